Context: an optimization exercise on an open-source flow, tuned for small area, a short achievable clock period and few clock cycles per item. The choices shown serve that exercise and are no tape-out recipe. At most, simulation tests tie the RTL to the original design; equivalence was not proved. Runs are listed by start time; runs that overlapped did not see each other's results, and the first one shown may already differ from the original design. The series may have gaps, and a smaller design here may also do less where the tests do not look. The RTL of runs 3 to 7 and 11 was laid out without a check of its function.

==> flow/design.v <==
package osh64_pkg;
  localparam int unsigned HASH_W = 64;
  localparam int unsigned HALF_W = 32;
  localparam int unsigned LEN_W  = 32;
  localparam logic [HASH_W-1:0] LCG_MUL = 64'd6364136223846793005;
  localparam logic [HASH_W-1:0] LCG_ADD = 64'd1442695040888963407;
  localparam logic [HALF_W-1:0] LCG_MUL_LO = LCG_MUL[HALF_W-1:0];
  localparam logic [HALF_W-1:0] LCG_MUL_HI = LCG_MUL[HASH_W-1:HALF_W];
  localparam int unsigned MIX_SH_A  = 21;
  localparam int unsigned MIX_SH_B  = 37;
  localparam int unsigned MIX_SH_C  = 4;
  localparam int unsigned JOIN_SH_A = 11;
  localparam int unsigned JOIN_SH_B = 8;
  localparam int unsigned JOIN_SH_C = 19;
  localparam logic CMD_START = 1'b0;
  localparam logic CMD_ELEM  = 1'b1;
endpackage
module ordered_sequence_hash_64_top (
  input  logic                             clk,
  input  logic                             rst_n,
  input  logic                             in_valid,
  output logic                             in_stall,
  input  logic                             in_cmd,
  input  logic [osh64_pkg::LEN_W-1:0]      in_seq_length,
  input  logic [osh64_pkg::HASH_W-1:0]     in_element_bits,
  output logic                             out_valid,
  input  logic                             out_stall,
  output logic [osh64_pkg::HASH_W-1:0]     out_hash
);
  localparam int unsigned HW = osh64_pkg::HASH_W;
  localparam int unsigned LW = osh64_pkg::HALF_W;
  logic          s1_v_r;
  logic          s1_cmd_r;
  logic [HW-1:0] s1_p0_r;
  logic [LW-1:0] s1_p1_r;
  logic [LW-1:0] s1_p2_r;
  logic          s2_v_r;
  logic          s2_cmd_r;
  logic [HW-1:0] s2_mix_r;
  logic          out_v_r;
  logic [HW-1:0] out_hash_r;
  logic s1_adv, s2_adv, out_free, in_take;
  assign out_free = !out_v_r || !out_stall;
  assign s2_adv   = s2_v_r && out_free;
  assign s1_adv   = s1_v_r && (!s2_v_r || s2_adv);
  assign in_stall = s1_v_r && !s1_adv;
  assign in_take  = in_valid && !in_stall;
  logic [HW-1:0] src;
  logic [HW-1:0] pp0;
  logic [LW-1:0] pp1, pp2;
  always_comb begin
    if (in_cmd == osh64_pkg::CMD_START) begin
      src = {{(HW-osh64_pkg::LEN_W){1'b0}}, in_seq_length};
    end else begin
      src = in_element_bits;
    end
    pp0 = src[LW-1:0]  * osh64_pkg::LCG_MUL_LO;
    pp1 = src[LW-1:0]  * osh64_pkg::LCG_MUL_HI;
    pp2 = src[HW-1:LW] * osh64_pkg::LCG_MUL_LO;
  end
  logic [HW-1:0] lcg, x1, x2, x3;
  logic [LW-1:0] mid_sum;
  always_comb begin
    mid_sum = s1_p1_r + s1_p2_r;
    lcg     = s1_p0_r + {mid_sum, {LW{1'b0}}} + osh64_pkg::LCG_ADD;
    x1      = lcg ^ (lcg >> osh64_pkg::MIX_SH_A);
    x2      = x1 ^ (x1 << osh64_pkg::MIX_SH_B);
    x3      = x2 ^ (x2 >> osh64_pkg::MIX_SH_C);
  end
  localparam int unsigned TW = LW + osh64_pkg::JOIN_SH_A;
  logic [LW-1:0] acc_hi, top;
  logic [TW-1:0] t1, t2;
  logic [HW-1:0] joined, hash_nxt;
  always_comb begin
    acc_hi = out_hash_r[HW-1:LW];
    t1     = {{osh64_pkg::JOIN_SH_A{1'b0}}, s2_mix_r[LW-1:0]};
    t1     = t1 ^ (t1 << osh64_pkg::JOIN_SH_A);
    t2     = t1 ^ (t1 >> osh64_pkg::JOIN_SH_B);
    top    = t2[LW-1:0] ^ acc_hi ^ (acc_hi >> osh64_pkg::JOIN_SH_C);
    joined = {top, acc_hi} ^ {out_hash_r[LW-1:0], s2_mix_r[HW-1:LW]};
    if (s2_cmd_r == osh64_pkg::CMD_START) begin
      hash_nxt = s2_mix_r;
    end else begin
      hash_nxt = joined;
    end
  end
  always_ff @(posedge clk) begin
    if (!rst_n) begin
      s1_v_r     <= 1'b0;
      s2_v_r     <= 1'b0;
      out_v_r    <= 1'b0;
      out_hash_r <= '0;
    end else begin
      if (!s1_v_r || s1_adv) begin
        s1_v_r <= in_take;
      end
      if (!s2_v_r || s2_adv) begin
        s2_v_r <= s1_adv;
      end
      if (out_free) begin
        out_v_r <= s2_adv;
      end
      if (s2_adv) begin
        out_hash_r <= hash_nxt;
      end
    end
  end
  always_ff @(posedge clk) begin
    if (in_take) begin
      s1_cmd_r <= in_cmd;
      s1_p0_r  <= pp0;
      s1_p1_r  <= pp1;
      s1_p2_r  <= pp2;
    end
    if (s1_adv) begin
      s2_cmd_r <= s1_cmd_r;
      s2_mix_r <= x3;
    end
  end
  assign out_valid = out_v_r;
  assign out_hash  = out_hash_r;
endmodule
==> flow/run.sh <==
#!/bin/bash
# synth_recipe.tcl (not shown) runs the flow's synth.tcl, then flattens the netlist and writes it again
# the make line also repeats each setting of config.mk as NAME=value (left out here)
make -C /OpenROAD-flow-scripts/flow DESIGN_CONFIG=/design/flow/config.mk WORK_HOME=/design/flow/orfs CLKGATE_MAP_FILE= SYNTH_SCRIPT=/design/flow/synth_recipe.tcl finish
==> flow/config.mk <==
export PLATFORM = sky130hd
export DESIGN_NAME = ordered_sequence_hash_64_top
export DESIGN_NICKNAME = ordered_sequence_hash_64_top
export VERILOG_FILES = /design/flow/design.v
export SDC_FILE = /design/flow/constraint.sdc
export NUM_CORES = 4
export LEC_CHECK = 0
export CAP_MARGIN = 20
export CORE_MARGIN = 2
export CORE_UTILIZATION = 40
export SLEW_MARGIN = 20
==> flow/constraint.sdc <==
create_clock -name core_clock -period 9.5 [get_ports {clk}]
set_input_delay 1.9000 -clock core_clock [delete_from_list [all_inputs] [get_ports {clk}]]
set_output_delay 1.9000 -clock core_clock [all_outputs]
set_load 0.01 [all_outputs]
==> impl_results.md, run 1 <==
- Slew headroom: 30.0%
- Data arrival, critical path: 9.52 ns
- Setup-failing EPs final: 0
- CTS Sinks: 252
- Total number of vias: 36500
- Initial Utilization: 40.4%
- Hold buffers post-CTS: 0
- Drc violations: 0
- Routed len/inst: 21.5 microns
- H-tree depth: 1
- Period utilisation layout: 96.8%
- CTS tree: done
- CP max stage delay: 0.52 ns
- Gpl congestion: 0.988
- Post-Place Cells: 7221
- 1st-pass router iterations: 6
- Worst path required time: 9.82 ns
- DR vias/cell: 5.01
- Setup crit start kind: primary input
- Hold/Removal Path Class: reg2reg
- Slew Viols, Final: 0
- Vias in the first global route: 39000
- Total Nets Final: 7310
- Syn avg cell area: 10.1 sq um
- Final hold vios: 0
- Iteration-0 DRC Markers: 2310
- Worst skew pair latency: 0.59 ns
- Skew final: 0.0182 ns
- Crit path max fanout: 6
- Run status: no timing/DRC/antenna violations
- Largest net degree at the start of global routing: 97
- # diodes: 0
- Top_reg_cell synth: edfxtp_1
- Cell chosen for the clock root: clkbuf_16
- Post-synthesis cell count: 5126
- Fillers: 12100
- Fraction of layout cells with a size suffix above 1: 8.76%
- Cell variety after synth: 87
- IO Pins: 167
- Fin crit period: 9.20 ns
- All-Layer GR Usage: 24.0%
- Fin cells: 7280
- Ys Warns: 1
- F_max: 0.109 GHz
- Slowest CP cell: fa_1
- IO Port Bufs: 166
- Sequential area share after synthesis: 13.4%
- Die height: 363 microns
- TritonCTS Buffers: 29
- Area grow syn2layout: 14.5%
- Post-DRT Antenna Nets: 0
- Post-synth EDFFs: 185
- First-pass GRT wire length: 236 mm
- Reg2Reg Setup Slack: 3.13 ns
- Die footprint: 0.132 sq mm
- CP Class: in2reg
- Initial antenna violation count: 1
- HPWL after DPL: 140 mm
- Clk buf depth: 3
- Least-Margin Pin Slew: 1.05 ns
- Total Wirelength: 156 mm
- Chip width: 363 microns
- Core ar.: 0.128 sq mm
- Max Cap Viol: 0
- Post-Syn Area: 0.0515 sq mm
- GRT overflow: 0
- # rows: 131
- Fraction of registers with async set/reset: 0%
- Crit path top cell by count: fa_1
- Synth Register Bits: 252
- Worst setup EP type: flip-flop
- Clock-pin slew on the worst setup and hold paths: 0.06 ns
## state kept, by name, summed over array words and instances, names as in the netlist
signal and flops:
out_hash_r 64, out_v_r 1, s1_cmd_r 1, s1_p0_r 55
s1_p1_r 32, s1_p2_r 32, s1_v_r 1, s2_cmd_r 1
s2_mix_r 64, s2_v_r 1
## synth_stat cells, drive strengths merged (5+ instances only)
library cell     n  area, sq um
clkbuf          79          297
nor2b           30          190
nand2b          25          156
inv           1324         4970
dfxtp           67         1340
ha             802        10000
o21bai          34          255
fa             812        16300
o22ai           15         93.8
nor3            27          135
nand2          191          717
o311ai           5         61.3
o211ai          45          343
nand4           36          225
buf             12         46.3
a2111oi          8         82.6
o21ai           77          389
or2              8         50.1
nand3           40          200
a21o           107          805
nor2           122          458
xor2           127         1120
mux2i           52          521
and3            14         88.8
a221oi           8         76.3
xnor3           22          498
xnor2          386         3400
o21a            27          203
and2            43          270
o211a           14          140
a211oi          25          193
a41oi            9         97.6
a21oi          198          995
a21boi          36          270
o31ai           13          108
a31oi           18          119
nor4             5         37.5
a31o             5         43.8
mux2             6         67.6
a211o            7         61.3
or3              7         43.8
nor3b            6         45.0
edfxtp         185         5560
## critical path: cells and delay by family
kind	cells	cell delay (ns)
AO/OA/AOI/OAI	9	1.88
XOR/XNOR	1	0.15
adder cells (fa/ha/maj)	9	4.00
multiplexers	1	0.25
buffers and inverters	10	1.36
## per-stage QoR
step / utilization [%] / hold WS, ns / worst slack [ns] / TNS (ns) / cell area [sq um]
4_1_cts: 46.1 / 0.425 / 0.145 / 0 / 58900
2_1_floorplan: - / 0.400 / -0.0201 / -0.0201 / 51700
6_report: 46.2 / 0.423 / 0.303 / 0 / 59000
5_1_grt: 46.2 / 0.447 / -0.00629 / -0.00629 / 59000
3_3_place_gp: 45.3 / 0.407 / -0.316 / -2.80 / 57800
3_5_place_dp: 45.3 / 0.409 / -0.472 / -5.28 / 57800
## cell families (layout without fill, tap and decap cells)
kind of cell / count (synthesis) / after routing / share of synthesized area, %
buffers and inverters: 1415 / 1907 / 10.3
adders and majority gates: 1614 / 1614 / 51.0
muxes: 58 / 58 / 1.14
xor gates and xnor gates: 538 / 538 / 9.88
AOI/OAI and AO/OA: 682 / 682 / 8.99
and+or+nand+nor: 567 / 567 / 5.29
DFF: 252 / 252 / 13.4
## metal layers
layer	wire [microns]	up-vias	track usage [%]
met1	69500	18100	32.2
met2	72600	878	39.9
met4	5400	2	7.19
li1	-	17300	-
met3	8780	193	3.75
met5	10	-	0
## worst paths after layout
| check | from | to | cells after the start |
|---|---|---|---|
| hold reg to reg | s1_cmd_r$_DFFE_PP_ | s2_cmd_r$_DFFE_PP_ | 0 |
| setup / recovery | in_element_bits[10] | s1_p0_r[59]$_DFFE_PP_ | 30 |
| hold / removal | s1_cmd_r$_DFFE_PP_ | s2_cmd_r$_DFFE_PP_ | 0 |
| setup reg to reg | s1_p1_r[5]$_DFFE_PP_ | s2_mix_r[37]$_DFFE_PP_ | 20 |
## placed cells by master (no fill, tap or decap), drive strengths merged, types with 9 or more instances in the layout
cell type | synthesis | final
xnor3 | 22 | 22
nand4 | 36 | 36
clkdlybuf4s50 | 0 | 164
o21bai | 34 | 34
a21o | 107 | 107
fa | 812 | 812
clkbuf | 79 | 36
edfxtp | 185 | 185
nor2 | 122 | 122
nand2 | 191 | 191
and2 | 43 | 43
a41oi | 9 | 9
o211a | 14 | 14
dfxtp | 67 | 67
xor2 | 127 | 127
buf | 12 | 365
nor3 | 27 | 27
o22ai | 15 | 15
o21ai | 77 | 77
ha | 802 | 802
mux2i | 52 | 52
o21a | 27 | 27
xnor2 | 386 | 386
and3 | 14 | 14
a21boi | 36 | 36
o31ai | 13 | 13
a21oi | 198 | 198
a211oi | 25 | 25
nand3 | 40 | 40
inv | 1324 | 1326
nor2b | 30 | 30
o211ai | 45 | 45
nand2b | 25 | 25
a31oi | 18 | 18
## final cells by class
cell class	count	area, sq um	area share [%]
tap	1662	2080	3.52
sequential	252	6900	11.7
inverter	1324	4970	8.43
clock buffer	36	772	1.31
clock inverter	18	322	0.545
timing repair buffer	529	4460	7.56
multi-input combinational	3459	39500	66.9
## timing repair
| item | 4_1_cts | 5_1_grt |
|---|---|---|
| gates resized for setup | 0 | 9 |
| endpoints found under the setup margin | 0 | 10 |
| setup buffers | 0 | 5 |
Testbench counts, summed over its fixed seeds: cycles 12,024, items 12,000.
Power of run 1 is left out: the tool's default activity adds up to more than one toggle a clock period on the data nets, which glitch-free logic cannot reach.
==> run 2: too many edits to list; what changed since run 1 <==
flow/design.v: 122 -> 1003 lines; modules unchanged: 0
  ordered_sequence_hash_64_top: edited, 105 -> 978 lines, shown in part
  osh64_fa: new, 4 lines
  osh64_ha: new, 4 lines
==> module ordered_sequence_hash_64_top, changes in run 2, first 52 of 1033 lines <==
@@ -12,94 +12,967 @@
 );
   localparam int unsigned HW = osh64_pkg::HASH_W;
   localparam int unsigned LW = osh64_pkg::HALF_W;
-  logic          s1_v_r;
-  logic          s1_cmd_r;
-  logic [HW-1:0] s1_p0_r;
-  logic [LW-1:0] s1_p1_r;
-  logic [LW-1:0] s1_p2_r;
-  logic          s2_v_r;
-  logic          s2_cmd_r;
-  logic [HW-1:0] s2_mix_r;
-  logic          out_v_r;
+  logic          s0_v, s1_v, out_v;
+  logic          s0_cmd, s1_cmd;
+  logic [HW-1:0] s0_src;
+  logic [HW-1:0] s1_a, s1_b;
   logic [HW-1:0] out_hash_r;
-  logic s1_adv, s2_adv, out_free, in_take;
-  assign out_free = !out_v_r || !out_stall;
-  assign s2_adv   = s2_v_r && out_free;
-  assign s1_adv   = s1_v_r && (!s2_v_r || s2_adv);
-  assign in_stall = s1_v_r && !s1_adv;
-  assign in_take  = in_valid && !in_stall;
-  logic [HW-1:0] src;
-  logic [HW-1:0] pp0;
-  logic [LW-1:0] pp1, pp2;
-  always_comb begin
-    if (in_cmd == osh64_pkg::CMD_START) begin
-      src = {{(HW-osh64_pkg::LEN_W){1'b0}}, in_seq_length};
-    end else begin
-      src = in_element_bits;
+  logic out_free, s1_adv, s0_adv, s0_ready, in_take;
+  assign out_free = !out_v || !out_stall;
+  assign s1_adv   = s1_v && out_free;
+  assign s0_adv   = s0_v && (!s1_v || s1_adv);
+  assign s0_ready = !s0_v || s0_adv;
+  logic [HW-1:0] in_src;
+  assign in_src = (in_cmd == osh64_pkg::CMD_START) ?
+                  {{(HW-osh64_pkg::LEN_W){1'b0}}, in_seq_length} : in_element_bits;
+  logic          sk_v, sk_cmd;
+  logic [HW-1:0] sk_src;
+  assign in_stall = sk_v;
+  assign in_take  = in_valid && !sk_v;
+  always_ff @(posedge clk) begin
+    if (!rst_n) begin
+      sk_v <= 1'b0;
+    end else if (s0_ready) begin
+      sk_v <= 1'b0;
+    end else if (in_take) begin
+      sk_v <= 1'b1;
     end
==> module osh64_fa as of run 2 <==
module osh64_fa (input logic a, b, c, output logic s, co);
  assign s  = a ^ b ^ c;
  assign co = (a & b) | (a & c) | (b & c);
endmodule
==> module osh64_ha as of run 2 <==
module osh64_ha (input logic a, b, output logic s, co);
  assign s  = a ^ b;
  assign co = a & b;
endmodule
--- a/flow/config.mk
+++ b/flow/config.mk
@@ -9,3 +9,4 @@
 export CORE_MARGIN = 2
 export CORE_UTILIZATION = 40
 export SLEW_MARGIN = 20
+export SYNTH_HIERARCHICAL = 1
==> impl_results.md, run 2 <==
- Run status: no timing/DRC/antenna violations
- Worst skew pair latency: 0.58 ns
- Fin cells: 3980
- CTS tree: done
- Cell chosen for the clock root: clkbuf_16
- Synth area leader: fa_1
- Fin crit period: 5.48 ns
- Initial antenna violation count: 2
- Iteration-0 DRC Markers: 1603
- Area grow syn2layout: 12.8%
- HPWL after DPL: 92.4 mm
- Top-area cell type share of the netlist area: 38.5%
- Setup crit start kind: flip-flop
- Fraction of layout cells with a size suffix above 1: 9.28%
- Least-Margin Pin Slew: 1.15 ns
- Clock-pin slew on the worst setup and hold paths: 0.06 ns
- GRT overflow: 0
- Post-synth EDFFs: 256
- Die footprint: 0.0889 sq mm
- Min Hold Slack: 0.494 ns
- Setup-failing EPs final: 0
- Data arrival, critical path: 5.79 ns
- Synth cell count leaders: fa_1 (665), edfxtp_1 (256), xnor2_1 (240)
- Period utilisation layout: 57.7%
- Cell variety after synth: 90
- Initial Utilization: 40.5%
- Post-Place Cells: 3906
- Ys Warns: 7
- Commonest cells after routing, fill and taps aside: fa_1 (665), edfxtp_1 (256), xnor2_1 (240), inv_1 (182), clkdlybuf4s50_1 (165)
- Post-Syn Area: 0.0346 sq mm
- Slew headroom: 23.3%
- Post-synthesis cell count: 2635
- All-Layer GR Usage: 26.6%
- Met1 global-route usage: 33.9%
- Fillers: 7754
- Drc violations: 0
- CTS Sinks: 324
- Top_reg_cell synth: edfxtp_1
- Gr busiest metal: met2
- Clk buf depth: 3
- Crit path max fanout: 8
- Die height: 298 microns
- Slew Viols, Final: 0
- Largest cells by area after synthesis: fa_1 (38%), edfxtp_1 (22%), xnor2_1 (6.1%), ha_1 (4.3%), dfxtp_1 (3.9%)
- First-pass GRT wire length: 171 mm
- Syn avg cell area: 13.1 sq um
- Post_cts resized: 0
- Routed len/inst: 29.0 microns
- Total Wirelength: 115 mm
- Post-CTS setup buffers: 0
- Max Cap Viol: 0
- Unrepaired setup endpoints after global routing: no
- Skew final: 0.0254 ns
- 1st-pass router iterations: 5
- Final hold vios: 0
- Area of the multi-input gates: 0.0246 sq mm
- Met3 GRT Util: 4.89%
- IO Pins: 167
- Fraction of registers with async set/reset: 0%
- Hold/Removal Path Class: reg2reg
- F_max: 0.182 GHz
- Worst path required time: 9.81 ns
- Worst setup EP type: flip-flop
- Total Nets Final: 3688
- Met2 Track Usage GR: 43.9%
- DR vias/cell: 5.54
- TritonCTS Buffers: 40
- Post-DRT Antenna Nets: 0
- Chip width: 298 microns
- # rows: 107
- Hold buffers post-CTS: 0
- IO Port Bufs: 166
- Synth Register Bits: 324
- Count leader, synth: fa_1
- Gpl congestion: 1.01
- Sequential area share after synthesis: 26.1%
- Core ar.: 0.0854 sq mm
- Total number of vias: 22100
- Commonest non-fill, non-tap cell in the layout: fa_1
- Largest net degree at the start of global routing: 83
- Register area: 0.00905 sq mm
- Vias in the first global route: 24600
- CP Class: reg2reg
- H-tree depth: 2
- TNS Setup: 0 ns
## run 2: changes by cell type in the layout (fill, tap and decap cells not counted), sizes merged, moves of 35 or more
cell	change
inv	-1140
ha	-684
buf	-323
fa	-147
xnor2	-133
mux2	+92
a21o	-86
nand2	-81
edfxtp	+71
a21oi	-57
mux2i	-37
o211ai	-35
## run 2: kinds of logic after synthesis
| family | count (synthesis) | synth area share [%] |
|---|---|---|
| adder cells (fa/ha/maj) | 783 | 42.7 |
| AO/OA/AOI/OAI | 400 | 7.56 |
| XOR/XNOR | 389 | 12.0 |
| AND/OR/NAND/NOR | 362 | 4.98 |
| flip-flops | 324 | 26.1 |
| buffers and inverters | 264 | 2.95 |
| multiplexers | 113 | 3.62 |
## run 2: path summary, 6_finish.rpt
kind                                endpoint  slack (ns)                       start  depth (start not counted)
setup reg to reg          s1_a[63]$_DFFE_PP_        4.02        s0_src[28]$_DFFE_PP_                         13
hold / removal    out_hash_r[2]$_SDFFE_PN0P_        0.49  out_hash_r[2]$_SDFFE_PN0P_                          2
setup / recovery          s1_a[63]$_DFFE_PP_        4.02        s0_src[28]$_DFFE_PP_                         13
hold reg to reg   out_hash_r[2]$_SDFFE_PN0P_        0.49  out_hash_r[2]$_SDFFE_PN0P_                          2
## run 2: worst max-delay path, stage by stage (launching register included)
cell and delay (ns):
edfxtp_1 0.74, inv_1 0.44, fa_1 0.63, fa_1 0.46, fa_1 0.54, fa_1 0.48
fa_1 0.55, fa_1 0.45, xnor2_1 0.15, xnor2_1 0.22, xnor2_1 0.15, xnor2_1 0.10
xnor2_1 0.23, xnor2_1 0.09
## run 2: layout make-up
class,instances,area share (%)
multi-input combinational,2047,62.9
sequential,324,23.2
timing repair buffer,207,5.04
tap,1144,3.66
clock buffer,52,2.91
inverter,184,1.77
clock inverter,21,0.529
antenna,1,0.00641
## run 2: per-layer routing
| layer | up-vias | part of all wire [%] |
|---|---|---|
| li1 | 9274 | - |
| met1 | 11600 | 41 |
| met3 | 269 | 6.1 |
| met2 | 904 | 48 |
| met4 | 0 | 5.7 |
| met5 | - | 0 |
## run 2: through the flow
| stage | setup slack (ns) | utilization (%) | cell area, sq um |
|---|---|---|---|
| 2_1_floorplan | 0.442 | - | 34600 |
| 3_3_place_gp | 3.84 | 44.1 | 37700 |
| 3_5_place_dp | 4.00 | 44.1 | 37700 |
| 4_1_cts | 3.99 | 45.7 | 39100 |
| 5_1_grt | 3.75 | 45.7 | 39100 |
| 6_report | 4.02 | 45.7 | 39100 |
## run 2: per-module statistics from Yosys, one instance, submodules excluded
| module | cells inside | times used | area, sq um |
|---|---|---|---|
| osh64_fa | 1 | 665 | 20.0 |
| osh64_ha | 1 | 29 | 12.5 |
| ordered_sequence_hash_64_top | 1941 | 1 | 20900 |
Testbench counts for the RTL of run 2, summed over its fixed seeds: cycles 12,024, items 12,000.
Power of run 2 is left out for the same reason.
==> inputs of run 3 (changes only) <==
--- a/flow/design.v
+++ b/flow/design.v
@@ -29,23 +29,22 @@
 );
   localparam int unsigned HW = osh64_pkg::HASH_W;
   localparam int unsigned LW = osh64_pkg::HALF_W;
-  logic          s0_v, s1_v, out_v;
-  logic          s0_cmd, s1_cmd;
-  logic [HW-1:0] s0_src;
-  logic [HW-1:0] s1_a, s1_b;
+  localparam int unsigned PW = 183;   
+  logic          sk_v, s0_v, s1_v, out_v;
+  logic          sk_cmd, s0_cmd, s1_cmd;
+  logic [HW-1:0] sk_src, s0_src;
+  logic [PW-1:0] s1_p;
   logic [HW-1:0] out_hash_r;
   logic out_free, s1_adv, s0_adv, s0_ready, in_take;
   assign out_free = !out_v || !out_stall;
   assign s1_adv   = s1_v && out_free;
   assign s0_adv   = s0_v && (!s1_v || s1_adv);
   assign s0_ready = !s0_v || s0_adv;
+  assign in_stall = sk_v;
+  assign in_take  = in_valid && !sk_v;
   logic [HW-1:0] in_src;
   assign in_src = (in_cmd == osh64_pkg::CMD_START) ?
                   {{(HW-osh64_pkg::LEN_W){1'b0}}, in_seq_length} : in_element_bits;
-  logic          sk_v, sk_cmd;
-  logic [HW-1:0] sk_src;
-  assign in_stall = sk_v;
-  assign in_take  = in_valid && !sk_v;
   always_ff @(posedge clk) begin
     if (!rst_n) begin
       sk_v <= 1'b0;
@@ -554,53 +553,53 @@
   osh64_ha u_hs749 (.a(nsrc[3]), .b(nsrc[1]), .s(hs749), .co(hc750));
   osh64_fa u_fs751 (.a(nsrc[17]), .b(src[15]), .c(nsrc[13]), .s(fs751), .co(fc752));
   osh64_fa u_fs753 (.a(nsrc[6]), .b(nsrc[4]), .c(nsrc[2]), .s(fs753), .co(fc754));
-  assign fs755 = src[0] ^ 1'b1 ^ hs429;
-  assign fc756 = (src[0] & 1'b1) | (src[0] & hs429) | (1'b1 & hs429);
+  assign fs755 = ~(src[0] ^ hs429);
+  assign fc756 = src[0] | hs429;
   osh64_fa u_fs757 (.a(src[16]), .b(nsrc[14]), .c(nsrc[7]), .s(fs757), .co(fc758));
   osh64_fa u_fs759 (.a(nsrc[5]), .b(nsrc[3]), .c(src[1]), .s(fs759), .co(fc760));
-  assign fs761 = 1'b1 ^ fs431 ^ hc430;
-  assign fc762 = (1'b1 & fs431) | (1'b1 & hc430) | (fs431 & hc430);
+  assign fs761 = ~(fs431 ^ hc430);
+  assign fc762 = fs431 | hc430;
   osh64_fa u_fs763 (.a(src[17]), .b(nsrc[15]), .c(nsrc[8]), .s(fs763), .co(fc764));
   osh64_fa u_fs765 (.a(nsrc[6]), .b(nsrc[4]), .c(src[2]), .s(fs765), .co(fc766));
   osh64_fa u_fs767 (.a(src[0]), .b(fs433), .c(fc432), .s(fs767), .co(fc768));
   osh64_fa u_fs769 (.a(nsrc[9]), .b(nsrc[7]), .c(nsrc[5]), .s(fs769), .co(fc770));
   osh64_fa u_fs771 (.a(src[3]), .b(src[1]), .c(fs435), .s(fs771), .co(fc772));
-  assign fs773 = 1'b1 ^ hs437 ^ fc434;
-  assign fc774 = (1'b1 & hs437) | (1'b1 & fc434) | (hs437 & fc434);
+  assign fs773 = ~(hs437 ^ fc434);
+  assign fc774 = hs437 | fc434;
   osh64_fa u_fs775 (.a(nsrc[8]), .b(nsrc[6]), .c(src[4]), .s(fs775), .co(fc776));
   osh64_fa u_fs777 (.a(src[2]), .b(fs439), .c(fs441), .s(fs777), .co(fc778));
-  assign fs779 = 1'b1 ^ fc436 ^ hc438;
-  assign fc780 = (1'b1 & fc436) | (1'b1 & hc438) | (fc436 & hc438);
+  assign fs779 = ~(fc436 ^ hc438);
+  assign fc780 = fc436 | hc438;
   osh64_fa u_fs781 (.a(nsrc[9]), .b(nsrc[7]), .c(src[5]), .s(fs781), .co(fc782));
   osh64_fa u_fs783 (.a(src[3]), .b(nsrc[0]), .c(fs443), .s(fs783), .co(fc784));
   osh64_fa u_fs785 (.a(fs445), .b(fc440), .c(fc442), .s(fs785), .co(fc786));
   osh64_fa u_fs787 (.a(src[6]), .b(src[4]), .c(nsrc[1]), .s(fs787), .co(fc788));
   osh64_fa u_fs789 (.a(fs447), .b(fs449), .c(hs451), .s(fs789), .co(fc790));
-  assign fs791 = 1'b1 ^ fc444 ^ fc446;
-  assign fc792 = (1'b1 & fc444) | (1'b1 & fc446) | (fc444 & fc446);
+  assign fs791 = ~(fc444 ^ fc446);
+  assign fc792 = fc444 | fc446;
   osh64_fa u_fs793 (.a(src[0]), .b(fs453), .c(fs455), .s(fs793), .co(fc794));
   osh64_fa u_fs795 (.a(fs457), .b(hs459), .c(fc448), .s(fs795), .co(fc796));
-  assign fs797 = 1'b1 ^ fc450 ^ hc452;
-  assign fc798 = (1'b1 & fc450) | (1'b1 & hc452) | (fc450 & hc452);
+  assign fs797 = ~(fc450 ^ hc452);
+  assign fc798 = fc450 | hc452;
   osh64_fa u_fs799 (.a(fs461), .b(fs463), .c(fs465), .s(fs799), .co(fc800));
   osh64_fa u_fs801 (.a(fs467), .b(fc454), .c(fc456), .s(fs801), .co(fc802));
-  assign fs803 = 1'b1 ^ fc458 ^ hc460;
-  assign fc804 = (1'b1 & fc458) | (1'b1 & hc460) | (fc458 & hc460);
+  assign fs803 = ~(fc458 ^ hc460);
+  assign fc804 = fc458 | hc460;
   osh64_fa u_fs805 (.a(fs469), .b(fs471), .c(fs473), .s(fs805), .co(fc806));
   osh64_fa u_fs807 (.a(fs475), .b(fc462), .c(fc464), .s(fs807), .co(fc808));
-  assign fs809 = 1'b1 ^ fc466 ^ fc468;
-  assign fc810 = (1'b1 & fc466) | (1'b1 & fc468) | (fc466 & fc468);
+  assign fs809 = ~(fc466 ^ fc468);
+  assign fc810 = fc466 | fc468;
   osh64_fa u_fs811 (.a(fs477), .b(fs479), .c(fs481), .s(fs811), .co(fc812));
   osh64_fa u_fs813 (.a(fs483), .b(fc470), .c(fc472), .s(fs813), .co(fc814));
-  assign fs815 = 1'b1 ^ fc474 ^ fc476;
-  assign fc816 = (1'b1 & fc474) | (1'b1 & fc476) | (fc474 & fc476);
+  assign fs815 = ~(fc474 ^ fc476);
+  assign fc816 = fc474 | fc476;
   osh64_fa u_fs817 (.a(fc108), .b(fs485), .c(fs487), .s(fs817), .co(fc818));
   osh64_fa u_fs819 (.a(fs489), .b(fs491), .c(fc478), .s(fs819), .co(fc820));
   osh64_fa u_fs821 (.a(fc480), .b(fc482), .c(fc484), .s(fs821), .co(fc822));
   osh64_fa u_fs823 (.a(fs493), .b(fs495), .c(fs497), .s(fs823), .co(fc824));
   osh64_fa u_fs825 (.a(fs499), .b(fc486), .c(fc488), .s(fs825), .co(fc826));
-  assign fs827 = 1'b1 ^ fc490 ^ fc492;
-  assign fc828 = (1'b1 & fc490) | (1'b1 & fc492) | (fc490 & fc492);
+  assign fs827 = ~(fc490 ^ fc492);
+  assign fc828 = fc490 | fc492;
   osh64_fa u_fs829 (.a(hc114), .b(fs501), .c(fs503), .s(fs829), .co(fc830));
   osh64_fa u_fs831 (.a(fs505), .b(fs507), .c(fc494), .s(fs831), .co(fc832));
   osh64_fa u_fs833 (.a(fc496), .b(fc498), .c(fc500), .s(fs833), .co(fc834));
@@ -609,8 +608,8 @@
   osh64_fa u_fs839 (.a(fc504), .b(fc506), .c(fc508), .s(fs839), .co(fc840));
   osh64_fa u_fs841 (.a(fs517), .b(fs519), .c(fs521), .s(fs841), .co(fc842));
   osh64_fa u_fs843 (.a(fs523), .b(fc510), .c(fc512), .s(fs843), .co(fc844));
-  assign fs845 = 1'b1 ^ fc514 ^ fc516;
-  assign fc846 = (1'b1 & fc514) | (1'b1 & fc516) | (fc514 & fc516);
+  assign fs845 = ~(fc514 ^ fc516);
+  assign fc846 = fc514 | fc516;
   osh64_fa u_fs847 (.a(fc128), .b(fs525), .c(fs527), .s(fs847), .co(fc848));
   osh64_fa u_fs849 (.a(fs529), .b(fs531), .c(fc518), .s(fs849), .co(fc850));
   osh64_fa u_fs851 (.a(fc520), .b(fc522), .c(fc524), .s(fs851), .co(fc852));
@@ -619,23 +618,23 @@
   osh64_fa u_fs857 (.a(fc528), .b(fc530), .c(fc532), .s(fs857), .co(fc858));
   osh64_fa u_fs859 (.a(fs541), .b(fs543), .c(fs545), .s(fs859), .co(fc860));
   osh64_fa u_fs861 (.a(fs547), .b(fc534), .c(fc536), .s(fs861), .co(fc862));
-  assign fs863 = 1'b1 ^ fc538 ^ fc540;
-  assign fc864 = (1'b1 & fc538) | (1'b1 & fc540) | (fc538 & fc540);
+  assign fs863 = ~(fc538 ^ fc540);
+  assign fc864 = fc538 | fc540;
   osh64_fa u_fs865 (.a(fs549), .b(fs551), .c(fs553), .s(fs865), .co(fc866));
   osh64_fa u_fs867 (.a(fs555), .b(fc542), .c(fc544), .s(fs867), .co(fc868));
-  assign fs869 = 1'b1 ^ fc546 ^ fc548;
-  assign fc870 = (1'b1 & fc546) | (1'b1 & fc548) | (fc546 & fc548);
+  assign fs869 = ~(fc546 ^ fc548);
+  assign fc870 = fc546 | fc548;
   osh64_fa u_fs871 (.a(fs557), .b(fs559), .c(fs561), .s(fs871), .co(fc872));
   osh64_fa u_fs873 (.a(fs563), .b(fc550), .c(fc552), .s(fs873), .co(fc874));
-  assign fs875 = 1'b1 ^ fc554 ^ fc556;
-  assign fc876 = (1'b1 & fc554) | (1'b1 & fc556) | (fc554 & fc556);
+  assign fs875 = ~(fc554 ^ fc556);
+  assign fc876 = fc554 | fc556;
   osh64_fa u_fs877 (.a(fc172), .b(fs565), .c(fs567), .s(fs877), .co(fc878));
   osh64_fa u_fs879 (.a(fs569), .b(fs571), .c(fc558), .s(fs879), .co(fc880));
   osh64_fa u_fs881 (.a(fc560), .b(fc562), .c(fc564), .s(fs881), .co(fc882));
   osh64_fa u_fs883 (.a(fs573), .b(fs575), .c(fs577), .s(fs883), .co(fc884));
   osh64_fa u_fs885 (.a(fs579), .b(fc566), .c(fc568), .s(fs885), .co(fc886));
-  assign fs887 = 1'b1 ^ fc570 ^ fc572;
-  assign fc888 = (1'b1 & fc570) | (1'b1 & fc572) | (fc570 & fc572);
+  assign fs887 = ~(fc570 ^ fc572);
+  assign fc888 = fc570 | fc572;
   osh64_fa u_fs889 (.a(hc194), .b(fs581), .c(fs583), .s(fs889), .co(fc890));
   osh64_fa u_fs891 (.a(fs585), .b(fs587), .c(fc574), .s(fs891), .co(fc892));
   osh64_fa u_fs893 (.a(fc576), .b(fc578), .c(fc580), .s(fs893), .co(fc894));
@@ -647,19 +646,19 @@
   osh64_fa u_fs905 (.a(fc592), .b(fc594), .c(fc596), .s(fs905), .co(fc906));
   osh64_fa u_fs907 (.a(fs605), .b(fs607), .c(fs609), .s(fs907), .co(fc908));
   osh64_fa u_fs909 (.a(fs611), .b(fc598), .c(fc600), .s(fs909), .co(fc910));
-  assign fs911 = 1'b1 ^ fc602 ^ fc604;
-  assign fc912 = (1'b1 & fc602) | (1'b1 & fc604) | (fc602 & fc604);
+  assign fs911 = ~(fc602 ^ fc604);
+  assign fc912 = fc602 | fc604;
   osh64_fa u_fs913 (.a(fs613), .b(fs615), .c(fs617), .s(fs913), .co(fc914));
   osh64_fa u_fs915 (.a(fs619), .b(fc606), .c(fc608), .s(fs915), .co(fc916));
-  assign fs917 = 1'b1 ^ fc610 ^ fc612;
-  assign fc918 = (1'b1 & fc610) | (1'b1 & fc612) | (fc610 & fc612);
+  assign fs917 = ~(fc610 ^ fc612);
+  assign fc918 = fc610 | fc612;
   osh64_fa u_fs919 (.a(fc254), .b(fs621), .c(fs623), .s(fs919), .co(fc920));
   osh64_fa u_fs921 (.a(fs625), .b(fs627), .c(fc614), .s(fs921), .co(fc922));
   osh64_fa u_fs923 (.a(fc616), .b(fc618), .c(fc620), .s(fs923), .co(fc924));
   osh64_fa u_fs925 (.a(fs629), .b(fs631), .c(fs633), .s(fs925), .co(fc926));
   osh64_fa u_fs927 (.a(fs635), .b(fc622), .c(fc624), .s(fs927), .co(fc928));
-  assign fs929 = 1'b1 ^ fc626 ^ fc628;
-  assign fc930 = (1'b1 & fc626) | (1'b1 & fc628) | (fc626 & fc628);
+  assign fs929 = ~(fc626 ^ fc628);
+  assign fc930 = fc626 | fc628;
   osh64_fa u_fs931 (.a(fc278), .b(fs637), .c(fs639), .s(fs931), .co(fc932));
   osh64_fa u_fs933 (.a(fs641), .b(fs643), .c(fc630), .s(fs933), .co(fc934));
   osh64_fa u_fs935 (.a(fc632), .b(fc634), .c(fc636), .s(fs935), .co(fc936));
@@ -683,20 +682,20 @@
   osh64_fa u_fs971 (.a(fc680), .b(fc682), .c(fc684), .s(fs971), .co(fc972));
   osh64_fa u_fs973 (.a(fs693), .b(fs695), .c(fs697), .s(fs973), .co(fc974));
   osh64_fa u_fs975 (.a(fs699), .b(fc686), .c(fc688), .s(fs975), .co(fc976));
-  assign fs977 = 1'b1 ^ fc690 ^ fc692;
-  assign fc978 = (1'b1 & fc690) | (1'b1 & fc692) | (fc690 & fc692);
+  assign fs977 = ~(fc690 ^ fc692);
+  assign fc978 = fc690 | fc692;
   osh64_fa u_fs979 (.a(fs701), .b(fs703), .c(fs705), .s(fs979), .co(fc980));
   osh64_fa u_fs981 (.a(fs707), .b(fc694), .c(fc696), .s(fs981), .co(fc982));
-  assign fs983 = 1'b1 ^ fc698 ^ fc700;
-  assign fc984 = (1'b1 & fc698) | (1'b1 & fc700) | (fc698 & fc700);
+  assign fs983 = ~(fc698 ^ fc700);
+  assign fc984 = fc698 | fc700;
   osh64_fa u_fs985 (.a(fs709), .b(fs711), .c(fs713), .s(fs985), .co(fc986));
   osh64_fa u_fs987 (.a(fs715), .b(fc702), .c(fc704), .s(fs987), .co(fc988));
-  assign fs989 = 1'b1 ^ fc706 ^ fc708;
-  assign fc990 = (1'b1 & fc706) | (1'b1 & fc708) | (fc706 & fc708);
+  assign fs989 = ~(fc706 ^ fc708);
+  assign fc990 = fc706 | fc708;
   osh64_fa u_fs991 (.a(fs717), .b(fs719), .c(fs721), .s(fs991), .co(fc992));
   osh64_fa u_fs993 (.a(fs723), .b(fc710), .c(fc712), .s(fs993), .co(fc994));
-  assign fs995 = 1'b1 ^ fc714 ^ fc716;
-  assign fc996 = (1'b1 & fc714) | (1'b1 & fc716) | (fc714 & fc716);
+  assign fs995 = ~(fc714 ^ fc716);
+  assign fc996 = fc714 | fc716;
   osh64_fa u_fs997 (.a(fc410), .b(fs725), .c(fs727), .s(fs997), .co(fc998));
   osh64_fa u_fs999 (.a(fs729), .b(fs731), .c(fc718), .s(fs999), .co(fc1000));
   osh64_fa u_fs1001 (.a(fc720), .b(fc722), .c(fc724), .s(fs1001), .co(fc1002));
@@ -723,15 +722,15 @@
   osh64_fa u_fs1040 (.a(src[16]), .b(nsrc[14]), .c(nsrc[12]), .s(fs1040), .co(fc1041));
   osh64_fa u_fs1042 (.a(src[10]), .b(nsrc[8]), .c(nsrc[1]), .s(fs1042), .co(fc1043));
   osh64_fa u_fs1044 (.a(src[11]), .b(nsrc[9]), .c(nsrc[2]), .s(fs1044), .co(fc1045));
-  assign fs1046 = nsrc[0] ^ 1'b1 ^ fs737;
-  assign fc1047 = (nsrc[0] & 1'b1) | (nsrc[0] & fs737) | (1'b1 & fs737);
+  assign fs1046 = ~(nsrc[0] ^ fs737);
+  assign fc1047 = nsrc[0] | fs737;
   osh64_fa u_fs1048 (.a(src[12]), .b(nsrc[10]), .c(nsrc[3]), .s(fs1048), .co(fc1049));
   osh64_fa u_fs1050 (.a(nsrc[1]), .b(fs739), .c(fc738), .s(fs1050), .co(fc1051));
   osh64_fa u_fs1052 (.a(nsrc[4]), .b(nsrc[2]), .c(nsrc[0]), .s(fs1052), .co(fc1053));
   osh64_fa u_fs1054 (.a(fs741), .b(hs743), .c(fc740), .s(fs1054), .co(fc1055));
   osh64_fa u_fs1056 (.a(fs745), .b(fs747), .c(hs749), .s(fs1056), .co(fc1057));
-  assign fs1058 = 1'b1 ^ fc742 ^ hc744;
-  assign fc1059 = (1'b1 & fc742) | (1'b1 & hc744) | (fc742 & hc744);
+  assign fs1058 = ~(fc742 ^ hc744);
+  assign fc1059 = fc742 | hc744;
   osh64_fa u_fs1060 (.a(fs751), .b(fs753), .c(fs755), .s(fs1060), .co(fc1061));
   osh64_fa u_fs1062 (.a(fc746), .b(fc748), .c(hc750), .s(fs1062), .co(fc1063));
   osh64_fa u_fs1064 (.a(fs757), .b(fs759), .c(fs761), .s(fs1064), .co(fc1065));
@@ -877,72 +876,8 @@
   osh64_fa u_fs1342 (.a(fs1220), .b(fs1222), .c(fc1217), .s(fs1342), .co(fc1343));
   osh64_fa u_fs1344 (.a(fs1224), .b(fs1226), .c(fc1221), .s(fs1344), .co(fc1345));
   assign fs1346 = fs1228 ^ fs1229 ^ fc1225;
-  osh64_ha u_hs1347 (.a(src[4]), .b(nsrc[2]), .s(hs1347), .co(hc1348));
-  assign fs1349 = nsrc[1] ^ 1'b1 ^ hs1230;
-  assign fc1350 = (nsrc[1] & 1'b1) | (nsrc[1] & hs1230) | (1'b1 & hs1230);
-  assign fs1351 = 1'b1 ^ fs1232 ^ hc1231;
-  assign fc1352 = (1'b1 & fs1232) | (1'b1 & hc1231) | (fs1232 & hc1231);
-  osh64_fa u_fs1353 (.a(hc1007), .b(fs1234), .c(fc1233), .s(fs1353), .co(fc1354));
-  osh64_fa u_fs1355 (.a(hc1009), .b(fs1236), .c(fc1235), .s(fs1355), .co(fc1356));
-  assign fs1357 = 1'b1 ^ fs1238 ^ fc1237;
-  assign fc1358 = (1'b1 & fs1238) | (1'b1 & fc1237) | (fs1238 & fc1237);
-  osh64_fa u_fs1359 (.a(hc1015), .b(fs1240), .c(fc1239), .s(fs1359), .co(fc1360));
-  osh64_fa u_fs1361 (.a(hc1019), .b(fs1242), .c(fc1241), .s(fs1361), .co(fc1362));
-  osh64_fa u_fs1363 (.a(hc1023), .b(fs1244), .c(fc1243), .s(fs1363), .co(fc1364));
-  osh64_fa u_fs1365 (.a(hc1027), .b(fs1246), .c(fc1245), .s(fs1365), .co(fc1366));
-  osh64_fa u_fs1367 (.a(hc1031), .b(fs1248), .c(fc1247), .s(fs1367), .co(fc1368));
-  osh64_fa u_fs1369 (.a(hc1035), .b(fs1250), .c(fc1249), .s(fs1369), .co(fc1370));
-  osh64_fa u_fs1371 (.a(fc1039), .b(fs1252), .c(fc1251), .s(fs1371), .co(fc1372));
-  osh64_fa u_fs1373 (.a(fc1043), .b(fs1254), .c(fc1253), .s(fs1373), .co(fc1374));
-  osh64_fa u_fs1375 (.a(fc1047), .b(fs1256), .c(fc1255), .s(fs1375), .co(fc1376));
-  osh64_fa u_fs1377 (.a(fc1051), .b(fs1258), .c(fc1257), .s(fs1377), .co(fc1378));
-  osh64_fa u_fs1379 (.a(fc1055), .b(fs1260), .c(fc1259), .s(fs1379), .co(fc1380));
-  osh64_fa u_fs1381 (.a(fc1059), .b(fs1262), .c(fc1261), .s(fs1381), .co(fc1382));
-  osh64_fa u_fs1383 (.a(fc1063), .b(fs1264), .c(fc1263), .s(fs1383), .co(fc1384));
-  osh64_fa u_fs1385 (.a(fc1067), .b(fs1266), .c(fc1265), .s(fs1385), .co(fc1386));
-  osh64_fa u_fs1387 (.a(fc1071), .b(fs1268), .c(fc1267), .s(fs1387), .co(fc1388));
-  osh64_fa u_fs1389 (.a(fc1075), .b(fs1270), .c(fc1269), .s(fs1389), .co(fc1390));
-  osh64_fa u_fs1391 (.a(fc1079), .b(fs1272), .c(fc1271), .s(fs1391), .co(fc1392));
-  osh64_fa u_fs1393 (.a(fc1083), .b(fs1274), .c(fc1273), .s(fs1393), .co(fc1394));
-  osh64_fa u_fs1395 (.a(fc1087), .b(fs1276), .c(fc1275), .s(fs1395), .co(fc1396));
-  osh64_fa u_fs1397 (.a(fc1091), .b(fs1278), .c(fc1277), .s(fs1397), .co(fc1398));
-  osh64_fa u_fs1399 (.a(fc1095), .b(fs1280), .c(fc1279), .s(fs1399), .co(fc1400));
-  osh64_fa u_fs1401 (.a(fc1099), .b(fs1282), .c(fc1281), .s(fs1401), .co(fc1402));
-  osh64_fa u_fs1403 (.a(fc1103), .b(fs1284), .c(fc1283), .s(fs1403), .co(fc1404));
-  osh64_fa u_fs1405 (.a(fc1107), .b(fs1286), .c(fc1285), .s(fs1405), .co(fc1406));
-  osh64_fa u_fs1407 (.a(fc1111), .b(fs1288), .c(fc1287), .s(fs1407), .co(fc1408));
-  osh64_fa u_fs1409 (.a(fc1115), .b(fs1290), .c(fc1289), .s(fs1409), .co(fc1410));
-  osh64_fa u_fs1411 (.a(fc1119), .b(fs1292), .c(fc1291), .s(fs1411), .co(fc1412));
-  osh64_fa u_fs1413 (.a(fc1123), .b(fs1294), .c(fc1293), .s(fs1413), .co(fc1414));
-  osh64_fa u_fs1415 (.a(fc1127), .b(fs1296), .c(fc1295), .s(fs1415), .co(fc1416));
-  osh64_fa u_fs1417 (.a(fc1131), .b(fs1298), .c(fc1297), .s(fs1417), .co(fc1418));
-  osh64_fa u_fs1419 (.a(fc1135), .b(fs1300), .c(fc1299), .s(fs1419), .co(fc1420));
-  osh64_fa u_fs1421 (.a(fc1139), .b(fs1302), .c(fc1301), .s(fs1421), .co(fc1422));
-  osh64_fa u_fs1423 (.a(fc1143), .b(fs1304), .c(fc1303), .s(fs1423), .co(fc1424));
-  osh64_fa u_fs1425 (.a(fc1147), .b(fs1306), .c(fc1305), .s(fs1425), .co(fc1426));
-  osh64_fa u_fs1427 (.a(fc1151), .b(fs1308), .c(fc1307), .s(fs1427), .co(fc1428));
-  osh64_fa u_fs1429 (.a(fc1155), .b(fs1310), .c(fc1309), .s(fs1429), .co(fc1430));
-  osh64_fa u_fs1431 (.a(fc1159), .b(fs1312), .c(fc1311), .s(fs1431), .co(fc1432));
-  osh64_fa u_fs1433 (.a(fc1163), .b(fs1314), .c(fc1313), .s(fs1433), .co(fc1434));
-  osh64_fa u_fs1435 (.a(fc1167), .b(fs1316), .c(fc1315), .s(fs1435), .co(fc1436));
-  osh64_fa u_fs1437 (.a(fc1171), .b(fs1318), .c(fc1317), .s(fs1437), .co(fc1438));
-  osh64_fa u_fs1439 (.a(fc1175), .b(fs1320), .c(fc1319), .s(fs1439), .co(fc1440));
-  osh64_fa u_fs1441 (.a(fc1179), .b(fs1322), .c(fc1321), .s(fs1441), .co(fc1442));
-  osh64_fa u_fs1443 (.a(fc1183), .b(fs1324), .c(fc1323), .s(fs1443), .co(fc1444));
-  osh64_fa u_fs1445 (.a(fc1187), .b(fs1326), .c(fc1325), .s(fs1445), .co(fc1446));
-  osh64_fa u_fs1447 (.a(fc1191), .b(fs1328), .c(fc1327), .s(fs1447), .co(fc1448));
-  osh64_fa u_fs1449 (.a(fc1195), .b(fs1330), .c(fc1329), .s(fs1449), .co(fc1450));
-  osh64_fa u_fs1451 (.a(fc1199), .b(fs1332), .c(fc1331), .s(fs1451), .co(fc1452));
-  osh64_fa u_fs1453 (.a(fc1203), .b(fs1334), .c(fc1333), .s(fs1453), .co(fc1454));
-  osh64_fa u_fs1455 (.a(fc1207), .b(fs1336), .c(fc1335), .s(fs1455), .co(fc1456));
-  osh64_fa u_fs1457 (.a(fc1211), .b(fs1338), .c(fc1337), .s(fs1457), .co(fc1458));
-  osh64_fa u_fs1459 (.a(fc1215), .b(fs1340), .c(fc1339), .s(fs1459), .co(fc1460));
-  osh64_fa u_fs1461 (.a(fc1219), .b(fs1342), .c(fc1341), .s(fs1461), .co(fc1462));
-  osh64_fa u_fs1463 (.a(fc1223), .b(fs1344), .c(fc1343), .s(fs1463), .co(fc1464));
-  assign fs1465 = fc1227 ^ fs1346 ^ fc1345;
-  logic [HW-1:0] row_a, row_b;
-  assign row_a = {fs1465, fs1463, fs1461, fs1459, fs1457, fs1455, fs1453, fs1451, fs1449, fs1447, fs1445, fs1443, fs1441, fs1439, fs1437, fs1435, fs1433, fs1431, fs1429, fs1427, fs1425, fs1423, fs1421, fs1419, fs1417, fs1415, fs1413, fs1411, fs1409, fs1407, fs1405, fs1403, fs1401, fs1399, fs1397, fs1395, fs1393, fs1391, fs1389, fs1387, fs1385, fs1383, fs1381, fs1379, fs1377, fs1375, fs1373, fs1371, fs1369, fs1367, fs1365, fs1363, fs1361, fs1359, fs1357, fs1355, fs1353, fs1351, fs1349, nsrc[0], src[3], src[2], src[1], src[0]};
-  assign row_b = {fc1464, fc1462, fc1460, fc1458, fc1456, fc1454, fc1452, fc1450, fc1448, fc1446, fc1444, fc1442, fc1440, fc1438, fc1436, fc1434, fc1432, fc1430, fc1428, fc1426, fc1424, fc1422, fc1420, fc1418, fc1416, fc1414, fc1412, fc1410, fc1408, fc1406, fc1404, fc1402, fc1400, fc1398, fc1396, fc1394, fc1392, fc1390, fc1388, fc1386, fc1384, fc1382, fc1380, fc1378, fc1376, fc1374, fc1372, fc1370, fc1368, fc1366, fc1364, fc1362, fc1360, fc1358, fc1356, fc1354, fc1352, fc1350, hc1348, hs1347, nsrc[1], nsrc[0], 1'b1, 1'b1};
+  logic [PW-1:0] s1_p_nxt;
+  assign s1_p_nxt = {fc1345, fs1346, fc1227, fc1343, fs1344, fc1223, fc1341, fs1342, fc1219, fc1339, fs1340, fc1215, fc1337, fs1338, fc1211, fc1335, fs1336, fc1207, fc1333, fs1334, fc1203, fc1331, fs1332, fc1199, fc1329, fs1330, fc1195, fc1327, fs1328, fc1191, fc1325, fs1326, fc1187, fc1323, fs1324, fc1183, fc1321, fs1322, fc1179, fc1319, fs1320, fc1175, fc1317, fs1318, fc1171, fc1315, fs1316, fc1167, fc1313, fs1314, fc1163, fc1311, fs1312, fc1159, fc1309, fs1310, fc1155, fc1307, fs1308, fc1151, fc1305, fs1306, fc1147, fc1303, fs1304, fc1143, fc1301, fs1302, fc1139, fc1299, fs1300, fc1135, fc1297, fs1298, fc1131, fc1295, fs1296, fc1127, fc1293, fs1294, fc1123, fc1291, fs1292, fc1119, fc1289, fs1290, fc1115, fc1287, fs1288, fc1111, fc1285, fs1286, fc1107, fc1283, fs1284, fc1103, fc1281, fs1282, fc1099, fc1279, fs1280, fc1095, fc1277, fs1278, fc1091, fc1275, fs1276, fc1087, fc1273, fs1274, fc1083, fc1271, fs1272, fc1079, fc1269, fs1270, fc1075, fc1267, fs1268, fc1071, fc1265, fs1266, fc1067, fc1263, fs1264, fc1063, fc1261, fs1262, fc1059, fc1259, fs1260, fc1055, fc1257, fs1258, fc1051, fc1255, fs1256, fc1047, fc1253, fs1254, fc1043, fc1251, fs1252, fc1039, fc1249, fs1250, hc1035, fc1247, fs1248, hc1031, fc1245, fs1246, hc1027, fc1243, fs1244, hc1023, fc1241, fs1242, hc1019, fc1239, fs1240, hc1015, fc1237, fs1238, fc1235, fs1236, hc1009, fc1233, fs1234, hc1007, hc1231, fs1232, hs1230, nsrc[1], nsrc[0], nsrc[2], src[4], nsrc[1], src[3], nsrc[0], src[2], src[1], src[0]};
   always_ff @(posedge clk) begin
     if (!rst_n) begin
       s1_v <= 1'b0;
@@ -953,14 +888,76 @@
   always_ff @(posedge clk) begin
     if (s0_adv) begin
       s1_cmd <= s0_cmd;
-      s1_a   <= row_a;
-      s1_b   <= row_b;
+      s1_p   <= s1_p_nxt;
     end
   end
-  logic [HW-1:0] lcg, x1, x2, x3;
-  localparam logic [HW-1:0] POL_A = 64'h0000000000000000;
-  localparam logic [HW-1:0] POL_B = 64'h0000000000000000;
-  assign lcg = (s1_a ^ POL_A) + (s1_b ^ POL_B);
+  osh64_ha u_hs1347 (.a(s1_p[6]), .b(s1_p[7]), .s(hs1347), .co(hc1348));
+  assign fs1349 = ~(s1_p[9] ^ s1_p[10]);
+  assign fc1350 = s1_p[9] | s1_p[10];
+  assign fs1351 = ~(s1_p[11] ^ s1_p[12]);
+  assign fc1352 = s1_p[11] | s1_p[12];
+  osh64_fa u_fs1353 (.a(s1_p[13]), .b(s1_p[14]), .c(s1_p[15]), .s(fs1353), .co(fc1354));
+  osh64_fa u_fs1355 (.a(s1_p[16]), .b(s1_p[17]), .c(s1_p[18]), .s(fs1355), .co(fc1356));
+  assign fs1357 = ~(s1_p[19] ^ s1_p[20]);
+  assign fc1358 = s1_p[19] | s1_p[20];
+  osh64_fa u_fs1359 (.a(s1_p[21]), .b(s1_p[22]), .c(s1_p[23]), .s(fs1359), .co(fc1360));
+  osh64_fa u_fs1361 (.a(s1_p[24]), .b(s1_p[25]), .c(s1_p[26]), .s(fs1361), .co(fc1362));
+  osh64_fa u_fs1363 (.a(s1_p[27]), .b(s1_p[28]), .c(s1_p[29]), .s(fs1363), .co(fc1364));
+  osh64_fa u_fs1365 (.a(s1_p[30]), .b(s1_p[31]), .c(s1_p[32]), .s(fs1365), .co(fc1366));
+  osh64_fa u_fs1367 (.a(s1_p[33]), .b(s1_p[34]), .c(s1_p[35]), .s(fs1367), .co(fc1368));
+  osh64_fa u_fs1369 (.a(s1_p[36]), .b(s1_p[37]), .c(s1_p[38]), .s(fs1369), .co(fc1370));
+  osh64_fa u_fs1371 (.a(s1_p[39]), .b(s1_p[40]), .c(s1_p[41]), .s(fs1371), .co(fc1372));
+  osh64_fa u_fs1373 (.a(s1_p[42]), .b(s1_p[43]), .c(s1_p[44]), .s(fs1373), .co(fc1374));
+  osh64_fa u_fs1375 (.a(s1_p[45]), .b(s1_p[46]), .c(s1_p[47]), .s(fs1375), .co(fc1376));
+  osh64_fa u_fs1377 (.a(s1_p[48]), .b(s1_p[49]), .c(s1_p[50]), .s(fs1377), .co(fc1378));
+  osh64_fa u_fs1379 (.a(s1_p[51]), .b(s1_p[52]), .c(s1_p[53]), .s(fs1379), .co(fc1380));
+  osh64_fa u_fs1381 (.a(s1_p[54]), .b(s1_p[55]), .c(s1_p[56]), .s(fs1381), .co(fc1382));
+  osh64_fa u_fs1383 (.a(s1_p[57]), .b(s1_p[58]), .c(s1_p[59]), .s(fs1383), .co(fc1384));
+  osh64_fa u_fs1385 (.a(s1_p[60]), .b(s1_p[61]), .c(s1_p[62]), .s(fs1385), .co(fc1386));
+  osh64_fa u_fs1387 (.a(s1_p[63]), .b(s1_p[64]), .c(s1_p[65]), .s(fs1387), .co(fc1388));
+  osh64_fa u_fs1389 (.a(s1_p[66]), .b(s1_p[67]), .c(s1_p[68]), .s(fs1389), .co(fc1390));
+  osh64_fa u_fs1391 (.a(s1_p[69]), .b(s1_p[70]), .c(s1_p[71]), .s(fs1391), .co(fc1392));
+  osh64_fa u_fs1393 (.a(s1_p[72]), .b(s1_p[73]), .c(s1_p[74]), .s(fs1393), .co(fc1394));
+  osh64_fa u_fs1395 (.a(s1_p[75]), .b(s1_p[76]), .c(s1_p[77]), .s(fs1395), .co(fc1396));
+  osh64_fa u_fs1397 (.a(s1_p[78]), .b(s1_p[79]), .c(s1_p[80]), .s(fs1397), .co(fc1398));
+  osh64_fa u_fs1399 (.a(s1_p[81]), .b(s1_p[82]), .c(s1_p[83]), .s(fs1399), .co(fc1400));
+  osh64_fa u_fs1401 (.a(s1_p[84]), .b(s1_p[85]), .c(s1_p[86]), .s(fs1401), .co(fc1402));
+  osh64_fa u_fs1403 (.a(s1_p[87]), .b(s1_p[88]), .c(s1_p[89]), .s(fs1403), .co(fc1404));
+  osh64_fa u_fs1405 (.a(s1_p[90]), .b(s1_p[91]), .c(s1_p[92]), .s(fs1405), .co(fc1406));
+  osh64_fa u_fs1407 (.a(s1_p[93]), .b(s1_p[94]), .c(s1_p[95]), .s(fs1407), .co(fc1408));
+  osh64_fa u_fs1409 (.a(s1_p[96]), .b(s1_p[97]), .c(s1_p[98]), .s(fs1409), .co(fc1410));
+  osh64_fa u_fs1411 (.a(s1_p[99]), .b(s1_p[100]), .c(s1_p[101]), .s(fs1411), .co(fc1412));
+  osh64_fa u_fs1413 (.a(s1_p[102]), .b(s1_p[103]), .c(s1_p[104]), .s(fs1413), .co(fc1414));
+  osh64_fa u_fs1415 (.a(s1_p[105]), .b(s1_p[106]), .c(s1_p[107]), .s(fs1415), .co(fc1416));
+  osh64_fa u_fs1417 (.a(s1_p[108]), .b(s1_p[109]), .c(s1_p[110]), .s(fs1417), .co(fc1418));
+  osh64_fa u_fs1419 (.a(s1_p[111]), .b(s1_p[112]), .c(s1_p[113]), .s(fs1419), .co(fc1420));
+  osh64_fa u_fs1421 (.a(s1_p[114]), .b(s1_p[115]), .c(s1_p[116]), .s(fs1421), .co(fc1422));
+  osh64_fa u_fs1423 (.a(s1_p[117]), .b(s1_p[118]), .c(s1_p[119]), .s(fs1423), .co(fc1424));
+  osh64_fa u_fs1425 (.a(s1_p[120]), .b(s1_p[121]), .c(s1_p[122]), .s(fs1425), .co(fc1426));
+  osh64_fa u_fs1427 (.a(s1_p[123]), .b(s1_p[124]), .c(s1_p[125]), .s(fs1427), .co(fc1428));
+  osh64_fa u_fs1429 (.a(s1_p[126]), .b(s1_p[127]), .c(s1_p[128]), .s(fs1429), .co(fc1430));
+  osh64_fa u_fs1431 (.a(s1_p[129]), .b(s1_p[130]), .c(s1_p[131]), .s(fs1431), .co(fc1432));
+  osh64_fa u_fs1433 (.a(s1_p[132]), .b(s1_p[133]), .c(s1_p[134]), .s(fs1433), .co(fc1434));
+  osh64_fa u_fs1435 (.a(s1_p[135]), .b(s1_p[136]), .c(s1_p[137]), .s(fs1435), .co(fc1436));
+  osh64_fa u_fs1437 (.a(s1_p[138]), .b(s1_p[139]), .c(s1_p[140]), .s(fs1437), .co(fc1438));
+  osh64_fa u_fs1439 (.a(s1_p[141]), .b(s1_p[142]), .c(s1_p[143]), .s(fs1439), .co(fc1440));
+  osh64_fa u_fs1441 (.a(s1_p[144]), .b(s1_p[145]), .c(s1_p[146]), .s(fs1441), .co(fc1442));
+  osh64_fa u_fs1443 (.a(s1_p[147]), .b(s1_p[148]), .c(s1_p[149]), .s(fs1443), .co(fc1444));
+  osh64_fa u_fs1445 (.a(s1_p[150]), .b(s1_p[151]), .c(s1_p[152]), .s(fs1445), .co(fc1446));
+  osh64_fa u_fs1447 (.a(s1_p[153]), .b(s1_p[154]), .c(s1_p[155]), .s(fs1447), .co(fc1448));
+  osh64_fa u_fs1449 (.a(s1_p[156]), .b(s1_p[157]), .c(s1_p[158]), .s(fs1449), .co(fc1450));
+  osh64_fa u_fs1451 (.a(s1_p[159]), .b(s1_p[160]), .c(s1_p[161]), .s(fs1451), .co(fc1452));
+  osh64_fa u_fs1453 (.a(s1_p[162]), .b(s1_p[163]), .c(s1_p[164]), .s(fs1453), .co(fc1454));
+  osh64_fa u_fs1455 (.a(s1_p[165]), .b(s1_p[166]), .c(s1_p[167]), .s(fs1455), .co(fc1456));
+  osh64_fa u_fs1457 (.a(s1_p[168]), .b(s1_p[169]), .c(s1_p[170]), .s(fs1457), .co(fc1458));
+  osh64_fa u_fs1459 (.a(s1_p[171]), .b(s1_p[172]), .c(s1_p[173]), .s(fs1459), .co(fc1460));
+  osh64_fa u_fs1461 (.a(s1_p[174]), .b(s1_p[175]), .c(s1_p[176]), .s(fs1461), .co(fc1462));
+  osh64_fa u_fs1463 (.a(s1_p[177]), .b(s1_p[178]), .c(s1_p[179]), .s(fs1463), .co(fc1464));
+  assign fs1465 = s1_p[180] ^ s1_p[181] ^ s1_p[182];
+  logic [HW-1:0] row_a, row_b, lcg, x1, x2, x3;
+  assign row_a = {fs1465, fs1463, fs1461, fs1459, fs1457, fs1455, fs1453, fs1451, fs1449, fs1447, fs1445, fs1443, fs1441, fs1439, fs1437, fs1435, fs1433, fs1431, fs1429, fs1427, fs1425, fs1423, fs1421, fs1419, fs1417, fs1415, fs1413, fs1411, fs1409, fs1407, fs1405, fs1403, fs1401, fs1399, fs1397, fs1395, fs1393, fs1391, fs1389, fs1387, fs1385, fs1383, fs1381, fs1379, fs1377, fs1375, fs1373, fs1371, fs1369, fs1367, fs1365, fs1363, fs1361, fs1359, fs1357, fs1355, fs1353, fs1351, fs1349, s1_p[8], s1_p[4], s1_p[2], s1_p[1], s1_p[0]};
+  assign row_b = {fc1464, fc1462, fc1460, fc1458, fc1456, fc1454, fc1452, fc1450, fc1448, fc1446, fc1444, fc1442, fc1440, fc1438, fc1436, fc1434, fc1432, fc1430, fc1428, fc1426, fc1424, fc1422, fc1420, fc1418, fc1416, fc1414, fc1412, fc1410, fc1408, fc1406, fc1404, fc1402, fc1400, fc1398, fc1396, fc1394, fc1392, fc1390, fc1388, fc1386, fc1384, fc1382, fc1380, fc1378, fc1376, fc1374, fc1372, fc1370, fc1368, fc1366, fc1364, fc1362, fc1360, fc1358, fc1356, fc1354, fc1352, fc1350, hc1348, hs1347, s1_p[5], s1_p[3], 1'b1, 1'b1};
+  assign lcg = row_a + row_b;
   assign x1  = lcg ^ (lcg >> osh64_pkg::MIX_SH_A);
   assign x2  = x1 ^ (x1 << osh64_pkg::MIX_SH_B);
   assign x3  = x2 ^ (x2 >> osh64_pkg::MIX_SH_C);
--- a/flow/config.mk
+++ b/flow/config.mk
@@ -5,8 +5,10 @@
 export SDC_FILE = /design/flow/constraint.sdc
 export NUM_CORES = 4
 export LEC_CHECK = 0
+export ABC_CLOCK_PERIOD_IN_PS = 3500
 export CAP_MARGIN = 20
 export CORE_MARGIN = 2
 export CORE_UTILIZATION = 40
+export SETUP_SLACK_MARGIN = 5
 export SLEW_MARGIN = 20
 export SYNTH_HIERARCHICAL = 1
==> impl_results.md, run 3 <==
- Post-Place Cells: 4008
- Cell chosen for the clock root: clkbuf_16
- HPWL after DPL: 94.7 mm
- Synth cell count leaders: fa_1 (665), edfxtp_1 (312), xnor2_1 (235)
- Period utilisation layout: 47.0%
- Fillers: 7753
- Iteration-0 DRC Markers: 1916
- Slew headroom: 17.1%
- Synth area leader: fa_1
- Synth Register Bits: 380
- Total Nets Final: 3900
- Setup crit start kind: flip-flop
- Hold/Removal Path Class: reg2reg
- Worst setup EP type: flip-flop
- Fin cells: 4227
- Slew Viols, Final: 0
- Initial Utilization: 40.4%
- Top-area cell type share of the netlist area: 36.5%
- Count leader, synth: fa_1
- GRT overflow: 0
- Post-synthesis cell count: 2697
- Fraction of layout cells with a size suffix above 1: 20.9%
- Total number of vias: 23500
- Run status: no timing/DRC/antenna violations
- Reg2Reg Setup Slack: 5.04 ns
- Design Area, Final: 0.0438 sq mm
- Final hold vios: 0
- H-tree depth: 2
- Clk buf depth: 3
- Total Wirelength: 123 mm
- Clock-pin slew on the worst setup and hold paths: 0.06 ns
- 1st-pass router iterations: 5
- Final Util: 48.6%
- Ys Warns: 7
- Post-Syn Area: 0.0364 sq mm
- Max Cap Viol: 0
- IO Port Bufs: 166
- Unrepaired setup endpoints after global routing: yes
- Worst path required time: 10.01 ns
- Max reg flops: 181
- IO Pins: 167
- CP max stage delay: 0.58 ns
- Vias in the first global route: 25600
- DR vias/cell: 5.56
- Area grow syn2layout: 20.1%
- All-Layer GR Usage: 26.7%
- CP Class: reg2reg
- Fin crit period: 4.46 ns
- Syn avg cell area: 13.5 sq um
- Skew final: 0.0239 ns
- Dpl cell area: 0.0396 sq mm
- Routed len/inst: 29.1 microns
- Biggest register: s1_p
- TNS Setup: 0 ns
- CTS tree: done
- Sequential area share after synthesis: 29.5%
- # rows: 110
- Hold buffers post-CTS: 0
- CTS Sinks: 380
- F_max: 0.224 GHz
- First-pass GRT wire length: 179 mm
- Chip width: 306 microns
- Least-Margin Pin Slew: 1.24 ns
- Slowest CP cell: fa_1
- Largest cells by area after synthesis: fa_1 (37%), edfxtp_1 (26%), xnor2_1 (5.6%), ha_1 (4.1%), dfxtp_1 (3.7%)
- Initial antenna violation count: 0
- Data arrival, critical path: 4.98 ns
- Die footprint: 0.0935 sq mm
- Commonest non-fill, non-tap cell in the layout: fa_1
- Core ar.: 0.0901 sq mm
- Crit path max fanout: 6
- Die height: 306 microns
- Post-DRT Antenna Nets: 0
- Cell variety after synth: 98
- Fraction of registers with async set/reset: 0%
- Largest net degree at the start of global routing: 183
- Commonest cells after routing, fill and taps aside: fa_1 (656), edfxtp_1 (312), xnor2_1 (204), buf_4 (174), inv_1 (167)
- Post-synth EDFFs: 312
- Drc violations: 0
- Top_reg_cell synth: edfxtp_1
- Worst skew pair latency: 0.62 ns
- Setup-failing EPs final: 0
- TritonCTS Buffers: 46
- Gpl congestion: 0.975
- Critical-path cell list: fa_1 > ha_2 > a21oi_1 > o21ai_1 > a21oi_2 > a21boi_2 > o21ba_1 > xnor3_2 > buf_4 > xnor2_4 > xor2_2 > xnor2_1 > and3_1 > o31a_1
==> run 3: cell types whose count changed after synthesis, sizes merged, moves of 6 or more <==
cell,change
buf,+7
edfxtp,+56
a21o,+10
a31oi,+6
o22ai,-9
o21ai,+13
clkbuf,-8
xnor2,+6
mux2i,-8
o21a,-7
a21oi,+9
and2,-6
==> run 3: final timing paths <==
kind,depth (start not counted),endpoint,start
max,14,out_hash_r[39]$_SDFFE_PN0P_,s1_p[48]$_DFFE_PP_
min,0,s1_cmd$_DFFE_PP_,s0_cmd$_DFFE_PP_
max reg2reg,14,out_hash_r[39]$_SDFFE_PN0P_,s1_p[48]$_DFFE_PP_
min reg2reg,0,s1_cmd$_DFFE_PP_,s0_cmd$_DFFE_PP_
==> run 3: kinds of logic (layout without fill, tap and decap cells) <==
| family | Yosys count | count (layout) | synth area share [%] |
|---|---|---|---|
| flip-flops | 380 | 380 | 29.5 |
| buffers and inverters | 266 | 619 | 2.91 |
| multiplexers | 105 | 105 | 3.22 |
| AO/OA/AOI/OAI | 422 | 422 | 7.62 |
| other | 0 | 1 | 0 |
| XOR/XNOR | 390 | 390 | 11.6 |
| AND/OR/NAND/NOR | 350 | 350 | 4.59 |
| adder cells (fa/ha/maj) | 784 | 784 | 40.6 |
==> run 3: critical path, delay by kind of cell (launching register included) <==
kind	cells	cell delay [ns]
buf+inv	1	0.20
fa+ha+maj	2	0.91
compound gates	6	1.52
xor+xnor	4	1.12
simple gates	1	0.19
flops	1	0.42
==> run 3: area by class of cell <==
class,count,area (sq um),share of cell area [%]
multi-input cells,2051,26200,59.8
flip-flops and latches,380,10700,24.5
repair buffers,349,3130,7.16
well taps,1176,1470,3.36
clock buffers,51,1170,2.67
inverters,187,766,1.75
clock inverters,32,338,0.772
diodes,1,2.50,0.00572
==> run 3: Yosys stat by module (local to each module, per instance) <==
module | flops+latches | area [sq um] | cells inside | times used
ordered_sequence_hash_64_top | 380 | 22800 | 2003 | 1
osh64_fa | 0 | 20.0 | 1 | 665
osh64_ha | 0 | 12.5 | 1 | 29
==> run 3: what timing repair did <==
| item | in CTS | in global routing |
|---|---|---|
| endpoints found under the setup margin | 101 | 70 |
| endpoints found under the hold margin | 0 | 0 |
| setup buffers | 58 | 77 |
| resized for setup | 127 | 160 |
| pin swaps | 21 | 61 |
==> run 3: through the flow <==
step	hold WS [ns]	setup slack, ns
after global placement	0.412	4.20
final	0.429	5.04
after floorplan	0.400	4.30
after CTS	0.428	4.93
after global routing	0.471	4.91
after detailed placement	0.414	4.23
==> run 3: routing by layer <==
metal,vias up,GRT usage (%),routed length (microns)
li1,9828,-,-
met1,12300,33.9,48800
met2,1052,44.6,59100
met3,288,4.64,7940
met4,0,12.4,7070
met5,-,0,0
Power of run 3 is left out for the same reason.
==> inputs of run 4 (changes only) <==
==> flow/flow/run.sh (new file) <==
#!/bin/bash
set -euo pipefail
MARGIN=$(cat flow/margin.txt)
bash standard.sh SETUP_SLACK_MARGIN=$MARGIN finish > standard.log 2>&1
==> flow/flow/margin.txt (new file) <==
6
==> flow/standard.sh (new file) <==
#!/bin/bash
# synth_recipe.tcl (not shown) runs the flow's synth.tcl, then flattens the netlist and writes it again
# the make line also repeats each setting of config.mk as NAME=value (left out here)
make -C /OpenROAD-flow-scripts/flow DESIGN_CONFIG=/design/flow/config.mk WORK_HOME=/design/flow/orfs CLKGATE_MAP_FILE= SYNTH_SCRIPT=/design/flow/synth_recipe.tcl "${@:-finish}"
--- a/flow/config.mk
+++ b/flow/config.mk
@@ -5,10 +5,9 @@
 export SDC_FILE = /design/flow/constraint.sdc
 export NUM_CORES = 4
 export LEC_CHECK = 0
-export ABC_CLOCK_PERIOD_IN_PS = 3500
+export ABC_CLOCK_PERIOD_IN_PS = 3000
 export CAP_MARGIN = 20
 export CORE_MARGIN = 2
 export CORE_UTILIZATION = 40
-export SETUP_SLACK_MARGIN = 5
 export SLEW_MARGIN = 20
 export SYNTH_HIERARCHICAL = 1
removed: flow/run.sh
==> impl_results.md, run 4 <==
- HPWL after DPL: 94.6 mm
- Met3 routed WL: 8.20 mm
- Hold Path Depth: 2
- Iteration-0 DRC Markers: 2140
- Worst path required time: 9.99 ns
- Total Wirelength: 132 mm
- Synth cell count leaders: fa_1 (665), edfxtp_1 (312), xnor2_1 (235)
- Design Area, Final: 0.0500 sq mm
- Biggest register: s1_p
- Top-area cell type share of the netlist area: 36.5%
- TNS Setup: 0 ns
- Final Util: 55.4%
- Initial antenna violation count: 0
- Met1 WL: 51.4 mm
- Cell chosen for the clock root: clkbuf_16
- Max Cap Viol: 0
- Synth Register Bits: 380
- Post-synth EDFFs: 312
- Fin crit period: 4.33 ns
- Die footprint: 0.0935 sq mm
- Die height: 306 microns
- Setup-failing EPs final: 0
- CTS Sinks: 380
- Setup crit start kind: flip-flop
- Period utilisation layout: 45.6%
- IO Pins: 167
- Cell variety after synth: 98
- All-Layer GR Usage: 28.3%
- # diodes: 0
- Worst skew pair latency: 0.63 ns
- Uppermost layer routed: met4
- DR vias/cell: 5.56
- Hold_sp: out_hash_r[1]$_SDFFE_PN0P_
- TritonCTS Buffers: 46
- Fraction of registers with async set/reset: 0%
- IO Port Bufs: 166
- Clk buf depth: 3
- Initial Utilization: 40.4%
- Dpl cell area: 0.0405 sq mm
- Hold buffers post-CTS: 0
- 1st-pass router iterations: 5
- WL met2: 61.9 mm
- Least-Margin Pin Slew: 1.23 ns
- Total number of vias: 25100
- Crit path max fanout: 6
- R2r startpoint: s1_p[16]$_DFFE_PP_
- Max reg flops: 181
- Largest net degree at the start of global routing: 78
- Largest cells by area after synthesis: fa_1 (37%), edfxtp_1 (26%), xnor2_1 (5.6%), ha_1 (4.1%), dfxtp_1 (3.7%)
- Ys Warns: 7
- Gpl congestion: 0.996
- Synth area leader: fa_1
- H-tree depth: 2
- Run status: no timing/DRC/antenna violations
- Clock-pin slew on the worst setup and hold paths: 0.07 ns
- Data arrival, critical path: 4.82 ns
- Routed len/inst: 29.2 microns
- Fraction of layout cells with a size suffix above 1: 39.3%
- CP Class: reg2reg
- Hold/Removal Path Class: reg2reg
- Total Nets Final: 4194
- F_max: 0.231 GHz
- Slew Viols, Final: 0
- Sequential area share after synthesis: 29.5%
- Final hold vios: 0
- Area grow syn2layout: 37.2%
- Drc violations: 0
- Post-Syn Area: 0.0364 sq mm
- Worst setup EP type: flip-flop
- Chip width: 306 microns
- # rows: 110
- Syn avg cell area: 13.5 sq um
- Count leader, synth: fa_1
- Core ar.: 0.0901 sq mm
- Reg2Reg Depth: 17
- Post-synthesis cell count: 2697
- Vias in the first global route: 27400
- Worst setup path startpoint: s1_p[16]$_DFFE_PP_
- GRT overflow: 0
- Commonest cells after routing, fill and taps aside: fa_1 (522), edfxtp_1 (312), buf_4 (292), xnor2_1 (145), fa_2 (143)
- Top_reg_cell synth: edfxtp_1
- Slew headroom: 17.8%
- CTS tree: done
- Unrepaired setup endpoints after global routing: yes
- Commonest non-fill, non-tap cell in the layout: fa_1
- Post-DRT Antenna Nets: 0
- Skew final: 0.0528 ns
- First-pass GRT wire length: 190 mm
[run 4: cell count changes in the layout (fill, tap and decap cells not counted), moves of 28 or more]
cell | before | now
xnor2_4 | 25 | 63
buf_4 | 174 | 292
fa_1 | 656 | 522
clkdlybuf4s50_1 | 165 | 123
inv_1 | 167 | 137
xnor2_1 | 204 | 145
dfxtp_1 | 67 | 39
fa_2 | 9 | 143
buf_6 | 3 | 118
buf_12 | 7 | 59
dlygate4sd2_1 | 0 | 30
[run 4: layout make-up]
type | count | area [sq um]
Tap cell | 1176 | 1470
Clock inverter | 30 | 317
Multi-Input combinational cell | 2052 | 28900
Inverter | 187 | 862
Sequential cell | 380 | 10800
Clock buffer | 50 | 1190
Fill cell | 7096 | 40200
Timing Repair Buffer | 642 | 6490
[run 4: worst paths after layout]
kind	endpoint	slack [ns]
worst max-delay path	out_hash_r[54]$_SDFFE_PN0P_	5.17
worst max register to register	out_hash_r[54]$_SDFFE_PN0P_	5.17
worst min register to register	out_hash_r[1]$_SDFFE_PN0P_	0.48
worst min-delay path	out_hash_r[1]$_SDFFE_PN0P_	0.48
[run 4: per-stage QoR]
stage | hold WS (ns) | cells | worst slack [ns]
final | 0.479 | 4517 | 5.17
after global routing | 0.521 | 4517 | 5.04
after CTS | 0.483 | 4415 | 5.29
after detailed placement | 0.473 | 3998 | 4.48
after global placement | 0.477 | 3997 | 4.47
after floorplan | 0.400 | 2697 | 4.30
[run 4: layer usage]
layer	global-route usage [%]	up-vias
met3	4.28	413
met4	16.9	0
met5	0	-
li1	-	10400
met2	46.1	1235
met1	35.8	13000
[run 4: cells by family after synthesis]
| family | share of synthesized area, % |
|---|---|
| flops | 29.5 |
| compound gates | 7.62 |
| simple gates | 4.59 |
| xor+xnor | 11.6 |
| buf+inv | 2.91 |
| mux | 3.22 |
| fa+ha+maj | 40.6 |
[run 4: per-module statistics from Yosys, one instance, submodules excluded]
| module | copies in the design | cells inside | area (sq um) |
|---|---|---|---|
| osh64_fa | 665 | 1 | 20.0 |
| osh64_ha | 29 | 1 | 12.5 |
| ordered_sequence_hash_64_top | 1 | 2003 | 22800 |
[run 4: repair_timing]
action                     4_1_cts  5_1_grt
pin swaps                      294      253
setup endpoints to repair      388      212
cloned                           2        0
setup buffers                  335      102
resized for setup              666      199
[run 4: worst max-delay path, stage by stage, from the launching register on]
cell	delay, ns
edfxtp_1	0.39
fa_1	0.54
ha_4	0.35
nand4_1	0.18
buf_4	0.20
nor2_4	0.12
a311oi_4	0.09
buf_6	0.16
o2111ai_4	0.26
a31oi_4	0.18
xnor2_4	0.26
xnor2_4	0.11
buf_12	0.14
xnor2_4	0.24
xor2_2	0.21
xnor3_1	0.42
a222oi_1	0.28
nor2_1	0.08
Power of run 4 is left out for the same reason.
==> inputs of run 5 (changes only) <==
--- a/flow/design.v
+++ b/flow/design.v
@@ -29,7 +29,7 @@
 );
   localparam int unsigned HW = osh64_pkg::HASH_W;
   localparam int unsigned LW = osh64_pkg::HALF_W;
-  localparam int unsigned PW = 183;   
+  localparam int unsigned PW = 126;   
   logic          sk_v, s0_v, s1_v, out_v;
   logic          sk_cmd, s0_cmd, s1_cmd;
   logic [HW-1:0] sk_src, s0_src;
@@ -876,8 +876,71 @@
   osh64_fa u_fs1342 (.a(fs1220), .b(fs1222), .c(fc1217), .s(fs1342), .co(fc1343));
   osh64_fa u_fs1344 (.a(fs1224), .b(fs1226), .c(fc1221), .s(fs1344), .co(fc1345));
   assign fs1346 = fs1228 ^ fs1229 ^ fc1225;
+  osh64_ha u_hs1347 (.a(src[4]), .b(nsrc[2]), .s(hs1347), .co(hc1348));
+  assign fs1349 = ~(nsrc[1] ^ hs1230);
+  assign fc1350 = nsrc[1] | hs1230;
+  assign fs1351 = ~(fs1232 ^ hc1231);
+  assign fc1352 = fs1232 | hc1231;
+  osh64_fa u_fs1353 (.a(hc1007), .b(fs1234), .c(fc1233), .s(fs1353), .co(fc1354));
+  osh64_fa u_fs1355 (.a(hc1009), .b(fs1236), .c(fc1235), .s(fs1355), .co(fc1356));
+  assign fs1357 = ~(fs1238 ^ fc1237);
+  assign fc1358 = fs1238 | fc1237;
+  osh64_fa u_fs1359 (.a(hc1015), .b(fs1240), .c(fc1239), .s(fs1359), .co(fc1360));
+  osh64_fa u_fs1361 (.a(hc1019), .b(fs1242), .c(fc1241), .s(fs1361), .co(fc1362));
+  osh64_fa u_fs1363 (.a(hc1023), .b(fs1244), .c(fc1243), .s(fs1363), .co(fc1364));
+  osh64_fa u_fs1365 (.a(hc1027), .b(fs1246), .c(fc1245), .s(fs1365), .co(fc1366));
+  osh64_fa u_fs1367 (.a(hc1031), .b(fs1248), .c(fc1247), .s(fs1367), .co(fc1368));
+  osh64_fa u_fs1369 (.a(hc1035), .b(fs1250), .c(fc1249), .s(fs1369), .co(fc1370));
+  osh64_fa u_fs1371 (.a(fc1039), .b(fs1252), .c(fc1251), .s(fs1371), .co(fc1372));
+  osh64_fa u_fs1373 (.a(fc1043), .b(fs1254), .c(fc1253), .s(fs1373), .co(fc1374));
+  osh64_fa u_fs1375 (.a(fc1047), .b(fs1256), .c(fc1255), .s(fs1375), .co(fc1376));
+  osh64_fa u_fs1377 (.a(fc1051), .b(fs1258), .c(fc1257), .s(fs1377), .co(fc1378));
+  osh64_fa u_fs1379 (.a(fc1055), .b(fs1260), .c(fc1259), .s(fs1379), .co(fc1380));
+  osh64_fa u_fs1381 (.a(fc1059), .b(fs1262), .c(fc1261), .s(fs1381), .co(fc1382));
+  osh64_fa u_fs1383 (.a(fc1063), .b(fs1264), .c(fc1263), .s(fs1383), .co(fc1384));
+  osh64_fa u_fs1385 (.a(fc1067), .b(fs1266), .c(fc1265), .s(fs1385), .co(fc1386));
+  osh64_fa u_fs1387 (.a(fc1071), .b(fs1268), .c(fc1267), .s(fs1387), .co(fc1388));
+  osh64_fa u_fs1389 (.a(fc1075), .b(fs1270), .c(fc1269), .s(fs1389), .co(fc1390));
+  osh64_fa u_fs1391 (.a(fc1079), .b(fs1272), .c(fc1271), .s(fs1391), .co(fc1392));
+  osh64_fa u_fs1393 (.a(fc1083), .b(fs1274), .c(fc1273), .s(fs1393), .co(fc1394));
+  osh64_fa u_fs1395 (.a(fc1087), .b(fs1276), .c(fc1275), .s(fs1395), .co(fc1396));
+  osh64_fa u_fs1397 (.a(fc1091), .b(fs1278), .c(fc1277), .s(fs1397), .co(fc1398));
+  osh64_fa u_fs1399 (.a(fc1095), .b(fs1280), .c(fc1279), .s(fs1399), .co(fc1400));
+  osh64_fa u_fs1401 (.a(fc1099), .b(fs1282), .c(fc1281), .s(fs1401), .co(fc1402));
+  osh64_fa u_fs1403 (.a(fc1103), .b(fs1284), .c(fc1283), .s(fs1403), .co(fc1404));
+  osh64_fa u_fs1405 (.a(fc1107), .b(fs1286), .c(fc1285), .s(fs1405), .co(fc1406));
+  osh64_fa u_fs1407 (.a(fc1111), .b(fs1288), .c(fc1287), .s(fs1407), .co(fc1408));
+  osh64_fa u_fs1409 (.a(fc1115), .b(fs1290), .c(fc1289), .s(fs1409), .co(fc1410));
+  osh64_fa u_fs1411 (.a(fc1119), .b(fs1292), .c(fc1291), .s(fs1411), .co(fc1412));
+  osh64_fa u_fs1413 (.a(fc1123), .b(fs1294), .c(fc1293), .s(fs1413), .co(fc1414));
+  osh64_fa u_fs1415 (.a(fc1127), .b(fs1296), .c(fc1295), .s(fs1415), .co(fc1416));
+  osh64_fa u_fs1417 (.a(fc1131), .b(fs1298), .c(fc1297), .s(fs1417), .co(fc1418));
+  osh64_fa u_fs1419 (.a(fc1135), .b(fs1300), .c(fc1299), .s(fs1419), .co(fc1420));
+  osh64_fa u_fs1421 (.a(fc1139), .b(fs1302), .c(fc1301), .s(fs1421), .co(fc1422));
+  osh64_fa u_fs1423 (.a(fc1143), .b(fs1304), .c(fc1303), .s(fs1423), .co(fc1424));
+  osh64_fa u_fs1425 (.a(fc1147), .b(fs1306), .c(fc1305), .s(fs1425), .co(fc1426));
+  osh64_fa u_fs1427 (.a(fc1151), .b(fs1308), .c(fc1307), .s(fs1427), .co(fc1428));
+  osh64_fa u_fs1429 (.a(fc1155), .b(fs1310), .c(fc1309), .s(fs1429), .co(fc1430));
+  osh64_fa u_fs1431 (.a(fc1159), .b(fs1312), .c(fc1311), .s(fs1431), .co(fc1432));
+  osh64_fa u_fs1433 (.a(fc1163), .b(fs1314), .c(fc1313), .s(fs1433), .co(fc1434));
+  osh64_fa u_fs1435 (.a(fc1167), .b(fs1316), .c(fc1315), .s(fs1435), .co(fc1436));
+  osh64_fa u_fs1437 (.a(fc1171), .b(fs1318), .c(fc1317), .s(fs1437), .co(fc1438));
+  osh64_fa u_fs1439 (.a(fc1175), .b(fs1320), .c(fc1319), .s(fs1439), .co(fc1440));
+  osh64_fa u_fs1441 (.a(fc1179), .b(fs1322), .c(fc1321), .s(fs1441), .co(fc1442));
+  osh64_fa u_fs1443 (.a(fc1183), .b(fs1324), .c(fc1323), .s(fs1443), .co(fc1444));
+  osh64_fa u_fs1445 (.a(fc1187), .b(fs1326), .c(fc1325), .s(fs1445), .co(fc1446));
+  osh64_fa u_fs1447 (.a(fc1191), .b(fs1328), .c(fc1327), .s(fs1447), .co(fc1448));
+  osh64_fa u_fs1449 (.a(fc1195), .b(fs1330), .c(fc1329), .s(fs1449), .co(fc1450));
+  osh64_fa u_fs1451 (.a(fc1199), .b(fs1332), .c(fc1331), .s(fs1451), .co(fc1452));
+  osh64_fa u_fs1453 (.a(fc1203), .b(fs1334), .c(fc1333), .s(fs1453), .co(fc1454));
+  osh64_fa u_fs1455 (.a(fc1207), .b(fs1336), .c(fc1335), .s(fs1455), .co(fc1456));
+  osh64_fa u_fs1457 (.a(fc1211), .b(fs1338), .c(fc1337), .s(fs1457), .co(fc1458));
+  osh64_fa u_fs1459 (.a(fc1215), .b(fs1340), .c(fc1339), .s(fs1459), .co(fc1460));
+  osh64_fa u_fs1461 (.a(fc1219), .b(fs1342), .c(fc1341), .s(fs1461), .co(fc1462));
+  osh64_fa u_fs1463 (.a(fc1223), .b(fs1344), .c(fc1343), .s(fs1463), .co(fc1464));
+  assign fs1465 = fc1227 ^ fs1346 ^ fc1345;
   logic [PW-1:0] s1_p_nxt;
-  assign s1_p_nxt = {fc1345, fs1346, fc1227, fc1343, fs1344, fc1223, fc1341, fs1342, fc1219, fc1339, fs1340, fc1215, fc1337, fs1338, fc1211, fc1335, fs1336, fc1207, fc1333, fs1334, fc1203, fc1331, fs1332, fc1199, fc1329, fs1330, fc1195, fc1327, fs1328, fc1191, fc1325, fs1326, fc1187, fc1323, fs1324, fc1183, fc1321, fs1322, fc1179, fc1319, fs1320, fc1175, fc1317, fs1318, fc1171, fc1315, fs1316, fc1167, fc1313, fs1314, fc1163, fc1311, fs1312, fc1159, fc1309, fs1310, fc1155, fc1307, fs1308, fc1151, fc1305, fs1306, fc1147, fc1303, fs1304, fc1143, fc1301, fs1302, fc1139, fc1299, fs1300, fc1135, fc1297, fs1298, fc1131, fc1295, fs1296, fc1127, fc1293, fs1294, fc1123, fc1291, fs1292, fc1119, fc1289, fs1290, fc1115, fc1287, fs1288, fc1111, fc1285, fs1286, fc1107, fc1283, fs1284, fc1103, fc1281, fs1282, fc1099, fc1279, fs1280, fc1095, fc1277, fs1278, fc1091, fc1275, fs1276, fc1087, fc1273, fs1274, fc1083, fc1271, fs1272, fc1079, fc1269, fs1270, fc1075, fc1267, fs1268, fc1071, fc1265, fs1266, fc1067, fc1263, fs1264, fc1063, fc1261, fs1262, fc1059, fc1259, fs1260, fc1055, fc1257, fs1258, fc1051, fc1255, fs1256, fc1047, fc1253, fs1254, fc1043, fc1251, fs1252, fc1039, fc1249, fs1250, hc1035, fc1247, fs1248, hc1031, fc1245, fs1246, hc1027, fc1243, fs1244, hc1023, fc1241, fs1242, hc1019, fc1239, fs1240, hc1015, fc1237, fs1238, fc1235, fs1236, hc1009, fc1233, fs1234, hc1007, hc1231, fs1232, hs1230, nsrc[1], nsrc[0], nsrc[2], src[4], nsrc[1], src[3], nsrc[0], src[2], src[1], src[0]};
+  assign s1_p_nxt = {fc1464, fs1465, fc1462, fs1463, fc1460, fs1461, fc1458, fs1459, fc1456, fs1457, fc1454, fs1455, fc1452, fs1453, fc1450, fs1451, fc1448, fs1449, fc1446, fs1447, fc1444, fs1445, fc1442, fs1443, fc1440, fs1441, fc1438, fs1439, fc1436, fs1437, fc1434, fs1435, fc1432, fs1433, fc1430, fs1431, fc1428, fs1429, fc1426, fs1427, fc1424, fs1425, fc1422, fs1423, fc1420, fs1421, fc1418, fs1419, fc1416, fs1417, fc1414, fs1415, fc1412, fs1413, fc1410, fs1411, fc1408, fs1409, fc1406, fs1407, fc1404, fs1405, fc1402, fs1403, fc1400, fs1401, fc1398, fs1399, fc1396, fs1397, fc1394, fs1395, fc1392, fs1393, fc1390, fs1391, fc1388, fs1389, fc1386, fs1387, fc1384, fs1385, fc1382, fs1383, fc1380, fs1381, fc1378, fs1379, fc1376, fs1377, fc1374, fs1375, fc1372, fs1373, fc1370, fs1371, fc1368, fs1369, fc1366, fs1367, fc1364, fs1365, fc1362, fs1363, fc1360, fs1361, fc1358, fs1359, fc1356, fs1357, fc1354, fs1355, fc1352, fs1353, fc1350, fs1351, hc1348, fs1349, hs1347, nsrc[0], nsrc[1], src[3], nsrc[0], src[2], src[1], src[0]};
   always_ff @(posedge clk) begin
     if (!rst_n) begin
       s1_v <= 1'b0;
@@ -891,72 +954,9 @@
       s1_p   <= s1_p_nxt;
     end
   end
-  osh64_ha u_hs1347 (.a(s1_p[6]), .b(s1_p[7]), .s(hs1347), .co(hc1348));
-  assign fs1349 = ~(s1_p[9] ^ s1_p[10]);
-  assign fc1350 = s1_p[9] | s1_p[10];
-  assign fs1351 = ~(s1_p[11] ^ s1_p[12]);
-  assign fc1352 = s1_p[11] | s1_p[12];
-  osh64_fa u_fs1353 (.a(s1_p[13]), .b(s1_p[14]), .c(s1_p[15]), .s(fs1353), .co(fc1354));
-  osh64_fa u_fs1355 (.a(s1_p[16]), .b(s1_p[17]), .c(s1_p[18]), .s(fs1355), .co(fc1356));
-  assign fs1357 = ~(s1_p[19] ^ s1_p[20]);
-  assign fc1358 = s1_p[19] | s1_p[20];
-  osh64_fa u_fs1359 (.a(s1_p[21]), .b(s1_p[22]), .c(s1_p[23]), .s(fs1359), .co(fc1360));
-  osh64_fa u_fs1361 (.a(s1_p[24]), .b(s1_p[25]), .c(s1_p[26]), .s(fs1361), .co(fc1362));
-  osh64_fa u_fs1363 (.a(s1_p[27]), .b(s1_p[28]), .c(s1_p[29]), .s(fs1363), .co(fc1364));
-  osh64_fa u_fs1365 (.a(s1_p[30]), .b(s1_p[31]), .c(s1_p[32]), .s(fs1365), .co(fc1366));
-  osh64_fa u_fs1367 (.a(s1_p[33]), .b(s1_p[34]), .c(s1_p[35]), .s(fs1367), .co(fc1368));
-  osh64_fa u_fs1369 (.a(s1_p[36]), .b(s1_p[37]), .c(s1_p[38]), .s(fs1369), .co(fc1370));
-  osh64_fa u_fs1371 (.a(s1_p[39]), .b(s1_p[40]), .c(s1_p[41]), .s(fs1371), .co(fc1372));
-  osh64_fa u_fs1373 (.a(s1_p[42]), .b(s1_p[43]), .c(s1_p[44]), .s(fs1373), .co(fc1374));
-  osh64_fa u_fs1375 (.a(s1_p[45]), .b(s1_p[46]), .c(s1_p[47]), .s(fs1375), .co(fc1376));
-  osh64_fa u_fs1377 (.a(s1_p[48]), .b(s1_p[49]), .c(s1_p[50]), .s(fs1377), .co(fc1378));
-  osh64_fa u_fs1379 (.a(s1_p[51]), .b(s1_p[52]), .c(s1_p[53]), .s(fs1379), .co(fc1380));
-  osh64_fa u_fs1381 (.a(s1_p[54]), .b(s1_p[55]), .c(s1_p[56]), .s(fs1381), .co(fc1382));
-  osh64_fa u_fs1383 (.a(s1_p[57]), .b(s1_p[58]), .c(s1_p[59]), .s(fs1383), .co(fc1384));
-  osh64_fa u_fs1385 (.a(s1_p[60]), .b(s1_p[61]), .c(s1_p[62]), .s(fs1385), .co(fc1386));
-  osh64_fa u_fs1387 (.a(s1_p[63]), .b(s1_p[64]), .c(s1_p[65]), .s(fs1387), .co(fc1388));
-  osh64_fa u_fs1389 (.a(s1_p[66]), .b(s1_p[67]), .c(s1_p[68]), .s(fs1389), .co(fc1390));
-  osh64_fa u_fs1391 (.a(s1_p[69]), .b(s1_p[70]), .c(s1_p[71]), .s(fs1391), .co(fc1392));
-  osh64_fa u_fs1393 (.a(s1_p[72]), .b(s1_p[73]), .c(s1_p[74]), .s(fs1393), .co(fc1394));
-  osh64_fa u_fs1395 (.a(s1_p[75]), .b(s1_p[76]), .c(s1_p[77]), .s(fs1395), .co(fc1396));
-  osh64_fa u_fs1397 (.a(s1_p[78]), .b(s1_p[79]), .c(s1_p[80]), .s(fs1397), .co(fc1398));
-  osh64_fa u_fs1399 (.a(s1_p[81]), .b(s1_p[82]), .c(s1_p[83]), .s(fs1399), .co(fc1400));
-  osh64_fa u_fs1401 (.a(s1_p[84]), .b(s1_p[85]), .c(s1_p[86]), .s(fs1401), .co(fc1402));
-  osh64_fa u_fs1403 (.a(s1_p[87]), .b(s1_p[88]), .c(s1_p[89]), .s(fs1403), .co(fc1404));
-  osh64_fa u_fs1405 (.a(s1_p[90]), .b(s1_p[91]), .c(s1_p[92]), .s(fs1405), .co(fc1406));
-  osh64_fa u_fs1407 (.a(s1_p[93]), .b(s1_p[94]), .c(s1_p[95]), .s(fs1407), .co(fc1408));
-  osh64_fa u_fs1409 (.a(s1_p[96]), .b(s1_p[97]), .c(s1_p[98]), .s(fs1409), .co(fc1410));
-  osh64_fa u_fs1411 (.a(s1_p[99]), .b(s1_p[100]), .c(s1_p[101]), .s(fs1411), .co(fc1412));
-  osh64_fa u_fs1413 (.a(s1_p[102]), .b(s1_p[103]), .c(s1_p[104]), .s(fs1413), .co(fc1414));
-  osh64_fa u_fs1415 (.a(s1_p[105]), .b(s1_p[106]), .c(s1_p[107]), .s(fs1415), .co(fc1416));
-  osh64_fa u_fs1417 (.a(s1_p[108]), .b(s1_p[109]), .c(s1_p[110]), .s(fs1417), .co(fc1418));
-  osh64_fa u_fs1419 (.a(s1_p[111]), .b(s1_p[112]), .c(s1_p[113]), .s(fs1419), .co(fc1420));
-  osh64_fa u_fs1421 (.a(s1_p[114]), .b(s1_p[115]), .c(s1_p[116]), .s(fs1421), .co(fc1422));
-  osh64_fa u_fs1423 (.a(s1_p[117]), .b(s1_p[118]), .c(s1_p[119]), .s(fs1423), .co(fc1424));
-  osh64_fa u_fs1425 (.a(s1_p[120]), .b(s1_p[121]), .c(s1_p[122]), .s(fs1425), .co(fc1426));
-  osh64_fa u_fs1427 (.a(s1_p[123]), .b(s1_p[124]), .c(s1_p[125]), .s(fs1427), .co(fc1428));
-  osh64_fa u_fs1429 (.a(s1_p[126]), .b(s1_p[127]), .c(s1_p[128]), .s(fs1429), .co(fc1430));
-  osh64_fa u_fs1431 (.a(s1_p[129]), .b(s1_p[130]), .c(s1_p[131]), .s(fs1431), .co(fc1432));
-  osh64_fa u_fs1433 (.a(s1_p[132]), .b(s1_p[133]), .c(s1_p[134]), .s(fs1433), .co(fc1434));
-  osh64_fa u_fs1435 (.a(s1_p[135]), .b(s1_p[136]), .c(s1_p[137]), .s(fs1435), .co(fc1436));
-  osh64_fa u_fs1437 (.a(s1_p[138]), .b(s1_p[139]), .c(s1_p[140]), .s(fs1437), .co(fc1438));
-  osh64_fa u_fs1439 (.a(s1_p[141]), .b(s1_p[142]), .c(s1_p[143]), .s(fs1439), .co(fc1440));
-  osh64_fa u_fs1441 (.a(s1_p[144]), .b(s1_p[145]), .c(s1_p[146]), .s(fs1441), .co(fc1442));
-  osh64_fa u_fs1443 (.a(s1_p[147]), .b(s1_p[148]), .c(s1_p[149]), .s(fs1443), .co(fc1444));
-  osh64_fa u_fs1445 (.a(s1_p[150]), .b(s1_p[151]), .c(s1_p[152]), .s(fs1445), .co(fc1446));
-  osh64_fa u_fs1447 (.a(s1_p[153]), .b(s1_p[154]), .c(s1_p[155]), .s(fs1447), .co(fc1448));
-  osh64_fa u_fs1449 (.a(s1_p[156]), .b(s1_p[157]), .c(s1_p[158]), .s(fs1449), .co(fc1450));
-  osh64_fa u_fs1451 (.a(s1_p[159]), .b(s1_p[160]), .c(s1_p[161]), .s(fs1451), .co(fc1452));
-  osh64_fa u_fs1453 (.a(s1_p[162]), .b(s1_p[163]), .c(s1_p[164]), .s(fs1453), .co(fc1454));
-  osh64_fa u_fs1455 (.a(s1_p[165]), .b(s1_p[166]), .c(s1_p[167]), .s(fs1455), .co(fc1456));
-  osh64_fa u_fs1457 (.a(s1_p[168]), .b(s1_p[169]), .c(s1_p[170]), .s(fs1457), .co(fc1458));
-  osh64_fa u_fs1459 (.a(s1_p[171]), .b(s1_p[172]), .c(s1_p[173]), .s(fs1459), .co(fc1460));
-  osh64_fa u_fs1461 (.a(s1_p[174]), .b(s1_p[175]), .c(s1_p[176]), .s(fs1461), .co(fc1462));
-  osh64_fa u_fs1463 (.a(s1_p[177]), .b(s1_p[178]), .c(s1_p[179]), .s(fs1463), .co(fc1464));
-  assign fs1465 = s1_p[180] ^ s1_p[181] ^ s1_p[182];
   logic [HW-1:0] row_a, row_b, lcg, x1, x2, x3;
-  assign row_a = {fs1465, fs1463, fs1461, fs1459, fs1457, fs1455, fs1453, fs1451, fs1449, fs1447, fs1445, fs1443, fs1441, fs1439, fs1437, fs1435, fs1433, fs1431, fs1429, fs1427, fs1425, fs1423, fs1421, fs1419, fs1417, fs1415, fs1413, fs1411, fs1409, fs1407, fs1405, fs1403, fs1401, fs1399, fs1397, fs1395, fs1393, fs1391, fs1389, fs1387, fs1385, fs1383, fs1381, fs1379, fs1377, fs1375, fs1373, fs1371, fs1369, fs1367, fs1365, fs1363, fs1361, fs1359, fs1357, fs1355, fs1353, fs1351, fs1349, s1_p[8], s1_p[4], s1_p[2], s1_p[1], s1_p[0]};
-  assign row_b = {fc1464, fc1462, fc1460, fc1458, fc1456, fc1454, fc1452, fc1450, fc1448, fc1446, fc1444, fc1442, fc1440, fc1438, fc1436, fc1434, fc1432, fc1430, fc1428, fc1426, fc1424, fc1422, fc1420, fc1418, fc1416, fc1414, fc1412, fc1410, fc1408, fc1406, fc1404, fc1402, fc1400, fc1398, fc1396, fc1394, fc1392, fc1390, fc1388, fc1386, fc1384, fc1382, fc1380, fc1378, fc1376, fc1374, fc1372, fc1370, fc1368, fc1366, fc1364, fc1362, fc1360, fc1358, fc1356, fc1354, fc1352, fc1350, hc1348, hs1347, s1_p[5], s1_p[3], 1'b1, 1'b1};
+  assign row_a = {s1_p[124], s1_p[122], s1_p[120], s1_p[118], s1_p[116], s1_p[114], s1_p[112], s1_p[110], s1_p[108], s1_p[106], s1_p[104], s1_p[102], s1_p[100], s1_p[98], s1_p[96], s1_p[94], s1_p[92], s1_p[90], s1_p[88], s1_p[86], s1_p[84], s1_p[82], s1_p[80], s1_p[78], s1_p[76], s1_p[74], s1_p[72], s1_p[70], s1_p[68], s1_p[66], s1_p[64], s1_p[62], s1_p[60], s1_p[58], s1_p[56], s1_p[54], s1_p[52], s1_p[50], s1_p[48], s1_p[46], s1_p[44], s1_p[42], s1_p[40], s1_p[38], s1_p[36], s1_p[34], s1_p[32], s1_p[30], s1_p[28], s1_p[26], s1_p[24], s1_p[22], s1_p[20], s1_p[18], s1_p[16], s1_p[14], s1_p[12], s1_p[10], s1_p[8], s1_p[6], s1_p[4], s1_p[2], s1_p[1], s1_p[0]};
+  assign row_b = {s1_p[125], s1_p[123], s1_p[121], s1_p[119], s1_p[117], s1_p[115], s1_p[113], s1_p[111], s1_p[109], s1_p[107], s1_p[105], s1_p[103], s1_p[101], s1_p[99], s1_p[97], s1_p[95], s1_p[93], s1_p[91], s1_p[89], s1_p[87], s1_p[85], s1_p[83], s1_p[81], s1_p[79], s1_p[77], s1_p[75], s1_p[73], s1_p[71], s1_p[69], s1_p[67], s1_p[65], s1_p[63], s1_p[61], s1_p[59], s1_p[57], s1_p[55], s1_p[53], s1_p[51], s1_p[49], s1_p[47], s1_p[45], s1_p[43], s1_p[41], s1_p[39], s1_p[37], s1_p[35], s1_p[33], s1_p[31], s1_p[29], s1_p[27], s1_p[25], s1_p[23], s1_p[21], s1_p[19], s1_p[17], s1_p[15], s1_p[13], s1_p[11], s1_p[9], s1_p[7], s1_p[5], s1_p[3], 1'b1, 1'b1};
   assign lcg = row_a + row_b;
   assign x1  = lcg ^ (lcg >> osh64_pkg::MIX_SH_A);
   assign x2  = x1 ^ (x1 << osh64_pkg::MIX_SH_B);
==> impl_results.md, run 5 <==
- Run status: no timing/DRC/antenna violations
- Total Wirelength: 128 mm
- Commonest non-fill, non-tap cell in the layout: fa_1
- Post-synth EDFFs: 256
- Count leader, synth: fa_1
- # rows: 107
- DR vias/cell: 5.57
- IO Pins: 167
- TNS Setup: 0 ns
- Iteration-0 DRC Markers: 1652
- Crit path max fanout: 2
- R2r startpoint: s0_src[45]$_DFFE_PP_
- Initial Utilization: 40.4%
- All-Layer GR Usage: 29.0%
- Die footprint: 0.0887 sq mm
- Skew final: 0.0327 ns
- Fin cells: 4406
- GRT overflow: 0
- Chip width: 298 microns
- Largest net degree at the start of global routing: 80
- Die height: 298 microns
- Hold_sp: s0_cmd$_DFFE_PP_
- Unrepaired setup endpoints after global routing: yes
- CTS Sinks: 324
- Gr busiest metal: met2
- CP Class: reg2reg
- Slew Viols, Final: 0
- F_max: 0.212 GHz
- # diodes: 0
- Hold Path Depth: 0
- Least-Margin Pin Slew: 1.20 ns
- Top_reg_cell synth: edfxtp_1
- Largest cells by area after synthesis: fa_1 (39%), edfxtp_1 (22%), xnor2_1 (6.7%), ha_1 (4.3%), dfxtp_1 (3.9%)
- Setup-failing EPs final: 0
- Hold/Removal Path Class: reg2reg
- Clock-pin slew on the worst setup and hold paths: 0.06 ns
- WHS Endpoint: s1_cmd$_DFFE_PP_
- Fraction of layout cells with a size suffix above 1: 38.7%
- Fraction of registers with async set/reset: 0%
- IO Port Bufs: 166
- Post-synthesis cell count: 2639
- Area grow syn2layout: 38.0%
- H-tree depth: 2
- Synth Register Bits: 324
- Post-Place Cells: 3916
- Slew headroom: 19.5%
- Commonest cells after routing, fill and taps aside: fa_1 (484), buf_4 (259), edfxtp_1 (256), fa_2 (181), xnor2_1 (151)
- Data arrival, critical path: 5.05 ns
- Worst path required time: 9.83 ns
- Clk buf depth: 3
- Met3 GRT Util: 4.81%
- TritonCTS Buffers: 40
- Period utilisation layout: 49.7%
- Vias in the first global route: 26900
- Top-area cell type share of the netlist area: 38.6%
- Setup crit start kind: flip-flop
- Post-DRT Antenna Nets: 0
- Worst setup EP type: flip-flop
- Routed len/inst: 29.1 microns
- Initial antenna violation count: 2
- Cell chosen for the clock root: clkbuf_16
- Met2 Track Usage GR: 48.6%
- Biggest register: s1_p
- Final hold vios: 0
- Reg2Reg Setup Slack: 4.78 ns
- Post-Syn Area: 0.0345 sq mm
- CTS tree: done
- Met1 global-route usage: 35.5%
- Synth area leader: fa_1
- Total Nets Final: 4117
- Synth cell count leaders: fa_1 (665), xnor2_1 (264), edfxtp_1 (256)
- HPWL after DPL: 93.8 mm
- First-pass GRT wire length: 186 mm
- Ys Warns: 7
- Fin crit period: 4.72 ns
- Drc violations: 0
- Max Cap Viol: 0
- Max reg flops: 125
- Reg2Reg Depth: 14
- Worst skew pair latency: 0.59 ns
- Total number of vias: 24500
- Cell variety after synth: 87
- Worst R2R End: s1_p[124]$_DFFE_PP_
- Sequential area share after synthesis: 26.2%
- Gpl congestion: 1.03
- Core ar.: 0.0854 sq mm
- Syn avg cell area: 13.1 sq um
- 1st-pass router iterations: 5
[run 5: changes by cell type after synthesis, sizes merged, moves of 7 or more]
| cell | delta |
|---|---|
| a21oi | -21 |
| buf | -18 |
| clkbuf | +17 |
| edfxtp | -56 |
| mux2i | +14 |
| nand2 | -14 |
| nor2 | -28 |
| xnor2 | +12 |
| xor2 | -7 |
[run 5: routing by layer]
layer | wire length, microns | up-vias | share of wire, %
li1 | - | 10200 | -
met1 | 48600 | 12700 | 38
met2 | 61400 | 1199 | 48
met3 | 8060 | 413 | 6.3
met4 | 9970 | 2 | 7.8
met5 | 13 | - | 0.010
[run 5: timing repair]
action | in CTS | in global routing
hold endpoints to repair | 0 | 0
gates resized for setup | 719 | 204
endpoints found under the setup margin | 329 | 157
gates cloned | 3 | 0
hold buffers | 0 | 0
setup buffers | 337 | 79
pin swaps | 289 | 243
[run 5: cell type report]
type	count	area, sq um
well taps	1144	1430
clock buffers	52	1080
repair buffers	628	6440
inverters	187	876
fillers	6914	37800
clock inverters	19	158
flip-flops and latches	324	9090
multi-input cells	2052	28600
[run 5: worst max-delay path: stages, from the launching register on]
cell and delay [ns]:
edfxtp_1 0.45, clkinvlp_4 0.15, buf_6 0.14, fa_1 0.50, fa_1 0.43, fa_1 0.52
fa_1 0.44, fa_1 0.51, fa_2 0.38, xnor2_2 0.15, xnor2_1 0.14, xnor2_1 0.23
xnor2_1 0.16, xnor2_1 0.11, xnor2_1 0.15
[run 5: modules after synthesis, one instance, submodules excluded]
| module | flip-flops and latches | area (sq um) |
|---|---|---|
| osh64_fa | 0 | 20.0 |
| ordered_sequence_hash_64_top | 324 | 20800 |
| osh64_ha | 0 | 12.5 |
[run 5: worst max path at each step]
stage	startpoint	endpoint	slack [ns]	cells past startpoint
2_1_floorplan	s0_src[26]$_DFFE_PP_	s1_p[124]$_DFFE_PP_	4.67	13
3_3_place_gp	s0_src[26]$_DFFE_PP_	s1_p[124]$_DFFE_PP_	3.95	13
3_5_place_dp	s0_src[26]$_DFFE_PP_	s1_p[124]$_DFFE_PP_	3.96	13
4_1_cts	s0_src[45]$_DFFE_PP_	s1_p[124]$_DFFE_PP_	4.78	14
5_1_grt	s0_src[45]$_DFFE_PP_	s1_p[124]$_DFFE_PP_	4.70	14
6_report	s0_src[45]$_DFFE_PP_	s1_p[124]$_DFFE_PP_	4.78	14
[run 5: cells by family (layout without fill, tap and decap cells)]
logic type / Yosys count / after routing / share of synthesized area [%]
buffers and inverters: 265 / 886 / 2.93
and+or+nand+nor: 334 / 336 / 4.70
adders and majority gates: 783 / 783 / 42.8
muxes: 119 / 119 / 3.81
xor gates and xnor gates: 392 / 392 / 11.7
DFF: 324 / 324 / 26.2
AOI/OAI and AO/OA: 422 / 422 / 7.87
[run 5: metrics by stage]
stage               util, %  worst slack (ns)  hold slack (ns)  area [sq um]
finish                 55.8              4.78            0.470         47600
global route           55.8              4.70            0.478         47600
CTS                    53.8              4.78            0.468         46000
detailed placement     44.9              3.96            0.453         38300
global placement       44.9              3.95            0.453         38300
floorplan                 -              4.67            0.400         35300
Power of run 5 is left out for the same reason.
==> inputs of run 6 (changes only) <==
==> flow/design.v (replaced) <==
package osh64_pkg;
  localparam int unsigned HASH_W = 64;
  localparam int unsigned HALF_W = 32;
  localparam int unsigned LEN_W  = 32;
  localparam logic [HASH_W-1:0] LCG_MUL = 64'd6364136223846793005;
  localparam logic [HASH_W-1:0] LCG_ADD = 64'd1442695040888963407;
  localparam logic [HALF_W-1:0] LCG_MUL_LO = LCG_MUL[HALF_W-1:0];
  localparam logic [HALF_W-1:0] LCG_MUL_HI = LCG_MUL[HASH_W-1:HALF_W];
  localparam int unsigned MIX_SH_A  = 21;
  localparam int unsigned MIX_SH_B  = 37;
  localparam int unsigned MIX_SH_C  = 4;
  localparam int unsigned JOIN_SH_A = 11;
  localparam int unsigned JOIN_SH_B = 8;
  localparam int unsigned JOIN_SH_C = 19;
  localparam logic CMD_START = 1'b0;
  localparam logic CMD_ELEM  = 1'b1;
endpackage
module ordered_sequence_hash_64_top (
  input  logic                             clk,
  input  logic                             rst_n,
  input  logic                             in_valid,
  output logic                             in_stall,
  input  logic                             in_cmd,
  input  logic [osh64_pkg::LEN_W-1:0]      in_seq_length,
  input  logic [osh64_pkg::HASH_W-1:0]     in_element_bits,
  output logic                             out_valid,
  input  logic                             out_stall,
  output logic [osh64_pkg::HASH_W-1:0]     out_hash
);
  localparam int unsigned HW = osh64_pkg::HASH_W;
  localparam int unsigned LW = osh64_pkg::HALF_W;
  localparam int unsigned PW = 124;   
  logic          sk_v, s0_v, s1_v, out_v;
  logic          sk_cmd, s0_cmd, s1_cmd;
  logic [HW-1:0] sk_src, s0_src, s0_msrc;
  logic [PW-1:0] s1_p;
  logic [HW-1:0] out_hash_r;
  logic out_free, s1_adv, s0_adv, s0_ready, in_take;
  assign out_free = !out_v || !out_stall;
  assign s1_adv   = s1_v && out_free;
  assign s0_adv   = s0_v && (!s1_v || s1_adv);
  assign s0_ready = !s0_v || s0_adv;
  assign in_stall = sk_v;
  assign in_take  = in_valid && !sk_v;
  logic [HW-1:0] in_src;
  assign in_src = (in_cmd == osh64_pkg::CMD_START) ?
                  {{(HW-osh64_pkg::LEN_W){1'b0}}, in_seq_length} : in_element_bits;
  always_ff @(posedge clk) begin
    if (!rst_n) begin
      sk_v <= 1'b0;
    end else if (s0_ready) begin
      sk_v <= 1'b0;
    end else if (in_take) begin
      sk_v <= 1'b1;
    end
  end
  always_ff @(posedge clk) begin
    if (in_take && !s0_ready) begin
      sk_cmd <= in_cmd;
      sk_src <= in_src;
    end
  end
  always_ff @(posedge clk) begin
    if (!rst_n) begin
      s0_v <= 1'b0;
    end else if (s0_ready) begin
      s0_v <= sk_v || in_take;
    end
  end
  logic [HW-1:0] nxt_src;
  assign nxt_src = sk_v ? sk_src : in_src;
  always_ff @(posedge clk) begin
    if (s0_ready) begin
      s0_cmd  <= sk_v ? sk_cmd : in_cmd;
      s0_src  <= nxt_src;
      s0_msrc <= nxt_src * 5;
    end
  end
  logic [HW-1:0] src, nsrc, msrc, nmsrc;
  assign src   = s0_src;
  assign nsrc  = ~s0_src;
  assign msrc  = s0_msrc;
  assign nmsrc = ~s0_msrc;
  logic hs1, hc2, hs3, hc4, fs5, fc6, fs7, fc8, fs9, fc10, fs11, fc12, fs13, fc14, fs15, fc16;
  logic fs17, fc18, hs19, hc20, fs21, fc22, fs23, fc24, hs25, hc26, fs27, fc28, fs29, fc30, fs31, fc32;
  logic fs33, fc34, fs35, fc36, hs37, hc38, fs39, fc40, fs41, fc42, hs43, hc44, fs45, fs46, fs47, hs48;
  logic hc49, fs50, fc51, fs52, fc53, hs54, hc55, fs56, fc57, fs58, fc59, fs60, fc61, fs62, fc63, fs64;
  logic fc65, fs66, fc67, fs68, fc69, hs70, hc71, fs72, fc73, fs74, fc75, fs76, fc77, fs78, fc79, fs80;
  logic fc81, fs82, fc83, fs84, fc85, fs86, fc87, hs88, hc89, fs90, fc91, fs92, fc93, fs94, fc95, fs96;
  logic fc97, fs98, fc99, fs100, fc101, fs102, fc103, fs104, fc105, fs106, fc107, fs108, fc109, fs110, fc111, fs112;
  logic fc113, hs114, hc115, fs116, fc117, fs118, fc119, fs120, fc121, fs122, fc123, fs124, fc125, fs126, fc127, fs128;
  logic fc129, fs130, fc131, fs132, fc133, fs134, fc135, fs136, fc137, fs138, fc139, fs140, fc141, fs142, fc143, fs144;
  logic fc145, fs146, fc147, fs148, fc149, fs150, fc151, fs152, fc153, fs154, fc155, fs156, fc157, fs158, fc159, fs160;
  logic fc161, fs162, fc163, fs164, fc165, fs166, fc167, fs168, fc169, fs170, fc171, fs172, fc173, fs174, fc175, fs176;
  logic fc177, fs178, fc179, fs180, fc181, fs182, fc183, fs184, fc185, fs186, fc187, fs188, fc189, fs190, fc191, fs192;
  logic fc193, fs194, fc195, fs196, fc197, fs198, fc199, fs200, fc201, fs202, fc203, fs204, fc205, fs206, fc207, fs208;
  logic fc209, fs210, fc211, fs212, fc213, fs214, fc215, fs216, fc217, fs218, fc219, fs220, fc221, fs222, fc223, fs224;
  logic fc225, fs226, fc227, fs228, fc229, fs230, fc231, fs232, fc233, fs234, fc235, fs236, fs237, fs238, fs239, hs240;
  logic hc241, fs242, fc243, hs244, hc245, fs246, fc247, fs248, fc249, fs250, fc251, fs252, fc253, hs254, hc255, fs256;
  logic fc257, fs258, fc259, hs260, hc261, fs262, fc263, fs264, fc265, fs266, fc267, fs268, fc269, fs270, fc271, fs272;
  logic fc273, fs274, fc275, fs276, fc277, fs278, fc279, fs280, fc281, fs282, fc283, fs284, fc285, fs286, fc287, fs288;
  logic fc289, fs290, fc291, fs292, fc293, fs294, fc295, fs296, fc297, fs298, fc299, fs300, fc301, fs302, fc303, fs304;
  logic fc305, fs306, fc307, fs308, fc309, fs310, fc311, fs312, fc313, fs314, fc315, fs316, fc317, fs318, fc319, fs320;
  logic fc321, fs322, fc323, fs324, fc325, fs326, fc327, fs328, fc329, fs330, fc331, fs332, fc333, fs334, fc335, fs336;
  logic fc337, fs338, fc339, fs340, fc341, fs342, fc343, fs344, fc345, fs346, fc347, fs348, fc349, fs350, fc351, fs352;
  logic fc353, fs354, fc355, fs356, fc357, fs358, fc359, fs360, fc361, fs362, fc363, fs364, fc365, fs366, fc367, fs368;
  logic fc369, fs370, fc371, fs372, fc373, fs374, fc375, fs376, fc377, fs378, fc379, fs380, fc381, fs382, fc383, fs384;
  logic fc385, fs386, fc387, fs388, fc389, fs390, fc391, fs392, fc393, fs394, fc395, fs396, fc397, fs398, fc399, fs400;
  logic fc401, fs402, fc403, fs404, fc405, fs406, fc407, fs408, fc409, fs410, fc411, fs412, fc413, fs414, fc415, fs416;
  logic fc417, fs418, fc419, fs420, fc421, fs422, fc423, fs424, fc425, fs426, fc427, fs428, fc429, fs430, fc431, fs432;
  logic fc433, fs434, fc435, fs436, fc437, fs438, fc439, fs440, fc441, fs442, fc443, fs444, fc445, fs446, fc447, fs448;
  logic fc449, fs450, fc451, fs452, fc453, fs454, fc455, fs456, fc457, fs458, fc459, fs460, fc461, fs462, fc463, fs464;
  logic fc465, fs466, fs467, fs468, hs469, hc470, fs471, fc472, hs473, hc474, fs475, fc476, fs477, fc478, fs479, fc480;
  logic fs481, fc482, fs483, fc484, fs485, fc486, fs487, fc488, fs489, fc490, fs491, fc492, fs493, fc494, fs495, fc496;
  logic fs497, fc498, fs499, fc500, fs501, fc502, fs503, fc504, fs505, fc506, fs507, fc508, fs509, fc510, fs511, fc512;
  logic fs513, fc514, fs515, fc516, fs517, fc518, fs519, fc520, fs521, fc522, fs523, fc524, fs525, fc526, fs527, fc528;
  logic fs529, fc530, fs531, fc532, fs533, fc534, fs535, fc536, fs537, fc538, fs539, fc540, fs541, fc542, fs543, fc544;
  logic fs545, fc546, fs547, fc548, fs549, fc550, fs551, fc552, fs553, fc554, fs555, fc556, fs557, fc558, fs559, fc560;
  logic fs561, fc562, fs563, fc564, fs565, fc566, fs567, fc568, fs569, fc570, fs571, fc572, fs573, fc574, fs575, fc576;
  logic fs577, fc578, fs579, fc580, fs581, fc582, fs583, fc584, fs585, fc586, fs587, fc588, fs589, fc590, fs591, fc592;
  logic fs593, fc594, fs595, fc596, fs597, fc598, fs599, fc600, fs601, fc602, fs603, fc604, fs605, fc606, fs607, fc608;
  logic fs609, fc610, fs611, fc612, fs613, fc614, fs615, fc616, fs617, fc618, fs619, fc620, fs621, fc622, fs623, fc624;
  logic fs625, fc626, fs627, fc628, fs629, fc630, fs631, fc632, fs633, fc634, fs635, fc636, fs637, fc638, fs639, fc640;
  logic fs641, fc642, fs643, fs644, hs645, hc646, hs647, hc648, hs649, hc650, hs651, hc652, hs653, hc654, hs655, hc656;
  logic fs657, fc658, fs659, fc660, fs661, fc662, fs663, fc664, fs665, fc666, fs667, fc668, fs669, fc670, fs671, fc672;
  logic fs673, fc674, fs675, fc676, fs677, fc678, fs679, fc680, fs681, fc682, fs683, fc684, fs685, fc686, fs687, fc688;
  logic fs689, fc690, fs691, fc692, fs693, fc694, fs695, fc696, fs697, fc698, fs699, fc700, fs701, fc702, fs703, fc704;
  logic fs705, fc706, fs707, fc708, fs709, fc710, fs711, fc712, fs713, fc714, fs715, fc716, fs717, fc718, fs719, fc720;
  logic fs721, fc722, fs723, fc724, fs725, fc726, fs727, fc728, fs729, fc730, fs731, fc732, fs733, fc734, fs735, fc736;
  logic fs737, fc738, fs739, fc740, fs741, fc742, fs743, fc744, fs745, fc746, fs747, fc748, fs749, fc750, fs751, fc752;
  logic fs753, hs754, hc755, hs756, hc757, hs758, hc759, fs760, fc761, hs762, hc763, fs764, fc765, fs766, fc767, fs768;
  logic fc769, fs770, fc771, fs772, fc773, fs774, fc775, fs776, fc777, fs778, fc779, fs780, fc781, fs782, fc783, fs784;
  logic fc785, fs786, fc787, fs788, fc789, fs790, fc791, fs792, fc793, fs794, fc795, fs796, fc797, fs798, fc799, fs800;
  logic fc801, fs802, fc803, fs804, fc805, fs806, fc807, fs808, fc809, fs810, fc811, fs812, fc813, fs814, fc815, fs816;
  logic fc817, fs818, fc819, fs820, fc821, fs822, fc823, fs824, fc825, fs826, fc827, fs828, fc829, fs830, fc831, fs832;
  logic fc833, fs834, fc835, fs836, fc837, fs838, fc839, fs840, fc841, fs842, fc843, fs844, fc845, fs846, fc847, fs848;
  logic fc849, fs850, fc851, fs852, fc853, fs854, fc855, fs856, fc857, fs858, fc859, fs860, fc861, fs862, fc863, fs864;
  logic fc865, fs866, fc867, fs868, fc869, fs870, fc871, fs872, fc873, fs874;
  osh64_ha u_hs1 (.a(msrc[50]), .b(msrc[47]), .s(hs1), .co(hc2));
  osh64_ha u_hs3 (.a(msrc[51]), .b(msrc[48]), .s(hs3), .co(hc4));
  osh64_fa u_fs5 (.a(msrc[52]), .b(msrc[49]), .c(nsrc[44]), .s(fs5), .co(fc6));
  osh64_fa u_fs7 (.a(msrc[53]), .b(msrc[50]), .c(nsrc[45]), .s(fs7), .co(fc8));
  osh64_fa u_fs9 (.a(msrc[54]), .b(msrc[51]), .c(nsrc[46]), .s(fs9), .co(fc10));
  osh64_fa u_fs11 (.a(msrc[55]), .b(msrc[52]), .c(nsrc[47]), .s(fs11), .co(fc12));
  osh64_fa u_fs13 (.a(msrc[56]), .b(msrc[53]), .c(nsrc[48]), .s(fs13), .co(fc14));
  osh64_fa u_fs15 (.a(msrc[57]), .b(msrc[54]), .c(nsrc[49]), .s(fs15), .co(fc16));
  osh64_fa u_fs17 (.a(msrc[58]), .b(msrc[55]), .c(nsrc[50]), .s(fs17), .co(fc18));
  osh64_ha u_hs19 (.a(nmsrc[43]), .b(nsrc[39]), .s(hs19), .co(hc20));
  osh64_fa u_fs21 (.a(msrc[59]), .b(msrc[56]), .c(nsrc[51]), .s(fs21), .co(fc22));
  osh64_fa u_fs23 (.a(nmsrc[44]), .b(nsrc[40]), .c(msrc[38]), .s(fs23), .co(fc24));
  osh64_ha u_hs25 (.a(nsrc[33]), .b(msrc[31]), .s(hs25), .co(hc26));
  osh64_fa u_fs27 (.a(msrc[60]), .b(msrc[57]), .c(nsrc[52]), .s(fs27), .co(fc28));
  osh64_fa u_fs29 (.a(nmsrc[45]), .b(nsrc[41]), .c(msrc[39]), .s(fs29), .co(fc30));
  osh64_fa u_fs31 (.a(nsrc[34]), .b(msrc[32]), .c(msrc[28]), .s(fs31), .co(fc32));
  osh64_fa u_fs33 (.a(msrc[61]), .b(msrc[58]), .c(nsrc[53]), .s(fs33), .co(fc34));
  osh64_fa u_fs35 (.a(nmsrc[46]), .b(nsrc[42]), .c(msrc[40]), .s(fs35), .co(fc36));
  osh64_ha u_hs37 (.a(nsrc[35]), .b(msrc[33]), .s(hs37), .co(hc38));
  osh64_fa u_fs39 (.a(msrc[62]), .b(msrc[59]), .c(nsrc[54]), .s(fs39), .co(fc40));
  osh64_fa u_fs41 (.a(nmsrc[47]), .b(nsrc[43]), .c(msrc[41]), .s(fs41), .co(fc42));
  osh64_ha u_hs43 (.a(nsrc[36]), .b(msrc[34]), .s(hs43), .co(hc44));
  osh64_x3 u_fs45 (.a(msrc[63]), .b(msrc[60]), .c(nsrc[55]), .s(fs45));
  osh64_x3 u_fs46 (.a(nmsrc[48]), .b(nsrc[44]), .c(msrc[42]), .s(fs46));
  osh64_x3 u_fs47 (.a(nsrc[37]), .b(msrc[35]), .c(msrc[31]), .s(fs47));
  osh64_ha u_hs48 (.a(msrc[33]), .b(msrc[30]), .s(hs48), .co(hc49));
  osh64_fa u_fs50 (.a(msrc[34]), .b(msrc[31]), .c(nsrc[26]), .s(fs50), .co(fc51));
  osh64_fa u_fs52 (.a(msrc[35]), .b(msrc[32]), .c(nsrc[27]), .s(fs52), .co(fc53));
  osh64_ha u_hs54 (.a(nmsrc[20]), .b(nsrc[16]), .s(hs54), .co(hc55));
  osh64_fa u_fs56 (.a(msrc[36]), .b(msrc[33]), .c(nsrc[28]), .s(fs56), .co(fc57));
  osh64_fa u_fs58 (.a(nmsrc[21]), .b(nsrc[17]), .c(msrc[15]), .s(fs58), .co(fc59));
  osh64_fa u_fs60 (.a(msrc[37]), .b(msrc[34]), .c(nsrc[29]), .s(fs60), .co(fc61));
  osh64_fa u_fs62 (.a(nmsrc[22]), .b(nsrc[18]), .c(msrc[16]), .s(fs62), .co(fc63));
  osh64_fa u_fs64 (.a(msrc[38]), .b(msrc[35]), .c(nsrc[30]), .s(fs64), .co(fc65));
  osh64_fa u_fs66 (.a(nmsrc[23]), .b(nsrc[19]), .c(msrc[17]), .s(fs66), .co(fc67));
  osh64_fa u_fs68 (.a(msrc[39]), .b(msrc[36]), .c(nsrc[31]), .s(fs68), .co(fc69));
  osh64_ha u_hs70 (.a(nmsrc[24]), .b(nsrc[20]), .s(hs70), .co(hc71));
  osh64_fa u_fs72 (.a(msrc[40]), .b(msrc[37]), .c(nsrc[32]), .s(fs72), .co(fc73));
  osh64_fa u_fs74 (.a(nmsrc[25]), .b(nsrc[21]), .c(msrc[19]), .s(fs74), .co(fc75));
  osh64_fa u_fs76 (.a(msrc[41]), .b(msrc[38]), .c(nsrc[33]), .s(fs76), .co(fc77));
  osh64_fa u_fs78 (.a(nmsrc[26]), .b(nsrc[22]), .c(msrc[20]), .s(fs78), .co(fc79));
  osh64_fa u_fs80 (.a(msrc[42]), .b(msrc[39]), .c(nsrc[34]), .s(fs80), .co(fc81));
  osh64_fa u_fs82 (.a(nmsrc[27]), .b(nsrc[23]), .c(msrc[21]), .s(fs82), .co(fc83));
  osh64_fa u_fs84 (.a(msrc[43]), .b(msrc[40]), .c(nsrc[35]), .s(fs84), .co(fc85));
  osh64_fa u_fs86 (.a(nmsrc[28]), .b(nsrc[24]), .c(msrc[22]), .s(fs86), .co(fc87));
  osh64_ha u_hs88 (.a(nsrc[17]), .b(msrc[15]), .s(hs88), .co(hc89));
  osh64_fa u_fs90 (.a(msrc[44]), .b(msrc[41]), .c(nsrc[36]), .s(fs90), .co(fc91));
  osh64_fa u_fs92 (.a(nmsrc[29]), .b(nsrc[25]), .c(msrc[23]), .s(fs92), .co(fc93));
  osh64_fa u_fs94 (.a(nsrc[18]), .b(msrc[16]), .c(msrc[12]), .s(fs94), .co(fc95));
  osh64_fa u_fs96 (.a(msrc[45]), .b(msrc[42]), .c(nsrc[37]), .s(fs96), .co(fc97));
  osh64_fa u_fs98 (.a(nmsrc[30]), .b(nsrc[26]), .c(msrc[24]), .s(fs98), .co(fc99));
  osh64_fa u_fs100 (.a(nsrc[19]), .b(msrc[17]), .c(msrc[13]), .s(fs100), .co(fc101));
  osh64_fa u_fs102 (.a(msrc[46]), .b(msrc[43]), .c(nsrc[38]), .s(fs102), .co(fc103));
  osh64_fa u_fs104 (.a(nmsrc[31]), .b(nsrc[27]), .c(msrc[25]), .s(fs104), .co(fc105));
  osh64_fa u_fs106 (.a(nsrc[20]), .b(msrc[18]), .c(msrc[14]), .s(fs106), .co(fc107));
  osh64_fa u_fs108 (.a(msrc[47]), .b(msrc[44]), .c(nsrc[39]), .s(fs108), .co(fc109));
  osh64_fa u_fs110 (.a(nmsrc[32]), .b(nsrc[28]), .c(msrc[26]), .s(fs110), .co(fc111));
  osh64_fa u_fs112 (.a(nsrc[21]), .b(msrc[19]), .c(msrc[15]), .s(fs112), .co(fc113));
  osh64_ha u_hs114 (.a(msrc[12]), .b(msrc[5]), .s(hs114), .co(hc115));
  osh64_fa u_fs116 (.a(msrc[48]), .b(msrc[45]), .c(nsrc[40]), .s(fs116), .co(fc117));
  osh64_fa u_fs118 (.a(nmsrc[33]), .b(nsrc[29]), .c(msrc[27]), .s(fs118), .co(fc119));
  osh64_fa u_fs120 (.a(nsrc[22]), .b(msrc[20]), .c(msrc[16]), .s(fs120), .co(fc121));
  osh64_fa u_fs122 (.a(msrc[13]), .b(msrc[6]), .c(nsrc[3]), .s(fs122), .co(fc123));
  osh64_fa u_fs124 (.a(msrc[49]), .b(msrc[46]), .c(nsrc[41]), .s(fs124), .co(fc125));
  osh64_fa u_fs126 (.a(nmsrc[34]), .b(nsrc[30]), .c(msrc[28]), .s(fs126), .co(fc127));
  osh64_fa u_fs128 (.a(nsrc[23]), .b(msrc[21]), .c(msrc[17]), .s(fs128), .co(fc129));
  osh64_fa u_fs130 (.a(msrc[14]), .b(msrc[7]), .c(nsrc[4]), .s(fs130), .co(fc131));
  osh64_fa u_fs132 (.a(nsrc[42]), .b(nmsrc[35]), .c(nsrc[31]), .s(fs132), .co(fc133));
  osh64_fa u_fs134 (.a(msrc[29]), .b(nsrc[24]), .c(msrc[22]), .s(fs134), .co(fc135));
  osh64_fa u_fs136 (.a(msrc[18]), .b(msrc[15]), .c(msrc[8]), .s(fs136), .co(fc137));
  osh64_fa u_fs138 (.a(nsrc[5]), .b(src[1]), .c(hs1), .s(fs138), .co(fc139));
  osh64_fa u_fs140 (.a(nsrc[43]), .b(nmsrc[36]), .c(nsrc[32]), .s(fs140), .co(fc141));
  osh64_fa u_fs142 (.a(msrc[30]), .b(nsrc[25]), .c(msrc[23]), .s(fs142), .co(fc143));
  osh64_fa u_fs144 (.a(msrc[19]), .b(msrc[16]), .c(msrc[9]), .s(fs144), .co(fc145));
  osh64_fa u_fs146 (.a(nsrc[6]), .b(src[2]), .c(hs3), .s(fs146), .co(fc147));
  osh64_fa u_fs148 (.a(nmsrc[37]), .b(nsrc[33]), .c(msrc[31]), .s(fs148), .co(fc149));
  osh64_fa u_fs150 (.a(nsrc[26]), .b(msrc[24]), .c(msrc[20]), .s(fs150), .co(fc151));
  osh64_fa u_fs152 (.a(msrc[17]), .b(msrc[10]), .c(nsrc[7]), .s(fs152), .co(fc153));
  osh64_fa u_fs154 (.a(src[3]), .b(msrc[0]), .c(fs5), .s(fs154), .co(fc155));
  osh64_fa u_fs156 (.a(nmsrc[38]), .b(nsrc[34]), .c(msrc[32]), .s(fs156), .co(fc157));
  osh64_fa u_fs158 (.a(nsrc[27]), .b(msrc[25]), .c(msrc[21]), .s(fs158), .co(fc159));
  osh64_fa u_fs160 (.a(msrc[18]), .b(msrc[11]), .c(nsrc[8]), .s(fs160), .co(fc161));
  osh64_fa u_fs162 (.a(src[4]), .b(msrc[1]), .c(fs7), .s(fs162), .co(fc163));
  osh64_fa u_fs164 (.a(nmsrc[39]), .b(nsrc[35]), .c(msrc[33]), .s(fs164), .co(fc165));
  osh64_fa u_fs166 (.a(nsrc[28]), .b(msrc[26]), .c(msrc[22]), .s(fs166), .co(fc167));
  osh64_fa u_fs168 (.a(msrc[19]), .b(msrc[12]), .c(nsrc[9]), .s(fs168), .co(fc169));
  osh64_fa u_fs170 (.a(src[5]), .b(msrc[2]), .c(fs9), .s(fs170), .co(fc171));
  osh64_fa u_fs172 (.a(nmsrc[40]), .b(nsrc[36]), .c(msrc[34]), .s(fs172), .co(fc173));
  osh64_fa u_fs174 (.a(nsrc[29]), .b(msrc[27]), .c(msrc[23]), .s(fs174), .co(fc175));
  osh64_fa u_fs176 (.a(msrc[20]), .b(msrc[13]), .c(nsrc[10]), .s(fs176), .co(fc177));
  osh64_fa u_fs178 (.a(src[6]), .b(msrc[3]), .c(fs11), .s(fs178), .co(fc179));
  osh64_fa u_fs180 (.a(nmsrc[41]), .b(nsrc[37]), .c(msrc[35]), .s(fs180), .co(fc181));
  osh64_fa u_fs182 (.a(nsrc[30]), .b(msrc[28]), .c(msrc[24]), .s(fs182), .co(fc183));
  osh64_fa u_fs184 (.a(msrc[21]), .b(msrc[14]), .c(nsrc[11]), .s(fs184), .co(fc185));
  osh64_fa u_fs186 (.a(src[7]), .b(msrc[4]), .c(fs13), .s(fs186), .co(fc187));
  osh64_fa u_fs188 (.a(nmsrc[42]), .b(nsrc[38]), .c(msrc[36]), .s(fs188), .co(fc189));
  osh64_fa u_fs190 (.a(nsrc[31]), .b(msrc[29]), .c(msrc[25]), .s(fs190), .co(fc191));
  osh64_fa u_fs192 (.a(msrc[22]), .b(msrc[15]), .c(nsrc[12]), .s(fs192), .co(fc193));
  osh64_fa u_fs194 (.a(src[8]), .b(msrc[5]), .c(fs15), .s(fs194), .co(fc195));
  osh64_fa u_fs196 (.a(msrc[37]), .b(nsrc[32]), .c(msrc[30]), .s(fs196), .co(fc197));
  osh64_fa u_fs198 (.a(msrc[26]), .b(msrc[23]), .c(msrc[16]), .s(fs198), .co(fc199));
  osh64_fa u_fs200 (.a(nsrc[13]), .b(src[9]), .c(msrc[6]), .s(fs200), .co(fc201));
  osh64_fa u_fs202 (.a(fs17), .b(hs19), .c(fc16), .s(fs202), .co(fc203));
  osh64_fa u_fs204 (.a(msrc[27]), .b(msrc[24]), .c(msrc[17]), .s(fs204), .co(fc205));
  osh64_fa u_fs206 (.a(nsrc[14]), .b(src[10]), .c(msrc[7]), .s(fs206), .co(fc207));
  osh64_fa u_fs208 (.a(nmsrc[0]), .b(fs21), .c(fs23), .s(fs208), .co(fc209));
  osh64_fa u_fs210 (.a(hs25), .b(fc18), .c(hc20), .s(fs210), .co(fc211));
  osh64_fa u_fs212 (.a(msrc[25]), .b(msrc[18]), .c(nsrc[15]), .s(fs212), .co(fc213));
  osh64_fa u_fs214 (.a(src[11]), .b(msrc[8]), .c(nmsrc[1]), .s(fs214), .co(fc215));
  osh64_fa u_fs216 (.a(fs27), .b(fs29), .c(fs31), .s(fs216), .co(fc217));
  osh64_fa u_fs218 (.a(fc22), .b(fc24), .c(hc26), .s(fs218), .co(fc219));
  osh64_fa u_fs220 (.a(msrc[29]), .b(msrc[26]), .c(msrc[19]), .s(fs220), .co(fc221));
  osh64_fa u_fs222 (.a(nsrc[16]), .b(src[12]), .c(msrc[9]), .s(fs222), .co(fc223));
  osh64_fa u_fs224 (.a(nmsrc[2]), .b(fs33), .c(fs35), .s(fs224), .co(fc225));
  osh64_fa u_fs226 (.a(hs37), .b(fc28), .c(fc30), .s(fs226), .co(fc227));
  osh64_fa u_fs228 (.a(msrc[30]), .b(msrc[27]), .c(msrc[20]), .s(fs228), .co(fc229));
  osh64_fa u_fs230 (.a(nsrc[17]), .b(src[13]), .c(msrc[10]), .s(fs230), .co(fc231));
  osh64_fa u_fs232 (.a(nmsrc[3]), .b(fs39), .c(fs41), .s(fs232), .co(fc233));
  osh64_fa u_fs234 (.a(hs43), .b(fc34), .c(fc36), .s(fs234), .co(fc235));
  osh64_x3 u_fs236 (.a(msrc[28]), .b(msrc[21]), .c(nsrc[18]), .s(fs236));
  osh64_x3 u_fs237 (.a(src[14]), .b(msrc[11]), .c(nmsrc[4]), .s(fs237));
  osh64_x3 u_fs238 (.a(src[0]), .b(fs45), .c(fs46), .s(fs238));
  osh64_x3 u_fs239 (.a(fs47), .b(fc40), .c(fc42), .s(fs239));
  osh64_ha u_hs240 (.a(msrc[21]), .b(msrc[18]), .s(hs240), .co(hc241));
  osh64_fa u_fs242 (.a(msrc[22]), .b(msrc[19]), .c(nsrc[14]), .s(fs242), .co(fc243));
  osh64_ha u_hs244 (.a(msrc[23]), .b(msrc[20]), .s(hs244), .co(hc245));
  osh64_fa u_fs246 (.a(msrc[24]), .b(msrc[21]), .c(nsrc[16]), .s(fs246), .co(fc247));
  osh64_fa u_fs248 (.a(msrc[25]), .b(msrc[22]), .c(nsrc[17]), .s(fs248), .co(fc249));
  osh64_fa u_fs250 (.a(msrc[26]), .b(msrc[23]), .c(nsrc[18]), .s(fs250), .co(fc251));
  osh64_fa u_fs252 (.a(msrc[27]), .b(msrc[24]), .c(nsrc[19]), .s(fs252), .co(fc253));
  osh64_ha u_hs254 (.a(nmsrc[12]), .b(nsrc[8]), .s(hs254), .co(hc255));
  osh64_fa u_fs256 (.a(msrc[28]), .b(msrc[25]), .c(nsrc[20]), .s(fs256), .co(fc257));
  osh64_fa u_fs258 (.a(nmsrc[13]), .b(nsrc[9]), .c(msrc[7]), .s(fs258), .co(fc259));
  osh64_ha u_hs260 (.a(nsrc[2]), .b(msrc[0]), .s(hs260), .co(hc261));
  osh64_fa u_fs262 (.a(msrc[29]), .b(msrc[26]), .c(nsrc[21]), .s(fs262), .co(fc263));
  osh64_fa u_fs264 (.a(nmsrc[14]), .b(nsrc[10]), .c(msrc[8]), .s(fs264), .co(fc265));
  assign fs266 = ~(nsrc[3] ^ msrc[1]);
  assign fc267 = nsrc[3] | msrc[1];
  osh64_fa u_fs268 (.a(msrc[30]), .b(msrc[27]), .c(nsrc[22]), .s(fs268), .co(fc269));
  osh64_fa u_fs270 (.a(nmsrc[15]), .b(nsrc[11]), .c(msrc[9]), .s(fs270), .co(fc271));
  assign fs272 = ~(nsrc[4] ^ msrc[2]);
  assign fc273 = nsrc[4] | msrc[2];
  osh64_fa u_fs274 (.a(msrc[31]), .b(msrc[28]), .c(nsrc[23]), .s(fs274), .co(fc275));
  osh64_fa u_fs276 (.a(nmsrc[16]), .b(nsrc[12]), .c(msrc[10]), .s(fs276), .co(fc277));
  assign fs278 = ~(nsrc[5] ^ msrc[3]);
  assign fc279 = nsrc[5] | msrc[3];
  osh64_fa u_fs280 (.a(msrc[32]), .b(msrc[29]), .c(nsrc[24]), .s(fs280), .co(fc281));
  osh64_fa u_fs282 (.a(nmsrc[17]), .b(nsrc[13]), .c(msrc[11]), .s(fs282), .co(fc283));
  osh64_fa u_fs284 (.a(nsrc[6]), .b(msrc[4]), .c(msrc[0]), .s(fs284), .co(fc285));
  osh64_fa u_fs286 (.a(nsrc[25]), .b(nmsrc[18]), .c(nsrc[14]), .s(fs286), .co(fc287));
  osh64_fa u_fs288 (.a(msrc[12]), .b(nsrc[7]), .c(msrc[5]), .s(fs288), .co(fc289));
  assign fs290 = ~(msrc[1] ^ hs48);
  assign fc291 = msrc[1] | hs48;
  osh64_fa u_fs292 (.a(nmsrc[19]), .b(nsrc[15]), .c(msrc[13]), .s(fs292), .co(fc293));
  osh64_fa u_fs294 (.a(nsrc[8]), .b(msrc[6]), .c(msrc[2]), .s(fs294), .co(fc295));
  assign fs296 = ~(fs50 ^ hc49);
  assign fc297 = fs50 | hc49;
  osh64_fa u_fs298 (.a(msrc[14]), .b(nsrc[9]), .c(msrc[7]), .s(fs298), .co(fc299));
  osh64_fa u_fs300 (.a(msrc[3]), .b(msrc[0]), .c(fs52), .s(fs300), .co(fc301));
  assign fs302 = ~(hs54 ^ fc51);
  assign fc303 = hs54 | fc51;
  osh64_fa u_fs304 (.a(nsrc[10]), .b(msrc[8]), .c(msrc[4]), .s(fs304), .co(fc305));
  osh64_fa u_fs306 (.a(msrc[1]), .b(fs56), .c(fs58), .s(fs306), .co(fc307));
  assign fs308 = ~(fc53 ^ hc55);
  assign fc309 = fc53 | hc55;
  osh64_fa u_fs310 (.a(nsrc[11]), .b(msrc[9]), .c(msrc[5]), .s(fs310), .co(fc311));
  osh64_fa u_fs312 (.a(msrc[2]), .b(fs60), .c(fs62), .s(fs312), .co(fc313));
  assign fs314 = ~(fc57 ^ fc59);
  assign fc315 = fc57 | fc59;
  osh64_fa u_fs316 (.a(nsrc[12]), .b(msrc[10]), .c(msrc[6]), .s(fs316), .co(fc317));
  osh64_fa u_fs318 (.a(msrc[3]), .b(fs64), .c(fs66), .s(fs318), .co(fc319));
  assign fs320 = ~(fc61 ^ fc63);
  assign fc321 = fc61 | fc63;
  osh64_fa u_fs322 (.a(msrc[18]), .b(nsrc[13]), .c(msrc[11]), .s(fs322), .co(fc323));
  osh64_fa u_fs324 (.a(msrc[7]), .b(msrc[4]), .c(fs68), .s(fs324), .co(fc325));
  osh64_fa u_fs326 (.a(hs70), .b(fc65), .c(fc67), .s(fs326), .co(fc327));
  osh64_fa u_fs328 (.a(nsrc[14]), .b(msrc[12]), .c(msrc[8]), .s(fs328), .co(fc329));
  osh64_fa u_fs330 (.a(msrc[5]), .b(fs72), .c(fs74), .s(fs330), .co(fc331));
  assign fs332 = ~(fc69 ^ hc71);
  assign fc333 = fc69 | hc71;
  osh64_fa u_fs334 (.a(nsrc[15]), .b(msrc[13]), .c(msrc[9]), .s(fs334), .co(fc335));
  osh64_fa u_fs336 (.a(msrc[6]), .b(fs76), .c(fs78), .s(fs336), .co(fc337));
  assign fs338 = ~(fc73 ^ fc75);
  assign fc339 = fc73 | fc75;
  osh64_fa u_fs340 (.a(nsrc[16]), .b(msrc[14]), .c(msrc[10]), .s(fs340), .co(fc341));
  osh64_fa u_fs342 (.a(msrc[7]), .b(msrc[0]), .c(fs80), .s(fs342), .co(fc343));
  osh64_fa u_fs344 (.a(fs82), .b(fc77), .c(fc79), .s(fs344), .co(fc345));
  osh64_fa u_fs346 (.a(msrc[11]), .b(msrc[8]), .c(msrc[1]), .s(fs346), .co(fc347));
  osh64_fa u_fs348 (.a(fs84), .b(fs86), .c(hs88), .s(fs348), .co(fc349));
  assign fs350 = ~(fc81 ^ fc83);
  assign fc351 = fc81 | fc83;
  osh64_fa u_fs352 (.a(msrc[9]), .b(msrc[2]), .c(fs90), .s(fs352), .co(fc353));
  osh64_fa u_fs354 (.a(fs92), .b(fs94), .c(fc85), .s(fs354), .co(fc355));
  assign fs356 = ~(fc87 ^ hc89);
  assign fc357 = fc87 | hc89;
  osh64_fa u_fs358 (.a(msrc[10]), .b(msrc[3]), .c(nsrc[0]), .s(fs358), .co(fc359));
  osh64_fa u_fs360 (.a(fs96), .b(fs98), .c(fs100), .s(fs360), .co(fc361));
  osh64_fa u_fs362 (.a(fc91), .b(fc93), .c(fc95), .s(fs362), .co(fc363));
  osh64_fa u_fs364 (.a(msrc[11]), .b(msrc[4]), .c(nsrc[1]), .s(fs364), .co(fc365));
  osh64_fa u_fs366 (.a(fs102), .b(fs104), .c(fs106), .s(fs366), .co(fc367));
  osh64_fa u_fs368 (.a(fc97), .b(fc99), .c(fc101), .s(fs368), .co(fc369));
  osh64_fa u_fs370 (.a(nsrc[2]), .b(fs108), .c(fs110), .s(fs370), .co(fc371));
  osh64_fa u_fs372 (.a(fs112), .b(hs114), .c(fc103), .s(fs372), .co(fc373));
  assign fs374 = ~(fc105 ^ fc107);
  assign fc375 = fc105 | fc107;
  osh64_fa u_fs376 (.a(fs116), .b(fs118), .c(fs120), .s(fs376), .co(fc377));
  osh64_fa u_fs378 (.a(fs122), .b(fc109), .c(fc111), .s(fs378), .co(fc379));
  assign fs380 = ~(fc113 ^ hc115);
  assign fc381 = fc113 | hc115;
  osh64_fa u_fs382 (.a(src[0]), .b(fs124), .c(fs126), .s(fs382), .co(fc383));
  osh64_fa u_fs384 (.a(fs128), .b(fs130), .c(fc117), .s(fs384), .co(fc385));
  osh64_fa u_fs386 (.a(fc119), .b(fc121), .c(fc123), .s(fs386), .co(fc387));
  osh64_fa u_fs388 (.a(fs132), .b(fs134), .c(fs136), .s(fs388), .co(fc389));
  osh64_fa u_fs390 (.a(fs138), .b(fc125), .c(fc127), .s(fs390), .co(fc391));
  assign fs392 = ~(fc129 ^ fc131);
  assign fc393 = fc129 | fc131;
  osh64_fa u_fs394 (.a(hc2), .b(fs140), .c(fs142), .s(fs394), .co(fc395));
  osh64_fa u_fs396 (.a(fs144), .b(fs146), .c(fc133), .s(fs396), .co(fc397));
  osh64_fa u_fs398 (.a(fc135), .b(fc137), .c(fc139), .s(fs398), .co(fc399));
  osh64_fa u_fs400 (.a(hc4), .b(fs148), .c(fs150), .s(fs400), .co(fc401));
  osh64_fa u_fs402 (.a(fs152), .b(fs154), .c(fc141), .s(fs402), .co(fc403));
  osh64_fa u_fs404 (.a(fc143), .b(fc145), .c(fc147), .s(fs404), .co(fc405));
  osh64_fa u_fs406 (.a(fc6), .b(fs156), .c(fs158), .s(fs406), .co(fc407));
  osh64_fa u_fs408 (.a(fs160), .b(fs162), .c(fc149), .s(fs408), .co(fc409));
  osh64_fa u_fs410 (.a(fc151), .b(fc153), .c(fc155), .s(fs410), .co(fc411));
  osh64_fa u_fs412 (.a(fc8), .b(fs164), .c(fs166), .s(fs412), .co(fc413));
  osh64_fa u_fs414 (.a(fs168), .b(fs170), .c(fc157), .s(fs414), .co(fc415));
  osh64_fa u_fs416 (.a(fc159), .b(fc161), .c(fc163), .s(fs416), .co(fc417));
  osh64_fa u_fs418 (.a(fc10), .b(fs172), .c(fs174), .s(fs418), .co(fc419));
  osh64_fa u_fs420 (.a(fs176), .b(fs178), .c(fc165), .s(fs420), .co(fc421));
  osh64_fa u_fs422 (.a(fc167), .b(fc169), .c(fc171), .s(fs422), .co(fc423));
  osh64_fa u_fs424 (.a(fc12), .b(fs180), .c(fs182), .s(fs424), .co(fc425));
  osh64_fa u_fs426 (.a(fs184), .b(fs186), .c(fc173), .s(fs426), .co(fc427));
  osh64_fa u_fs428 (.a(fc175), .b(fc177), .c(fc179), .s(fs428), .co(fc429));
  osh64_fa u_fs430 (.a(fc14), .b(fs188), .c(fs190), .s(fs430), .co(fc431));
  osh64_fa u_fs432 (.a(fs192), .b(fs194), .c(fc181), .s(fs432), .co(fc433));
  osh64_fa u_fs434 (.a(fc183), .b(fc185), .c(fc187), .s(fs434), .co(fc435));
  osh64_fa u_fs436 (.a(fs196), .b(fs198), .c(fs200), .s(fs436), .co(fc437));
  osh64_fa u_fs438 (.a(fs202), .b(fc189), .c(fc191), .s(fs438), .co(fc439));
  assign fs440 = ~(fc193 ^ fc195);
  assign fc441 = fc193 | fc195;
  osh64_fa u_fs442 (.a(fs204), .b(fs206), .c(fs208), .s(fs442), .co(fc443));
  osh64_fa u_fs444 (.a(fs210), .b(fc197), .c(fc199), .s(fs444), .co(fc445));
  assign fs446 = ~(fc201 ^ fc203);
  assign fc447 = fc201 | fc203;
  osh64_fa u_fs448 (.a(fs212), .b(fs214), .c(fs216), .s(fs448), .co(fc449));
  osh64_fa u_fs450 (.a(fs218), .b(fc205), .c(fc207), .s(fs450), .co(fc451));
  assign fs452 = ~(fc209 ^ fc211);
  assign fc453 = fc209 | fc211;
  osh64_fa u_fs454 (.a(fc32), .b(fs220), .c(fs222), .s(fs454), .co(fc455));
  osh64_fa u_fs456 (.a(fs224), .b(fs226), .c(fc213), .s(fs456), .co(fc457));
  osh64_fa u_fs458 (.a(fc215), .b(fc217), .c(fc219), .s(fs458), .co(fc459));
  osh64_fa u_fs460 (.a(hc38), .b(fs228), .c(fs230), .s(fs460), .co(fc461));
  osh64_fa u_fs462 (.a(fs232), .b(fs234), .c(fc221), .s(fs462), .co(fc463));
  osh64_fa u_fs464 (.a(fc223), .b(fc225), .c(fc227), .s(fs464), .co(fc465));
  osh64_x3 u_fs466 (.a(hc44), .b(fs236), .c(fs237), .s(fs466));
  osh64_x3 u_fs467 (.a(fs238), .b(fs239), .c(fc229), .s(fs467));
  osh64_x3 u_fs468 (.a(fc231), .b(fc233), .c(fc235), .s(fs468));
  osh64_ha u_hs469 (.a(msrc[19]), .b(msrc[16]), .s(hs469), .co(hc470));
  osh64_fa u_fs471 (.a(msrc[20]), .b(msrc[17]), .c(nsrc[12]), .s(fs471), .co(fc472));
  osh64_ha u_hs473 (.a(nmsrc[5]), .b(nsrc[1]), .s(hs473), .co(hc474));
  osh64_fa u_fs475 (.a(nsrc[13]), .b(nmsrc[6]), .c(nsrc[2]), .s(fs475), .co(fc476));
  assign fs477 = ~(msrc[0] ^ hs240);
  assign fc478 = msrc[0] | hs240;
  osh64_fa u_fs479 (.a(nmsrc[7]), .b(nsrc[3]), .c(msrc[1]), .s(fs479), .co(fc480));
  assign fs481 = ~(fs242 ^ hc241);
  assign fc482 = fs242 | hc241;
  osh64_fa u_fs483 (.a(nsrc[15]), .b(nmsrc[8]), .c(nsrc[4]), .s(fs483), .co(fc484));
  osh64_fa u_fs485 (.a(msrc[2]), .b(hs244), .c(fc243), .s(fs485), .co(fc486));
  osh64_fa u_fs487 (.a(nmsrc[9]), .b(nsrc[5]), .c(msrc[3]), .s(fs487), .co(fc488));
  assign fs489 = ~(fs246 ^ hc245);
  assign fc490 = fs246 | hc245;
  osh64_fa u_fs491 (.a(nmsrc[10]), .b(nsrc[6]), .c(msrc[4]), .s(fs491), .co(fc492));
  assign fs493 = ~(fs248 ^ fc247);
  assign fc494 = fs248 | fc247;
  osh64_fa u_fs495 (.a(nmsrc[11]), .b(nsrc[7]), .c(msrc[5]), .s(fs495), .co(fc496));
  osh64_fa u_fs497 (.a(nsrc[0]), .b(fs250), .c(fc249), .s(fs497), .co(fc498));
  osh64_fa u_fs499 (.a(msrc[6]), .b(nsrc[1]), .c(fs252), .s(fs499), .co(fc500));
  assign fs501 = ~(hs254 ^ fc251);
  assign fc502 = hs254 | fc251;
  osh64_fa u_fs503 (.a(fs256), .b(fs258), .c(hs260), .s(fs503), .co(fc504));
  assign fs505 = ~(fc253 ^ hc255);
  assign fc506 = fc253 | hc255;
  osh64_fa u_fs507 (.a(fs262), .b(fs264), .c(fs266), .s(fs507), .co(fc508));
  osh64_fa u_fs509 (.a(fc257), .b(fc259), .c(hc261), .s(fs509), .co(fc510));
  osh64_fa u_fs511 (.a(fs268), .b(fs270), .c(fs272), .s(fs511), .co(fc512));
  osh64_fa u_fs513 (.a(fc263), .b(fc265), .c(fc267), .s(fs513), .co(fc514));
  osh64_fa u_fs515 (.a(fs274), .b(fs276), .c(fs278), .s(fs515), .co(fc516));
  osh64_fa u_fs517 (.a(fc269), .b(fc271), .c(fc273), .s(fs517), .co(fc518));
  osh64_fa u_fs519 (.a(fs280), .b(fs282), .c(fs284), .s(fs519), .co(fc520));
  osh64_fa u_fs521 (.a(fc275), .b(fc277), .c(fc279), .s(fs521), .co(fc522));
  osh64_fa u_fs523 (.a(fs286), .b(fs288), .c(fs290), .s(fs523), .co(fc524));
  osh64_fa u_fs525 (.a(fc281), .b(fc283), .c(fc285), .s(fs525), .co(fc526));
  osh64_fa u_fs527 (.a(fs292), .b(fs294), .c(fs296), .s(fs527), .co(fc528));
  osh64_fa u_fs529 (.a(fc287), .b(fc289), .c(fc291), .s(fs529), .co(fc530));
  osh64_fa u_fs531 (.a(fs298), .b(fs300), .c(fs302), .s(fs531), .co(fc532));
  osh64_fa u_fs533 (.a(fc293), .b(fc295), .c(fc297), .s(fs533), .co(fc534));
  osh64_fa u_fs535 (.a(fs304), .b(fs306), .c(fs308), .s(fs535), .co(fc536));
  osh64_fa u_fs537 (.a(fc299), .b(fc301), .c(fc303), .s(fs537), .co(fc538));
  osh64_fa u_fs539 (.a(fs310), .b(fs312), .c(fs314), .s(fs539), .co(fc540));
  osh64_fa u_fs541 (.a(fc305), .b(fc307), .c(fc309), .s(fs541), .co(fc542));
  osh64_fa u_fs543 (.a(fs316), .b(fs318), .c(fs320), .s(fs543), .co(fc544));
  osh64_fa u_fs545 (.a(fc311), .b(fc313), .c(fc315), .s(fs545), .co(fc546));
  osh64_fa u_fs547 (.a(fs322), .b(fs324), .c(fs326), .s(fs547), .co(fc548));
  osh64_fa u_fs549 (.a(fc317), .b(fc319), .c(fc321), .s(fs549), .co(fc550));
  osh64_fa u_fs551 (.a(fs328), .b(fs330), .c(fs332), .s(fs551), .co(fc552));
  osh64_fa u_fs553 (.a(fc323), .b(fc325), .c(fc327), .s(fs553), .co(fc554));
  osh64_fa u_fs555 (.a(fs334), .b(fs336), .c(fs338), .s(fs555), .co(fc556));
  osh64_fa u_fs557 (.a(fc329), .b(fc331), .c(fc333), .s(fs557), .co(fc558));
  osh64_fa u_fs559 (.a(fs340), .b(fs342), .c(fs344), .s(fs559), .co(fc560));
  osh64_fa u_fs561 (.a(fc335), .b(fc337), .c(fc339), .s(fs561), .co(fc562));
  osh64_fa u_fs563 (.a(fs346), .b(fs348), .c(fs350), .s(fs563), .co(fc564));
  osh64_fa u_fs565 (.a(fc341), .b(fc343), .c(fc345), .s(fs565), .co(fc566));
  osh64_fa u_fs567 (.a(fs352), .b(fs354), .c(fs356), .s(fs567), .co(fc568));
  osh64_fa u_fs569 (.a(fc347), .b(fc349), .c(fc351), .s(fs569), .co(fc570));
  osh64_fa u_fs571 (.a(fs358), .b(fs360), .c(fs362), .s(fs571), .co(fc572));
  osh64_fa u_fs573 (.a(fc353), .b(fc355), .c(fc357), .s(fs573), .co(fc574));
  osh64_fa u_fs575 (.a(fs364), .b(fs366), .c(fs368), .s(fs575), .co(fc576));
  osh64_fa u_fs577 (.a(fc359), .b(fc361), .c(fc363), .s(fs577), .co(fc578));
  osh64_fa u_fs579 (.a(fs370), .b(fs372), .c(fs374), .s(fs579), .co(fc580));
  osh64_fa u_fs581 (.a(fc365), .b(fc367), .c(fc369), .s(fs581), .co(fc582));
  osh64_fa u_fs583 (.a(fs376), .b(fs378), .c(fs380), .s(fs583), .co(fc584));
  osh64_fa u_fs585 (.a(fc371), .b(fc373), .c(fc375), .s(fs585), .co(fc586));
  osh64_fa u_fs587 (.a(fs382), .b(fs384), .c(fs386), .s(fs587), .co(fc588));
  osh64_fa u_fs589 (.a(fc377), .b(fc379), .c(fc381), .s(fs589), .co(fc590));
  osh64_fa u_fs591 (.a(fs388), .b(fs390), .c(fs392), .s(fs591), .co(fc592));
  osh64_fa u_fs593 (.a(fc383), .b(fc385), .c(fc387), .s(fs593), .co(fc594));
  osh64_fa u_fs595 (.a(fs394), .b(fs396), .c(fs398), .s(fs595), .co(fc596));
  osh64_fa u_fs597 (.a(fc389), .b(fc391), .c(fc393), .s(fs597), .co(fc598));
  osh64_fa u_fs599 (.a(fs400), .b(fs402), .c(fs404), .s(fs599), .co(fc600));
  osh64_fa u_fs601 (.a(fc395), .b(fc397), .c(fc399), .s(fs601), .co(fc602));
  osh64_fa u_fs603 (.a(fs406), .b(fs408), .c(fs410), .s(fs603), .co(fc604));
  osh64_fa u_fs605 (.a(fc401), .b(fc403), .c(fc405), .s(fs605), .co(fc606));
  osh64_fa u_fs607 (.a(fs412), .b(fs414), .c(fs416), .s(fs607), .co(fc608));
  osh64_fa u_fs609 (.a(fc407), .b(fc409), .c(fc411), .s(fs609), .co(fc610));
  osh64_fa u_fs611 (.a(fs418), .b(fs420), .c(fs422), .s(fs611), .co(fc612));
  osh64_fa u_fs613 (.a(fc413), .b(fc415), .c(fc417), .s(fs613), .co(fc614));
  osh64_fa u_fs615 (.a(fs424), .b(fs426), .c(fs428), .s(fs615), .co(fc616));
  osh64_fa u_fs617 (.a(fc419), .b(fc421), .c(fc423), .s(fs617), .co(fc618));
  osh64_fa u_fs619 (.a(fs430), .b(fs432), .c(fs434), .s(fs619), .co(fc620));
  osh64_fa u_fs621 (.a(fc425), .b(fc427), .c(fc429), .s(fs621), .co(fc622));
  osh64_fa u_fs623 (.a(fs436), .b(fs438), .c(fs440), .s(fs623), .co(fc624));
  osh64_fa u_fs625 (.a(fc431), .b(fc433), .c(fc435), .s(fs625), .co(fc626));
  osh64_fa u_fs627 (.a(fs442), .b(fs444), .c(fs446), .s(fs627), .co(fc628));
  osh64_fa u_fs629 (.a(fc437), .b(fc439), .c(fc441), .s(fs629), .co(fc630));
  osh64_fa u_fs631 (.a(fs448), .b(fs450), .c(fs452), .s(fs631), .co(fc632));
  osh64_fa u_fs633 (.a(fc443), .b(fc445), .c(fc447), .s(fs633), .co(fc634));
  osh64_fa u_fs635 (.a(fs454), .b(fs456), .c(fs458), .s(fs635), .co(fc636));
  osh64_fa u_fs637 (.a(fc449), .b(fc451), .c(fc453), .s(fs637), .co(fc638));
  osh64_fa u_fs639 (.a(fs460), .b(fs462), .c(fs464), .s(fs639), .co(fc640));
  osh64_fa u_fs641 (.a(fc455), .b(fc457), .c(fc459), .s(fs641), .co(fc642));
  osh64_x3 u_fs643 (.a(fs466), .b(fs467), .c(fs468), .s(fs643));
  osh64_x3 u_fs644 (.a(fc461), .b(fc463), .c(fc465), .s(fs644));
  osh64_ha u_hs645 (.a(msrc[9]), .b(msrc[6]), .s(hs645), .co(hc646));
  osh64_ha u_hs647 (.a(msrc[10]), .b(msrc[7]), .s(hs647), .co(hc648));
  osh64_ha u_hs649 (.a(msrc[11]), .b(msrc[8]), .s(hs649), .co(hc650));
  osh64_ha u_hs651 (.a(msrc[12]), .b(msrc[9]), .s(hs651), .co(hc652));
  osh64_ha u_hs653 (.a(msrc[13]), .b(msrc[10]), .s(hs653), .co(hc654));
  osh64_ha u_hs655 (.a(msrc[14]), .b(msrc[11]), .s(hs655), .co(hc656));
  osh64_fa u_fs657 (.a(msrc[15]), .b(msrc[12]), .c(nsrc[7]), .s(fs657), .co(fc658));
  osh64_fa u_fs659 (.a(msrc[16]), .b(msrc[13]), .c(nsrc[8]), .s(fs659), .co(fc660));
  osh64_fa u_fs661 (.a(msrc[17]), .b(msrc[14]), .c(nsrc[9]), .s(fs661), .co(fc662));
  osh64_fa u_fs663 (.a(msrc[18]), .b(msrc[15]), .c(nsrc[10]), .s(fs663), .co(fc664));
  osh64_fa u_fs665 (.a(nsrc[11]), .b(nmsrc[4]), .c(nsrc[0]), .s(fs665), .co(fc666));
  osh64_fa u_fs667 (.a(fs471), .b(hs473), .c(hc470), .s(fs667), .co(fc668));
  osh64_fa u_fs669 (.a(fs475), .b(fs477), .c(fc472), .s(fs669), .co(fc670));
  osh64_fa u_fs671 (.a(fs479), .b(fs481), .c(fc476), .s(fs671), .co(fc672));
  osh64_fa u_fs673 (.a(fs483), .b(fs485), .c(fc480), .s(fs673), .co(fc674));
  osh64_fa u_fs675 (.a(fs487), .b(fs489), .c(fc484), .s(fs675), .co(fc676));
  osh64_fa u_fs677 (.a(fs491), .b(fs493), .c(fc488), .s(fs677), .co(fc678));
  osh64_fa u_fs679 (.a(fs495), .b(fs497), .c(fc492), .s(fs679), .co(fc680));
  osh64_fa u_fs681 (.a(fs499), .b(fs501), .c(fc496), .s(fs681), .co(fc682));
  osh64_fa u_fs683 (.a(fs503), .b(fs505), .c(fc500), .s(fs683), .co(fc684));
  osh64_fa u_fs685 (.a(fs507), .b(fs509), .c(fc504), .s(fs685), .co(fc686));
  osh64_fa u_fs687 (.a(fs511), .b(fs513), .c(fc508), .s(fs687), .co(fc688));
  osh64_fa u_fs689 (.a(fs515), .b(fs517), .c(fc512), .s(fs689), .co(fc690));
  osh64_fa u_fs691 (.a(fs519), .b(fs521), .c(fc516), .s(fs691), .co(fc692));
  osh64_fa u_fs693 (.a(fs523), .b(fs525), .c(fc520), .s(fs693), .co(fc694));
  osh64_fa u_fs695 (.a(fs527), .b(fs529), .c(fc524), .s(fs695), .co(fc696));
  osh64_fa u_fs697 (.a(fs531), .b(fs533), .c(fc528), .s(fs697), .co(fc698));
  osh64_fa u_fs699 (.a(fs535), .b(fs537), .c(fc532), .s(fs699), .co(fc700));
  osh64_fa u_fs701 (.a(fs539), .b(fs541), .c(fc536), .s(fs701), .co(fc702));
  osh64_fa u_fs703 (.a(fs543), .b(fs545), .c(fc540), .s(fs703), .co(fc704));
  osh64_fa u_fs705 (.a(fs547), .b(fs549), .c(fc544), .s(fs705), .co(fc706));
  osh64_fa u_fs707 (.a(fs551), .b(fs553), .c(fc548), .s(fs707), .co(fc708));
  osh64_fa u_fs709 (.a(fs555), .b(fs557), .c(fc552), .s(fs709), .co(fc710));
  osh64_fa u_fs711 (.a(fs559), .b(fs561), .c(fc556), .s(fs711), .co(fc712));
  osh64_fa u_fs713 (.a(fs563), .b(fs565), .c(fc560), .s(fs713), .co(fc714));
  osh64_fa u_fs715 (.a(fs567), .b(fs569), .c(fc564), .s(fs715), .co(fc716));
  osh64_fa u_fs717 (.a(fs571), .b(fs573), .c(fc568), .s(fs717), .co(fc718));
  osh64_fa u_fs719 (.a(fs575), .b(fs577), .c(fc572), .s(fs719), .co(fc720));
  osh64_fa u_fs721 (.a(fs579), .b(fs581), .c(fc576), .s(fs721), .co(fc722));
  osh64_fa u_fs723 (.a(fs583), .b(fs585), .c(fc580), .s(fs723), .co(fc724));
  osh64_fa u_fs725 (.a(fs587), .b(fs589), .c(fc584), .s(fs725), .co(fc726));
  osh64_fa u_fs727 (.a(fs591), .b(fs593), .c(fc588), .s(fs727), .co(fc728));
  osh64_fa u_fs729 (.a(fs595), .b(fs597), .c(fc592), .s(fs729), .co(fc730));
  osh64_fa u_fs731 (.a(fs599), .b(fs601), .c(fc596), .s(fs731), .co(fc732));
  osh64_fa u_fs733 (.a(fs603), .b(fs605), .c(fc600), .s(fs733), .co(fc734));
  osh64_fa u_fs735 (.a(fs607), .b(fs609), .c(fc604), .s(fs735), .co(fc736));
  osh64_fa u_fs737 (.a(fs611), .b(fs613), .c(fc608), .s(fs737), .co(fc738));
  osh64_fa u_fs739 (.a(fs615), .b(fs617), .c(fc612), .s(fs739), .co(fc740));
  osh64_fa u_fs741 (.a(fs619), .b(fs621), .c(fc616), .s(fs741), .co(fc742));
  osh64_fa u_fs743 (.a(fs623), .b(fs625), .c(fc620), .s(fs743), .co(fc744));
  osh64_fa u_fs745 (.a(fs627), .b(fs629), .c(fc624), .s(fs745), .co(fc746));
  osh64_fa u_fs747 (.a(fs631), .b(fs633), .c(fc628), .s(fs747), .co(fc748));
  osh64_fa u_fs749 (.a(fs635), .b(fs637), .c(fc632), .s(fs749), .co(fc750));
  osh64_fa u_fs751 (.a(fs639), .b(fs641), .c(fc636), .s(fs751), .co(fc752));
  osh64_x3 u_fs753 (.a(fs643), .b(fs644), .c(fc640), .s(fs753));
  osh64_ha u_hs754 (.a(msrc[3]), .b(msrc[0]), .s(hs754), .co(hc755));
  osh64_ha u_hs756 (.a(msrc[4]), .b(msrc[1]), .s(hs756), .co(hc757));
  osh64_ha u_hs758 (.a(msrc[5]), .b(msrc[2]), .s(hs758), .co(hc759));
  assign fs760 = ~(msrc[6] ^ msrc[3]);
  assign fc761 = msrc[6] | msrc[3];
  osh64_ha u_hs762 (.a(msrc[7]), .b(msrc[4]), .s(hs762), .co(hc763));
  osh64_fa u_fs764 (.a(msrc[8]), .b(msrc[5]), .c(nsrc[0]), .s(fs764), .co(fc765));
  assign fs766 = ~(nsrc[1] ^ hs645);
  assign fc767 = nsrc[1] | hs645;
  osh64_fa u_fs768 (.a(nsrc[2]), .b(hs647), .c(hc646), .s(fs768), .co(fc769));
  osh64_fa u_fs770 (.a(nsrc[3]), .b(hs649), .c(hc648), .s(fs770), .co(fc771));
  osh64_fa u_fs772 (.a(nsrc[4]), .b(hs651), .c(hc650), .s(fs772), .co(fc773));
  osh64_fa u_fs774 (.a(nsrc[5]), .b(hs653), .c(hc652), .s(fs774), .co(fc775));
  osh64_fa u_fs776 (.a(nsrc[6]), .b(hs655), .c(hc654), .s(fs776), .co(fc777));
  osh64_fa u_fs778 (.a(nmsrc[0]), .b(fs657), .c(hc656), .s(fs778), .co(fc779));
  osh64_fa u_fs780 (.a(nmsrc[1]), .b(fs659), .c(fc658), .s(fs780), .co(fc781));
  osh64_fa u_fs782 (.a(nmsrc[2]), .b(fs661), .c(fc660), .s(fs782), .co(fc783));
  osh64_fa u_fs784 (.a(nmsrc[3]), .b(fs663), .c(fc662), .s(fs784), .co(fc785));
  osh64_fa u_fs786 (.a(hs469), .b(fs665), .c(fc664), .s(fs786), .co(fc787));
  assign fs788 = ~(fs667 ^ fc666);
  assign fc789 = fs667 | fc666;
  osh64_fa u_fs790 (.a(hc474), .b(fs669), .c(fc668), .s(fs790), .co(fc791));
  osh64_fa u_fs792 (.a(fc478), .b(fs671), .c(fc670), .s(fs792), .co(fc793));
  osh64_fa u_fs794 (.a(fc482), .b(fs673), .c(fc672), .s(fs794), .co(fc795));
  osh64_fa u_fs796 (.a(fc486), .b(fs675), .c(fc674), .s(fs796), .co(fc797));
  osh64_fa u_fs798 (.a(fc490), .b(fs677), .c(fc676), .s(fs798), .co(fc799));
  osh64_fa u_fs800 (.a(fc494), .b(fs679), .c(fc678), .s(fs800), .co(fc801));
  osh64_fa u_fs802 (.a(fc498), .b(fs681), .c(fc680), .s(fs802), .co(fc803));
  osh64_fa u_fs804 (.a(fc502), .b(fs683), .c(fc682), .s(fs804), .co(fc805));
  osh64_fa u_fs806 (.a(fc506), .b(fs685), .c(fc684), .s(fs806), .co(fc807));
  osh64_fa u_fs808 (.a(fc510), .b(fs687), .c(fc686), .s(fs808), .co(fc809));
  osh64_fa u_fs810 (.a(fc514), .b(fs689), .c(fc688), .s(fs810), .co(fc811));
  osh64_fa u_fs812 (.a(fc518), .b(fs691), .c(fc690), .s(fs812), .co(fc813));
  osh64_fa u_fs814 (.a(fc522), .b(fs693), .c(fc692), .s(fs814), .co(fc815));
  osh64_fa u_fs816 (.a(fc526), .b(fs695), .c(fc694), .s(fs816), .co(fc817));
  osh64_fa u_fs818 (.a(fc530), .b(fs697), .c(fc696), .s(fs818), .co(fc819));
  osh64_fa u_fs820 (.a(fc534), .b(fs699), .c(fc698), .s(fs820), .co(fc821));
  osh64_fa u_fs822 (.a(fc538), .b(fs701), .c(fc700), .s(fs822), .co(fc823));
  osh64_fa u_fs824 (.a(fc542), .b(fs703), .c(fc702), .s(fs824), .co(fc825));
  osh64_fa u_fs826 (.a(fc546), .b(fs705), .c(fc704), .s(fs826), .co(fc827));
  osh64_fa u_fs828 (.a(fc550), .b(fs707), .c(fc706), .s(fs828), .co(fc829));
  osh64_fa u_fs830 (.a(fc554), .b(fs709), .c(fc708), .s(fs830), .co(fc831));
  osh64_fa u_fs832 (.a(fc558), .b(fs711), .c(fc710), .s(fs832), .co(fc833));
  osh64_fa u_fs834 (.a(fc562), .b(fs713), .c(fc712), .s(fs834), .co(fc835));
  osh64_fa u_fs836 (.a(fc566), .b(fs715), .c(fc714), .s(fs836), .co(fc837));
  osh64_fa u_fs838 (.a(fc570), .b(fs717), .c(fc716), .s(fs838), .co(fc839));
  osh64_fa u_fs840 (.a(fc574), .b(fs719), .c(fc718), .s(fs840), .co(fc841));
  osh64_fa u_fs842 (.a(fc578), .b(fs721), .c(fc720), .s(fs842), .co(fc843));
  osh64_fa u_fs844 (.a(fc582), .b(fs723), .c(fc722), .s(fs844), .co(fc845));
  osh64_fa u_fs846 (.a(fc586), .b(fs725), .c(fc724), .s(fs846), .co(fc847));
  osh64_fa u_fs848 (.a(fc590), .b(fs727), .c(fc726), .s(fs848), .co(fc849));
  osh64_fa u_fs850 (.a(fc594), .b(fs729), .c(fc728), .s(fs850), .co(fc851));
  osh64_fa u_fs852 (.a(fc598), .b(fs731), .c(fc730), .s(fs852), .co(fc853));
  osh64_fa u_fs854 (.a(fc602), .b(fs733), .c(fc732), .s(fs854), .co(fc855));
  osh64_fa u_fs856 (.a(fc606), .b(fs735), .c(fc734), .s(fs856), .co(fc857));
  osh64_fa u_fs858 (.a(fc610), .b(fs737), .c(fc736), .s(fs858), .co(fc859));
  osh64_fa u_fs860 (.a(fc614), .b(fs739), .c(fc738), .s(fs860), .co(fc861));
  osh64_fa u_fs862 (.a(fc618), .b(fs741), .c(fc740), .s(fs862), .co(fc863));
  osh64_fa u_fs864 (.a(fc622), .b(fs743), .c(fc742), .s(fs864), .co(fc865));
  osh64_fa u_fs866 (.a(fc626), .b(fs745), .c(fc744), .s(fs866), .co(fc867));
  osh64_fa u_fs868 (.a(fc630), .b(fs747), .c(fc746), .s(fs868), .co(fc869));
  osh64_fa u_fs870 (.a(fc634), .b(fs749), .c(fc748), .s(fs870), .co(fc871));
  osh64_fa u_fs872 (.a(fc638), .b(fs751), .c(fc750), .s(fs872), .co(fc873));
  osh64_x3 u_fs874 (.a(fc642), .b(fs753), .c(fc752), .s(fs874));
  logic [PW-1:0] s1_p_nxt;
  assign s1_p_nxt = {fc873, fs874, fc871, fs872, fc869, fs870, fc867, fs868, fc865, fs866, fc863, fs864, fc861, fs862, fc859, fs860, fc857, fs858, fc855, fs856, fc853, fs854, fc851, fs852, fc849, fs850, fc847, fs848, fc845, fs846, fc843, fs844, fc841, fs842, fc839, fs840, fc837, fs838, fc835, fs836, fc833, fs834, fc831, fs832, fc829, fs830, fc827, fs828, fc825, fs826, fc823, fs824, fc821, fs822, fc819, fs820, fc817, fs818, fc815, fs816, fc813, fs814, fc811, fs812, fc809, fs810, fc807, fs808, fc805, fs806, fc803, fs804, fc801, fs802, fc799, fs800, fc797, fs798, fc795, fs796, fc793, fs794, fc791, fs792, fc789, fs790, fc787, fs788, fc785, fs786, fc783, fs784, fc781, fs782, fc779, fs780, fc777, fs778, fc775, fs776, fc773, fs774, fc771, fs772, fc769, fs770, fc767, fs768, fc765, fs766, hc763, fs764, fc761, hs762, hc759, fs760, hc757, hs758, hc755, hs756, hs754, msrc[2], msrc[1], msrc[0]};
  always_ff @(posedge clk) begin
    if (!rst_n) begin
      s1_v <= 1'b0;
    end else if (!s1_v || s1_adv) begin
      s1_v <= s0_adv;
    end
  end
  always_ff @(posedge clk) begin
    if (s0_adv) begin
      s1_cmd <= s0_cmd;
      s1_p   <= s1_p_nxt;
    end
  end
  logic [HW-1:0] row_a, row_b, lcg, x1, x2, x3;
  assign row_a = {s1_p[122], s1_p[120], s1_p[118], s1_p[116], s1_p[114], s1_p[112], s1_p[110], s1_p[108], s1_p[106], s1_p[104], s1_p[102], s1_p[100], s1_p[98], s1_p[96], s1_p[94], s1_p[92], s1_p[90], s1_p[88], s1_p[86], s1_p[84], s1_p[82], s1_p[80], s1_p[78], s1_p[76], s1_p[74], s1_p[72], s1_p[70], s1_p[68], s1_p[66], s1_p[64], s1_p[62], s1_p[60], s1_p[58], s1_p[56], s1_p[54], s1_p[52], s1_p[50], s1_p[48], s1_p[46], s1_p[44], s1_p[42], s1_p[40], s1_p[38], s1_p[36], s1_p[34], s1_p[32], s1_p[30], s1_p[28], s1_p[26], s1_p[24], s1_p[22], s1_p[20], s1_p[18], s1_p[16], s1_p[14], s1_p[12], s1_p[10], s1_p[8], s1_p[6], s1_p[4], s1_p[3], s1_p[2], s1_p[1], s1_p[0]};
  assign row_b = {s1_p[123], s1_p[121], s1_p[119], s1_p[117], s1_p[115], s1_p[113], s1_p[111], s1_p[109], s1_p[107], s1_p[105], s1_p[103], s1_p[101], s1_p[99], s1_p[97], s1_p[95], s1_p[93], s1_p[91], s1_p[89], s1_p[87], s1_p[85], s1_p[83], s1_p[81], s1_p[79], s1_p[77], s1_p[75], s1_p[73], s1_p[71], s1_p[69], s1_p[67], s1_p[65], s1_p[63], s1_p[61], s1_p[59], s1_p[57], s1_p[55], s1_p[53], s1_p[51], s1_p[49], s1_p[47], s1_p[45], s1_p[43], s1_p[41], s1_p[39], s1_p[37], s1_p[35], s1_p[33], s1_p[31], s1_p[29], s1_p[27], s1_p[25], s1_p[23], s1_p[21], s1_p[19], s1_p[17], s1_p[15], s1_p[13], s1_p[11], s1_p[9], s1_p[7], s1_p[5], 1'b1, 1'b1, 1'b1, 1'b1};
  assign lcg = row_a + row_b;
  assign x1  = lcg ^ (lcg >> osh64_pkg::MIX_SH_A);
  assign x2  = x1 ^ (x1 << osh64_pkg::MIX_SH_B);
  assign x3  = x2 ^ (x2 >> osh64_pkg::MIX_SH_C);
  localparam int unsigned TW = LW + osh64_pkg::JOIN_SH_A;
  logic [LW-1:0] acc_hi, top;
  logic [TW-1:0] t1, t2;
  logic [HW-1:0] joined, hash_nxt;
  always_comb begin
    acc_hi = out_hash_r[HW-1:LW];
    t1     = {{osh64_pkg::JOIN_SH_A{1'b0}}, x3[LW-1:0]};
    t1     = t1 ^ (t1 << osh64_pkg::JOIN_SH_A);
    t2     = t1 ^ (t1 >> osh64_pkg::JOIN_SH_B);
    top    = t2[LW-1:0] ^ acc_hi ^ (acc_hi >> osh64_pkg::JOIN_SH_C);
    joined = {top, acc_hi} ^ {out_hash_r[LW-1:0], x3[HW-1:LW]};
    hash_nxt = (s1_cmd == osh64_pkg::CMD_START) ? x3 : joined;
  end
  always_ff @(posedge clk) begin
    if (!rst_n) begin
      out_v      <= 1'b0;
      out_hash_r <= '0;
    end else begin
      if (out_free) begin
        out_v <= s1_adv;
      end
      if (s1_adv) begin
        out_hash_r <= hash_nxt;
      end
    end
  end
  assign out_valid = out_v;
  assign out_hash  = out_hash_r;
endmodule
module osh64_fa (input logic a, b, c, output logic s, co);
  assign s  = a ^ b ^ c;
  assign co = (a & b) | (a & c) | (b & c);
endmodule
module osh64_x3 (input logic a, b, c, output logic s);
  assign s = a ^ b ^ c;
endmodule
module osh64_ha (input logic a, b, output logic s, co);
  assign s  = a ^ b;
  assign co = a & b;
endmodule
==> flow/run.sh (new file) <==
#!/bin/bash
# synth_recipe.tcl (not shown) runs the flow's synth.tcl, then flattens the netlist and writes it again
# the make line also repeats each setting of config.mk as NAME=value (left out here)
make -C /OpenROAD-flow-scripts/flow DESIGN_CONFIG=/design/flow/config.mk WORK_HOME=/design/flow/orfs CLKGATE_MAP_FILE= SYNTH_SCRIPT=/design/flow/synth_recipe.tcl finish
--- a/flow/config.mk
+++ b/flow/config.mk
@@ -5,9 +5,9 @@
 export SDC_FILE = /design/flow/constraint.sdc
 export NUM_CORES = 4
 export LEC_CHECK = 0
-export ABC_CLOCK_PERIOD_IN_PS = 3000
 export CAP_MARGIN = 20
 export CORE_MARGIN = 2
 export CORE_UTILIZATION = 40
+export SETUP_SLACK_MARGIN = 5
 export SLEW_MARGIN = 20
 export SYNTH_HIERARCHICAL = 1
removed: flow/flow/run.sh
removed: flow/flow/margin.txt
removed: flow/standard.sh
==> impl_results.md, run 6 <==
- Top-area cell type share of the netlist area: 26.9%
- Total Nets Final: 3831
- Fin cells: 4300
- DR vias/cell: 5.54
- CP Class: in2reg
- Slew Viols, Final: 0
- Fraction of registers with async set/reset: 0%
- Post-Syn Area: 0.0345 sq mm
- Gpl congestion: 1.00
- Area of the multi-input gates: 0.0241 sq mm
- Largest net degree at the start of global routing: 83
- Hold buffers post-CTS: 0
- Crit path top cell by count: ha_4
- Slowest CP cell: clkdlybuf4s50_1
- Die height: 298 microns
- Iteration-0 DRC Markers: 1798
- Dpl cell area: 0.0377 sq mm
- Slew headroom: 32.8%
- Worst path required time: 9.86 ns
- Register area: 0.0106 sq mm
- Count leader, synth: fa_1
- Data arrival, critical path: 5.98 ns
- CP top delay family: compound AO/OA/AOI/OAI gates
- Total number of vias: 23800
- Post-DRT Antenna Nets: 0
- Synth cell count leaders: fa_1 (376), edfxtp_1 (309), inv_1 (238)
- Period utilisation layout: 59.2%
- Post-synthesis cell count: 2912
- Largest cells by area after synthesis: edfxtp_1 (27%), fa_1 (22%), ha_1 (8.6%), xnor2_1 (4.8%), dfxtp_1 (4.0%)
- Critical path buffer and inverter count: 1
- Cell variety after synth: 94
- First-pass GRT wire length: 158 mm
- Fillers: 7648
- Fin crit period: 5.62 ns
- Design Area, Final: 0.0410 sq mm
- Vias in the first global route: 24900
- Area grow syn2layout: 19.0%
- Setup-failing EPs final: 0
- Syn avg cell area: 11.8 sq um
- GRT overflow: 0
- Chip width: 298 microns
- Unrepaired setup endpoints after global routing: yes
- CTS Sinks: 377
- F_max: 0.178 GHz
- Run status: no timing/DRC/antenna violations
- Post-Place Cells: 4160
- Post-synth EDFFs: 309
- Sequential area share after synthesis: 30.9%
- CTS tree: done
- Commonest non-fill, non-tap cell in the layout: fa_1
- TritonCTS Buffers: 46
- 1st-pass router iterations: 7
- Clk buf depth: 3
- All-Layer GR Usage: 23.8%
- TNS Setup: 0 ns
- Max Cap Viol: 0
- Top_reg_cell synth: edfxtp_1
- Skew final: 0.0675 ns
- Clock-pin slew on the worst setup and hold paths: 0.06 ns
- Hold/Removal Path Class: reg2reg
- CP max stage delay: 0.43 ns
- HPWL after DPL: 84.1 mm
- Setup crit start kind: primary input
- Routed len/inst: 24.7 microns
- Met2 Track Usage GR: 39.3%
- IO Pins: 167
- Drc violations: 0
- Initial Utilization: 40.4%
- Met1 global-route usage: 30.5%
- Met3 GRT Util: 3.24%
- Die footprint: 0.0885 sq mm
- Core ar.: 0.0853 sq mm
- Cell chosen for the clock root: clkbuf_16
- IO Port Bufs: 166
- Gr busiest metal: met2
- Worst setup EP type: flip-flop
- Biggest register: s1_p
- Worst skew pair latency: 0.65 ns
- Critical-path cell list: clkdlybuf4s50_1 > mux2_2 > mux2_4 > ha_4 > ha_4 > a21oi_4 > o21ai_2 > a31oi_2 > o21ai_1 > a221o_1 > and3_4 > a211o_4 > a31oi_4 > o31ai_2 > a311o_1 > a311oi_2 > xnor2_1
- Synth Register Bits: 377
- Max reg flops: 124
- Total Wirelength: 106 mm
- Final hold vios: 0
- Least-Margin Pin Slew: 1.01 ns
- # rows: 107
- Crit path max fanout: 6
- H-tree depth: 2
- Ys Warns: 7
- Fraction of layout cells with a size suffix above 1: 15.3%
- # diodes: 0
- Initial antenna violation count: 0
- Synth area leader: edfxtp_1
- Commonest cells after routing, fill and taps aside: fa_1 (375), edfxtp_1 (309), inv_1 (238), ha_1 (187), xnor2_1 (170)
-- run 6: path summary, 6_finish.rpt --
check        slack (ns)                          to  cells past startpoint                  startpoint
min                0.48  out_hash_r[9]$_SDFFE_PN0P_                      2  out_hash_r[9]$_SDFFE_PN0P_
min reg2reg        0.48  out_hash_r[9]$_SDFFE_PN0P_                      2  out_hash_r[9]$_SDFFE_PN0P_
max reg2reg        4.52       s0_msrc[63]$_DFFE_PP_                     16           sk_v$_SDFFE_PP0P_
max                3.88       s0_msrc[63]$_DFFE_PP_                     17         in_element_bits[22]
-- run 6: metrics by stage --
stage / setup slack (ns) / hold WS [ns] / util [%]
after floorplan: 3.46 / 0.400 / -
after detailed placement: 2.53 / 0.472 / 44.2
after global placement: 2.51 / 0.468 / 44.2
after global routing: 3.79 / 0.505 / 48.1
final: 3.88 / 0.479 / 48.1
after CTS: 3.84 / 0.480 / 47.0
-- run 6: cells by family after synthesis --
kind of cell | count (synthesis) | synth area share, %
XOR/XNOR | 382 | 13.0
multiplexers | 112 | 3.62
flip-flops | 377 | 30.9
adder cells (fa/ha/maj) | 612 | 30.4
AO/OA/AOI/OAI | 574 | 10.8
AND/OR/NAND/NOR | 531 | 7.69
buffers and inverters | 324 | 3.58
-- run 6: repair_timing --
action                     in CTS  in global routing
pin swaps                      34                 40
gates resized for setup       107                121
setup endpoints to repair     103                 95
hold endpoints to repair        0                  0
cloned                          3                  0
setup buffers                  28                 22
-- run 6: metal layers --
| metal | share of wire (%) | vias up |
|---|---|---|
| li1 | - | 10700 |
| met4 | 6.1 | 0 |
| met5 | 0 | - |
| met1 | 41 | 11900 |
| met3 | 5.5 | 266 |
| met2 | 47 | 958 |
-- run 6: worst min-delay path: cells and delay by family (launching register included) --
kind             cells  cell delay (ns)
and+or+nand+nor      2             0.10
DFF                  1             0.33
-- run 6: cell type report --
| cell class | count | area share [%] |
|---|---|---|
| Multi-Input combinational cell | 2211 | 58.8 |
| Sequential cell | 377 | 26.0 |
| Timing Repair Buffer | 244 | 5.81 |
| Tap cell | 1144 | 3.49 |
| Clock buffer | 49 | 2.83 |
| Inverter | 238 | 2.18 |
| Clock inverter | 37 | 0.921 |
-- run 6: modules after synthesis (local to each module, per instance) --
module                        cell area, sq um  times used
ordered_sequence_hash_64_top             26300           1
osh64_x3                                  23.8          14
osh64_fa                                  20.0         375
osh64_ha                                  12.5          27
Power of run 6 is left out for the same reason.
==> inputs of run 7 (changes only) <==
--- a/flow/config.mk
+++ b/flow/config.mk
@@ -5,6 +5,7 @@
 export SDC_FILE = /design/flow/constraint.sdc
 export NUM_CORES = 4
 export LEC_CHECK = 0
+export ABC_CLOCK_PERIOD_IN_PS = 4000
 export CAP_MARGIN = 20
 export CORE_MARGIN = 2
 export CORE_UTILIZATION = 40
==> impl_results.md, run 7 <==
- Worst path required time: 9.86 ns
- CP Class: in2reg
- Worst setup EP type: flip-flop
- Count leader, synth: fa_1
- TritonCTS Buffers: 46
- XOR/XNOR share of the synthesized area: 13.0%
- Mux share of post-synthesis cell area: 3.62%
- H-tree depth: 2
- Setup-failing EPs final: 0
- R2r startpoint: sk_v$_SDFFE_PP0P_
- Period utilisation layout: 59.2%
- CP max stage delay: 0.43 ns
- Synth area leader: edfxtp_1
- Core ar.: 0.0853 sq mm
- Area fraction in compound gates after synthesis: 10.8%
- Worst skew pair latency: 0.65 ns
- Largest cells by area after synthesis: edfxtp_1 (27%), fa_1 (22%), ha_1 (8.6%), xnor2_1 (4.8%), dfxtp_1 (4.0%)
- Syn avg cell area: 11.8 sq um
- Hold/Removal Path Class: reg2reg
- Hold_sp: out_hash_r[9]$_SDFFE_PN0P_
- Setup crit start kind: primary input
- Slew headroom: 32.8%
- Top_reg_cell synth: edfxtp_1
- Data arrival, critical path: 5.98 ns
- TNS Setup: 0 ns
- Initial Utilization: 40.4%
- Simple-gate area share of the yosys netlist: 7.69%
- Vias in the first global route: 24900
- Max Cap Viol: 0
- Commonest cells after routing, fill and taps aside: fa_1 (375), edfxtp_1 (309), inv_1 (238), ha_1 (187), xnor2_1 (170)
- Area grow syn2layout: 19.0%
- Final hold vios: 0
- Gpl congestion: 1.00
- Reg2Reg Setup Slack: 4.52 ns
- Largest net degree at the start of global routing: 83
- Worst R2R End: s0_msrc[63]$_DFFE_PP_
- Die footprint: 0.0885 sq mm
- Drc violations: 0
- Ys Warns: 7
- Critical-path cell list: clkdlybuf4s50_1 > mux2_2 > mux2_4 > ha_4 > ha_4 > a21oi_4 > o21ai_2 > a31oi_2 > o21ai_1 > a221o_1 > and3_4 > a211o_4 > a31oi_4 > o31ai_2 > a311o_1 > a311oi_2 > xnor2_1
- Total number of vias: 23800
- Largest family of logic cells by synthesized area: adder cells
- Commonest non-fill, non-tap cell in the layout: fa_1
- Max reg flops: 124
- Run status: no timing/DRC/antenna violations
- Post-Syn Area: 0.0345 sq mm
- Sequential area share after synthesis: 30.9%
- WHS Endpoint: out_hash_r[9]$_SDFFE_PN0P_
- Min Hold Slack: 0.479 ns
- Initial antenna violation count: 0
- Hold Path Depth: 2
- Biggest register: s1_p
- Slew Viols, Final: 0
- Post-DRT Antenna Nets: 0
- Fraction of layout cells with a size suffix above 1: 15.3%
- Post-synthesis cell count: 2912
- Synth cell count leaders: fa_1 (376), edfxtp_1 (309), inv_1 (238)
- Routed len/inst: 24.7 microns
- CTS Sinks: 377
- HPWL after DPL: 84.1 mm
- DR vias/cell: 5.54
- Fraction of registers with async set/reset: 0%
- # rows: 107
- Iteration-0 DRC Markers: 1798
- Unrepaired setup endpoints after global routing: yes
- Clock-pin slew on the worst setup and hold paths: 0.06 ns
- Top-area cell type share of the netlist area: 26.9%
- Least-Margin Pin Slew: 1.01 ns
- Post-synth EDFFs: 309
- Synth Register Bits: 377
- GRT overflow: 0
- Cell chosen for the clock root: clkbuf_16
- F_max: 0.178 GHz
- CTS tree: done
- Reg2Reg Depth: 16
- Clk buf depth: 3
- 1st-pass router iterations: 7
- IO Pins: 167
- Crit path top cell by count: ha_4
- Skew final: 0.0675 ns
- Fin crit period: 5.62 ns
- # diodes: 0
- Chip width: 298 microns
- First-pass GRT wire length: 158 mm
- Slowest CP cell: clkdlybuf4s50_1
- All-Layer GR Usage: 23.8%
- Area share of fa/ha/maj cells after synthesis: 30.4%
- Total Nets Final: 3831
- Cell variety after synth: 94
- Crit path max fanout: 6
- Die height: 298 microns
- IO Port Bufs: 166
- Total Wirelength: 106 mm
==> run 7: cell counts in the layout (fill, tap and decap cells not counted) <==
Identical to the previous run, type by type.
==> run 7: per-stage QoR <==
| step | utilization, % | setup WS (ns) | instance area [sq um] | cells |
|---|---|---|---|---|
| after floorplan | - | 3.46 | 34800 | 2912 |
| after global placement | 44.2 | 2.51 | 37700 | 4160 |
| final | 48.1 | 3.88 | 41000 | 4300 |
| after CTS | 47.0 | 3.84 | 40100 | 4277 |
| after detailed placement | 44.2 | 2.53 | 37700 | 4160 |
| after global routing | 48.1 | 3.79 | 41000 | 4300 |
==> run 7: repair_timing <==
item	4_1_cts	5_1_grt
setup buffers	28	22
gates cloned	3	0
hold buffers	0	0
hold endpoints to repair	0	0
setup endpoints to repair	103	95
pin swaps	34	40
resized for setup	107	121
==> run 7: worst max-delay path by stage <==
stage / start / end / slack [ns] / depth (start not counted)
4_1_cts: in_cmd / s0_msrc[63]$_DFFE_PP_ / 3.84 / 19
3_5_place_dp: in_cmd / s0_msrc[63]$_DFFE_PP_ / 2.53 / 18
5_1_grt: in_cmd / s0_msrc[63]$_DFFE_PP_ / 3.79 / 19
3_3_place_gp: in_cmd / s0_msrc[63]$_DFFE_PP_ / 2.51 / 18
2_1_floorplan: in_cmd / s0_msrc[63]$_DFFE_PP_ / 3.46 / 19
6_report: in_element_bits[22] / s0_msrc[63]$_DFFE_PP_ / 3.88 / 17
==> run 7: cell type report <==
cell class / count / area, sq um
fill: 7648 / 44300
multi-input combinational: 2211 / 24100
sequential: 377 / 10600
timing repair buffer: 244 / 2380
tap: 1144 / 1430
clock buffer: 49 / 1160
inverter: 238 / 893
clock inverter: 37 / 378
==> run 7: cells by family after synthesis <==
group	count (synthesis)
adder cells (fa/ha/maj)	612
AO/OA/AOI/OAI	574
AND/OR/NAND/NOR	531
XOR/XNOR	382
flip-flops	377
buffers and inverters	324
multiplexers	112
==> run 7: layer usage <==
metal | GRT usage, % | share of wire (%) | wire length, microns | vias to the layer above
met3 | 3.24 | 5.5 | 5870 | 266
met5 | 0 | 0 | 0 | -
met4 | 12.6 | 6.1 | 6480 | 0
met2 | 39.3 | 47 | 50300 | 958
met1 | 30.5 | 41 | 43400 | 11900
li1 | - | - | - | 10700
==> run 7: critical path: cells and delay by family <==
family | cells | cell delay [ns]
AO/OA/AOI/OAI | 10 | 2.25
multiplexers | 2 | 0.60
adder cells (fa/ha/maj) | 2 | 0.50
buffers and inverters | 1 | 0.43
AND/OR/NAND/NOR | 1 | 0.20
XOR/XNOR | 1 | 0.10
==> run 7: Yosys stat by module, one instance, submodules excluded <==
| module | flip-flops and latches | copies in the design | area [sq um] | cells inside |
|---|---|---|---|---|
| ordered_sequence_hash_64_top | 377 | 1 | 26300 | 2496 |
| osh64_fa | 0 | 375 | 20.0 | 1 |
| osh64_ha | 0 | 27 | 12.5 | 1 |
| osh64_x3 | 0 | 14 | 23.8 | 1 |
Power of run 7 is left out for the same reason.
==> inputs of run 8 (changes only) <==
--- a/flow/design.v
+++ b/flow/design.v
@@ -67,13 +67,15 @@
       s0_v <= sk_v || in_take;
     end
   end
-  logic [HW-1:0] nxt_src;
+  logic [HW-1:0] nxt_src, nxt_msrc;
   assign nxt_src = sk_v ? sk_src : in_src;
+  assign nxt_msrc[1:0] = nxt_src[1:0];
+  osh64_add62 u_madd (.a(nxt_src[HW-1:2]), .b(nxt_src[HW-1-2:0]), .s(nxt_msrc[HW-1:2]));
   always_ff @(posedge clk) begin
     if (s0_ready) begin
       s0_cmd  <= sk_v ? sk_cmd : in_cmd;
       s0_src  <= nxt_src;
-      s0_msrc <= nxt_src * 5;
+      s0_msrc <= nxt_msrc;
     end
   end
   logic [HW-1:0] src, nsrc, msrc, nmsrc;
@@ -626,7 +628,7 @@
   logic [HW-1:0] row_a, row_b, lcg, x1, x2, x3;
   assign row_a = {s1_p[122], s1_p[120], s1_p[118], s1_p[116], s1_p[114], s1_p[112], s1_p[110], s1_p[108], s1_p[106], s1_p[104], s1_p[102], s1_p[100], s1_p[98], s1_p[96], s1_p[94], s1_p[92], s1_p[90], s1_p[88], s1_p[86], s1_p[84], s1_p[82], s1_p[80], s1_p[78], s1_p[76], s1_p[74], s1_p[72], s1_p[70], s1_p[68], s1_p[66], s1_p[64], s1_p[62], s1_p[60], s1_p[58], s1_p[56], s1_p[54], s1_p[52], s1_p[50], s1_p[48], s1_p[46], s1_p[44], s1_p[42], s1_p[40], s1_p[38], s1_p[36], s1_p[34], s1_p[32], s1_p[30], s1_p[28], s1_p[26], s1_p[24], s1_p[22], s1_p[20], s1_p[18], s1_p[16], s1_p[14], s1_p[12], s1_p[10], s1_p[8], s1_p[6], s1_p[4], s1_p[3], s1_p[2], s1_p[1], s1_p[0]};
   assign row_b = {s1_p[123], s1_p[121], s1_p[119], s1_p[117], s1_p[115], s1_p[113], s1_p[111], s1_p[109], s1_p[107], s1_p[105], s1_p[103], s1_p[101], s1_p[99], s1_p[97], s1_p[95], s1_p[93], s1_p[91], s1_p[89], s1_p[87], s1_p[85], s1_p[83], s1_p[81], s1_p[79], s1_p[77], s1_p[75], s1_p[73], s1_p[71], s1_p[69], s1_p[67], s1_p[65], s1_p[63], s1_p[61], s1_p[59], s1_p[57], s1_p[55], s1_p[53], s1_p[51], s1_p[49], s1_p[47], s1_p[45], s1_p[43], s1_p[41], s1_p[39], s1_p[37], s1_p[35], s1_p[33], s1_p[31], s1_p[29], s1_p[27], s1_p[25], s1_p[23], s1_p[21], s1_p[19], s1_p[17], s1_p[15], s1_p[13], s1_p[11], s1_p[9], s1_p[7], s1_p[5], 1'b1, 1'b1, 1'b1, 1'b1};
-  assign lcg = row_a + row_b;
+  osh64_add64 u_cpa (.a(row_a), .b(row_b), .s(lcg));
   assign x1  = lcg ^ (lcg >> osh64_pkg::MIX_SH_A);
   assign x2  = x1 ^ (x1 << osh64_pkg::MIX_SH_B);
   assign x3  = x2 ^ (x2 >> osh64_pkg::MIX_SH_C);
@@ -670,3 +672,1258 @@
   assign s  = a ^ b;
   assign co = a & b;
 endmodule
+module osh64_add62 (input logic [61:0] a, b, output logic [61:0] s);
+  logic [61:0] p, g;
+  assign p = a ^ b;
+  assign g = a & b;
+  logic g1_1, p1_1;
+  assign g1_1 = g[1] | (p[1] & g[0]);
+  assign p1_1 = 1'b0;
+  logic g1_3, p1_3;
+  assign g1_3 = g[3] | (p[3] & g[2]);
+  assign p1_3 = p[3] & p[2];
+  logic g1_5, p1_5;
+  assign g1_5 = g[5] | (p[5] & g[4]);
+  assign p1_5 = p[5] & p[4];
+  logic g1_7, p1_7;
+  assign g1_7 = g[7] | (p[7] & g[6]);
+  assign p1_7 = p[7] & p[6];
+  logic g1_9, p1_9;
+  assign g1_9 = g[9] | (p[9] & g[8]);
+  assign p1_9 = p[9] & p[8];
+  logic g1_11, p1_11;
+  assign g1_11 = g[11] | (p[11] & g[10]);
+  assign p1_11 = p[11] & p[10];
+  logic g1_13, p1_13;
+  assign g1_13 = g[13] | (p[13] & g[12]);
+  assign p1_13 = p[13] & p[12];
+  logic g1_15, p1_15;
+  assign g1_15 = g[15] | (p[15] & g[14]);
+  assign p1_15 = p[15] & p[14];
+  logic g1_17, p1_17;
+  assign g1_17 = g[17] | (p[17] & g[16]);
+  assign p1_17 = p[17] & p[16];
+  logic g1_19, p1_19;
+  assign g1_19 = g[19] | (p[19] & g[18]);
+  assign p1_19 = p[19] & p[18];
+  logic g1_21, p1_21;
+  assign g1_21 = g[21] | (p[21] & g[20]);
+  assign p1_21 = p[21] & p[20];
+  logic g1_23, p1_23;
+  assign g1_23 = g[23] | (p[23] & g[22]);
+  assign p1_23 = p[23] & p[22];
+  logic g1_25, p1_25;
+  assign g1_25 = g[25] | (p[25] & g[24]);
+  assign p1_25 = p[25] & p[24];
+  logic g1_27, p1_27;
+  assign g1_27 = g[27] | (p[27] & g[26]);
+  assign p1_27 = p[27] & p[26];
+  logic g1_29, p1_29;
+  assign g1_29 = g[29] | (p[29] & g[28]);
+  assign p1_29 = p[29] & p[28];
+  logic g1_31, p1_31;
+  assign g1_31 = g[31] | (p[31] & g[30]);
+  assign p1_31 = p[31] & p[30];
+  logic g1_33, p1_33;
+  assign g1_33 = g[33] | (p[33] & g[32]);
+  assign p1_33 = p[33] & p[32];
+  logic g1_35, p1_35;
+  assign g1_35 = g[35] | (p[35] & g[34]);
+  assign p1_35 = p[35] & p[34];
+  logic g1_37, p1_37;
+  assign g1_37 = g[37] | (p[37] & g[36]);
+  assign p1_37 = p[37] & p[36];
+  logic g1_39, p1_39;
+  assign g1_39 = g[39] | (p[39] & g[38]);
+  assign p1_39 = p[39] & p[38];
+  logic g1_41, p1_41;
+  assign g1_41 = g[41] | (p[41] & g[40]);
+  assign p1_41 = p[41] & p[40];
+  logic g1_43, p1_43;
+  assign g1_43 = g[43] | (p[43] & g[42]);
+  assign p1_43 = p[43] & p[42];
+  logic g1_45, p1_45;
+  assign g1_45 = g[45] | (p[45] & g[44]);
+  assign p1_45 = p[45] & p[44];
+  logic g1_47, p1_47;
+  assign g1_47 = g[47] | (p[47] & g[46]);
+  assign p1_47 = p[47] & p[46];
+  logic g1_49, p1_49;
+  assign g1_49 = g[49] | (p[49] & g[48]);
+  assign p1_49 = p[49] & p[48];
+  logic g1_51, p1_51;
+  assign g1_51 = g[51] | (p[51] & g[50]);
+  assign p1_51 = p[51] & p[50];
+  logic g1_53, p1_53;
+  assign g1_53 = g[53] | (p[53] & g[52]);
+  assign p1_53 = p[53] & p[52];
+  logic g1_55, p1_55;
+  assign g1_55 = g[55] | (p[55] & g[54]);
+  assign p1_55 = p[55] & p[54];
+  logic g1_57, p1_57;
+  assign g1_57 = g[57] | (p[57] & g[56]);
+  assign p1_57 = p[57] & p[56];
+  logic g1_59, p1_59;
+  assign g1_59 = g[59] | (p[59] & g[58]);
+  assign p1_59 = p[59] & p[58];
+  logic g1_61, p1_61;
+  assign g1_61 = g[61] | (p[61] & g[60]);
+  assign p1_61 = p[61] & p[60];
+  logic g2_2, p2_2;
+  assign g2_2 = g[2] | (p[2] & g1_1);
+  assign p2_2 = 1'b0;
+  logic g2_3, p2_3;
+  assign g2_3 = g1_3 | (p1_3 & g1_1);
+  assign p2_3 = 1'b0;
+  logic g2_6, p2_6;
+  assign g2_6 = g[6] | (p[6] & g1_5);
+  assign p2_6 = p[6] & p1_5;
+  logic g2_7, p2_7;
+  assign g2_7 = g1_7 | (p1_7 & g1_5);
+  assign p2_7 = p1_7 & p1_5;
+  logic g2_10, p2_10;
+  assign g2_10 = g[10] | (p[10] & g1_9);
+  assign p2_10 = p[10] & p1_9;
+  logic g2_11, p2_11;
+  assign g2_11 = g1_11 | (p1_11 & g1_9);
+  assign p2_11 = p1_11 & p1_9;
+  logic g2_14, p2_14;
+  assign g2_14 = g[14] | (p[14] & g1_13);
+  assign p2_14 = p[14] & p1_13;
+  logic g2_15, p2_15;
+  assign g2_15 = g1_15 | (p1_15 & g1_13);
+  assign p2_15 = p1_15 & p1_13;
+  logic g2_18, p2_18;
+  assign g2_18 = g[18] | (p[18] & g1_17);
+  assign p2_18 = p[18] & p1_17;
+  logic g2_19, p2_19;
+  assign g2_19 = g1_19 | (p1_19 & g1_17);
+  assign p2_19 = p1_19 & p1_17;
+  logic g2_22, p2_22;
+  assign g2_22 = g[22] | (p[22] & g1_21);
+  assign p2_22 = p[22] & p1_21;
+  logic g2_23, p2_23;
+  assign g2_23 = g1_23 | (p1_23 & g1_21);
+  assign p2_23 = p1_23 & p1_21;
+  logic g2_26, p2_26;
+  assign g2_26 = g[26] | (p[26] & g1_25);
+  assign p2_26 = p[26] & p1_25;
+  logic g2_27, p2_27;
+  assign g2_27 = g1_27 | (p1_27 & g1_25);
+  assign p2_27 = p1_27 & p1_25;
+  logic g2_30, p2_30;
+  assign g2_30 = g[30] | (p[30] & g1_29);
+  assign p2_30 = p[30] & p1_29;
+  logic g2_31, p2_31;
+  assign g2_31 = g1_31 | (p1_31 & g1_29);
+  assign p2_31 = p1_31 & p1_29;
+  logic g2_34, p2_34;
+  assign g2_34 = g[34] | (p[34] & g1_33);
+  assign p2_34 = p[34] & p1_33;
+  logic g2_35, p2_35;
+  assign g2_35 = g1_35 | (p1_35 & g1_33);
+  assign p2_35 = p1_35 & p1_33;
+  logic g2_38, p2_38;
+  assign g2_38 = g[38] | (p[38] & g1_37);
+  assign p2_38 = p[38] & p1_37;
+  logic g2_39, p2_39;
+  assign g2_39 = g1_39 | (p1_39 & g1_37);
+  assign p2_39 = p1_39 & p1_37;
+  logic g2_42, p2_42;
+  assign g2_42 = g[42] | (p[42] & g1_41);
+  assign p2_42 = p[42] & p1_41;
+  logic g2_43, p2_43;
+  assign g2_43 = g1_43 | (p1_43 & g1_41);
+  assign p2_43 = p1_43 & p1_41;
+  logic g2_46, p2_46;
+  assign g2_46 = g[46] | (p[46] & g1_45);
+  assign p2_46 = p[46] & p1_45;
+  logic g2_47, p2_47;
+  assign g2_47 = g1_47 | (p1_47 & g1_45);
+  assign p2_47 = p1_47 & p1_45;
+  logic g2_50, p2_50;
+  assign g2_50 = g[50] | (p[50] & g1_49);
+  assign p2_50 = p[50] & p1_49;
+  logic g2_51, p2_51;
+  assign g2_51 = g1_51 | (p1_51 & g1_49);
+  assign p2_51 = p1_51 & p1_49;
+  logic g2_54, p2_54;
+  assign g2_54 = g[54] | (p[54] & g1_53);
+  assign p2_54 = p[54] & p1_53;
+  logic g2_55, p2_55;
+  assign g2_55 = g1_55 | (p1_55 & g1_53);
+  assign p2_55 = p1_55 & p1_53;
+  logic g2_58, p2_58;
+  assign g2_58 = g[58] | (p[58] & g1_57);
+  assign p2_58 = p[58] & p1_57;
+  logic g2_59, p2_59;
+  assign g2_59 = g1_59 | (p1_59 & g1_57);
+  assign p2_59 = p1_59 & p1_57;
+  logic g3_4, p3_4;
+  assign g3_4 = g[4] | (p[4] & g2_3);
+  assign p3_4 = 1'b0;
+  logic g3_5, p3_5;
+  assign g3_5 = g1_5 | (p1_5 & g2_3);
+  assign p3_5 = 1'b0;
+  logic g3_6, p3_6;
+  assign g3_6 = g2_6 | (p2_6 & g2_3);
+  assign p3_6 = 1'b0;
+  logic g3_7, p3_7;
+  assign g3_7 = g2_7 | (p2_7 & g2_3);
+  assign p3_7 = 1'b0;
+  logic g3_12, p3_12;
+  assign g3_12 = g[12] | (p[12] & g2_11);
+  assign p3_12 = p[12] & p2_11;
+  logic g3_13, p3_13;
+  assign g3_13 = g1_13 | (p1_13 & g2_11);
+  assign p3_13 = p1_13 & p2_11;
+  logic g3_14, p3_14;
+  assign g3_14 = g2_14 | (p2_14 & g2_11);
+  assign p3_14 = p2_14 & p2_11;
+  logic g3_15, p3_15;
+  assign g3_15 = g2_15 | (p2_15 & g2_11);
+  assign p3_15 = p2_15 & p2_11;
+  logic g3_20, p3_20;
+  assign g3_20 = g[20] | (p[20] & g2_19);
+  assign p3_20 = p[20] & p2_19;
+  logic g3_21, p3_21;
+  assign g3_21 = g1_21 | (p1_21 & g2_19);
+  assign p3_21 = p1_21 & p2_19;
+  logic g3_22, p3_22;
+  assign g3_22 = g2_22 | (p2_22 & g2_19);
+  assign p3_22 = p2_22 & p2_19;
+  logic g3_23, p3_23;
+  assign g3_23 = g2_23 | (p2_23 & g2_19);
+  assign p3_23 = p2_23 & p2_19;
+  logic g3_28, p3_28;
+  assign g3_28 = g[28] | (p[28] & g2_27);
+  assign p3_28 = p[28] & p2_27;
+  logic g3_29, p3_29;
+  assign g3_29 = g1_29 | (p1_29 & g2_27);
+  assign p3_29 = p1_29 & p2_27;
+  logic g3_30, p3_30;
+  assign g3_30 = g2_30 | (p2_30 & g2_27);
+  assign p3_30 = p2_30 & p2_27;
+  logic g3_31, p3_31;
+  assign g3_31 = g2_31 | (p2_31 & g2_27);
+  assign p3_31 = p2_31 & p2_27;
+  logic g3_36, p3_36;
+  assign g3_36 = g[36] | (p[36] & g2_35);
+  assign p3_36 = p[36] & p2_35;
+  logic g3_37, p3_37;
+  assign g3_37 = g1_37 | (p1_37 & g2_35);
+  assign p3_37 = p1_37 & p2_35;
+  logic g3_38, p3_38;
+  assign g3_38 = g2_38 | (p2_38 & g2_35);
+  assign p3_38 = p2_38 & p2_35;
+  logic g3_39, p3_39;
+  assign g3_39 = g2_39 | (p2_39 & g2_35);
+  assign p3_39 = p2_39 & p2_35;
+  logic g3_44, p3_44;
+  assign g3_44 = g[44] | (p[44] & g2_43);
+  assign p3_44 = p[44] & p2_43;
+  logic g3_45, p3_45;
+  assign g3_45 = g1_45 | (p1_45 & g2_43);
+  assign p3_45 = p1_45 & p2_43;
+  logic g3_46, p3_46;
+  assign g3_46 = g2_46 | (p2_46 & g2_43);
+  assign p3_46 = p2_46 & p2_43;
+  logic g3_47, p3_47;
+  assign g3_47 = g2_47 | (p2_47 & g2_43);
+  assign p3_47 = p2_47 & p2_43;
+  logic g3_52, p3_52;
+  assign g3_52 = g[52] | (p[52] & g2_51);
+  assign p3_52 = p[52] & p2_51;
+  logic g3_53, p3_53;
+  assign g3_53 = g1_53 | (p1_53 & g2_51);
+  assign p3_53 = p1_53 & p2_51;
+  logic g3_54, p3_54;
+  assign g3_54 = g2_54 | (p2_54 & g2_51);
+  assign p3_54 = p2_54 & p2_51;
+  logic g3_55, p3_55;
+  assign g3_55 = g2_55 | (p2_55 & g2_51);
+  assign p3_55 = p2_55 & p2_51;
+  logic g3_60, p3_60;
+  assign g3_60 = g[60] | (p[60] & g2_59);
+  assign p3_60 = p[60] & p2_59;
+  logic g3_61, p3_61;
+  assign g3_61 = g1_61 | (p1_61 & g2_59);
+  assign p3_61 = p1_61 & p2_59;
+  logic g4_8, p4_8;
+  assign g4_8 = g[8] | (p[8] & g3_7);
+  assign p4_8 = 1'b0;
+  logic g4_9, p4_9;
+  assign g4_9 = g1_9 | (p1_9 & g3_7);
+  assign p4_9 = 1'b0;
+  logic g4_10, p4_10;
+  assign g4_10 = g2_10 | (p2_10 & g3_7);
+  assign p4_10 = 1'b0;
+  logic g4_11, p4_11;
+  assign g4_11 = g2_11 | (p2_11 & g3_7);
+  assign p4_11 = 1'b0;
+  logic g4_12, p4_12;
+  assign g4_12 = g3_12 | (p3_12 & g3_7);
+  assign p4_12 = 1'b0;
+  logic g4_13, p4_13;
+  assign g4_13 = g3_13 | (p3_13 & g3_7);
+  assign p4_13 = 1'b0;
+  logic g4_14, p4_14;
+  assign g4_14 = g3_14 | (p3_14 & g3_7);
+  assign p4_14 = 1'b0;
+  logic g4_15, p4_15;
+  assign g4_15 = g3_15 | (p3_15 & g3_7);
+  assign p4_15 = 1'b0;
+  logic g4_24, p4_24;
+  assign g4_24 = g[24] | (p[24] & g3_23);
+  assign p4_24 = p[24] & p3_23;
+  logic g4_25, p4_25;
+  assign g4_25 = g1_25 | (p1_25 & g3_23);
+  assign p4_25 = p1_25 & p3_23;
+  logic g4_26, p4_26;
+  assign g4_26 = g2_26 | (p2_26 & g3_23);
+  assign p4_26 = p2_26 & p3_23;
+  logic g4_27, p4_27;
+  assign g4_27 = g2_27 | (p2_27 & g3_23);
+  assign p4_27 = p2_27 & p3_23;
+  logic g4_28, p4_28;
+  assign g4_28 = g3_28 | (p3_28 & g3_23);
+  assign p4_28 = p3_28 & p3_23;
+  logic g4_29, p4_29;
+  assign g4_29 = g3_29 | (p3_29 & g3_23);
+  assign p4_29 = p3_29 & p3_23;
+  logic g4_30, p4_30;
+  assign g4_30 = g3_30 | (p3_30 & g3_23);
+  assign p4_30 = p3_30 & p3_23;
+  logic g4_31, p4_31;
+  assign g4_31 = g3_31 | (p3_31 & g3_23);
+  assign p4_31 = p3_31 & p3_23;
+  logic g4_40, p4_40;
+  assign g4_40 = g[40] | (p[40] & g3_39);
+  assign p4_40 = p[40] & p3_39;
+  logic g4_41, p4_41;
+  assign g4_41 = g1_41 | (p1_41 & g3_39);
+  assign p4_41 = p1_41 & p3_39;
+  logic g4_42, p4_42;
+  assign g4_42 = g2_42 | (p2_42 & g3_39);
+  assign p4_42 = p2_42 & p3_39;
+  logic g4_43, p4_43;
+  assign g4_43 = g2_43 | (p2_43 & g3_39);
+  assign p4_43 = p2_43 & p3_39;
+  logic g4_44, p4_44;
+  assign g4_44 = g3_44 | (p3_44 & g3_39);
+  assign p4_44 = p3_44 & p3_39;
+  logic g4_45, p4_45;
+  assign g4_45 = g3_45 | (p3_45 & g3_39);
+  assign p4_45 = p3_45 & p3_39;
+  logic g4_46, p4_46;
+  assign g4_46 = g3_46 | (p3_46 & g3_39);
+  assign p4_46 = p3_46 & p3_39;
+  logic g4_47, p4_47;
+  assign g4_47 = g3_47 | (p3_47 & g3_39);
+  assign p4_47 = p3_47 & p3_39;
+  logic g4_56, p4_56;
+  assign g4_56 = g[56] | (p[56] & g3_55);
+  assign p4_56 = p[56] & p3_55;
+  logic g4_57, p4_57;
+  assign g4_57 = g1_57 | (p1_57 & g3_55);
+  assign p4_57 = p1_57 & p3_55;
+  logic g4_58, p4_58;
+  assign g4_58 = g2_58 | (p2_58 & g3_55);
+  assign p4_58 = p2_58 & p3_55;
+  logic g4_59, p4_59;
+  assign g4_59 = g2_59 | (p2_59 & g3_55);
+  assign p4_59 = p2_59 & p3_55;
+  logic g4_60, p4_60;
+  assign g4_60 = g3_60 | (p3_60 & g3_55);
+  assign p4_60 = p3_60 & p3_55;
+  logic g4_61, p4_61;
+  assign g4_61 = g3_61 | (p3_61 & g3_55);
+  assign p4_61 = p3_61 & p3_55;
+  logic g5_16, p5_16;
+  assign g5_16 = g[16] | (p[16] & g4_15);
+  assign p5_16 = 1'b0;
+  logic g5_17, p5_17;
+  assign g5_17 = g1_17 | (p1_17 & g4_15);
+  assign p5_17 = 1'b0;
+  logic g5_18, p5_18;
+  assign g5_18 = g2_18 | (p2_18 & g4_15);
+  assign p5_18 = 1'b0;
+  logic g5_19, p5_19;
+  assign g5_19 = g2_19 | (p2_19 & g4_15);
+  assign p5_19 = 1'b0;
+  logic g5_20, p5_20;
+  assign g5_20 = g3_20 | (p3_20 & g4_15);
+  assign p5_20 = 1'b0;
+  logic g5_21, p5_21;
+  assign g5_21 = g3_21 | (p3_21 & g4_15);
+  assign p5_21 = 1'b0;
+  logic g5_22, p5_22;
+  assign g5_22 = g3_22 | (p3_22 & g4_15);
+  assign p5_22 = 1'b0;
+  logic g5_23, p5_23;
+  assign g5_23 = g3_23 | (p3_23 & g4_15);
+  assign p5_23 = 1'b0;
+  logic g5_24, p5_24;
+  assign g5_24 = g4_24 | (p4_24 & g4_15);
+  assign p5_24 = 1'b0;
+  logic g5_25, p5_25;
+  assign g5_25 = g4_25 | (p4_25 & g4_15);
+  assign p5_25 = 1'b0;
+  logic g5_26, p5_26;
+  assign g5_26 = g4_26 | (p4_26 & g4_15);
+  assign p5_26 = 1'b0;
+  logic g5_27, p5_27;
+  assign g5_27 = g4_27 | (p4_27 & g4_15);
+  assign p5_27 = 1'b0;
+  logic g5_28, p5_28;
+  assign g5_28 = g4_28 | (p4_28 & g4_15);
+  assign p5_28 = 1'b0;
+  logic g5_29, p5_29;
+  assign g5_29 = g4_29 | (p4_29 & g4_15);
+  assign p5_29 = 1'b0;
+  logic g5_30, p5_30;
+  assign g5_30 = g4_30 | (p4_30 & g4_15);
+  assign p5_30 = 1'b0;
+  logic g5_31, p5_31;
+  assign g5_31 = g4_31 | (p4_31 & g4_15);
+  assign p5_31 = 1'b0;
+  logic g5_48, p5_48;
+  assign g5_48 = g[48] | (p[48] & g4_47);
+  assign p5_48 = p[48] & p4_47;
+  logic g5_49, p5_49;
+  assign g5_49 = g1_49 | (p1_49 & g4_47);
+  assign p5_49 = p1_49 & p4_47;
+  logic g5_50, p5_50;
+  assign g5_50 = g2_50 | (p2_50 & g4_47);
+  assign p5_50 = p2_50 & p4_47;
+  logic g5_51, p5_51;
+  assign g5_51 = g2_51 | (p2_51 & g4_47);
+  assign p5_51 = p2_51 & p4_47;
+  logic g5_52, p5_52;
+  assign g5_52 = g3_52 | (p3_52 & g4_47);
+  assign p5_52 = p3_52 & p4_47;
+  logic g5_53, p5_53;
+  assign g5_53 = g3_53 | (p3_53 & g4_47);
+  assign p5_53 = p3_53 & p4_47;
+  logic g5_54, p5_54;
+  assign g5_54 = g3_54 | (p3_54 & g4_47);
+  assign p5_54 = p3_54 & p4_47;
+  logic g5_55, p5_55;
+  assign g5_55 = g3_55 | (p3_55 & g4_47);
+  assign p5_55 = p3_55 & p4_47;
+  logic g5_56, p5_56;
+  assign g5_56 = g4_56 | (p4_56 & g4_47);
+  assign p5_56 = p4_56 & p4_47;
+  logic g5_57, p5_57;
+  assign g5_57 = g4_57 | (p4_57 & g4_47);
+  assign p5_57 = p4_57 & p4_47;
+  logic g5_58, p5_58;
+  assign g5_58 = g4_58 | (p4_58 & g4_47);
+  assign p5_58 = p4_58 & p4_47;
+  logic g5_59, p5_59;
+  assign g5_59 = g4_59 | (p4_59 & g4_47);
+  assign p5_59 = p4_59 & p4_47;
+  logic g5_60, p5_60;
+  assign g5_60 = g4_60 | (p4_60 & g4_47);
+  assign p5_60 = p4_60 & p4_47;
+  logic g5_61, p5_61;
+  assign g5_61 = g4_61 | (p4_61 & g4_47);
+  assign p5_61 = p4_61 & p4_47;
+  logic g6_32, p6_32;
+  assign g6_32 = g[32] | (p[32] & g5_31);
+  assign p6_32 = 1'b0;
+  logic g6_33, p6_33;
+  assign g6_33 = g1_33 | (p1_33 & g5_31);
+  assign p6_33 = 1'b0;
+  logic g6_34, p6_34;
+  assign g6_34 = g2_34 | (p2_34 & g5_31);
+  assign p6_34 = 1'b0;
+  logic g6_35, p6_35;
+  assign g6_35 = g2_35 | (p2_35 & g5_31);
+  assign p6_35 = 1'b0;
+  logic g6_36, p6_36;
+  assign g6_36 = g3_36 | (p3_36 & g5_31);
+  assign p6_36 = 1'b0;
+  logic g6_37, p6_37;
+  assign g6_37 = g3_37 | (p3_37 & g5_31);
+  assign p6_37 = 1'b0;
+  logic g6_38, p6_38;
+  assign g6_38 = g3_38 | (p3_38 & g5_31);
+  assign p6_38 = 1'b0;
+  logic g6_39, p6_39;
+  assign g6_39 = g3_39 | (p3_39 & g5_31);
+  assign p6_39 = 1'b0;
+  logic g6_40, p6_40;
+  assign g6_40 = g4_40 | (p4_40 & g5_31);
+  assign p6_40 = 1'b0;
+  logic g6_41, p6_41;
+  assign g6_41 = g4_41 | (p4_41 & g5_31);
+  assign p6_41 = 1'b0;
+  logic g6_42, p6_42;
+  assign g6_42 = g4_42 | (p4_42 & g5_31);
+  assign p6_42 = 1'b0;
+  logic g6_43, p6_43;
+  assign g6_43 = g4_43 | (p4_43 & g5_31);
+  assign p6_43 = 1'b0;
+  logic g6_44, p6_44;
+  assign g6_44 = g4_44 | (p4_44 & g5_31);
+  assign p6_44 = 1'b0;
+  logic g6_45, p6_45;
+  assign g6_45 = g4_45 | (p4_45 & g5_31);
+  assign p6_45 = 1'b0;
+  logic g6_46, p6_46;
+  assign g6_46 = g4_46 | (p4_46 & g5_31);
+  assign p6_46 = 1'b0;
+  logic g6_47, p6_47;
+  assign g6_47 = g4_47 | (p4_47 & g5_31);
+  assign p6_47 = 1'b0;
+  logic g6_48, p6_48;
+  assign g6_48 = g5_48 | (p5_48 & g5_31);
+  assign p6_48 = 1'b0;
+  logic g6_49, p6_49;
+  assign g6_49 = g5_49 | (p5_49 & g5_31);
+  assign p6_49 = 1'b0;
+  logic g6_50, p6_50;
+  assign g6_50 = g5_50 | (p5_50 & g5_31);
+  assign p6_50 = 1'b0;
+  logic g6_51, p6_51;
+  assign g6_51 = g5_51 | (p5_51 & g5_31);
+  assign p6_51 = 1'b0;
+  logic g6_52, p6_52;
+  assign g6_52 = g5_52 | (p5_52 & g5_31);
+  assign p6_52 = 1'b0;
+  logic g6_53, p6_53;
+  assign g6_53 = g5_53 | (p5_53 & g5_31);
+  assign p6_53 = 1'b0;
+  logic g6_54, p6_54;
+  assign g6_54 = g5_54 | (p5_54 & g5_31);
+  assign p6_54 = 1'b0;
+  logic g6_55, p6_55;
+  assign g6_55 = g5_55 | (p5_55 & g5_31);
+  assign p6_55 = 1'b0;
+  logic g6_56, p6_56;
+  assign g6_56 = g5_56 | (p5_56 & g5_31);
+  assign p6_56 = 1'b0;
+  logic g6_57, p6_57;
+  assign g6_57 = g5_57 | (p5_57 & g5_31);
+  assign p6_57 = 1'b0;
+  logic g6_58, p6_58;
+  assign g6_58 = g5_58 | (p5_58 & g5_31);
+  assign p6_58 = 1'b0;
+  logic g6_59, p6_59;
+  assign g6_59 = g5_59 | (p5_59 & g5_31);
+  assign p6_59 = 1'b0;
+  logic g6_60, p6_60;
+  assign g6_60 = g5_60 | (p5_60 & g5_31);
+  assign p6_60 = 1'b0;
+  logic g6_61, p6_61;
+  assign g6_61 = g5_61 | (p5_61 & g5_31);
+  assign p6_61 = 1'b0;
+  assign s[0] = p[0];
+  assign s[1] = p[1] ^ g[0];
+  assign s[2] = p[2] ^ g1_1;
+  assign s[3] = p[3] ^ g2_2;
+  assign s[4] = p[4] ^ g2_3;
+  assign s[5] = p[5] ^ g3_4;
+  assign s[6] = p[6] ^ g3_5;
+  assign s[7] = p[7] ^ g3_6;
+  assign s[8] = p[8] ^ g3_7;
+  assign s[9] = p[9] ^ g4_8;
+  assign s[10] = p[10] ^ g4_9;
+  assign s[11] = p[11] ^ g4_10;
+  assign s[12] = p[12] ^ g4_11;
+  assign s[13] = p[13] ^ g4_12;
+  assign s[14] = p[14] ^ g4_13;
+  assign s[15] = p[15] ^ g4_14;
+  assign s[16] = p[16] ^ g4_15;
+  assign s[17] = p[17] ^ g5_16;
+  assign s[18] = p[18] ^ g5_17;
+  assign s[19] = p[19] ^ g5_18;
+  assign s[20] = p[20] ^ g5_19;
+  assign s[21] = p[21] ^ g5_20;
+  assign s[22] = p[22] ^ g5_21;
+  assign s[23] = p[23] ^ g5_22;
+  assign s[24] = p[24] ^ g5_23;
+  assign s[25] = p[25] ^ g5_24;
+  assign s[26] = p[26] ^ g5_25;
+  assign s[27] = p[27] ^ g5_26;
+  assign s[28] = p[28] ^ g5_27;
+  assign s[29] = p[29] ^ g5_28;
+  assign s[30] = p[30] ^ g5_29;
+  assign s[31] = p[31] ^ g5_30;
+  assign s[32] = p[32] ^ g5_31;
+  assign s[33] = p[33] ^ g6_32;
+  assign s[34] = p[34] ^ g6_33;
+  assign s[35] = p[35] ^ g6_34;
+  assign s[36] = p[36] ^ g6_35;
+  assign s[37] = p[37] ^ g6_36;
+  assign s[38] = p[38] ^ g6_37;
+  assign s[39] = p[39] ^ g6_38;
+  assign s[40] = p[40] ^ g6_39;
+  assign s[41] = p[41] ^ g6_40;
+  assign s[42] = p[42] ^ g6_41;
+  assign s[43] = p[43] ^ g6_42;
+  assign s[44] = p[44] ^ g6_43;
+  assign s[45] = p[45] ^ g6_44;
+  assign s[46] = p[46] ^ g6_45;
+  assign s[47] = p[47] ^ g6_46;
+  assign s[48] = p[48] ^ g6_47;
+  assign s[49] = p[49] ^ g6_48;
+  assign s[50] = p[50] ^ g6_49;
+  assign s[51] = p[51] ^ g6_50;
+  assign s[52] = p[52] ^ g6_51;
+  assign s[53] = p[53] ^ g6_52;
+  assign s[54] = p[54] ^ g6_53;
+  assign s[55] = p[55] ^ g6_54;
+  assign s[56] = p[56] ^ g6_55;
+  assign s[57] = p[57] ^ g6_56;
+  assign s[58] = p[58] ^ g6_57;
+  assign s[59] = p[59] ^ g6_58;
+  assign s[60] = p[60] ^ g6_59;
+  assign s[61] = p[61] ^ g6_60;
+endmodule
+module osh64_add64 (input logic [63:0] a, b, output logic [63:0] s);
+  logic [63:0] p, g;
+  assign p = a ^ b;
+  assign g = a & b;
+  logic g1_1, p1_1;
+  assign g1_1 = g[1] | (p[1] & g[0]);
+  assign p1_1 = 1'b0;
+  logic g1_3, p1_3;
+  assign g1_3 = g[3] | (p[3] & g[2]);
+  assign p1_3 = p[3] & p[2];
+  logic g1_5, p1_5;
+  assign g1_5 = g[5] | (p[5] & g[4]);
+  assign p1_5 = p[5] & p[4];
+  logic g1_7, p1_7;
+  assign g1_7 = g[7] | (p[7] & g[6]);
+  assign p1_7 = p[7] & p[6];
+  logic g1_9, p1_9;
+  assign g1_9 = g[9] | (p[9] & g[8]);
+  assign p1_9 = p[9] & p[8];
+  logic g1_11, p1_11;
+  assign g1_11 = g[11] | (p[11] & g[10]);
+  assign p1_11 = p[11] & p[10];
+  logic g1_13, p1_13;
+  assign g1_13 = g[13] | (p[13] & g[12]);
+  assign p1_13 = p[13] & p[12];
+  logic g1_15, p1_15;
+  assign g1_15 = g[15] | (p[15] & g[14]);
+  assign p1_15 = p[15] & p[14];
+  logic g1_17, p1_17;
+  assign g1_17 = g[17] | (p[17] & g[16]);
+  assign p1_17 = p[17] & p[16];
+  logic g1_19, p1_19;
+  assign g1_19 = g[19] | (p[19] & g[18]);
+  assign p1_19 = p[19] & p[18];
+  logic g1_21, p1_21;
+  assign g1_21 = g[21] | (p[21] & g[20]);
+  assign p1_21 = p[21] & p[20];
+  logic g1_23, p1_23;
+  assign g1_23 = g[23] | (p[23] & g[22]);
+  assign p1_23 = p[23] & p[22];
+  logic g1_25, p1_25;
+  assign g1_25 = g[25] | (p[25] & g[24]);
+  assign p1_25 = p[25] & p[24];
+  logic g1_27, p1_27;
+  assign g1_27 = g[27] | (p[27] & g[26]);
+  assign p1_27 = p[27] & p[26];
+  logic g1_29, p1_29;
+  assign g1_29 = g[29] | (p[29] & g[28]);
+  assign p1_29 = p[29] & p[28];
+  logic g1_31, p1_31;
+  assign g1_31 = g[31] | (p[31] & g[30]);
+  assign p1_31 = p[31] & p[30];
+  logic g1_33, p1_33;
+  assign g1_33 = g[33] | (p[33] & g[32]);
+  assign p1_33 = p[33] & p[32];
+  logic g1_35, p1_35;
+  assign g1_35 = g[35] | (p[35] & g[34]);
+  assign p1_35 = p[35] & p[34];
+  logic g1_37, p1_37;
+  assign g1_37 = g[37] | (p[37] & g[36]);
+  assign p1_37 = p[37] & p[36];
+  logic g1_39, p1_39;
+  assign g1_39 = g[39] | (p[39] & g[38]);
+  assign p1_39 = p[39] & p[38];
+  logic g1_41, p1_41;
+  assign g1_41 = g[41] | (p[41] & g[40]);
+  assign p1_41 = p[41] & p[40];
+  logic g1_43, p1_43;
+  assign g1_43 = g[43] | (p[43] & g[42]);
+  assign p1_43 = p[43] & p[42];
+  logic g1_45, p1_45;
+  assign g1_45 = g[45] | (p[45] & g[44]);
+  assign p1_45 = p[45] & p[44];
+  logic g1_47, p1_47;
+  assign g1_47 = g[47] | (p[47] & g[46]);
+  assign p1_47 = p[47] & p[46];
+  logic g1_49, p1_49;
+  assign g1_49 = g[49] | (p[49] & g[48]);
+  assign p1_49 = p[49] & p[48];
+  logic g1_51, p1_51;
+  assign g1_51 = g[51] | (p[51] & g[50]);
+  assign p1_51 = p[51] & p[50];
+  logic g1_53, p1_53;
+  assign g1_53 = g[53] | (p[53] & g[52]);
+  assign p1_53 = p[53] & p[52];
+  logic g1_55, p1_55;
+  assign g1_55 = g[55] | (p[55] & g[54]);
+  assign p1_55 = p[55] & p[54];
+  logic g1_57, p1_57;
+  assign g1_57 = g[57] | (p[57] & g[56]);
+  assign p1_57 = p[57] & p[56];
+  logic g1_59, p1_59;
+  assign g1_59 = g[59] | (p[59] & g[58]);
+  assign p1_59 = p[59] & p[58];
+  logic g1_61, p1_61;
+  assign g1_61 = g[61] | (p[61] & g[60]);
+  assign p1_61 = p[61] & p[60];
+  logic g1_63, p1_63;
+  assign g1_63 = g[63] | (p[63] & g[62]);
+  assign p1_63 = p[63] & p[62];
+  logic g2_2, p2_2;
+  assign g2_2 = g[2] | (p[2] & g1_1);
+  assign p2_2 = 1'b0;
+  logic g2_3, p2_3;
+  assign g2_3 = g1_3 | (p1_3 & g1_1);
+  assign p2_3 = 1'b0;
+  logic g2_6, p2_6;
+  assign g2_6 = g[6] | (p[6] & g1_5);
+  assign p2_6 = p[6] & p1_5;
+  logic g2_7, p2_7;
+  assign g2_7 = g1_7 | (p1_7 & g1_5);
+  assign p2_7 = p1_7 & p1_5;
+  logic g2_10, p2_10;
+  assign g2_10 = g[10] | (p[10] & g1_9);
+  assign p2_10 = p[10] & p1_9;
+  logic g2_11, p2_11;
+  assign g2_11 = g1_11 | (p1_11 & g1_9);
+  assign p2_11 = p1_11 & p1_9;
+  logic g2_14, p2_14;
+  assign g2_14 = g[14] | (p[14] & g1_13);
+  assign p2_14 = p[14] & p1_13;
+  logic g2_15, p2_15;
+  assign g2_15 = g1_15 | (p1_15 & g1_13);
+  assign p2_15 = p1_15 & p1_13;
+  logic g2_18, p2_18;
+  assign g2_18 = g[18] | (p[18] & g1_17);
+  assign p2_18 = p[18] & p1_17;
+  logic g2_19, p2_19;
+  assign g2_19 = g1_19 | (p1_19 & g1_17);
+  assign p2_19 = p1_19 & p1_17;
+  logic g2_22, p2_22;
+  assign g2_22 = g[22] | (p[22] & g1_21);
+  assign p2_22 = p[22] & p1_21;
+  logic g2_23, p2_23;
+  assign g2_23 = g1_23 | (p1_23 & g1_21);
+  assign p2_23 = p1_23 & p1_21;
+  logic g2_26, p2_26;
+  assign g2_26 = g[26] | (p[26] & g1_25);
+  assign p2_26 = p[26] & p1_25;
+  logic g2_27, p2_27;
+  assign g2_27 = g1_27 | (p1_27 & g1_25);
+  assign p2_27 = p1_27 & p1_25;
+  logic g2_30, p2_30;
+  assign g2_30 = g[30] | (p[30] & g1_29);
+  assign p2_30 = p[30] & p1_29;
+  logic g2_31, p2_31;
+  assign g2_31 = g1_31 | (p1_31 & g1_29);
+  assign p2_31 = p1_31 & p1_29;
+  logic g2_34, p2_34;
+  assign g2_34 = g[34] | (p[34] & g1_33);
+  assign p2_34 = p[34] & p1_33;
+  logic g2_35, p2_35;
+  assign g2_35 = g1_35 | (p1_35 & g1_33);
+  assign p2_35 = p1_35 & p1_33;
+  logic g2_38, p2_38;
+  assign g2_38 = g[38] | (p[38] & g1_37);
+  assign p2_38 = p[38] & p1_37;
+  logic g2_39, p2_39;
+  assign g2_39 = g1_39 | (p1_39 & g1_37);
+  assign p2_39 = p1_39 & p1_37;
+  logic g2_42, p2_42;
+  assign g2_42 = g[42] | (p[42] & g1_41);
+  assign p2_42 = p[42] & p1_41;
+  logic g2_43, p2_43;
+  assign g2_43 = g1_43 | (p1_43 & g1_41);
+  assign p2_43 = p1_43 & p1_41;
+  logic g2_46, p2_46;
+  assign g2_46 = g[46] | (p[46] & g1_45);
+  assign p2_46 = p[46] & p1_45;
+  logic g2_47, p2_47;
+  assign g2_47 = g1_47 | (p1_47 & g1_45);
+  assign p2_47 = p1_47 & p1_45;
+  logic g2_50, p2_50;
+  assign g2_50 = g[50] | (p[50] & g1_49);
+  assign p2_50 = p[50] & p1_49;
+  logic g2_51, p2_51;
+  assign g2_51 = g1_51 | (p1_51 & g1_49);
+  assign p2_51 = p1_51 & p1_49;
+  logic g2_54, p2_54;
+  assign g2_54 = g[54] | (p[54] & g1_53);
+  assign p2_54 = p[54] & p1_53;
+  logic g2_55, p2_55;
+  assign g2_55 = g1_55 | (p1_55 & g1_53);
+  assign p2_55 = p1_55 & p1_53;
+  logic g2_58, p2_58;
+  assign g2_58 = g[58] | (p[58] & g1_57);
+  assign p2_58 = p[58] & p1_57;
+  logic g2_59, p2_59;
+  assign g2_59 = g1_59 | (p1_59 & g1_57);
+  assign p2_59 = p1_59 & p1_57;
+  logic g2_62, p2_62;
+  assign g2_62 = g[62] | (p[62] & g1_61);
+  assign p2_62 = p[62] & p1_61;
+  logic g2_63, p2_63;
+  assign g2_63 = g1_63 | (p1_63 & g1_61);
+  assign p2_63 = p1_63 & p1_61;
+  logic g3_4, p3_4;
+  assign g3_4 = g[4] | (p[4] & g2_3);
+  assign p3_4 = 1'b0;
+  logic g3_5, p3_5;
+  assign g3_5 = g1_5 | (p1_5 & g2_3);
+  assign p3_5 = 1'b0;
+  logic g3_6, p3_6;
+  assign g3_6 = g2_6 | (p2_6 & g2_3);
+  assign p3_6 = 1'b0;
+  logic g3_7, p3_7;
+  assign g3_7 = g2_7 | (p2_7 & g2_3);
+  assign p3_7 = 1'b0;
+  logic g3_12, p3_12;
+  assign g3_12 = g[12] | (p[12] & g2_11);
+  assign p3_12 = p[12] & p2_11;
+  logic g3_13, p3_13;
+  assign g3_13 = g1_13 | (p1_13 & g2_11);
+  assign p3_13 = p1_13 & p2_11;
+  logic g3_14, p3_14;
+  assign g3_14 = g2_14 | (p2_14 & g2_11);
+  assign p3_14 = p2_14 & p2_11;
+  logic g3_15, p3_15;
+  assign g3_15 = g2_15 | (p2_15 & g2_11);
+  assign p3_15 = p2_15 & p2_11;
+  logic g3_20, p3_20;
+  assign g3_20 = g[20] | (p[20] & g2_19);
+  assign p3_20 = p[20] & p2_19;
+  logic g3_21, p3_21;
+  assign g3_21 = g1_21 | (p1_21 & g2_19);
+  assign p3_21 = p1_21 & p2_19;
+  logic g3_22, p3_22;
+  assign g3_22 = g2_22 | (p2_22 & g2_19);
+  assign p3_22 = p2_22 & p2_19;
+  logic g3_23, p3_23;
+  assign g3_23 = g2_23 | (p2_23 & g2_19);
+  assign p3_23 = p2_23 & p2_19;
+  logic g3_28, p3_28;
+  assign g3_28 = g[28] | (p[28] & g2_27);
+  assign p3_28 = p[28] & p2_27;
+  logic g3_29, p3_29;
+  assign g3_29 = g1_29 | (p1_29 & g2_27);
+  assign p3_29 = p1_29 & p2_27;
+  logic g3_30, p3_30;
+  assign g3_30 = g2_30 | (p2_30 & g2_27);
+  assign p3_30 = p2_30 & p2_27;
+  logic g3_31, p3_31;
+  assign g3_31 = g2_31 | (p2_31 & g2_27);
+  assign p3_31 = p2_31 & p2_27;
+  logic g3_36, p3_36;
+  assign g3_36 = g[36] | (p[36] & g2_35);
+  assign p3_36 = p[36] & p2_35;
+  logic g3_37, p3_37;
+  assign g3_37 = g1_37 | (p1_37 & g2_35);
+  assign p3_37 = p1_37 & p2_35;
+  logic g3_38, p3_38;
+  assign g3_38 = g2_38 | (p2_38 & g2_35);
+  assign p3_38 = p2_38 & p2_35;
+  logic g3_39, p3_39;
+  assign g3_39 = g2_39 | (p2_39 & g2_35);
+  assign p3_39 = p2_39 & p2_35;
+  logic g3_44, p3_44;
+  assign g3_44 = g[44] | (p[44] & g2_43);
+  assign p3_44 = p[44] & p2_43;
+  logic g3_45, p3_45;
+  assign g3_45 = g1_45 | (p1_45 & g2_43);
+  assign p3_45 = p1_45 & p2_43;
+  logic g3_46, p3_46;
+  assign g3_46 = g2_46 | (p2_46 & g2_43);
+  assign p3_46 = p2_46 & p2_43;
+  logic g3_47, p3_47;
+  assign g3_47 = g2_47 | (p2_47 & g2_43);
+  assign p3_47 = p2_47 & p2_43;
+  logic g3_52, p3_52;
+  assign g3_52 = g[52] | (p[52] & g2_51);
+  assign p3_52 = p[52] & p2_51;
+  logic g3_53, p3_53;
+  assign g3_53 = g1_53 | (p1_53 & g2_51);
+  assign p3_53 = p1_53 & p2_51;
+  logic g3_54, p3_54;
+  assign g3_54 = g2_54 | (p2_54 & g2_51);
+  assign p3_54 = p2_54 & p2_51;
+  logic g3_55, p3_55;
+  assign g3_55 = g2_55 | (p2_55 & g2_51);
+  assign p3_55 = p2_55 & p2_51;
+  logic g3_60, p3_60;
+  assign g3_60 = g[60] | (p[60] & g2_59);
+  assign p3_60 = p[60] & p2_59;
+  logic g3_61, p3_61;
+  assign g3_61 = g1_61 | (p1_61 & g2_59);
+  assign p3_61 = p1_61 & p2_59;
+  logic g3_62, p3_62;
+  assign g3_62 = g2_62 | (p2_62 & g2_59);
+  assign p3_62 = p2_62 & p2_59;
+  logic g3_63, p3_63;
+  assign g3_63 = g2_63 | (p2_63 & g2_59);
+  assign p3_63 = p2_63 & p2_59;
+  logic g4_8, p4_8;
+  assign g4_8 = g[8] | (p[8] & g3_7);
+  assign p4_8 = 1'b0;
+  logic g4_9, p4_9;
+  assign g4_9 = g1_9 | (p1_9 & g3_7);
+  assign p4_9 = 1'b0;
+  logic g4_10, p4_10;
+  assign g4_10 = g2_10 | (p2_10 & g3_7);
+  assign p4_10 = 1'b0;
+  logic g4_11, p4_11;
+  assign g4_11 = g2_11 | (p2_11 & g3_7);
+  assign p4_11 = 1'b0;
+  logic g4_12, p4_12;
+  assign g4_12 = g3_12 | (p3_12 & g3_7);
+  assign p4_12 = 1'b0;
+  logic g4_13, p4_13;
+  assign g4_13 = g3_13 | (p3_13 & g3_7);
+  assign p4_13 = 1'b0;
+  logic g4_14, p4_14;
+  assign g4_14 = g3_14 | (p3_14 & g3_7);
+  assign p4_14 = 1'b0;
+  logic g4_15, p4_15;
+  assign g4_15 = g3_15 | (p3_15 & g3_7);
+  assign p4_15 = 1'b0;
+  logic g4_24, p4_24;
+  assign g4_24 = g[24] | (p[24] & g3_23);
+  assign p4_24 = p[24] & p3_23;
+  logic g4_25, p4_25;
+  assign g4_25 = g1_25 | (p1_25 & g3_23);
+  assign p4_25 = p1_25 & p3_23;
+  logic g4_26, p4_26;
+  assign g4_26 = g2_26 | (p2_26 & g3_23);
+  assign p4_26 = p2_26 & p3_23;
+  logic g4_27, p4_27;
+  assign g4_27 = g2_27 | (p2_27 & g3_23);
+  assign p4_27 = p2_27 & p3_23;
+  logic g4_28, p4_28;
+  assign g4_28 = g3_28 | (p3_28 & g3_23);
+  assign p4_28 = p3_28 & p3_23;
+  logic g4_29, p4_29;
+  assign g4_29 = g3_29 | (p3_29 & g3_23);
+  assign p4_29 = p3_29 & p3_23;
+  logic g4_30, p4_30;
+  assign g4_30 = g3_30 | (p3_30 & g3_23);
+  assign p4_30 = p3_30 & p3_23;
+  logic g4_31, p4_31;
+  assign g4_31 = g3_31 | (p3_31 & g3_23);
+  assign p4_31 = p3_31 & p3_23;
+  logic g4_40, p4_40;
+  assign g4_40 = g[40] | (p[40] & g3_39);
+  assign p4_40 = p[40] & p3_39;
+  logic g4_41, p4_41;
+  assign g4_41 = g1_41 | (p1_41 & g3_39);
+  assign p4_41 = p1_41 & p3_39;
+  logic g4_42, p4_42;
+  assign g4_42 = g2_42 | (p2_42 & g3_39);
+  assign p4_42 = p2_42 & p3_39;
+  logic g4_43, p4_43;
+  assign g4_43 = g2_43 | (p2_43 & g3_39);
+  assign p4_43 = p2_43 & p3_39;
+  logic g4_44, p4_44;
+  assign g4_44 = g3_44 | (p3_44 & g3_39);
+  assign p4_44 = p3_44 & p3_39;
+  logic g4_45, p4_45;
+  assign g4_45 = g3_45 | (p3_45 & g3_39);
+  assign p4_45 = p3_45 & p3_39;
+  logic g4_46, p4_46;
+  assign g4_46 = g3_46 | (p3_46 & g3_39);
+  assign p4_46 = p3_46 & p3_39;
+  logic g4_47, p4_47;
+  assign g4_47 = g3_47 | (p3_47 & g3_39);
+  assign p4_47 = p3_47 & p3_39;
+  logic g4_56, p4_56;
+  assign g4_56 = g[56] | (p[56] & g3_55);
+  assign p4_56 = p[56] & p3_55;
+  logic g4_57, p4_57;
+  assign g4_57 = g1_57 | (p1_57 & g3_55);
+  assign p4_57 = p1_57 & p3_55;
+  logic g4_58, p4_58;
+  assign g4_58 = g2_58 | (p2_58 & g3_55);
+  assign p4_58 = p2_58 & p3_55;
+  logic g4_59, p4_59;
+  assign g4_59 = g2_59 | (p2_59 & g3_55);
+  assign p4_59 = p2_59 & p3_55;
+  logic g4_60, p4_60;
+  assign g4_60 = g3_60 | (p3_60 & g3_55);
+  assign p4_60 = p3_60 & p3_55;
+  logic g4_61, p4_61;
+  assign g4_61 = g3_61 | (p3_61 & g3_55);
+  assign p4_61 = p3_61 & p3_55;
+  logic g4_62, p4_62;
+  assign g4_62 = g3_62 | (p3_62 & g3_55);
+  assign p4_62 = p3_62 & p3_55;
+  logic g4_63, p4_63;
+  assign g4_63 = g3_63 | (p3_63 & g3_55);
+  assign p4_63 = p3_63 & p3_55;
+  logic g5_16, p5_16;
+  assign g5_16 = g[16] | (p[16] & g4_15);
+  assign p5_16 = 1'b0;
+  logic g5_17, p5_17;
+  assign g5_17 = g1_17 | (p1_17 & g4_15);
+  assign p5_17 = 1'b0;
+  logic g5_18, p5_18;
+  assign g5_18 = g2_18 | (p2_18 & g4_15);
+  assign p5_18 = 1'b0;
+  logic g5_19, p5_19;
+  assign g5_19 = g2_19 | (p2_19 & g4_15);
+  assign p5_19 = 1'b0;
+  logic g5_20, p5_20;
+  assign g5_20 = g3_20 | (p3_20 & g4_15);
+  assign p5_20 = 1'b0;
+  logic g5_21, p5_21;
+  assign g5_21 = g3_21 | (p3_21 & g4_15);
+  assign p5_21 = 1'b0;
+  logic g5_22, p5_22;
+  assign g5_22 = g3_22 | (p3_22 & g4_15);
+  assign p5_22 = 1'b0;
+  logic g5_23, p5_23;
+  assign g5_23 = g3_23 | (p3_23 & g4_15);
+  assign p5_23 = 1'b0;
+  logic g5_24, p5_24;
+  assign g5_24 = g4_24 | (p4_24 & g4_15);
+  assign p5_24 = 1'b0;
+  logic g5_25, p5_25;
+  assign g5_25 = g4_25 | (p4_25 & g4_15);
+  assign p5_25 = 1'b0;
+  logic g5_26, p5_26;
+  assign g5_26 = g4_26 | (p4_26 & g4_15);
+  assign p5_26 = 1'b0;
+  logic g5_27, p5_27;
+  assign g5_27 = g4_27 | (p4_27 & g4_15);
+  assign p5_27 = 1'b0;
+  logic g5_28, p5_28;
+  assign g5_28 = g4_28 | (p4_28 & g4_15);
+  assign p5_28 = 1'b0;
+  logic g5_29, p5_29;
+  assign g5_29 = g4_29 | (p4_29 & g4_15);
+  assign p5_29 = 1'b0;
+  logic g5_30, p5_30;
+  assign g5_30 = g4_30 | (p4_30 & g4_15);
+  assign p5_30 = 1'b0;
+  logic g5_31, p5_31;
+  assign g5_31 = g4_31 | (p4_31 & g4_15);
+  assign p5_31 = 1'b0;
+  logic g5_48, p5_48;
+  assign g5_48 = g[48] | (p[48] & g4_47);
+  assign p5_48 = p[48] & p4_47;
+  logic g5_49, p5_49;
+  assign g5_49 = g1_49 | (p1_49 & g4_47);
+  assign p5_49 = p1_49 & p4_47;
+  logic g5_50, p5_50;
+  assign g5_50 = g2_50 | (p2_50 & g4_47);
+  assign p5_50 = p2_50 & p4_47;
+  logic g5_51, p5_51;
+  assign g5_51 = g2_51 | (p2_51 & g4_47);
+  assign p5_51 = p2_51 & p4_47;
+  logic g5_52, p5_52;
+  assign g5_52 = g3_52 | (p3_52 & g4_47);
+  assign p5_52 = p3_52 & p4_47;
+  logic g5_53, p5_53;
+  assign g5_53 = g3_53 | (p3_53 & g4_47);
+  assign p5_53 = p3_53 & p4_47;
+  logic g5_54, p5_54;
+  assign g5_54 = g3_54 | (p3_54 & g4_47);
+  assign p5_54 = p3_54 & p4_47;
+  logic g5_55, p5_55;
+  assign g5_55 = g3_55 | (p3_55 & g4_47);
+  assign p5_55 = p3_55 & p4_47;
+  logic g5_56, p5_56;
+  assign g5_56 = g4_56 | (p4_56 & g4_47);
+  assign p5_56 = p4_56 & p4_47;
+  logic g5_57, p5_57;
+  assign g5_57 = g4_57 | (p4_57 & g4_47);
+  assign p5_57 = p4_57 & p4_47;
+  logic g5_58, p5_58;
+  assign g5_58 = g4_58 | (p4_58 & g4_47);
+  assign p5_58 = p4_58 & p4_47;
+  logic g5_59, p5_59;
+  assign g5_59 = g4_59 | (p4_59 & g4_47);
+  assign p5_59 = p4_59 & p4_47;
+  logic g5_60, p5_60;
+  assign g5_60 = g4_60 | (p4_60 & g4_47);
+  assign p5_60 = p4_60 & p4_47;
+  logic g5_61, p5_61;
+  assign g5_61 = g4_61 | (p4_61 & g4_47);
+  assign p5_61 = p4_61 & p4_47;
+  logic g5_62, p5_62;
+  assign g5_62 = g4_62 | (p4_62 & g4_47);
+  assign p5_62 = p4_62 & p4_47;
+  logic g5_63, p5_63;
+  assign g5_63 = g4_63 | (p4_63 & g4_47);
+  assign p5_63 = p4_63 & p4_47;
+  logic g6_32, p6_32;
+  assign g6_32 = g[32] | (p[32] & g5_31);
+  assign p6_32 = 1'b0;
+  logic g6_33, p6_33;
+  assign g6_33 = g1_33 | (p1_33 & g5_31);
+  assign p6_33 = 1'b0;
+  logic g6_34, p6_34;
+  assign g6_34 = g2_34 | (p2_34 & g5_31);
+  assign p6_34 = 1'b0;
+  logic g6_35, p6_35;
+  assign g6_35 = g2_35 | (p2_35 & g5_31);
+  assign p6_35 = 1'b0;
+  logic g6_36, p6_36;
+  assign g6_36 = g3_36 | (p3_36 & g5_31);
+  assign p6_36 = 1'b0;
+  logic g6_37, p6_37;
+  assign g6_37 = g3_37 | (p3_37 & g5_31);
+  assign p6_37 = 1'b0;
+  logic g6_38, p6_38;
+  assign g6_38 = g3_38 | (p3_38 & g5_31);
+  assign p6_38 = 1'b0;
+  logic g6_39, p6_39;
+  assign g6_39 = g3_39 | (p3_39 & g5_31);
+  assign p6_39 = 1'b0;
+  logic g6_40, p6_40;
+  assign g6_40 = g4_40 | (p4_40 & g5_31);
+  assign p6_40 = 1'b0;
+  logic g6_41, p6_41;
+  assign g6_41 = g4_41 | (p4_41 & g5_31);
+  assign p6_41 = 1'b0;
+  logic g6_42, p6_42;
+  assign g6_42 = g4_42 | (p4_42 & g5_31);
+  assign p6_42 = 1'b0;
+  logic g6_43, p6_43;
+  assign g6_43 = g4_43 | (p4_43 & g5_31);
+  assign p6_43 = 1'b0;
+  logic g6_44, p6_44;
+  assign g6_44 = g4_44 | (p4_44 & g5_31);
+  assign p6_44 = 1'b0;
+  logic g6_45, p6_45;
+  assign g6_45 = g4_45 | (p4_45 & g5_31);
+  assign p6_45 = 1'b0;
+  logic g6_46, p6_46;
+  assign g6_46 = g4_46 | (p4_46 & g5_31);
+  assign p6_46 = 1'b0;
+  logic g6_47, p6_47;
+  assign g6_47 = g4_47 | (p4_47 & g5_31);
+  assign p6_47 = 1'b0;
+  logic g6_48, p6_48;
+  assign g6_48 = g5_48 | (p5_48 & g5_31);
+  assign p6_48 = 1'b0;
+  logic g6_49, p6_49;
+  assign g6_49 = g5_49 | (p5_49 & g5_31);
+  assign p6_49 = 1'b0;
+  logic g6_50, p6_50;
+  assign g6_50 = g5_50 | (p5_50 & g5_31);
+  assign p6_50 = 1'b0;
+  logic g6_51, p6_51;
+  assign g6_51 = g5_51 | (p5_51 & g5_31);
+  assign p6_51 = 1'b0;
+  logic g6_52, p6_52;
+  assign g6_52 = g5_52 | (p5_52 & g5_31);
+  assign p6_52 = 1'b0;
+  logic g6_53, p6_53;
+  assign g6_53 = g5_53 | (p5_53 & g5_31);
+  assign p6_53 = 1'b0;
+  logic g6_54, p6_54;
+  assign g6_54 = g5_54 | (p5_54 & g5_31);
+  assign p6_54 = 1'b0;
+  logic g6_55, p6_55;
+  assign g6_55 = g5_55 | (p5_55 & g5_31);
+  assign p6_55 = 1'b0;
+  logic g6_56, p6_56;
+  assign g6_56 = g5_56 | (p5_56 & g5_31);
+  assign p6_56 = 1'b0;
+  logic g6_57, p6_57;
+  assign g6_57 = g5_57 | (p5_57 & g5_31);
+  assign p6_57 = 1'b0;
+  logic g6_58, p6_58;
+  assign g6_58 = g5_58 | (p5_58 & g5_31);
+  assign p6_58 = 1'b0;
+  logic g6_59, p6_59;
+  assign g6_59 = g5_59 | (p5_59 & g5_31);
+  assign p6_59 = 1'b0;
+  logic g6_60, p6_60;
+  assign g6_60 = g5_60 | (p5_60 & g5_31);
+  assign p6_60 = 1'b0;
+  logic g6_61, p6_61;
+  assign g6_61 = g5_61 | (p5_61 & g5_31);
+  assign p6_61 = 1'b0;
+  logic g6_62, p6_62;
+  assign g6_62 = g5_62 | (p5_62 & g5_31);
+  assign p6_62 = 1'b0;
+  logic g6_63, p6_63;
+  assign g6_63 = g5_63 | (p5_63 & g5_31);
+  assign p6_63 = 1'b0;
+  assign s[0] = p[0];
+  assign s[1] = p[1] ^ g[0];
+  assign s[2] = p[2] ^ g1_1;
+  assign s[3] = p[3] ^ g2_2;
+  assign s[4] = p[4] ^ g2_3;
+  assign s[5] = p[5] ^ g3_4;
+  assign s[6] = p[6] ^ g3_5;
+  assign s[7] = p[7] ^ g3_6;
+  assign s[8] = p[8] ^ g3_7;
+  assign s[9] = p[9] ^ g4_8;
+  assign s[10] = p[10] ^ g4_9;
+  assign s[11] = p[11] ^ g4_10;
+  assign s[12] = p[12] ^ g4_11;
+  assign s[13] = p[13] ^ g4_12;
+  assign s[14] = p[14] ^ g4_13;
+  assign s[15] = p[15] ^ g4_14;
+  assign s[16] = p[16] ^ g4_15;
+  assign s[17] = p[17] ^ g5_16;
+  assign s[18] = p[18] ^ g5_17;
+  assign s[19] = p[19] ^ g5_18;
+  assign s[20] = p[20] ^ g5_19;
+  assign s[21] = p[21] ^ g5_20;
+  assign s[22] = p[22] ^ g5_21;
+  assign s[23] = p[23] ^ g5_22;
+  assign s[24] = p[24] ^ g5_23;
+  assign s[25] = p[25] ^ g5_24;
+  assign s[26] = p[26] ^ g5_25;
+  assign s[27] = p[27] ^ g5_26;
+  assign s[28] = p[28] ^ g5_27;
+  assign s[29] = p[29] ^ g5_28;
+  assign s[30] = p[30] ^ g5_29;
+  assign s[31] = p[31] ^ g5_30;
+  assign s[32] = p[32] ^ g5_31;
+  assign s[33] = p[33] ^ g6_32;
+  assign s[34] = p[34] ^ g6_33;
+  assign s[35] = p[35] ^ g6_34;
+  assign s[36] = p[36] ^ g6_35;
+  assign s[37] = p[37] ^ g6_36;
+  assign s[38] = p[38] ^ g6_37;
+  assign s[39] = p[39] ^ g6_38;
+  assign s[40] = p[40] ^ g6_39;
+  assign s[41] = p[41] ^ g6_40;
+  assign s[42] = p[42] ^ g6_41;
+  assign s[43] = p[43] ^ g6_42;
+  assign s[44] = p[44] ^ g6_43;
+  assign s[45] = p[45] ^ g6_44;
+  assign s[46] = p[46] ^ g6_45;
+  assign s[47] = p[47] ^ g6_46;
+  assign s[48] = p[48] ^ g6_47;
+  assign s[49] = p[49] ^ g6_48;
+  assign s[50] = p[50] ^ g6_49;
+  assign s[51] = p[51] ^ g6_50;
+  assign s[52] = p[52] ^ g6_51;
+  assign s[53] = p[53] ^ g6_52;
+  assign s[54] = p[54] ^ g6_53;
+  assign s[55] = p[55] ^ g6_54;
+  assign s[56] = p[56] ^ g6_55;
+  assign s[57] = p[57] ^ g6_56;
+  assign s[58] = p[58] ^ g6_57;
+  assign s[59] = p[59] ^ g6_58;
+  assign s[60] = p[60] ^ g6_59;
+  assign s[61] = p[61] ^ g6_60;
+  assign s[62] = p[62] ^ g6_61;
+  assign s[63] = p[63] ^ g6_62;
+endmodule
==> flow/flow/run.sh (new file) <==
#!/bin/bash
set -euo pipefail
MARGIN=$(cat flow/margin.txt)
bash standard.sh SETUP_SLACK_MARGIN=$MARGIN finish > standard.log 2>&1
==> flow/flow/margin.txt (new file) <==
5.5
==> flow/standard.sh (new file) <==
#!/bin/bash
# synth_recipe.tcl (not shown) runs the flow's synth.tcl, then flattens the netlist and writes it again
# the make line also repeats each setting of config.mk as NAME=value (left out here)
make -C /OpenROAD-flow-scripts/flow DESIGN_CONFIG=/design/flow/config.mk WORK_HOME=/design/flow/orfs CLKGATE_MAP_FILE= SYNTH_SCRIPT=/design/flow/synth_recipe.tcl "${@:-finish}"
--- a/flow/config.mk
+++ b/flow/config.mk
@@ -5,10 +5,8 @@
 export SDC_FILE = /design/flow/constraint.sdc
 export NUM_CORES = 4
 export LEC_CHECK = 0
-export ABC_CLOCK_PERIOD_IN_PS = 4000
 export CAP_MARGIN = 20
 export CORE_MARGIN = 2
 export CORE_UTILIZATION = 40
-export SETUP_SLACK_MARGIN = 5
 export SLEW_MARGIN = 20
 export SYNTH_HIERARCHICAL = 1
removed: flow/run.sh
==> impl_results.md, run 8 <==
- IO Pins: 167
- Initial antenna violation count: 1
- Fraction of layout cells with a size suffix above 1: 32.2%
- Unrepaired setup endpoints after global routing: yes
- Worst path required time: 9.82 ns
- Fillers: 6060
- # rows: 102
- Largest net degree at the start of global routing: 84
- Die height: 283 microns
- Core ar.: 0.0771 sq mm
- Cell variety after synth: 88
- F_max: 0.210 GHz
- Syn avg cell area: 12.6 sq um
- Setup crit start kind: primary input
- Biggest register: s1_p
- Total Nets Final: 3644
- Count leader, synth: fa_1
- 1st-pass router iterations: 5
- IO Port Bufs: 166
- Hold buffers post-CTS: 0
- Max Cap Viol: 0
- CP Class: in2reg
- Crit path max fanout: 4
- Fin crit period: 4.77 ns
- Initial Utilization: 40.3%
- Synth area leader: edfxtp_1
- Total number of vias: 22000
- H-tree depth: 2
- Routed len/inst: 25.4 microns
- Worst setup EP type: flip-flop
- HPWL after DPL: 70.2 mm
- Commonest non-fill, non-tap cell in the layout: fa_1
- Chip width: 283 microns
- Vias in the first global route: 23400
- First-pass GRT wire length: 146 mm
- Drc violations: 0
- DR vias/cell: 5.43
- Data arrival, critical path: 5.09 ns
- Clock-pin slew on the worst setup and hold paths: 0.06 ns
- Hold/Removal Path Class: reg2reg
- Area grow syn2layout: 39.9%
- Iteration-0 DRC Markers: 1832
- Cell chosen for the clock root: clkbuf_16
- Die footprint: 0.0798 sq mm
- Least-Margin Pin Slew: 1.03 ns
- Period utilisation layout: 50.2%
- Synth cell count leaders: fa_1 (387), edfxtp_1 (309), xnor2_1 (275)
- Skew final: 0.0395 ns
- Commonest cells after routing, fill and taps aside: fa_1 (378), edfxtp_1 (309), inv_1 (255), buf_4 (203), clkdlybuf4s50_1 (135)
- Sequential area share after synthesis: 34.3%
- Slew Viols, Final: 0
- Largest cells by area after synthesis: edfxtp_1 (30%), fa_1 (25%), xnor2_1 (7.8%), ha_1 (7.1%), dfxtp_1 (4.4%)
- GRT overflow: 0
- Top-area cell type share of the netlist area: 29.9%
- Final hold vios: 0
- All-Layer GR Usage: 24.9%
- Top_reg_cell synth: edfxtp_1
- Post-synthesis cell count: 2466
- Synth Register Bits: 377
- CTS Sinks: 377
- Gpl congestion: 1.01
- Slew headroom: 31.5%
- TritonCTS Buffers: 47
- Worst skew pair latency: 0.61 ns
- Fraction of registers with async set/reset: 0%
- Clk buf depth: 3
- # diodes: 0
- Run status: no timing/DRC/antenna violations
- Total Wirelength: 103 mm
- Post-DRT Antenna Nets: 0
- Max reg flops: 124
- CTS tree: done
- Setup-failing EPs final: 0
- TNS Setup: 0 ns
- Post-synth EDFFs: 309
- Post-Syn Area: 0.0310 sq mm
- Ys Warns: 7
-- run 8: cell types whose count changed after synthesis, moves of 21 or more --
cell      change
inv_1        +27
clkbuf_1     -27
ha_1         -59
o21ai_1      -21
nand2_1      -90
xnor3_1      -45
xnor2_1      +85
a21oi_1      -61
a21o_1       -61
nand3_1      -21
nor2_1       -21
-- run 8: final timing paths --
kind	startpoint	to	slack, ns	cells past startpoint
max	in_element_bits[23]	s0_msrc[52]$_DFFE_PP_	4.73	13
min	out_hash_r[31]$_SDFFE_PN0P_	out_hash_r[31]$_SDFFE_PN0P_	0.51	2
max reg2reg	s1_p[0]$_DFFE_PP_	out_hash_r[60]$_SDFFE_PN0P_	4.89	21
min reg2reg	out_hash_r[31]$_SDFFE_PN0P_	out_hash_r[31]$_SDFFE_PN0P_	0.51	2
-- run 8: critical path, stage by stage --
cell	delay, ns
clkdlybuf4s50_1	0.40
mux2_2	0.28
mux2_4	0.33
ha_4	0.27
and3_4	0.17
a311o_2	0.43
a211o_4	0.41
o21ai_4	0.27
a21oi_4	0.13
buf_6	0.16
buf_6	0.12
nand4b_1	0.09
nand4b_1	0.14
-- run 8: cell families after synthesis --
group,share of synthesized area (%)
adder cells (fa/ha/maj),32.1
XOR/XNOR,12.7
flip-flops,34.3
AO/OA/AOI/OAI,7.85
AND/OR/NAND/NOR,5.37
buffers and inverters,3.79
multiplexers,3.85
other,0.0121
-- run 8: stage by stage --
step | std cells | hold slack, ns | instance area (sq um) | setup slack [ns] | util, %
6_report | 4058 | 0.505 | 43400 | 4.73 | 56.3
3_5_place_dp | 3649 | 0.499 | 34500 | 3.11 | 44.7
5_1_grt | 4058 | 0.520 | 43400 | 4.68 | 56.3
2_1_floorplan | 2470 | 0.400 | 31600 | 4.49 | -
3_3_place_gp | 3649 | 0.496 | 34500 | 3.20 | 44.7
4_1_cts | 3956 | 0.503 | 41400 | 4.81 | 53.7
-- run 8: metal layers --
metal	up-vias	part of all wire (%)	global-route usage (%)
li1	9460	-	-
met1	11300	38	30.3
met2	952	49	41.8
met3	354	6.5	4.28
met4	2	7.0	14.3
met5	-	0.017	0
-- run 8: what timing repair did --
| action | 4_1_cts | 5_1_grt |
|---|---|---|
| gates resized for setup | 537 | 205 |
| pin swaps | 271 | 185 |
| endpoints found under the setup margin | 129 | 206 |
| gates cloned | 6 | 0 |
| setup buffers | 213 | 102 |
-- run 8: final cells by class --
type | count | area (sq um) | share of cell area (%)
clock buffer | 52 | 1240 | 2.85
sequential | 377 | 10600 | 24.5
clock inverter | 36 | 369 | 0.850
inverter | 265 | 1010 | 2.32
multi-input combinational | 1783 | 23800 | 54.7
timing repair buffer | 505 | 5090 | 11.7
tap | 1040 | 1300 | 3.00
-- run 8: modules after synthesis, one instance, submodules excluded --
module                        flip-flops and latches  copies in the design  area (sq um)
ordered_sequence_hash_64_top                     377                     1         17300
osh64_add62                                        0                     1          2830
osh64_add64                                        0                     1          2680
osh64_x3                                           0                    14          23.8
osh64_fa                                           0                   375          20.0
osh64_ha                                           0                    27          12.5
Testbench counts for the RTL of run 8, summed over its fixed seeds: cycles 12,024, items 12,000.
Power of run 8 is left out for the same reason.
==> inputs of run 9 (changes only) <==
==> flow/flow/margin.txt (replaced) <==
6.0
==> impl_results.md, run 9 <==
- Total Wirelength: 105 mm
- Met2 Track Usage GR: 42.8%
- Worst path required time: 9.83 ns
- Cell chosen for the clock root: clkbuf_16
- Initial Utilization: 40.3%
- CP Class: in2reg
- Data arrival, critical path: 4.99 ns
- Slowest CP cell: mux2_2
- Largest cells by area after synthesis: edfxtp_1 (30%), fa_1 (25%), xnor2_1 (7.8%), ha_1 (7.1%), dfxtp_1 (4.4%)
- Setup crit start kind: primary input
- Gr busiest metal: met2
- Clock-pin slew on the worst setup and hold paths: 0.06 ns
- Top-area cell type share of the netlist area: 29.9%
- Routed len/inst: 25.3 microns
- Area grow syn2layout: 44.3%
- Synth cell count leaders: fa_1 (387), edfxtp_1 (309), xnor2_1 (275)
- # rows: 102
- TNS Setup: 0 ns
- Met3 GRT Util: 4.03%
- DR vias/cell: 5.38
- Drc violations: 0
- Slew Viols, Final: 0
- GRT overflow: 0
- Hold/Removal Path Class: reg2reg
- Post-synthesis cell count: 2466
- F_max: 0.215 GHz
- Skew final: 0.0340 ns
- Post-synth EDFFs: 309
- Worst skew pair latency: 0.61 ns
- Syn avg cell area: 12.6 sq um
- Sequential area share after synthesis: 34.3%
- TritonCTS Buffers: 47
- Max reg flops: 124
- Slew headroom: 39.8%
- CP max stage delay: 0.34 ns
- Least-Margin Pin Slew: 0.901 ns
- Initial antenna violation count: 0
- Total number of vias: 22300
- Clk buf depth: 3
- Unrepaired setup endpoints after global routing: yes
- Period utilisation layout: 49.0%
- 1st-pass router iterations: 7
- Setup-failing EPs final: 0
- CTS Sinks: 377
- Commonest cells after routing, fill and taps aside: fa_1 (317), edfxtp_1 (309), buf_4 (278), inv_1 (226), xnor2_1 (123)
- Critical-path cell list: buf_16 > bufbuf_16 > mux2_2 > mux2_4 > ha_4 > nand4_1 > or2_4 > a2111oi_4 > buf_4 > buf_6 > o21ai_4 > a21oi_4 > o21ai_2 > o311a_1
- Vias in the first global route: 23600
- IO Port Bufs: 166
- Total Nets Final: 3736
- First-pass GRT wire length: 149 mm
- Fraction of registers with async set/reset: 0%
- Post-DRT Antenna Nets: 0
- Ys Warns: 7
- Die height: 283 microns
- Synth Register Bits: 377
- Final hold vios: 0
- Die footprint: 0.0798 sq mm
- Design Area, Final: 0.0448 sq mm
- Chip width: 283 microns
- CTS tree: done
- Core ar.: 0.0771 sq mm
- Max Cap Viol: 0
- Crit path max fanout: 7
- Fraction of layout cells with a size suffix above 1: 38.7%
- Iteration-0 DRC Markers: 1636
- Run status: no timing/DRC/antenna violations
- Cell variety after synth: 88
- # diodes: 0
- Largest net degree at the start of global routing: 82
- Gpl congestion: 0.961
- Synth area leader: edfxtp_1
- Top_reg_cell synth: edfxtp_1
- Count leader, synth: fa_1
- Fin crit period: 4.65 ns
- Min Hold Slack: 0.470 ns
- Post-Syn Area: 0.0310 sq mm
- IO Pins: 167
- Worst setup EP type: flip-flop
- Biggest register: s1_p
- Commonest non-fill, non-tap cell in the layout: fa_1
- HPWL after DPL: 71.5 mm
- H-tree depth: 2
- All-Layer GR Usage: 25.5%
- Dpl cell area: 0.0352 sq mm
- Met1 global-route usage: 31.5%
-- run 9: changes by cell type in the layout (fill, tap and decap cells not counted), sizes merged --
cell / previous run / this run
a21oi: 115 / 114
inv: 268 / 249
clkinv: 17 / 14
dlygate4sd2: 24 / 51
clkbuf: 53 / 57
bufbuf: 1 / 3
clkdlybuf4s15: 0 / 4
dlymetal6s2s: 5 / 14
clkinvlp: 10 / 22
bufinv: 6 / 5
clkdlybuf4s50: 135 / 95
buf: 339 / 431
-- run 9: through the flow --
stage / setup WS, ns / utilization, % / cells
final: 4.85 / 58.1 / 4144
after global placement: 3.00 / 45.7 / 3649
after detailed placement: 2.84 / 45.7 / 3649
after global routing: 4.68 / 58.1 / 4144
after CTS: 4.90 / 55.6 / 4050
after floorplan: 4.49 / - / 2470
-- run 9: Yosys stat by module (local to each module, per instance) --
module / cell area [sq um] / times used / cells inside
osh64_x3: 23.8 / 14 / 1
osh64_fa: 20.0 / 375 / 1
osh64_add64: 2680 / 1 / 345
osh64_add62: 2830 / 1 / 377
osh64_ha: 12.5 / 27 / 1
ordered_sequence_hash_64_top: 17300 / 1 / 1328
-- run 9: final timing paths --
path                                   startpoint                     endpoint  slack [ns]  cells after the start
worst max-delay path                       in_cmd        s0_msrc[61]$_DFFE_PP_        4.85                     14
worst min-delay path             s0_cmd$_DFFE_PP_             s1_cmd$_DFFE_PP_        0.47                      0
worst max register to register  s1_p[0]$_DFFE_PP_  out_hash_r[55]$_SDFFE_PN0P_        4.90                     22
worst min register to register   s0_cmd$_DFFE_PP_             s1_cmd$_DFFE_PP_        0.47                      0
-- run 9: cells by family (layout without fill, tap and decap cells) --
logic type      Yosys count  after routing  synth area share [%]
flops                   377            377                  34.3
xor+xnor                403            403                  12.7
other cells               1              5                0.0121
fa+ha+maj               564            564                  32.1
compound gates          371            371                  7.85
simple gates            332            332                  5.37
buf+inv                 311            945                  3.79
mux                     107            107                  3.85
-- run 9: final cells by class --
class	count	area, sq um
flip-flops and latches	377	10700
fillers	5929	32300
clock buffers	57	1210
repair buffers	598	6010
clock inverters	25	302
well taps	1040	1300
inverters	265	1070
multi-input cells	1782	24200
-- run 9: critical path: cells and delay by family --
family	cells	cell delay, ns
AOI/OAI and AO/OA	5	0.88
buffers and inverters	4	0.71
muxes	2	0.66
and+or+nand+nor	2	0.51
adders and majority gates	1	0.31
-- run 9: per-layer routing --
layer  vias up  wire length [microns]
li1       9643                      -
met1     11400                  39300
met2       932                  50800
met3       348                   6140
met4         0                   8360
met5         -                      0
-- run 9: what timing repair did --
action	in CTS	in global routing
cloned	5	0
setup endpoints to repair	461	295
gates resized for setup	610	232
setup buffers	314	94
endpoints found under the hold margin	0	0
pin swaps	355	183
hold buffers	0	0
Power of run 9 is left out for the same reason.
==> inputs of run 10 (changes only) <==
==> flow/run.sh (new file) <==
#!/bin/bash
# synth_recipe.tcl (not shown) runs the flow's synth.tcl, then flattens the netlist and writes it again
# the make line also repeats each setting of config.mk as NAME=value (left out here)
make -C /OpenROAD-flow-scripts/flow DESIGN_CONFIG=/design/flow/config.mk WORK_HOME=/design/flow/orfs CLKGATE_MAP_FILE= SYNTH_SCRIPT=/design/flow/synth_recipe.tcl finish
--- a/flow/config.mk
+++ b/flow/config.mk
@@ -8,5 +8,6 @@
 export CAP_MARGIN = 20
 export CORE_MARGIN = 2
 export CORE_UTILIZATION = 40
+export SETUP_SLACK_MARGIN = 5
 export SLEW_MARGIN = 20
 export SYNTH_HIERARCHICAL = 1
removed: flow/flow/run.sh
removed: flow/flow/margin.txt
removed: flow/standard.sh
==> impl_results.md, run 10 <==
- Run status: no timing/DRC/antenna violations
- Biggest register: s1_p
- Critical-path cell list: clkdlybuf4s50_1 > mux2_2 > mux2_2 > ha_4 > nand2_1 > nor2_2 > a21oi_4 > a2111oi_4 > buf_4 > buf_6 > o21ai_4 > a21oi_4 > a2111oi_4 > a311o_1
- Clock-pin slew on the worst setup and hold paths: 0.06 ns
- CTS tree: done
- H-tree depth: 2
- Period utilisation layout: 49.7%
- Max Cap Viol: 0
- IO Pins: 167
- Fraction of registers with async set/reset: 0%
- Reg2Reg Setup Slack: 5.03 ns
- Die height: 283 microns
- Syn avg cell area: 12.6 sq um
- Fin crit period: 4.72 ns
- Commonest cells after routing, fill and taps aside: fa_1 (384), edfxtp_1 (309), inv_1 (261), xnor2_1 (170), buf_4 (146)
- WHS Endpoint: s1_cmd$_DFFE_PP_
- Total Wirelength: 95.0 mm
- Drc violations: 0
- Total Nets Final: 3488
- Post-DRT Antenna Nets: 0
- Initial antenna violation count: 0
- Slew headroom: 20.9%
- Slew Viols, Final: 0
- Worst setup EP type: flip-flop
- Post-synthesis cell count: 2466
- CP max stage delay: 0.47 ns
- Sequential area share after synthesis: 34.3%
- Core ar.: 0.0771 sq mm
- DR vias/cell: 5.33
- Worst path required time: 9.84 ns
- Clk buf depth: 3
- First-pass GRT wire length: 139 mm
- Hold_sp: s0_cmd$_DFFE_PP_
- Hold buffers post-CTS: 0
- # rows: 102
- Data arrival, critical path: 5.06 ns
- Area of the multi-input gates: 0.0223 sq mm
- TNS Setup: 0 ns
- Cell variety after synth: 88
- CTS Sinks: 377
- Synth area leader: edfxtp_1
- Largest cells by area after synthesis: edfxtp_1 (30%), fa_1 (25%), xnor2_1 (7.8%), ha_1 (7.1%), dfxtp_1 (4.4%)
- Routed len/inst: 24.4 microns
- Hold Path Depth: 0
- Reg2Reg Depth: 20
- Top-area cell type share of the netlist area: 29.9%
- IO Port Bufs: 166
- Cell chosen for the clock root: clkbuf_16
- Max reg flops: 124
- GRT overflow: 0
- Vias in the first global route: 21700
- Ys Warns: 7
- Worst skew pair latency: 0.61 ns
- Commonest non-fill, non-tap cell in the layout: fa_1
- Fraction of layout cells with a size suffix above 1: 23.8%
- Register area: 0.0106 sq mm
- Crit path max fanout: 6
- Die footprint: 0.0798 sq mm
- Total number of vias: 20800
- R2r startpoint: s1_p[0]$_DFFE_PP_
- All-Layer GR Usage: 23.8%
- Unrepaired setup endpoints after global routing: yes
- Hold/Removal Path Class: reg2reg
- Fillers: 6476
- F_max: 0.212 GHz
- Synth Register Bits: 377
- TritonCTS Buffers: 46
- Setup crit start kind: primary input
- Top_reg_cell synth: edfxtp_1
- Iteration-0 DRC Markers: 1480
- Initial Utilization: 40.3%
- CP Class: in2reg
- Count leader, synth: fa_1
- Worst R2R End: out_hash_r[45]$_SDFFE_PN0P_
- Gpl congestion: 0.992
- Synth cell count leaders: fa_1 (387), edfxtp_1 (309), xnor2_1 (275)
- HPWL after DPL: 71.4 mm
- Least-Margin Pin Slew: 1.18 ns
- Final hold vios: 0
- Setup-failing EPs final: 0
- Chip width: 283 microns
- 1st-pass router iterations: 5
- Area grow syn2layout: 29.0%
- Largest net degree at the start of global routing: 84
- Skew final: 0.0354 ns
- Post-Syn Area: 0.0310 sq mm
- Post-synth EDFFs: 309
- Slowest CP cell: clkdlybuf4s50_1
[run 10: cells by family after synthesis]
logic type	Yosys count	share of synthesized area [%]
xor gates and xnor gates	403	12.7
other	1	0.0121
and+or+nand+nor	332	5.37
muxes	107	3.85
AOI/OAI and AO/OA	371	7.85
adders and majority gates	564	32.1
DFF	377	34.3
buffers and inverters	311	3.79
[run 10: cell type report]
cell class / count / area share, %
Multi-Input combinational cell: 1782 / 55.6
Sequential cell: 377 / 26.6
Timing Repair Buffer: 351 / 8.24
Tap cell: 1040 / 3.25
Clock buffer: 59 / 3.09
Inverter: 265 / 2.48
Clock inverter: 25 / 0.710
Antenna cell: 1 / 0.00625
[run 10: layer usage]
layer  vias up  share of wire [%]  global-route usage (%)
met5         -                  0                       0
met4         0                5.7                    11.0
met3       228                5.4                    3.54
met2       750                 49                    39.9
met1     10600                 40                    30.4
li1       9152                  -                       -
[run 10: metrics by stage]
stage,hold WS (ns),worst slack (ns),area (sq um),utilization (%),cells
after CTS,0.449,4.78,38300,49.7,3835
after detailed placement,0.463,3.13,34300,44.5,3650
final,0.440,4.78,40000,51.9,3900
after floorplan,0.400,4.49,31400,-,2470
after global placement,0.482,3.22,34300,44.5,3650
after global routing,0.464,4.70,40000,51.9,3899
[run 10: how the worst max path moves through the flow]
stage,startpoint,end,cells past startpoint
global placement,in_cmd,s0_msrc[57]$_DFFE_PP_,15
finish,in_seq_length[14],s0_msrc[57]$_DFFE_PP_,14
floorplan,in_cmd,s0_msrc[35]$_DFFE_PP_,13
global route,in_element_bits[15],s0_msrc[41]$_DFFE_PP_,15
detailed placement,in_cmd,s0_msrc[57]$_DFFE_PP_,13
CTS,in_cmd,s0_msrc[57]$_DFFE_PP_,15
[run 10: Yosys stat by module (local to each module, per instance)]
module	copies in the design	flip-flops and latches	cells
osh64_ha	27	0	1
ordered_sequence_hash_64_top	1	377	1328
osh64_fa	375	0	1
osh64_x3	14	0	1
osh64_add62	1	0	377
osh64_add64	1	0	345
[run 10: repair_timing]
action                     4_1_cts  5_1_grt
pin swaps                      103      118
setup buffers                   97       64
cloned                           4        0
setup endpoints to repair      112       98
gates resized for setup        285      201
[run 10: worst max-delay path, delay by kind of cell]
family          cells  cell delay (ns)
compound gates      6             1.15
mux                 2             0.63
buf+inv             3             0.77
simple gates        2             0.28
fa+ha+maj           1             0.32
Power of run 10 is left out for the same reason.
## Run 11: large edit since run 10, in outline
flow/design.v: 1929 -> 1548 lines; modules unchanged: 4
  osh64_add62: edited, 610 -> 419 lines, not shown
  osh64_add64: edited, 645 -> 441 lines, shown in part
  osh64_pn: new, 4 lines
  osh64_png: new, 3 lines
  osh64_np: new, 4 lines
  osh64_npg: new, 3 lines
==> module osh64_add64, changes in run 11, first 43 of 902 lines <==
@@ -2,631 +2,427 @@
   logic [63:0] p, g;
   assign p = a ^ b;
   assign g = a & b;
-  logic g1_1, p1_1;
-  assign g1_1 = g[1] | (p[1] & g[0]);
-  assign p1_1 = 1'b0;
+  logic g1_1;
+  osh64_png u_g1_1 (.gi(g[1]), .pi(p[1]), .gk(g[0]), .g(g1_1));
   logic g1_3, p1_3;
-  assign g1_3 = g[3] | (p[3] & g[2]);
-  assign p1_3 = p[3] & p[2];
+  osh64_pn u_g1_3 (.gi(g[3]), .pi(p[3]), .gk(g[2]), .pk(p[2]), .g(g1_3), .p(p1_3));
   logic g1_5, p1_5;
-  assign g1_5 = g[5] | (p[5] & g[4]);
-  assign p1_5 = p[5] & p[4];
+  osh64_pn u_g1_5 (.gi(g[5]), .pi(p[5]), .gk(g[4]), .pk(p[4]), .g(g1_5), .p(p1_5));
   logic g1_7, p1_7;
-  assign g1_7 = g[7] | (p[7] & g[6]);
-  assign p1_7 = p[7] & p[6];
+  osh64_pn u_g1_7 (.gi(g[7]), .pi(p[7]), .gk(g[6]), .pk(p[6]), .g(g1_7), .p(p1_7));
   logic g1_9, p1_9;
-  assign g1_9 = g[9] | (p[9] & g[8]);
-  assign p1_9 = p[9] & p[8];
+  osh64_pn u_g1_9 (.gi(g[9]), .pi(p[9]), .gk(g[8]), .pk(p[8]), .g(g1_9), .p(p1_9));
   logic g1_11, p1_11;
-  assign g1_11 = g[11] | (p[11] & g[10]);
-  assign p1_11 = p[11] & p[10];
+  osh64_pn u_g1_11 (.gi(g[11]), .pi(p[11]), .gk(g[10]), .pk(p[10]), .g(g1_11), .p(p1_11));
   logic g1_13, p1_13;
-  assign g1_13 = g[13] | (p[13] & g[12]);
-  assign p1_13 = p[13] & p[12];
+  osh64_pn u_g1_13 (.gi(g[13]), .pi(p[13]), .gk(g[12]), .pk(p[12]), .g(g1_13), .p(p1_13));
   logic g1_15, p1_15;
-  assign g1_15 = g[15] | (p[15] & g[14]);
-  assign p1_15 = p[15] & p[14];
+  osh64_pn u_g1_15 (.gi(g[15]), .pi(p[15]), .gk(g[14]), .pk(p[14]), .g(g1_15), .p(p1_15));
   logic g1_17, p1_17;
-  assign g1_17 = g[17] | (p[17] & g[16]);
-  assign p1_17 = p[17] & p[16];
+  osh64_pn u_g1_17 (.gi(g[17]), .pi(p[17]), .gk(g[16]), .pk(p[16]), .g(g1_17), .p(p1_17));
   logic g1_19, p1_19;
-  assign g1_19 = g[19] | (p[19] & g[18]);
==> module osh64_pn as of run 11 <==
module osh64_pn (input logic gi, pi, gk, pk, output logic g, p);
  assign g = ~(gi | (pi & gk));
  assign p = ~(pi & pk);
endmodule
==> module osh64_png as of run 11 <==
module osh64_png (input logic gi, pi, gk, output logic g);
  assign g = ~(gi | (pi & gk));
endmodule
==> module osh64_np as of run 11 <==
module osh64_np (input logic gi, pi, gk, pk, output logic g, p);
  assign g = ~(gi & (pi | gk));
  assign p = ~(pi | pk);
endmodule
==> module osh64_npg as of run 11 <==
module osh64_npg (input logic gi, pi, gk, output logic g);
  assign g = ~(gi & (pi | gk));
endmodule
removed: flow/run.sh
==> flow/flow/run.sh (new file) <==
#!/bin/bash
# Own flow: the standard layout (standard synthesis and every ORFS step unchanged) with two
# settings outside config.mk's list:
#  - port buffers are sky130_fd_sc_hd__buf_2 instead of the default choice (every input and
#    output port still gets its own buffer);
set -euo pipefail
MARGIN=$(cat flow/margin.txt)
bash standard.sh "BUFFER_PORTS_ARGS=-buffer_cell sky130_fd_sc_hd__buf_2" \
  SETUP_SLACK_MARGIN="$MARGIN" finish > standard.log 2>&1
==> flow/flow/margin.txt (new file) <==
5.5
==> flow/standard.sh (new file) <==
#!/bin/bash
# synth_recipe.tcl (not shown) runs the flow's synth.tcl, then flattens the netlist and writes it again
# the make line also repeats each setting of config.mk as NAME=value (left out here)
make -C /OpenROAD-flow-scripts/flow DESIGN_CONFIG=/design/flow/config.mk WORK_HOME=/design/flow/orfs CLKGATE_MAP_FILE= SYNTH_SCRIPT=/design/flow/synth_recipe.tcl "${@:-finish}"
--- a/flow/config.mk
+++ b/flow/config.mk
@@ -8,6 +8,5 @@
 export CAP_MARGIN = 20
 export CORE_MARGIN = 2
 export CORE_UTILIZATION = 40
-export SETUP_SLACK_MARGIN = 5
 export SLEW_MARGIN = 20
 export SYNTH_HIERARCHICAL = 1
==> impl_results.md, run 11 <==
- Place WS: 3.68 ns
- Fillers: 6978
- Area fraction in compound gates after synthesis: 11.4%
- Fraction of layout cells with a size suffix above 1: 34.1%
- Crit path max fanout: 16
- Post-Syn Area: 0.0325 sq mm
- Syn avg cell area: 11.9 sq um
- Run status: no timing/DRC/antenna violations
- Skew final: 0.0490 ns
- Mux share of post-synthesis cell area: 3.55%
- Die height: 289 microns
- Post-synthesis cell count: 2726
- Worst skew pair latency: 0.62 ns
- Final hold vios: 0
- Hold/Removal Path Class: reg2reg
- Top-area cell type share of the netlist area: 28.6%
- CP Class: in2reg
- Final setup margin: 5.43 ns
- Count leader, synth: fa_1
- Fin crit period: 4.07 ns
- Slew headroom: 32.3%
- Chip width: 289 microns
- Clock-pin slew on the worst setup and hold paths: 0.06 ns
- Drc violations: 0
- Largest net degree at the start of global routing: 84
- GRT overflow: 0
- Min Hold Slack: 0.433 ns
- TNS Setup: 0 ns
- Worst setup EP type: flip-flop
- TritonCTS Buffers: 47
- Largest family of logic cells by synthesized area: adder cells
- Die footprint: 0.0835 sq mm
- CTS Sinks: 377
- IO Port Bufs: 166
- Vias in the first global route: 23100
- Routed len/inst: 23.5 microns
- Worst path required time: 9.87 ns
- Cell chosen for the clock root: clkbuf_16
- Slew Viols, Final: 0
- Setup crit start kind: primary input
- Biggest register: s1_p
- Max reg flops: 124
- H-tree depth: 2
- Post-synth EDFFs: 309
- Synth cell count leaders: fa_1 (375), inv_1 (335), edfxtp_1 (309)
- 1st-pass router iterations: 5
- Setup-failing EPs final: 0
- Data arrival, critical path: 4.43 ns
- Hold buffers post-CTS: 0
- Commonest cells after routing, fill and taps aside: fa_1 (372), inv_1 (323), edfxtp_1 (309), xnor2_1 (203), a21oi_2 (197)
- First-pass GRT wire length: 145 mm
- DR vias/cell: 5.20
- Simple-gate area share of the yosys netlist: 4.70%
- IO Pins: 167
- Fraction of registers with async set/reset: 0%
- Iteration-0 DRC Markers: 1496
- Unrepaired setup endpoints after global routing: yes
- Top_reg_cell synth: edfxtp_1
- Initial Utilization: 40.4%
- Largest cells by area after synthesis: edfxtp_1 (29%), fa_1 (23%), xnor2_1 (7.0%), ha_1 (6.9%), a21oi_2 (6.0%)
- XOR/XNOR share of the synthesized area: 13.2%
- Area grow syn2layout: 23.8%
- Core ar.: 0.0804 sq mm
- Total Nets Final: 3726
- Post-DRT Antenna Nets: 0
- Clk buf depth: 3
- Cell variety after synth: 44
- Total number of vias: 21700
- Sequential area share after synthesis: 32.8%
- Gpl congestion: 0.993
- CTS tree: done
- Least-Margin Pin Slew: 1.01 ns
- Synth area leader: edfxtp_1
- Synth Register Bits: 377
- All-Layer GR Usage: 23.6%
- Total Wirelength: 97.9 mm
- Period utilisation layout: 42.8%
- Area share of fa/ha/maj cells after synthesis: 30.0%
- Initial antenna violation count: 1
- HPWL after DPL: 73.6 mm
- Ys Warns: 7
- Max Cap Viol: 0
- Commonest non-fill, non-tap cell in the layout: fa_1
- # rows: 104
- F_max: 0.246 GHz
## run 11: cell types whose count changed after synthesis, sizes merged, moves of 14 or more
cell and change:
inv +70, a21o -29, nand3 -14, xnor2 -16
nand2 +147, nor3 -27, o21ai +108, nand4 -17
xor2 +47, a21oi +148
## run 11: what timing repair did
action | CTS | global route
gates resized for setup | 192 | 142
setup endpoints to repair | 126 | 168
cloned | 8 | 1
pin swaps | 59 | 59
setup buffers | 81 | 63
## run 11: path summary, 6_finish.rpt
check,from,end,slack (ns),depth (start not counted)
hold / removal,s0_cmd$_DFFE_PP_,s1_cmd$_DFFE_PP_,0.43,0
hold reg to reg,s0_cmd$_DFFE_PP_,s1_cmd$_DFFE_PP_,0.43,0
setup / recovery,in_cmd,s0_msrc[63]$_DFFE_PP_,5.43,12
setup reg to reg,s0_msrc[38]$_DFFE_PP_,s1_p[114]$_DFFE_PP_,5.56,6
## run 11: per-module statistics from Yosys (local to each module, per instance)
module                        cell area [sq um]  cells inside  flip-flops and latches
ordered_sequence_hash_64_top              17300          1328                     377
osh64_add64                                1610           194                       0
osh64_add62                                1560           186                       0
osh64_x3                                   23.8             1                       0
osh64_fa                                   20.0             1                       0
osh64_ha                                   12.5             1                       0
osh64_np                                   12.5             2                       0
osh64_pn                                   12.5             2                       0
osh64_png                                  8.76             1                       0
osh64_npg                                  5.00             1                       0
## run 11: routing by layer
layer,vias to the layer above,share of wire [%],GRT usage [%]
li1,9738,-,-
met1,10900,40,30.1
met2,824,47,38.9
met3,253,6.5,4.36
met4,0,5.8,11.2
met5,-,0,0
## run 11: cell families (layout without fill, tap and decap cells)
family,count (synthesis),after routing
buf+inv,382,759
flops,377,377
other cells,1,5
fa+ha+maj,554,554
simple gates,368,368
mux,103,103
xor+xnor,436,436
compound gates,505,507
## run 11: layout make-up
| class | count | area, sq um | area share (%) |
|---|---|---|---|
| flip-flops and latches | 377 | 10600 | 26.5 |
| clock buffers | 62 | 1310 | 3.25 |
| inverters | 335 | 1280 | 3.19 |
| diodes | 1 | 2.50 | 0.00622 |
| repair buffers | 338 | 2520 | 6.26 |
| well taps | 1060 | 1330 | 3.30 |
| clock inverters | 24 | 310 | 0.772 |
| multi-input cells | 1972 | 22800 | 56.8 |
## run 11: metrics by stage
step                      util [%]  cell area, sq um  instances
final                         50.0             40200       4169
after global routing          50.0             40200       4168
after CTS                     48.2             38800       4104
after detailed placement      43.8             35200       3929
after global placement        43.8             35200       3929
after floorplan                  -             33100       2729
## run 11: worst max-delay path: stages
cell       delay [ns]
buf_16           0.14
bufbuf_16        0.30
and2_1           0.15
mux2_2           0.32
ha_1             0.40
nand2_1          0.19
nor2_4           0.16
nand2_1          0.13
nor2_2           0.20
nand2_1          0.13
o21ai_4          0.16
xor3_1           0.22
Power of run 11 is left out for the same reason.
## Run 12: large edit since run 11, in outline
flow/design.v: 1548 -> 1541 lines; modules unchanged: 4
  osh64_add62: edited, 419 -> 419 lines, not shown
  osh64_add64: edited, 441 -> 441 lines, shown in part
  osh64_gp: new, 4 lines
  osh64_g: new, 3 lines
  removed: osh64_pn, osh64_png, osh64_np, osh64_npg
==> module osh64_add64, changes in run 12, first 30 of 635 lines <==
@@ -3,426 +3,426 @@
   assign p = a ^ b;
   assign g = a & b;
   logic g1_1;
-  osh64_png u_g1_1 (.gi(g[1]), .pi(p[1]), .gk(g[0]), .g(g1_1));
+  osh64_g u_g1_1 (.gi(g[1]), .pi(p[1]), .gk(g[0]), .g(g1_1));
   logic g1_3, p1_3;
-  osh64_pn u_g1_3 (.gi(g[3]), .pi(p[3]), .gk(g[2]), .pk(p[2]), .g(g1_3), .p(p1_3));
+  osh64_gp u_g1_3 (.gi(g[3]), .pi(p[3]), .gk(g[2]), .pk(p[2]), .g(g1_3), .p(p1_3));
   logic g1_5, p1_5;
-  osh64_pn u_g1_5 (.gi(g[5]), .pi(p[5]), .gk(g[4]), .pk(p[4]), .g(g1_5), .p(p1_5));
+  osh64_gp u_g1_5 (.gi(g[5]), .pi(p[5]), .gk(g[4]), .pk(p[4]), .g(g1_5), .p(p1_5));
   logic g1_7, p1_7;
-  osh64_pn u_g1_7 (.gi(g[7]), .pi(p[7]), .gk(g[6]), .pk(p[6]), .g(g1_7), .p(p1_7));
+  osh64_gp u_g1_7 (.gi(g[7]), .pi(p[7]), .gk(g[6]), .pk(p[6]), .g(g1_7), .p(p1_7));
   logic g1_9, p1_9;
-  osh64_pn u_g1_9 (.gi(g[9]), .pi(p[9]), .gk(g[8]), .pk(p[8]), .g(g1_9), .p(p1_9));
+  osh64_gp u_g1_9 (.gi(g[9]), .pi(p[9]), .gk(g[8]), .pk(p[8]), .g(g1_9), .p(p1_9));
   logic g1_11, p1_11;
-  osh64_pn u_g1_11 (.gi(g[11]), .pi(p[11]), .gk(g[10]), .pk(p[10]), .g(g1_11), .p(p1_11));
+  osh64_gp u_g1_11 (.gi(g[11]), .pi(p[11]), .gk(g[10]), .pk(p[10]), .g(g1_11), .p(p1_11));
   logic g1_13, p1_13;
-  osh64_pn u_g1_13 (.gi(g[13]), .pi(p[13]), .gk(g[12]), .pk(p[12]), .g(g1_13), .p(p1_13));
+  osh64_gp u_g1_13 (.gi(g[13]), .pi(p[13]), .gk(g[12]), .pk(p[12]), .g(g1_13), .p(p1_13));
   logic g1_15, p1_15;
-  osh64_pn u_g1_15 (.gi(g[15]), .pi(p[15]), .gk(g[14]), .pk(p[14]), .g(g1_15), .p(p1_15));
+  osh64_gp u_g1_15 (.gi(g[15]), .pi(p[15]), .gk(g[14]), .pk(p[14]), .g(g1_15), .p(p1_15));
   logic g1_17, p1_17;
-  osh64_pn u_g1_17 (.gi(g[17]), .pi(p[17]), .gk(g[16]), .pk(p[16]), .g(g1_17), .p(p1_17));
+  osh64_gp u_g1_17 (.gi(g[17]), .pi(p[17]), .gk(g[16]), .pk(p[16]), .g(g1_17), .p(p1_17));
==> module osh64_gp as of run 12 <==
module osh64_gp (input logic gi, pi, gk, pk, output logic g, p);
  assign g = gi | (pi & gk);
  assign p = pi & pk;
endmodule
==> module osh64_g as of run 12 <==
module osh64_g (input logic gi, pi, gk, output logic g);
  assign g = gi | (pi & gk);
endmodule
==> impl_results.md, run 12 <==
- Run status: no timing/DRC/antenna violations
- Cell chosen for the clock root: clkbuf_16
- 1st-pass router iterations: 5
- IO Pins: 167
- CP Class: in2reg
- Max Cap Viol: 0
- Ys Warns: 7
- H-tree depth: 2
- Core ar.: 0.0804 sq mm
- CTS tree: done
- Final hold vios: 0
- Slew headroom: 38.5%
- F_max: 0.238 GHz
- Post-DRT Antenna Nets: 0
- Met3 GRT Util: 3.74%
- Worst skew pair latency: 0.62 ns
- Initial Utilization: 40.3%
- Cell variety after synth: 43
- Least-Margin Pin Slew: 0.923 ns
- Sequential area share after synthesis: 32.8%
- Drc violations: 0
- Count leader, synth: fa_1
- Fraction of registers with async set/reset: 0%
- # rows: 104
- Skew final: 0.0407 ns
- Setup-failing EPs final: 0
- First-pass GRT wire length: 142 mm
- Commonest non-fill, non-tap cell in the layout: fa_1
- Fin crit period: 4.21 ns
- Post-synth EDFFs: 309
- Met1 global-route usage: 28.9%
- Post-Syn Area: 0.0324 sq mm
- DR vias/cell: 5.32
- All-Layer GR Usage: 23.0%
- Slew Viols, Final: 0
- Vias in the first global route: 22500
- Worst path required time: 9.85 ns
- Chip width: 289 microns
- Die height: 289 microns
- Clock-pin slew on the worst setup and hold paths: 0.06 ns
- Biggest register: s1_p
- Fin cells: 3990
- Data arrival, critical path: 4.55 ns
- Post-Place Cells: 3796
- Gpl congestion: 0.961
- Top_reg_cell synth: edfxtp_1
- Setup crit start kind: primary input
- IO Port Bufs: 166
- TritonCTS Buffers: 46
- Worst setup EP type: flip-flop
- HPWL after DPL: 71.8 mm
- Synth cell count leaders: fa_1 (375), a21o_1 (362), edfxtp_1 (309)
- Largest net degree at the start of global routing: 84
- Max reg flops: 124
- Iteration-0 DRC Markers: 1460
- TNS Setup: 0 ns
- Initial antenna violation count: 1
- Synth area leader: edfxtp_1
- Unrepaired setup endpoints after global routing: yes
- Commonest cells after routing, fill and taps aside: fa_1 (370), a21o_1 (345), edfxtp_1 (309), and2_1 (256), inv_1 (202)
- Gr busiest metal: met2
- # diodes: 0
- Syn avg cell area: 12.5 sq um
- Hold buffers post-CTS: 0
- Total Wirelength: 96.2 mm
- Total Nets Final: 3548
- Top-area cell type share of the netlist area: 28.6%
- Total number of vias: 21200
- Hold/Removal Path Class: reg2reg
- GRT overflow: 0
- Area grow syn2layout: 23.2%
- Post-synthesis cell count: 2596
- Fraction of layout cells with a size suffix above 1: 24.5%
- CTS Sinks: 377
- Reg2Reg Depth: 6
- Routed len/inst: 24.1 microns
- Largest cells by area after synthesis: edfxtp_1 (29%), fa_1 (23%), a21o_1 (8.4%), ha_1 (6.9%), xnor2_1 (5.8%)
- Crit path max fanout: 8
- Synth Register Bits: 377
- Met2 Track Usage GR: 39.1%
- Hold Path Depth: 0
- Period utilisation layout: 44.3%
- Die footprint: 0.0834 sq mm
- Clk buf depth: 3
-- run 12: changes by cell type in the layout (fill, tap and decap cells not counted), sizes merged, moves of 3 or more --
cell / before / now
and2: 39 / 280
o21ai: 213 / 75
nand2: 206 / 26
nor2: 97 / 37
buf: 336 / 282
xor2: 143 / 187
a21o: 0 / 370
a21oi: 264 / 38
clkbuf: 63 / 56
xnor2: 270 / 226
inv: 332 / 208
clkinvlp: 6 / 9
-- run 12: Yosys stat by module, one instance, submodules excluded --
module	area, sq um	flip-flops and latches	cells inside	times used
ordered_sequence_hash_64_top	17300	377	1328	1
osh64_add62	1320	0	123	1
osh64_add64	1360	0	127	1
osh64_fa	20.0	0	1	375
osh64_g	7.51	0	1	122
osh64_gp	13.8	0	2	240
osh64_ha	12.5	0	1	27
osh64_x3	23.8	0	1	14
-- run 12: final timing paths --
kind	start	to	slack, ns
setup / recovery	in_cmd	s0_msrc[63]$_DFFE_PP_	5.29
hold reg to reg	s0_cmd$_DFFE_PP_	s1_cmd$_DFFE_PP_	0.43
setup reg to reg	s0_msrc[58]$_DFFE_PP_	s1_p[118]$_DFFE_PP_	5.55
hold / removal	s0_cmd$_DFFE_PP_	s1_cmd$_DFFE_PP_	0.43
-- run 12: through the flow --
stage / hold slack [ns] / area, sq um / setup WS, ns / util (%)
final: 0.426 / 39900 / 5.29 / 49.7
after floorplan: 0.400 / 32800 / 4.70 / -
after global routing: 0.442 / 39900 / 5.26 / 49.7
after global placement: 0.410 / 34900 / 3.98 / 43.4
after detailed placement: 0.415 / 34900 / 3.92 / 43.4
after CTS: 0.431 / 38500 / 5.31 / 47.9
-- run 12: logic make-up after synthesis --
| kind of cell | synth area share, % |
|---|---|
| mux | 3.56 |
| compound gates | 10.9 |
| other cells | 0.0116 |
| flops | 32.8 |
| xor+xnor | 13.2 |
| buf+inv | 2.94 |
| simple gates | 6.56 |
| fa+ha+maj | 30.1 |
-- run 12: repair_timing --
item                                    4_1_cts  5_1_grt
gates cloned                                 10        6
pin swaps                                    38       62
endpoints found under the setup margin      126      154
gates resized for setup                     204      147
setup buffers                                41       52
hold endpoints to repair                      0        0
-- run 12: area by class of cell --
type / instances / area (sq um)
Fill cell: 6955 / 40500
Multi-Input combinational cell: 1979 / 23600
Sequential cell: 377 / 10600
Timing Repair Buffer: 284 / 1970
Tap cell: 1060 / 1330
Clock buffer: 54 / 1240
Inverter: 205 / 777
Clock inverter: 31 / 379
-- run 12: per-layer routing --
metal | routed length [microns] | vias to the layer above | part of all wire (%)
met2 | 47000 | 753 | 49
met5 | 0 | - | 0
met3 | 5400 | 232 | 5.6
met1 | 38700 | 10800 | 40
met4 | 5140 | 0 | 5.3
li1 | - | 9410 | -
-- run 12: worst max-delay path: stages --
cell    delay (ns)
buf_16        0.14
buf_16        0.15
mux2_4        0.30
mux2_4        0.32
ha_4          0.25
a21o_1        0.20
a21o_1        0.17
a21o_4        0.19
a21o_4        0.26
a21o_4        0.28
a21o_1        0.20
xor3_1        0.18
Testbench counts for the RTL of run 12, summed over its fixed seeds: cycles 12,024, items 12,000.
Power of run 12 is left out for the same reason.
--- run 13: outline of the changes from run 12 ---
flow/design.v: 1541 -> 1542 lines; modules unchanged: 3
  ordered_sequence_hash_64_top: edited, 646 -> 640 lines
  osh64_add62: edited, 419 -> 419 lines, not shown
  osh64_add64: edited, 441 -> 441 lines, shown in part
  osh64_pn: new, 4 lines
  osh64_png: new, 3 lines
  osh64_np: new, 4 lines
  osh64_npg: new, 3 lines
  removed: osh64_gp, osh64_g
==> module ordered_sequence_hash_64_top, changes in run 13 <==
@@ -13,50 +13,35 @@
   localparam int unsigned HW = osh64_pkg::HASH_W;
   localparam int unsigned LW = osh64_pkg::HALF_W;
   localparam int unsigned PW = 124;   
-  logic          sk_v, s0_v, s1_v, out_v;
-  logic          sk_cmd, s0_cmd, s1_cmd;
-  logic [HW-1:0] sk_src, s0_src, s0_msrc;
+  logic          s0_v, s1_v, hv, ob_v;
+  logic          s0_cmd, s1_cmd;
+  logic [HW-1:0] s0_src, s0_msrc;
   logic [PW-1:0] s1_p;
-  logic [HW-1:0] out_hash_r;
-  logic out_free, s1_adv, s0_adv, s0_ready, in_take;
-  assign out_free = !out_v || !out_stall;
-  assign s1_adv   = s1_v && out_free;
-  assign s0_adv   = s0_v && (!s1_v || s1_adv);
-  assign s0_ready = !s0_v || s0_adv;
-  assign in_stall = sk_v;
-  assign in_take  = in_valid && !sk_v;
+  logic [HW-1:0] out_hash_r, ob_hash;
+  logic hash_free, s1_adv, s0_adv, s0_ready, in_take;
+  assign hash_free = !(hv && ob_v && out_stall);
+  assign s1_adv    = s1_v && hash_free;
+  assign s0_adv    = s0_v && (!s1_v || s1_adv);
+  assign s0_ready  = !s0_v || s0_adv;
+  assign in_stall  = s0_v && s1_v && hv && ob_v;
+  assign in_take   = in_valid && !in_stall;
   logic [HW-1:0] in_src;
   assign in_src = (in_cmd == osh64_pkg::CMD_START) ?
                   {{(HW-osh64_pkg::LEN_W){1'b0}}, in_seq_length} : in_element_bits;
   always_ff @(posedge clk) begin
     if (!rst_n) begin
-      sk_v <= 1'b0;
-    end else if (s0_ready) begin
-      sk_v <= 1'b0;
-    end else if (in_take) begin
-      sk_v <= 1'b1;
-    end
-  end
-  always_ff @(posedge clk) begin
-    if (in_take && !s0_ready) begin
-      sk_cmd <= in_cmd;
-      sk_src <= in_src;
-    end
-  end
-  always_ff @(posedge clk) begin
-    if (!rst_n) begin
       s0_v <= 1'b0;
     end else if (s0_ready) begin
-      s0_v <= sk_v || in_take;
+      s0_v <= in_take;
     end
   end
   logic [HW-1:0] nxt_src, nxt_msrc;
-  assign nxt_src = sk_v ? sk_src : in_src;
+  assign nxt_src = in_src;
   assign nxt_msrc[1:0] = nxt_src[1:0];
   osh64_add62 u_madd (.a(nxt_src[HW-1:2]), .b(nxt_src[HW-1-2:0]), .s(nxt_msrc[HW-1:2]));
   always_ff @(posedge clk) begin
-    if (s0_ready) begin
-      s0_cmd  <= sk_v ? sk_cmd : in_cmd;
+    if (in_take) begin
+      s0_cmd  <= in_cmd;
       s0_src  <= nxt_src;
       s0_msrc <= nxt_msrc;
     end
@@ -630,17 +615,26 @@
   end
   always_ff @(posedge clk) begin
     if (!rst_n) begin
-      out_v      <= 1'b0;
+      hv         <= 1'b0;
+      ob_v       <= 1'b0;
       out_hash_r <= '0;
     end else begin
-      if (out_free) begin
-        out_v <= s1_adv;
+      hv <= s1_adv || (hv && !hash_free);
+      if (!ob_v) begin
+        ob_v <= hv && out_stall;
+      end else if (!out_stall) begin
+        ob_v <= hv;
       end
       if (s1_adv) begin
         out_hash_r <= hash_nxt;
       end
     end
   end
-  assign out_valid = out_v;
-  assign out_hash  = out_hash_r;
+  always_ff @(posedge clk) begin
+    if (ob_v ? !out_stall : out_stall) begin
+      ob_hash <= out_hash_r;
+    end
+  end
+  assign out_valid = hv || ob_v;
+  assign out_hash  = ob_v ? ob_hash : out_hash_r;
 endmodule
==> module osh64_add64, changes in run 13, first 30 of 635 lines <==
@@ -3,426 +3,426 @@
   assign p = a ^ b;
   assign g = a & b;
   logic g1_1;
-  osh64_g u_g1_1 (.gi(g[1]), .pi(p[1]), .gk(g[0]), .g(g1_1));
+  osh64_png u_g1_1 (.gi(g[1]), .pi(p[1]), .gk(g[0]), .g(g1_1));
   logic g1_3, p1_3;
-  osh64_gp u_g1_3 (.gi(g[3]), .pi(p[3]), .gk(g[2]), .pk(p[2]), .g(g1_3), .p(p1_3));
+  osh64_pn u_g1_3 (.gi(g[3]), .pi(p[3]), .gk(g[2]), .pk(p[2]), .g(g1_3), .p(p1_3));
   logic g1_5, p1_5;
-  osh64_gp u_g1_5 (.gi(g[5]), .pi(p[5]), .gk(g[4]), .pk(p[4]), .g(g1_5), .p(p1_5));
+  osh64_pn u_g1_5 (.gi(g[5]), .pi(p[5]), .gk(g[4]), .pk(p[4]), .g(g1_5), .p(p1_5));
   logic g1_7, p1_7;
-  osh64_gp u_g1_7 (.gi(g[7]), .pi(p[7]), .gk(g[6]), .pk(p[6]), .g(g1_7), .p(p1_7));
+  osh64_pn u_g1_7 (.gi(g[7]), .pi(p[7]), .gk(g[6]), .pk(p[6]), .g(g1_7), .p(p1_7));
   logic g1_9, p1_9;
-  osh64_gp u_g1_9 (.gi(g[9]), .pi(p[9]), .gk(g[8]), .pk(p[8]), .g(g1_9), .p(p1_9));
+  osh64_pn u_g1_9 (.gi(g[9]), .pi(p[9]), .gk(g[8]), .pk(p[8]), .g(g1_9), .p(p1_9));
   logic g1_11, p1_11;
-  osh64_gp u_g1_11 (.gi(g[11]), .pi(p[11]), .gk(g[10]), .pk(p[10]), .g(g1_11), .p(p1_11));
+  osh64_pn u_g1_11 (.gi(g[11]), .pi(p[11]), .gk(g[10]), .pk(p[10]), .g(g1_11), .p(p1_11));
   logic g1_13, p1_13;
-  osh64_gp u_g1_13 (.gi(g[13]), .pi(p[13]), .gk(g[12]), .pk(p[12]), .g(g1_13), .p(p1_13));
+  osh64_pn u_g1_13 (.gi(g[13]), .pi(p[13]), .gk(g[12]), .pk(p[12]), .g(g1_13), .p(p1_13));
   logic g1_15, p1_15;
-  osh64_gp u_g1_15 (.gi(g[15]), .pi(p[15]), .gk(g[14]), .pk(p[14]), .g(g1_15), .p(p1_15));
+  osh64_pn u_g1_15 (.gi(g[15]), .pi(p[15]), .gk(g[14]), .pk(p[14]), .g(g1_15), .p(p1_15));
   logic g1_17, p1_17;
-  osh64_gp u_g1_17 (.gi(g[17]), .pi(p[17]), .gk(g[16]), .pk(p[16]), .g(g1_17), .p(p1_17));
+  osh64_pn u_g1_17 (.gi(g[17]), .pi(p[17]), .gk(g[16]), .pk(p[16]), .g(g1_17), .p(p1_17));
==> module osh64_pn as of run 13 <==
module osh64_pn (input logic gi, pi, gk, pk, output logic g, p);
  assign g = ~(gi | (pi & gk));
  assign p = ~(pi & pk);
endmodule
==> module osh64_png as of run 13 <==
module osh64_png (input logic gi, pi, gk, output logic g);
  assign g = ~(gi | (pi & gk));
endmodule
==> module osh64_np as of run 13 <==
module osh64_np (input logic gi, pi, gk, pk, output logic g, p);
  assign g = ~(gi & (pi | gk));
  assign p = ~(pi | pk);
endmodule
==> module osh64_npg as of run 13 <==
module osh64_npg (input logic gi, pi, gk, output logic g);
  assign g = ~(gi & (pi | gk));
endmodule
==> flow/flow/margin.txt (replaced) <==
5.0
==> impl_results.md, run 13 <==
- Commonest non-fill, non-tap cell in the layout: fa_1
- Syn avg cell area: 11.9 sq um
- Max reg flops: 124
- Initial Utilization: 40.4%
- Routed len/inst: 23.7 microns
- Vias in the first global route: 22500
- TritonCTS Buffers: 45
- Worst skew pair latency: 0.60 ns
- Fraction of layout cells with a size suffix above 1: 25.1%
- Post-DRT Antenna Nets: 0
- H-tree depth: 2
- Post-synth EDFFs: 308
- Total Nets Final: 3603
- Initial antenna violation count: 1
- Synth cell count leaders: fa_1 (375), inv_1 (339), edfxtp_1 (308)
- Ys Warns: 7
- Top-area cell type share of the netlist area: 28.5%
- Core ar.: 0.0805 sq mm
- Synth Register Bits: 376
- Cell variety after synth: 50
- Top_reg_cell synth: edfxtp_1
- Gpl congestion: 0.941
- Total number of vias: 21000
- Chip width: 289 microns
- Commonest cells after routing, fill and taps aside: fa_1 (375), inv_1 (337), edfxtp_1 (308), xnor2_1 (235), a21oi_2 (216)
- Sequential area share after synthesis: 32.6%
- Biggest register: s1_p
- Drc violations: 0
- F_max: 0.228 GHz
- CP max stage delay: 0.37 ns
- Largest cells by area after synthesis: edfxtp_1 (28%), fa_1 (23%), xnor2_1 (6.9%), ha_1 (6.9%), a21oi_2 (6.0%)
- Cell chosen for the clock root: clkbuf_16
- Max Cap Viol: 0
- Data arrival, critical path: 4.71 ns
- Fraction of registers with async set/reset: 0%
- IO Pins: 167
- Slowest CP cell: mux2_4
- Setup crit start kind: primary input
- Clk buf depth: 3
- Die footprint: 0.0836 sq mm
- CP Class: in2reg
- Area grow syn2layout: 14.1%
- Die height: 289 microns
- First-pass GRT wire length: 143 mm
- Hold/Removal Path Class: reg2reg
- Skew final: 0.0343 ns
- TNS Setup: 0 ns
- Hold buffers post-CTS: 0
- Count leader, synth: fa_1
- Slew Viols, Final: 0
- Run status: no timing/DRC/antenna violations
- Post-Syn Area: 0.0325 sq mm
- IO Port Bufs: 166
- # diodes: 0
- Post-synthesis cell count: 2725
- Iteration-0 DRC Markers: 1299
- CTS tree: done
- Period utilisation layout: 46.3%
- All-Layer GR Usage: 23.3%
- GRT overflow: 0
- Critical-path cell list: buf_2 > buf_12 > mux2_4 > ha_1 > a21oi_2 > o21ai_4 > a21oi_4 > o21ai_4 > a21oi_4 > inv_4 > a21oi_2 > xnor2_1
- Clock-pin slew on the worst setup and hold paths: 0.06 ns
- Worst setup EP type: flip-flop
- Unrepaired setup endpoints after global routing: yes
- CTS Sinks: 376
- Least-Margin Pin Slew: 1.10 ns
- Fin crit period: 4.39 ns
- Crit path max fanout: 46
- Total Wirelength: 96.0 mm
- Final hold vios: 0
- Synth area leader: edfxtp_1
- Slew headroom: 26.3%
- # rows: 104
- 1st-pass router iterations: 5
- Setup-failing EPs final: 0
- HPWL after DPL: 76.6 mm
- Worst path required time: 9.82 ns
- DR vias/cell: 5.19
- Largest net degree at the start of global routing: 82
==> run 13: changes by cell type in the layout (fill, tap and decap cells not counted), sizes merged, moves of 43 or more <==
cell	previous run	this run
and2	280	36
a21oi	38	257
a21o	370	0
xnor2	226	269
buf	282	218
inv	208	341
nand2	26	215
nor2	37	88
o21ai	75	203
==> run 13: area by class of cell <==
class                      count  area (sq um)
inverter                     340          1280
clock inverter                23           300
tap                         1060          1330
clock buffer                  59          1210
sequential                   376         10600
multi-input combinational   1967         21100
timing repair buffer         218          1260
fill                        7310         43400
==> run 13: worst max-delay path: cells and delay by family <==
family | cells | cell delay [ns]
AOI/OAI and AO/OA | 6 | 1.44
muxes | 1 | 0.37
buffers and inverters | 3 | 0.46
xor gates and xnor gates | 1 | 0.08
adders and majority gates | 1 | 0.34
==> run 13: what timing repair did <==
| item | CTS | global route |
|---|---|---|
| gates resized for setup | 26 | 28 |
| endpoints found under the setup margin | 85 | 65 |
| setup buffers | 9 | 15 |
| cloned | 2 | 0 |
| pin swaps | 6 | 5 |
==> run 13: through the flow <==
stage	utilization [%]	worst slack (ns)	instances	hold WS [ns]	area, sq um
floorplan	-	4.99	2728	0.400	32800
global placement	43.5	3.94	3935	0.438	35000
detailed placement	43.5	3.87	3935	0.441	35000
CTS	45.7	4.91	4028	0.459	36800
global route	46.1	4.84	4043	0.473	37100
finish	46.1	5.11	4043	0.443	37100
==> run 13: cells by family (layout without fill, tap and decap cells) <==
group | count (synthesis) | count (layout) | share of synthesized area (%)
xor gates and xnor gates | 439 | 439 | 13.2
adders and majority gates | 554 | 554 | 30.0
muxes | 101 | 101 | 3.48
buffers and inverters | 387 | 640 | 4.50
other | 1 | 4 | 0.0115
and+or+nand+nor | 362 | 362 | 4.59
DFF | 376 | 376 | 32.6
AOI/OAI and AO/OA | 505 | 507 | 11.6
==> run 13: path summary, 6_finish.rpt <==
path	endpoint	cells past startpoint	slack, ns	from
max	s0_msrc[45]$_DFFE_PP_	12	5.11	in_cmd
min	s1_cmd$_DFFE_PP_	0	0.44	s0_cmd$_DFFE_PP_
max reg2reg	out_hash_r[40]$_SDFFE_PN0P_	15	5.17	s1_p[1]$_DFFE_PP_
min reg2reg	s1_cmd$_DFFE_PP_	0	0.44	s0_cmd$_DFFE_PP_
==> run 13: routing by layer <==
layer | global-route usage [%] | share of wire, % | up-vias
met3 | 3.34 | 5.2 | 187
met5 | 0 | 0 | -
met1 | 29.8 | 42 | 10600
met4 | 10.4 | 5.0 | 0
li1 | - | - | 9515
met2 | 39.2 | 48 | 677
==> run 13: per-module statistics from Yosys (local to each module, per instance) <==
module                        area [sq um]  cells
osh64_ha                              12.5      1
ordered_sequence_hash_64_top         17400   1327
osh64_add64                           1610    194
osh64_x3                              23.8      1
osh64_png                             8.76      1
osh64_npg                             5.00      1
osh64_pn                              12.5      2
osh64_add62                           1560    186
osh64_np                              12.5      2
osh64_fa                              20.0      1
Testbench counts for the RTL of run 13, summed over its fixed seeds: cycles 12,024, items 12,000.
Power of run 13 is left out for the same reason.
==> inputs of run 14 (changes only) <==
==> flow/flow/margin.txt (replaced) <==
5.8
==> impl_results.md, run 14 <==
- Worst path required time: 9.82 ns
- CTS Sinks: 376
- Routed len/inst: 25.5 microns
- First-pass GRT wire length: 157 mm
- HPWL after DPL: 76.4 mm
- Biggest register: s1_p
- Setup crit start kind: primary input
- Least-Margin Pin Slew: 1.11 ns
- 1st-pass router iterations: 6
- Min Hold Slack: 0.495 ns
- Core ar.: 0.0805 sq mm
- Unrepaired setup endpoints after global routing: yes
- Cell chosen for the clock root: clkbuf_16
- Max reg flops: 124
- Fraction of registers with async set/reset: 0%
- Total number of vias: 23300
- GRT overflow: 0
- TNS Setup: 0 ns
- Die height: 289 microns
- Fraction of layout cells with a size suffix above 1: 44.3%
- IO Pins: 167
- Post-DRT Antenna Nets: 0
- Post-Syn Area: 0.0325 sq mm
- Total Wirelength: 112 mm
- # rows: 104
- Total Nets Final: 3946
- F_max: 0.250 GHz
- Count leader, synth: fa_1
- Iteration-0 DRC Markers: 1728
- Syn avg cell area: 11.9 sq um
- Die footprint: 0.0836 sq mm
- Chip width: 289 microns
- Synth area leader: edfxtp_1
- Worst setup EP type: flip-flop
- Cell variety after synth: 50
- Initial Utilization: 40.4%
- Post-Place Cells: 3931
- Commonest cells after routing, fill and taps aside: fa_1 (346), inv_1 (310), edfxtp_1 (308), buf_4 (264), a21oi_2 (180)
- Period utilisation layout: 42.1%
- Slew headroom: 25.9%
- Worst skew pair latency: 0.62 ns
- Hold/Removal Path Class: reg2reg
- Final Util: 56.1%
- TritonCTS Buffers: 44
- Area grow syn2layout: 39.1%
- H-tree depth: 2
- DR vias/cell: 5.31
- Post-synth EDFFs: 308
- Final hold vios: 0
- All-Layer GR Usage: 25.9%
- Skew final: 0.0531 ns
- Run status: no timing/DRC/antenna violations
- Setup-failing EPs final: 0
- Hold buffers post-CTS: 0
- Clk buf depth: 3
- CTS tree: done
- Reg2Reg Setup Slack: 5.62 ns
- CP Class: in2reg
- Initial antenna violation count: 1
- Synth cell count leaders: fa_1 (375), inv_1 (339), edfxtp_1 (308)
- Synth Register Bits: 376
- Vias in the first global route: 24200
- Data arrival, critical path: 4.33 ns
- Drc violations: 0
- Slew Viols, Final: 0
- Top-area cell type share of the netlist area: 28.5%
- Sequential area share after synthesis: 32.6%
- Max Cap Viol: 0
- Crit path max fanout: 8
- Top_reg_cell synth: edfxtp_1
- Post-synthesis cell count: 2725
- Largest cells by area after synthesis: edfxtp_1 (28%), fa_1 (23%), xnor2_1 (6.9%), ha_1 (6.9%), a21oi_2 (6.0%)
- Gpl congestion: 0.956
- Fin cells: 4388
- Fin crit period: 4.00 ns
- Commonest non-fill, non-tap cell in the layout: fa_1
- IO Port Bufs: 166
- Ys Warns: 7
- Clock-pin slew on the worst setup and hold paths: 0.06 ns
- Largest net degree at the start of global routing: 82
-- run 14: per-module statistics from Yosys, one instance, submodules excluded, a selection --
module | cells | flops+latches | cell area [sq um]
osh64_add64 | 194 | 0 | 1610
osh64_x3 | 1 | 0 | 23.8
osh64_fa | 1 | 0 | 20.0
osh64_pn | 2 | 0 | 12.5
osh64_ha | 1 | 0 | 12.5
osh64_png | 1 | 0 | 8.76
osh64_npg | 1 | 0 | 5.00
ordered_sequence_hash_64_top | 1327 | 376 | 17400
-- run 14: timing repair --
item / 4_1_cts / 5_1_grt
cloned: 23 / 2
hold endpoints to repair: 0 / 0
pin swaps: 195 / 189
resized for setup: 418 / 385
setup buffers: 246 / 103
endpoints found under the setup margin: 238 / 190
-- run 14: final cells by class --
class | count | area, sq um
diodes | 1 | 2.50
inverters | 340 | 1360
clock buffers | 49 | 1180
well taps | 1060 | 1330
repair buffers | 561 | 5440
multi-input cells | 1968 | 24900
fillers | 6303 | 35300
flip-flops and latches | 376 | 10600
clock inverters | 33 | 428
-- run 14: critical path, cell delays in order --
cell        delay, ns
buf_16           0.14
buf_16           0.17
buf_6            0.12
mux2_4           0.33
ha_4             0.30
nand2_4          0.06
nor2_4           0.13
nand2_2          0.08
o21ai_4          0.30
buf_6            0.16
buf_6            0.10
clkinvlp_4       0.21
o21ai_2          0.21
xor2_1           0.07
-- run 14: cell families (layout without fill, tap and decap cells) --
kind of cell / count (synthesis) / in the layout / share of synthesized area [%]
buffers and inverters: 387 / 983 / 4.50
adder cells (fa/ha/maj): 554 / 554 / 30.0
XOR/XNOR: 439 / 439 / 13.2
other: 1 / 5 / 0.0115
AND/OR/NAND/NOR: 362 / 362 / 4.59
multiplexers: 101 / 101 / 3.48
AO/OA/AOI/OAI: 505 / 508 / 11.6
flip-flops: 376 / 376 / 32.6
-- run 14: path summary, 6_finish.rpt --
path,cells past startpoint,from,end
min,2,s0_v$_SDFFE_PN0P_,s1_v$_SDFFE_PN0P_
max reg2reg,7,s0_msrc[58]$_DFFE_PP_,s1_p[118]$_DFFE_PP_
max,14,in_cmd,s0_msrc[30]$_DFFE_PP_
min reg2reg,2,s0_v$_SDFFE_PN0P_,s1_v$_SDFFE_PN0P_
-- run 14: per-stage QoR --
stage | setup WS, ns | area (sq um)
global placement | 3.78 | 35300
floorplan | 5.05 | 33200
global route | 5.44 | 45200
detailed placement | 3.65 | 35300
finish | 5.50 | 45200
CTS | 5.55 | 42100
-- run 14: per-layer routing --
layer / routed length [microns] / track usage (%)
met1: 42600 / 31.3
met2: 56200 / 45.2
met3: 6150 / 3.72
met4: 6930 / 12.9
met5: 0 / 0
Power of run 14 is left out for the same reason.
==> inputs of run 15 (changes only) <==
==> flow/flow/margin.txt (replaced) <==
5.5
--- a/flow/config.mk
+++ b/flow/config.mk
@@ -8,5 +8,7 @@
 export CAP_MARGIN = 20
 export CORE_MARGIN = 2
 export CORE_UTILIZATION = 40
+export CTS_CLUSTER_DIAMETER = 80
+export CTS_CLUSTER_SIZE = 30
 export SLEW_MARGIN = 20
 export SYNTH_HIERARCHICAL = 1
==> impl_results.md, run 15 <==
- Top-area cell type share of the netlist area: 28.5%
- # rows: 104
- Hold buffers post-CTS: 0
- Area grow syn2layout: 21.7%
- Worst skew pair latency: 0.62 ns
- Max reg flops: 124
- Fin crit period: 3.96 ns
- Fin cells: 4145
- Iteration-0 DRC Markers: 1480
- Largest net degree at the start of global routing: 81
- Final Util: 49.1%
- Cell chosen for the clock root: clkbuf_16
- Clk buf depth: 3
- Fraction of layout cells with a size suffix above 1: 33.7%
- Setup crit start kind: flip-flop
- All-Layer GR Usage: 24.0%
- Gpl congestion: 0.949
- Final hold vios: 0
- Fillers: 7042
- Post-DRT Antenna Nets: 0
- Largest cells by area after synthesis: edfxtp_1 (28%), fa_1 (23%), xnor2_1 (6.9%), ha_1 (6.9%), a21oi_2 (6.0%)
- F_max: 0.252 GHz
- Routed len/inst: 24.2 microns
- 1st-pass router iterations: 5
- WHS Endpoint: s1_cmd$_DFFE_PP_
- TNS Setup: 0 ns
- # diodes: 0
- Post-synthesis cell count: 2725
- Synth cell count leaders: fa_1 (375), inv_1 (339), edfxtp_1 (308)
- Sequential area share after synthesis: 32.6%
- Data arrival, critical path: 4.44 ns
- Crit path max fanout: 13
- CTS Sinks: 376
- Clock-pin slew on the worst setup and hold paths: 0.09 ns
- Total Wirelength: 100 mm
- Skew final: 0.0492 ns
- Count leader, synth: fa_1
- Post-Syn Area: 0.0325 sq mm
- TritonCTS Buffers: 26
- IO Port Bufs: 166
- HPWL after DPL: 76.6 mm
- Initial antenna violation count: 1
- Top_reg_cell synth: edfxtp_1
- Commonest non-fill, non-tap cell in the layout: fa_1
- Min Hold Slack: 0.426 ns
- Run status: no timing/DRC/antenna violations
- Initial Utilization: 40.4%
- DR vias/cell: 5.21
- CTS tree: done
- CP Class: reg2reg
- Least-Margin Pin Slew: 1.01 ns
- Worst R2R End: out_hash_r[54]$_SDFFE_PN0P_
- Worst setup EP type: flip-flop
- H-tree depth: 1
- Synth area leader: edfxtp_1
- Synth Register Bits: 376
- Max Cap Viol: 0
- Slew headroom: 32.6%
- R2r startpoint: s1_p[34]$_DFFE_PP_
- Total Nets Final: 3720
- Vias in the first global route: 23000
- Drc violations: 0
- First-pass GRT wire length: 147 mm
- Cell variety after synth: 50
- Total number of vias: 21600
- Core ar.: 0.0805 sq mm
- Chip width: 289 microns
- Hold Path Depth: 0
- Syn avg cell area: 11.9 sq um
- Post-synth EDFFs: 308
- Slew Viols, Final: 0
- Die height: 289 microns
- Hold/Removal Path Class: reg2reg
- Period utilisation layout: 41.7%
- Hold_sp: s0_cmd$_DFFE_PP_
- Fraction of registers with async set/reset: 0%
- Die footprint: 0.0836 sq mm
- Post-Place Cells: 3930
- Ys Warns: 7
- Reg2Reg Setup Slack: 5.54 ns
- Reg2Reg Depth: 16
- Setup-failing EPs final: 0
- IO Pins: 167
- Commonest cells after routing, fill and taps aside: fa_1 (369), inv_1 (329), edfxtp_1 (308), a21oi_2 (205), nand2_1 (204)
- Unrepaired setup endpoints after global routing: yes
- Worst path required time: 9.98 ns
- GRT overflow: 0
- Biggest register: s1_p
[run 15: cell counts after synthesis]
Identical to the previous run, type by type.
[run 15: critical path: stages, from the launching register on]
cell and delay, ns:
edfxtp_1 0.41, ha_1 0.41, nand2_1 0.17, o21ai_4 0.29, a21oi_4 0.11, o21ai_4 0.21, a21oi_4 0.06, buf_12 0.17
o21ai_1 0.24, xor2_2 0.10, buf_4 0.17, xnor2_2 0.33, xnor2_2 0.16, xnor2_2 0.23, xnor3_1 0.36, a222oi_1 0.31
nor2b_1 0.08
[run 15: worst max-delay path by stage]
| stage | startpoint | to | slack, ns |
|---|---|---|---|
| global placement | in_cmd | s0_msrc[38]$_DFFE_PP_ | 3.91 |
| global route | s1_p[1]$_DFFE_PP_ | out_hash_r[46]$_SDFFE_PN0P_ | 5.41 |
| floorplan | in_cmd | s0_msrc[38]$_DFFE_PP_ | 5.01 |
| finish | s1_p[34]$_DFFE_PP_ | out_hash_r[54]$_SDFFE_PN0P_ | 5.54 |
| detailed placement | in_cmd | s0_msrc[48]$_DFFE_PP_ | 3.81 |
| CTS | s1_p[64]$_DFFE_PP_ | out_hash_r[63]$_SDFFE_PN0P_ | 5.42 |
[run 15: kinds of logic (layout without fill, tap and decap cells)]
group | Yosys count | count (layout) | synth area share (%)
muxes | 101 | 101 | 3.48
other | 1 | 4 | 0.0115
AOI/OAI and AO/OA | 505 | 507 | 11.6
adders and majority gates | 554 | 554 | 30.0
xor gates and xnor gates | 439 | 439 | 13.2
and+or+nand+nor | 362 | 362 | 4.59
buffers and inverters | 387 | 742 | 4.50
DFF | 376 | 376 | 32.6
[run 15: cell type report]
cell class                      count  area, sq um  share of cell area [%]
Multi-Input combinational cell   1967        22700                    57.3
Sequential cell                   376        10600                    26.8
Tap cell                         1060         1330                    3.35
Clock inverter                     20          277                   0.699
Inverter                          340         1300                    3.29
Timing Repair Buffer              354         2670                    6.74
Clock buffer                       28          701                    1.77
[run 15: per-stage QoR]
stage	area (sq um)	worst slack, ns
detailed placement	35200	3.81
floorplan	33100	5.01
finish	39600	5.54
global route	39600	5.41
CTS	38000	5.42
global placement	35200	3.91
[run 15: Yosys stat by module, one instance, submodules excluded]
module                        cells inside  area, sq um  times used  flip-flops and latches
ordered_sequence_hash_64_top          1327        17400           1                     376
osh64_add64                            194         1610           1                       0
osh64_add62                            186         1560           1                       0
osh64_x3                                 1         23.8          14                       0
osh64_fa                                 1         20.0         375                       0
osh64_ha                                 1         12.5          27                       0
osh64_np                                 2         12.5          60                       0
osh64_pn                                 2         12.5         180                       0
osh64_png                                1         8.76          44                       0
osh64_npg                                1         5.00          78                       0
[run 15: timing repair]
action	4_1_cts	5_1_grt
setup endpoints to repair	187	94
pin swaps	38	49
gates cloned	4	3
resized for setup	136	131
setup buffers	86	73
[run 15: routing by layer]
metal	wire (microns)	share of wire (%)	up-vias	global-route usage, %
li1	-	-	9731	-
met1	40200	40	11000	30.1
met2	50300	50	703	41.9
met3	5000	5.0	202	2.94
met4	4890	4.9	0	9.96
met5	0	0	-	0
Power of run 15 is left out for the same reason.
==> inputs of run 16 (changes only) <==
--- a/flow/config.mk
+++ b/flow/config.mk
@@ -7,8 +7,6 @@
 export LEC_CHECK = 0
 export CAP_MARGIN = 20
 export CORE_MARGIN = 2
-export CORE_UTILIZATION = 40
-export CTS_CLUSTER_DIAMETER = 80
-export CTS_CLUSTER_SIZE = 30
+export CORE_UTILIZATION = 60
 export SLEW_MARGIN = 20
 export SYNTH_HIERARCHICAL = 1
==> impl_results.md, run 16 <==
- Largest cells by area after synthesis: edfxtp_1 (28%), fa_1 (23%), xnor2_1 (6.9%), ha_1 (6.9%), a21oi_2 (6.0%)
- Top-area cell type share of the netlist area: 28.5%
- All-Layer GR Usage: 34.9%
- 1st-pass router iterations: 6
- Post-DRT Antenna Nets: 0
- DR vias/cell: 5.87
- Commonest non-fill, non-tap cell in the layout: fa_1
- Drc violations: 0
- Reg2Reg Depth: 6
- F_max: 0.250 GHz
- Post-synth EDFFs: 308
- Fin cells: 3773
- TNS Setup: 0 ns
- Largest net degree at the start of global routing: 81
- Max reg flops: 124
- Hold buffers post-CTS: 0
- Run status: no timing/DRC/antenna violations
- Count leader, synth: fa_1
- Setup-failing EPs final: 0
- GRT overflow: 0
- Core ar.: 0.0537 sq mm
- Data arrival, critical path: 4.30 ns
- Skew final: 0.0362 ns
- HPWL after DPL: 72.6 mm
- Post-synthesis cell count: 2725
- # rows: 85
- First-pass GRT wire length: 142 mm
- Initial antenna violation count: 0
- H-tree depth: 2
- Initial Utilization: 60.5%
- Crit path top cell by count: fa_1
- Commonest cells after routing, fill and taps aside: fa_1 (370), inv_1 (333), edfxtp_1 (308), xnor2_1 (204), a21oi_2 (204)
- CTS tree: done
- CP top delay family: adder cells
- Hold/Removal Path Class: reg2reg
- Total number of vias: 22100
- Fraction of layout cells with a size suffix above 1: 32.2%
- Setup crit start kind: flip-flop
- Total Wirelength: 96.9 mm
- Worst skew pair latency: 0.59 ns
- CP Class: reg2reg
- # diodes: 0
- Ys Warns: 7
- Area grow syn2layout: 19.7%
- Die footprint: 0.0561 sq mm
- Clk buf depth: 3
- Critical path buffer and inverter count: 0
- Biggest register: s1_p
- Worst path required time: 9.80 ns
- Synth area leader: edfxtp_1
- CP max stage delay: 0.79 ns
- Final hold vios: 0
- Slew headroom: 31.2%
- Unrepaired setup endpoints after global routing: yes
- IO Port Bufs: 166
- Fraction of registers with async set/reset: 0%
- Slowest CP cell: edfxtp_1
- Sequential area share after synthesis: 32.6%
- Hold Path Depth: 0
- Crit path max fanout: 6
- Chip width: 237 microns
- Vias in the first global route: 23000
- TritonCTS Buffers: 43
- Clock-pin slew on the worst setup and hold paths: 0.06 ns
- Period utilisation layout: 42.1%
- Top_reg_cell synth: edfxtp_1
- Synth Register Bits: 376
- Number of cells on the critical path: 6
- Cell variety after synth: 50
- Cell chosen for the clock root: clkbuf_16
- Iteration-0 DRC Markers: 1657
- Total Nets Final: 3697
- Post-Syn Area: 0.0325 sq mm
- Max Cap Viol: 0
- Post-Place Cells: 3561
- Least-Margin Pin Slew: 1.03 ns
- Critical-path cell list: ha_1 > fa_1 > fa_1 > fa_1 > fa_1 > fa_1
- IO Pins: 167
- Die height: 237 microns
- Fin crit period: 4.00 ns
- Routed len/inst: 25.7 microns
- Slew Viols, Final: 0
- CTS Sinks: 376
- Gpl congestion: 0.998
- Synth cell count leaders: fa_1 (375), inv_1 (339), edfxtp_1 (308)
- Syn avg cell area: 11.9 sq um
- Worst setup EP type: flip-flop
[run 16: cell counts after synthesis]
No cell type changed its count.
[run 16: worst register-to-register path, delay by kind of cell, from the launching register on]
| family | cells | cell delay (ns) |
|---|---|---|
| adders and majority gates | 6 | 2.94 |
| DFF | 1 | 0.79 |
[run 16: layer usage]
metal	up-vias	share of wire [%]	global-route usage, %
met3	286	7.7	7.59
li1	9704	-	-
met4	0	6.6	19.4
met2	992	48	57.0
met5	-	0	0
met1	11200	38	43.3
[run 16: path summary, 6_finish.rpt]
kind | start | to | slack, ns
worst min register to register | s0_cmd$_DFFE_PP_ | s1_cmd$_DFFE_PP_ | 0.43
worst max-delay path | s0_msrc[31]$_DFFE_PP_ | s1_p[114]$_DFFE_PP_ | 5.50
worst min-delay path | s0_cmd$_DFFE_PP_ | s1_cmd$_DFFE_PP_ | 0.43
worst max register to register | s0_msrc[31]$_DFFE_PP_ | s1_p[114]$_DFFE_PP_ | 5.50
[run 16: logic make-up after synthesis]
group / share of synthesized area [%]
xor gates and xnor gates: 13.2
adders and majority gates: 30.0
AOI/OAI and AO/OA: 11.6
DFF: 32.6
muxes: 3.48
and+or+nand+nor: 4.59
buffers and inverters: 4.50
other: 0.0115
[run 16: modules after synthesis, one instance, submodules excluded]
module / times used / cells / flip-flops and latches / area [sq um]
osh64_fa: 375 / 1 / 0 / 20.0
ordered_sequence_hash_64_top: 1 / 1327 / 376 / 17400
osh64_ha: 27 / 1 / 0 / 12.5
osh64_x3: 14 / 1 / 0 / 23.8
osh64_add64: 1 / 194 / 0 / 1610
osh64_pn: 180 / 2 / 0 / 12.5
osh64_npg: 78 / 1 / 0 / 5.00
osh64_np: 60 / 2 / 0 / 12.5
osh64_png: 44 / 1 / 0 / 8.76
osh64_add62: 1 / 186 / 0 / 1560
[run 16: layout make-up]
class,instances,area (sq um)
inverter,340,1290
clock buffer,52,1150
timing repair buffer,314,2230
fill,3719,14800
multi-input combinational,1967,22500
clock inverter,28,308
sequential,376,10600
tap,696,871
[run 16: what timing repair did]
item,in CTS,in global routing
pin swaps,46,39
gates cloned,5,2
endpoints found under the hold margin,0,0
setup endpoints to repair,186,90
resized for setup,146,83
setup buffers,75,49
[run 16: metrics by stage]
| step | util, % | area (sq um) | setup slack [ns] | hold slack, ns |
|---|---|---|---|---|
| CTS | 70.7 | 37900 | 5.48 | 0.427 |
| finish | 72.5 | 38900 | 5.50 | 0.426 |
| floorplan | - | 33100 | 5.01 | 0.400 |
| detailed placement | 64.7 | 34700 | 3.84 | 0.413 |
| global route | 72.5 | 38900 | 5.40 | 0.429 |
| global placement | 64.7 | 34700 | 3.94 | 0.404 |
Power of run 16 is left out for the same reason.
==> inputs of run 17 (changes only) <==
--- a/flow/config.mk
+++ b/flow/config.mk
@@ -7,6 +7,6 @@
 export LEC_CHECK = 0
 export CAP_MARGIN = 20
 export CORE_MARGIN = 2
-export CORE_UTILIZATION = 60
+export CORE_UTILIZATION = 40
 export SLEW_MARGIN = 20
 export SYNTH_HIERARCHICAL = 1
==> impl_results.md, run 17 <==
- GRT overflow: 0
- Worst path required time: 9.97 ns
- Place WS: 3.81 ns
- Biggest register: s1_p
- IO Port Bufs: 166
- Initial Utilization: 40.4%
- Worst skew pair latency: 0.61 ns
- Setup crit start kind: flip-flop
- Die footprint: 0.0836 sq mm
- Total Wirelength: 100 mm
- Worst setup EP type: flip-flop
- F_max: 0.251 GHz
- HPWL after DPL: 76.6 mm
- Synth cell count leaders: fa_1 (375), inv_1 (339), edfxtp_1 (308)
- Critical-path cell list: ha_1 > nand2_1 > o21ai_2 > a21oi_4 > o21ai_4 > buf_12 > buf_12 > a21oi_2 > o21ai_1 > xor2_2 > xnor2_1 > xnor2_2 > xnor3_1 > xor2_1 > a222oi_1 > nor2b_1
- Slew headroom: 32.7%
- 1st-pass router iterations: 6
- Skew final: 0.0370 ns
- Post-Place Cells: 3930
- Ys Warns: 7
- Final hold vios: 0
- Post-DRT Antenna Nets: 0
- Slowest CP cell: xor2_2
- TNS Setup: 0 ns
- Fraction of registers with async set/reset: 0%
- Die height: 289 microns
- DR vias/cell: 5.17
- Gpl congestion: 0.949
- Cell chosen for the clock root: clkbuf_16
- Post-synthesis cell count: 2725
- Initial antenna violation count: 2
- Crit path top cell by count: buf_12
- Critical Path Sink: out_hash_r[63]$_SDFFE_PN0P_
- Clock-pin slew on the worst setup and hold paths: 0.06 ns
- Run status: no timing/DRC/antenna violations
- Clk buf depth: 3
- Max Cap Viol: 0
- All-Layer GR Usage: 24.1%
- Commonest cells after routing, fill and taps aside: fa_1 (370), inv_1 (329), edfxtp_1 (308), nand2_1 (204), a21oi_2 (203)
- Routed len/inst: 24.1 microns
- Synth area leader: edfxtp_1
- CTS tree: done
- Count leader, synth: fa_1
- Cell variety after synth: 50
- Hold/Removal Path Class: reg2reg
- Crit path max fanout: 10
- Unrepaired setup endpoints after global routing: yes
- Chip width: 289 microns
- Worst setup path startpoint: s1_p[64]$_DFFE_PP_
- TritonCTS Buffers: 43
- Total Nets Final: 3723
- CTS Sinks: 376
- Commonest non-fill, non-tap cell in the layout: fa_1
- Final setup margin: 5.52 ns
- Total number of vias: 21500
- Syn avg cell area: 11.9 sq um
- R2r startpoint: s1_p[64]$_DFFE_PP_
- Iteration-0 DRC Markers: 1452
- # diodes: 0
- Data arrival, critical path: 4.45 ns
- Largest cells by area after synthesis: edfxtp_1 (28%), fa_1 (23%), xnor2_1 (6.9%), ha_1 (6.9%), a21oi_2 (6.0%)
- Fin crit period: 3.98 ns
- # rows: 104
- Slew Viols, Final: 0
- Post-synth EDFFs: 308
- Post-Syn Area: 0.0325 sq mm
- IO Pins: 167
- Top_reg_cell synth: edfxtp_1
- Core ar.: 0.0805 sq mm
- CP Class: reg2reg
- Reg2Reg Depth: 16
- Hold buffers post-CTS: 0
- Synth Register Bits: 376
- Setup-failing EPs final: 0
- Reg2Reg Setup Slack: 5.52 ns
- Largest net degree at the start of global routing: 81
- Drc violations: 0
- First-pass GRT wire length: 147 mm
- Fin cells: 4161
- Period utilisation layout: 41.9%
- Least-Margin Pin Slew: 1.01 ns
- Area grow syn2layout: 22.6%
- Worst R2R End: out_hash_r[63]$_SDFFE_PN0P_
- H-tree depth: 2
- Top-area cell type share of the netlist area: 28.5%
- Sequential area share after synthesis: 32.6%
- Vias in the first global route: 23100
- CP max stage delay: 0.44 ns
- Fraction of layout cells with a size suffix above 1: 33.5%
- Max reg flops: 124
- Final Util: 49.5%
## run 17: worst min path at each step
stage | from | cells past startpoint | to | slack [ns]
4_1_cts | s0_cmd$_DFFE_PP_ | 0 | s1_cmd$_DFFE_PP_ | 0.43
3_3_place_gp | s0_cmd$_DFFE_PP_ | 0 | s1_cmd$_DFFE_PP_ | 0.41
6_report | s0_cmd$_DFFE_PP_ | 0 | s1_cmd$_DFFE_PP_ | 0.42
2_1_floorplan | s0_cmd$_DFFE_PP_ | 0 | s1_cmd$_DFFE_PP_ | 0.40
5_1_grt | s0_cmd$_DFFE_PP_ | 0 | s1_cmd$_DFFE_PP_ | 0.43
3_5_place_dp | s0_cmd$_DFFE_PP_ | 0 | s1_cmd$_DFFE_PP_ | 0.41
## run 17: what timing repair did
| action | in CTS | in global routing |
|---|---|---|
| gates resized for setup | 120 | 139 |
| gates cloned | 5 | 0 |
| setup buffers | 79 | 68 |
| endpoints found under the setup margin | 187 | 90 |
| pin swaps | 38 | 49 |
## run 17: Yosys stat by module, one instance, submodules excluded
module / cell area (sq um) / copies in the design / cells / flip-flops and latches
osh64_add62: 1560 / 1 / 186 / 0
osh64_png: 8.76 / 44 / 1 / 0
osh64_npg: 5.00 / 78 / 1 / 0
osh64_pn: 12.5 / 180 / 2 / 0
osh64_ha: 12.5 / 27 / 1 / 0
osh64_fa: 20.0 / 375 / 1 / 0
osh64_np: 12.5 / 60 / 2 / 0
osh64_x3: 23.8 / 14 / 1 / 0
osh64_add64: 1610 / 1 / 194 / 0
ordered_sequence_hash_64_top: 17400 / 1 / 1327 / 376
## run 17: critical path, delay by kind of cell (launching register included)
kind | cells | cell delay (ns)
AO/OA/AOI/OAI | 6 | 1.14
XOR/XNOR | 5 | 1.40
adder cells (fa/ha/maj) | 1 | 0.41
flip-flops | 1 | 0.38
AND/OR/NAND/NOR | 2 | 0.24
buffers and inverters | 2 | 0.29
## run 17: through the flow
step / hold slack [ns] / instance area [sq um]
final: 0.423 / 39900
after global routing: 0.428 / 39900
after CTS: 0.425 / 38400
after detailed placement: 0.410 / 35200
after global placement: 0.407 / 35200
after floorplan: 0.400 / 33100
## run 17: layout make-up
type | count | area [sq um]
Clock buffer | 56 | 1220
Clock inverter | 22 | 290
Fill cell | 7041 | 40700
Inverter | 340 | 1300
Multi-Input combinational cell | 1967 | 22700
Sequential cell | 376 | 10600
Tap cell | 1060 | 1330
Timing Repair Buffer | 340 | 2450
## run 17: logic make-up (layout without fill, tap and decap cells)
kind of cell,after synthesis,after routing,share of synthesized area (%)
AOI/OAI and AO/OA,505,507,11.6
xor gates and xnor gates,439,439,13.2
adders and majority gates,554,554,30.0
buffers and inverters,387,758,4.50
DFF,376,376,32.6
muxes,101,101,3.48
other,1,4,0.0115
and+or+nand+nor,362,362,4.59
## run 17: per-layer routing
metal / part of all wire [%] / GRT usage, % / vias up
met5: 0 / 0 / -
met4: 5.0 / 10.5 / 0
met3: 4.7 / 3.33 / 211
met2: 50 / 41.6 / 682
met1: 41 / 30.3 / 10900
li1: - / - / 9744
Power of run 17 is left out for the same reason.
==> inputs of run 18 (changes only) <==
--- a/flow/config.mk
+++ b/flow/config.mk
@@ -7,6 +7,7 @@
 export LEC_CHECK = 0
 export CAP_MARGIN = 20
 export CORE_MARGIN = 2
-export CORE_UTILIZATION = 40
+export CORE_UTILIZATION = 60
 export SLEW_MARGIN = 20
 export SYNTH_HIERARCHICAL = 1
+export TNS_END_PERCENT = 20
==> impl_results.md, run 18 <==
- Initial antenna violation count: 0
- Gpl congestion: 1.03
- Top-area cell type share of the netlist area: 28.5%
- Drc violations: 0
- TritonCTS Buffers: 42
- Crit path max fanout: 4
- Max Cap Viol: 0
- Area grow syn2layout: 19.4%
- Synth cell count leaders: fa_1 (375), inv_1 (339), edfxtp_1 (308)
- First-pass GRT wire length: 143 mm
- # rows: 85
- Die footprint: 0.0561 sq mm
- Clock-pin slew on the worst setup and hold paths: 0.06 ns
- DR vias/cell: 5.87
- IO Pins: 167
- Worst path required time: 9.82 ns
- Setup crit start kind: flip-flop
- Post-synth EDFFs: 308
- Fraction of layout cells with a size suffix above 1: 31.6%
- Worst skew pair latency: 0.60 ns
- Biggest register: s1_p
- Top_reg_cell synth: edfxtp_1
- Final Util: 72.2%
- 1st-pass router iterations: 7
- Data arrival, critical path: 4.39 ns
- Total Wirelength: 96.7 mm
- All-Layer GR Usage: 34.8%
- Unrepaired setup endpoints after global routing: yes
- F_max: 0.246 GHz
- Post-Syn Area: 0.0325 sq mm
- Clk buf depth: 3
- IO Port Bufs: 166
- Post-synthesis cell count: 2725
- Slowest CP cell: fa_1
- Fillers: 3662
- TNS Setup: 0 ns
- Chip width: 237 microns
- Run status: no timing/DRC/antenna violations
- Cell variety after synth: 50
- Worst setup EP type: flip-flop
- Iteration-0 DRC Markers: 1593
- Critical path buffer and inverter count: 0
- Total Nets Final: 3691
- Core ar.: 0.0537 sq mm
- Slew Viols, Final: 0
- Critical-path cell list: fa_1 > fa_1 > fa_1 > fa_1 > fa_1 > fa_1
- CP max stage delay: 0.70 ns
- Sequential area share after synthesis: 32.6%
- Vias in the first global route: 23000
- Fraction of registers with async set/reset: 0%
- Setup-failing EPs final: 0
- CTS Sinks: 376
- Ys Warns: 7
- Syn avg cell area: 11.9 sq um
- CP top delay family: adder cells
- Routed len/inst: 25.7 microns
- Crit path top cell by count: fa_1
- Total number of vias: 22100
- Initial Utilization: 60.5%
- Slew headroom: 29.4%
- Hold buffers post-CTS: 0
- Commonest non-fill, non-tap cell in the layout: fa_1
- Skew final: 0.0295 ns
- Fin crit period: 4.07 ns
- # diodes: 0
- Final hold vios: 0
- Min Hold Slack: 0.421 ns
- Least-Margin Pin Slew: 1.06 ns
- HPWL after DPL: 73.4 mm
- H-tree depth: 2
- Cell chosen for the clock root: clkbuf_16
- Max reg flops: 124
- GRT overflow: 0
- CTS tree: done
- Largest net degree at the start of global routing: 85
- Hold/Removal Path Class: reg2reg
- Synth area leader: edfxtp_1
- Final setup margin: 5.43 ns
- Place WS: 3.53 ns
- Count leader, synth: fa_1
- Post-DRT Antenna Nets: 0
- Period utilisation layout: 42.9%
- CP Class: reg2reg
- Synth Register Bits: 376
- Largest cells by area after synthesis: edfxtp_1 (28%), fa_1 (23%), xnor2_1 (6.9%), ha_1 (6.9%), a21oi_2 (6.0%)
- Die height: 237 microns
- Commonest cells after routing, fill and taps aside: fa_1 (374), inv_1 (336), edfxtp_1 (308), xnor2_1 (205)
## run 18: cell counts after synthesis
No cell type changed its count.
## run 18: layer usage
layer | wire (microns) | vias to the layer above | global-route usage, % | share of wire [%]
li1 | - | 9678 | - | -
met1 | 37600 | 11100 | 45.1 | 39
met2 | 45600 | 976 | 56.3 | 47
met3 | 6710 | 300 | 5.43 | 6.9
met4 | 6790 | 0 | 19.9 | 7.0
met5 | 0 | - | 0 | 0
## run 18: worst paths after layout
| kind | startpoint | end | slack (ns) | cells past startpoint |
|---|---|---|---|---|
| hold reg to reg | s0_cmd$_DFFE_PP_ | s1_cmd$_DFFE_PP_ | 0.42 | 0 |
| hold / removal | s0_cmd$_DFFE_PP_ | s1_cmd$_DFFE_PP_ | 0.42 | 0 |
| setup / recovery | s0_msrc[41]$_DFFE_PP_ | s1_p[120]$_DFFE_PP_ | 5.43 | 6 |
| setup reg to reg | s0_msrc[41]$_DFFE_PP_ | s1_p[120]$_DFFE_PP_ | 5.43 | 6 |
## run 18: cells by family after synthesis
family / Yosys count / share of synthesized area, %
AO/OA/AOI/OAI: 505 / 11.6
multiplexers: 101 / 3.48
buffers and inverters: 387 / 4.50
flip-flops: 376 / 32.6
AND/OR/NAND/NOR: 362 / 4.59
other: 1 / 0.0115
XOR/XNOR: 439 / 13.2
adder cells (fa/ha/maj): 554 / 30.0
## run 18: per-module statistics from Yosys (local to each module, per instance)
| module | cells | times used | cell area, sq um | flops+latches |
|---|---|---|---|---|
| osh64_pn | 2 | 180 | 12.5 | 0 |
| osh64_x3 | 1 | 14 | 23.8 | 0 |
| ordered_sequence_hash_64_top | 1327 | 1 | 17400 | 376 |
| osh64_png | 1 | 44 | 8.76 | 0 |
| osh64_fa | 1 | 375 | 20.0 | 0 |
| osh64_npg | 1 | 78 | 5.00 | 0 |
| osh64_add64 | 194 | 1 | 1610 | 0 |
| osh64_add62 | 186 | 1 | 1560 | 0 |
| osh64_ha | 1 | 27 | 12.5 | 0 |
| osh64_np | 2 | 60 | 12.5 | 0 |
## run 18: metrics by stage
step,area [sq um],cells
after floorplan,33100,2728
after global placement,34700,3563
after detailed placement,34700,3563
after CTS,37800,3715
after global routing,38800,3763
final,38800,3763
## run 18: area by class of cell
cell class | instances | area [sq um] | area share (%)
Clock buffer | 46 | 1070 | 2.75
Sequential cell | 376 | 10600 | 27.3
Clock inverter | 29 | 244 | 0.629
Timing Repair Buffer | 309 | 2260 | 5.83
Tap cell | 696 | 871 | 2.24
Inverter | 340 | 1290 | 3.31
Multi-Input combinational cell | 1967 | 22500 | 57.9
## run 18: timing repair
action	CTS	global route
setup endpoints to repair	189	98
pin swaps	44	43
resized for setup	148	96
cloned	7	0
setup buffers	70	48
Power of run 18 is left out for the same reason.
==> inputs of run 19 (changes only) <==
==> flow/flow/margin.txt (replaced) <==
5.4
--- a/flow/config.mk
+++ b/flow/config.mk
@@ -5,9 +5,9 @@
 export SDC_FILE = /design/flow/constraint.sdc
 export NUM_CORES = 4
 export LEC_CHECK = 0
+export ABC_AREA = 1
 export CAP_MARGIN = 20
 export CORE_MARGIN = 2
 export CORE_UTILIZATION = 60
 export SLEW_MARGIN = 20
 export SYNTH_HIERARCHICAL = 1
-export TNS_END_PERCENT = 20
==> impl_results.md, run 19 <==
- Slew headroom: 26.5%
- CP Class: in2reg
- Critical path buffer and inverter count: 4
- Max Cap Viol: 0
- Skew final: 0.0279 ns
- Clock-pin slew on the worst setup and hold paths: 0.06 ns
- WHS Endpoint: s1_cmd$_DFFE_PP_
- TNS Setup: 0 ns
- # rows: 87
- Final setup margin: 5.42 ns
- Total number of vias: 26000
- Total Wirelength: 107 mm
- Routed len/inst: 23.4 microns
- Biggest register: s1_p
- Syn avg cell area: 9.71 sq um
- IO Port Bufs: 166
- Data arrival, critical path: 4.43 ns
- Place WS: 3.86 ns
- Count leader, synth: nand2_1
- Fraction of layout cells with a size suffix above 1: 23.0%
- Commonest cells after routing, fill and taps aside: nand2_1 (825), inv_1 (553), fa_1 (373), edfxtp_1 (308), a21oi_2 (198)
- Simple-gate area share of the yosys netlist: 11.9%
- Area grow syn2layout: 17.6%
- Slew Viols, Final: 0
- Run status: no timing/DRC/antenna violations
- Clk buf depth: 3
- Max reg flops: 124
- Crit path top cell by count: a21oi_4
- Synth area leader: edfxtp_1
- Chip width: 242 microns
- Total Nets Final: 4418
- Post-synthesis cell count: 3495
- Post-synth EDFFs: 308
- Worst R2R End: s1_p[120]$_DFFE_PP_
- Least-Margin Pin Slew: 1.10 ns
- Area fraction in compound gates after synthesis: 11.4%
- H-tree depth: 2
- Drc violations: 0
- Fillers: 4220
- Die footprint: 0.0585 sq mm
- CP top delay family: compound AO/OA/AOI/OAI gates
- HPWL after DPL: 80.7 mm
- Critical-path cell list: buf_6 > buf_12 > mux2_2 > ha_1 > a21oi_4 > o21ai_4 > a21oi_4 > o21ai_4 > buf_12 > a21oi_4 > clkinv_4 > a21oi_2 > xnor2_1
- Fraction of registers with async set/reset: 0%
- Iteration-0 DRC Markers: 2178
- Fin crit period: 4.08 ns
- Worst setup EP type: flip-flop
- Mux share of post-synthesis cell area: 1.06%
- Die height: 242 microns
- Slowest CP cell: mux2_2
- Initial antenna violation count: 1
- XOR/XNOR share of the synthesized area: 8.73%
- Ys Warns: 7
- Worst path required time: 9.85 ns
- Gpl congestion: 1.01
- Cell variety after synth: 41
- Largest cells by area after synthesis: edfxtp_1 (27%), fa_1 (22%), nand2_1 (9.4%), ha_1 (6.6%), inv_1 (6.2%)
- Setup crit start kind: primary input
- Final hold vios: 0
- Post-Syn Area: 0.0340 sq mm
- Top-area cell type share of the netlist area: 27.2%
- CTS Sinks: 376
- Hold_sp: s0_cmd$_DFFE_PP_
- Reg2Reg Setup Slack: 5.45 ns
- Commonest non-fill, non-tap cell in the layout: nand2_1
- 1st-pass router iterations: 5
- CTS tree: done
- Sequential area share after synthesis: 31.3%
- Initial Utilization: 60.4%
- Unrepaired setup endpoints after global routing: yes
- Hold Path Depth: 0
- Hold/Removal Path Class: reg2reg
- Crit path max fanout: 9
- DR vias/cell: 5.70
- Core ar.: 0.0562 sq mm
- Min Hold Slack: 0.418 ns
- Setup-failing EPs final: 0
- Hold buffers post-CTS: 0
- R2r startpoint: s0_msrc[3]$_DFFE_PP_
- F_max: 0.245 GHz
- All-Layer GR Usage: 35.6%
- IO Pins: 167
- CP max stage delay: 0.39 ns
- Post-DRT Antenna Nets: 0
- Largest net degree at the start of global routing: 97
- Vias in the first global route: 25800
- Area share of fa/ha/maj cells after synthesis: 28.7%
- Top_reg_cell synth: edfxtp_1
- Reg2Reg Depth: 7
- Cell chosen for the clock root: clkbuf_16
- Worst skew pair latency: 0.60 ns
- Synth Register Bits: 376
- GRT overflow: 0
- First-pass GRT wire length: 155 mm
- Synth cell count leaders: nand2_1 (851), inv_1 (559), fa_1 (375)
- TritonCTS Buffers: 46
- Period utilisation layout: 43.0%
- Largest family of logic cells by synthesized area: adder cells
[run 19: cell count changes in the layout (fill, tap and decap cells not counted), moves of 34 or more]
| cell | previous run | this run |
|---|---|---|
| xor2_1 | 109 | 149 |
| nand2_1 | 202 | 825 |
| xnor2_1 | 205 | 85 |
| buf_4 | 118 | 84 |
| mux2_2 | 79 | 19 |
| a21oi_1 | 31 | 90 |
| nand3_1 | 12 | 79 |
| inv_1 | 336 | 553 |
[run 19: logic make-up (layout without fill, tap and decap cells)]
logic type,Yosys count,count (layout)
other,1,5
adder cells (fa/ha/maj),554,554
AO/OA/AOI/OAI,554,556
multiplexers,32,32
AND/OR/NAND/NOR,1030,1030
buffers and inverters,627,927
XOR/XNOR,321,321
flip-flops,376,376
[run 19: area by class of cell]
cell class	count	area [sq um]	share of cell area [%]
antenna	1	2.50	0.00627
clock buffer	60	1280	3.20
clock inverter	25	268	0.670
inverter	568	2150	5.38
multi-input combinational	2497	22700	56.8
sequential	376	10600	26.6
tap	756	946	2.37
timing repair buffer	274	1980	4.97
[run 19: how the worst max path moves through the flow]
stage,startpoint,end,slack [ns],depth (start not counted)
floorplan,in_cmd,s0_msrc[50]$_DFFE_PP_,5.05,12
global placement,in_cmd,s0_msrc[50]$_DFFE_PP_,3.98,12
detailed placement,in_cmd,s0_msrc[50]$_DFFE_PP_,3.86,12
CTS,in_cmd,s0_msrc[50]$_DFFE_PP_,5.38,12
global route,s1_p[33]$_DFFE_PP_,out_hash_r[47]$_SDFFE_PN0P_,5.25,24
finish,in_cmd,s0_msrc[45]$_DFFE_PP_,5.42,13
[run 19: per-stage QoR]
step	area [sq um]	utilization (%)	std cells
floorplan	34500	-	3498
global placement	36100	64.3	4379
detailed placement	36100	64.3	4379
CTS	38600	68.8	4504
global route	39900	71.1	4556
finish	39900	71.1	4557
[run 19: layer usage]
layer / GRT usage (%) / routed length [microns] / vias up / part of all wire, %
met5: 0 / 0 / - / 0
met1: 45.4 / 40800 / 12900 / 38
met4: 15.2 / 5370 / 0 / 5.0
met2: 58.7 / 51500 / 1154 / 48
li1: - / - / 11700 / -
met3: 8.10 / 9090 / 287 / 8.5
[run 19: Yosys stat by module, one instance, submodules excluded]
module                        copies in the design  area [sq um]  cells inside
ordered_sequence_hash_64_top                     1         18600          1969
osh64_add64                                      1          1630           202
osh64_add62                                      1          1570           194
osh64_x3                                        14          35.0             9
osh64_fa                                       375          20.0             1
osh64_ha                                        27          12.5             1
osh64_np                                        60          12.5             2
osh64_pn                                       180          12.5             2
osh64_png                                       44          8.76             1
osh64_npg                                       78          5.00             1
[run 19: timing repair]
item,CTS,global route
setup endpoints to repair,167,97
gates cloned,5,2
gates resized for setup,79,134
setup buffers,35,50
hold endpoints to repair,0,0
pin swaps,16,30
Power of run 19 is left out for the same reason.
==> inputs of run 20 (changes only) <==
--- a/flow/config.mk
+++ b/flow/config.mk
@@ -5,9 +5,10 @@
 export SDC_FILE = /design/flow/constraint.sdc
 export NUM_CORES = 4
 export LEC_CHECK = 0
-export ABC_AREA = 1
 export CAP_MARGIN = 20
 export CORE_MARGIN = 2
 export CORE_UTILIZATION = 60
+export CTS_CLUSTER_DIAMETER = 60
+export CTS_CLUSTER_SIZE = 20
 export SLEW_MARGIN = 20
 export SYNTH_HIERARCHICAL = 1
==> impl_results.md, run 20 <==
- IO Pins: 167
- Crit path max fanout: 8
- Core ar.: 0.0537 sq mm
- Setup-failing EPs final: 0
- Commonest cells after routing, fill and taps aside: fa_1 (375), inv_1 (334), edfxtp_1 (308), a21oi_2 (210), xnor2_1 (209)
- Largest cells by area after synthesis: edfxtp_1 (28%), fa_1 (23%), xnor2_1 (6.9%), ha_1 (6.9%), a21oi_2 (6.0%)
- Run status: no timing/DRC/antenna violations
- Cell chosen for the clock root: clkbuf_16
- Setup crit start kind: flip-flop
- Slew headroom: 30.7%
- CP top delay family: XOR/XNOR gates
- Critical-path cell list: ha_2 > nand2_1 > o21ai_4 > a21oi_4 > o21ai_4 > buf_4 > a21oi_4 > buf_4 > o21ai_1 > xor3_1 > xor2_1 > xnor2_1 > xnor2_1 > xor2_1 > a211oi_1 > a31o_2
- Synth cell count leaders: fa_1 (375), inv_1 (339), edfxtp_1 (308)
- Count leader, synth: fa_1
- Least-Margin Pin Slew: 1.04 ns
- Post-synthesis cell count: 2725
- Critical Path Sink: out_hash_r[10]$_SDFFE_PN0P_
- Worst R2R End: out_hash_r[10]$_SDFFE_PN0P_
- # rows: 85
- Total Wirelength: 94.1 mm
- Fillers: 3732
- Largest family of logic cells by synthesized area: adder cells
- Total Nets Final: 3668
- TNS Setup: 0 ns
- GRT overflow: 0
- Die height: 237 microns
- Largest net degree at the start of global routing: 84
- CP max stage delay: 0.44 ns
- Area grow syn2layout: 17.3%
- Biggest register: s1_p
- R2r startpoint: s1_p[33]$_DFFE_PP_
- Drc violations: 0
- XOR/XNOR share of the synthesized area: 13.2%
- Max reg flops: 124
- Top-area cell type share of the netlist area: 28.5%
- Chip width: 237 microns
- Clk buf depth: 3
- Cell variety after synth: 50
- Vias in the first global route: 22500
- Worst setup EP type: flip-flop
- Reg2Reg Setup Slack: 5.43 ns
- TritonCTS Buffers: 36
- Post-Syn Area: 0.0325 sq mm
- Slew Viols, Final: 0
- Mux share of post-synthesis cell area: 3.48%
- Reg2Reg Depth: 16
- Initial antenna violation count: 0
- Fraction of registers with async set/reset: 0%
- First-pass GRT wire length: 139 mm
- Worst path required time: 9.97 ns
- 1st-pass router iterations: 6
- Synth Register Bits: 376
- Number of cells on the critical path: 16
- CP Class: reg2reg
- Data arrival, critical path: 4.54 ns
- Gpl congestion: 0.976
- Max Cap Viol: 0
- DR vias/cell: 5.86
- Unrepaired setup endpoints after global routing: yes
- CTS tree: done
- Die footprint: 0.0561 sq mm
- Synth area leader: edfxtp_1
- Routed len/inst: 25.2 microns
- Hold buffers post-CTS: 0
- Hold/Removal Path Class: reg2reg
- IO Port Bufs: 166
- Area fraction in compound gates after synthesis: 11.6%
- CTS Sinks: 376
- Commonest non-fill, non-tap cell in the layout: fa_1
- Simple-gate area share of the yosys netlist: 4.59%
- Fraction of layout cells with a size suffix above 1: 30.3%
- Post-DRT Antenna Nets: 0
- All-Layer GR Usage: 33.8%
- H-tree depth: 2
- F_max: 0.246 GHz
- Critical path buffer and inverter count: 2
- HPWL after DPL: 72.5 mm
- Slowest CP cell: xor3_1
- Fin crit period: 4.07 ns
- Clock-pin slew on the worst setup and hold paths: 0.07 ns
- Iteration-0 DRC Markers: 1723
- Top_reg_cell synth: edfxtp_1
- Worst setup path startpoint: s1_p[33]$_DFFE_PP_
- Area share of fa/ha/maj cells after synthesis: 30.0%
- Syn avg cell area: 11.9 sq um
- Worst skew pair latency: 0.59 ns
- Initial Utilization: 60.5%
- # diodes: 0
- Period utilisation layout: 42.9%
- Sequential area share after synthesis: 32.6%
- Post-synth EDFFs: 308
- Skew final: 0.0378 ns
- Ys Warns: 7
- Total number of vias: 21900
- Final hold vios: 0
[run 20: timing repair]
| action | 4_1_cts | 5_1_grt |
|---|---|---|
| resized for setup | 100 | 72 |
| pin swaps | 27 | 29 |
| endpoints found under the setup margin | 175 | 95 |
| cloned | 4 | 3 |
| setup buffers | 37 | 68 |
[run 20: how the worst min path moves through the flow]
stage	from	to	cells past startpoint	slack (ns)
2_1_floorplan	s0_cmd$_DFFE_PP_	s1_cmd$_DFFE_PP_	0	0.40
3_3_place_gp	s0_cmd$_DFFE_PP_	s1_cmd$_DFFE_PP_	0	0.41
3_5_place_dp	s0_cmd$_DFFE_PP_	s1_cmd$_DFFE_PP_	0	0.42
4_1_cts	s0_cmd$_DFFE_PP_	s1_cmd$_DFFE_PP_	0	0.44
5_1_grt	s0_cmd$_DFFE_PP_	s1_cmd$_DFFE_PP_	0	0.45
6_report	s0_cmd$_DFFE_PP_	s1_cmd$_DFFE_PP_	0	0.44
[run 20: cells by family after synthesis]
kind of cell / after synthesis
xor+xnor: 439
other cells: 1
mux: 101
compound gates: 505
fa+ha+maj: 554
simple gates: 362
flops: 376
buf+inv: 387
[run 20: area by class of cell]
type,count,area [sq um],share of cell area [%]
well taps,696,871,2.28
clock inverters,26,330,0.866
inverters,340,1290,3.38
clock buffers,40,947,2.48
multi-input cells,1968,22000,57.8
flip-flops and latches,376,10600,27.8
repair buffers,291,2020,5.31
[run 20: per-layer routing]
layer  vias up  global-route usage (%)  share of wire (%)
met1     11100                    42.8                 39
met5         -                       0                  0
met2       883                    55.7                 48
met4         0                    17.3                6.0
met3       247                    6.44                6.9
li1       9665                       -                  -
[run 20: metrics by stage]
| stage | instance area (sq um) | std cells | hold slack [ns] | setup WS [ns] | utilization, % |
|---|---|---|---|---|---|
| after floorplan | 33100 | 2728 | 0.400 | 5.01 | - |
| after global placement | 34700 | 3559 | 0.409 | 3.65 | 64.6 |
| after detailed placement | 34700 | 3559 | 0.421 | 3.56 | 64.6 |
| after CTS | 37000 | 3666 | 0.437 | 5.39 | 69.0 |
| after global routing | 38100 | 3737 | 0.447 | 5.26 | 71.0 |
| final | 38100 | 3737 | 0.436 | 5.43 | 71.0 |
[run 20: Yosys stat by module (local to each module, per instance)]
module	copies in the design	cells inside	flops+latches
osh64_np	60	2	0
osh64_add62	1	186	0
ordered_sequence_hash_64_top	1	1327	376
osh64_x3	14	1	0
osh64_ha	27	1	0
osh64_fa	375	1	0
osh64_add64	1	194	0
osh64_pn	180	2	0
osh64_npg	78	1	0
osh64_png	44	1	0
Power of run 20 is left out for the same reason.
==> inputs of run 21 (changes only) <==
--- a/flow/config.mk
+++ b/flow/config.mk
@@ -8,7 +8,5 @@
 export CAP_MARGIN = 20
 export CORE_MARGIN = 2
 export CORE_UTILIZATION = 60
-export CTS_CLUSTER_DIAMETER = 60
-export CTS_CLUSTER_SIZE = 20
 export SLEW_MARGIN = 20
 export SYNTH_HIERARCHICAL = 1
==> impl_results.md, run 21 <==
- Drc violations: 0
- Reg2Reg Depth: 15
- Iteration-0 DRC Markers: 1642
- Area grow syn2layout: 17.3%
- H-tree depth: 2
- Largest cells by area after synthesis: edfxtp_1 (28%), fa_1 (23%), xnor2_1 (6.9%), ha_1 (6.9%), a21oi_2 (6.0%)
- Cell chosen for the clock root: clkbuf_16
- Initial Utilization: 60.5%
- Data arrival, critical path: 4.57 ns
- Total Wirelength: 93.8 mm
- Slew Viols, Final: 0
- 1st-pass router iterations: 7
- Vias in the first global route: 22600
- Top_reg_cell synth: edfxtp_1
- # rows: 85
- Area fraction in compound gates after synthesis: 11.6%
- Biggest register: s1_p
- TNS Setup: 0 ns
- CTS tree: done
- # diodes: 0
- Mux share of post-synthesis cell area: 3.48%
- Fraction of layout cells with a size suffix above 1: 29.9%
- Count leader, synth: fa_1
- Hold Path Depth: 0
- Chip width: 237 microns
- Ys Warns: 7
- Synth cell count leaders: fa_1 (375), inv_1 (339), edfxtp_1 (308)
- Post-synthesis cell count: 2725
- Total number of vias: 21800
- Area share of fa/ha/maj cells after synthesis: 30.0%
- Design Area, Final: 0.0381 sq mm
- F_max: 0.247 GHz
- Initial antenna violation count: 0
- XOR/XNOR share of the synthesized area: 13.2%
- DR vias/cell: 5.82
- Least-Margin Pin Slew: 1.03 ns
- Worst setup EP type: flip-flop
- HPWL after DPL: 72.5 mm
- CP Class: reg2reg
- Skew final: 0.0318 ns
- Largest family of logic cells by synthesized area: adder cells
- Core ar.: 0.0537 sq mm
- IO Pins: 167
- Period utilisation layout: 42.7%
- Crit path max fanout: 5
- Slew headroom: 31.6%
- Clock-pin slew on the worst setup and hold paths: 0.07 ns
- Unrepaired setup endpoints after global routing: yes
- Worst path required time: 10.02 ns
- Post-synth EDFFs: 308
- Fraction of registers with async set/reset: 0%
- Post-Syn Area: 0.0325 sq mm
- Max reg flops: 124
- Top-area cell type share of the netlist area: 28.5%
- Largest net degree at the start of global routing: 84
- Setup crit start kind: flip-flop
- Worst skew pair latency: 0.60 ns
- Gpl congestion: 0.976
- Die footprint: 0.0561 sq mm
- Dpl cell area: 0.0347 sq mm
- Cell variety after synth: 50
- TritonCTS Buffers: 42
- First-pass GRT wire length: 139 mm
- Clk buf depth: 3
- IO Port Bufs: 166
- Simple-gate area share of the yosys netlist: 4.59%
- Max Cap Viol: 0
- Syn avg cell area: 11.9 sq um
- GRT overflow: 0
- Die height: 237 microns
- Routed len/inst: 25.0 microns
- Setup-failing EPs final: 0
- Hold/Removal Path Class: reg2reg
- All-Layer GR Usage: 33.9%
- Synth area leader: edfxtp_1
- Final hold vios: 0
- Fin crit period: 4.05 ns
- Sequential area share after synthesis: 32.6%
- Synth Register Bits: 376
- Commonest cells after routing, fill and taps aside: fa_1 (374), inv_1 (334), edfxtp_1 (308), xnor2_1 (211), a21oi_2 (209)
- Total Nets Final: 3675
- Min Hold Slack: 0.433 ns
- Final Util: 71.0%
- CTS Sinks: 376
- Post-DRT Antenna Nets: 0
- Commonest non-fill, non-tap cell in the layout: fa_1
- Run status: no timing/DRC/antenna violations
## run 21: kinds of logic after synthesis
kind of cell | count (synthesis)
AO/OA/AOI/OAI | 505
XOR/XNOR | 439
adder cells (fa/ha/maj) | 554
buffers and inverters | 387
flip-flops | 376
multiplexers | 101
other | 1
AND/OR/NAND/NOR | 362
## run 21: final timing paths
check / startpoint / to / slack (ns)
hold / removal: s0_cmd$_DFFE_PP_ / s1_cmd$_DFFE_PP_ / 0.43
setup reg to reg: s1_p[14]$_DFFE_PP_ / out_hash_r[34]$_SDFFE_PN0P_ / 5.45
hold reg to reg: s0_cmd$_DFFE_PP_ / s1_cmd$_DFFE_PP_ / 0.43
setup / recovery: s1_p[14]$_DFFE_PP_ / out_hash_r[34]$_SDFFE_PN0P_ / 5.45
## run 21: worst max-delay path: stages (launching register included)
cell	delay, ns
edfxtp_1	0.37
ha_1	0.40
nand2_1	0.16
nor2_4	0.18
nand2_1	0.11
o21ai_4	0.23
buf_12	0.15
buf_4	0.14
a21oi_2	0.06
xnor2_1	0.61
xnor2_1	0.39
xnor2_2	0.45
xnor2_1	0.15
xnor2_1	0.14
a211o_1	0.30
a21boi_0	0.15
## run 21: per-module statistics from Yosys, one instance, submodules excluded
module	cells inside	area [sq um]	times used	flip-flops and latches
osh64_np	2	12.5	60	0
ordered_sequence_hash_64_top	1327	17400	1	376
osh64_ha	1	12.5	27	0
osh64_add64	194	1610	1	0
osh64_fa	1	20.0	375	0
osh64_png	1	8.76	44	0
osh64_pn	2	12.5	180	0
osh64_x3	1	23.8	14	0
osh64_add62	186	1560	1	0
osh64_npg	1	5.00	78	0
## run 21: routing by layer
metal / share of wire [%] / wire (microns) / up-vias / track usage [%]
li1: - / - / 9673 / -
met1: 38 / 35900 / 11000 / 43.0
met2: 48 / 45200 / 880 / 55.9
met3: 7.6 / 7130 / 253 / 6.74
met4: 6.0 / 5670 / 0 / 17.1
met5: 0 / 0 / - / 0
## run 21: layout make-up
| type | instances | area, sq um |
|---|---|---|
| fillers | 3725 | 15600 |
| flip-flops and latches | 376 | 10600 |
| well taps | 696 | 871 |
| clock buffers | 60 | 1180 |
| multi-input cells | 1967 | 22000 |
| repair buffers | 293 | 1940 |
| clock inverters | 18 | 268 |
| inverters | 340 | 1290 |
## run 21: what timing repair did
item	4_1_cts	5_1_grt
resized for setup	98	60
pin swaps	22	28
hold buffers	0	0
gates cloned	3	0
endpoints found under the setup margin	175	75
setup buffers	38	72
## run 21: stage by stage
stage	setup slack (ns)	std cells
6_report	5.45	3750
5_1_grt	5.27	3750
4_1_cts	5.41	3678
3_5_place_dp	3.56	3559
3_3_place_gp	3.65	3559
2_1_floorplan	5.01	2728
Power of run 21 is left out for the same reason.
==> inputs of run 22 (changes only) <==
--- a/flow/design.v
+++ b/flow/design.v
@@ -30,17 +30,17 @@
   localparam int unsigned HW = osh64_pkg::HASH_W;
   localparam int unsigned LW = osh64_pkg::HALF_W;
   localparam int unsigned PW = 124;   
-  logic          s0_v, s1_v, hv, ob_v;
+  logic          s0_v, s1_v, hv;
   logic          s0_cmd, s1_cmd;
   logic [HW-1:0] s0_src, s0_msrc;
   logic [PW-1:0] s1_p;
-  logic [HW-1:0] out_hash_r, ob_hash;
+  logic [HW-1:0] out_hash_r;
   logic hash_free, s1_adv, s0_adv, s0_ready, in_take;
-  assign hash_free = !(hv && ob_v && out_stall);
+  assign hash_free = !(hv && out_stall);
   assign s1_adv    = s1_v && hash_free;
   assign s0_adv    = s0_v && (!s1_v || s1_adv);
   assign s0_ready  = !s0_v || s0_adv;
-  assign in_stall  = s0_v && s1_v && hv && ob_v;
+  assign in_stall  = s0_v && s1_v && hv && out_stall;
   assign in_take   = in_valid && !in_stall;
   logic [HW-1:0] in_src;
   assign in_src = (in_cmd == osh64_pkg::CMD_START) ?
@@ -633,27 +633,16 @@
   always_ff @(posedge clk) begin
     if (!rst_n) begin
       hv         <= 1'b0;
-      ob_v       <= 1'b0;
       out_hash_r <= '0;
     end else begin
       hv <= s1_adv || (hv && !hash_free);
-      if (!ob_v) begin
-        ob_v <= hv && out_stall;
-      end else if (!out_stall) begin
-        ob_v <= hv;
-      end
       if (s1_adv) begin
         out_hash_r <= hash_nxt;
       end
     end
   end
-  always_ff @(posedge clk) begin
-    if (ob_v ? !out_stall : out_stall) begin
-      ob_hash <= out_hash_r;
-    end
-  end
-  assign out_valid = hv || ob_v;
-  assign out_hash  = ob_v ? ob_hash : out_hash_r;
+  assign out_valid = hv;
+  assign out_hash  = out_hash_r;
 endmodule
 module osh64_fa (input logic a, b, c, output logic s, co);
   assign s  = a ^ b ^ c;
==> impl_results.md, run 22 <==
- WHS Endpoint: s1_cmd$_DFFE_PP_
- Slew headroom: 28.2%
- Hold/Removal Path Class: reg2reg
- TritonCTS Buffers: 38
- Setup crit start kind: primary input
- Initial antenna violation count: 0
- Hold Path Depth: 0
- Crit path max fanout: 2
- Vias in the first global route: 21400
- Largest net degree at the start of global routing: 86
- Clock-pin slew on the worst setup and hold paths: 0.06 ns
- Reg2Reg Depth: 16
- Slowest CP cell: and3_4
- F_max: 0.232 GHz
- Least-Margin Pin Slew: 1.08 ns
- Clk buf depth: 3
- Biggest register: s1_p
- Crit path top cell by count: buf_6
- Count leader, synth: fa_1
- Chip width: 227 microns
- Die footprint: 0.0513 sq mm
- IO Port Bufs: 166
- Sequential area share after synthesis: 29.2%
- Post-Syn Area: 0.0297 sq mm
- Fraction of registers with async set/reset: 0%
- Post-DRT Antenna Nets: 0
- Post-Place Cells: 3400
- CTS Sinks: 311
- CTS tree: done
- Hold_sp: s0_cmd$_DFFE_PP_
- Commonest non-fill, non-tap cell in the layout: fa_1
- Max reg flops: 124
- Cell variety after synth: 44
- Core ar.: 0.0490 sq mm
- Drc violations: 0
- Fin crit period: 4.31 ns
- R2r startpoint: s1_p[50]$_DFFE_PP_
- Gpl congestion: 0.984
- HPWL after DPL: 67.3 mm
- Unrepaired setup endpoints after global routing: yes
- Final hold vios: 0
- Area grow syn2layout: 22.0%
- Total number of vias: 20900
- Worst skew pair latency: 0.57 ns
- Die height: 227 microns
- Worst path required time: 7.60 ns
- Post-synthesis cell count: 2587
- Total Nets Final: 3571
- Critical-path cell list: buf_6 > and3_4 > and2_4 > buf_6
- Largest cells by area after synthesis: fa_1 (25%), edfxtp_1 (25%), xnor2_1 (7.6%), ha_1 (7.5%), a21oi_2 (6.6%)
- Data arrival, critical path: 2.41 ns
- Cell chosen for the clock root: clkbuf_16
- TNS Setup: 0 ns
- Top_reg_cell synth: edfxtp_1
- Max Cap Viol: 0
- Syn avg cell area: 11.5 sq um
- Commonest cells after routing, fill and taps aside: fa_1 (374), inv_1 (332), edfxtp_1 (244), nand2_1 (199), a21oi_2 (195)
- Top-area cell type share of the netlist area: 25.3%
- Period utilisation layout: 45.4%
- Synth area leader: fa_1
- Iteration-0 DRC Markers: 1722
- Skew final: 0.0234 ns
- 1st-pass router iterations: 6
- Total Wirelength: 90.3 mm
- Reg2Reg Setup Slack: 5.34 ns
- Run status: no timing/DRC/antenna violations
- # rows: 81
- CP Class: in2out
- Slew Viols, Final: 0
- IO Pins: 167
- Routed len/inst: 25.0 microns
- Hold buffers post-CTS: 0
- Initial Utilization: 60.7%
- CP max stage delay: 0.17 ns
- First-pass GRT wire length: 132 mm
- # diodes: 0
- Worst R2R End: out_hash_r[53]$_SDFFE_PN0P_
- GRT overflow: 0
- Synth cell count leaders: fa_1 (375), inv_1 (336), xnor2_1 (258)
- Post-synth EDFFs: 244
- Fin cells: 3610
- All-Layer GR Usage: 35.7%
- Setup-failing EPs final: 0
- Synth Register Bits: 311
- DR vias/cell: 5.80
- Fraction of layout cells with a size suffix above 1: 31.3%
- Largest registers: s1_p (124), out_hash_r (64), s0_msrc (64)
- Ys Warns: 7
- Worst setup EP type: output port
- H-tree depth: 2
-- run 22: cell types whose count changed after synthesis, sizes merged, moves of 4 or more --
cell	change
mux2	-64
clkbuf	-4
buf	-5
edfxtp	-64
o21ai	+5
a21boi	-8
a21oi	+6
xnor2	-7
nor2	+6
o221ai	+8
xor2	+5
-- run 22: what timing repair did --
action                                  CTS  global route
endpoints found under the setup margin  124            92
cloned                                    7             0
pin swaps                                48            89
setup buffers                            72            60
endpoints found under the hold margin     0             0
gates resized for setup                 155           150
-- run 22: final cells by class --
class,count,area (sq um)
clock buffers,54,1050
clock inverters,16,171
fillers,3353,12700
inverters,336,1280
multi-input cells,1908,21900
flip-flops and latches,311,8670
well taps,664,831
repair buffers,321,2390
-- run 22: kinds of logic (layout without fill, tap and decap cells) --
family	after synthesis	after routing	synth area share (%)
adders and majority gates	554	554	32.8
AOI/OAI and AO/OA	502	505	12.4
xor gates and xnor gates	438	438	14.3
buffers and inverters	374	727	4.75
and+or+nand+nor	372	372	5.18
DFF	311	311	29.2
muxes	35	35	1.31
other	1	4	0.0126
-- run 22: per-module statistics from Yosys, one instance, submodules excluded, excerpt --
| module | cells inside | copies in the design | area, sq um | flops+latches |
|---|---|---|---|---|
| ordered_sequence_hash_64_top | 1189 | 1 | 14600 | 311 |
| osh64_add64 | 194 | 1 | 1610 | 0 |
| osh64_add62 | 186 | 1 | 1560 | 0 |
| osh64_x3 | 1 | 14 | 23.8 | 0 |
| osh64_fa | 1 | 375 | 20.0 | 0 |
| osh64_np | 2 | 60 | 12.5 | 0 |
| osh64_ha | 1 | 27 | 12.5 | 0 |
| osh64_png | 1 | 44 | 8.76 | 0 |
| osh64_npg | 1 | 78 | 5.00 | 0 |
-- run 22: how the worst max path moves through the flow --
stage                     slack (ns)       from  cells past startpoint                     to
final                           5.19  out_stall                      4               in_stall
after global routing            5.18  out_stall                      4               in_stall
after CTS                       5.20  out_stall                      4               in_stall
after detailed placement        3.73     in_cmd                     13  s0_msrc[49]$_DFFE_PP_
after global placement          3.83     in_cmd                     13  s0_msrc[50]$_DFFE_PP_
after floorplan                 5.03     in_cmd                     12  s0_msrc[50]$_DFFE_PP_
-- run 22: worst max-delay path, delay by kind of cell --
family,cells,cell delay (ns)
buffers and inverters,2,0.20
AND/OR/NAND/NOR,2,0.31
-- run 22: metal layers --
layer | vias to the layer above | part of all wire, % | wire length [microns] | GRT usage, %
li1 | 9185 | - | - | -
met1 | 10500 | 38 | 33900 | 44.7
met2 | 958 | 48 | 43600 | 59.5
met3 | 272 | 7.5 | 6780 | 7.04
met4 | 0 | 6.7 | 6020 | 17.9
met5 | - | 0 | 0 | 0
-- run 22: metrics by stage --
stage	instance area (sq um)	utilization (%)	setup slack (ns)	hold slack, ns
2_1_floorplan	30300	-	5.03	0.400
3_3_place_gp	31800	65.0	3.83	0.404
3_5_place_dp	31800	65.0	3.73	0.416
4_1_cts	34900	71.2	5.20	0.429
5_1_grt	36200	74.0	5.18	0.437
6_report	36200	74.0	5.19	0.414
Testbench counts for the RTL of run 22, summed over its fixed seeds: cycles 12,024, items 12,000.
Power of run 22 is left out for the same reason.
==> inputs of run 23 (changes only) <==
==> flow/flow/margin.txt (replaced) <==
5.0
==> impl_results.md, run 23 <==
- Run status: no timing/DRC/antenna violations
- TNS Setup: 0 ns
- Post-synthesis cell count: 2587
- Slew headroom: 29.8%
- Setup-failing EPs final: 0
- Skew final: 0.0297 ns
- Commonest non-fill, non-tap cell in the layout: fa_1
- IO Port Bufs: 166
- Reg2Reg Depth: 15
- Cell chosen for the clock root: clkbuf_16
- Hold Path Depth: 0
- 1st-pass router iterations: 5
- Gpl congestion: 1.03
- Commonest cells after routing, fill and taps aside: fa_1 (375), inv_1 (334), edfxtp_1 (244), xnor2_1 (221), a21oi_2 (215)
- Fraction of layout cells with a size suffix above 1: 24.1%
- Count leader, synth: fa_1
- Fillers: 3724
- Post-synth EDFFs: 244
- Synth cell count leaders: fa_1 (375), inv_1 (336), xnor2_1 (258)
- Design Area, Final: 0.0338 sq mm
- GRT overflow: 0
- Worst path required time: 9.78 ns
- Initial antenna violation count: 0
- R2r startpoint: s1_p[16]$_DFFE_PP_
- Largest registers: s1_p (124), out_hash_r (64), s0_msrc (64)
- Area grow syn2layout: 13.6%
- Hold/Removal Path Class: reg2reg
- Unrepaired setup endpoints after global routing: yes
- Die height: 227 microns
- Slew Viols, Final: 0
- WHS Endpoint: s1_cmd$_DFFE_PP_
- Total Wirelength: 85.4 mm
- Sequential area share after synthesis: 29.2%
- Gr busiest metal: met2
- Data arrival, critical path: 4.76 ns
- Worst skew pair latency: 0.56 ns
- Dpl cell area: 0.0317 sq mm
- Total number of vias: 20000
- # diodes: 0
- Routed len/inst: 24.5 microns
- Top_reg_cell synth: edfxtp_1
- Final hold vios: 0
- F_max: 0.223 GHz
- Reg2Reg Setup Slack: 5.17 ns
- CP Class: in2reg
- Chip width: 227 microns
- Period utilisation layout: 47.1%
- Post-Syn Area: 0.0297 sq mm
- Biggest register: s1_p
- IO Pins: 167
- Met2 Track Usage GR: 56.7%
- Met1 global-route usage: 43.5%
- H-tree depth: 2
- CTS tree: done
- Drc violations: 0
- Least-Margin Pin Slew: 1.05 ns
- Largest net degree at the start of global routing: 126
- Hold buffers post-CTS: 0
- CTS Sinks: 311
- Top-area cell type share of the netlist area: 25.3%
- Fraction of registers with async set/reset: 0%
- HPWL after DPL: 67.3 mm
- Area of the multi-input gates: 0.0206 sq mm
- Max Cap Viol: 0
- First-pass GRT wire length: 128 mm
- Hold_sp: s0_cmd$_DFFE_PP_
- Setup crit start kind: primary input
- Clk buf depth: 3
- Synth Register Bits: 311
- Vias in the first global route: 20800
- Max reg flops: 124
- Initial Utilization: 60.7%
- Crit path max fanout: 65
- Register area: 0.00867 sq mm
- Core ar.: 0.0490 sq mm
- Ys Warns: 7
- Met3 GRT Util: 6.88%
- Fin crit period: 4.48 ns
- Post-DRT Antenna Nets: 0
- Total Nets Final: 3456
- Largest cells by area after synthesis: fa_1 (25%), edfxtp_1 (25%), xnor2_1 (7.6%), ha_1 (7.5%), a21oi_2 (6.6%)
- Clock-pin slew on the worst setup and hold paths: 0.06 ns
- Syn avg cell area: 11.5 sq um
- DR vias/cell: 5.72
- Worst setup EP type: flip-flop
- Die footprint: 0.0513 sq mm
- Iteration-0 DRC Markers: 1595
- # rows: 81
- Worst R2R End: out_hash_r[60]$_SDFFE_PN0P_
- Synth area leader: fa_1
- Cell variety after synth: 44
- All-Layer GR Usage: 34.6%
- TritonCTS Buffers: 36
[run 23: cell counts after synthesis]
No cell type changed its count.
[run 23: metal layers]
layer  share of wire (%)  vias to the layer above  wire [microns]
met5                   0                        -               0
met4                 7.0                        0            5940
met3                 7.4                      248            6340
met2                  47                      843           40400
met1                  38                     9919           32700
li1                    -                     8961               -
[run 23: Yosys stat by module, one instance, submodules excluded]
module	copies in the design	area, sq um	cells	flip-flops and latches
ordered_sequence_hash_64_top	1	14600	1189	311
osh64_add64	1	1610	194	0
osh64_add62	1	1560	186	0
osh64_x3	14	23.8	1	0
osh64_fa	375	20.0	1	0
osh64_ha	27	12.5	1	0
osh64_np	60	12.5	2	0
osh64_pn	180	12.5	2	0
osh64_png	44	8.76	1	0
osh64_npg	78	5.00	1	0
[run 23: metrics by stage]
| stage | util (%) | instances | worst slack (ns) | hold WS (ns) |
|---|---|---|---|---|
| after detailed placement | 64.7 | 3394 | 3.87 | 0.425 |
| final | 69.0 | 3490 | 5.02 | 0.440 |
| after CTS | 68.1 | 3475 | 4.97 | 0.439 |
| after floorplan | - | 2590 | 5.01 | 0.400 |
| after global placement | 64.7 | 3394 | 3.96 | 0.401 |
| after global routing | 69.0 | 3490 | 4.94 | 0.444 |
[run 23: critical path: stages]
cell	delay [ns]
buf_2	0.10
buf_12	0.23
mux2_2	0.40
ha_1	0.33
a21oi_2	0.09
o21ai_2	0.28
a21oi_4	0.16
o21ai_4	0.43
a21oi_4	0.15
buf_12	0.16
o21ai_1	0.15
xor3_1	0.23
[run 23: how the worst max path moves through the flow]
stage	to	cells past startpoint	slack (ns)	start
after CTS	out_hash_r[45]$_SDFFE_PN0P_	14	4.97	s1_p[1]$_DFFE_PP_
after global placement	s0_msrc[50]$_DFFE_PP_	12	3.96	in_cmd
final	s0_msrc[63]$_DFFE_PP_	12	5.02	in_cmd
after detailed placement	s0_msrc[50]$_DFFE_PP_	12	3.87	in_cmd
after floorplan	s0_msrc[50]$_DFFE_PP_	11	5.01	in_cmd
after global routing	s0_msrc[63]$_DFFE_PP_	12	4.94	in_cmd
[run 23: kinds of logic after synthesis]
family                   share of synthesized area [%]
AO/OA/AOI/OAI                                     12.4
XOR/XNOR                                          14.3
adder cells (fa/ha/maj)                           32.8
buffers and inverters                             4.75
flip-flops                                        29.2
multiplexers                                      1.31
other                                           0.0126
AND/OR/NAND/NOR                                   5.18
[run 23: final cells by class]
class	count	share of cell area, %
multi-input combinational	1908	61.0
sequential	311	25.7
inverter	336	3.76
timing repair buffer	208	3.62
clock buffer	45	2.86
tap	664	2.46
clock inverter	18	0.586
[run 23: timing repair]
| item | 4_1_cts | 5_1_grt |
|---|---|---|
| gates resized for setup | 45 | 41 |
| cloned | 3 | 0 |
| endpoints found under the setup margin | 100 | 80 |
| setup buffers | 15 | 15 |
| pin swaps | 6 | 7 |
Power of run 23 is left out for the same reason.
==> inputs of run 24 (changes only) <==
==> flow/flow/margin.txt (replaced) <==
5.1
==> impl_results.md, run 24 <==
- Iteration-0 DRC Markers: 1370
- Worst path required time: 7.60 ns
- CP Class: in2out
- # rows: 81
- Syn avg cell area: 11.5 sq um
- Worst skew pair latency: 0.57 ns
- Cell variety after synth: 44
- Max Cap Viol: 0
- H-tree depth: 2
- Count leader, synth: fa_1
- Fin crit period: 4.37 ns
- TNS Setup: 0 ns
- Fraction of layout cells with a size suffix above 1: 25.3%
- Gpl congestion: 0.986
- Hold_sp: s0_cmd$_DFFE_PP_
- Data arrival, critical path: 2.47 ns
- Crit path max fanout: 3
- 1st-pass router iterations: 5
- GRT overflow: 0
- DR vias/cell: 5.76
- Die footprint: 0.0513 sq mm
- All-Layer GR Usage: 34.6%
- Hold/Removal Path Class: reg2reg
- Initial Utilization: 60.7%
- TritonCTS Buffers: 37
- XOR/XNOR share of the synthesized area: 14.3%
- Area fraction in compound gates after synthesis: 12.4%
- Top_reg_cell synth: edfxtp_1
- Reg2Reg Setup Slack: 5.16 ns
- Chip width: 227 microns
- Simple-gate area share of the yosys netlist: 5.18%
- WHS Endpoint: s1_cmd$_DFFE_PP_
- # diodes: 0
- Drc violations: 0
- Ys Warns: 7
- Hold Path Depth: 0
- Post-synthesis cell count: 2587
- Vias in the first global route: 21000
- Largest registers: s1_p (124), out_hash_r (64), s0_msrc (64)
- Worst R2R End: out_hash_r[25]$_SDFFE_PN0P_
- CP top delay family: simple AND/OR/NAND/NOR gates
- Unrepaired setup endpoints after global routing: yes
- Die height: 227 microns
- Reg2Reg Depth: 17
- Commonest non-fill, non-tap cell in the layout: fa_1
- Clk buf depth: 3
- CP max stage delay: 0.21 ns
- Slew headroom: 31.8%
- Post-DRT Antenna Nets: 0
- Worst setup EP type: output port
- Skew final: 0.0298 ns
- Core ar.: 0.0490 sq mm
- Crit path top cell by count: buf_2
- Setup-failing EPs final: 0
- Total Wirelength: 86.6 mm
- Period utilisation layout: 46.0%
- Hold buffers post-CTS: 0
- Mux share of post-synthesis cell area: 1.31%
- Fraction of registers with async set/reset: 0%
- Max reg flops: 124
- First-pass GRT wire length: 128 mm
- Slowest CP cell: and3_4
- Synth Register Bits: 311
- IO Port Bufs: 166
- Initial antenna violation count: 0
- Critical-path cell list: buf_2 > and3_4 > and2_4 > buf_2
- Synth area leader: fa_1
- Clock-pin slew on the worst setup and hold paths: 0.06 ns
- HPWL after DPL: 67.9 mm
- Synth cell count leaders: fa_1 (375), inv_1 (336), xnor2_1 (258)
- Area grow syn2layout: 14.9%
- Routed len/inst: 24.6 microns
- Final hold vios: 0
- Least-Margin Pin Slew: 1.02 ns
- Largest net degree at the start of global routing: 88
- Largest family of logic cells by synthesized area: adder cells
- Critical path buffer and inverter count: 2
- Cell chosen for the clock root: clkbuf_16
- Post-synth EDFFs: 244
- Total Nets Final: 3481
- Setup crit start kind: primary input
- Sequential area share after synthesis: 29.2%
- Run status: no timing/DRC/antenna violations
- CTS tree: done
- CTS Sinks: 311
- Largest cells by area after synthesis: fa_1 (25%), edfxtp_1 (25%), xnor2_1 (7.6%), ha_1 (7.5%), a21oi_2 (6.6%)
- F_max: 0.229 GHz
- Area share of fa/ha/maj cells after synthesis: 32.8%
- Biggest register: s1_p
- Commonest cells after routing, fill and taps aside: fa_1 (375), inv_1 (334), edfxtp_1 (244), xnor2_1 (219)
- R2r startpoint: s1_p[16]$_DFFE_PP_
- Post-Syn Area: 0.0297 sq mm
- IO Pins: 167
- Top-area cell type share of the netlist area: 25.3%
- Slew Viols, Final: 0
- Total number of vias: 20200
==> run 24: cell count changes in the layout (fill, tap and decap cells not counted), moves of 3 or more <==
cell      before  now
a21oi_2      215  210
a21oi_4       12   16
buf_12         6    9
buf_4         36   55
clkbuf_8       1    4
clkinv_1       6    1
clkinv_2       3    7
ha_1         162  159
ha_4          15   19
nor2_1        86   83
o21ai_2       56   53
o21ai_4        8   11
xnor2_2       38   41
==> run 24: modules after synthesis (local to each module, per instance), a selection <==
module       area, sq um  cells  times used  flops+latches
osh64_ha            12.5      1          27              0
osh64_x3            23.8      1          14              0
osh64_np            12.5      2          60              0
osh64_npg           5.00      1          78              0
osh64_add64         1610    194           1              0
osh64_pn            12.5      2         180              0
osh64_png           8.76      1          44              0
==> run 24: worst max-delay path by stage <==
| stage | from | to | slack (ns) | cells after the start |
|---|---|---|---|---|
| finish | out_stall | in_stall | 5.13 | 4 |
| detailed placement | in_cmd | s0_msrc[50]$_DFFE_PP_ | 3.69 | 13 |
| floorplan | in_cmd | s0_msrc[50]$_DFFE_PP_ | 5.03 | 12 |
| global placement | in_cmd | s0_msrc[50]$_DFFE_PP_ | 3.79 | 13 |
| CTS | s1_p[33]$_DFFE_PP_ | out_hash_r[40]$_SDFFE_PN0P_ | 4.98 | 15 |
| global route | s1_p[0]$_DFFE_PP_ | out_hash_r[53]$_SDFFE_PN0P_ | 5.01 | 17 |
==> run 24: what timing repair did <==
action / in CTS / in global routing
pin swaps: 7 / 16
setup buffers: 18 / 32
endpoints found under the hold margin: 0 / 0
gates cloned: 2 / 1
setup endpoints to repair: 113 / 67
gates resized for setup: 55 / 43
==> run 24: kinds of logic (layout without fill, tap and decap cells) <==
kind of cell,after synthesis,after routing
fa+ha+maj,554,554
flops,311,311
compound gates,502,504
other cells,1,4
mux,35,35
xor+xnor,438,438
buf+inv,374,635
simple gates,372,372
==> run 24: layer usage <==
layer / wire length, microns / track usage (%) / vias to the layer above
met5: 0 / 0 / -
met4: 5660 / 18.2 / 0
met3: 6210 / 6.79 / 239
met2: 41500 / 57.0 / 834
met1: 33300 / 43.6 / 10200
li1: - / - / 9002
==> run 24: area by class of cell <==
| type | instances | area, sq um |
|---|---|---|
| multi-input cells | 1907 | 20700 |
| repair buffers | 233 | 1490 |
| flip-flops and latches | 311 | 8670 |
| inverters | 336 | 1270 |
| well taps | 664 | 831 |
| clock inverters | 15 | 146 |
| clock buffers | 51 | 1040 |
| fillers | 3698 | 14800 |
==> run 24: per-stage QoR <==
stage / instance area [sq um] / util (%) / setup WS [ns] / hold WS [ns] / cells
2_1_floorplan: 30200 / - / 5.03 / 0.400 / 2590
3_5_place_dp: 31800 / 65.0 / 3.69 / 0.418 / 3398
6_report: 34200 / 69.8 / 5.13 / 0.414 / 3517
5_1_grt: 34200 / 69.8 / 5.01 / 0.446 / 3517
3_3_place_gp: 31800 / 65.0 / 3.79 / 0.404 / 3398
4_1_cts: 33500 / 68.5 / 4.98 / 0.417 / 3484
Power of run 24 is left out for the same reason.
==> inputs of run 25 (changes only) <==
==> flow/flow/margin.txt (replaced) <==
5.2
==> impl_results.md, run 25 <==
- Run status: no timing/DRC/antenna violations
- Reg2Reg Depth: 15
- Chip width: 227 microns
- Data arrival, critical path: 2.41 ns
- Worst setup EP type: output port
- Post-Syn Area: 0.0297 sq mm
- Synth cell count leaders: fa_1 (375), inv_1 (336), xnor2_1 (258)
- Worst path required time: 7.60 ns
- Vias in the first global route: 20900
- Slew Viols, Final: 0
- DR vias/cell: 5.77
- Post-DRT Antenna Nets: 0
- Area grow syn2layout: 16.5%
- Routed len/inst: 24.7 microns
- IO Port Bufs: 166
- CTS tree: done
- Fin crit period: 4.31 ns
- Largest registers: s1_p (124), out_hash_r (64), s0_msrc (64)
- GRT overflow: 0
- # rows: 81
- Post-synthesis cell count: 2587
- Total number of vias: 20400
- Ys Warns: 7
- CP Class: in2out
- Fraction of registers with async set/reset: 0%
- Cell variety after synth: 44
- Fin cells: 3531
- Commonest cells after routing, fill and taps aside: fa_1 (375), inv_1 (334), edfxtp_1 (244), xnor2_1 (212), a21oi_2 (211)
- Die height: 227 microns
- Worst R2R End: out_hash_r[36]$_SDFFE_PN0P_
- Hold Path Depth: 0
- Max reg flops: 124
- Max Cap Viol: 0
- Post-Place Cells: 3396
- Setup-failing EPs final: 0
- TNS Setup: 0 ns
- WHS Endpoint: s1_cmd$_DFFE_PP_
- Initial Utilization: 60.7%
- Slew headroom: 26.2%
- Drc violations: 0
- Clock-pin slew on the worst setup and hold paths: 0.06 ns
- Unrepaired setup endpoints after global routing: yes
- Synth area leader: fa_1
- All-Layer GR Usage: 35.1%
- Fillers: 3516
- Commonest non-fill, non-tap cell in the layout: fa_1
- Count leader, synth: fa_1
- # diodes: 0
- Die footprint: 0.0513 sq mm
- 1st-pass router iterations: 5
- Place WS: 3.64 ns
- Period utilisation layout: 45.4%
- Gpl congestion: 1.00
- Fraction of layout cells with a size suffix above 1: 26.3%
- Sequential area share after synthesis: 29.2%
- Syn avg cell area: 11.5 sq um
- Worst skew pair latency: 0.56 ns
- Top-area cell type share of the netlist area: 25.3%
- IO Pins: 167
- Setup crit start kind: primary input
- Reg2Reg Setup Slack: 5.30 ns
- Synth Register Bits: 311
- TritonCTS Buffers: 38
- Final setup margin: 5.19 ns
- Clk buf depth: 3
- CTS Sinks: 311
- Core ar.: 0.0490 sq mm
- Iteration-0 DRC Markers: 1660
- Total Wirelength: 87.2 mm
- Crit path max fanout: 3
- Post-synth EDFFs: 244
- Largest cells by area after synthesis: fa_1 (25%), edfxtp_1 (25%), xnor2_1 (7.6%), ha_1 (7.5%), a21oi_2 (6.6%)
- Hold_sp: s0_cmd$_DFFE_PP_
- Skew final: 0.0229 ns
- Final hold vios: 0
- First-pass GRT wire length: 130 mm
- HPWL after DPL: 67.7 mm
- Top_reg_cell synth: edfxtp_1
- Cell chosen for the clock root: clkbuf_16
- Least-Margin Pin Slew: 1.11 ns
- H-tree depth: 2
- Hold/Removal Path Class: reg2reg
- Total Nets Final: 3496
- Largest net degree at the start of global routing: 126
- Initial antenna violation count: 0
- R2r startpoint: s1_p[45]$_DFFE_PP_
- Biggest register: s1_p
- F_max: 0.232 GHz
run 25: worst max path at each step:
stage          cells after the start                from                           to  slack, ns
5_1_grt                           15  s1_p[42]$_DFFE_PP_  out_hash_r[36]$_SDFFE_PN0P_       5.13
2_1_floorplan                     12              in_cmd        s0_msrc[50]$_DFFE_PP_       5.03
3_5_place_dp                      12              in_cmd        s0_msrc[48]$_DFFE_PP_       3.64
4_1_cts                            4           out_stall                     in_stall       5.19
3_3_place_gp                      12              in_cmd        s0_msrc[50]$_DFFE_PP_       3.77
6_report                           4           out_stall                     in_stall       5.19
run 25: critical path: stages:
cell	delay, ns
buf_6	0.09
and3_4	0.17
and2_4	0.14
buf_6	0.11
run 25: per-module statistics from Yosys, one instance, submodules excluded, a selection:
| module | cell area, sq um | cells inside | flip-flops and latches | times used |
|---|---|---|---|---|
| osh64_npg | 5.00 | 1 | 0 | 78 |
| osh64_add62 | 1560 | 186 | 0 | 1 |
| osh64_ha | 12.5 | 1 | 0 | 27 |
| osh64_np | 12.5 | 2 | 0 | 60 |
| osh64_add64 | 1610 | 194 | 0 | 1 |
| osh64_pn | 12.5 | 2 | 0 | 180 |
| osh64_x3 | 23.8 | 1 | 0 | 14 |
| ordered_sequence_hash_64_top | 14600 | 1189 | 311 | 1 |
| osh64_fa | 20.0 | 1 | 0 | 375 |
run 25: cell families after synthesis:
kind of cell / synth area share [%]
xor+xnor: 14.3
fa+ha+maj: 32.8
other cells: 0.0126
flops: 29.2
buf+inv: 4.75
mux: 1.31
simple gates: 5.18
compound gates: 12.4
run 25: per-layer routing:
layer  up-vias  routed length (microns)  GRT usage [%]
met4         0                     5700           18.2
met1     10200                    33400           44.6
met5         -                        0              0
met3       242                     6460           6.76
li1       9014                        -              -
met2       896                    41700           57.5
run 25: through the flow:
step	hold slack [ns]	cell area (sq um)	util (%)
detailed placement	0.407	31800	65.0
floorplan	0.400	30300	-
CTS	0.411	34000	69.4
global placement	0.401	31800	65.0
global route	0.416	34600	70.8
finish	0.405	34600	70.8
run 25: cell type report:
class,instances,area (sq um),area share (%)
sequential,311,8670,25.0
tap,664,831,2.40
multi-input combinational,1907,20900,60.4
inverter,336,1270,3.66
clock inverter,15,260,0.751
clock buffer,51,1070,3.10
timing repair buffer,247,1630,4.70
run 25: repair_timing:
action / in CTS / in global routing
setup buffers: 25 / 41
resized for setup: 78 / 47
pin swaps: 13 / 22
cloned: 3 / 0
hold buffers: 0 / 0
setup endpoints to repair: 116 / 68
endpoints found under the hold margin: 0 / 0
Power of run 25 is left out for the same reason.
--- run 26: outline of the changes from run 25 ---
flow/design.v: 1531 -> 1543 lines; modules unchanged: 2
  ordered_sequence_hash_64_top: edited, 629 -> 630 lines, shown in part
  osh64_add62: edited, 419 -> 419 lines, not shown
  osh64_add64: edited, 441 -> 441 lines, not shown
  osh64_node_000: new, 3 lines
  osh64_nodep_0000: new, 4 lines
  osh64_node_001: new, 3 lines
  osh64_nodep_0011: new, 4 lines
  osh64_node_110: new, 3 lines
  osh64_nodep_1100: new, 4 lines
  osh64_node_111: new, 3 lines
  osh64_nodep_1111: new, 4 lines
  removed: osh64_x3, osh64_pn, osh64_png, osh64_np, osh64_npg
==> module ordered_sequence_hash_64_top as of run 26, first 45 of 630 lines <==
module ordered_sequence_hash_64_top (
  input  logic                             clk,
  input  logic                             rst_n,
  input  logic                             in_valid,
  output logic                             in_stall,
  input  logic                             in_cmd,
  input  logic [osh64_pkg::LEN_W-1:0]      in_seq_length,
  input  logic [osh64_pkg::HASH_W-1:0]     in_element_bits,
  output logic                             out_valid,
  input  logic                             out_stall,
  output logic [osh64_pkg::HASH_W-1:0]     out_hash
);
  localparam int unsigned HW = osh64_pkg::HASH_W;
  localparam int unsigned LW = osh64_pkg::HALF_W;
  localparam int unsigned PW = 124;   
  logic          s0_v, s1_v, hv;
  logic          s0_cmd, s1_cmd;
  logic [HW-1:0] s0_src, s0_msrc;
  logic [PW-1:0] s1_p;
  logic [HW-1:0] out_hash_r;
  logic hash_free, s1_adv, s0_adv, s0_ready, in_take;
  assign hash_free = !(hv && out_stall);
  assign s1_adv    = s1_v && hash_free;
  assign s0_adv    = s0_v && (!s1_v || s1_adv);
  assign s0_ready  = !s0_v || s0_adv;
  assign in_stall  = s0_v && s1_v && hv && out_stall;
  assign in_take   = in_valid && !in_stall;
  logic [HW-1:0] in_src;
  assign in_src = (in_cmd == osh64_pkg::CMD_START) ?
                  {{(HW-osh64_pkg::LEN_W){1'b0}}, in_seq_length} : in_element_bits;
  always_ff @(posedge clk) begin
    if (!rst_n) begin
      s0_v <= 1'b0;
    end else if (s0_ready) begin
      s0_v <= in_take;
    end
  end
  logic [HW-1:0] nxt_src, nxt_msrc;
  assign nxt_src = in_src;
  assign nxt_msrc[1:0] = nxt_src[1:0];
  osh64_add62 u_madd (.a(nxt_src[HW-1:2]), .b(nxt_src[HW-1-2:0]), .s(nxt_msrc[HW-1:2]));
  always_ff @(posedge clk) begin
    if (in_take) begin
      s0_cmd  <= in_cmd;
      s0_src  <= nxt_src;
==> module osh64_node_000 as of run 26 <==
module osh64_node_000 (input logic gi, pi, gk, output logic g);
  assign g = ~(gi | (pi & gk));
endmodule
==> module osh64_nodep_0000 as of run 26 <==
module osh64_nodep_0000 (input logic gi, pi, gk, pk, output logic g, p);
  assign g = ~(gi | (pi & gk));
  assign p = ~(pi & pk);
endmodule
==> module osh64_node_001 as of run 26 <==
module osh64_node_001 (input logic gi, pi, gk, output logic g);
  assign g = (gi | (pi & ~gk));
endmodule
==> module osh64_nodep_0011 as of run 26 <==
module osh64_nodep_0011 (input logic gi, pi, gk, pk, output logic g, p);
  assign g = (gi | (pi & ~gk));
  assign p = (pi & ~pk);
endmodule
==> module osh64_node_110 as of run 26 <==
module osh64_node_110 (input logic gi, pi, gk, output logic g);
  assign g = ~(~gi | (~pi & gk));
endmodule
==> module osh64_nodep_1100 as of run 26 <==
module osh64_nodep_1100 (input logic gi, pi, gk, pk, output logic g, p);
  assign g = ~(~gi | (~pi & gk));
  assign p = ~(~pi & pk);
endmodule
==> module osh64_node_111 as of run 26 <==
module osh64_node_111 (input logic gi, pi, gk, output logic g);
  assign g = (~gi | (~pi & ~gk));
endmodule
==> module osh64_nodep_1111 as of run 26 <==
module osh64_nodep_1111 (input logic gi, pi, gk, pk, output logic g, p);
  assign g = (~gi | (~pi & ~gk));
  assign p = (~pi & ~pk);
endmodule
==> impl_results.md, run 26 <==
- Total Wirelength: 87.0 mm
- Largest registers: s1_p (124), out_hash_r (64), s0_msrc (64)
- Slew headroom: 31.0%
- Hold buffers post-CTS: 0
- Initial Utilization: 60.7%
- Top-area cell type share of the netlist area: 26.3%
- H-tree depth: 2
- 1st-pass router iterations: 6
- Max Cap Viol: 0
- Vias in the first global route: 20900
- HPWL after DPL: 66.7 mm
- Worst setup EP type: output port
- Commonest cells after routing, fill and taps aside: fa_1 (389), inv_1 (318), edfxtp_1 (244), xnor2_1 (216), nand2_1 (168)
- Iteration-0 DRC Markers: 1600
- Area of the multi-input gates: 0.0207 sq mm
- Die height: 226 microns
- Syn avg cell area: 11.5 sq um
- All-Layer GR Usage: 34.8%
- Clock-pin slew on the worst setup and hold paths: 0.05 ns
- Fillers: 3606
- Routed len/inst: 24.8 microns
- Drc violations: 0
- Commonest non-fill, non-tap cell in the layout: fa_1
- Data arrival, critical path: 2.41 ns
- Largest net degree at the start of global routing: 86
- Die footprint: 0.0511 sq mm
- Slew Viols, Final: 0
- # diodes: 0
- First-pass GRT wire length: 128 mm
- GRT overflow: 0
- Run status: no timing/DRC/antenna violations
- Total Nets Final: 3493
- Biggest register: s1_p
- Synth Register Bits: 311
- Area grow syn2layout: 15.8%
- Least-Margin Pin Slew: 1.03 ns
- Post-Syn Area: 0.0296 sq mm
- Gpl congestion: 0.990
- Clk buf depth: 3
- Synth area leader: fa_1
- Crit path max fanout: 2
- Post-synthesis cell count: 2569
- # rows: 81
- TritonCTS Buffers: 39
- F_max: 0.232 GHz
- Cell chosen for the clock root: clkbuf_16
- Fin crit period: 4.31 ns
- Sequential area share after synthesis: 29.3%
- Fraction of registers with async set/reset: 0%
- Worst skew pair latency: 0.60 ns
- Count leader, synth: fa_1
- Cell variety after synth: 46
- Ys Warns: 7
- Hold/Removal Path Class: reg2reg
- Unrepaired setup endpoints after global routing: yes
- Setup-failing EPs final: 0
- CTS Sinks: 311
- CTS tree: done
- Post-DRT Antenna Nets: 0
- Fraction of layout cells with a size suffix above 1: 22.3%
- Core ar.: 0.0487 sq mm
- Largest cells by area after synthesis: fa_1 (26%), edfxtp_1 (25%), xnor2_1 (7.6%), ha_1 (7.6%), dfxtp_1 (4.5%)
- CP Class: in2out
- Post-synth EDFFs: 244
- IO Port Bufs: 166
- Final hold vios: 0
- Total number of vias: 20200
- Max reg flops: 124
- Setup crit start kind: primary input
- Top_reg_cell synth: edfxtp_1
- Synth cell count leaders: fa_1 (389), inv_1 (318), xnor2_1 (256)
- IO Pins: 167
- DR vias/cell: 5.74
- Register area: 0.00867 sq mm
- Skew final: 0.0398 ns
- Period utilisation layout: 45.4%
- TNS Setup: 0 ns
- Initial antenna violation count: 1
- Worst path required time: 7.60 ns
- Chip width: 226 microns
## run 26: worst max-delay path: stages
cell	delay, ns
buf_6	0.09
and3_4	0.17
and2_4	0.14
buf_6	0.11
## run 26: path summary, 6_finish.rpt
kind / from / end / slack, ns / cells past startpoint
setup / recovery: out_stall / in_stall / 5.19 / 4
hold / removal: s0_cmd$_DFFE_PP_ / s1_cmd$_DFFE_PP_ / 0.41 / 0
setup reg to reg: s1_p[45]$_DFFE_PP_ / out_hash_r[53]$_SDFFE_PN0P_ / 5.28 / 16
hold reg to reg: s0_cmd$_DFFE_PP_ / s1_cmd$_DFFE_PP_ / 0.41 / 0
## run 26: what timing repair did
action | CTS | global route
setup endpoints to repair | 117 | 67
cloned | 2 | 2
setup buffers | 34 | 28
pin swaps | 13 | 9
gates resized for setup | 81 | 40
## run 26: kinds of logic after synthesis
logic type | count (synthesis) | share of synthesized area [%]
fa+ha+maj | 568 | 33.9
compound gates | 502 | 12.0
xor+xnor | 424 | 13.3
simple gates | 372 | 5.61
buf+inv | 356 | 4.55
flops | 311 | 29.3
mux | 35 | 1.32
other cells | 1 | 0.0127
## run 26: layer usage
metal / vias to the layer above / part of all wire, % / global-route usage, %
li1: 8965 / - / -
met1: 10100 / 38 / 43.2
met2: 854 / 48 / 56.5
met3: 282 / 7.6 / 7.62
met4: 0 / 6.8 / 20.0
met5: - / 0 / 0
## run 26: metrics by stage
step	std cells	instance area [sq um]	worst slack, ns	hold slack, ns	utilization (%)
global route	3512	34200	5.07	0.439	70.2
detailed placement	3381	31600	3.65	0.410	64.7
finish	3512	34200	5.19	0.412	70.2
floorplan	2572	30000	4.87	0.400	-
global placement	3381	31600	3.73	0.400	64.7
CTS	3482	33700	5.19	0.421	69.1
## run 26: layout make-up
cell class	count	share of cell area, %
repair buffers	246	4.76
flip-flops and latches	311	25.3
multi-input cells	1908	60.5
clock buffers	50	3.06
clock inverters	15	0.472
well taps	664	2.43
inverters	318	3.49
## run 26: per-module statistics from Yosys, one instance, submodules excluded, a selection
module | flops+latches | copies in the design | cells | area [sq um]
osh64_node_000 | 0 | 30 | 1 | 8.76
osh64_nodep_1100 | 0 | 23 | 3 | 18.8
osh64_fa | 0 | 389 | 1 | 20.0
osh64_node_110 | 0 | 12 | 2 | 11.3
osh64_add64 | 0 | 1 | 127 | 1360
osh64_node_111 | 0 | 50 | 1 | 5.00
osh64_nodep_0000 | 0 | 116 | 2 | 12.5
osh64_node_001 | 0 | 30 | 2 | 11.3
Testbench counts for the RTL of run 26, summed over its fixed seeds: cycles 12,024, items 12,000.
Power of run 26 is left out for the same reason.

## afterwards: timing with drivers on the ports
How much do the figures lean on ideal ports? The routed layouts below were timed once more, with nothing changed but the port constraints.
Step 1 (the two cells are an assumption about what drives the block):
set clk [get_ports {clk}]
set_driving_cell -lib_cell sky130_fd_sc_hd__clkbuf_16 $clk
set_driving_cell -lib_cell sky130_fd_sc_hd__buf_2 [delete_from_list [all_inputs] $clk]
Step 2, shift: input delay + t, output delay - t, t = (earliest + latest rising clock arrival at the registers) / 2. This alone moves slack from input paths to output paths.
a / b / c = ideal ports / drivers / drivers and shift; a / b = the first two.
| run | t, ns | slack for setup (ns) | worst setup path after step 2 | clock arrival spread, ns | slew at the worst register clock pin (ns) |
|---|---|---|---|---|---|
| run 1 | 0.640 | 0.303 / 0.223 / -0.417 | input to register | 0.019 / 0.020 | 0.07 / 0.07 |
| run 2 | 0.635 | 4.019 / 4.019 / 4.019 | register to register | 0.026 / 0.027 | 0.07 / 0.07 |
| run 3 | 0.682 | 5.036 / 5.036 / 4.880 | input to register | 0.024 / 0.024 | 0.06 / 0.06 |
| run 4 | 0.677 | 5.171 / 5.171 / 4.971 | input to register | 0.053 / 0.052 | 0.07 / 0.07 |
| run 5 | 0.645 | 4.780 / 4.780 / 4.780 | register to register | 0.033 / 0.033 | 0.06 / 0.06 |
| run 6 | 0.688 | 3.879 / 3.847 / 3.159 | input to register | 0.068 / 0.067 | 0.07 / 0.07 |
| run 7 | 0.688 | 3.879 / 3.847 / 3.159 | input to register | 0.068 / 0.067 | 0.07 / 0.07 |
| run 8 | 0.661 | 4.727 / 4.712 / 4.050 | input to register | 0.040 / 0.041 | 0.07 / 0.07 |
| run 9 | 0.667 | 4.846 / 4.636 / 3.969 | input to register | 0.034 / 0.034 | 0.06 / 0.06 |
| run 10 | 0.659 | 4.776 / 4.782 / 4.123 | input to register | 0.036 / 0.035 | 0.06 / 0.06 |
| run 11 | 0.668 | 5.430 / 5.431 / 4.763 | input to register | 0.051 / 0.050 | 0.06 / 0.06 |
| run 12 | 0.671 | 5.295 / 5.278 / 4.607 | input to register | 0.042 / 0.041 | 0.07 / 0.07 |
| run 13 | 0.647 | 5.106 / 5.144 / 4.496 | input to register | 0.034 / 0.035 | 0.07 / 0.07 |
| run 14 | 0.665 | 5.498 / 5.380 / 4.715 | input to register | 0.055 / 0.056 | 0.07 / 0.07 |
| run 15 | 0.659 | 5.539 / 5.539 / 4.920 | input to register | 0.049 / 0.049 | 0.11 / 0.11 |
| run 16 | 0.635 | 5.504 / 5.504 / 4.917 | input to register | 0.036 / 0.037 | 0.07 / 0.07 |
| run 17 | 0.657 | 5.517 / 5.517 / 4.918 | input to register | 0.044 / 0.044 | 0.07 / 0.07 |
| run 18 | 0.644 | 5.427 / 5.311 / 4.667 | input to register | 0.030 / 0.030 | 0.07 / 0.07 |
| run 19 | 0.657 | 5.419 / 5.448 / 4.792 | input to register | 0.032 / 0.033 | 0.07 / 0.07 |
| run 20 | 0.626 | 5.427 / 5.316 / 4.690 | input to register | 0.045 / 0.046 | 0.09 / 0.09 |
| run 21 | 0.637 | 5.446 / 5.446 / 4.812 | input to register | 0.033 / 0.033 | 0.07 / 0.07 |
| run 22 | 0.616 | 5.191 / 5.160 / 4.660 | input to register | 0.029 / 0.028 | 0.06 / 0.06 |
| run 23 | 0.607 | 5.022 / 5.023 / 4.457 | input to register | 0.030 / 0.029 | 0.06 / 0.06 |
| run 24 | 0.605 | 5.127 / 5.107 / 4.634 | input to register | 0.031 / 0.030 | 0.06 / 0.06 |
| run 25 | 0.605 | 5.188 / 5.150 / 4.709 | input to register | 0.025 / 0.024 | 0.07 / 0.07 |
| run 26 | 0.631 | 5.187 / 5.157 / 4.678 | input to register | 0.040 / 0.039 | 0.07 / 0.07 |
With both steps, setup timing fails in run 1, where it was met with ideal ports. The setup slack of run 9, which loses most, moves by -0.210 ns with the drivers and by -0.877 ns with both steps.
